Background: an optimization exercise with open tools, aiming at small area, a short achievable clock period and few clock cycles per item. Do not read the settings as production practice.
RTL that was checked went through simulation tests only; none was proved equivalent to the original.
Runs are listed by start time; runs that overlapped did not see each other's results, and the first one shown may already differ from the original design.
Not every run is shown, and edits may drop behaviour that the tests do not exercise.
Function not checked in runs 2, 3, 6, 11 to 13, 15, 16, 21, 25, 28, 33 and 34: the RTL went through the layout flow alone.
No activity file was given, so power comes from the tool's default toggle rates.

$ cat design/flow/config.mk
export PLATFORM = sky130hd
export DESIGN_NAME = elastic_alu
export DESIGN_NICKNAME = elastic_alu
export VERILOG_FILES = /design/flow/design.v
export SDC_FILE = /design/flow/constraint.sdc
export NUM_CORES = 4
export LEC_CHECK = 0
export CAP_MARGIN = 20
export CORE_MARGIN = 2
export CORE_UTILIZATION = 40
export SLEW_MARGIN = 20
$ cat design/flow/constraint.sdc
create_clock -name core_clock -period 10.0 [get_ports {clk}]
set_input_delay 2.0000 -clock core_clock [delete_from_list [all_inputs] [get_ports {clk}]]
set_output_delay 2.0000 -clock core_clock [all_outputs]
set_load 0.01 [all_outputs]
$ cat design/flow/design.v
`timescale 1ns/1ps
package alu_pkg;
	localparam int DATA_W = 32;
	typedef logic [DATA_W-1:0] word_t;
	localparam int SHAMT_W = 5;
	typedef logic [SHAMT_W-1:0] shamt_t;
	typedef enum logic [3:0] {
		OP_ADD  = 4'd0,
		OP_SUB  = 4'd1,
		OP_MUL  = 4'd2,
		OP_AND  = 4'd3,
		OP_OR   = 4'd4,
		OP_XOR  = 4'd5,
		OP_SHL  = 4'd6,
		OP_LSHR = 4'd7,
		OP_ASHR = 4'd8,
		OP_EQ   = 4'd9,
		OP_NE   = 4'd10,
		OP_ULT  = 4'd11,
		OP_ULE  = 4'd12,
		OP_SLT  = 4'd13,
		OP_SLE  = 4'd14
	} alu_op_t;
	localparam int MUL_STAGES_DEF = 4;
endpackage
`timescale 1ns/1ps
module int_alu_comb (
	input alu_pkg::alu_op_t op,
	input alu_pkg::word_t lhs,
	input alu_pkg::word_t rhs,
	output alu_pkg::word_t res
);
	alu_pkg::shamt_t shamt;
	assign shamt = rhs[alu_pkg::SHAMT_W-1:0];
	always_comb begin
		res = '0;
		case (op)
			alu_pkg::OP_ADD: res = lhs + rhs;
			alu_pkg::OP_SUB: res = lhs - rhs;
			alu_pkg::OP_AND: res = lhs & rhs;
			alu_pkg::OP_OR: res = lhs | rhs;
			alu_pkg::OP_XOR: res = lhs ^ rhs;
			alu_pkg::OP_SHL: res = lhs << shamt;
			alu_pkg::OP_LSHR: res = lhs >> shamt;
			alu_pkg::OP_ASHR: res = $signed(lhs) >>> shamt;
			alu_pkg::OP_EQ: res[0] = (lhs == rhs);
			alu_pkg::OP_NE: res[0] = (lhs != rhs);
			alu_pkg::OP_ULT: res[0] = (lhs < rhs);
			alu_pkg::OP_ULE: res[0] = (lhs <= rhs);
			alu_pkg::OP_SLT: res[0] = ($signed(lhs) < $signed(rhs));
			alu_pkg::OP_SLE: res[0] = ($signed(lhs) <= $signed(rhs));
			default: res = '0;
		endcase
	end
endmodule
`timescale 1ns/1ps
module mul_pipe #(
	parameter int mul_stages = alu_pkg::MUL_STAGES_DEF
) (
	input logic clk,
	input logic ce,
	input alu_pkg::word_t a,
	input alu_pkg::word_t b,
	output alu_pkg::word_t p
);
	localparam int DEPTH = mul_stages - 1;
	localparam int HALF = alu_pkg::DATA_W / 2;
	alu_pkg::word_t pp_low_q;
	logic [HALF-1:0] pp_cross_q;
	alu_pkg::word_t sum;
	always_ff @(posedge clk) begin
		if (ce) begin
			pp_low_q <= a[HALF-1:0] * b[HALF-1:0];
			pp_cross_q <= a[HALF-1:0] * b[alu_pkg::DATA_W-1:HALF] + a[alu_pkg::DATA_W-1:HALF] * b[HALF-1:0];
		end
	end
	assign sum = pp_low_q + {pp_cross_q, {HALF{1'b0}}};
	generate
		if (DEPTH == 1) begin : g_single
			assign p = sum;
		end else begin : g_chain
			alu_pkg::word_t prod_q [DEPTH-1];
			always_ff @(posedge clk) begin
				if (ce) begin
					prod_q[0] <= sum;
					for (int i = 1; i < DEPTH - 1; i++) begin
						prod_q[i] <= prod_q[i-1];
					end
				end
			end
			assign p = prod_q[DEPTH-2];
		end
	endgenerate
endmodule
`timescale 1ns/1ps
module operand_join (
	input logic clk,
	input logic rst,
	input alu_pkg::word_t lhs,
	input alu_pkg::alu_op_t lhs_op,
	input logic lhs_valid,
	output logic lhs_ready,
	input alu_pkg::word_t rhs,
	input logic rhs_valid,
	output logic rhs_ready,
	output logic tok_valid,
	input logic tok_ready,
	output alu_pkg::alu_op_t tok_op,
	output alu_pkg::word_t tok_lhs,
	output alu_pkg::word_t tok_rhs
);
	logic join_valid;
	logic full;
	alu_pkg::alu_op_t held_op;
	alu_pkg::word_t held_lhs;
	alu_pkg::word_t held_rhs;
	assign join_valid = lhs_valid & rhs_valid;
	assign lhs_ready = ~lhs_valid | (rhs_valid & ~full);
	assign rhs_ready = ~rhs_valid | (lhs_valid & ~full);
	assign tok_valid = join_valid | full;
	assign tok_op = full ? held_op : lhs_op;
	assign tok_lhs = full ? held_lhs : lhs;
	assign tok_rhs = full ? held_rhs : rhs;
	always_ff @(posedge clk or posedge rst) begin
		if (rst) begin
			full <= 1'b0;
		end else begin
			full <= tok_valid & ~tok_ready;
		end
	end
	always_ff @(posedge clk) begin
		if (!full) begin
			held_op <= lhs_op;
			held_lhs <= lhs;
			held_rhs <= rhs;
		end
	end
endmodule
`timescale 1ns/1ps
module alu_pipeline #(
	parameter int mul_stages = alu_pkg::MUL_STAGES_DEF
) (
	input logic clk,
	input logic rst,
	input logic tok_valid,
	output logic tok_ready,
	input alu_pkg::alu_op_t tok_op,
	input alu_pkg::word_t tok_lhs,
	input alu_pkg::word_t tok_rhs,
	output logic res_valid,
	output alu_pkg::word_t res,
	input logic res_ready
);
	localparam int DEPTH = mul_stages - 1;
	logic ce;
	alu_pkg::word_t early;
	alu_pkg::word_t product;
	logic [DEPTH-1:0] valid_q;
	alu_pkg::alu_op_t op_q [DEPTH];
	alu_pkg::word_t early_q [DEPTH];
	assign ce = res_ready;
	assign tok_ready = ce;
	int_alu_comb u_int_alu_comb (
		.op(tok_op),
		.lhs(tok_lhs),
		.rhs(tok_rhs),
		.res(early)
	);
	mul_pipe #(
		.mul_stages(mul_stages)
	) u_mul_pipe (
		.clk(clk),
		.ce(ce),
		.a(tok_lhs),
		.b(tok_rhs),
		.p(product)
	);
	always_ff @(posedge clk or posedge rst) begin
		if (rst) begin
			valid_q <= '0;
		end else if (ce) begin
			valid_q[0] <= tok_valid;
			for (int i = 1; i < DEPTH; i++) begin
				valid_q[i] <= valid_q[i-1];
			end
		end
	end
	always_ff @(posedge clk) begin
		if (ce) begin
			op_q[0] <= tok_op;
			early_q[0] <= early;
			for (int i = 1; i < DEPTH; i++) begin
				op_q[i] <= op_q[i-1];
				early_q[i] <= early_q[i-1];
			end
		end
	end
	assign res_valid = valid_q[DEPTH-1];
	assign res = (op_q[DEPTH-1] == alu_pkg::OP_MUL) ? product : early_q[DEPTH-1];
endmodule
`timescale 1ns/1ps
module output_buffer (
	input logic clk,
	input logic rst,
	input logic in_valid,
	input alu_pkg::word_t in_data,
	output logic in_ready,
	output logic out_valid,
	output alu_pkg::word_t out_data,
	input logic out_ready
);
	assign in_ready = ~out_valid | out_ready;
	always_ff @(posedge clk or posedge rst) begin
		if (rst) begin
			out_valid <= 1'b0;
		end else if (in_ready) begin
			out_valid <= in_valid;
		end
	end
	always_ff @(posedge clk) begin
		if (in_valid && in_ready) begin
			out_data <= in_data;
		end
	end
endmodule
`timescale 1ns/1ps
module elastic_alu #(
	parameter int mul_stages = alu_pkg::MUL_STAGES_DEF
) (
	input logic clk,
	input logic rst,
	input alu_pkg::word_t lhs,
	input alu_pkg::alu_op_t lhs_op,
	input logic lhs_valid,
	output logic lhs_ready,
	input alu_pkg::word_t rhs,
	input logic rhs_valid,
	output logic rhs_ready,
	output alu_pkg::word_t result,
	output logic result_valid,
	input logic result_ready
);
	logic pipe_valid;
	logic pipe_ready;
	alu_pkg::word_t pipe_res;
	logic tok_valid;
	logic tok_ready;
	alu_pkg::alu_op_t tok_op;
	alu_pkg::word_t tok_lhs;
	alu_pkg::word_t tok_rhs;
	operand_join u_operand_join (
		.clk(clk),
		.rst(rst),
		.lhs(lhs),
		.lhs_op(lhs_op),
		.lhs_valid(lhs_valid),
		.lhs_ready(lhs_ready),
		.rhs(rhs),
		.rhs_valid(rhs_valid),
		.rhs_ready(rhs_ready),
		.tok_valid(tok_valid),
		.tok_ready(tok_ready),
		.tok_op(tok_op),
		.tok_lhs(tok_lhs),
		.tok_rhs(tok_rhs)
	);
	alu_pipeline #(
		.mul_stages(mul_stages)
	) u_alu_pipeline (
		.clk(clk),
		.rst(rst),
		.tok_valid(tok_valid),
		.tok_ready(tok_ready),
		.tok_op(tok_op),
		.tok_lhs(tok_lhs),
		.tok_rhs(tok_rhs),
		.res_valid(pipe_valid),
		.res(pipe_res),
		.res_ready(pipe_ready)
	);
	output_buffer u_output_buffer (
		.clk(clk),
		.rst(rst),
		.in_valid(pipe_valid),
		.in_data(pipe_res),
		.in_ready(pipe_ready),
		.out_valid(result_valid),
		.out_data(result),
		.out_ready(result_ready)
	);
endmodule
$ cat design/flow/run.sh
#!/bin/bash
# synth_recipe.tcl (not shown) runs the flow's synth.tcl, then flattens the netlist and writes it again
# the make line also repeats each setting of config.mk as NAME=value (left out here)
make -C /OpenROAD-flow-scripts/flow DESIGN_CONFIG=/design/flow/config.mk WORK_HOME=/design/flow/orfs CLKGATE_MAP_FILE= SYNTH_SCRIPT=/design/flow/synth_recipe.tcl finish
==> results of run 1 <==
## flip-flops by register name (all words and copies together) (netlist names)
| signal | cells |
|---|---|
| u_alu_pipeline.early_q | 96 |
| u_alu_pipeline.u_mul_pipe.g_chain.prod_q | 64 |
| u_alu_pipeline.u_mul_pipe.pp_low_q | 32 |
| u_operand_join.held_lhs | 32 |
| u_operand_join.held_rhs | 32 |
| u_output_buffer.out_data | 32 |
| u_alu_pipeline.u_mul_pipe.pp_cross_q | 16 |
| u_alu_pipeline.op_q | 12 |
| u_operand_join.held_op | 4 |
| u_alu_pipeline.valid_q | 3 |
| u_operand_join.full | 1 |
| u_output_buffer.out_valid | 1 |
## cell usage after synthesis, types with 45 or more instances
| library cell | count | area share [%] |
|---|---|---|
| dfxtp_1 | 68 | 3.9 |
| o21ai_0 | 151 | 2.2 |
| fa_1 | 381 | 22 |
| a21oi_1 | 156 | 2.2 |
| edfxtp_1 | 252 | 22 |
| ha_1 | 307 | 11 |
| inv_1 | 500 | 5.4 |
| xnor2_1 | 96 | 2.4 |
| mux2_2 | 45 | 1.4 |
| mux2i_1 | 102 | 2.9 |
| nand2_1 | 387 | 4.1 |
| clkbuf_1 | 122 | 1.3 |
| nor2_1 | 494 | 5.3 |
## cell usage in the layout, fill, tap and decap left out, types with 26 or more instances in the layout
cell | netlist | final
a21o_1 | 30 | 30
ha_1 | 307 | 307
o211ai_1 | 31 | 31
dfxtp_1 | 68 | 68
clkdlybuf4s50_1 | 0 | 107
edfxtp_1 | 252 | 252
fa_1 | 381 | 381
buf_4 | 7 | 142
a21oi_1 | 156 | 155
mux2i_1 | 102 | 93
nor2_1 | 494 | 493
mux2_2 | 45 | 45
o21ai_0 | 151 | 150
clkbuf_16 | 0 | 43
nor3_1 | 31 | 31
inv_1 | 500 | 499
nand3_1 | 31 | 31
a211oi_1 | 26 | 26
nand2_1 | 387 | 387
xnor2_1 | 96 | 96
## routing by layer
layer,wire length (um),share of wire [%]
met5,41,0.033
met4,8252,6.5
met3,12050,9.6
met1,51600,41
met2,54130,43
## worst max path at each step
stage | slack, ns | endpoint | startpoint | cells past startpoint
2_1_floorplan | 0.07 | u_output_buffer.out_data[0] | result_ready | 3
3_3_place_gp | 0.82 | u_alu_pipeline.u_mul_pipe.pp_cross_q[15] | rhs[4] | 23
3_5_place_dp | 0.75 | u_alu_pipeline.u_mul_pipe.pp_cross_q[15] | rhs[4] | 23
4_1_cts | 1.40 | u_alu_pipeline.u_mul_pipe.pp_cross_q[15] | rhs[4] | 23
5_1_grt | 1.03 | u_alu_pipeline.u_mul_pipe.pp_low_q[31] | rhs[8] | 27
6_report | 1.34 | u_alu_pipeline.u_mul_pipe.pp_cross_q[15] | rhs[4] | 23
## through the flow
step                setup WS (ns)  std cells  util [%]  hold slack (ns)  area (sq um)
floorplan                 0.06795       3709         -           0.4003         35060
global placement           0.8184       4932     43.93           0.4009         38110
detailed placement         0.7528       4932     43.94           0.4045         38120
CTS                         1.398       5009     45.59           0.4116         39550
global route                1.026       5009     45.60           0.4177         39560
finish                      1.342       5012     45.61           0.4104         39560
## cells by family after synthesis
family / Yosys count / synth area share [%]
AND/OR/NAND/NOR: 1050 / 12.34
buffers and inverters: 718 / 8.065
multiplexers: 185 / 6.273
flip-flops: 325 / 25.82
XOR/XNOR: 116 / 2.898
adder cells (fa/ha/maj): 688 / 32.71
AO/OA/AOI/OAI: 627 / 11.89
## worst register-to-register path, cell delays in order (launching register included)
cell      delay [ns]
dfrtp_4         0.98
buf_4           0.52
mux2i_4         0.34
inv_1           0.08
ha_1            0.39
fa_1            0.56
inv_1           0.05
fa_1            0.46
fa_1            0.51
inv_1           0.06
fa_1            0.49
fa_1            0.49
inv_1           0.05
fa_1            0.47
inv_1           0.04
ha_1            0.35
and3_1          0.23
and3_1          0.18
a211oi_1        0.19
a21bo_2         0.30
o21ai_1         0.15
buf_4           0.15
o21ai_0         0.16
o41a_1          0.39
a21o_1          0.19
a21oi_1         0.16
xnor2_1         0.08
## area by class of cell
cell class              instances  area, sq um
diodes                          3        7.507
flip-flops and latches        325         9057
fillers                      8387        47190
clock inverters                26        321.6
well taps                    1155         1445
inverters                     528         1982
repair buffers                258         2317
multi-input cells            2666        23320
clock buffers                  51         1116
==> out/metrics.csv, run 1 <==
metric;value;unit
dominant synthesized flop cell;edfxtp_1;
worst skew pair latency;0.61;ns
TritonCTS Buffers;42;
Slew HR;30.13;%
DR WL/cell;25.15;um
Die X;300.1;um
CP peak stage delay;0.59;ns
crit start category;primary input;
number of synthesized flops with an enable pin;252;
global route overflow;0;
met1 usage in global routing;37.53;%
IO buf count;107;
Crit path max-delay family;adder cells;
sequential area share after synthesis;25.82;%
clk buf depth;3;
Hold Crit Start;u_alu_pipeline.u_mul_pipe.g_chain.prod_q[0][7];
CTS H-tree lvls;2;
WS Path Type;primary input to register;
Setup crit end kind;register;
CP max stage cell;mux2i_4;
layout cell share with drive strength beyond 1;9.756;%
RR Startpoint;u_operand_join.full;
CTS tree;done;
YS warnings;8;
critical-path cell list;clkdlybuf4s50_1, mux2i_4, buf_4, nor2_1, fa_1, inv_1, fa_1, fa_1, inv_1, fa_1, inv_1, fa_1, fa_1, fa_1, fa_1, xnor2_1, xnor2_1, xnor2_1, xnor2_1, xnor2_1, xnor2_1, buf_4, xnor2_1;
io pins;108;
Fin Clk Skew;0.04913;ns
met2 usage;41.64;%
final hold violations;0;
fmax;115.5;MHz
hold endpoint;u_alu_pipeline.u_mul_pipe.g_chain.prod_q[1][7];
busiest grt layer;met2;
drt pass-1 iters;6;
Resize count post-CTS;0;
Via Count;28375;
Worst Path Max Fanout;12;
hold depth;0;
Initial Util;40.42;%
post-route ant nets;0;
Layout area overhead;12.84;%
Cell Area, Synth;35060;sq um
worst-margin pin slew;1.048;ns
max-cap viol count;0;
worst min-delay path category;register to register;
GP Congestion;0.9885;
cell mode on critical path;fa_1;
CP required;10.35;ns
cts hold-fix bufs;0;
average size of a mapped cell;9.453;sq um
largest net degree at the start of global routing;175;
Setup Viol. Count Final;0;
final WL;126.1;mm
FF-to-FF path depth;26;
fin crit period;8.658;ns
FF+latch count, synth;325;
unrepaired setup endpoints after global routing;no;
CP Buf/Inv Count;6;
syn_nets;4470;
Final #Nets;4582;
number of global-route vias before repair;28047;
vias per std cell;5.661;
First DRT Iteration DRCs;2869;
asr flop ratio synth;1.538;%
RR Endpoint;u_alu_pipeline.u_mul_pipe.pp_low_q[30];
cell count after synthesis;3709;
grt met3 use;6.128;%
Root Driver;clkbuf_16;
initial antenna violation count;8;
postcts setup bufs;0;
die height;300.1;um
die footprint;90040;sq um
CTS clk-pin slew, worst paths;0.06;ns
GRT Util Overall;27.89;%
outcome;complete, no violations;
CTS sink count;325;
fin. max-slew vios;0;
setup slack, reg-to-reg;1.74;ns
Cell variety after synth;93;
Crit path arrival time;9.00;ns
setup TNS;0;ns
Remaining DRCs;0;
Final period util;86.58;%
FP Rows;108;
core area;86750;sq um
dpl hpwl;96.21;mm
first-pass GRT wire length;185.1;mm
Testbench counts, summed over its fixed seeds: cycles 16,032, items 16,000.
Power of run 1 is not shown: default switching activity piles up to over one toggle a cycle in this logic, so the estimate is an artifact.
==> run 2, diff against run 1 <==
==> design/flow/design.v (replaced) <==
`timescale 1ns/1ps
package alu_pkg;
	localparam int DATA_W = 32;
	typedef logic [DATA_W-1:0] word_t;
	localparam int SHAMT_W = 5;
	typedef logic [SHAMT_W-1:0] shamt_t;
	typedef enum logic [3:0] {
		OP_ADD  = 4'd0,
		OP_SUB  = 4'd1,
		OP_MUL  = 4'd2,
		OP_AND  = 4'd3,
		OP_OR   = 4'd4,
		OP_XOR  = 4'd5,
		OP_SHL  = 4'd6,
		OP_LSHR = 4'd7,
		OP_ASHR = 4'd8,
		OP_EQ   = 4'd9,
		OP_NE   = 4'd10,
		OP_ULT  = 4'd11,
		OP_ULE  = 4'd12,
		OP_SLT  = 4'd13,
		OP_SLE  = 4'd14
	} alu_op_t;
	localparam int MUL_STAGES_DEF = 4;
endpackage
`timescale 1ns/1ps
module elastic_alu (
	input logic clk,
	input logic rst,
	input logic [31:0] lhs,
	input logic [3:0] lhs_op,
	input logic lhs_valid,
	output logic lhs_ready,
	input logic [31:0] rhs,
	input logic rhs_valid,
	output logic rhs_ready,
	output logic [31:0] result,
	output logic result_valid,
	input logic result_ready
);
	logic d_mul, d_sh, d_one, d_addr, d_subr, d_and, d_or, d_xor, d_cin, d_sgn, d_rt, d_s;
	logic [1:0] d_ck;
	logic [31:0] d_l;
	always_comb begin
		d_mul = (lhs_op == 4'd2);
		d_sh = (lhs_op == 4'd6) | (lhs_op == 4'd7) | (lhs_op == 4'd8);
		d_rt = (lhs_op == 4'd7) | (lhs_op == 4'd8);
		d_s = (lhs_op == 4'd8) & lhs[31];
		d_addr = (lhs_op == 4'd0);
		d_subr = (lhs_op == 4'd1) | ((lhs_op >= 4'd9) & (lhs_op <= 4'd14));
		d_one = d_addr | d_subr;
		d_and = (lhs_op == 4'd3);
		d_or = (lhs_op == 4'd4);
		d_xor = (lhs_op == 4'd5);
		d_cin = (lhs_op == 4'd1) | (lhs_op == 4'd9) | (lhs_op == 4'd10) | (lhs_op == 4'd11) | (lhs_op == 4'd13);
		d_sgn = (lhs_op == 4'd13) | (lhs_op == 4'd14);
		d_ck = (lhs_op == 4'd9) ? 2'd1 : (lhs_op == 4'd10) ? 2'd2 :
			((lhs_op >= 4'd11) & (lhs_op <= 4'd14)) ? 2'd3 : 2'd0;
		for (int i = 0; i < 32; i++) begin
			d_l[i] = d_rt ? (lhs[31 - i] ^ d_s) : lhs[i];
		end
	end
	logic lv, rv, fire, adv;
	logic [31:0] a_l, a_r;
	logic a_mul, a_sh, a_one, a_addr, a_subr, a_and, a_or, a_xor, a_cin, a_sgn, a_rt, a_s;
	logic [1:0] a_ck;
	assign fire = lv & rv & adv;
	assign lhs_ready = ~lv | fire;
	assign rhs_ready = ~rv | fire;
	always_ff @(posedge clk or posedge rst) begin
		if (rst) begin
			lv <= 1'b0;
			rv <= 1'b0;
		end else begin
			if (lhs_ready) lv <= lhs_valid;
			if (rhs_ready) rv <= rhs_valid;
		end
	end
	always_ff @(posedge clk) begin
		if (lhs_ready) begin
			a_l <= d_l;
			a_mul <= d_mul;
			a_sh <= d_sh;
			a_one <= d_one;
			a_addr <= d_addr;
			a_subr <= d_subr;
			a_and <= d_and;
			a_or <= d_or;
			a_xor <= d_xor;
			a_cin <= d_cin;
			a_sgn <= d_sgn;
			a_rt <= d_rt;
			a_s <= d_s;
			a_ck <= d_ck;
		end
		if (rhs_ready) begin
			a_r <= rhs;
		end
	end
	logic [15:0] one, two, neg;
	logic x0, x32;
	logic [31:0] ad;
	logic [32:0] rr;
	assign rr = {a_r, 1'b0};
	always_comb begin
		for (int j = 0; j < 16; j++) begin
			if (a_mul) begin
				one[j] = rr[2*j+1] ^ rr[2*j];
				two[j] = (rr[2*j+2] & ~rr[2*j+1] & ~rr[2*j]) | (~rr[2*j+2] & rr[2*j+1] & rr[2*j]);
				neg[j] = rr[2*j+2];
			end else if (a_sh) begin
				one[j] = (a_r[4:1] == j) & ~a_r[0];
				two[j] = (a_r[4:1] == j) & a_r[0];
				neg[j] = 1'b0;
			end else begin
				one[j] = (j == 0) & a_one;
				two[j] = 1'b0;
				neg[j] = 1'b0;
			end
		end
		x0 = a_mul ? neg[0] : a_cin;
		x32 = (a_ck != 2'd0) & ~(a_sgn & (a_l[31] ^ a_r[31]));
		ad = ({32{a_addr}} & a_r) | ({32{a_subr}} & ~a_r) | ({32{a_and}} & (a_l & a_r)) |
			({32{a_or}} & (a_l | a_r)) | ({32{a_xor}} & (a_l ^ a_r));
	end
	logic [31:0] pp0, pp1, pp2, pp3, pp4, pp5, pp6, pp7, pp8, pp9, pp10, pp11, pp12, pp13, pp14, pp15;
	logic [32:0] ll;
	assign ll = {a_l, 1'b0};
	always_comb begin
		for (int i = 0; i < 32; i++) begin
			pp0[i] = ((one[0] & ll[i+1]) | (two[0] & ll[i])) ^ neg[0];
			pp1[i] = ((one[1] & ll[i+1]) | (two[1] & ll[i])) ^ neg[1];
			pp2[i] = ((one[2] & ll[i+1]) | (two[2] & ll[i])) ^ neg[2];
			pp3[i] = ((one[3] & ll[i+1]) | (two[3] & ll[i])) ^ neg[3];
			pp4[i] = ((one[4] & ll[i+1]) | (two[4] & ll[i])) ^ neg[4];
			pp5[i] = ((one[5] & ll[i+1]) | (two[5] & ll[i])) ^ neg[5];
			pp6[i] = ((one[6] & ll[i+1]) | (two[6] & ll[i])) ^ neg[6];
			pp7[i] = ((one[7] & ll[i+1]) | (two[7] & ll[i])) ^ neg[7];
			pp8[i] = ((one[8] & ll[i+1]) | (two[8] & ll[i])) ^ neg[8];
			pp9[i] = ((one[9] & ll[i+1]) | (two[9] & ll[i])) ^ neg[9];
			pp10[i] = ((one[10] & ll[i+1]) | (two[10] & ll[i])) ^ neg[10];
			pp11[i] = ((one[11] & ll[i+1]) | (two[11] & ll[i])) ^ neg[11];
			pp12[i] = ((one[12] & ll[i+1]) | (two[12] & ll[i])) ^ neg[12];
			pp13[i] = ((one[13] & ll[i+1]) | (two[13] & ll[i])) ^ neg[13];
			pp14[i] = ((one[14] & ll[i+1]) | (two[14] & ll[i])) ^ neg[14];
			pp15[i] = ((one[15] & ll[i+1]) | (two[15] & ll[i])) ^ neg[15];
		end
	end
	logic [32:0] tx, ty;
	logic t1, t2, t3, t4, t5, t6, t7, t8, t9, t10, t11, t12, t13, t14, t15, t16, t17, t18, t19, t20, t21, t22, t23, t24, t25, t26, t27, t28, t29, t30, t31, t32, t33, t34, t35, t36, t37, t38, t39, t40, t41, t42, t43, t44, t45, t46, t47, t48, t49, t50, t51, t52, t53, t54, t55, t56, t57, t58, t59, t60, t61, t62, t63, t64, t65, t66, t67, t68, t69, t70, t71, t72, t73, t74, t75, t76, t77, t78, t79, t80, t81, t82, t83, t84, t85, t86, t87, t88, t89, t90, t91, t92, t93, t94, t95, t96, t97, t98, t99, t100, t101, t102, t103, t104, t105, t106, t107, t108, t109, t110, t111, t112, t113, t114, t115, t116, t117, t118, t119, t120, t121, t122, t123, t124, t125, t126, t127, t128, t129, t130, t131, t132, t133, t134, t135, t136, t137, t138, t139, t140, t141, t142, t143, t144, t145, t146, t147, t148, t149, t150, t151, t152, t153, t154, t155, t156, t157, t158, t159, t160, t161, t162, t163, t164, t165, t166, t167, t168, t169, t170, t171, t172, t173, t174, t175, t176, t177, t178, t179, t180, t181, t182, t183, t184, t185, t186, t187, t188, t189, t190, t191, t192, t193, t194, t195, t196, t197, t198, t199, t200, t201, t202, t203, t204, t205, t206, t207, t208, t209, t210, t211, t212, t213, t214, t215, t216, t217, t218, t219, t220, t221, t222, t223, t224, t225, t226, t227, t228, t229, t230, t231, t232, t233, t234, t235, t236, t237, t238, t239, t240, t241, t242, t243, t244, t245, t246, t247, t248, t249, t250, t251, t252, t253, t254, t255, t256, t257, t258, t259, t260, t261, t262, t263, t264, t265, t266, t267, t268, t269, t270, t271, t272, t273, t274, t275, t276, t277, t278, t279, t280, t281, t282, t283, t284, t285, t286, t287, t288, t289, t290, t291, t292, t293, t294, t295, t296, t297, t298, t299, t300, t301, t302, t303, t304, t305, t306, t307, t308, t309, t310, t311, t312, t313, t314, t315, t316, t317, t318, t319, t320, t321, t322, t323, t324, t325, t326, t327, t328, t329, t330, t331, t332, t333, t334, t335, t336, t337, t338, t339, t340, t341, t342, t343, t344, t345, t346, t347, t348, t349, t350, t351, t352, t353, t354, t355, t356, t357, t358, t359, t360, t361, t362, t363, t364, t365, t366, t367, t368, t369, t370, t371, t372, t373, t374, t375, t376, t377, t378, t379, t380, t381, t382, t383, t384, t385, t386, t387, t388, t389, t390, t391, t392, t393, t394, t395, t396, t397, t398, t399, t400, t401, t402, t403, t404, t405, t406, t407, t408, t409, t410, t411, t412, t413, t414, t415, t416, t417, t418, t419, t420, t421, t422, t423, t424, t425, t426;
	assign t1 = pp0[22] ^ pp1[20];
	assign t2 = pp0[22] & pp1[20];
	assign t3 = pp0[23] ^ pp1[21];
	assign t4 = pp0[23] & pp1[21];
	assign t5 = pp0[24] ^ pp1[22] ^ pp2[20];
	assign t6 = (pp0[24] & pp1[22]) | (pp0[24] & pp2[20]) | (pp1[22] & pp2[20]);
	assign t7 = pp3[18] ^ pp4[16];
	assign t8 = pp3[18] & pp4[16];
	assign t9 = pp0[25] ^ pp1[23] ^ pp2[21];
	assign t10 = (pp0[25] & pp1[23]) | (pp0[25] & pp2[21]) | (pp1[23] & pp2[21]);
	assign t11 = pp3[19] ^ pp4[17];
	assign t12 = pp3[19] & pp4[17];
	assign t13 = pp0[26] ^ pp1[24] ^ pp2[22];
	assign t14 = (pp0[26] & pp1[24]) | (pp0[26] & pp2[22]) | (pp1[24] & pp2[22]);
	assign t15 = pp3[20] ^ pp4[18] ^ pp5[16];
	assign t16 = (pp3[20] & pp4[18]) | (pp3[20] & pp5[16]) | (pp4[18] & pp5[16]);
	assign t17 = pp6[14] ^ pp7[12];
	assign t18 = pp6[14] & pp7[12];
	assign t19 = pp0[27] ^ pp1[25] ^ pp2[23];
	assign t20 = (pp0[27] & pp1[25]) | (pp0[27] & pp2[23]) | (pp1[25] & pp2[23]);
	assign t21 = pp3[21] ^ pp4[19] ^ pp5[17];
	assign t22 = (pp3[21] & pp4[19]) | (pp3[21] & pp5[17]) | (pp4[19] & pp5[17]);
	assign t23 = pp6[15] ^ pp7[13];
	assign t24 = pp6[15] & pp7[13];
	assign t25 = pp0[28] ^ pp1[26] ^ pp2[24];
	assign t26 = (pp0[28] & pp1[26]) | (pp0[28] & pp2[24]) | (pp1[26] & pp2[24]);
	assign t27 = pp3[22] ^ pp4[20] ^ pp5[18];
	assign t28 = (pp3[22] & pp4[20]) | (pp3[22] & pp5[18]) | (pp4[20] & pp5[18]);
	assign t29 = pp6[16] ^ pp7[14] ^ pp8[12];
	assign t30 = (pp6[16] & pp7[14]) | (pp6[16] & pp8[12]) | (pp7[14] & pp8[12]);
	assign t31 = pp9[10] ^ pp10[8];
	assign t32 = pp9[10] & pp10[8];
	assign t33 = pp0[29] ^ pp1[27] ^ pp2[25];
	assign t34 = (pp0[29] & pp1[27]) | (pp0[29] & pp2[25]) | (pp1[27] & pp2[25]);
	assign t35 = pp3[23] ^ pp4[21] ^ pp5[19];
	assign t36 = (pp3[23] & pp4[21]) | (pp3[23] & pp5[19]) | (pp4[21] & pp5[19]);
	assign t37 = pp6[17] ^ pp7[15] ^ pp8[13];
	assign t38 = (pp6[17] & pp7[15]) | (pp6[17] & pp8[13]) | (pp7[15] & pp8[13]);
	assign t39 = pp9[11] ^ pp10[9];
	assign t40 = pp9[11] & pp10[9];
	assign t41 = pp0[30] ^ pp1[28] ^ pp2[26];
	assign t42 = (pp0[30] & pp1[28]) | (pp0[30] & pp2[26]) | (pp1[28] & pp2[26]);
	assign t43 = pp3[24] ^ pp4[22] ^ pp5[20];
	assign t44 = (pp3[24] & pp4[22]) | (pp3[24] & pp5[20]) | (pp4[22] & pp5[20]);
	assign t45 = pp6[18] ^ pp7[16] ^ pp8[14];
	assign t46 = (pp6[18] & pp7[16]) | (pp6[18] & pp8[14]) | (pp7[16] & pp8[14]);
	assign t47 = pp9[12] ^ pp10[10] ^ pp11[8];
	assign t48 = (pp9[12] & pp10[10]) | (pp9[12] & pp11[8]) | (pp10[10] & pp11[8]);
	assign t49 = pp12[6] ^ pp13[4];
	assign t50 = pp12[6] & pp13[4];
	assign t51 = pp0[31] ^ pp1[29] ^ pp2[27];
	assign t52 = (pp0[31] & pp1[29]) | (pp0[31] & pp2[27]) | (pp1[29] & pp2[27]);
	assign t53 = pp3[25] ^ pp4[23] ^ pp5[21];
	assign t54 = (pp3[25] & pp4[23]) | (pp3[25] & pp5[21]) | (pp4[23] & pp5[21]);
	assign t55 = pp6[19] ^ pp7[17] ^ pp8[15];
	assign t56 = (pp6[19] & pp7[17]) | (pp6[19] & pp8[15]) | (pp7[17] & pp8[15]);
	assign t57 = pp9[13] ^ pp10[11] ^ pp11[9];
	assign t58 = (pp9[13] & pp10[11]) | (pp9[13] & pp11[9]) | (pp10[11] & pp11[9]);
	assign t59 = pp12[7] ^ pp13[5];
	assign t60 = pp12[7] & pp13[5];
	assign t61 = pp0[14] ^ pp1[12];
	assign t62 = pp0[14] & pp1[12];
	assign t63 = pp0[15] ^ pp1[13];
	assign t64 = pp0[15] & pp1[13];
	assign t65 = pp0[16] ^ pp1[14] ^ pp2[12];
	assign t66 = (pp0[16] & pp1[14]) | (pp0[16] & pp2[12]) | (pp1[14] & pp2[12]);
	assign t67 = pp3[10] ^ pp4[8];
	assign t68 = pp3[10] & pp4[8];
	assign t69 = pp0[17] ^ pp1[15] ^ pp2[13];
	assign t70 = (pp0[17] & pp1[15]) | (pp0[17] & pp2[13]) | (pp1[15] & pp2[13]);
	assign t71 = pp3[11] ^ pp4[9];
	assign t72 = pp3[11] & pp4[9];
	assign t73 = pp0[18] ^ pp1[16] ^ pp2[14];
	assign t74 = (pp0[18] & pp1[16]) | (pp0[18] & pp2[14]) | (pp1[16] & pp2[14]);
	assign t75 = pp3[12] ^ pp4[10] ^ pp5[8];
	assign t76 = (pp3[12] & pp4[10]) | (pp3[12] & pp5[8]) | (pp4[10] & pp5[8]);
	assign t77 = pp6[6] ^ pp7[4];
	assign t78 = pp6[6] & pp7[4];
	assign t79 = pp0[19] ^ pp1[17] ^ pp2[15];
	assign t80 = (pp0[19] & pp1[17]) | (pp0[19] & pp2[15]) | (pp1[17] & pp2[15]);
	assign t81 = pp3[13] ^ pp4[11] ^ pp5[9];
	assign t82 = (pp3[13] & pp4[11]) | (pp3[13] & pp5[9]) | (pp4[11] & pp5[9]);
	assign t83 = pp6[7] ^ pp7[5];
	assign t84 = pp6[7] & pp7[5];
	assign t85 = pp0[20] ^ pp1[18] ^ pp2[16];
	assign t86 = (pp0[20] & pp1[18]) | (pp0[20] & pp2[16]) | (pp1[18] & pp2[16]);
	assign t87 = pp3[14] ^ pp4[12] ^ pp5[10];
	assign t88 = (pp3[14] & pp4[12]) | (pp3[14] & pp5[10]) | (pp4[12] & pp5[10]);
	assign t89 = pp6[8] ^ pp7[6] ^ pp8[4];
	assign t90 = (pp6[8] & pp7[6]) | (pp6[8] & pp8[4]) | (pp7[6] & pp8[4]);
	assign t91 = pp9[2] ^ pp10[0];
	assign t92 = pp9[2] & pp10[0];
	assign t93 = pp0[21] ^ pp1[19] ^ pp2[17];
	assign t94 = (pp0[21] & pp1[19]) | (pp0[21] & pp2[17]) | (pp1[19] & pp2[17]);
	assign t95 = pp3[15] ^ pp4[13] ^ pp5[11];
	assign t96 = (pp3[15] & pp4[13]) | (pp3[15] & pp5[11]) | (pp4[13] & pp5[11]);
	assign t97 = pp6[9] ^ pp7[7] ^ pp8[5];
	assign t98 = (pp6[9] & pp7[7]) | (pp6[9] & pp8[5]) | (pp7[7] & pp8[5]);
	assign t99 = pp9[3] ^ pp10[1];
	assign t100 = pp9[3] & pp10[1];
	assign t101 = t1 ^ pp2[18] ^ pp3[16];
	assign t102 = (t1 & pp2[18]) | (t1 & pp3[16]) | (pp2[18] & pp3[16]);
	assign t103 = pp4[14] ^ pp5[12] ^ pp6[10];
	assign t104 = (pp4[14] & pp5[12]) | (pp4[14] & pp6[10]) | (pp5[12] & pp6[10]);
	assign t105 = pp7[8] ^ pp8[6] ^ pp9[4];
	assign t106 = (pp7[8] & pp8[6]) | (pp7[8] & pp9[4]) | (pp8[6] & pp9[4]);
	assign t107 = pp10[2] ^ pp11[0] ^ neg[11];
	assign t108 = (pp10[2] & pp11[0]) | (pp10[2] & neg[11]) | (pp11[0] & neg[11]);
	assign t109 = t3 ^ pp2[19] ^ pp3[17];
	assign t110 = (t3 & pp2[19]) | (t3 & pp3[17]) | (pp2[19] & pp3[17]);
	assign t111 = pp4[15] ^ pp5[13] ^ pp6[11];
	assign t112 = (pp4[15] & pp5[13]) | (pp4[15] & pp6[11]) | (pp5[13] & pp6[11]);
	assign t113 = pp7[9] ^ pp8[7] ^ pp9[5];
	assign t114 = (pp7[9] & pp8[7]) | (pp7[9] & pp9[5]) | (pp8[7] & pp9[5]);
	assign t115 = pp10[3] ^ pp11[1] ^ ad[23];
	assign t116 = (pp10[3] & pp11[1]) | (pp10[3] & ad[23]) | (pp11[1] & ad[23]);
	assign t117 = t5 ^ t7 ^ pp5[14];
	assign t118 = (t5 & t7) | (t5 & pp5[14]) | (t7 & pp5[14]);
	assign t119 = pp6[12] ^ pp7[10] ^ pp8[8];
	assign t120 = (pp6[12] & pp7[10]) | (pp6[12] & pp8[8]) | (pp7[10] & pp8[8]);
	assign t121 = pp9[6] ^ pp10[4] ^ pp11[2];
	assign t122 = (pp9[6] & pp10[4]) | (pp9[6] & pp11[2]) | (pp10[4] & pp11[2]);
	assign t123 = pp12[0] ^ neg[12] ^ ad[24];
	assign t124 = (pp12[0] & neg[12]) | (pp12[0] & ad[24]) | (neg[12] & ad[24]);
	assign t125 = t9 ^ t11 ^ pp5[15];
	assign t126 = (t9 & t11) | (t9 & pp5[15]) | (t11 & pp5[15]);
	assign t127 = pp6[13] ^ pp7[11] ^ pp8[9];
	assign t128 = (pp6[13] & pp7[11]) | (pp6[13] & pp8[9]) | (pp7[11] & pp8[9]);
	assign t129 = pp9[7] ^ pp10[5] ^ pp11[3];
	assign t130 = (pp9[7] & pp10[5]) | (pp9[7] & pp11[3]) | (pp10[5] & pp11[3]);
	assign t131 = pp12[1] ^ ad[25] ^ t6;
	assign t132 = (pp12[1] & ad[25]) | (pp12[1] & t6) | (ad[25] & t6);
	assign t133 = t13 ^ t15 ^ t17;
	assign t134 = (t13 & t15) | (t13 & t17) | (t15 & t17);
	assign t135 = pp8[10] ^ pp9[8] ^ pp10[6];
	assign t136 = (pp8[10] & pp9[8]) | (pp8[10] & pp10[6]) | (pp9[8] & pp10[6]);
	assign t137 = pp11[4] ^ pp12[2] ^ pp13[0];
	assign t138 = (pp11[4] & pp12[2]) | (pp11[4] & pp13[0]) | (pp12[2] & pp13[0]);
	assign t139 = neg[13] ^ ad[26] ^ t10;
	assign t140 = (neg[13] & ad[26]) | (neg[13] & t10) | (ad[26] & t10);
	assign t141 = t19 ^ t21 ^ t23;
	assign t142 = (t19 & t21) | (t19 & t23) | (t21 & t23);
	assign t143 = pp8[11] ^ pp9[9] ^ pp10[7];
	assign t144 = (pp8[11] & pp9[9]) | (pp8[11] & pp10[7]) | (pp9[9] & pp10[7]);
	assign t145 = pp11[5] ^ pp12[3] ^ pp13[1];
	assign t146 = (pp11[5] & pp12[3]) | (pp11[5] & pp13[1]) | (pp12[3] & pp13[1]);
	assign t147 = ad[27] ^ t14 ^ t16;
	assign t148 = (ad[27] & t14) | (ad[27] & t16) | (t14 & t16);
	assign t149 = t25 ^ t27 ^ t29;
	assign t150 = (t25 & t27) | (t25 & t29) | (t27 & t29);
	assign t151 = t31 ^ pp11[6] ^ pp12[4];
	assign t152 = (t31 & pp11[6]) | (t31 & pp12[4]) | (pp11[6] & pp12[4]);
	assign t153 = pp13[2] ^ pp14[0] ^ neg[14];
	assign t154 = (pp13[2] & pp14[0]) | (pp13[2] & neg[14]) | (pp14[0] & neg[14]);
	assign t155 = ad[28] ^ t20 ^ t22;
	assign t156 = (ad[28] & t20) | (ad[28] & t22) | (t20 & t22);
	assign t157 = t33 ^ t35 ^ t37;
	assign t158 = (t33 & t35) | (t33 & t37) | (t35 & t37);
	assign t159 = t39 ^ pp11[7] ^ pp12[5];
	assign t160 = (t39 & pp11[7]) | (t39 & pp12[5]) | (pp11[7] & pp12[5]);
	assign t161 = pp13[3] ^ pp14[1] ^ ad[29];
	assign t162 = (pp13[3] & pp14[1]) | (pp13[3] & ad[29]) | (pp14[1] & ad[29]);
	assign t163 = t26 ^ t28 ^ t30;
	assign t164 = (t26 & t28) | (t26 & t30) | (t28 & t30);
	assign t165 = t41 ^ t43 ^ t45;
	assign t166 = (t41 & t43) | (t41 & t45) | (t43 & t45);
	assign t167 = t47 ^ t49 ^ pp14[2];
	assign t168 = (t47 & t49) | (t47 & pp14[2]) | (t49 & pp14[2]);
	assign t169 = pp15[0] ^ neg[15] ^ ad[30];
	assign t170 = (pp15[0] & neg[15]) | (pp15[0] & ad[30]) | (neg[15] & ad[30]);
	assign t171 = t34 ^ t36 ^ t38;
	assign t172 = (t34 & t36) | (t34 & t38) | (t36 & t38);
	assign t173 = t51 ^ t53 ^ t55;
	assign t174 = (t51 & t53) | (t51 & t55) | (t53 & t55);
	assign t175 = t57 ^ t59 ^ pp14[3];
	assign t176 = (t57 & t59) | (t57 & pp14[3]) | (t59 & pp14[3]);
	assign t177 = pp15[1] ^ ad[31] ^ t42;
	assign t178 = (pp15[1] & ad[31]) | (pp15[1] & t42) | (ad[31] & t42);
	assign t179 = t44 ^ t46 ^ t48;
	assign t180 = (t44 & t46) | (t44 & t48) | (t46 & t48);
	assign t181 = x32 ^ t52;
	assign t182 = pp0[8] ^ pp1[6];
	assign t183 = pp0[8] & pp1[6];
	assign t184 = pp0[9] ^ pp1[7];
	assign t185 = pp0[9] & pp1[7];
	assign t186 = pp0[10] ^ pp1[8] ^ pp2[6];
	assign t187 = (pp0[10] & pp1[8]) | (pp0[10] & pp2[6]) | (pp1[8] & pp2[6]);
	assign t188 = pp3[4] ^ pp4[2];
	assign t189 = pp3[4] & pp4[2];
	assign t190 = pp0[11] ^ pp1[9] ^ pp2[7];
	assign t191 = (pp0[11] & pp1[9]) | (pp0[11] & pp2[7]) | (pp1[9] & pp2[7]);
	assign t192 = pp3[5] ^ pp4[3];
	assign t193 = pp3[5] & pp4[3];
	assign t194 = pp0[12] ^ pp1[10] ^ pp2[8];
	assign t195 = (pp0[12] & pp1[10]) | (pp0[12] & pp2[8]) | (pp1[10] & pp2[8]);
	assign t196 = pp3[6] ^ pp4[4] ^ pp5[2];
	assign t197 = (pp3[6] & pp4[4]) | (pp3[6] & pp5[2]) | (pp4[4] & pp5[2]);
	assign t198 = pp6[0] ^ neg[6];
	assign t199 = pp6[0] & neg[6];
	assign t200 = pp0[13] ^ pp1[11] ^ pp2[9];
	assign t201 = (pp0[13] & pp1[11]) | (pp0[13] & pp2[9]) | (pp1[11] & pp2[9]);
	assign t202 = pp3[7] ^ pp4[5] ^ pp5[3];
	assign t203 = (pp3[7] & pp4[5]) | (pp3[7] & pp5[3]) | (pp4[5] & pp5[3]);
	assign t204 = pp6[1] ^ ad[13];
	assign t205 = pp6[1] & ad[13];
	assign t206 = t61 ^ pp2[10] ^ pp3[8];
	assign t207 = (t61 & pp2[10]) | (t61 & pp3[8]) | (pp2[10] & pp3[8]);
	assign t208 = pp4[6] ^ pp5[4] ^ pp6[2];
	assign t209 = (pp4[6] & pp5[4]) | (pp4[6] & pp6[2]) | (pp5[4] & pp6[2]);
	assign t210 = pp7[0] ^ neg[7] ^ ad[14];
	assign t211 = (pp7[0] & neg[7]) | (pp7[0] & ad[14]) | (neg[7] & ad[14]);
	assign t212 = t63 ^ pp2[11] ^ pp3[9];
	assign t213 = (t63 & pp2[11]) | (t63 & pp3[9]) | (pp2[11] & pp3[9]);
	assign t214 = pp4[7] ^ pp5[5] ^ pp6[3];
	assign t215 = (pp4[7] & pp5[5]) | (pp4[7] & pp6[3]) | (pp5[5] & pp6[3]);
	assign t216 = pp7[1] ^ ad[15] ^ t62;
	assign t217 = (pp7[1] & ad[15]) | (pp7[1] & t62) | (ad[15] & t62);
	assign t218 = t65 ^ t67 ^ pp5[6];
	assign t219 = (t65 & t67) | (t65 & pp5[6]) | (t67 & pp5[6]);
	assign t220 = pp6[4] ^ pp7[2] ^ pp8[0];
	assign t221 = (pp6[4] & pp7[2]) | (pp6[4] & pp8[0]) | (pp7[2] & pp8[0]);
	assign t222 = neg[8] ^ ad[16] ^ t64;
	assign t223 = (neg[8] & ad[16]) | (neg[8] & t64) | (ad[16] & t64);
	assign t224 = t69 ^ t71 ^ pp5[7];
	assign t225 = (t69 & t71) | (t69 & pp5[7]) | (t71 & pp5[7]);
	assign t226 = pp6[5] ^ pp7[3] ^ pp8[1];
	assign t227 = (pp6[5] & pp7[3]) | (pp6[5] & pp8[1]) | (pp7[3] & pp8[1]);
	assign t228 = ad[17] ^ t66 ^ t68;
	assign t229 = (ad[17] & t66) | (ad[17] & t68) | (t66 & t68);
	assign t230 = t73 ^ t75 ^ t77;
	assign t231 = (t73 & t75) | (t73 & t77) | (t75 & t77);
	assign t232 = pp8[2] ^ pp9[0] ^ neg[9];
	assign t233 = (pp8[2] & pp9[0]) | (pp8[2] & neg[9]) | (pp9[0] & neg[9]);
	assign t234 = ad[18] ^ t70 ^ t72;
	assign t235 = (ad[18] & t70) | (ad[18] & t72) | (t70 & t72);
	assign t236 = t79 ^ t81 ^ t83;
	assign t237 = (t79 & t81) | (t79 & t83) | (t81 & t83);
	assign t238 = pp8[3] ^ pp9[1] ^ ad[19];
	assign t239 = (pp8[3] & pp9[1]) | (pp8[3] & ad[19]) | (pp9[1] & ad[19]);
	assign t240 = t74 ^ t76 ^ t78;
	assign t241 = (t74 & t76) | (t74 & t78) | (t76 & t78);
	assign t242 = t85 ^ t87 ^ t89;
	assign t243 = (t85 & t87) | (t85 & t89) | (t87 & t89);
	assign t244 = t91 ^ neg[10] ^ ad[20];
	assign t245 = (t91 & neg[10]) | (t91 & ad[20]) | (neg[10] & ad[20]);
	assign t246 = t80 ^ t82 ^ t84;
	assign t247 = (t80 & t82) | (t80 & t84) | (t82 & t84);
	assign t248 = t93 ^ t95 ^ t97;
	assign t249 = (t93 & t95) | (t93 & t97) | (t95 & t97);
	assign t250 = t99 ^ ad[21] ^ t86;
	assign t251 = (t99 & ad[21]) | (t99 & t86) | (ad[21] & t86);
	assign t252 = t88 ^ t90 ^ t92;
	assign t253 = (t88 & t90) | (t88 & t92) | (t90 & t92);
	assign t254 = t101 ^ t103 ^ t105;
	assign t255 = (t101 & t103) | (t101 & t105) | (t103 & t105);
	assign t256 = t107 ^ ad[22] ^ t94;
	assign t257 = (t107 & ad[22]) | (t107 & t94) | (ad[22] & t94);
	assign t258 = t96 ^ t98 ^ t100;
	assign t259 = (t96 & t98) | (t96 & t100) | (t98 & t100);
	assign t260 = t109 ^ t111 ^ t113;
	assign t261 = (t109 & t111) | (t109 & t113) | (t111 & t113);
	assign t262 = t115 ^ t2 ^ t102;
	assign t263 = (t115 & t2) | (t115 & t102) | (t2 & t102);
	assign t264 = t104 ^ t106 ^ t108;
	assign t265 = (t104 & t106) | (t104 & t108) | (t106 & t108);
	assign t266 = t117 ^ t119 ^ t121;
	assign t267 = (t117 & t119) | (t117 & t121) | (t119 & t121);
	assign t268 = t123 ^ t4 ^ t110;
	assign t269 = (t123 & t4) | (t123 & t110) | (t4 & t110);
	assign t270 = t112 ^ t114 ^ t116;
	assign t271 = (t112 & t114) | (t112 & t116) | (t114 & t116);
	assign t272 = t125 ^ t127 ^ t129;
	assign t273 = (t125 & t127) | (t125 & t129) | (t127 & t129);
	assign t274 = t131 ^ t8 ^ t118;
	assign t275 = (t131 & t8) | (t131 & t118) | (t8 & t118);
	assign t276 = t120 ^ t122 ^ t124;
	assign t277 = (t120 & t122) | (t120 & t124) | (t122 & t124);
	assign t278 = t133 ^ t135 ^ t137;
	assign t279 = (t133 & t135) | (t133 & t137) | (t135 & t137);
	assign t280 = t139 ^ t12 ^ t126;
	assign t281 = (t139 & t12) | (t139 & t126) | (t12 & t126);
	assign t282 = t128 ^ t130 ^ t132;
	assign t283 = (t128 & t130) | (t128 & t132) | (t130 & t132);
	assign t284 = t141 ^ t143 ^ t145;
	assign t285 = (t141 & t143) | (t141 & t145) | (t143 & t145);
	assign t286 = t147 ^ t18 ^ t134;
	assign t287 = (t147 & t18) | (t147 & t134) | (t18 & t134);
	assign t288 = t136 ^ t138 ^ t140;
	assign t289 = (t136 & t138) | (t136 & t140) | (t138 & t140);
	assign t290 = t149 ^ t151 ^ t153;
	assign t291 = (t149 & t151) | (t149 & t153) | (t151 & t153);
	assign t292 = t155 ^ t24 ^ t142;
	assign t293 = (t155 & t24) | (t155 & t142) | (t24 & t142);
	assign t294 = t144 ^ t146 ^ t148;
	assign t295 = (t144 & t146) | (t144 & t148) | (t146 & t148);
	assign t296 = t157 ^ t159 ^ t161;
	assign t297 = (t157 & t159) | (t157 & t161) | (t159 & t161);
	assign t298 = t163 ^ t32 ^ t150;
	assign t299 = (t163 & t32) | (t163 & t150) | (t32 & t150);
	assign t300 = t152 ^ t154 ^ t156;
	assign t301 = (t152 & t154) | (t152 & t156) | (t154 & t156);
	assign t302 = t165 ^ t167 ^ t169;
	assign t303 = (t165 & t167) | (t165 & t169) | (t167 & t169);
	assign t304 = t171 ^ t40 ^ t158;
	assign t305 = (t171 & t40) | (t171 & t158) | (t40 & t158);
	assign t306 = t160 ^ t162 ^ t164;
	assign t307 = (t160 & t162) | (t160 & t164) | (t162 & t164);
	assign t308 = t173 ^ t175 ^ t177;
	assign t309 = (t173 & t175) | (t173 & t177) | (t175 & t177);
	assign t310 = t179 ^ t50 ^ t166;
	assign t311 = (t179 & t50) | (t179 & t166) | (t50 & t166);
	assign t312 = t168 ^ t170 ^ t172;
	assign t313 = (t168 & t170) | (t168 & t172) | (t170 & t172);
	assign t314 = t181 ^ t54 ^ t56;
	assign t315 = t58 ^ t60 ^ t174;
	assign t316 = t176 ^ t178 ^ t180;
	assign t317 = pp0[4] ^ pp1[2];
	assign t318 = pp0[4] & pp1[2];
	assign t319 = pp0[5] ^ pp1[3];
	assign t320 = pp0[5] & pp1[3];
	assign t321 = pp0[6] ^ pp1[4] ^ pp2[2];
	assign t322 = (pp0[6] & pp1[4]) | (pp0[6] & pp2[2]) | (pp1[4] & pp2[2]);
	assign t323 = pp3[0] ^ neg[3];
	assign t324 = pp3[0] & neg[3];
	assign t325 = pp0[7] ^ pp1[5] ^ pp2[3];
	assign t326 = (pp0[7] & pp1[5]) | (pp0[7] & pp2[3]) | (pp1[5] & pp2[3]);
	assign t327 = pp3[1] ^ ad[7];
	assign t328 = pp3[1] & ad[7];
	assign t329 = t182 ^ pp2[4] ^ pp3[2];
	assign t330 = (t182 & pp2[4]) | (t182 & pp3[2]) | (pp2[4] & pp3[2]);
	assign t331 = pp4[0] ^ neg[4] ^ ad[8];
	assign t332 = (pp4[0] & neg[4]) | (pp4[0] & ad[8]) | (neg[4] & ad[8]);
	assign t333 = t184 ^ pp2[5] ^ pp3[3];
	assign t334 = (t184 & pp2[5]) | (t184 & pp3[3]) | (pp2[5] & pp3[3]);
	assign t335 = pp4[1] ^ ad[9] ^ t183;
	assign t336 = (pp4[1] & ad[9]) | (pp4[1] & t183) | (ad[9] & t183);
	assign t337 = t186 ^ t188 ^ pp5[0];
	assign t338 = (t186 & t188) | (t186 & pp5[0]) | (t188 & pp5[0]);
	assign t339 = neg[5] ^ ad[10] ^ t185;
	assign t340 = (neg[5] & ad[10]) | (neg[5] & t185) | (ad[10] & t185);
	assign t341 = t190 ^ t192 ^ pp5[1];
	assign t342 = (t190 & t192) | (t190 & pp5[1]) | (t192 & pp5[1]);
	assign t343 = ad[11] ^ t187 ^ t189;
	assign t344 = (ad[11] & t187) | (ad[11] & t189) | (t187 & t189);
	assign t345 = t194 ^ t196 ^ t198;
	assign t346 = (t194 & t196) | (t194 & t198) | (t196 & t198);
	assign t347 = ad[12] ^ t191 ^ t193;
	assign t348 = (ad[12] & t191) | (ad[12] & t193) | (t191 & t193);
	assign t349 = t200 ^ t202 ^ t204;
	assign t350 = (t200 & t202) | (t200 & t204) | (t202 & t204);
	assign t351 = t195 ^ t197 ^ t199;
	assign t352 = (t195 & t197) | (t195 & t199) | (t197 & t199);
	assign t353 = t206 ^ t208 ^ t210;
	assign t354 = (t206 & t208) | (t206 & t210) | (t208 & t210);
	assign t355 = t201 ^ t203 ^ t205;
	assign t356 = (t201 & t203) | (t201 & t205) | (t203 & t205);
	assign t357 = t212 ^ t214 ^ t216;
	assign t358 = (t212 & t214) | (t212 & t216) | (t214 & t216);
	assign t359 = t207 ^ t209 ^ t211;
	assign t360 = (t207 & t209) | (t207 & t211) | (t209 & t211);
	assign t361 = t218 ^ t220 ^ t222;
	assign t362 = (t218 & t220) | (t218 & t222) | (t220 & t222);
	assign t363 = t213 ^ t215 ^ t217;
	assign t364 = (t213 & t215) | (t213 & t217) | (t215 & t217);
	assign t365 = t224 ^ t226 ^ t228;
	assign t366 = (t224 & t226) | (t224 & t228) | (t226 & t228);
	assign t367 = t219 ^ t221 ^ t223;
	assign t368 = (t219 & t221) | (t219 & t223) | (t221 & t223);
	assign t369 = t230 ^ t232 ^ t234;
	assign t370 = (t230 & t232) | (t230 & t234) | (t232 & t234);
	assign t371 = t225 ^ t227 ^ t229;
	assign t372 = (t225 & t227) | (t225 & t229) | (t227 & t229);
	assign t373 = t236 ^ t238 ^ t240;
	assign t374 = (t236 & t238) | (t236 & t240) | (t238 & t240);
	assign t375 = t231 ^ t233 ^ t235;
	assign t376 = (t231 & t233) | (t231 & t235) | (t233 & t235);
	assign t377 = t242 ^ t244 ^ t246;
	assign t378 = (t242 & t244) | (t242 & t246) | (t244 & t246);
	assign t379 = t237 ^ t239 ^ t241;
	assign t380 = (t237 & t239) | (t237 & t241) | (t239 & t241);
	assign t381 = t248 ^ t250 ^ t252;
	assign t382 = (t248 & t250) | (t248 & t252) | (t250 & t252);
	assign t383 = t243 ^ t245 ^ t247;
	assign t384 = (t243 & t245) | (t243 & t247) | (t245 & t247);
	assign t385 = t254 ^ t256 ^ t258;
	assign t386 = (t254 & t256) | (t254 & t258) | (t256 & t258);
	assign t387 = t249 ^ t251 ^ t253;
	assign t388 = (t249 & t251) | (t249 & t253) | (t251 & t253);
	assign t389 = t260 ^ t262 ^ t264;
	assign t390 = (t260 & t262) | (t260 & t264) | (t262 & t264);
	assign t391 = t255 ^ t257 ^ t259;
	assign t392 = (t255 & t257) | (t255 & t259) | (t257 & t259);
	assign t393 = t266 ^ t268 ^ t270;
	assign t394 = (t266 & t268) | (t266 & t270) | (t268 & t270);
	assign t395 = t261 ^ t263 ^ t265;
	assign t396 = (t261 & t263) | (t261 & t265) | (t263 & t265);
	assign t397 = t272 ^ t274 ^ t276;
	assign t398 = (t272 & t274) | (t272 & t276) | (t274 & t276);
	assign t399 = t267 ^ t269 ^ t271;
	assign t400 = (t267 & t269) | (t267 & t271) | (t269 & t271);
	assign t401 = t278 ^ t280 ^ t282;
	assign t402 = (t278 & t280) | (t278 & t282) | (t280 & t282);
	assign t403 = t273 ^ t275 ^ t277;
	assign t404 = (t273 & t275) | (t273 & t277) | (t275 & t277);
	assign t405 = t284 ^ t286 ^ t288;
	assign t406 = (t284 & t286) | (t284 & t288) | (t286 & t288);
	assign t407 = t279 ^ t281 ^ t283;
	assign t408 = (t279 & t281) | (t279 & t283) | (t281 & t283);
	assign t409 = t290 ^ t292 ^ t294;
	assign t410 = (t290 & t292) | (t290 & t294) | (t292 & t294);
	assign t411 = t285 ^ t287 ^ t289;
	assign t412 = (t285 & t287) | (t285 & t289) | (t287 & t289);
	assign t413 = t296 ^ t298 ^ t300;
	assign t414 = (t296 & t298) | (t296 & t300) | (t298 & t300);
	assign t415 = t291 ^ t293 ^ t295;
	assign t416 = (t291 & t293) | (t291 & t295) | (t293 & t295);
	assign t417 = t302 ^ t304 ^ t306;
	assign t418 = (t302 & t304) | (t302 & t306) | (t304 & t306);
	assign t419 = t297 ^ t299 ^ t301;
	assign t420 = (t297 & t299) | (t297 & t301) | (t299 & t301);
	assign t421 = t308 ^ t310 ^ t312;
	assign t422 = (t308 & t310) | (t308 & t312) | (t310 & t312);
	assign t423 = t303 ^ t305 ^ t307;
	assign t424 = (t303 & t305) | (t303 & t307) | (t305 & t307);
	assign t425 = t314 ^ t315 ^ t316;
	assign t426 = t309 ^ t311 ^ t313;
	logic q0_0, q0_1, q0_2, q1_0, q1_1, q2_0, q2_1, q2_2, q2_3, q3_0, q3_1, q3_2, q4_0, q4_1, q4_2, q4_3, q5_0, q5_1, q5_2, q5_3, q6_0, q6_1, q6_2, q6_3, q7_0, q7_1, q7_2, q7_3, q8_0, q8_1, q8_2, q8_3, q9_0, q9_1, q9_2, q9_3, q10_0, q10_1, q10_2, q10_3, q11_0, q11_1, q11_2, q11_3, q12_0, q12_1, q12_2, q12_3, q13_0, q13_1, q13_2, q13_3, q14_0, q14_1, q14_2, q14_3, q15_0, q15_1, q15_2, q15_3, q16_0, q16_1, q16_2, q16_3, q17_0, q17_1, q17_2, q17_3, q18_0, q18_1, q18_2, q18_3, q19_0, q19_1, q19_2, q19_3, q20_0, q20_1, q20_2, q20_3, q21_0, q21_1, q21_2, q21_3, q22_0, q22_1, q22_2, q22_3, q23_0, q23_1, q23_2, q23_3, q24_0, q24_1, q24_2, q24_3, q25_0, q25_1, q25_2, q25_3, q26_0, q26_1, q26_2, q26_3, q27_0, q27_1, q27_2, q27_3, q28_0, q28_1, q28_2, q28_3, q29_0, q29_1, q29_2, q29_3, q30_0, q30_1, q30_2, q30_3, q31_0, q31_1, q31_2, q31_3, q32_0, q32_1, q32_2, q32_3;
	always_ff @(posedge clk) begin
		if (adv) begin
			q0_0 <= pp0[0];
			q0_1 <= x0;
			q0_2 <= ad[0];
			q1_0 <= pp0[1];
			q1_1 <= ad[1];
			q2_0 <= pp0[2];
			q2_1 <= pp1[0];
			q2_2 <= neg[1];
			q2_3 <= ad[2];
			q3_0 <= pp0[3];
			q3_1 <= pp1[1];
			q3_2 <= ad[3];
			q4_0 <= t317;
			q4_1 <= pp2[0];
			q4_2 <= neg[2];
			q4_3 <= ad[4];
			q5_0 <= t319;
			q5_1 <= pp2[1];
			q5_2 <= ad[5];
			q5_3 <= t318;
			q6_0 <= t321;
			q6_1 <= t323;
			q6_2 <= ad[6];
			q6_3 <= t320;
			q7_0 <= t325;
			q7_1 <= t327;
			q7_2 <= t322;
			q7_3 <= t324;
			q8_0 <= t329;
			q8_1 <= t331;
			q8_2 <= t326;
			q8_3 <= t328;
			q9_0 <= t333;
			q9_1 <= t335;
			q9_2 <= t330;
			q9_3 <= t332;
			q10_0 <= t337;
			q10_1 <= t339;
			q10_2 <= t334;
			q10_3 <= t336;
			q11_0 <= t341;
			q11_1 <= t343;
			q11_2 <= t338;
			q11_3 <= t340;
			q12_0 <= t345;
			q12_1 <= t347;
			q12_2 <= t342;
			q12_3 <= t344;
			q13_0 <= t349;
			q13_1 <= t351;
			q13_2 <= t346;
			q13_3 <= t348;
			q14_0 <= t353;
			q14_1 <= t355;
			q14_2 <= t350;
			q14_3 <= t352;
			q15_0 <= t357;
			q15_1 <= t359;
			q15_2 <= t354;
			q15_3 <= t356;
			q16_0 <= t361;
			q16_1 <= t363;
			q16_2 <= t358;
			q16_3 <= t360;
			q17_0 <= t365;
			q17_1 <= t367;
			q17_2 <= t362;
			q17_3 <= t364;
			q18_0 <= t369;
			q18_1 <= t371;
			q18_2 <= t366;
			q18_3 <= t368;
			q19_0 <= t373;
			q19_1 <= t375;
			q19_2 <= t370;
			q19_3 <= t372;
			q20_0 <= t377;
			q20_1 <= t379;
			q20_2 <= t374;
			q20_3 <= t376;
			q21_0 <= t381;
			q21_1 <= t383;
			q21_2 <= t378;
			q21_3 <= t380;
			q22_0 <= t385;
			q22_1 <= t387;
			q22_2 <= t382;
			q22_3 <= t384;
			q23_0 <= t389;
			q23_1 <= t391;
			q23_2 <= t386;
			q23_3 <= t388;
			q24_0 <= t393;
			q24_1 <= t395;
			q24_2 <= t390;
			q24_3 <= t392;
			q25_0 <= t397;
			q25_1 <= t399;
			q25_2 <= t394;
			q25_3 <= t396;
			q26_0 <= t401;
			q26_1 <= t403;
			q26_2 <= t398;
			q26_3 <= t400;
			q27_0 <= t405;
			q27_1 <= t407;
			q27_2 <= t402;
			q27_3 <= t404;
			q28_0 <= t409;
			q28_1 <= t411;
			q28_2 <= t406;
			q28_3 <= t408;
			q29_0 <= t413;
			q29_1 <= t415;
			q29_2 <= t410;
			q29_3 <= t412;
			q30_0 <= t417;
			q30_1 <= t419;
			q30_2 <= t414;
			q30_3 <= t416;
			q31_0 <= t421;
			q31_1 <= t423;
			q31_2 <= t418;
			q31_3 <= t420;
			q32_0 <= t425;
			q32_1 <= t426;
			q32_2 <= t422;
			q32_3 <= t424;
		end
	end
	logic u1, u2, u3, u4, u5, u6, u7, u8, u9, u10, u11, u12, u13, u14, u15, u16, u17, u18, u19, u20, u21, u22, u23, u24, u25, u26, u27, u28, u29, u30, u31, u32, u33, u34, u35, u36, u37, u38, u39, u40, u41, u42, u43, u44, u45, u46, u47, u48, u49, u50, u51, u52, u53, u54, u55, u56, u57, u58, u59, u60, u61, u62, u63, u64, u65, u66, u67, u68, u69, u70, u71, u72, u73, u74, u75, u76, u77, u78, u79, u80, u81, u82, u83, u84, u85, u86, u87, u88, u89, u90, u91, u92, u93, u94, u95, u96, u97, u98, u99, u100, u101, u102, u103, u104, u105, u106, u107, u108, u109, u110, u111, u112, u113, u114, u115, u116, u117, u118, u119, u120, u121, u122, u123, u124, u125, u126;
	assign u1 = q2_0 ^ q2_1;
	assign u2 = q2_0 & q2_1;
	assign u3 = q3_0 ^ q3_1;
	assign u4 = q3_0 & q3_1;
	assign u5 = q4_0 ^ q4_1 ^ q4_2;
	assign u6 = (q4_0 & q4_1) | (q4_0 & q4_2) | (q4_1 & q4_2);
	assign u7 = q5_0 ^ q5_1 ^ q5_2;
	assign u8 = (q5_0 & q5_1) | (q5_0 & q5_2) | (q5_1 & q5_2);
	assign u9 = q6_0 ^ q6_1 ^ q6_2;
	assign u10 = (q6_0 & q6_1) | (q6_0 & q6_2) | (q6_1 & q6_2);
	assign u11 = q7_0 ^ q7_1 ^ q7_2;
	assign u12 = (q7_0 & q7_1) | (q7_0 & q7_2) | (q7_1 & q7_2);
	assign u13 = q8_0 ^ q8_1 ^ q8_2;
	assign u14 = (q8_0 & q8_1) | (q8_0 & q8_2) | (q8_1 & q8_2);
	assign u15 = q9_0 ^ q9_1 ^ q9_2;
	assign u16 = (q9_0 & q9_1) | (q9_0 & q9_2) | (q9_1 & q9_2);
	assign u17 = q10_0 ^ q10_1 ^ q10_2;
	assign u18 = (q10_0 & q10_1) | (q10_0 & q10_2) | (q10_1 & q10_2);
	assign u19 = q11_0 ^ q11_1 ^ q11_2;
	assign u20 = (q11_0 & q11_1) | (q11_0 & q11_2) | (q11_1 & q11_2);
	assign u21 = q12_0 ^ q12_1 ^ q12_2;
	assign u22 = (q12_0 & q12_1) | (q12_0 & q12_2) | (q12_1 & q12_2);
	assign u23 = q13_0 ^ q13_1 ^ q13_2;
	assign u24 = (q13_0 & q13_1) | (q13_0 & q13_2) | (q13_1 & q13_2);
	assign u25 = q14_0 ^ q14_1 ^ q14_2;
	assign u26 = (q14_0 & q14_1) | (q14_0 & q14_2) | (q14_1 & q14_2);
	assign u27 = q15_0 ^ q15_1 ^ q15_2;
	assign u28 = (q15_0 & q15_1) | (q15_0 & q15_2) | (q15_1 & q15_2);
	assign u29 = q16_0 ^ q16_1 ^ q16_2;
	assign u30 = (q16_0 & q16_1) | (q16_0 & q16_2) | (q16_1 & q16_2);
	assign u31 = q17_0 ^ q17_1 ^ q17_2;
	assign u32 = (q17_0 & q17_1) | (q17_0 & q17_2) | (q17_1 & q17_2);
	assign u33 = q18_0 ^ q18_1 ^ q18_2;
	assign u34 = (q18_0 & q18_1) | (q18_0 & q18_2) | (q18_1 & q18_2);
	assign u35 = q19_0 ^ q19_1 ^ q19_2;
	assign u36 = (q19_0 & q19_1) | (q19_0 & q19_2) | (q19_1 & q19_2);
	assign u37 = q20_0 ^ q20_1 ^ q20_2;
	assign u38 = (q20_0 & q20_1) | (q20_0 & q20_2) | (q20_1 & q20_2);
	assign u39 = q21_0 ^ q21_1 ^ q21_2;
	assign u40 = (q21_0 & q21_1) | (q21_0 & q21_2) | (q21_1 & q21_2);
	assign u41 = q22_0 ^ q22_1 ^ q22_2;
	assign u42 = (q22_0 & q22_1) | (q22_0 & q22_2) | (q22_1 & q22_2);
	assign u43 = q23_0 ^ q23_1 ^ q23_2;
	assign u44 = (q23_0 & q23_1) | (q23_0 & q23_2) | (q23_1 & q23_2);
	assign u45 = q24_0 ^ q24_1 ^ q24_2;
	assign u46 = (q24_0 & q24_1) | (q24_0 & q24_2) | (q24_1 & q24_2);
	assign u47 = q25_0 ^ q25_1 ^ q25_2;
	assign u48 = (q25_0 & q25_1) | (q25_0 & q25_2) | (q25_1 & q25_2);
	assign u49 = q26_0 ^ q26_1 ^ q26_2;
	assign u50 = (q26_0 & q26_1) | (q26_0 & q26_2) | (q26_1 & q26_2);
	assign u51 = q27_0 ^ q27_1 ^ q27_2;
	assign u52 = (q27_0 & q27_1) | (q27_0 & q27_2) | (q27_1 & q27_2);
	assign u53 = q28_0 ^ q28_1 ^ q28_2;
	assign u54 = (q28_0 & q28_1) | (q28_0 & q28_2) | (q28_1 & q28_2);
	assign u55 = q29_0 ^ q29_1 ^ q29_2;
	assign u56 = (q29_0 & q29_1) | (q29_0 & q29_2) | (q29_1 & q29_2);
	assign u57 = q30_0 ^ q30_1 ^ q30_2;
	assign u58 = (q30_0 & q30_1) | (q30_0 & q30_2) | (q30_1 & q30_2);
	assign u59 = q31_0 ^ q31_1 ^ q31_2;
	assign u60 = (q31_0 & q31_1) | (q31_0 & q31_2) | (q31_1 & q31_2);
	assign u61 = q32_0 ^ q32_1 ^ q32_2;
	assign u62 = q0_0 ^ q0_1;
	assign u63 = q0_0 & q0_1;
	assign u64 = q1_0 ^ q1_1;
	assign u65 = q1_0 & q1_1;
	assign u66 = u1 ^ q2_2 ^ q2_3;
	assign u67 = (u1 & q2_2) | (u1 & q2_3) | (q2_2 & q2_3);
	assign u68 = u3 ^ q3_2 ^ u2;
	assign u69 = (u3 & q3_2) | (u3 & u2) | (q3_2 & u2);
	assign u70 = u5 ^ q4_3 ^ u4;
	assign u71 = (u5 & q4_3) | (u5 & u4) | (q4_3 & u4);
	assign u72 = u7 ^ q5_3 ^ u6;
	assign u73 = (u7 & q5_3) | (u7 & u6) | (q5_3 & u6);
	assign u74 = u9 ^ q6_3 ^ u8;
	assign u75 = (u9 & q6_3) | (u9 & u8) | (q6_3 & u8);
	assign u76 = u11 ^ q7_3 ^ u10;
	assign u77 = (u11 & q7_3) | (u11 & u10) | (q7_3 & u10);
	assign u78 = u13 ^ q8_3 ^ u12;
	assign u79 = (u13 & q8_3) | (u13 & u12) | (q8_3 & u12);
	assign u80 = u15 ^ q9_3 ^ u14;
	assign u81 = (u15 & q9_3) | (u15 & u14) | (q9_3 & u14);
	assign u82 = u17 ^ q10_3 ^ u16;
	assign u83 = (u17 & q10_3) | (u17 & u16) | (q10_3 & u16);
	assign u84 = u19 ^ q11_3 ^ u18;
	assign u85 = (u19 & q11_3) | (u19 & u18) | (q11_3 & u18);
	assign u86 = u21 ^ q12_3 ^ u20;
	assign u87 = (u21 & q12_3) | (u21 & u20) | (q12_3 & u20);
	assign u88 = u23 ^ q13_3 ^ u22;
	assign u89 = (u23 & q13_3) | (u23 & u22) | (q13_3 & u22);
	assign u90 = u25 ^ q14_3 ^ u24;
	assign u91 = (u25 & q14_3) | (u25 & u24) | (q14_3 & u24);
	assign u92 = u27 ^ q15_3 ^ u26;
	assign u93 = (u27 & q15_3) | (u27 & u26) | (q15_3 & u26);
	assign u94 = u29 ^ q16_3 ^ u28;
	assign u95 = (u29 & q16_3) | (u29 & u28) | (q16_3 & u28);
	assign u96 = u31 ^ q17_3 ^ u30;
	assign u97 = (u31 & q17_3) | (u31 & u30) | (q17_3 & u30);
	assign u98 = u33 ^ q18_3 ^ u32;
	assign u99 = (u33 & q18_3) | (u33 & u32) | (q18_3 & u32);
	assign u100 = u35 ^ q19_3 ^ u34;
	assign u101 = (u35 & q19_3) | (u35 & u34) | (q19_3 & u34);
	assign u102 = u37 ^ q20_3 ^ u36;
	assign u103 = (u37 & q20_3) | (u37 & u36) | (q20_3 & u36);
	assign u104 = u39 ^ q21_3 ^ u38;
	assign u105 = (u39 & q21_3) | (u39 & u38) | (q21_3 & u38);
	assign u106 = u41 ^ q22_3 ^ u40;
	assign u107 = (u41 & q22_3) | (u41 & u40) | (q22_3 & u40);
	assign u108 = u43 ^ q23_3 ^ u42;
	assign u109 = (u43 & q23_3) | (u43 & u42) | (q23_3 & u42);
	assign u110 = u45 ^ q24_3 ^ u44;
	assign u111 = (u45 & q24_3) | (u45 & u44) | (q24_3 & u44);
	assign u112 = u47 ^ q25_3 ^ u46;
	assign u113 = (u47 & q25_3) | (u47 & u46) | (q25_3 & u46);
	assign u114 = u49 ^ q26_3 ^ u48;
	assign u115 = (u49 & q26_3) | (u49 & u48) | (q26_3 & u48);
	assign u116 = u51 ^ q27_3 ^ u50;
	assign u117 = (u51 & q27_3) | (u51 & u50) | (q27_3 & u50);
	assign u118 = u53 ^ q28_3 ^ u52;
	assign u119 = (u53 & q28_3) | (u53 & u52) | (q28_3 & u52);
	assign u120 = u55 ^ q29_3 ^ u54;
	assign u121 = (u55 & q29_3) | (u55 & u54) | (q29_3 & u54);
	assign u122 = u57 ^ q30_3 ^ u56;
	assign u123 = (u57 & q30_3) | (u57 & u56) | (q30_3 & u56);
	assign u124 = u59 ^ q31_3 ^ u58;
	assign u125 = (u59 & q31_3) | (u59 & u58) | (q31_3 & u58);
	assign u126 = u61 ^ q32_3 ^ u60;
	assign tx = {u126, u124, u122, u120, u118, u116, u114, u112, u110, u108, u106, u104, u102, u100, u98, u96, u94, u92, u90, u88, u86, u84, u82, u80, u78, u76, u74, u72, u70, u68, u66, u64, u62};
	assign ty = {u125, u123, u121, u119, u117, u115, u113, u111, u109, u107, u105, u103, u101, u99, u97, u95, u93, u91, u89, u87, u85, u83, u81, u79, u77, u75, u73, u71, u69, u67, u65, u63, q0_2};
	logic bv;
	logic b_rt, b_s;
	logic [1:0] b_ck;
	always_ff @(posedge clk or posedge rst) begin
		if (rst) begin
			bv <= 1'b0;
		end else if (adv) begin
			bv <= fire;
		end
	end
	always_ff @(posedge clk) begin
		if (adv) begin
			b_rt <= a_rt;
			b_s <= a_s;
			b_ck <= a_ck;
		end
	end
	logic [32:0] sum;
	logic zero, flag;
	logic [31:0] res;
	assign sum = tx + ty;
	assign zero = (sum[31:0] == 32'd0);
	assign flag = (b_ck == 2'd1) ? zero : (b_ck == 2'd2) ? ~zero : sum[32];
	always_comb begin
		for (int i = 0; i < 32; i++) begin
			res[i] = b_rt ? (sum[31 - i] ^ b_s) : sum[i];
		end
		if (b_ck != 2'd0) res = {31'd0, flag};
	end
	logic ov, sv, take;
	logic [31:0] o_d, s_d;
	assign adv = ~sv;
	assign take = ov & result_ready;
	assign result_valid = ov;
	assign result = o_d;
	always_ff @(posedge clk or posedge rst) begin
		if (rst) begin
			ov <= 1'b0;
			sv <= 1'b0;
		end else if (sv) begin
			if (take) sv <= 1'b0;
		end else if (bv) begin
			if (ov & ~take) sv <= 1'b1;
			else ov <= 1'b1;
		end else if (take) begin
			ov <= 1'b0;
		end
	end
	always_ff @(posedge clk) begin
		if (sv) begin
			if (take) o_d <= s_d;
		end else begin
			s_d <= res;
			if (bv & (~ov | take)) o_d <= res;
		end
	end
endmodule
--- a/design/flow/config.mk
+++ b/design/flow/config.mk
@@ -8,4 +8,5 @@
 export CAP_MARGIN = 20
 export CORE_MARGIN = 2
 export CORE_UTILIZATION = 40
+export SETUP_SLACK_MARGIN = 5
 export SLEW_MARGIN = 20
==> out/metrics.csv, run 2 <==
metric;value;unit
cell mode on critical path;fa_1;
FF-to-FF path depth;13;
largest net degree at the start of global routing;78;
GRT Util Overall;23.35;%
YS warnings;1;
worst-margin pin slew;1.126;ns
CP max stage cell;fa_1;
Setup Viol. Count Final;0;
sequential area share after synthesis;31.77;%
fin crit period;4.969;ns
initial antenna violation count;4;
unrepaired setup endpoints after global routing;yes;
area occupied by multi-input gates;16720;sq um
commonest non-fill, non-tap cell in the layout;xnor2_1;
average size of a mapped cell;10.26;sq um
Initial Util;40.64;%
FF+latch count, synth;279;
CP Buf/Inv Count;0;
synth cell count leaders;298 x xnor2_1, 274 x edfxtp_1, 261 x a22oi_1;
Layout area overhead;13.30;%
worst min-delay path category;register to register;
Synth top area share;31.29;%
clk buf depth;3;
fmax;201.3;MHz
die footprint;67810;sq um
die height;260.4;um
GP Congestion;0.9375;
Setup crit end kind;register;
TritonCTS Buffers;31;
outcome;complete, no violations;
cell count after synthesis;2564;
crit start category;register;
Cell variety after synth;78;
First DRT Iteration DRCs;2035;
final WL;80.24;mm
asr flop ratio synth;1.792;%
hold endpoint;sv;
CTS tree;done;
DR WL/cell;23.29;um
FP Rows;93;
syn_nets;3007;
origin of the worst setup path;q20_0;
IO buf count;107;
core area;64700;sq um
Fin Clk Skew;0.02812;ns
setup slack, reg-to-reg;5.03;ns
hold depth;1;
fin. max-slew vios;0;
Reg area;8354;sq um
Via Count;19868;
vias per std cell;5.767;
Crit path arrival time;5.31;ns
Synth area leaders;edfxtp_1 31%, fa_1 18%, xnor2_1 9.9%, a22oi_1 7.5%, ha_1 6.5%;
CTS H-tree lvls;1;
number of synthesized flops with an enable pin;274;
first-pass GRT wire length;121.0;mm
RR Startpoint;q20_0;
Worst Path Max Fanout;8;
dominant synthesized flop cell;edfxtp_1;
most common cell in the synthesized netlist;xnor2_1;
final hold violations;0;
layout cell share with drive strength beyond 1;8.150;%
worst skew pair latency;0.62;ns
Remaining DRCs;0;
max-cap viol count;0;
CTS sink count;279;
CP peak stage delay;0.58;ns
Final period util;49.69;%
Filler Cell Count;6055;
global route overflow;0;
Cell Area, Synth;26300;sq um
critical-path cell list;fa_1, fa_1, ha_1, nand2_1, o21ai_0, o31ai_1, a31oi_1, a211oi_2, xnor2_1, or4_4, or3_4, a2111oi_2, nor3_1;
CP required;10.34;ns
io pins;108;
Die X;260.4;um
RR Endpoint;o_d[0];
number of global-route vias before repair;20108;
Crit path max-delay family;adder cells;
dpl hpwl;57.35;mm
Root Driver;clkbuf_16;
Final #Nets;3007;
drt pass-1 iters;6;
WS Path Type;register to register;
setup TNS;0;ns
final core utilization;46.05;%
post-route ant nets;0;
Slew HR;24.91;%
cell taking the most area after synthesis;edfxtp_1;
Hold Crit Start;ov;
most frequent cells in the layout;295 x xnor2_1, 274 x edfxtp_1, 261 x a22oi_1;
CTS clk-pin slew, worst paths;0.06;ns
run 2: changes by cell type after synthesis, sizes merged, moves of 34 or more:
| cell | previous run | this run |
|---|---|---|
| ha | 307 | 136 |
| xnor2 | 96 | 298 |
| mux2 | 45 | 11 |
| a22oi | 16 | 261 |
| o21ai | 157 | 79 |
| a21oi | 156 | 99 |
| dfxtp | 68 | 0 |
| mux2i | 132 | 5 |
| xor2 | 20 | 80 |
| nand2 | 387 | 190 |
| fa | 381 | 234 |
| nor2 | 495 | 112 |
| clkbuf | 122 | 165 |
| inv | 522 | 257 |
run 2: layout make-up:
cell class,instances,area share [%]
inverter,260,3.293
timing repair buffer,171,5.350
tap,855,3.591
clock buffer,42,2.810
clock inverter,16,0.7728
multi-input combinational,1821,56.13
sequential,279,28.04
antenna,1,0.008399
run 2: cells by family (layout without fill, tap and decap cells):
family                     Yosys count  after routing  synth area share, %
xor gates and xnor gates           379            379                12.68
adders and majority gates          370            370                24.29
DFF                                279            279                31.77
muxes                               16             16               0.6614
AOI/OAI and AO/OA                  613            614                16.26
other                                0              1                    0
buffers and inverters              465            489                6.800
and+or+nand+nor                    442            442                7.551
run 2: per-layer routing:
layer	share of wire, %	vias up	global-route usage, %	wire (um)
met5	0.15	-	1.140	123
met4	4.4	4	9.524	3536
met3	8.6	207	5.031	6909
met2	47	999	38.11	37340
li1	-	8892	-	-
met1	40	9766	30.09	32330
run 2: repair_timing:
item | 4_1_cts | 5_1_grt
setup buffers | 0 | 14
setup endpoints to repair | 11 | 31
hold buffers | 0 | 0
resized for setup | 30 | 53
cloned | 0 | 1
pin swaps | 0 | 12
run 2: metrics by stage:
| step | hold WS (ns) | cells | area [sq um] | setup WS, ns |
|---|---|---|---|---|
| floorplan | 0.4003 | 2564 | 26300 | 5.037 |
| global placement | 0.4747 | 3367 | 28080 | 4.709 |
| detailed placement | 0.4843 | 3370 | 28130 | 4.627 |
| CTS | 0.4924 | 3428 | 29330 | 4.965 |
| global route | 0.5340 | 3444 | 29790 | 4.962 |
| finish | 0.4939 | 3445 | 29790 | 5.031 |
run 2: worst max-delay path by stage:
stage | to | slack, ns | depth (start not counted)
floorplan | rhs_ready | 5.04 | 1
global placement | o_d[0] | 4.71 | 15
detailed placement | o_d[0] | 4.63 | 15
CTS | o_d[0] | 4.97 | 13
global route | o_d[0] | 4.96 | 16
finish | o_d[0] | 5.03 | 13
Power of run 2 is left out for the same reason.
==> run 3, diff against run 2 <==
--- a/design/flow/config.mk
+++ b/design/flow/config.mk
@@ -5,6 +5,7 @@
 export SDC_FILE = /design/flow/constraint.sdc
 export NUM_CORES = 4
 export LEC_CHECK = 0
+export ABC_CLOCK_PERIOD_IN_PS = 3500
 export CAP_MARGIN = 20
 export CORE_MARGIN = 2
 export CORE_UTILIZATION = 40
==> out/metrics.csv, run 3 <==
metric;value;unit
outcome;complete, no violations;
number of synthesized flops with an enable pin;274;
critical-path cell list;fa_1, fa_1, ha_1, nand2_1, o21ai_0, o31ai_1, a31oi_1, a211oi_2, xnor2_1, or4_4, or3_4, a2111oi_2, nor3_1;
Remaining DRCs;0;
initial antenna violation count;4;
hold depth;1;
cell taking the most area after synthesis;edfxtp_1;
setup slack, reg-to-reg;5.03;ns
CTS sink count;279;
Layout area overhead;13.30;%
WL met3;6.909;mm
Slew HR;24.91;%
unrepaired setup endpoints after global routing;yes;
dpl hpwl;57.35;mm
met1 wire length;32.33;mm
Setup crit end kind;register;
fin crit period;4.969;ns
hold endpoint;sv;
Setup Viol. Count Final;0;
setup TNS;0;ns
global route overflow;0;
cts hold-fix bufs;0;
Synth top area share;31.29;%
Max Used Layer;met5;
sequential area share after synthesis;31.77;%
drt pass-1 iters;6;
RR Startpoint;q20_0;
FF+latch count, synth;279;
layout cell share with drive strength beyond 1;8.150;%
commonest non-fill, non-tap cell in the layout;xnor2_1;
die height;260.4;um
worst skew pair latency;0.62;ns
Final #Nets;3007;
Filler Cell Count;6055;
cell count after synthesis;2564;
GP Congestion;0.9375;
cell mode on critical path;fa_1;
worst min-delay path category;register to register;
FF-to-FF path depth;13;
Final period util;49.69;%
dominant synthesized flop cell;edfxtp_1;
max-cap viol count;0;
GRT Util Overall;23.35;%
Die X;260.4;um
largest net degree at the start of global routing;78;
Synth area leaders;edfxtp_1 31%, fa_1 18%, xnor2_1 9.9%, a22oi_1 7.5%, ha_1 6.5%;
most common cell in the synthesized netlist;xnor2_1;
clk buf depth;3;
CP required;10.34;ns
First DRT Iteration DRCs;2035;
die footprint;67810;sq um
DR WL/cell;23.29;um
synth cell count leaders;298 x xnor2_1, 274 x edfxtp_1, 261 x a22oi_1;
first-pass GRT wire length;121.0;mm
syn_nets;3007;
CTS H-tree lvls;1;
fmax;201.3;MHz
worst-margin pin slew;1.126;ns
crit start category;register;
IO buf count;107;
number of global-route vias before repair;20108;
Worst Path Max Fanout;8;
Fin Clk Skew;0.02812;ns
CP max stage cell;fa_1;
core area;64700;sq um
Crit path arrival time;5.31;ns
WHS;0.4939;ns
final WL;80.24;mm
YS warnings;1;
Via Count;19868;
final hold violations;0;
most frequent cells in the layout;295 x xnor2_1, 274 x edfxtp_1, 261 x a22oi_1;
asr flop ratio synth;1.792;%
Root Driver;clkbuf_16;
Cell variety after synth;78;
post-route ant nets;0;
Cell Area, Synth;26300;sq um
Initial Util;40.64;%
Hold Crit Start;ov;
FP Rows;93;
CP peak stage delay;0.58;ns
vias per std cell;5.767;
TritonCTS Buffers;31;
RR Endpoint;o_d[0];
CTS tree;done;
fin. max-slew vios;0;
metal2 WL;37.34;mm
average size of a mapped cell;10.26;sq um
CTS clk-pin slew, worst paths;0.06;ns
WS Path Type;register to register;
io pins;108;
[run 3: cell counts in the layout (fill, tap and decap cells not counted)]
No cell type changed its count.
[run 3: critical path, delay by kind of cell, from the launching register on]
kind | cells | cell delay (ns)
compound gates | 5 | 1.45
xor+xnor | 1 | 0.21
fa+ha+maj | 3 | 1.54
flops | 1 | 0.40
simple gates | 4 | 1.08
[run 3: cell families after synthesis]
kind of cell	synth area share (%)
AOI/OAI and AO/OA	16.26
buffers and inverters	6.800
and+or+nand+nor	7.551
xor gates and xnor gates	12.68
adders and majority gates	24.29
DFF	31.77
muxes	0.6614
[run 3: how the worst max path moves through the flow]
stage,from,to,depth (start not counted)
5_1_grt,q4_1,o_d[0],16
3_5_place_dp,q4_1,o_d[0],15
3_3_place_gp,q4_1,o_d[0],15
2_1_floorplan,sv,rhs_ready,1
6_report,q20_0,o_d[0],13
4_1_cts,q9_0,o_d[0],13
[run 3: timing repair]
action,in CTS,in global routing
endpoints found under the setup margin,11,31
gates cloned,0,1
pin swaps,0,12
gates resized for setup,30,53
setup buffers,0,14
[run 3: metal layers]
metal | vias up | track usage [%]
met5 | - | 1.140
met4 | 4 | 9.524
met3 | 207 | 5.031
met2 | 999 | 38.11
met1 | 9766 | 30.09
li1 | 8892 | -
[run 3: area by class of cell]
cell class              instances  area [sq um]  area share (%)
clock inverters                16         230.2          0.7728
inverters                     260         980.9           3.293
well taps                     855          1070           3.591
flip-flops and latches        279          8354           28.04
clock buffers                  42         837.1           2.810
diodes                          1         2.502        0.008399
repair buffers                171          1594           5.350
multi-input cells            1821         16720           56.13
[run 3: stage by stage]
| stage | util [%] | area (sq um) | cells | worst slack (ns) |
|---|---|---|---|---|
| floorplan | - | 26300 | 2564 | 5.037 |
| global placement | 43.40 | 28080 | 3367 | 4.709 |
| detailed placement | 43.47 | 28130 | 3370 | 4.627 |
| CTS | 45.34 | 29330 | 3428 | 4.965 |
| global route | 46.05 | 29790 | 3444 | 4.962 |
| finish | 46.05 | 29790 | 3445 | 5.031 |
Power of run 3 is left out for the same reason.
==> run 4, diff against run 3 <==
--- a/design/flow/design.v
+++ b/design/flow/design.v
@@ -45,7 +45,7 @@
 		d_mul = (lhs_op == 4'd2);
 		d_sh = (lhs_op == 4'd6) | (lhs_op == 4'd7) | (lhs_op == 4'd8);
 		d_rt = (lhs_op == 4'd7) | (lhs_op == 4'd8);
-		d_s = (lhs_op == 4'd8) & lhs[31];
+		d_s = (lhs_op == 4'd8) & lhs[31];   
 		d_addr = (lhs_op == 4'd0);
 		d_subr = (lhs_op == 4'd1) | ((lhs_op >= 4'd9) & (lhs_op <= 4'd14));
 		d_one = d_addr | d_subr;
@@ -57,7 +57,7 @@
 		d_ck = (lhs_op == 4'd9) ? 2'd1 : (lhs_op == 4'd10) ? 2'd2 :
 			((lhs_op >= 4'd11) & (lhs_op <= 4'd14)) ? 2'd3 : 2'd0;
 		for (int i = 0; i < 32; i++) begin
-			d_l[i] = d_rt ? (lhs[31 - i] ^ d_s) : lhs[i];
+			d_l[i] = d_rt ? lhs[31 - i] : lhs[i];
 		end
 	end
 	logic lv, rv, fire, adv;
@@ -99,8 +99,9 @@
 	end
 	logic [15:0] one, two, neg;
 	logic x0, x32;
-	logic [31:0] ad;
+	logic [31:0] ad, fill;
 	logic [32:0] rr;
+	logic eq;
 	assign rr = {a_r, 1'b0};
 	always_comb begin
 		for (int j = 0; j < 16; j++) begin
@@ -120,8 +121,12 @@
 		end
 		x0 = a_mul ? neg[0] : a_cin;
 		x32 = (a_ck != 2'd0) & ~(a_sgn & (a_l[31] ^ a_r[31]));
+		for (int i = 0; i < 32; i++) begin
+			fill[i] = a_s & (i < a_r[4:0]);
+		end
 		ad = ({32{a_addr}} & a_r) | ({32{a_subr}} & ~a_r) | ({32{a_and}} & (a_l & a_r)) |
-			({32{a_or}} & (a_l | a_r)) | ({32{a_xor}} & (a_l ^ a_r));
+			({32{a_or}} & (a_l | a_r)) | ({32{a_xor}} & (a_l ^ a_r)) | fill;
+		eq = (a_l == a_r);
 	end
 	logic [31:0] pp0, pp1, pp2, pp3, pp4, pp5, pp6, pp7, pp8, pp9, pp10, pp11, pp12, pp13, pp14, pp15;
 	logic [32:0] ll;
@@ -837,8 +842,7 @@
 	assign tx = {u126, u124, u122, u120, u118, u116, u114, u112, u110, u108, u106, u104, u102, u100, u98, u96, u94, u92, u90, u88, u86, u84, u82, u80, u78, u76, u74, u72, u70, u68, u66, u64, u62};
 	assign ty = {u125, u123, u121, u119, u117, u115, u113, u111, u109, u107, u105, u103, u101, u99, u97, u95, u93, u91, u89, u87, u85, u83, u81, u79, u77, u75, u73, u71, u69, u67, u65, u63, q0_2};
 	logic bv;
-	logic b_rt, b_s;
-	logic [1:0] b_ck;
+	logic b_rt, b_cmp, b_sg, b_eq;
 	always_ff @(posedge clk or posedge rst) begin
 		if (rst) begin
 			bv <= 1'b0;
@@ -849,21 +853,19 @@
 	always_ff @(posedge clk) begin
 		if (adv) begin
 			b_rt <= a_rt;
-			b_s <= a_s;
-			b_ck <= a_ck;
+			b_cmp <= (a_ck != 2'd0);
+			b_sg <= (a_ck == 2'd3);
+			b_eq <= (a_ck == 2'd1) ? eq : ~eq;
 		end
 	end
 	logic [32:0] sum;
-	logic zero, flag;
 	logic [31:0] res;
 	assign sum = tx + ty;
-	assign zero = (sum[31:0] == 32'd0);
-	assign flag = (b_ck == 2'd1) ? zero : (b_ck == 2'd2) ? ~zero : sum[32];
 	always_comb begin
 		for (int i = 0; i < 32; i++) begin
-			res[i] = b_rt ? (sum[31 - i] ^ b_s) : sum[i];
+			res[i] = ~b_cmp & (b_rt ? sum[31 - i] : sum[i]);
 		end
-		if (b_ck != 2'd0) res = {31'd0, flag};
+		res[0] = b_cmp ? (b_sg ? sum[32] : b_eq) : b_rt ? sum[31] : sum[0];
 	end
 	logic ov, sv, take;
 	logic [31:0] o_d, s_d;
==> design/flow/flow/run.sh (new file) <==
#!/bin/bash
set -euo pipefail
MARGIN=${MARGIN:-6.5}
sed "s/\"\\\${@:-finish}\"/SETUP_SLACK_MARGIN=$MARGIN \"\${@:-finish}\"/" standard.sh > flow/standard_margin.sh
grep -q "SETUP_SLACK_MARGIN=$MARGIN" flow/standard_margin.sh
bash flow/standard_margin.sh > make_flow.log 2>&1
==> design/flow/flow/standard_margin.sh (new file) <==
#!/bin/bash
# The standard flow's own layout of this design, on the ORFS make targets given (by default finish). After
# finish it leaves the final layout's DEF at /design/flow/out/final.def.
set -euo pipefail
make -C /OpenROAD-flow-scripts/flow DESIGN_CONFIG=/design/flow/config.mk WORK_HOME=/design/flow/orfs CLKGATE_MAP_FILE= SYNTH_SCRIPT=/design/flow/synth_recipe.tcl CAP_MARGIN=20 CORE_MARGIN=2 CORE_UTILIZATION=40 SLEW_MARGIN=20 SETUP_SLACK_MARGIN=6.5 "${@:-finish}"
if [[ -f /design/flow/orfs/results/sky130hd/elastic_alu/base/6_final.odb ]]; then
  : # left out here: write the final layout as DEF
fi
==> design/flow/standard.sh (new file) <==
#!/bin/bash
# synth_recipe.tcl (not shown) runs the flow's synth.tcl, then flattens the netlist and writes it again
# the make line also repeats each setting of config.mk as NAME=value (left out here)
make -C /OpenROAD-flow-scripts/flow DESIGN_CONFIG=/design/flow/config.mk WORK_HOME=/design/flow/orfs CLKGATE_MAP_FILE= SYNTH_SCRIPT=/design/flow/synth_recipe.tcl "${@:-finish}"
==> design/flow/config.mk (replaced) <==
export PLATFORM = sky130hd
export DESIGN_NAME = elastic_alu
export DESIGN_NICKNAME = elastic_alu
export VERILOG_FILES = /design/flow/design.v
export SDC_FILE = /design/flow/constraint.sdc
export NUM_CORES = 4
export LEC_CHECK = 0
export CAP_MARGIN = 20
export CORE_MARGIN = 2
export CORE_UTILIZATION = 40
export SLEW_MARGIN = 20
removed: design/flow/run.sh
==> out/metrics.csv, run 4 <==
metric;value;unit
clk buf depth;3;
layout cell share with drive strength beyond 1;24.68;%
worst-margin pin slew;1.154;ns
setup TNS;0;ns
largest net degree at the start of global routing;72;
first-pass GRT wire length;135.4;mm
syn_nets;2936;
Via Count;20833;
cell taking the most area after synthesis;edfxtp_1;
Root Driver;clkbuf_16;
fin. max-slew vios;0;
core area;64350;sq um
Synth area leaders;edfxtp_1 32%, fa_1 18%, xnor2_1 8.0%, a22oi_1 7.9%, ha_1 6.6%;
Hold Crit Start;ov;
final WL;92.63;mm
Die X;258.8;um
WS Path Type;register to register;
Post-Layout Cell Count;3559;
CTS clk-pin slew, worst paths;0.06;ns
io pins;108;
setup slack, reg-to-reg;5.86;ns
vias per std cell;5.854;
YS warnings;1;
unrepaired setup endpoints after global routing;yes;
Filler Cell Count;5623;
asr flop ratio synth;1.792;%
FF-to-FF path depth;13;
commonest non-fill, non-tap cell in the layout;inv_1;
worst skew pair latency;0.58;ns
die footprint;66970;sq um
Cell Area, Synth;25970;sq um
initial antenna violation count;1;
DR WL/cell;26.03;um
fin crit period;4.140;ns
global route overflow;0;
hold depth;1;
Final #Nets;3124;
Levels on crit path;13;
critical-path cell list;buf_6, ha_4, and2_4, a22o_4, buf_12, a22oi_2, xnor2_2, fa_2, inv_2, fa_1, inv_1, fa_2, fa_2;
cell count after synthesis;2491;
Placed Instances;3313;
Cell variety after synth;69;
CP max stage cell;fa_2;
Layout area overhead;27.16;%
sequential area share after synthesis;32.17;%
fmax;241.6;MHz
worst min-delay path category;register to register;
drt pass-1 iters;6;
First DRT Iteration DRCs;2126;
die height;258.8;um
GRT Util Overall;27.22;%
Synth top area share;31.68;%
Crit path arrival time;4.44;ns
FF+latch count, synth;279;
outcome;complete, no violations;
average size of a mapped cell;10.42;sq um
most common cell in the synthesized netlist;inv_1;
Setup Viol. Count Final;0;
post-route ant nets;0;
CP peak stage delay;0.58;ns
origin of the worst setup path;a_r[1];
CTS tree;done;
Remaining DRCs;0;
GP Congestion;0.9766;
TritonCTS Buffers;35;
final hold violations;0;
CTS H-tree lvls;2;
Fin Clk Skew;0.02748;ns
IO buf count;107;
synth cell count leaders;318 x inv_1, 274 x a22oi_1, 274 x edfxtp_1;
Crit path max-delay family;adder cells;
Final period util;41.40;%
Worst Path Max Fanout;9;
CP Buf/Inv Count;4;
number of global-route vias before repair;21074;
FP Rows;93;
dominant synthesized flop cell;edfxtp_1;
CTS sink count;279;
max-cap viol count;0;
CP required;10.30;ns
most frequent cells in the layout;293 x inv_1, 274 x edfxtp_1, 225 x a22oi_1;
Initial Util;40.36;%
Setup crit end kind;register;
dpl hpwl;60.34;mm
RR Startpoint;a_r[1];
number of synthesized flops with an enable pin;274;
Slew HR;23.05;%
cell mode on critical path;fa_2;
crit start category;register;
==> run 4: cell count changes in the layout (fill, tap and decap cells not counted), sizes merged, moves of 16 or more <==
| cell | before | now |
|---|---|---|
| mux2i | 5 | 27 |
| buf | 64 | 221 |
| nand2 | 190 | 160 |
| nor2 | 112 | 62 |
| o21ai | 80 | 98 |
| inv | 261 | 324 |
| o31ai | 22 | 6 |
| a21oi | 99 | 71 |
| mux2 | 11 | 35 |
| xnor2 | 298 | 237 |
==> run 4: repair_timing <==
item,in CTS,in global routing
setup endpoints to repair,182,152
setup buffers,140,27
hold endpoints to repair,0,0
pin swaps,177,81
gates resized for setup,370,90
hold buffers,0,0
cloned,15,2
==> run 4: per-stage QoR <==
step                      cell area (sq um)  hold slack [ns]  setup WS (ns)  utilization (%)
after floorplan                       26620           0.4003          5.968                -
after global placement                28200           0.4806          5.061            43.82
after detailed placement              28200           0.4906          4.955            43.82
after CTS                             32400           0.4968          5.931            50.36
after global routing                  33020           0.5308          5.776            51.31
final                                 33020           0.4922          5.860            51.32
==> run 4: area by class of cell <==
class	instances	area, sq um	area share, %
repair buffers	335	3400	10.29
flip-flops and latches	279	8354	25.30
multi-input cells	1704	17790	53.88
clock inverters	18	256.5	0.7767
clock buffers	43	905.9	2.743
inverters	324	1242	3.762
well taps	855	1070	3.240
diodes	1	2.502	0.007578
==> run 4: routing by layer <==
metal	track usage [%]	wire [um]
met4	13.54	5518
met5	0	0
met3	5.301	8530
met1	34.89	35860
met2	44.12	42720
==> run 4: cells by family after synthesis <==
group	synth area share, %
mux	2.515
compound gates	16.11
xor+xnor	11.01
flops	32.17
fa+ha+maj	24.69
buf+inv	7.502
simple gates	6.008
==> run 4: final timing paths <==
| check | endpoint |
|---|---|
| max | q24_0 |
| max reg2reg | q24_0 |
| max in group asynchronous | sv |
| min in group asynchronous | ov |
| min reg2reg | sv |
| min | sv |
==> run 4: worst reg2reg max path, cell delays in order (launching register included) <==
cell      delay [ns]
edfxtp_1        0.50
buf_6           0.17
ha_4            0.17
and2_4          0.17
a22o_4          0.24
buf_12          0.15
a22oi_2         0.20
xnor2_2         0.12
fa_2            0.58
inv_2           0.04
fa_1            0.53
inv_1           0.05
fa_2            0.53
fa_2            0.44
Testbench counts for the RTL of run 4, summed over its fixed seeds: cycles 16,024, items 16,000.
Power of run 4 is left out for the same reason.
==> run 5, diff against run 4 <==
==> design/flow/run.sh (new file) <==
#!/bin/bash
# synth_recipe.tcl (not shown) runs the flow's synth.tcl, then flattens the netlist and writes it again
# the make line also repeats each setting of config.mk as NAME=value (left out here)
make -C /OpenROAD-flow-scripts/flow DESIGN_CONFIG=/design/flow/config.mk WORK_HOME=/design/flow/orfs CLKGATE_MAP_FILE= SYNTH_SCRIPT=/design/flow/synth_recipe.tcl finish
--- a/design/flow/config.mk
+++ b/design/flow/config.mk
@@ -8,4 +8,5 @@
 export CAP_MARGIN = 20
 export CORE_MARGIN = 2
 export CORE_UTILIZATION = 40
+export SETUP_SLACK_MARGIN = 5
 export SLEW_MARGIN = 20
removed: design/flow/flow/run.sh
removed: design/flow/flow/standard_margin.sh
removed: design/flow/standard.sh
==> out/metrics.csv, run 5 <==
metric;value;unit
Cell Area, Synth;25970;sq um
cell count after synthesis;2491;
CTS sink count;279;
vias per std cell;5.884;
io pins;108;
FF-to-FF path depth;13;
Final #Nets;2946;
FP Rows;93;
core area;64350;sq um
largest net degree at the start of global routing;73;
post-route ant nets;0;
dominant synthesized flop cell;edfxtp_1;
max-cap viol count;0;
CP required;10.29;ns
hold depth;1;
global route overflow;0;
fin. max-slew vios;0;
Setup crit end kind;register;
Initial Util;40.36;%
outcome;complete, no violations;
TritonCTS Buffers;35;
Filler Cell Count;6011;
Setup Viol. Count Final;0;
drt pass-1 iters;6;
die footprint;66970;sq um
die height;258.8;um
crit start category;register;
DR WL/cell;25.92;um
fmax;205.5;MHz
FF+latch count, synth;279;
fin crit period;4.866;ns
average size of a mapped cell;10.42;sq um
Synth top area share;31.68;%
syn_nets;2936;
Crit path arrival time;5.16;ns
Worst Path Max Fanout;28;
Via Count;19888;
setup TNS;0;ns
most frequent cells in the layout;317 x inv_1, 274 x a22oi_1, 274 x edfxtp_1;
Synth area leaders;edfxtp_1 32%, fa_1 18%, xnor2_1 8.0%, a22oi_1 7.9%, ha_1 6.6%;
worst min-delay path category;register to register;
GRT Util Overall;25.99;%
most common cell in the synthesized netlist;inv_1;
sequential area share after synthesis;32.17;%
dpl hpwl;61.09;mm
Placed Instances;3313;
unrepaired setup endpoints after global routing;no;
clk buf depth;3;
IO buf count;107;
first-pass GRT wire length;129.3;mm
CTS clk-pin slew, worst paths;0.06;ns
final WL;87.60;mm
synth cell count leaders;318 x inv_1, 274 x a22oi_1, 274 x edfxtp_1;
Final period util;48.66;%
initial antenna violation count;2;
YS warnings;1;
Root Driver;clkbuf_16;
WS Path Type;register to register;
Slew HR;19.54;%
GP Congestion;0.9642;
CTS tree;done;
number of global-route vias before repair;20320;
final hold violations;0;
cell taking the most area after synthesis;edfxtp_1;
CTS H-tree lvls;2;
worst-margin pin slew;1.207;ns
cts hold-fix bufs;0;
Remaining DRCs;0;
asr flop ratio synth;1.792;%
Cell variety after synth;69;
commonest non-fill, non-tap cell in the layout;inv_1;
Die X;258.8;um
layout cell share with drive strength beyond 1;6.894;%
Post-Layout Cell Count;3380;
Fin Clk Skew;0.03193;ns
First DRT Iteration DRCs;1964;
pre-CTS setup slack;4.602;ns
Layout area overhead;11.95;%
min setup slack post-route;5.134;ns
worst skew pair latency;0.57;ns
number of synthesized flops with an enable pin;274;
[run 5: path summary, 6_finish.rpt]
check / start / endpoint / slack, ns
min in group asynchronous: rst / lv / 1.62
max in group asynchronous: rst / sv / 8.21
max: a_r[0] / q24_0 / 5.13
min: ov / sv / 0.51
min reg2reg: ov / sv / 0.51
max reg2reg: a_r[0] / q24_0 / 5.13
[run 5: worst max-delay path: stages (launching register included)]
cell and delay, ns:
edfxtp_1 0.53, nand2b_1 0.24, nor2_2 0.30, and2_1 0.39, a22o_1 0.19, buf_4 0.40
a22oi_1 0.16, xnor2_1 0.20, fa_1 0.51, inv_1 0.06, fa_1 0.54, inv_1 0.06
fa_1 0.50, fa_1 0.47
[run 5: area by class of cell]
cell class | instances | area [sq um] | share of cell area [%]
clock buffers | 43 | 905.9 | 3.116
clock inverters | 17 | 200.2 | 0.6886
well taps | 855 | 1070 | 3.680
diodes | 1 | 2.502 | 0.008607
multi-input cells | 1701 | 15830 | 54.46
flip-flops and latches | 279 | 8353 | 28.73
repair buffers | 160 | 1480 | 5.091
inverters | 324 | 1229 | 4.226
[run 5: repair_timing]
item | 4_1_cts | 5_1_grt
endpoints found under the setup margin | 38 | 30
setup buffers | 0 | 5
gates resized for setup | 6 | 13
cloned | 0 | 1
[run 5: kinds of logic after synthesis]
kind of cell    share of synthesized area (%)
xor+xnor                                11.01
buf+inv                                 7.502
compound gates                          16.11
fa+ha+maj                               24.69
simple gates                            6.008
mux                                     2.515
flops                                   32.17
[run 5: metal layers]
layer  GRT usage [%]  routed length (um)  up-vias
li1                -                   -     8624
met1           33.42               34870     9841
met2           41.89               40100     1130
met3           4.842                7941      293
met4           13.46                4681        0
met5               0                   0        -
[run 5: through the flow]
| step | instance area, sq um | util (%) | hold slack [ns] |
|---|---|---|---|
| 2_1_floorplan | 25970 | - | 0.4003 |
| 3_3_place_gp | 27840 | 43.27 | 0.4908 |
| 3_5_place_dp | 27840 | 43.27 | 0.5082 |
| 4_1_cts | 28960 | 45.01 | 0.5227 |
| 5_1_grt | 29070 | 45.18 | 0.5400 |
| 6_report | 29070 | 45.18 | 0.5139 |
Power of run 5 is left out for the same reason.
## Run 6: large edit since run 5, in outline
design/flow/design.v: 897 -> 644 lines; modules unchanged: 0
  elastic_alu: edited, 871 -> 599 lines, shown in part
  csa_fa: new, 10 lines, not shown
  csa_ha: new, 9 lines, not shown
==> module elastic_alu as of run 6, first 4 of 599 lines <==
module elastic_alu (
	input logic clk,
	input logic rst,
	input logic [31:0] lhs,
removed: design/flow/run.sh
==> design/flow/flow/run.sh (new file) <==
#!/bin/bash
set -euo pipefail
MARGIN=${MARGIN:-6.5}
sed "s/\"\\\${@:-finish}\"/SETUP_SLACK_MARGIN=$MARGIN \"\${@:-finish}\"/" standard.sh > flow/standard_margin.sh
grep -q "SETUP_SLACK_MARGIN=$MARGIN" flow/standard_margin.sh
bash flow/standard_margin.sh > make_flow.log 2>&1
==> design/flow/flow/standard_margin.sh (new file) <==
#!/bin/bash
# The standard flow's own layout of this design, on the ORFS make targets given (by default finish). After
# finish it leaves the final layout's DEF at /design/flow/out/final.def.
set -euo pipefail
make -C /OpenROAD-flow-scripts/flow DESIGN_CONFIG=/design/flow/config.mk WORK_HOME=/design/flow/orfs CLKGATE_MAP_FILE= SYNTH_SCRIPT=/design/flow/synth_recipe.tcl CAP_MARGIN=20 CORE_MARGIN=2 CORE_UTILIZATION=40 SLEW_MARGIN=20 SYNTH_HIERARCHICAL=1 SETUP_SLACK_MARGIN=6.5 "${@:-finish}"
if [[ -f /design/flow/orfs/results/sky130hd/elastic_alu/base/6_final.odb ]]; then
  : # left out here: write the final layout as DEF
fi
==> design/flow/standard.sh (new file) <==
#!/bin/bash
# synth_recipe.tcl (not shown) runs the flow's synth.tcl, then flattens the netlist and writes it again
# the make line also repeats each setting of config.mk as NAME=value (left out here)
make -C /OpenROAD-flow-scripts/flow DESIGN_CONFIG=/design/flow/config.mk WORK_HOME=/design/flow/orfs CLKGATE_MAP_FILE= SYNTH_SCRIPT=/design/flow/synth_recipe.tcl "${@:-finish}"
--- a/design/flow/config.mk
+++ b/design/flow/config.mk
@@ -8,5 +8,5 @@
 export CAP_MARGIN = 20
 export CORE_MARGIN = 2
 export CORE_UTILIZATION = 40
-export SETUP_SLACK_MARGIN = 5
 export SLEW_MARGIN = 20
+export SYNTH_HIERARCHICAL = 1
==> out/metrics.csv, run 6 <==
metric;value;unit
outcome;complete, no violations;
RR Startpoint;a_mul;
CP max stage cell;fa_2;
fin crit period;4.118;ns
number of global-route vias before repair;20652;
number of synthesized flops with an enable pin;274;
Synth area leaders;edfxtp_1 32%, fa_1 19%, xnor2_1 9.3%, a22oi_1 7.8%, ha_1 6.8%;
cell taking the most area after synthesis;edfxtp_1;
commonest non-fill, non-tap cell in the layout;edfxtp_1;
Initial Util;40.35;%
Filler Cell Count;5374;
clk buf depth;3;
FF+latch count, synth;279;
cell count after synthesis;2267;
initial antenna violation count;0;
cts hold-fix bufs;0;
hold endpoint;b_rt;
GP Congestion;0.9337;
Worst Path Max Fanout;8;
largest net degree at the start of global routing;74;
FF-to-FF path depth;13;
WS Path Type;register to register;
hold depth;0;
final hold violations;0;
Final #Nets;2918;
Via Count;20004;
Cell Area, Synth;25410;sq um
unrepaired setup endpoints after global routing;yes;
dominant synthesized flop cell;edfxtp_1;
First DRT Iteration DRCs;1982;
die footprint;65550;sq um
CTS clk-pin slew, worst paths;0.06;ns
Hold Crit Start;a_rt;
CP peak stage delay;0.60;ns
cell mode on critical path;fa_2;
most common cell in the synthesized netlist;edfxtp_1;
RR Endpoint;q29_0;
CTS tree;done;
dpl hpwl;57.81;mm
fmax;242.8;MHz
TritonCTS Buffers;31;
Crit path arrival time;4.47;ns
max-cap viol count;0;
Crit path max-delay family;adder cells;
Root Driver;clkbuf_16;
Die X;256.0;um
first-pass GRT wire length;130.0;mm
CTS H-tree lvls;1;
Setup Viol. Count Final;0;
setup TNS;0;ns
vias per std cell;5.995;
Final period util;41.18;%
CP Buf/Inv Count;5;
Setup crit end kind;register;
final WL;87.54;mm
crit start category;register;
average size of a mapped cell;11.21;sq um
worst skew pair latency;0.62;ns
GRT Util Overall;26.06;%
CTS sink count;279;
Synth top area share;32.39;%
io pins;108;
DR WL/cell;26.23;um
IO buf count;107;
worst-margin pin slew;1.246;ns
sequential area share after synthesis;32.88;%
Layout area overhead;29.47;%
most frequent cells in the layout;274 x edfxtp_1, 233 x xnor2_1, 180 x a22oi_1;
CP required;10.35;ns
YS warnings;7;
layout cell share with drive strength beyond 1;29.53;%
fin. max-slew vios;0;
Slew HR;16.93;%
post-route ant nets;0;
FP Rows;92;
global route overflow;0;
die height;256.0;um
drt pass-1 iters;8;
syn_nets;2719;
setup slack, reg-to-reg;5.88;ns
asr flop ratio synth;1.792;%
core area;62970;sq um
Fin Clk Skew;0.01699;ns
Cell variety after synth;69;
critical-path cell list;buf_12, nor3b_4, buf_6, buf_12, a32o_2, buf_12, buf_8, a22oi_2, xnor2_2, fa_2, fa_2, fa_2, fa_2;
synth cell count leaders;274 x edfxtp_1, 270 x xnor2_1, 263 x a22oi_1;
Remaining DRCs;0;
worst min-delay path category;register to register;
[run 6: changes by cell type in the layout (fill, tap and decap cells not counted), moves of 40 or more]
cell     delta
mux2_4     +41
xor2_1     -43
inv_1     -205
a22oi_2    +83
fa_1       -79
fa_2       +86
o21ai_0    -40
a22oi_1    -94
buf_4     +118
a21oi_1    -42
[run 6: worst max-delay path by stage]
| stage | start | end | slack (ns) | cells past startpoint |
|---|---|---|---|---|
| 6_report | a_mul | q29_0 | 5.88 | 13 |
| 2_1_floorplan | a_r[1] | q25_0 | 5.99 | 12 |
| 3_5_place_dp | a_r[0] | q30_0 | 5.16 | 9 |
| 4_1_cts | a_mul | q31_0 | 5.94 | 12 |
| 3_3_place_gp | a_r[0] | q31_0 | 5.21 | 9 |
| 5_1_grt | a_mul | q26_0 | 5.83 | 12 |
[run 6: stage by stage]
stage / worst slack [ns] / instances / cell area [sq um] / hold slack (ns) / util, %
after detailed placement: 5.162 / 3074 / 27900 / 0.4183 / 44.30
after floorplan: 5.989 / 2267 / 26360 / 0.4003 / -
after global routing: 5.826 / 3335 / 32890 / 0.4380 / 52.23
after global placement: 5.209 / 3074 / 27900 / 0.4054 / 44.30
final: 5.882 / 3337 / 32890 / 0.4365 / 52.24
after CTS: 5.945 / 3278 / 31870 / 0.4341 / 50.62
[run 6: worst reg2reg max path: stages, from the launching register on]
cell and delay [ns]:
edfxtp_1 0.42, buf_12 0.16, nor3b_4 0.24, buf_6 0.14
buf_12 0.11, a32o_2 0.23, buf_12 0.15, buf_8 0.14
a22oi_2 0.08, xnor2_2 0.17, fa_2 0.60, fa_2 0.45
fa_2 0.54, fa_2 0.42
[run 6: modules after synthesis (local to each module, per instance)]
module / cell area (sq um) / flops+latches / cells inside
csa_fa: 20.02 / 0 / 1
csa_ha: 12.51 / 0 / 1
elastic_alu: 20200 / 279 / 1995
[run 6: kinds of logic (layout without fill, tap and decap cells)]
logic type | Yosys count | count (layout) | synth area share, %
muxes | 81 | 83 | 3.438
other | 0 | 2 | 0
xor gates and xnor gates | 321 | 321 | 11.07
adders and majority gates | 379 | 379 | 25.79
AOI/OAI and AO/OA | 551 | 552 | 15.89
buffers and inverters | 329 | 548 | 4.945
DFF | 279 | 279 | 32.88
and+or+nand+nor | 327 | 327 | 5.994
[run 6: repair_timing]
item	CTS	global route
pin swaps	176	132
gates cloned	17	1
endpoints found under the setup margin	201	184
hold endpoints to repair	0	0
resized for setup	348	119
setup buffers	131	54
[run 6: area by class of cell]
cell class | instances | area, sq um | area share [%]
Antenna cell | 2 | 5.005 | 0.01522
Clock buffer | 36 | 794.5 | 2.416
Clock inverter | 20 | 197.7 | 0.6010
Inverter | 133 | 514.2 | 1.563
Multi-Input combinational cell | 1662 | 18140 | 55.14
Sequential cell | 279 | 8354 | 25.40
Tap cell | 846 | 1059 | 3.218
Timing Repair Buffer | 359 | 3830 | 11.64
[run 6: per-layer routing]
layer | up-vias | global-route usage [%] | wire length, um
li1 | 8578 | - | -
met1 | 10039 | 33.47 | 35250
met2 | 1112 | 41.21 | 39500
met3 | 275 | 5.714 | 7458
met4 | 0 | 13.91 | 5329
met5 | - | 0 | 0
Power of run 6 is left out for the same reason.
==> run 7, diff against run 6 <==
--- a/design/flow/design.v
+++ b/design/flow/design.v
@@ -62,6 +62,24 @@
 	end
 	logic lv, rv, fire, adv;
 	logic [31:0] a_l, a_r;
+	logic [15:0] d_bo, d_bt, d_bn, d_so, d_st, r_bo, r_bt, r_bn, r_so, r_st;
+	logic [32:0] d_rr;
+	always_comb begin
+		d_rr = {rhs, 1'b0};
+		for (int j = 0; j < 16; j++) begin
+			d_bo[j] = d_rr[2*j+1] ^ d_rr[2*j];
+			d_bt[j] = (d_rr[2*j+2] & ~d_rr[2*j+1] & ~d_rr[2*j]) | (~d_rr[2*j+2] & d_rr[2*j+1] & d_rr[2*j]);
+			d_bn[j] = d_rr[2*j+2];
+			d_so[j] = (rhs[4:1] == j) & ~rhs[0];
+			d_st[j] = (rhs[4:1] == j) & rhs[0];
+		end
+	end
+	always_comb begin
+		for (int j = 0; j < 16; j++) begin
+			a_r[2*j+1] = r_bn[j];
+			a_r[2*j] = r_bo[j] ^ ((j == 0) ? 1'b0 : r_bn[(j == 0) ? 0 : j-1]);
+		end
+	end
 	logic a_mul, a_sh, a_one, a_addr, a_subr, a_and, a_or, a_xor, a_cin, a_sgn, a_rt, a_s;
 	logic [1:0] a_ck;
 	assign fire = lv & rv & adv;
@@ -94,30 +112,22 @@
 			a_ck <= d_ck;
 		end
 		if (rhs_ready) begin
-			a_r <= rhs;
+			r_bo <= d_bo;
+			r_bt <= d_bt;
+			r_bn <= d_bn;
+			r_so <= d_so;
+			r_st <= d_st;
 		end
 	end
 	logic [15:0] one, two, neg;
 	logic x0, x32;
 	logic [31:0] ad, fill;
-	logic [32:0] rr;
 	logic eq;
-	assign rr = {a_r, 1'b0};
 	always_comb begin
 		for (int j = 0; j < 16; j++) begin
-			if (a_mul) begin
-				one[j] = rr[2*j+1] ^ rr[2*j];
-				two[j] = (rr[2*j+2] & ~rr[2*j+1] & ~rr[2*j]) | (~rr[2*j+2] & rr[2*j+1] & rr[2*j]);
-				neg[j] = rr[2*j+2];
-			end else if (a_sh) begin
-				one[j] = (a_r[4:1] == j) & ~a_r[0];
-				two[j] = (a_r[4:1] == j) & a_r[0];
-				neg[j] = 1'b0;
-			end else begin
-				one[j] = (j == 0) & a_one;
-				two[j] = 1'b0;
-				neg[j] = 1'b0;
-			end
+			one[j] = (a_mul & r_bo[j]) | (a_sh & r_so[j]) | ((j == 0) & a_one);
+			two[j] = (a_mul & r_bt[j]) | (a_sh & r_st[j]);
+			neg[j] = a_mul & r_bn[j];
 		end
 		x0 = a_mul ? neg[0] : a_cin;
 		x32 = (a_ck != 2'd0) & ~(a_sgn & (a_l[31] ^ a_r[31]));
==> out/metrics.csv, run 7 <==
metric;value;unit
die height;264.1;um
post-synthesis simple-gate area fraction;6.692;%
Crit path arrival time;4.24;ns
Top Registers;a_l x32, o_d x32, s_d x32;
vias per std cell;6.003;
YS warnings;7;
Slew HR;31.93;%
number of synthesized flops with an enable pin;322;
asr flop ratio synth;1.529;%
main combinational cell family by area after synthesis;adder cells;
Cell Area, Synth;27050;sq um
most frequent cells in the layout;322 x edfxtp_1, 258 x xnor2_1, 220 x a22oi_1;
layout cell share with drive strength beyond 1;20.93;%
crit start category;register;
RR Startpoint;a_mul;
Remaining DRCs;0;
FF-to-FF path depth;10;
Compound-Gate Fraction of Synth Area;14.94;%
First DRT Iteration DRCs;2084;
worst min-delay path category;register to register;
adder-cell share of the synthesized area;24.59;%
fmax;253.3;MHz
worst-margin pin slew;1.021;ns
global route overflow;0;
Final period util;39.49;%
dominant synthesized flop cell;edfxtp_1;
commonest non-fill, non-tap cell in the layout;edfxtp_1;
synth cell count leaders;322 x edfxtp_1, 270 x xnor2_1, 264 x a22oi_1;
most common cell in the synthesized netlist;edfxtp_1;
dpl hpwl;61.67;mm
TritonCTS Buffers;38;
CP required;10.29;ns
unrepaired setup endpoints after global routing;yes;
max-cap viol count;0;
Layout area overhead;20.96;%
placed cell area;29280;sq um
average size of a mapped cell;11.55;sq um
core area;67040;sq um
FP Rows;95;
IO buf count;107;
number of global-route vias before repair;20471;
drt pass-1 iters;8;
cell area after layout;32720;sq um
syn_nets;2802;
outcome;complete, no violations;
initial antenna violation count;0;
CTS sink count;327;
CTS H-tree lvls;2;
Cell variety after synth;70;
diodes inserted;0;
Fin Clk Skew;0.03733;ns
die footprint;69730;sq um
fin. max-slew vios;0;
io pins;108;
Setup crit end kind;register;
XOR/XNOR Fraction of Synth Area;11.01;%
GP Congestion;0.9360;
Hold Crit Start;a_rt;
clk buf depth;3;
cell count after synthesis;2342;
setup TNS;0;ns
CTS clk-pin slew, worst paths;0.06;ns
FF+latch count, synth;327;
largest net degree at the start of global routing;102;
Synth top area share;35.74;%
Initial Util;40.35;%
cell taking the most area after synthesis;edfxtp_1;
CTS tree;done;
post-synthesis mux area share;2.558;%
Die X;264.1;um
Worst Path Max Fanout;12;
Final #Nets;2893;
post-route ant nets;0;
fin crit period;3.949;ns
first-pass GRT wire length;133.3;mm
Synth area leaders;edfxtp_1 36%, fa_1 18%, xnor2_1 8.7%, a22oi_1 7.3%, ha_1 6.8%;
Setup Viol. Count Final;0;
WHS;0.4293;ns
final hold violations;0;
origin of the worst setup path;a_mul;
Root Driver;clkbuf_16;
sequential area share after synthesis;36.20;%
DR WL/cell;26.91;um
cts hold-fix bufs;0;
Via Count;20014;
hold depth;0;
final WL;89.73;mm
GRT Util Overall;25.54;%
worst skew pair latency;0.58;ns
WS Path Type;register to register;
-- run 7: per-module statistics from Yosys, one instance, submodules excluded --
module	copies in the design	cells	cell area [sq um]	flip-flops and latches
csa_fa	240	1	20.02	0
elastic_alu	1	2070	21850	327
csa_ha	32	1	12.51	0
-- run 7: kinds of logic after synthesis --
group	Yosys count
AND/OR/NAND/NOR	375
AO/OA/AOI/OAI	565
flip-flops	327
buffers and inverters	284
multiplexers	64
XOR/XNOR	340
adder cells (fa/ha/maj)	387
-- run 7: path summary, 6_finish.rpt --
path | slack [ns] | endpoint
setup / recovery | 6.05 | q25_0
hold / removal | 0.43 | b_rt
setup reg to reg | 6.05 | q25_0
hold reg to reg | 0.43 | b_rt
max in group asynchronous | 8.17 | sv
min in group asynchronous | 1.63 | rv
-- run 7: metal layers --
layer	share of wire (%)	vias to the layer above	track usage [%]
met2	46	985	40.90
li1	-	8608	-
met5	0	-	0
met1	41	10190	33.93
met4	5.4	0	12.98
met3	7.1	231	3.617
-- run 7: repair_timing --
action / 4_1_cts / 5_1_grt
setup buffers: 56 / 11
setup endpoints to repair: 183 / 169
resized for setup: 290 / 66
gates cloned: 10 / 0
pin swaps: 100 / 53
-- run 7: cell type report --
class / instances / area [sq um]
inverter: 106 / 421.7
sequential: 327 / 9796
clock inverter: 25 / 262.8
timing repair buffer: 225 / 2342
tap: 873 / 1092
clock buffer: 43 / 969.7
multi-input combinational: 1735 / 17840
fill: 5882 / 34320
-- run 7: critical path, stage by stage, from the launching register on --
cell and delay [ns]:
edfxtp_1 0.37, buf_6 0.16, buf_12 0.14, a221o_2 0.39, buf_12 0.17, a22oi_2 0.16
xor2_1 0.23, fa_2 0.53, fa_1 0.51, fa_2 0.55, fa_2 0.43
-- run 7: through the flow --
stage,std cells,setup slack [ns],util [%]
floorplan,2342,6.117,-
global route,3334,5.974,48.81
finish,3334,6.051,48.81
detailed placement,3189,5.157,43.67
global placement,3189,5.183,43.67
CTS,3323,6.054,48.22
Testbench counts for the RTL of run 7, summed over its fixed seeds: cycles 16,024, items 16,000.
Power of run 7 is left out for the same reason.
==> run 8, diff against run 7 <==
==> design/flow/flow/standard_margin.sh (replaced) <==
#!/bin/bash
# The standard flow's own layout of this design, on the ORFS make targets given (by default finish). After
# finish it leaves the final layout's DEF at /design/flow/out/final.def.
set -euo pipefail
make -C /OpenROAD-flow-scripts/flow DESIGN_CONFIG=/design/flow/config.mk WORK_HOME=/design/flow/orfs CLKGATE_MAP_FILE= SYNTH_SCRIPT=/design/flow/synth_recipe.tcl CAP_MARGIN=20 CORE_MARGIN=2 CORE_UTILIZATION=65 SLEW_MARGIN=20 SYNTH_HIERARCHICAL=1 SETUP_SLACK_MARGIN=6.5 "${@:-finish}"
if [[ -f /design/flow/orfs/results/sky130hd/elastic_alu/base/6_final.odb ]]; then
  : # left out here: write the final layout as DEF
fi
--- a/design/flow/config.mk
+++ b/design/flow/config.mk
@@ -7,6 +7,6 @@
 export LEC_CHECK = 0
 export CAP_MARGIN = 20
 export CORE_MARGIN = 2
-export CORE_UTILIZATION = 40
+export CORE_UTILIZATION = 65
 export SLEW_MARGIN = 20
 export SYNTH_HIERARCHICAL = 1
==> out/metrics.csv, run 8 <==
metric;value;unit
fmax;252.9;MHz
Final #Nets;2907;
Reg area;9796;sq um
fin crit period;3.955;ns
syn_nets;2802;
vias per std cell;7.020;
CTS clk-pin slew, worst paths;0.06;ns
YS warnings;7;
synth cell count leaders;322 x edfxtp_1, 270 x xnor2_1, 264 x a22oi_1;
Synth area leaders;edfxtp_1 36%, fa_1 18%, xnor2_1 8.7%, a22oi_1 7.3%, ha_1 6.8%;
First DRT Iteration DRCs;2826;
Initial Util;66.11;%
post-route ant nets;0;
largest net degree at the start of global routing;73;
die footprint;43270;sq um
drt pass-1 iters;12;
commonest non-fill, non-tap cell in the layout;edfxtp_1;
io pins;108;
DR WL/cell;29.10;um
Top Registers;a_l x32, o_d x32, s_d x32;
WS Path Type;register to register;
clk buf depth;3;
GP Congestion;0.9938;
crit start category;register;
asr flop ratio synth;1.529;%
cts hold-fix bufs;0;
Slew HR;26.49;%
critical-path cell list;fa_1, fa_1, ha_1, nand2_1, nor2_1, o31ai_2, a211oi_4, o2111ai_2, and2_4, a221o_1, o2bb2ai_2, mux2_2;
max-cap viol count;0;
cell area after layout;32660;sq um
dominant synthesized flop cell;edfxtp_1;
CP peak stage delay;0.53;ns
Via Count;21096;
cell taking the most area after synthesis;edfxtp_1;
Setup crit end kind;register;
most common cell in the synthesized netlist;edfxtp_1;
area occupied by multi-input gates;17930;sq um
Cell variety after synth;70;
Remaining DRCs;0;
TritonCTS Buffers;36;
sequential area share after synthesis;36.20;%
average size of a mapped cell;11.55;sq um
most frequent cells in the layout;322 x edfxtp_1, 250 x xnor2_1, 220 x a22oi_1;
diodes inserted;0;
initial antenna violation count;1;
IO buf count;107;
Worst Path Max Fanout;5;
CP required;10.32;ns
cell count after synthesis;2342;
die height;208.0;um
setup TNS;0;ns
global route overflow;0;
CTS tree;done;
final WL;87.43;mm
outcome;complete, no violations;
worst-margin pin slew;1.100;ns
FF+latch count, synth;327;
placed cell area;28890;sq um
number of synthesized flops with an enable pin;322;
first-pass GRT wire length;127.2;mm
fin. max-slew vios;0;
setup slack, reg-to-reg;6.05;ns
worst min-delay path category;register to register;
Setup Viol. Count Final;0;
GRT Util Overall;38.87;%
Cell Area, Synth;27050;sq um
CP max stage cell;fa_1;
Final period util;39.55;%
worst skew pair latency;0.57;ns
unrepaired setup endpoints after global routing;yes;
CTS H-tree lvls;2;
Die X;208.0;um
FP Rows;74;
Filler Cell Count;2418;
Crit path arrival time;4.28;ns
dpl hpwl;56.23;mm
Root Driver;clkbuf_16;
final hold violations;0;
layout cell share with drive strength beyond 1;21.15;%
Synth top area share;35.74;%
cell mode on critical path;fa_1;
Layout area overhead;20.73;%
CTS sink count;327;
core area;40920;sq um
Fin Clk Skew;0.02312;ns
number of global-route vias before repair;20885;
==> run 8: critical path, delay by kind of cell, from the launching register on <==
family	cells	cell delay, ns
AND/OR/NAND/NOR	3	0.55
flip-flops	1	0.40
AO/OA/AOI/OAI	5	0.99
adder cells (fa/ha/maj)	3	1.51
multiplexers	1	0.27
==> run 8: per-module statistics from Yosys, one instance, submodules excluded <==
module / cells inside / times used
elastic_alu: 2070 / 1
csa_fa: 1 / 240
csa_ha: 1 / 32
==> run 8: final cells by class <==
| type | instances | area share, % |
|---|---|---|
| clock buffer | 42 | 2.827 |
| clock inverter | 22 | 0.8619 |
| inverter | 106 | 1.322 |
| multi-input combinational | 1731 | 54.91 |
| sequential | 327 | 29.99 |
| tap | 532 | 2.038 |
| timing repair buffer | 245 | 8.052 |
==> run 8: what timing repair did <==
item,in CTS,in global routing
pin swaps,86,89
gates resized for setup,236,137
cloned,8,3
setup endpoints to repair,153,128
setup buffers,39,38
==> run 8: routing by layer <==
metal / part of all wire, % / wire [um] / track usage, % / up-vias
li1: - / - / - / 8619
met1: 36 / 31810 / 50.46 / 10430
met2: 46 / 40190 / 61.52 / 1642
met3: 11 / 9719 / 9.253 / 405
met4: 6.5 / 5715 / 19.56 / 0
met5: 0 / 0 / 0 / -
==> run 8: kinds of logic after synthesis <==
group,Yosys count,synth area share (%)
adder cells (fa/ha/maj),387,24.59
multiplexers,64,2.558
buffers and inverters,284,4.014
XOR/XNOR,340,11.01
flip-flops,327,36.20
AND/OR/NAND/NOR,375,6.692
AO/OA/AOI/OAI,565,14.94
==> run 8: final timing paths <==
check | from | endpoint | cells past startpoint
setup / recovery | q20_0 | o_d[0] | 12
hold / removal | a_rt | b_rt | 0
setup reg to reg | q20_0 | o_d[0] | 12
hold reg to reg | a_rt | b_rt | 0
max in group asynchronous | rst | sv | 2
min in group asynchronous | rst | bv | 2
==> run 8: stage by stage <==
step / setup slack (ns) / cells / util [%] / hold slack, ns
3_3_place_gp: 5.557 / 2853 / 70.59 / 0.4248
4_1_cts: 6.090 / 2964 / 77.34 / 0.4230
6_report: 6.045 / 3005 / 79.81 / 0.4220
5_1_grt: 5.896 / 3005 / 79.81 / 0.4449
3_5_place_dp: 5.461 / 2853 / 70.59 / 0.4108
2_1_floorplan: 6.117 / 2342 / - / 0.4003
Power of run 8 is left out for the same reason.
==> run 9, diff against run 8 <==
==> design/flow/flow/run.sh (replaced) <==
#!/bin/bash
set -euo pipefail
MARGIN=${MARGIN:-7.5}
sed "s/\"\\\${@:-finish}\"/SETUP_SLACK_MARGIN=$MARGIN \"\${@:-finish}\"/" standard.sh > flow/standard_margin.sh
grep -q "SETUP_SLACK_MARGIN=$MARGIN" flow/standard_margin.sh
bash flow/standard_margin.sh > make_flow.log 2>&1
==> design/flow/flow/standard_margin.sh (replaced) <==
#!/bin/bash
# The standard flow's own layout of this design, on the ORFS make targets given (by default finish). After
# finish it leaves the final layout's DEF at /design/flow/out/final.def.
set -euo pipefail
make -C /OpenROAD-flow-scripts/flow DESIGN_CONFIG=/design/flow/config.mk WORK_HOME=/design/flow/orfs CLKGATE_MAP_FILE= SYNTH_SCRIPT=/design/flow/synth_recipe.tcl CAP_MARGIN=20 CORE_MARGIN=2 CORE_UTILIZATION=40 SLEW_MARGIN=20 SYNTH_HIERARCHICAL=1 SETUP_SLACK_MARGIN=7.5 "${@:-finish}"
if [[ -f /design/flow/orfs/results/sky130hd/elastic_alu/base/6_final.odb ]]; then
  : # left out here: write the final layout as DEF
fi
--- a/design/flow/config.mk
+++ b/design/flow/config.mk
@@ -7,6 +7,6 @@
 export LEC_CHECK = 0
 export CAP_MARGIN = 20
 export CORE_MARGIN = 2
-export CORE_UTILIZATION = 65
+export CORE_UTILIZATION = 40
 export SLEW_MARGIN = 20
 export SYNTH_HIERARCHICAL = 1
==> out/metrics.csv, run 9 <==
metric;value;unit
outcome;complete, no violations;
die footprint;69730;sq um
commonest non-fill, non-tap cell in the layout;edfxtp_1;
FP Rows;95;
WS Path Type;register to register;
Levels on crit path;10;
layout cell share with drive strength beyond 1;30.54;%
fin crit period;3.966;ns
worst min-delay path category;register to register;
Crit path arrival time;4.28;ns
drt pass-1 iters;5;
first-pass GRT wire length;131.7;mm
io pins;108;
Layout area overhead;26.31;%
Top Registers;a_l x32, o_d x32, s_d x32;
Critical Path Sink;q28_0;
Slew HR;33.36;%
CP peak stage delay;0.64;ns
number of synthesized flops with an enable pin;322;
crit start category;register;
worst skew pair latency;0.58;ns
core area;67040;sq um
GRT Util Overall;25.11;%
dominant synthesized flop cell;edfxtp_1;
DR WL/cell;27.05;um
setup TNS;0;ns
syn_nets;2802;
global route overflow;0;
final WL;91.66;mm
IO buf count;107;
GP Congestion;0.9265;
Final #Nets;2949;
Crit path max-delay family;adder cells;
Die X;264.1;um
Synth top area share;35.74;%
Post-Layout Cell Count;3389;
Fin Clk Skew;0.02617;ns
most common cell in the synthesized netlist;edfxtp_1;
CTS tree;done;
CTS sink count;327;
FF+latch count, synth;327;
RR Startpoint;a_mul;
largest net degree at the start of global routing;70;
Via Count;20224;
Hold Crit Start;a_rt;
max-cap viol count;0;
Setup crit end kind;register;
synth cell count leaders;322 x edfxtp_1, 270 x xnor2_1, 264 x a22oi_1;
unrepaired setup endpoints after global routing;yes;
cell taking the most area after synthesis;edfxtp_1;
critical-path cell list;buf_6, buf_12, a221o_2, clkbuf_16, a22oi_2, xor2_1, fa_1, fa_1, fa_2, fa_2;
Root Driver;clkbuf_16;
Placed Instances;3187;
vias per std cell;5.968;
most frequent cells in the layout;322 x edfxtp_1, 254 x xnor2_1, 180 x a22oi_1;
CP required;10.31;ns
TritonCTS Buffers;38;
sequential area share after synthesis;36.20;%
CTS H-tree lvls;2;
cell count after synthesis;2342;
min setup slack post-route;6.034;ns
CP Buf/Inv Count;3;
Cell variety after synth;70;
pre-CTS setup slack;5.139;ns
number of global-route vias before repair;20234;
origin of the worst setup path;a_mul;
initial antenna violation count;3;
fmax;252.1;MHz
die height;264.1;um
average size of a mapped cell;11.55;sq um
Worst Path Max Fanout;8;
Setup Viol. Count Final;0;
Synth area leaders;edfxtp_1 36%, fa_1 18%, xnor2_1 8.7%, a22oi_1 7.3%, ha_1 6.8%;
Initial Util;40.35;%
Cell Area, Synth;27050;sq um
CP max stage cell;fa_1;
final hold violations;0;
post-route ant nets;0;
FF-to-FF path depth;10;
First DRT Iteration DRCs;1899;
dpl hpwl;61.28;mm
asr flop ratio synth;1.529;%
Final period util;39.66;%
RR Endpoint;q28_0;
CTS clk-pin slew, worst paths;0.06;ns
clk buf depth;3;
YS warnings;7;
cts hold-fix bufs;0;
setup slack, reg-to-reg;6.03;ns
worst-margin pin slew;0.9997;ns
fin. max-slew vios;0;
Remaining DRCs;0;
## run 9: changes by cell type in the layout (fill, tap and decap cells not counted), sizes merged, moves of 5 or more
cell | before | now
clkinv | 15 | 21
a22o | 31 | 36
buf | 131 | 208
dlymetal6s2s | 0 | 5
clkbuf | 45 | 50
inv | 105 | 99
clkdlybuf4s50 | 96 | 49
## run 9: layout make-up
| cell class | count | area, sq um |
|---|---|---|
| Clock inverter | 22 | 235.2 |
| Antenna cell | 1 | 2.502 |
| Multi-Input combinational cell | 1737 | 18740 |
| Sequential cell | 327 | 9798 |
| Fill cell | 5743 | 32870 |
| Tap cell | 873 | 1092 |
| Clock buffer | 44 | 973.4 |
| Inverter | 106 | 454.2 |
| Timing Repair Buffer | 279 | 2877 |
## run 9: how the worst min path moves through the flow
stage	slack (ns)	end	cells past startpoint
2_1_floorplan	0.40	b_rt	0
3_3_place_gp	0.41	b_rt	0
3_5_place_dp	0.42	b_rt	0
4_1_cts	0.44	b_rt	0
5_1_grt	0.44	b_rt	0
6_report	0.43	b_rt	0
## run 9: cells by family (layout without fill, tap and decap cells)
family	Yosys count	count (layout)	synth area share, %
fa+ha+maj	387	387	24.59
xor+xnor	340	340	11.01
compound gates	565	571	14.94
simple gates	375	375	6.692
other cells	0	1	0
flops	327	327	36.20
buf+inv	284	451	4.014
mux	64	64	2.558
## run 9: modules after synthesis (local to each module, per instance)
module       flops+latches  cell area (sq um)
csa_fa                   0              20.02
csa_ha                   0              12.51
elastic_alu            327              21850
## run 9: timing repair
action	CTS	global route
setup buffers	73	45
gates cloned	6	11
pin swaps	53	91
resized for setup	393	179
setup endpoints to repair	472	345
endpoints found under the hold margin	0	0
## run 9: worst register-to-register path: stages, from the launching register on
cell       delay, ns
edfxtp_1        0.42
buf_6           0.15
buf_12          0.14
a221o_2         0.44
clkbuf_16       0.19
a22oi_2         0.16
xor2_1          0.12
fa_1            0.64
fa_1            0.48
fa_2            0.55
fa_2            0.42
## run 9: through the flow
step / utilization, % / hold WS, ns / area [sq um]
2_1_floorplan: - / 0.4003 / 28700
3_3_place_gp: 44.88 / 0.4111 / 30090
3_5_place_dp: 44.89 / 0.4218 / 30090
4_1_cts: 48.90 / 0.4358 / 32780
5_1_grt: 50.97 / 0.4390 / 34170
6_report: 50.97 / 0.4339 / 34170
## run 9: routing by layer
layer	vias to the layer above	routed length (um)	track usage, %
met3	191	7490	4.344
met1	10353	36760	33.49
met4	2	4400	10.06
met5	-	12	0
li1	8734	-	-
met2	944	42990	40.73
Power of run 9 is left out for the same reason.
==> run 10, diff against run 9 <==
==> design/flow/flow/run.sh (replaced) <==
#!/bin/bash
set -euo pipefail
MARGIN=${MARGIN:-6.5}
sed "s/\"\\\${@:-finish}\"/SETUP_SLACK_MARGIN=$MARGIN \"\${@:-finish}\"/" standard.sh > flow/standard_margin.sh
grep -q "SETUP_SLACK_MARGIN=$MARGIN" flow/standard_margin.sh
bash flow/standard_margin.sh > make_flow.log 2>&1
removed: design/flow/flow/standard_margin.sh
==> out/metrics.csv, run 10 <==
metric;value;unit
Die X;264.1;um
IO buf count;107;
worst min-delay path category;register to register;
Setup Viol. Count Final;0;
main combinational cell family by area after synthesis;adder cells;
setup TNS;0;ns
Root Driver;clkbuf_16;
adder-cell share of the synthesized area;24.59;%
commonest non-fill, non-tap cell in the layout;edfxtp_1;
initial antenna violation count;0;
FP Rows;95;
DR WL/cell;26.91;um
cell mode on critical path;fa_2;
CTS H-tree lvls;2;
core area;67040;sq um
Final #Nets;2893;
max-cap viol count;0;
final hold violations;0;
outcome;complete, no violations;
die height;264.1;um
CP required;10.29;ns
Compound-Gate Fraction of Synth Area;14.94;%
first-pass GRT wire length;133.3;mm
Placed Instances;3189;
Synth area leaders;edfxtp_1 36%, fa_1 18%, xnor2_1 8.7%, a22oi_1 7.3%, ha_1 6.8%;
Filler Cell Count;5882;
number of global-route vias before repair;20471;
CTS clk-pin slew, worst paths;0.06;ns
worst skew pair latency;0.58;ns
CP max stage cell;fa_2;
synth cell count leaders;322 x edfxtp_1, 270 x xnor2_1, 264 x a22oi_1;
most common cell in the synthesized netlist;edfxtp_1;
XOR/XNOR Fraction of Synth Area;11.01;%
asr flop ratio synth;1.529;%
Cell variety after synth;70;
TritonCTS Buffers;38;
unrepaired setup endpoints after global routing;yes;
Setup crit end kind;register;
cts hold-fix bufs;0;
post-route ant nets;0;
worst-margin pin slew;1.021;ns
dpl hpwl;61.67;mm
die footprint;69730;sq um
cell count after synthesis;2342;
cell taking the most area after synthesis;edfxtp_1;
dominant synthesized flop cell;edfxtp_1;
fin crit period;3.949;ns
post-synthesis mux area share;2.558;%
io pins;108;
CTS tree;done;
Top Registers;a_l x32, o_d x32, s_d x32;
drt pass-1 iters;8;
FF+latch count, synth;327;
clk buf depth;3;
final WL;89.73;mm
average size of a mapped cell;11.55;sq um
sequential area share after synthesis;36.20;%
Slew HR;31.93;%
Fin Clk Skew;0.03733;ns
Initial Util;40.35;%
Post-Layout Cell Count;3334;
critical-path cell list;buf_6, buf_12, a221o_2, buf_12, a22oi_2, xor2_1, fa_2, fa_1, fa_2, fa_2;
vias per std cell;6.003;
Via Count;20014;
First DRT Iteration DRCs;2084;
Worst Path Max Fanout;12;
YS warnings;7;
syn_nets;2802;
Layout area overhead;20.96;%
fin. max-slew vios;0;
GP Congestion;0.9360;
CTS sink count;327;
number of synthesized flops with an enable pin;322;
GRT Util Overall;25.54;%
CP peak stage delay;0.55;ns
Synth top area share;35.74;%
most frequent cells in the layout;322 x edfxtp_1, 258 x xnor2_1, 220 x a22oi_1;
Crit path arrival time;4.24;ns
Cell Area, Synth;27050;sq um
largest net degree at the start of global routing;102;
area occupied by multi-input gates;17840;sq um
diodes inserted;0;
crit start category;register;
fmax;253.3;MHz
Remaining DRCs;0;
Final period util;39.49;%
WS Path Type;register to register;
Reg area;9796;sq um
global route overflow;0;
layout cell share with drive strength beyond 1;20.93;%
post-synthesis simple-gate area fraction;6.692;%
==> run 10: cell count changes in the layout (fill, tap and decap cells not counted), sizes merged, moves of 2 or more <==
cell,before,now
buf,208,117
clkdlybuf4s50,49,100
clkbuf,50,43
inv,99,104
dlygate4sd2,8,4
dlymetal6s2s,5,1
clkinv,21,19
==> run 10: final timing paths <==
check | from | end | slack (ns) | depth (start not counted)
min reg2reg | a_rt | b_rt | 0.43 | 0
min in group asynchronous | rst | rv | 1.63 | 2
max reg2reg | a_mul | q25_0 | 6.05 | 10
max | a_mul | q25_0 | 6.05 | 10
max in group asynchronous | rst | sv | 8.17 | 2
min | a_rt | b_rt | 0.43 | 0
==> run 10: cell type report <==
class	instances	area share (%)
multi-input cells	1735	54.51
flip-flops and latches	327	29.94
repair buffers	225	7.158
well taps	873	3.338
clock buffers	43	2.963
inverters	106	1.289
clock inverters	25	0.8030
==> run 10: worst max-delay path: cells and delay by family (launching register included) <==
family	cells	cell delay (ns)
AOI/OAI and AO/OA	2	0.55
xor gates and xnor gates	1	0.23
adders and majority gates	4	2.02
buffers and inverters	3	0.47
DFF	1	0.37
==> run 10: modules after synthesis (local to each module, per instance) <==
| module | flip-flops and latches | copies in the design | cells inside |
|---|---|---|---|
| csa_fa | 0 | 240 | 1 |
| elastic_alu | 327 | 1 | 2070 |
| csa_ha | 0 | 32 | 1 |
==> run 10: timing repair <==
action / in CTS / in global routing
setup buffers: 56 / 11
endpoints found under the hold margin: 0 / 0
endpoints found under the setup margin: 183 / 169
resized for setup: 290 / 66
cloned: 10 / 0
pin swaps: 100 / 53
==> run 10: cells by family (layout without fill, tap and decap cells) <==
logic type,after synthesis,count (layout)
AOI/OAI and AO/OA,565,569
muxes,64,64
xor gates and xnor gates,340,340
buffers and inverters,284,399
and+or+nand+nor,375,375
DFF,327,327
adders and majority gates,387,387
==> run 10: stage by stage <==
stage	worst slack, ns	util [%]	hold WS (ns)	area, sq um
2_1_floorplan	6.117	-	0.4003	27620
3_3_place_gp	5.183	43.67	0.4227	29280
3_5_place_dp	5.157	43.67	0.4253	29280
4_1_cts	6.054	48.22	0.4438	32320
5_1_grt	5.974	48.81	0.4567	32720
6_report	6.051	48.81	0.4293	32720
==> run 10: layer usage <==
layer	wire length, um	global-route usage [%]	vias up
met1	36910	33.93	10190
met3	6389	3.617	231
met4	4837	12.98	0
li1	-	-	8608
met2	41600	40.90	985
met5	0	0	-
Power of run 10 is left out for the same reason.
## Run 11: large edit since run 10, in outline
design/flow/design.v: 654 -> 673 lines; modules unchanged: 2
  elastic_alu: edited, 609 -> 613 lines, shown in part
  csa_x2: new, 7 lines
  csa_mj: new, 8 lines
==> module elastic_alu as of run 11, first 23 of 613 lines <==
module elastic_alu (
	input logic clk,
	input logic rst,
	input logic [31:0] lhs,
	input logic [3:0] lhs_op,
	input logic lhs_valid,
	output logic lhs_ready,
	input logic [31:0] rhs,
	input logic rhs_valid,
	output logic rhs_ready,
	output logic [31:0] result,
	output logic result_valid,
	input logic result_ready
);
	logic d_mul, d_sh, d_one, d_addr, d_subr, d_and, d_or, d_xor, d_cin, d_sgn, d_rt, d_s;
	logic [1:0] d_ck;
	logic [31:0] d_l;
	always_comb begin
		d_mul = (lhs_op == 4'd2);
		d_sh = (lhs_op == 4'd6) | (lhs_op == 4'd7) | (lhs_op == 4'd8);
		d_rt = (lhs_op == 4'd7) | (lhs_op == 4'd8);
		d_s = (lhs_op == 4'd8) & lhs[31];   
		d_addr = (lhs_op == 4'd0);
==> module csa_x2 as of run 11 <==
module csa_x2 (
	input logic a,
	input logic b,
	output logic y
);
	assign y = a ^ b;
endmodule
==> module csa_mj as of run 11 <==
module csa_mj (
	input logic a,
	input logic b,
	input logic c,
	output logic y
);
	assign y = (a & b) | (a & c) | (b & c);
endmodule
==> design/flow/flow/standard_margin.sh (new file) <==
#!/bin/bash
# The standard flow's own layout of this design, on the ORFS make targets given (by default finish). After
# finish it leaves the final layout's DEF at /design/flow/out/final.def.
set -euo pipefail
make -C /OpenROAD-flow-scripts/flow DESIGN_CONFIG=/design/flow/config.mk WORK_HOME=/design/flow/orfs CLKGATE_MAP_FILE= SYNTH_SCRIPT=/design/flow/synth_recipe.tcl CAP_MARGIN=20 CORE_MARGIN=2 CORE_UTILIZATION=40 SLEW_MARGIN=20 SYNTH_HIERARCHICAL=1 SETUP_SLACK_MARGIN=6.5 "${@:-finish}"
if [[ -f /design/flow/orfs/results/sky130hd/elastic_alu/base/6_final.odb ]]; then
  : # left out here: write the final layout as DEF
fi
==> out/metrics.csv, run 11 <==
metric;value;unit
clk buf depth;3;
commonest non-fill, non-tap cell in the layout;edfxtp_1;
worst min-delay path category;register to register;
pre-CTS setup slack;5.438;ns
largest net degree at the start of global routing;81;
die height;264.2;um
IO buf count;107;
Hold Crit Start;ov;
YS warnings;7;
GRT Util Overall;25.84;%
FF-to-FF path depth;10;
hold depth;1;
cts hold-fix bufs;0;
Max Used Layer;met5;
FF+latch count, synth;327;
CP required;10.31;ns
vias per std cell;6.059;
Worst Path Max Fanout;5;
Die X;264.2;um
Crit path max-delay family;adder cells;
final WL;93.55;mm
Synth top area share;35.70;%
outcome;complete, no violations;
metal2 WL;43.49;mm
WS Path Type;register to register;
die footprint;69800;sq um
syn_nets;2804;
Initial Util;40.33;%
fin. max-slew vios;0;
Setup crit end kind;register;
sequential area share after synthesis;36.17;%
most common cell in the synthesized netlist;edfxtp_1;
setup slack, reg-to-reg;6.14;ns
Final period util;38.62;%
Setup Viol. Count Final;0;
diodes inserted;0;
worst-margin pin slew;1.020;ns
Final #Nets;2962;
DR WL/cell;27.46;um
CTS sink count;327;
asr flop ratio synth;1.529;%
Synth area leaders;edfxtp_1 36%, fa_1 18%, xnor2_1 8.6%, a22oi_1 7.5%, ha_1 6.7%;
Placed Instances;3194;
Remaining DRCs;0;
synth cell count leaders;322 x edfxtp_1, 270 x a22oi_1, 267 x xnor2_1;
max-cap viol count;0;
Post-Layout Cell Count;3407;
dominant synthesized flop cell;edfxtp_1;
drt pass-1 iters;8;
CTS clk-pin slew, worst paths;0.06;ns
number of synthesized flops with an enable pin;322;
crit start category;register;
GP Congestion;0.9336;
Cell variety after synth;71;
final hold violations;0;
RR Endpoint;q26_1;
unrepaired setup endpoints after global routing;yes;
first-pass GRT wire length;134.8;mm
setup TNS;0;ns
CTS tree;done;
fmax;258.9;MHz
io pins;108;
global route overflow;0;
initial antenna violation count;2;
Layout area overhead;25.42;%
Slew HR;32.03;%
Cell Area, Synth;27080;sq um
dpl hpwl;59.79;mm
CP max stage cell;fa_2;
number of global-route vias before repair;21437;
First DRT Iteration DRCs;2345;
fin crit period;3.862;ns
min setup slack post-route;6.138;ns
cell count after synthesis;2346;
CP peak stage delay;0.59;ns
critical-path cell list;buf_12, a221o_2, buf_12, buf_12, a22oi_2, xor2_1, fa_2, fa_2, fa_1, fa_2;
Top Registers;a_l x32, o_d x32, s_d x32;
cell taking the most area after synthesis;edfxtp_1;
most frequent cells in the layout;322 x edfxtp_1, 249 x xnor2_1, 205 x a22oi_1;
CTS H-tree lvls;2;
worst skew pair latency;0.58;ns
CP Buf/Inv Count;3;
Via Count;20644;
Fin Clk Skew;0.02510;ns
TritonCTS Buffers;39;
WL met3;7.915;mm
average size of a mapped cell;11.54;sq um
FP Rows;95;
Root Driver;clkbuf_16;
Crit path arrival time;4.17;ns
post-route ant nets;0;
RR Startpoint;a_mul;
hold endpoint;sv;
met1 wire length;37.18;mm
core area;67160;sq um
cell area after layout;33970;sq um
layout cell share with drive strength beyond 1;24.59;%
placed cell area;29170;sq um
Filler Cell Count;5743;
run 11: cell types whose count changed in the layout (fill, tap and decap cells not counted), moves of 12 or more:
cell and delta:
a22oi_2 +21, nand3_1 +15, buf_12 +12, a22oi_1 -15
nand2_1 -19, buf_4 +46
run 11: stage by stage:
stage                     hold slack [ns]  utilization (%)
after floorplan                    0.4962                -
after global placement             0.4864            43.44
after detailed placement           0.5000            43.44
after CTS                          0.5097            48.54
after global routing               0.5333            50.58
final                              0.5046            50.58
run 11: routing by layer:
metal	vias to the layer above	GRT usage (%)
met2	1147	42.42
met1	10393	32.82
met5	-	0
li1	8802	-
met4	4	12.87
met3	298	4.801
run 11: layout make-up:
| type | count | area (sq um) | share of cell area [%] |
|---|---|---|---|
| multi-input combinational | 1734 | 18060 | 53.18 |
| inverter | 110 | 450.4 | 1.326 |
| clock inverter | 27 | 390.4 | 1.149 |
| tap | 873 | 1092 | 3.216 |
| timing repair buffer | 292 | 3157 | 9.294 |
| sequential | 327 | 9798 | 28.85 |
| clock buffer | 44 | 1016 | 2.991 |
run 11: modules after synthesis (local to each module, per instance):
| module | area [sq um] | flip-flops and latches |
|---|---|---|
| csa_ha | 12.51 | 0 |
| csa_x2 | 8.758 | 0 |
| csa_mj | 11.26 | 0 |
| csa_fa | 20.02 | 0 |
| elastic_alu | 21860 | 327 |
run 11: worst max-delay path by stage:
stage / startpoint / cells past startpoint / endpoint
final: a_mul / 10 / q26_1
after floorplan: sv / 2 / rhs_ready
after detailed placement: lhs_op[2] / 5 / a_l[30]
after CTS: q5_0 / 11 / o_d[5]
after global routing: q5_0 / 12 / o_d[1]
after global placement: lhs_op[2] / 5 / a_l[30]
run 11: cells by family (layout without fill, tap and decap cells):
group / Yosys count / count (layout) / share of synthesized area, %
DFF: 327 / 327 / 36.17
AOI/OAI and AO/OA: 560 / 564 / 14.88
buffers and inverters: 289 / 473 / 4.047
xor gates and xnor gates: 336 / 336 / 10.87
and+or+nand+nor: 377 / 377 / 6.741
muxes: 70 / 70 / 2.809
adders and majority gates: 387 / 387 / 24.50
run 11: worst reg2reg max path, cell delays in order, from the launching register on:
cell and delay, ns:
edfxtp_1 0.44, buf_12 0.17, a221o_2 0.38, buf_12 0.15
buf_12 0.13, a22oi_2 0.18, xor2_1 0.11, fa_2 0.59
fa_2 0.46, fa_1 0.55, fa_2 0.44
run 11: what timing repair did:
item	in CTS	in global routing
gates cloned	11	7
pin swaps	96	126
resized for setup	269	194
setup buffers	68	56
setup endpoints to repair	152	190
Power of run 11 is left out for the same reason.
==> run 12, diff against run 11 <==
--- a/design/flow/design.v
+++ b/design/flow/design.v
@@ -38,50 +38,9 @@
 	output logic result_valid,
 	input logic result_ready
 );
-	logic d_mul, d_sh, d_one, d_addr, d_subr, d_and, d_or, d_xor, d_cin, d_sgn, d_rt, d_s;
-	logic [1:0] d_ck;
-	logic [31:0] d_l;
-	always_comb begin
-		d_mul = (lhs_op == 4'd2);
-		d_sh = (lhs_op == 4'd6) | (lhs_op == 4'd7) | (lhs_op == 4'd8);
-		d_rt = (lhs_op == 4'd7) | (lhs_op == 4'd8);
-		d_s = (lhs_op == 4'd8) & lhs[31];   
-		d_addr = (lhs_op == 4'd0);
-		d_subr = (lhs_op == 4'd1) | ((lhs_op >= 4'd9) & (lhs_op <= 4'd14));
-		d_one = d_addr | d_subr;
-		d_and = (lhs_op == 4'd3);
-		d_or = (lhs_op == 4'd4);
-		d_xor = (lhs_op == 4'd5);
-		d_cin = (lhs_op == 4'd1) | (lhs_op == 4'd9) | (lhs_op == 4'd10) | (lhs_op == 4'd11) | (lhs_op == 4'd13);
-		d_sgn = (lhs_op == 4'd13) | (lhs_op == 4'd14);
-		d_ck = (lhs_op == 4'd9) ? 2'd1 : (lhs_op == 4'd10) ? 2'd2 :
-			((lhs_op >= 4'd11) & (lhs_op <= 4'd14)) ? 2'd3 : 2'd0;
-		for (int i = 0; i < 32; i++) begin
-			d_l[i] = d_rt ? lhs[31 - i] : lhs[i];
-		end
-	end
 	logic lv, rv, fire, adv;
 	logic [31:0] a_l, a_r;
-	logic [15:0] d_bo, d_bt, d_bn, d_so, d_st, r_bo, r_bt, r_bn, r_so, r_st;
-	logic [32:0] d_rr;
-	always_comb begin
-		d_rr = {rhs, 1'b0};
-		for (int j = 0; j < 16; j++) begin
-			d_bo[j] = d_rr[2*j+1] ^ d_rr[2*j];
-			d_bt[j] = (d_rr[2*j+2] & ~d_rr[2*j+1] & ~d_rr[2*j]) | (~d_rr[2*j+2] & d_rr[2*j+1] & d_rr[2*j]);
-			d_bn[j] = d_rr[2*j+2];
-			d_so[j] = (rhs[4:1] == j) & ~rhs[0];
-			d_st[j] = (rhs[4:1] == j) & rhs[0];
-		end
-	end
-	always_comb begin
-		for (int j = 0; j < 16; j++) begin
-			a_r[2*j+1] = r_bn[j];
-			a_r[2*j] = r_bo[j] ^ ((j == 0) ? 1'b0 : r_bn[(j == 0) ? 0 : j-1]);
-		end
-	end
-	logic a_mul, a_sh, a_one, a_addr, a_subr, a_and, a_or, a_xor, a_cin, a_sgn, a_rt, a_s;
-	logic [1:0] a_ck;
+	logic [3:0] a_op;
 	assign fire = lv & rv & adv;
 	assign lhs_ready = ~lv | fire;
 	assign rhs_ready = ~rv | fire;
@@ -96,51 +55,83 @@
 	end
 	always_ff @(posedge clk) begin
 		if (lhs_ready) begin
-			a_l <= d_l;
-			a_mul <= d_mul;
-			a_sh <= d_sh;
-			a_one <= d_one;
-			a_addr <= d_addr;
-			a_subr <= d_subr;
-			a_and <= d_and;
-			a_or <= d_or;
-			a_xor <= d_xor;
-			a_cin <= d_cin;
-			a_sgn <= d_sgn;
-			a_rt <= d_rt;
-			a_s <= d_s;
-			a_ck <= d_ck;
+			a_l <= lhs;
+			a_op <= lhs_op;
 		end
 		if (rhs_ready) begin
-			r_bo <= d_bo;
-			r_bt <= d_bt;
-			r_bn <= d_bn;
-			r_so <= d_so;
-			r_st <= d_st;
+			a_r <= rhs;
 		end
 	end
-	logic [15:0] one, two, neg;
-	logic x0, x32;
-	logic [31:0] ad, fill;
-	logic eq;
+	logic o_mul, o_sh, o_one, o_addr, o_subr, o_and, o_or, o_xor, o_cin, o_sgn, o_rt, o_s;
+	logic [1:0] o_ck;
+	logic [31:0] e_l, e_ad, fill;
+	logic [15:0] e_one, e_two, e_neg;
+	logic [32:0] rr;
+	logic e_x0, e_x32, eq;
 	always_comb begin
+		o_mul = (a_op == 4'd2);
+		o_sh = (a_op == 4'd6) | (a_op == 4'd7) | (a_op == 4'd8);
+		o_rt = (a_op == 4'd7) | (a_op == 4'd8);
+		o_s = (a_op == 4'd8) & a_l[31];
+		o_addr = (a_op == 4'd0);
+		o_subr = (a_op == 4'd1) | ((a_op >= 4'd9) & (a_op <= 4'd14));
+		o_one = o_addr | o_subr;
+		o_and = (a_op == 4'd3);
+		o_or = (a_op == 4'd4);
+		o_xor = (a_op == 4'd5);
+		o_cin = (a_op == 4'd1) | (a_op == 4'd9) | (a_op == 4'd10) | (a_op == 4'd11) | (a_op == 4'd13);
+		o_sgn = (a_op == 4'd13) | (a_op == 4'd14);
+		o_ck = (a_op == 4'd9) ? 2'd1 : (a_op == 4'd10) ? 2'd2 :
+			((a_op >= 4'd11) & (a_op <= 4'd14)) ? 2'd3 : 2'd0;
+		for (int i = 0; i < 32; i++) begin
+			e_l[i] = o_rt ? a_l[31 - i] : a_l[i];
+		end
+		rr = {a_r, 1'b0};
 		for (int j = 0; j < 16; j++) begin
-			one[j] = (a_mul & r_bo[j]) | (a_sh & r_so[j]) | ((j == 0) & a_one);
-			two[j] = (a_mul & r_bt[j]) | (a_sh & r_st[j]);
-			neg[j] = a_mul & r_bn[j];
+			e_one[j] = (o_mul & (rr[2*j+1] ^ rr[2*j])) | (o_sh & (a_r[4:1] == j) & ~a_r[0]) | ((j == 0) & o_one);
+			e_two[j] = (o_mul & ((rr[2*j+2] & ~rr[2*j+1] & ~rr[2*j]) | (~rr[2*j+2] & rr[2*j+1] & rr[2*j]))) |
+				(o_sh & (a_r[4:1] == j) & a_r[0]);
+			e_neg[j] = o_mul & rr[2*j+2];
 		end
-		x0 = a_mul ? neg[0] : a_cin;
-		x32 = (a_ck != 2'd0) & ~(a_sgn & (a_l[31] ^ a_r[31]));
+		e_x0 = o_mul ? e_neg[0] : o_cin;
+		e_x32 = (o_ck != 2'd0) & ~(o_sgn & (a_l[31] ^ a_r[31]));
 		for (int i = 0; i < 32; i++) begin
-			fill[i] = a_s & (i < a_r[4:0]);
+			fill[i] = o_s & (i < a_r[4:0]);
 		end
-		ad = ({32{a_addr}} & a_r) | ({32{a_subr}} & ~a_r) | ({32{a_and}} & (a_l & a_r)) |
-			({32{a_or}} & (a_l | a_r)) | ({32{a_xor}} & (a_l ^ a_r)) | fill;
+		e_ad = ({32{o_addr}} & a_r) | ({32{o_subr}} & ~a_r) | ({32{o_and}} & (a_l & a_r)) |
+			({32{o_or}} & (a_l | a_r)) | ({32{o_xor}} & (a_l ^ a_r)) | fill;
 		eq = (a_l == a_r);
 	end
+	logic cv;
+	logic [31:0] c_l, ad;
+	logic [15:0] one, two, neg;
+	logic x0, x32;
+	logic c_sn, c_sr, c_fl, c_fe;
+	always_ff @(posedge clk or posedge rst) begin
+		if (rst) begin
+			cv <= 1'b0;
+		end else if (adv) begin
+			cv <= fire;
+		end
+	end
+	always_ff @(posedge clk) begin
+		if (adv) begin
+			c_l <= e_l;
+			ad <= e_ad;
+			one <= e_one;
+			two <= e_two;
+			neg <= e_neg;
+			x0 <= e_x0;
+			x32 <= e_x32;
+			c_sn <= (o_ck == 2'd0) & ~o_rt;
+			c_sr <= (o_ck == 2'd0) & o_rt;
+			c_fl <= (o_ck == 2'd3);
+			c_fe <= ((o_ck == 2'd1) & eq) | ((o_ck == 2'd2) & ~eq);
+		end
+	end
 	logic [31:0] pp0, pp1, pp2, pp3, pp4, pp5, pp6, pp7, pp8, pp9, pp10, pp11, pp12, pp13, pp14, pp15;
 	logic [32:0] ll;
-	assign ll = {a_l, 1'b0};
+	assign ll = {c_l, 1'b0};
 	always_comb begin
 		for (int i = 0; i < 32; i++) begin
 			pp0[i] = ((one[0] & ll[i+1]) | (two[0] & ll[i])) ^ neg[0];
@@ -161,7 +152,7 @@
 			pp15[i] = ((one[15] & ll[i+1]) | (two[15] & ll[i])) ^ neg[15];
 		end
 	end
-	logic [32:0] tx, ty;
+	logic [32:0] tx, ty, sum;
 	logic t1, t2, t3, t4, t5, t6, t7, t8, t9, t10, t11, t12, t13, t14, t15, t16, t17, t18, t19, t20, t21, t22, t23, t24, t25, t26, t27, t28, t29, t30, t31, t32, t33, t34, t35, t36, t37, t38, t39, t40, t41, t42, t43, t44, t45, t46, t47, t48, t49, t50, t51, t52, t53, t54, t55, t56, t57, t58, t59, t60, t61, t62, t63, t64, t65, t66, t67, t68, t69, t70, t71, t72, t73, t74, t75, t76, t77, t78, t79, t80, t81, t82, t83, t84, t85, t86, t87, t88, t89, t90, t91, t92, t93, t94, t95, t96, t97, t98, t99, t100, t101, t102, t103, t104, t105, t106, t107, t108, t109, t110, t111, t112, t113, t114, t115, t116, t117, t118, t119, t120, t121, t122, t123, t124, t125, t126, t127, t128, t129, t130, t131, t132, t133, t134, t135, t136, t137, t138, t139, t140, t141, t142, t143, t144, t145, t146, t147, t148, t149, t150, t151, t152, t153, t154, t155, t156, t157, t158, t159, t160, t161, t162, t163, t164, t165, t166, t167, t168, t169, t170, t171, t172, t173, t174, t175, t176, t177, t178, t179, t180, t181, t182, t183, t184, t185, t186, t187, t188, t189, t190, t191, t192, t193, t194, t195, t196, t197, t198, t199, t200, t201, t202, t203, t204, t205, t206, t207, t208, t209, t210, t211, t212, t213, t214, t215, t216, t217, t218, t219, t220, t221, t222, t223, t224, t225, t226, t227, t228, t229, t230, t231, t232, t233, t234, t235, t236, t237, t238, t239, t240, t241, t242, t243, t244, t245, t246, t247, t248, t249, t250, t251, t252, t253, t254, t255, t256, t257, t258, t259, t260, t261, t262, t263, t264, t265, t266, t267, t268, t269, t270, t271, t272, t273, t274, t275, t276, t277, t278, t279, t280, t281, t282, t283, t284, t285, t286, t287, t288, t289, t290, t291, t292, t293, t294, t295, t296, t297, t298, t299, t300, t301, t302, t303, t304, t305, t306, t307, t308, t309, t310, t311, t312, t313, t314, t315, t316, t317, t318, t319, t320, t321, t322, t323, t324, t325, t326, t327, t328, t329, t330, t331, t332, t333, t334, t335, t336, t337, t338, t339, t340, t341, t342, t343, t344, t345, t346, t347, t348, t349, t350, t351, t352, t353, t354, t355, t356, t357, t358, t359, t360, t361, t362, t363, t364, t365, t366, t367, t368, t369, t370, t371, t372, t373, t374, t375, t376, t377, t378, t379, t380, t381, t382, t383, t384, t385, t386, t387, t388, t389, t390, t391, t392, t393, t394, t395, t396, t397, t398, t399, t400, t401, t402, t403, t404, t405, t406, t407, t408, t409, t410, t411, t412, t413, t414, t415, t416, t417, t418, t419, t420, t421, t422, t423, t424, t425, t426;
 	csa_ha t1_h (.a(neg[11]), .b(ad[22]), .s(t1), .co(t2));
 	csa_ha t3_h (.a(ad[23]), .b(pp0[23]), .s(t3), .co(t4));
@@ -583,26 +574,25 @@
 	assign u128 = q32_3 ^ u60 ^ u61;
 	assign tx = {u128, u126, u124, u122, u120, u118, u116, u114, u112, u110, u108, u106, u104, u102, u100, u98, u96, u94, u92, u90, u88, u86, u84, u82, u80, u78, u76, u74, u71, u69, u66, u64, u62};
 	assign ty = {u127, u125, u123, u121, u119, u117, u115, u113, u111, u109, u107, u105, u103, u101, u99, u97, u95, u93, u91, u89, u87, u85, u83, u81, u79, u77, u75, u73, u70, u68, u65, u63, q0_2};
+	assign sum = tx + ty;
 	logic bv;
 	logic b_sn, b_sr, b_fl, b_fe;
 	always_ff @(posedge clk or posedge rst) begin
 		if (rst) begin
 			bv <= 1'b0;
 		end else if (adv) begin
-			bv <= fire;
+			bv <= cv;
 		end
 	end
 	always_ff @(posedge clk) begin
 		if (adv) begin
-			b_sn <= (a_ck == 2'd0) & ~a_rt;
-			b_sr <= (a_ck == 2'd0) & a_rt;
-			b_fl <= (a_ck == 2'd3);
-			b_fe <= ((a_ck == 2'd1) & eq) | ((a_ck == 2'd2) & ~eq);
+			b_sn <= c_sn;
+			b_sr <= c_sr;
+			b_fl <= c_fl;
+			b_fe <= c_fe;
 		end
 	end
-	logic [32:0] sum;
 	logic [31:0] res;
-	assign sum = tx + ty;
 	always_comb begin
 		for (int i = 0; i < 32; i++) begin
 			res[i] = (b_sn & sum[i]) | (b_sr & sum[31 - i]);
@@ -628,13 +618,20 @@
 			ov <= 1'b0;
 		end
 	end
-	always_ff @(posedge clk) begin
-		if (sv) begin
-			if (take) o_d <= s_d;
-		end else begin
-			s_d <= res;
-			if (bv & (~ov | take)) o_d <= res;
+	logic k_s, k_n, k_r;
+	logic [31:0] o_n;
+	assign k_s = sv;
+	assign k_n = ~sv & b_sn;
+	assign k_r = ~sv & b_sr;
+	always_comb begin
+		for (int i = 0; i < 32; i++) begin
+			o_n[i] = (k_s & s_d[i]) | (k_n & sum[i]) | (k_r & sum[31 - i]);
 		end
+		o_n[0] = o_n[0] | (~sv & ((b_fl & sum[32]) | b_fe));
+	end
+	always_ff @(posedge clk) begin
+		if (~sv) s_d <= res;
+		if ((sv & take) | (~sv & bv & (~ov | take))) o_d <= o_n;
 	end
 endmodule
 module csa_fa (
==> out/metrics.csv, run 12 <==
metric;value;unit
cts hold-fix bufs;0;
worst skew pair latency;0.59;ns
TritonCTS Buffers;44;
worst min-delay path category;register to register;
YS warnings;7;
Remaining DRCs;0;
sequential area share after synthesis;40.98;%
most common cell in the synthesized netlist;edfxtp_1;
cell taking the most area after synthesis;edfxtp_1;
Slew HR;28.64;%
CTS tree;done;
die footprint;73040;sq um
final hold violations;0;
Filler Cell Count;6359;
FP Rows;97;
CTS sink count;388;
WL met3;6.129;mm
Layout area overhead;16.56;%
max-cap viol count;0;
layout cell share with drive strength beyond 1;13.03;%
most frequent cells in the layout;382 x edfxtp_1, 307 x xnor2_1, 270 x a22oi_1;
Fin Clk Skew;0.02576;ns
Cell variety after synth;73;
post-route ant nets;0;
Final #Nets;2881;
Root Driver;clkbuf_16;
final WL;88.43;mm
global route overflow;0;
die height;270.3;um
worst-margin pin slew;1.070;ns
commonest non-fill, non-tap cell in the layout;edfxtp_1;
first-pass GRT wire length;132.5;mm
Setup crit end kind;register;
GRT Util Overall;23.92;%
Max Used Layer;met5;
IO buf count;107;
unrepaired setup endpoints after global routing;yes;
Synth area leaders;edfxtp_1 40%, fa_1 17%, xnor2_1 9.8%, a22oi_1 7.1%, ha_1 6.1%;
setup slack, reg-to-reg;6.18;ns
number of synthesized flops with an enable pin;382;
WS Path Type;register to register;
RR Startpoint;q12_0;
Worst Path Max Fanout;5;
dominant synthesized flop cell;edfxtp_1;
core area;70150;sq um
Via Count;19916;
dpl hpwl;63.47;mm
Final period util;38.24;%
metal2 WL;42.34;mm
vias per std cell;5.851;
First DRT Iteration DRCs;2046;
Initial Util;40.43;%
fin crit period;3.824;ns
cell count after synthesis;2374;
largest net degree at the start of global routing;88;
crit start category;register;
origin of the worst setup path;q12_0;
syn_nets;2824;
met1 wire length;35.88;mm
Hold Crit Start;ad[1];
fin. max-slew vios;0;
Crit path arrival time;4.16;ns
Setup Viol. Count Final;0;
asr flop ratio synth;1.546;%
clk buf depth;3;
pre-CTS setup slack;5.732;ns
number of global-route vias before repair;20496;
FF+latch count, synth;388;
final core utilization;47.12;%
io pins;108;
min setup slack post-route;6.176;ns
DR WL/cell;25.98;um
placed cell area;30270;sq um
Die X;270.3;um
CTS H-tree lvls;2;
fmax;261.5;MHz
diodes inserted;0;
drt pass-1 iters;7;
CTS clk-pin slew, worst paths;0.06;ns
cell area after layout;33050;sq um
GP Congestion;0.9884;
CP required;10.33;ns
Cell Area, Synth;28360;sq um
synth cell count leaders;382 x edfxtp_1, 317 x xnor2_1, 270 x a22oi_1;
outcome;complete, no violations;
average size of a mapped cell;11.95;sq um
setup TNS;0;ns
Synth top area share;40.45;%
initial antenna violation count;1;
[run 12: changes by cell type in the layout (fill, tap and decap cells not counted), moves of 31 or more]
cell	previous run	this run
a22oi_2	65	0
o21ai_0	57	113
xnor2_1	249	307
edfxtp_1	322	382
a22oi_1	205	270
fa_1	175	238
xor2_1	59	12
fa_2	64	1
mux2_4	36	5
[run 12: through the flow]
stage	hold slack [ns]	instances
after floorplan	0.4003	2374
after global placement	0.4096	3252
after detailed placement	0.4054	3252
after CTS	0.4201	3378
after global routing	0.4231	3404
final	0.4193	3404
[run 12: worst paths after layout]
kind                               end  cells past startpoint
max in group asynchronous           sv                      2
worst max register to register  o_d[0]                     10
worst max-delay path            o_d[0]                     10
worst min-delay path              q1_0                      0
worst min register to register    q1_0                      0
min in group asynchronous           ov                      2
[run 12: per-module statistics from Yosys, one instance, submodules excluded]
module,flip-flops and latches,copies in the design
csa_x2,0,4
csa_ha,0,32
csa_mj,0,2
elastic_alu,388,1
csa_fa,0,238
[run 12: area by class of cell]
type                       count  area (sq um)  area share, %
clock buffer                  53          1155          3.494
clock inverter                26         230.2         0.6965
inverter                      87         334.1          1.011
multi-input combinational   1688         16410          49.66
sequential                   388         11620          35.16
tap                          940          1176          3.558
timing repair buffer         222          2123          6.424
[run 12: critical path, stage by stage, from the launching register on]
cell and delay (ns):
edfxtp_1 0.39, fa_1 0.57, fa_1 0.47, ha_4 0.34, nand2_2 0.09, or4_4 0.60
a211oi_4 0.34, nor2_4 0.09, o2111ai_2 0.27, o211ai_2 0.13, mux2_4 0.28
[run 12: cell families after synthesis]
logic type | after synthesis | synth area share (%)
buffers and inverters | 298 | 4.002
adders and majority gates | 379 | 23.04
muxes | 22 | 0.8692
AOI/OAI and AO/OA | 629 | 15.60
xor gates and xnor gates | 334 | 10.39
DFF | 388 | 40.98
and+or+nand+nor | 324 | 5.122
[run 12: timing repair]
item / in CTS / in global routing
setup buffers: 46 / 24
pin swaps: 43 / 32
setup endpoints to repair: 83 / 81
endpoints found under the hold margin: 0 / 0
gates resized for setup: 112 / 43
cloned: 1 / 0
[run 12: routing by layer]
| layer | vias to the layer above | global-route usage [%] |
|---|---|---|
| met1 | 9991 | 30.89 |
| li1 | 8733 | - |
| met4 | 2 | 10.48 |
| met2 | 972 | 39.62 |
| met3 | 218 | 4.081 |
| met5 | - | 0 |
Power of run 12 is left out for the same reason.
==> run 13, diff against run 12 <==
--- a/design/flow/design.v
+++ b/design/flow/design.v
@@ -41,16 +41,23 @@
 	logic lv, rv, fire, adv;
 	logic [31:0] a_l, a_r;
 	logic [3:0] a_op;
+	logic lbusy, rbusy, lv_n, rv_n, sv_n;
 	assign fire = lv & rv & adv;
-	assign lhs_ready = ~lv | fire;
-	assign rhs_ready = ~rv | fire;
+	assign lhs_ready = ~lbusy;
+	assign rhs_ready = ~rbusy;
+	assign lv_n = lhs_ready ? lhs_valid : lv;
+	assign rv_n = rhs_ready ? rhs_valid : rv;
 	always_ff @(posedge clk or posedge rst) begin
 		if (rst) begin
 			lv <= 1'b0;
 			rv <= 1'b0;
+			lbusy <= 1'b0;
+			rbusy <= 1'b0;
 		end else begin
-			if (lhs_ready) lv <= lhs_valid;
-			if (rhs_ready) rv <= rhs_valid;
+			lv <= lv_n;
+			rv <= rv_n;
+			lbusy <= lv_n & ~(rv_n & ~sv_n);
+			rbusy <= rv_n & ~(lv_n & ~sv_n);
 		end
 	end
 	always_ff @(posedge clk) begin
@@ -605,17 +612,26 @@
 	assign take = ov & result_ready;
 	assign result_valid = ov;
 	assign result = o_d;
+	logic ov_n;
+	always_comb begin
+		ov_n = ov;
+		sv_n = sv;
+		if (sv) begin
+			if (take) sv_n = 1'b0;
+		end else if (bv) begin
+			if (ov & ~take) sv_n = 1'b1;
+			else ov_n = 1'b1;
+		end else if (take) begin
+			ov_n = 1'b0;
+		end
+	end
 	always_ff @(posedge clk or posedge rst) begin
 		if (rst) begin
 			ov <= 1'b0;
 			sv <= 1'b0;
-		end else if (sv) begin
-			if (take) sv <= 1'b0;
-		end else if (bv) begin
-			if (ov & ~take) sv <= 1'b1;
-			else ov <= 1'b1;
-		end else if (take) begin
-			ov <= 1'b0;
+		end else begin
+			ov <= ov_n;
+			sv <= sv_n;
 		end
 	end
 	logic k_s, k_n, k_r;
==> out/metrics.csv, run 13 <==
metric;value;unit
met1 wire length;35.63;mm
origin of the worst setup path;q9_0;
max-cap viol count;0;
commonest non-fill, non-tap cell in the layout;edfxtp_1;
post-route ant nets;0;
CP max stage cell;fa_1;
final WL;89.89;mm
average size of a mapped cell;11.84;sq um
RR Endpoint;o_d[24];
CP Buf/Inv Count;2;
Final #Nets;2909;
setup slack, reg-to-reg;6.35;ns
Initial Util;40.50;%
initial antenna violation count;2;
CP peak stage delay;0.58;ns
CTS tree;done;
Net Sw Frac;30.05;%
sequential area share after synthesis;41.01;%
P_int;3.269;mW
worst skew pair latency;0.60;ns
area occupied by multi-input gates;16640;sq um
WS Path Type;register to register;
GRT Util Overall;24.22;%
syn_nets;2853;
Sw Pwr;1.404;mW
fin. max-slew vios;0;
metal2 WL;43.40;mm
dominant synthesized flop cell;edfxtp_1;
most common cell in the synthesized netlist;edfxtp_1;
most frequent cells in the layout;382 x edfxtp_1, 307 x xnor2_1, 272 x a22oi_1;
FF+latch count, synth;390;
cell area after layout;33400;sq um
WL met3;6.839;mm
Crit path arrival time;4.01;ns
Synth top area share;40.31;%
DR WL/cell;26.16;um
Seq pwr share;45.2;%
unrepaired setup endpoints after global routing;yes;
worst min-delay path category;register to register;
CTS sink count;390;
cts hold-fix bufs;0;
die height;270.7;um
FP Rows;97;
drt pass-1 iters;6;
IO buf count;107;
global route overflow;0;
RR Startpoint;q9_0;
Layout area overhead;17.35;%
Leak;11.67;nW
Slew HR;27.69;%
Fin Clk Skew;0.03066;ns
Final period util;36.53;%
FF-to-FF path depth;13;
First DRT Iteration DRCs;2191;
setup TNS;0;ns
final hold violations;0;
synth cell count leaders;382 x edfxtp_1, 314 x xnor2_1, 272 x a22oi_1;
worst-margin pin slew;1.085;ns
outcome;complete, no violations;
clock network power share;36.0;%
vias per std cell;5.878;
Max Used Layer;met5;
number of synthesized flops with an enable pin;382;
die footprint;73290;sq um
layout cell share with drive strength beyond 1;13.99;%
dpl hpwl;61.86;mm
first-pass GRT wire length;134.4;mm
core area;70270;sq um
VDD IR max;0.0001539;V
clk buf depth;3;
Root Driver;clkbuf_16;
Die X;270.7;um
GP Congestion;0.9462;
Cell Area, Synth;28460;sq um
Reg area;11670;sq um
Via Count;20198;
TritonCTS Buffers;46;
Critical Path Sink;o_d[24];
Setup crit end kind;register;
Remaining DRCs;0;
CTS H-tree lvls;2;
Levels on crit path;13;
Pwr Total;4.673;mW
io pins;108;
fin crit period;3.653;ns
cell count after synthesis;2403;
CP required;10.36;ns
largest net degree at the start of global routing;172;
Setup Viol. Count Final;0;
crit start category;register;
Synth area leaders;edfxtp_1 40%, fa_1 17%, xnor2_1 9.7%, a22oi_1 7.2%, ha_1 6.1%;
cell taking the most area after synthesis;edfxtp_1;
number of global-route vias before repair;21013;
asr flop ratio synth;2.051;%
final core utilization;47.53;%
Filler Cell Count;6214;
YS warnings;7;
Crit path max-delay family;adder cells;
cell area power density;139.9;nW/um^2
CTS clk-pin slew, worst paths;0.06;ns
critical-path cell list;fa_1, fa_1, ha_4, a21o_1, buf_4, a31oi_2, o221a_2, nand3_2, buf_4, a41oi_4, xnor2_2, a22o_1, mux2_4;
Cell variety after synth;71;
placed cell area;30220;sq um
Worst Path Max Fanout;2;
Logic pwr share;18.8;%
fmax;273.7;MHz
==> run 13: cell types whose count changed after synthesis, sizes merged, moves of 5 or more <==
cell,delta
nand2,+19
a21oi,+9
a22o,-9
buf,+8
nand3,+8
nor2,+7
a31o,-5
inv,-5
or3,-5
==> run 13: power by group through the flow <==
stage                     clock, mW  combinational, mW  sequential [mW]
after floorplan                   0              0.529             2.06
after global placement            0              0.802             2.14
after detailed placement          0              0.817             2.14
after CTS                      1.72              0.876             2.11
after global routing           1.78              0.972             2.13
final                          1.68              0.880             2.11
==> run 13: layout make-up <==
cell class	count	share of cell area, %
antenna	1	0.007493
clock buffer	61	3.709
clock inverter	23	0.8654
inverter	83	0.9703
multi-input combinational	1714	49.84
sequential	390	34.95
tap	940	3.522
timing repair buffer	224	6.144
==> run 13: worst register-to-register path, stage by stage (launching register included) <==
cell and delay [ns]:
edfxtp_1 0.40, fa_1 0.58, fa_1 0.46, ha_4 0.24, a21o_1 0.17, buf_4 0.13, a31oi_2 0.14, o221a_2 0.24
nand3_2 0.10, buf_4 0.17, a41oi_4 0.15, xnor2_2 0.15, a22o_1 0.26, mux2_4 0.25
==> run 13: how the worst min path moves through the flow <==
stage | endpoint | cells past startpoint | start | slack [ns]
after floorplan | b_fe | 0 | c_fe | 0.40
after global placement | b_sr | 0 | c_sr | 0.41
after detailed placement | b_fl | 0 | c_fl | 0.40
after CTS | b_fl | 0 | c_fl | 0.42
after global routing | b_sr | 0 | c_sr | 0.42
final | b_fl | 0 | c_fl | 0.42
==> run 13: repair_timing <==
item	CTS	global route
pin swaps	69	50
gates cloned	1	0
setup buffers	54	22
endpoints found under the setup margin	99	69
gates resized for setup	172	58
==> run 13: Yosys stat by module (local to each module, per instance) <==
module       times used  cell area, sq um  cells  flip-flops and latches
csa_fa              238             20.02      1                       0
csa_ha               32             12.51      1                       0
csa_mj                2             11.26      1                       0
csa_x2                4             8.758      1                       0
elastic_alu           1             23240   2127                     390
==> run 13: cell families after synthesis <==
logic type | count (synthesis) | synth area share [%]
flops | 390 | 41.01
simple gates | 347 | 5.355
buf+inv | 299 | 4.036
compound gates | 634 | 15.54
fa+ha+maj | 379 | 22.96
xor+xnor | 332 | 10.22
mux | 22 | 0.8837
==> run 13: routing by layer <==
layer	global-route usage [%]	up-vias
met1	30.73	10145
met5	0	-
met2	40.24	993
li1	-	8817
met3	4.953	239
met4	10.31	4
==> run 13: metrics by stage <==
step	hold WS (ns)	worst slack (ns)	std cells
2_1_floorplan	0.4003	6.520	2403
3_3_place_gp	0.4072	5.754	3274
3_5_place_dp	0.4045	5.764	3274
4_1_cts	0.4184	6.315	3413
5_1_grt	0.4212	6.223	3435
6_report	0.4168	6.347	3436
--- run 14: outline of the changes from run 13 ---
design/flow/design.v: 686 -> 771 lines; modules unchanged: 4
  elastic_alu: edited, 626 -> 711 lines, shown in part
==> module elastic_alu as of run 14, first 61 of 711 lines <==
module elastic_alu (
	input logic clk,
	input logic rst,
	input logic [31:0] lhs,
	input logic [3:0] lhs_op,
	input logic lhs_valid,
	output logic lhs_ready,
	input logic [31:0] rhs,
	input logic rhs_valid,
	output logic rhs_ready,
	output logic [31:0] result,
	output logic result_valid,
	input logic result_ready
);
	logic lv, rv, fire, adv;
	logic [31:0] a_l, a_r;
	logic [3:0] a_op;
	logic lbusy, rbusy, lv_n, rv_n, sv_n;
	assign fire = lv & rv & adv;
	assign lhs_ready = ~lbusy;
	assign rhs_ready = ~rbusy;
	assign lv_n = lhs_ready ? lhs_valid : lv;
	assign rv_n = rhs_ready ? rhs_valid : rv;
	always_ff @(posedge clk or posedge rst) begin
		if (rst) begin
			lv <= 1'b0;
			rv <= 1'b0;
			lbusy <= 1'b0;
			rbusy <= 1'b0;
		end else begin
			lv <= lv_n;
			rv <= rv_n;
			lbusy <= lv_n & ~(rv_n & ~sv_n);
			rbusy <= rv_n & ~(lv_n & ~sv_n);
		end
	end
	always_ff @(posedge clk) begin
		if (lhs_ready) begin
			a_l <= lhs;
			a_op <= lhs_op;
		end
		if (rhs_ready) begin
			a_r <= rhs;
		end
	end
	logic o_mul, o_sh, o_one, o_addr, o_subr, o_and, o_or, o_xor, o_cin, o_sgn, o_rt, o_s;
	logic [1:0] o_ck;
	logic [31:0] e_l, e_ad, fill;
	logic [15:0] e_one, e_two, e_neg;
	logic [32:0] rr;
	logic e_x0, e_x32, eq;
	always_comb begin
		o_mul = (a_op == 4'd2);
		o_sh = (a_op == 4'd6) | (a_op == 4'd7) | (a_op == 4'd8);
		o_rt = (a_op == 4'd7) | (a_op == 4'd8);
		o_s = (a_op == 4'd8) & a_l[31];
		o_addr = (a_op == 4'd0);
		o_subr = (a_op == 4'd1) | ((a_op >= 4'd9) & (a_op <= 4'd14));
		o_one = o_addr | o_subr;
		o_and = (a_op == 4'd3);
		o_or = (a_op == 4'd4);
==> out/metrics.csv, run 14 <==
metric;value;unit
CTS sink count;360;
TritonCTS Buffers;44;
Reg area;10770;sq um
dpl hpwl;62.23;mm
area occupied by multi-input gates;16390;sq um
Cell Area, Synth;27950;sq um
fin crit period;3.448;ns
Synth area leaders;edfxtp_1 38%, fa_1 13%, xnor2_1 9.4%, a22oi_1 7.3%, ha_1 6.2%;
global route overflow;0;
Placed Instances;3343;
GP Congestion;0.9454;
P_int;3.102;mW
Final #Nets;2889;
Crit path max-delay family;buffers and inverters;
dominant synthesized flop cell;edfxtp_1;
First DRT Iteration DRCs;1860;
fin. max-slew vios;0;
clock network power share;35.4;%
Setup crit end kind;primary output;
final core utilization;46.57;%
hold depth;0;
CP Buf/Inv Count;1;
largest net degree at the start of global routing;127;
Sw Pwr;1.432;mW
asr flop ratio synth;2.222;%
WS Path Type;register to primary output;
cts hold-fix bufs;0;
GRT Util Overall;24.31;%
Leak;11.55;nW
clk buf depth;3;
Seq pwr share;44.2;%
sequential area share after synthesis;38.53;%
Die X;268.3;um
critical-path cell list;clkdlybuf4s50_1;
die height;268.3;um
Layout area overhead;14.86;%
CTS H-tree lvls;2;
final WL;87.17;mm
io pins;108;
Logic pwr share;20.4;%
setup slack, reg-to-reg;6.56;ns
Post-Layout Cell Count;3459;
YS warnings;7;
IO buf count;107;
drt pass-1 iters;6;
setup TNS;0;ns
cell taking the most area after synthesis;edfxtp_1;
average size of a mapped cell;11.39;sq um
Net Sw Frac;31.59;%
fmax;290.0;MHz
die footprint;72010;sq um
CP max stage cell;clkdlybuf4s50_1;
Via Count;20132;
VDD IR max;0.0001496;V
commonest non-fill, non-tap cell in the layout;edfxtp_1;
cell area power density;141.2;nW/um^2
Final period util;34.48;%
Filler Cell Count;6288;
CP peak stage delay;0.53;ns
worst skew pair latency;0.59;ns
Slew HR;42.32;%
Remaining DRCs;0;
most common cell in the synthesized netlist;edfxtp_1;
post-route ant nets;0;
final hold violations;0;
CTS clk-pin slew, worst paths;0.06;ns
placed cell area;29860;sq um
core area;68950;sq um
Fin Clk Skew;0.02444;ns
DR WL/cell;25.20;um
RR Endpoint;s_d[29];
initial antenna violation count;0;
Hold Crit Start;ad[0];
Worst Path Max Fanout;2;
CTS tree;done;
worst-margin pin slew;0.8647;ns
FF+latch count, synth;360;
Setup Viol. Count Final;0;
vias per std cell;5.820;
syn_nets;2851;
crit start category;register;
Cell variety after synth;67;
unrepaired setup endpoints after global routing;yes;
first-pass GRT wire length;130.7;mm
layout cell share with drive strength beyond 1;11.51;%
FP Rows;96;
Initial Util;40.54;%
most frequent cells in the layout;352 x edfxtp_1, 294 x xnor2_1, 271 x a22oi_1;
outcome;complete, no violations;
number of global-route vias before repair;20501;
RR Startpoint;q9_0;
Root Driver;clkbuf_16;
CP required;8.00;ns
cell area after layout;32110;sq um
cell count after synthesis;2455;
Crit path arrival time;1.45;ns
diodes inserted;0;
number of synthesized flops with an enable pin;352;
hold endpoint;q0_0;
synth cell count leaders;352 x edfxtp_1, 300 x xnor2_1, 272 x a22oi_1;
max-cap viol count;0;
Synth top area share;37.82;%
worst min-delay path category;register to register;
FF-to-FF path depth;9;
-- run 14: kinds of logic after synthesis --
| kind of cell | after synthesis | synth area share [%] |
|---|---|---|
| adders and majority gates | 379 | 21.68 |
| xor gates and xnor gates | 439 | 13.76 |
| DFF | 360 | 38.53 |
| buffers and inverters | 285 | 3.854 |
| AOI/OAI and AO/OA | 613 | 15.32 |
| muxes | 26 | 1.039 |
| and+or+nand+nor | 353 | 5.815 |
-- run 14: power groups by stage --
| stage | combinational [mW] | sequential, mW | clock, mW |
|---|---|---|---|
| floorplan | 0.529 | 1.93 | 0 |
| global placement | 0.827 | 2.03 | 0 |
| detailed placement | 0.830 | 2.03 | 0 |
| CTS | 0.910 | 2.00 | 1.64 |
| global route | 1.01 | 2.02 | 1.70 |
| finish | 0.924 | 2.00 | 1.61 |
-- run 14: how the worst max path moves through the flow --
stage | slack (ns) | cells past startpoint | from | endpoint
2_1_floorplan | 6.50 | 7 | neg[2] | q23_0
3_3_place_gp | 6.38 | 10 | q8_0 | o_d[4]
3_5_place_dp | 6.30 | 10 | q8_0 | o_d[4]
4_1_cts | 6.39 | 3 | lbusy | lhs_ready
5_1_grt | 6.40 | 10 | q15_0 | o_d[4]
6_report | 6.55 | 1 | ov | result_valid
-- run 14: layout make-up --
type	count	share of cell area, %
repair buffers	196	6.200
well taps	931	3.628
flip-flops and latches	360	33.55
inverters	81	0.9977
clock inverters	32	1.087
multi-input cells	1810	51.05
clock buffers	49	3.488
-- run 14: routing by layer --
metal / global-route usage, % / vias to the layer above / part of all wire, %
li1: - / 8978 / -
met1: 32.04 / 10021 / 42
met2: 39.62 / 925 / 47
met3: 3.482 / 208 / 6.4
met4: 11.37 / 0 / 4.9
met5: 0 / - / 0
-- run 14: metrics by stage --
step | setup WS (ns) | power (mW) | hold slack, ns
6_report | 6.552 | 4.535 | 0.4234
5_1_grt | 6.400 | 4.720 | 0.4306
4_1_cts | 6.388 | 4.550 | 0.4218
3_5_place_dp | 6.301 | 2.860 | 0.4072
3_3_place_gp | 6.378 | 2.857 | 0.4275
2_1_floorplan | 6.501 | 2.454 | 0.4003
-- run 14: per-module statistics from Yosys, one instance, submodules excluded --
module | copies in the design | area, sq um
csa_ha | 32 | 12.51
elastic_alu | 1 | 22120
csa_fa | 184 | 20.02
csa_x2 | 127 | 8.758
csa_mj | 56 | 11.26
-- run 14: timing repair --
action | 4_1_cts | 5_1_grt
resized for setup | 41 | 53
setup buffers | 9 | 23
cloned | 2 | 0
pin swaps | 7 | 17
endpoints found under the setup margin | 124 | 139
Testbench counts for the RTL of run 14, summed over its fixed seeds: cycles 16,032, items 16,000.
==> run 15: too many edits to list; what changed since run 14 <==
design/flow/design.v: 771 -> 746 lines; modules unchanged: 4
  elastic_alu: edited, 711 -> 686 lines, shown in part
==> module elastic_alu, changes in run 15, first 32 of 705 lines <==
@@ -19,8 +19,11 @@
 	assign fire = lv & rv & adv;
 	assign lhs_ready = ~lbusy;
 	assign rhs_ready = ~rbusy;
-	assign lv_n = lhs_ready ? lhs_valid : lv;
-	assign rv_n = rhs_ready ? rhs_valid : rv;
+	logic l_en, r_en;
+	assign l_en = ~lv | fire;
+	assign r_en = ~rv | fire;
+	assign lv_n = l_en ? lhs_valid : lv;
+	assign rv_n = r_en ? rhs_valid : rv;
 	always_ff @(posedge clk or posedge rst) begin
 		if (rst) begin
 			lv <= 1'b0;
@@ -35,11 +38,11 @@
 		end
 	end
 	always_ff @(posedge clk) begin
-		if (lhs_ready) begin
+		if (l_en) begin
 			a_l <= lhs;
 			a_op <= lhs_op;
 		end
-		if (rhs_ready) begin
+		if (r_en) begin
 			a_r <= rhs;
 		end
 	end
@@ -134,7 +137,7 @@
 		end
 	end
 	logic [32:0] tx, ty, sum;
==> out/metrics.csv, run 15 <==
metric;value;unit
IO buf count;107;
CP required;10.27;ns
RR Endpoint;o_d[0];
cell count after synthesis;2419;
Root Driver;clkbuf_16;
Final period util;35.51;%
max-cap viol count;0;
diodes inserted;0;
layout cell share with drive strength beyond 1;12.20;%
Cell variety after synth;61;
critical-path cell list;fa_1, ha_1, a211oi_1, o21ai_0, o211ai_1, o2bb2ai_1, o21ai_0, o2bb2ai_1, a221oi_1, a41oi_1;
post-route ant nets;0;
FP Rows;96;
FF+latch count, synth;360;
commonest non-fill, non-tap cell in the layout;edfxtp_1;
Crit path arrival time;3.82;ns
RR Startpoint;q25_0;
origin of the worst setup path;q25_0;
Final #Nets;2878;
most frequent cells in the layout;352 x edfxtp_1, 296 x xnor2_1, 270 x a22oi_1;
worst-margin pin slew;1.098;ns
TritonCTS Buffers;42;
setup TNS;0;ns
Critical Path Sink;o_d[0];
core area;68590;sq um
asr flop ratio synth;2.222;%
vias per std cell;5.876;
first-pass GRT wire length;125.9;mm
CTS sink count;360;
FF-to-FF path depth;10;
CTS clk-pin slew, worst paths;0.06;ns
dpl hpwl;60.09;mm
Remaining DRCs;0;
fmax;281.6;MHz
initial antenna violation count;0;
Fin Clk Skew;0.03430;ns
Die X;267.2;um
io pins;108;
crit start category;register;
YS warnings;7;
fin crit period;3.551;ns
Setup crit end kind;register;
number of global-route vias before repair;20238;
number of synthesized flops with an enable pin;352;
die footprint;71390;sq um
CP max stage cell;fa_1;
GRT Util Overall;23.42;%
First DRT Iteration DRCs;2209;
final WL;84.53;mm
sequential area share after synthesis;38.87;%
Synth area leaders;edfxtp_1 38%, fa_1 14%, xnor2_1 9.6%, a22oi_1 7.3%, ha_1 6.2%;
Slew HR;26.78;%
Worst Path Max Fanout;7;
dominant synthesized flop cell;edfxtp_1;
fin. max-slew vios;0;
cell taking the most area after synthesis;edfxtp_1;
CTS H-tree lvls;2;
worst min-delay path category;register to register;
average size of a mapped cell;11.45;sq um
GP Congestion;0.9378;
setup slack, reg-to-reg;6.45;ns
Initial Util;40.40;%
drt pass-1 iters;6;
Layout area overhead;15.88;%
most common cell in the synthesized netlist;edfxtp_1;
Setup Viol. Count Final;0;
WS Path Type;register to register;
largest net degree at the start of global routing;148;
Synth top area share;38.15;%
CTS tree;done;
Cell Area, Synth;27710;sq um
final hold violations;0;
unrepaired setup endpoints after global routing;yes;
cts hold-fix bufs;0;
DR WL/cell;24.64;um
clk buf depth;3;
synth cell count leaders;352 x edfxtp_1, 305 x xnor2_1, 271 x a22oi_1;
worst skew pair latency;0.59;ns
global route overflow;0;
Via Count;20154;
CP peak stage delay;0.68;ns
outcome;complete, no violations;
die height;267.2;um
syn_nets;2829;
run 15: cell types whose count changed in the layout (fill, tap and decap cells not counted), moves of 8 or more:
cell    delta
ha_4       +9
a21o_1     -8
fa_1      +13
xor2_1    -30
maj3_2    -14
ha_1      -12
buf_4     +19
run 15: per-layer routing:
| metal | share of wire, % | wire, um | global-route usage, % |
|---|---|---|---|
| met1 | 40 | 34210 | 30.06 |
| met2 | 48 | 40570 | 39.22 |
| met3 | 7.0 | 5916 | 3.393 |
| met4 | 4.5 | 3825 | 10.55 |
| met5 | 0 | 0 | 0 |
run 15: metrics by stage:
stage	hold slack, ns	setup WS, ns	utilization, %	area [sq um]	std cells
after CTS	0.4135	6.460	45.67	31320	3391
final	0.4030	6.449	46.81	32110	3430
after global placement	0.4066	6.215	43.00	29490	3287
after floorplan	0.4003	6.531	-	27720	2419
after detailed placement	0.4066	6.202	43.00	29490	3287
after global routing	0.4220	6.386	46.81	32110	3430
run 15: kinds of logic (layout without fill, tap and decap cells):
family | count (synthesis) | in the layout | share of synthesized area [%]
AOI/OAI and AO/OA | 606 | 606 | 15.25
buffers and inverters | 296 | 376 | 4.046
and+or+nand+nor | 339 | 339 | 5.423
adders and majority gates | 379 | 379 | 22.32
xor gates and xnor gates | 415 | 415 | 13.12
DFF | 360 | 360 | 38.87
muxes | 24 | 24 | 0.9753
run 15: worst min-delay path by stage:
stage	from	endpoint	slack (ns)	depth (start not counted)
2_1_floorplan	c_fe	b_fe	0.40	0
3_3_place_gp	c_fe	b_fe	0.41	0
3_5_place_dp	c_fe	b_fe	0.41	0
4_1_cts	c_sn	b_sn	0.41	0
5_1_grt	c_sn	b_sn	0.42	0
6_report	c_sn	b_sn	0.40	0
run 15: per-module statistics from Yosys (local to each module, per instance):
module       cell area, sq um  flops+latches  copies in the design  cells
csa_fa                  20.02              0                   198      1
csa_ha                  12.51              0                    32      1
csa_mj                  11.26              0                    42      1
csa_x2                  8.758              0                    99      1
elastic_alu             22000            360                     1   2048
run 15: what timing repair did:
| item | CTS | global route |
|---|---|---|
| setup buffers | 29 | 39 |
| endpoints found under the hold margin | 0 | 0 |
| pin swaps | 6 | 29 |
| setup endpoints to repair | 64 | 63 |
| resized for setup | 37 | 64 |
run 15: critical path, delay by kind of cell (launching register included):
family	cells	cell delay [ns]
fa+ha+maj	2	1.07
compound gates	8	1.74
flops	1	0.45
run 15: cell type report:
cell class                      instances  area, sq um
Clock buffer                           50         1091
Clock inverter                         25        305.3
Fill cell                            6156        36480
Inverter                               87        334.1
Multi-Input combinational cell       1763        16320
Sequential cell                       360        10770
Tap cell                              931         1165
Timing Repair Buffer                  214         2125
Power of run 15 is not shown: the default activity estimate is doubtful for this run.
==> run 16, diff against run 15 <==
==> design/flow/flow/run.sh (replaced) <==
#!/bin/bash
# The standard layout (standard.sh) with two changes to the ORFS run:
#  - timing repair aims at a larger setup slack (SETUP_SLACK_MARGIN), so the
#    layout is sped up beyond the 10 ns clock it must meet;
#  - the port buffers are buf_2 cells rather than the delay-cell buffer that
#    buffer_ports picks by default (every port still gets its own buffer).
# The make output goes to make_flow.log; ORFS keeps each tool's log under orfs/logs.
set -euo pipefail
MARGIN=${MARGIN:-6.5}
PORTBUF=${PORTBUF:-sky130_fd_sc_hd__buf_2}
sed "s/\"\\\${@:-finish}\"/SETUP_SLACK_MARGIN=$MARGIN 'BUFFER_PORTS_ARGS=-buffer_cell $PORTBUF' \"\${@:-finish}\"/" standard.sh > flow/standard_own.sh
grep -q "SETUP_SLACK_MARGIN=$MARGIN" flow/standard_own.sh
bash flow/standard_own.sh > make_flow.log 2>&1
==> design/flow/flow/standard_own.sh (new file) <==
#!/bin/bash
# The standard flow's own layout of this design, on the ORFS make targets given (by default finish). After
# finish it leaves the final layout's DEF at /design/flow/out/final.def.
set -euo pipefail
make -C /OpenROAD-flow-scripts/flow DESIGN_CONFIG=/design/flow/config.mk WORK_HOME=/design/flow/orfs CLKGATE_MAP_FILE= SYNTH_SCRIPT=/design/flow/synth_recipe.tcl CAP_MARGIN=20 CORE_MARGIN=2 CORE_UTILIZATION=40 SLEW_MARGIN=20 SYNTH_HIERARCHICAL=1 SETUP_SLACK_MARGIN=6.5 'BUFFER_PORTS_ARGS=-buffer_cell sky130_fd_sc_hd__buf_2' "${@:-finish}"
if [[ -f /design/flow/orfs/results/sky130hd/elastic_alu/base/6_final.odb ]]; then
  : # left out here: write the final layout as DEF
fi
removed: design/flow/flow/standard_margin.sh
==> out/metrics.csv, run 16 <==
metric;value;unit
outcome;complete, no violations;
area occupied by multi-input gates;16350;sq um
Setup Viol. Count Final;0;
Initial Util;40.40;%
Via Count;20336;
met2 usage;39.01;%
Final #Nets;2898;
pre-CTS setup slack;6.085;ns
Synth area leaders;edfxtp_1 38%, fa_1 14%, xnor2_1 9.6%, a22oi_1 7.3%, ha_1 6.2%;
Layout area overhead;14.81;%
CP required;10.32;ns
Filler Cell Count;6204;
clk buf depth;3;
sequential area share after synthesis;38.87;%
dominant synthesized flop cell;edfxtp_1;
cell taking the most area after synthesis;edfxtp_1;
Crit path max-delay family;compound AO/OA/AOI/OAI gates;
DR WL/cell;24.95;um
synth cell count leaders;352 x edfxtp_1, 305 x xnor2_1, 271 x a22oi_1;
vias per std cell;5.891;
Root Driver;clkbuf_16;
Cell variety after synth;61;
core area;68590;sq um
crit start category;register;
Crit path arrival time;3.83;ns
dpl hpwl;59.94;mm
CP Buf/Inv Count;0;
worst skew pair latency;0.58;ns
Slew HR;28.95;%
Synth top area share;38.15;%
Final period util;35.05;%
most frequent cells in the layout;352 x edfxtp_1, 295 x xnor2_1, 270 x a22oi_1;
Reg area;10770;sq um
io pins;108;
Setup crit end kind;register;
die height;267.2;um
YS warnings;7;
fmax;285.3;MHz
initial antenna violation count;0;
met1 usage in global routing;30.21;%
GRT Util Overall;23.75;%
CTS clk-pin slew, worst paths;0.06;ns
CP peak stage delay;0.60;ns
drt pass-1 iters;7;
Die X;267.2;um
die footprint;71390;sq um
asr flop ratio synth;2.222;%
worst min-delay path category;register to register;
worst-margin pin slew;1.066;ns
Worst Path Max Fanout;4;
min setup slack post-route;6.495;ns
final WL;86.14;mm
largest net degree at the start of global routing;164;
number of synthesized flops with an enable pin;352;
first-pass GRT wire length;127.2;mm
Cell Area, Synth;27710;sq um
average size of a mapped cell;11.45;sq um
max-cap viol count;0;
FF+latch count, synth;360;
critical-path cell list;fa_1, ha_4, a21o_1, a221o_1, o22a_1, a311oi_4, o21a_1, xnor2_2, a22o_1, mux2_4;
diodes inserted;0;
WHS;0.4193;ns
final hold violations;0;
unrepaired setup endpoints after global routing;yes;
CP max stage cell;fa_1;
IO buf count;107;
CTS H-tree lvls;2;
CTS tree;done;
GP Congestion;0.9527;
Fin Clk Skew;0.01792;ns
most common cell in the synthesized netlist;edfxtp_1;
number of global-route vias before repair;20564;
post-route ant nets;0;
TritonCTS Buffers;43;
fin. max-slew vios;0;
busiest grt layer;met2;
fin crit period;3.505;ns
First DRT Iteration DRCs;2068;
FP Rows;96;
cell count after synthesis;2419;
CTS sink count;360;
final core utilization;46.38;%
commonest non-fill, non-tap cell in the layout;edfxtp_1;
global route overflow;0;
layout cell share with drive strength beyond 1;17.10;%
grt met3 use;4.036;%
setup TNS;0;ns
Remaining DRCs;0;
WS Path Type;register to register;
syn_nets;2829;
-- run 16: final timing paths --
path                            start  depth (start not counted)  slack [ns]      end
max in group asynchronous         rst                          2        8.40       ov
worst max register to register   q2_0                         10        6.49  o_d[20]
min in group asynchronous         rst                          2        1.36       sv
worst min-delay path            ad[1]                          0        0.42     q1_0
worst min register to register  ad[1]                          0        0.42     q1_0
worst max-delay path             q2_0                         10        6.49  o_d[20]
-- run 16: worst register-to-register path, cell delays in order, from the launching register on --
cell and delay, ns:
edfxtp_1 0.40, fa_1 0.60, ha_4 0.23, a21o_1 0.19, a221o_1 0.35, o22a_1 0.26
a311oi_4 0.43, o21a_1 0.23, xnor2_2 0.10, a22o_1 0.20, mux2_4 0.26
-- run 16: metal layers --
metal | part of all wire [%] | wire length (um)
met4 | 5.4 | 4680
met1 | 40 | 34400
met3 | 7.5 | 6484
met2 | 47 | 40580
met5 | 0 | 0
-- run 16: cell families after synthesis --
family,after synthesis,synth area share [%]
buffers and inverters,296,4.046
XOR/XNOR,415,13.12
AND/OR/NAND/NOR,339,5.423
AO/OA/AOI/OAI,606,15.25
multiplexers,24,0.9753
flip-flops,360,38.87
adder cells (fa/ha/maj),379,22.32
-- run 16: area by class of cell --
cell class	instances	area share, %
multi-input cells	1763	51.40
flip-flops and latches	360	33.86
repair buffers	233	5.667
well taps	931	3.662
clock buffers	51	3.544
inverters	87	1.050
clock inverters	27	0.8259
-- run 16: timing repair --
item,CTS,global route
hold buffers,0,0
pin swaps,10,38
resized for setup,32,62
endpoints found under the setup margin,57,60
setup buffers,26,63
-- run 16: modules after synthesis (local to each module, per instance) --
module | cells | flip-flops and latches
csa_fa | 1 | 0
csa_mj | 1 | 0
csa_ha | 1 | 0
csa_x2 | 1 | 0
elastic_alu | 2048 | 360
-- run 16: per-stage QoR --
step	area [sq um]	cells
2_1_floorplan	27720	2419
3_3_place_gp	28950	3285
3_5_place_dp	28950	3285
4_1_cts	30810	3389
5_1_grt	31810	3452
6_report	31810	3452
Power of run 16 is not shown: the default activity estimate is doubtful for this run.
==> run 17, diff against run 16 <==
==> design/flow/design.v: back to that of run 14 <==
==> design/flow/flow/run.sh (replaced) <==
#!/bin/bash
set -euo pipefail
MARGIN=${MARGIN:-6.5}
sed "s/\"\\\${@:-finish}\"/SETUP_SLACK_MARGIN=$MARGIN \"\${@:-finish}\"/" standard.sh > flow/standard_margin.sh
grep -q "SETUP_SLACK_MARGIN=$MARGIN" flow/standard_margin.sh
bash flow/standard_margin.sh > make_flow.log 2>&1
removed: design/flow/flow/standard_own.sh
==> out/metrics.csv, run 17 <==
metric;value;unit
outcome;complete, no violations;
syn_nets;2851;
hold depth;0;
average size of a mapped cell;11.39;sq um
number of synthesized flops with an enable pin;352;
largest net degree at the start of global routing;127;
Slew HR;42.32;%
synth cell count leaders;352 x edfxtp_1, 300 x xnor2_1, 272 x a22oi_1;
CP max stage cell;clkdlybuf4s50_1;
hold endpoint;q0_0;
drt pass-1 iters;6;
Placed Instances;3343;
Root Driver;clkbuf_16;
Crit path max-delay family;buffers and inverters;
GRT Util Overall;24.31;%
die height;268.3;um
Initial Util;40.54;%
CTS sink count;360;
max-cap viol count;0;
Compound-Gate Fraction of Synth Area;15.32;%
clk buf depth;3;
setup TNS;0;ns
most common cell in the synthesized netlist;edfxtp_1;
Fin Clk Skew;0.02444;ns
DR WL/cell;25.20;um
worst min-delay path category;register to register;
TritonCTS Buffers;44;
post-route ant nets;0;
adder-cell share of the synthesized area;21.68;%
VDD IR max;0.0001496;V
sequential area share after synthesis;38.53;%
final core utilization;46.57;%
cell taking the most area after synthesis;edfxtp_1;
first-pass GRT wire length;130.7;mm
vias per std cell;5.820;
XOR/XNOR Fraction of Synth Area;13.76;%
min setup slack post-route;6.552;ns
most frequent cells in the layout;352 x edfxtp_1, 294 x xnor2_1, 271 x a22oi_1;
Setup crit end kind;primary output;
Setup Viol. Count Final;0;
fin. max-slew vios;0;
Cell Area, Synth;27950;sq um
crit start category;register;
cell area power density;141.2;nW/um^2
First DRT Iteration DRCs;1860;
critical-path cell list;clkdlybuf4s50_1;
unrepaired setup endpoints after global routing;yes;
global route overflow;0;
cell count after synthesis;2455;
Synth top area share;37.82;%
diodes inserted;0;
cts hold-fix bufs;0;
Layout area overhead;14.86;%
FP Rows;96;
Hold Crit Start;ad[0];
FF+latch count, synth;360;
Pwr Total;4.535;mW
FF-to-FF path depth;9;
RR Startpoint;q9_0;
worst skew pair latency;0.59;ns
CP required;8.00;ns
Via Count;20132;
Final #Nets;2889;
YS warnings;7;
final WL;87.17;mm
Crit path arrival time;1.45;ns
post-synthesis mux area share;1.038;%
CTS H-tree lvls;2;
pre-CTS setup slack;6.301;ns
Synth area leaders;edfxtp_1 38%, fa_1 13%, xnor2_1 9.4%, a22oi_1 7.3%, ha_1 6.2%;
GP Congestion;0.9454;
dpl hpwl;62.23;mm
main combinational cell family by area after synthesis;adder cells;
commonest non-fill, non-tap cell in the layout;edfxtp_1;
number of global-route vias before repair;20501;
Die X;268.3;um
WS Path Type;register to primary output;
Final period util;34.48;%
asr flop ratio synth;2.222;%
CP peak stage delay;0.53;ns
final hold violations;0;
fmax;290.0;MHz
CTS tree;done;
CTS clk-pin slew, worst paths;0.06;ns
Leak;11.55;nW
RR Endpoint;s_d[29];
io pins;108;
dominant synthesized flop cell;edfxtp_1;
Worst Path Max Fanout;2;
post-synthesis simple-gate area fraction;5.815;%
fin crit period;3.448;ns
setup slack, reg-to-reg;6.56;ns
Remaining DRCs;0;
Post-Layout Cell Count;3459;
die footprint;72010;sq um
initial antenna violation count;0;
layout cell share with drive strength beyond 1;11.51;%
worst-margin pin slew;0.8647;ns
CP Buf/Inv Count;1;
core area;68950;sq um
IO buf count;107;
Cell variety after synth;67;
==> run 17: cell types whose count changed in the layout (fill, tap and decap cells not counted), sizes merged, moves of 9 or more <==
cell,previous run,this run
buf,233,88
clkdlybuf4s50,0,90
xor2,110,139
o21ai,119,132
a21o,12,21
maj3,42,56
fa,199,185
dlygate4sd2,0,9
==> run 17: report_power, final <==
part | switching (mW) | leakage [nW] | internal (mW) | total, mW
Sequential | 0.179 | 3.37 | 1.82 | 2.00
Clock | 0.657 | 0.698 | 0.950 | 1.61
Combinational | 0.596 | 7.49 | 0.328 | 0.924
Total | 1.43 | 11.6 | 3.10 | 4.53
==> run 17: metrics by stage <==
stage | cell area (sq um) | hold slack, ns
3_5_place_dp | 29860 | 0.4072
3_3_place_gp | 29860 | 0.4275
5_1_grt | 32110 | 0.4306
6_report | 32110 | 0.4234
2_1_floorplan | 27960 | 0.4003
4_1_cts | 31560 | 0.4218
==> run 17: layout make-up <==
cell class / instances / area [sq um]
flip-flops and latches: 360 / 10770
clock buffers: 49 / 1120
clock inverters: 32 / 349.1
multi-input cells: 1810 / 16390
well taps: 931 / 1165
fillers: 6288 / 36840
repair buffers: 196 / 1991
inverters: 81 / 320.3
==> run 17: timing repair <==
action,4_1_cts,5_1_grt
gates resized for setup,41,53
endpoints found under the setup margin,124,139
setup buffers,9,23
gates cloned,2,0
pin swaps,7,17
==> run 17: modules after synthesis (local to each module, per instance) <==
module       copies in the design  cell area, sq um  cells inside  flops+latches
elastic_alu                     1             22120          2056            360
csa_fa                        184             20.02             1              0
csa_ha                         32             12.51             1              0
csa_mj                         56             11.26             1              0
csa_x2                        127             8.758             1              0
==> run 17: cells by family after synthesis <==
kind of cell	count (synthesis)
buffers and inverters	285
multiplexers	26
XOR/XNOR	439
AND/OR/NAND/NOR	353
AO/OA/AOI/OAI	613
adder cells (fa/ha/maj)	379
flip-flops	360
==> run 17: worst max path at each step <==
| stage | cells past startpoint | slack (ns) | to | start |
|---|---|---|---|---|
| 2_1_floorplan | 7 | 6.50 | q23_0 | neg[2] |
| 3_3_place_gp | 10 | 6.38 | o_d[4] | q8_0 |
| 3_5_place_dp | 10 | 6.30 | o_d[4] | q8_0 |
| 4_1_cts | 3 | 6.39 | lhs_ready | lbusy |
| 5_1_grt | 10 | 6.40 | o_d[4] | q15_0 |
| 6_report | 1 | 6.55 | result_valid | ov |
==> run 17: routing by layer <==
layer	vias up	global-route usage (%)	part of all wire, %
li1	8978	-	-
met1	10021	32.04	42
met2	925	39.62	47
met3	208	3.482	6.4
met4	0	11.37	4.9
met5	-	0	0
Testbench counts for the RTL of run 17, summed over its fixed seeds: cycles 16,032, items 16,000.
## Run 18: large edit since run 17, in outline
design/flow/design.v: 771 -> 761 lines; modules unchanged: 4
  elastic_alu: edited, 711 -> 701 lines, not shown
==> design/flow/flow/run.sh (replaced) <==
#!/bin/bash
# The standard layout (standard.sh) with two changes to the ORFS run:
#  - timing repair aims at a larger setup slack (SETUP_SLACK_MARGIN), so the
#    layout is sped up beyond the 10 ns clock it must meet;
#  - the port buffers are buf_2 cells rather than the delay-cell buffer that
#    buffer_ports picks by default (every port still gets its own buffer).
# The make output goes to make_flow.log; ORFS keeps each tool's log under orfs/logs.
set -euo pipefail
MARGIN=${MARGIN:-6.5}
PORTBUF=${PORTBUF:-sky130_fd_sc_hd__buf_2}
sed "s/\"\\\${@:-finish}\"/SETUP_SLACK_MARGIN=$MARGIN 'BUFFER_PORTS_ARGS=-buffer_cell $PORTBUF' \"\${@:-finish}\"/" standard.sh > flow/standard_own.sh
grep -q "SETUP_SLACK_MARGIN=$MARGIN" flow/standard_own.sh
bash flow/standard_own.sh > make_flow.log 2>&1
==> design/flow/flow/standard_own.sh (new file) <==
#!/bin/bash
# The standard flow's own layout of this design, on the ORFS make targets given (by default finish). After
# finish it leaves the final layout's DEF at /design/flow/out/final.def.
set -euo pipefail
make -C /OpenROAD-flow-scripts/flow DESIGN_CONFIG=/design/flow/config.mk WORK_HOME=/design/flow/orfs CLKGATE_MAP_FILE= SYNTH_SCRIPT=/design/flow/synth_recipe.tcl CAP_MARGIN=20 CORE_MARGIN=2 CORE_UTILIZATION=40 SLEW_MARGIN=20 SYNTH_HIERARCHICAL=1 SETUP_SLACK_MARGIN=6.5 'BUFFER_PORTS_ARGS=-buffer_cell sky130_fd_sc_hd__buf_2' "${@:-finish}"
if [[ -f /design/flow/orfs/results/sky130hd/elastic_alu/base/6_final.odb ]]; then
  : # left out here: write the final layout as DEF
fi
==> out/metrics.csv, run 18 <==
metric;value;unit
cell count after synthesis;2534;
synth cell count leaders;346 x edfxtp_1, 287 x xnor2_1, 271 x a22oi_1;
outcome;complete, no violations;
asr flop ratio synth;2.260;%
GRT Util Overall;24.23;%
layout cell share with drive strength beyond 1;14.65;%
final WL;89.73;mm
drt pass-1 iters;6;
WS Path Type;register to register;
Layout area overhead;12.57;%
largest net degree at the start of global routing;125;
Slew HR;36.75;%
max-cap viol count;0;
fin crit period;3.427;ns
Final #Nets;3008;
die footprint;72460;sq um
CP max stage cell;fa_1;
pre-CTS setup slack;6.402;ns
cell taking the most area after synthesis;edfxtp_1;
setup TNS;0;ns
Synth top area share;36.94;%
first-pass GRT wire length;134.1;mm
Final period util;34.27;%
initial antenna violation count;2;
WHS;0.4187;ns
most frequent cells in the layout;346 x edfxtp_1, 285 x xnor2_1, 271 x a22oi_1;
cell area after layout;31660;sq um
number of global-route vias before repair;21103;
fin. max-slew vios;0;
worst skew pair latency;0.58;ns
worst min-delay path category;register to register;
Setup crit end kind;register;
Synth area leaders;edfxtp_1 37%, fa_1 13%, xnor2_1 8.9%, ha_1 7.4%, a22oi_1 7.2%;
min setup slack post-route;6.573;ns
Cell Area, Synth;28130;sq um
syn_nets;2951;
Worst Path Max Fanout;5;
setup slack, reg-to-reg;6.57;ns
CTS H-tree lvls;2;
YS warnings;7;
number of synthesized flops with an enable pin;346;
sequential area share after synthesis;37.65;%
placed cell area;29480;sq um
TritonCTS Buffers;43;
most common cell in the synthesized netlist;edfxtp_1;
IO buf count;107;
commonest non-fill, non-tap cell in the layout;edfxtp_1;
final hold violations;0;
critical-path cell list;fa_1, ha_4, o211ai_1, a21o_1, or3_1, a2111o_1, a21oi_2, nor3_1, o31ai_1;
unrepaired setup endpoints after global routing;no;
CP required;10.35;ns
CTS sink count;354;
CTS tree;done;
DR WL/cell;25.19;um
Root Driver;clkbuf_16;
FF+latch count, synth;354;
CP peak stage delay;0.57;ns
Setup Viol. Count Final;0;
global route overflow;0;
core area;69790;sq um
First DRT Iteration DRCs;2496;
post-route ant nets;0;
FP Rows;97;
Crit path arrival time;3.78;ns
vias per std cell;5.860;
average size of a mapped cell;11.10;sq um
Fin Clk Skew;0.02773;ns
Via Count;20872;
Remaining DRCs;0;
GP Congestion;0.9490;
io pins;108;
fmax;291.8;MHz
worst-margin pin slew;0.9487;ns
CTS clk-pin slew, worst paths;0.06;ns
Initial Util;40.31;%
dominant synthesized flop cell;edfxtp_1;
dpl hpwl;63.01;mm
clk buf depth;3;
Cell variety after synth;58;
die height;269.2;um
crit start category;register;
Die X;269.2;um
## run 18: worst max-delay path: cells and delay by family, from the launching register on
| kind | cells | cell delay [ns] |
|---|---|---|
| AOI/OAI and AO/OA | 5 | 1.44 |
| adders and majority gates | 2 | 0.91 |
| DFF | 1 | 0.39 |
| and+or+nand+nor | 2 | 0.46 |
## run 18: Yosys stat by module (local to each module, per instance)
module,cells inside,cell area (sq um)
csa_ha,1,12.51
csa_fa,1,20.02
elastic_alu,2149,22540
csa_mj,1,11.26
csa_x2,1,8.758
## run 18: what timing repair did
item / CTS / global route
hold buffers: 0 / 0
pin swaps: 0 / 12
setup buffers: 28 / 37
endpoints found under the setup margin: 19 / 73
gates resized for setup: 4 / 41
gates cloned: 0 / 0
## run 18: routing by layer
layer / vias to the layer above / global-route usage [%] / wire [um]
li1: 9299 / - / -
met5: - / 0 / 0
met2: 1073 / 39.29 / 42340
met4: 0 / 10.26 / 3858
met1: 10273 / 31.79 / 36720
met3: 227 / 4.524 / 6804
## run 18: final timing paths
| kind | cells past startpoint | startpoint | to |
|---|---|---|---|
| hold / removal | 0 | c_sr | b_sr |
| setup / recovery | 9 | q5_0 | o_d[0] |
| min in group asynchronous | 2 | rst | sv |
| max in group asynchronous | 2 | rst | lv |
| setup reg to reg | 9 | q5_0 | o_d[0] |
| hold reg to reg | 0 | c_sr | b_sr |
## run 18: cell families (layout without fill, tap and decap cells)
kind of cell,count (synthesis),in the layout,share of synthesized area (%)
compound gates,658,658,16.28
xor+xnor,435,435,13.54
fa+ha+maj,393,393,21.99
buf+inv,302,389,4.030
flops,354,354,37.65
mux,13,13,0.5204
other cells,0,1,0
simple gates,379,379,5.987
## run 18: stage by stage
stage	instances	util, %
floorplan	2534	-
global placement	3421	42.24
detailed placement	3421	42.24
CTS	3524	44.51
global route	3561	45.37
finish	3562	45.37
## run 18: cell type report
cell class | instances | area (sq um)
diodes | 1 | 2.502
multi-input cells | 1878 | 16640
well taps | 940 | 1176
clock buffers | 52 | 1131
repair buffers | 220 | 1569
inverters | 94 | 360.3
fillers | 6447 | 38120
flip-flops and latches | 354 | 10590
clock inverters | 23 | 191.4
Testbench counts for the RTL of run 18, summed over its fixed seeds: cycles 16,032, items 16,000.
Power of run 18 is not shown: the default activity estimate is doubtful for this run.
==> run 19, diff against run 18 <==
==> design/flow/flow/standard_own.sh (replaced) <==
#!/bin/bash
# The standard flow's own layout of this design, on the ORFS make targets given (by default finish). After
# finish it leaves the final layout's DEF at /design/flow/out/final.def.
set -euo pipefail
make -C /OpenROAD-flow-scripts/flow DESIGN_CONFIG=/design/flow/config.mk WORK_HOME=/design/flow/orfs CLKGATE_MAP_FILE= SYNTH_SCRIPT=/design/flow/synth_recipe.tcl CAP_MARGIN=20 CORE_MARGIN=2 CORE_UTILIZATION=40 'CTS_BUF_LIST=sky130_fd_sc_hd__clkbuf_8 sky130_fd_sc_hd__clkbuf_4' SLEW_MARGIN=20 SYNTH_HIERARCHICAL=1 SETUP_SLACK_MARGIN=6.5 'BUFFER_PORTS_ARGS=-buffer_cell sky130_fd_sc_hd__buf_2' "${@:-finish}"
if [[ -f /design/flow/orfs/results/sky130hd/elastic_alu/base/6_final.odb ]]; then
  : # left out here: write the final layout as DEF
fi
--- a/design/flow/config.mk
+++ b/design/flow/config.mk
@@ -8,5 +8,6 @@
 export CAP_MARGIN = 20
 export CORE_MARGIN = 2
 export CORE_UTILIZATION = 40
+export CTS_BUF_LIST = sky130_fd_sc_hd__clkbuf_8 sky130_fd_sc_hd__clkbuf_4
 export SLEW_MARGIN = 20
 export SYNTH_HIERARCHICAL = 1
==> out/metrics.csv, run 19 <==
metric;value;unit
crit start category;register;
Worst Path Max Fanout;5;
Setup Viol. Count Final;0;
CP peak stage delay;0.54;ns
worst-margin pin slew;0.9532;ns
outcome;complete, no violations;
setup TNS;0;ns
GRT Util Overall;24.54;%
FF+latch count, synth;354;
max-cap viol count;0;
dpl hpwl;63.01;mm
RR Startpoint;q2_2;
global route overflow;0;
FP Rows;97;
CTS H-tree lvls;3;
io pins;108;
cell count after synthesis;2534;
Crit path arrival time;3.90;ns
commonest non-fill, non-tap cell in the layout;edfxtp_1;
final core utilization;45.40;%
core area;69790;sq um
setup slack, reg-to-reg;6.54;ns
YS warnings;7;
CTS tree;done;
fin. max-slew vios;0;
sequential area share after synthesis;37.65;%
Slew HR;36.46;%
Setup crit end kind;register;
fmax;289.4;MHz
Levels on crit path;9;
Initial Util;40.31;%
initial antenna violation count;1;
TritonCTS Buffers;68;
cts hold-fix bufs;0;
Synth area leaders;edfxtp_1 37%, fa_1 13%, xnor2_1 8.9%, ha_1 7.4%, a22oi_1 7.2%;
synth cell count leaders;346 x edfxtp_1, 287 x xnor2_1, 271 x a22oi_1;
drt pass-1 iters;6;
First DRT Iteration DRCs;2395;
number of synthesized flops with an enable pin;346;
WHS;0.4271;ns
Final #Nets;3037;
RR Endpoint;o_d[0];
vias per std cell;5.837;
Remaining DRCs;0;
Root Driver;clkbuf_8;
Fin Clk Skew;0.03662;ns
origin of the worst setup path;q2_2;
final WL;90.71;mm
final hold violations;0;
die footprint;72460;sq um
Final period util;34.55;%
dominant synthesized flop cell;edfxtp_1;
layout cell share with drive strength beyond 1;16.17;%
CP Buf/Inv Count;0;
Layout area overhead;12.64;%
Die X;269.2;um
Via Count;21084;
first-pass GRT wire length;135.3;mm
area occupied by multi-input gates;16630;sq um
Max Used Layer;met4;
clk buf depth;3;
CP required;10.44;ns
Reg area;10590;sq um
DR WL/cell;25.11;um
die height;269.2;um
CTS clk-pin slew, worst paths;0.06;ns
Crit path max-delay family;compound AO/OA/AOI/OAI gates;
average size of a mapped cell;11.10;sq um
Synth top area share;36.94;%
FF-to-FF path depth;9;
metal2 WL;42.70;mm
Critical Path Sink;o_d[0];
post-route ant nets;0;
CTS sink count;354;
most common cell in the synthesized netlist;edfxtp_1;
syn_nets;2951;
worst skew pair latency;0.67;ns
number of global-route vias before repair;21394;
fin crit period;3.455;ns
unrepaired setup endpoints after global routing;no;
met1 wire length;36.90;mm
Filler Cell Count;6489;
cell taking the most area after synthesis;edfxtp_1;
WL met3;7.084;mm
most frequent cells in the layout;346 x edfxtp_1, 285 x xnor2_1, 271 x a22oi_1;
Cell variety after synth;58;
IO buf count;107;
GP Congestion;0.9490;
CP max stage cell;fa_1;
worst min-delay path category;register to register;
Cell Area, Synth;28130;sq um
WS Path Type;register to register;
largest net degree at the start of global routing;125;
critical-path cell list;fa_1, ha_4, o21ai_1, o211a_1, or3_1, a2111o_1, a21oi_2, nor3_1, o31ai_1;
asr flop ratio synth;2.260;%
-- run 19: how the worst min path moves through the flow --
stage,start,end,cells past startpoint
after global placement,c_sr,b_sr,0
after CTS,c_sr,b_sr,0
after detailed placement,c_sn,b_sn,0
final,c_sr,b_sr,0
after floorplan,c_fe,b_fe,0
after global routing,c_sn,b_sn,0
-- run 19: through the flow --
step | cell area (sq um) | worst slack (ns) | instances
after floorplan | 28130 | 6.501 | 2534
after global placement | 29480 | 6.411 | 3421
after detailed placement | 29480 | 6.402 | 3421
after CTS | 31050 | 6.489 | 3570
after global routing | 31680 | 6.467 | 3611
final | 31680 | 6.545 | 3612
-- run 19: modules after synthesis, one instance, submodules excluded --
module | times used | area (sq um) | flops+latches
csa_fa | 176 | 20.02 | 0
csa_mj | 49 | 11.26 | 0
csa_ha | 31 | 12.51 | 0
csa_x2 | 129 | 8.758 | 0
elastic_alu | 1 | 22540 | 354
-- run 19: metal layers --
metal  vias up  global-route usage, %
li1       9361                      -
met1     10329                  31.94
met2      1143                  39.47
met3       251                  4.764
met4         0                  11.50
met5         -                      0
-- run 19: cell type report --
type	count	area share [%]
Sequential cell	354	33.43
Timing Repair Buffer	224	5.098
Clock buffer	80	3.238
Antenna cell	1	0.007898
Inverter	94	1.137
Multi-Input combinational cell	1878	52.50
Tap cell	940	3.712
Clock inverter	41	0.8767
-- run 19: what timing repair did --
| item | in CTS | in global routing |
|---|---|---|
| endpoints found under the hold margin | 0 | 0 |
| pin swaps | 0 | 11 |
| endpoints found under the setup margin | 18 | 72 |
| gates resized for setup | 4 | 41 |
| setup buffers | 28 | 41 |
-- run 19: logic make-up (layout without fill, tap and decap cells) --
kind of cell / Yosys count / in the layout / synth area share, %
AO/OA/AOI/OAI: 658 / 658 / 16.28
XOR/XNOR: 435 / 435 / 13.54
adder cells (fa/ha/maj): 393 / 393 / 21.99
buffers and inverters: 302 / 439 / 4.030
flip-flops: 354 / 354 / 37.65
multiplexers: 13 / 13 / 0.5204
other: 0 / 1 / 0
AND/OR/NAND/NOR: 379 / 379 / 5.987
Power of run 19 is not shown: the default activity estimate is doubtful for this run.
==> run 20, diff against run 19 <==
--- a/design/flow/flow/run.sh
+++ b/design/flow/flow/run.sh
@@ -6,7 +6,7 @@
 #    buffer_ports picks by default (every port still gets its own buffer).
 # The make output goes to make_flow.log; ORFS keeps each tool's log under orfs/logs.
 set -euo pipefail
-MARGIN=${MARGIN:-6.5}
+MARGIN=${MARGIN:-7.0}
 PORTBUF=${PORTBUF:-sky130_fd_sc_hd__buf_2}
 sed "s/\"\\\${@:-finish}\"/SETUP_SLACK_MARGIN=$MARGIN 'BUFFER_PORTS_ARGS=-buffer_cell $PORTBUF' \"\${@:-finish}\"/" standard.sh > flow/standard_own.sh
 grep -q "SETUP_SLACK_MARGIN=$MARGIN" flow/standard_own.sh
==> design/flow/flow/standard_own.sh (replaced) <==
#!/bin/bash
# The standard flow's own layout of this design, on the ORFS make targets given (by default finish). After
# finish it leaves the final layout's DEF at /design/flow/out/final.def.
set -euo pipefail
make -C /OpenROAD-flow-scripts/flow DESIGN_CONFIG=/design/flow/config.mk WORK_HOME=/design/flow/orfs CLKGATE_MAP_FILE= SYNTH_SCRIPT=/design/flow/synth_recipe.tcl CAP_MARGIN=20 CORE_MARGIN=2 CORE_UTILIZATION=40 SLEW_MARGIN=20 SYNTH_HIERARCHICAL=1 SETUP_SLACK_MARGIN=7.0 'BUFFER_PORTS_ARGS=-buffer_cell sky130_fd_sc_hd__buf_2' "${@:-finish}"
if [[ -f /design/flow/orfs/results/sky130hd/elastic_alu/base/6_final.odb ]]; then
  : # left out here: write the final layout as DEF
fi
--- a/design/flow/config.mk
+++ b/design/flow/config.mk
@@ -8,6 +8,5 @@
 export CAP_MARGIN = 20
 export CORE_MARGIN = 2
 export CORE_UTILIZATION = 40
-export CTS_BUF_LIST = sky130_fd_sc_hd__clkbuf_8 sky130_fd_sc_hd__clkbuf_4
 export SLEW_MARGIN = 20
 export SYNTH_HIERARCHICAL = 1
==> out/metrics.csv, run 20 <==
metric;value;unit
most common cell in the synthesized netlist;edfxtp_1;
Reg area;10590;sq um
GP Congestion;0.9661;
die height;269.2;um
synth cell count leaders;346 x edfxtp_1, 287 x xnor2_1, 271 x a22oi_1;
Synth top area share;36.94;%
CP max stage cell;fa_1;
outcome;complete, no violations;
asr flop ratio synth;2.260;%
Cell variety after synth;58;
dominant synthesized flop cell;edfxtp_1;
Setup Viol. Count Final;0;
IO buf count;107;
vias per std cell;5.936;
critical-path cell list;fa_1, ha_4, o21ai_1, o211a_1, or3_4, a2111o_1, and3b_2, o31ai_4, mux2_4;
Slew HR;30.43;%
post-route ant nets;0;
global route overflow;0;
post-synthesis simple-gate area fraction;5.987;%
max-cap viol count;0;
main combinational cell family by area after synthesis;adder cells;
commonest non-fill, non-tap cell in the layout;edfxtp_1;
Setup crit end kind;register;
clk buf depth;3;
CTS sink count;354;
adder-cell share of the synthesized area;21.99;%
number of global-route vias before repair;22639;
most frequent cells in the layout;346 x edfxtp_1, 259 x xnor2_1, 199 x a22oi_1;
Cell Area, Synth;28130;sq um
cell taking the most area after synthesis;edfxtp_1;
Crit path arrival time;3.89;ns
Initial Util;40.31;%
worst skew pair latency;0.58;ns
Final period util;34.27;%
Crit path max-delay family;compound AO/OA/AOI/OAI gates;
cell area after layout;35710;sq um
final WL;98.00;mm
first-pass GRT wire length;143.8;mm
WS Path Type;register to register;
area occupied by multi-input gates;18120;sq um
average size of a mapped cell;11.10;sq um
fmax;291.8;MHz
Filler Cell Count;6027;
worst min-delay path category;register to register;
Synth area leaders;edfxtp_1 37%, fa_1 13%, xnor2_1 8.9%, ha_1 7.4%, a22oi_1 7.2%;
DR WL/cell;26.06;um
YS warnings;7;
Final #Nets;3205;
First DRT Iteration DRCs;2254;
drt pass-1 iters;6;
io pins;108;
FP Rows;97;
Remaining DRCs;0;
placed cell area;29640;sq um
CP peak stage delay;0.54;ns
final core utilization;51.18;%
fin. max-slew vios;0;
XOR/XNOR Fraction of Synth Area;13.54;%
worst-margin pin slew;1.042;ns
crit start category;register;
initial antenna violation count;1;
FF+latch count, synth;354;
Compound-Gate Fraction of Synth Area;16.28;%
Worst Path Max Fanout;4;
fin crit period;3.427;ns
Root Driver;clkbuf_16;
Die X;269.2;um
number of synthesized flops with an enable pin;346;
diodes inserted;0;
WHS;0.4203;ns
post-synthesis mux area share;0.5204;%
syn_nets;2951;
CTS clk-pin slew, worst paths;0.06;ns
cell count after synthesis;2534;
sequential area share after synthesis;37.65;%
CP required;10.46;ns
Via Count;22326;
final hold violations;0;
core area;69790;sq um
CTS tree;done;
layout cell share with drive strength beyond 1;29.92;%
CTS H-tree lvls;2;
TritonCTS Buffers;44;
dpl hpwl;62.98;mm
die footprint;72460;sq um
Fin Clk Skew;0.02161;ns
Layout area overhead;26.97;%
GRT Util Overall;26.14;%
largest net degree at the start of global routing;115;
unrepaired setup endpoints after global routing;yes;
CP Buf/Inv Count;0;
setup TNS;0;ns
==> run 20: Yosys stat by module, one instance, submodules excluded <==
module / cells / area [sq um] / copies in the design
csa_mj: 1 / 11.26 / 49
csa_ha: 1 / 12.51 / 31
csa_fa: 1 / 20.02 / 176
csa_x2: 1 / 8.758 / 129
elastic_alu: 2149 / 22540 / 1
==> run 20: worst reg2reg max path: stages (launching register included) <==
cell      delay [ns]
edfxtp_1        0.40
fa_1            0.54
ha_4            0.33
o21ai_1         0.11
o211a_1         0.27
or3_4           0.34
a2111o_1        0.52
and3b_2         0.32
o31ai_4         0.28
mux2_4          0.19
==> run 20: final cells by class <==
type	instances	share of cell area, %
Inverter	94	1.019
Clock inverter	27	0.8093
Tap cell	940	3.293
Clock buffer	52	3.167
Sequential cell	354	29.65
Multi-Input combinational cell	1878	50.73
Timing Repair Buffer	416	11.33
==> run 20: timing repair <==
item,in CTS,in global routing
pin swaps,148,148
setup endpoints to repair,154,147
gates resized for setup,263,137
gates cloned,13,1
hold buffers,0,0
setup buffers,191,59
==> run 20: kinds of logic after synthesis <==
logic type / after synthesis
fa+ha+maj: 393
xor+xnor: 435
buf+inv: 302
flops: 354
compound gates: 658
mux: 13
simple gates: 379
==> run 20: path summary, 6_finish.rpt <==
| kind | startpoint | endpoint | slack [ns] | cells past startpoint |
|---|---|---|---|---|
| setup / recovery | q3_0 | o_d[8] | 6.57 | 9 |
| hold reg to reg | c_sn | b_sn | 0.42 | 0 |
| hold / removal | c_sn | b_sn | 0.42 | 0 |
| setup reg to reg | q3_0 | o_d[8] | 6.57 | 9 |
| max in group asynchronous | rst | rbusy | 8.41 | 2 |
| min in group asynchronous | rst | ov | 1.35 | 2 |
==> run 20: metal layers <==
layer	global-route usage, %	wire, um
met2	42.81	46210
met5	0	13
met1	33.15	38350
met3	5.263	8321
met4	12.45	5112
==> run 20: stage by stage <==
step / cells / setup slack (ns)
finish: 3761 / 6.573
global route: 3761 / 6.480
CTS: 3701 / 6.601
detailed placement: 3418 / 6.345
global placement: 3418 / 6.426
floorplan: 2534 / 6.907
Power of run 20 is not shown: the default activity estimate is doubtful for this run.
==> run 21, diff against run 20 <==
--- a/design/flow/design.v
+++ b/design/flow/design.v
@@ -607,56 +607,100 @@
 			q31_2 <= t519;
 		end
 	end
-	logic u1, u2, u3, u4, u5, u6, u7, u8, u9, u10, u11, u12, u13, u14, u15, u16, u17, u18, u19, u20, u21, u22, u23, u24, u25, u26, u27, u28, u29, u30, u31, u32, u33, u34, u35, u36, u37, u38, u39, u40, u41, u42, u43, u44, u45, u46, u47, u48, u49, u50, u51, u52, u53, u54, u55, u56, u57, u58, u59, u60, u61, u62, u63, u64, u65, u66, u67, u68, u69, u70, u71;
+	logic u1, u2, u3, u4, u5, u6, u7, u8, u9, u10, u11, u12, u13, u14, u15, u16, u17, u18, u19, u20, u21, u22, u23, u24, u25, u26, u27, u28, u29, u30, u31, u32, u33, u34, u35, u36, u37, u38, u39, u40, u41, u42, u43, u44, u45, u46, u47, u48, u49, u50, u51, u52, u53, u54, u55, u56, u57, u58, u59, u60, u61, u62, u63, u64, u65, u66, u67, u68, u69, u70, u71, u72, u73, u74, u75, u76, u77, u78, u79, u80, u81, u82, u83, u84, u85, u86, u87, u88, u89, u90, u91, u92, u93;
 	csa_ha u1_h (.a(q0_0), .b(q0_1), .s(u1), .co(u2));
 	csa_ha u3_h (.a(q1_0), .b(q1_1), .s(u3), .co(u4));
-	csa_fa u5_f (.a(q2_0), .b(q2_1), .c(q2_2), .s(u5), .co(u6));
-	csa_fa u7_f (.a(q3_0), .b(q3_1), .c(q3_2), .s(u7), .co(u8));
-	csa_fa u9_f (.a(q4_0), .b(q4_1), .c(q4_2), .s(u9), .co(u10));
-	csa_fa u11_f (.a(q5_0), .b(q5_1), .c(q5_2), .s(u11), .co(u12));
-	csa_fa u13_f (.a(q6_0), .b(q6_1), .c(q6_2), .s(u13), .co(u14));
-	csa_fa u15_f (.a(q7_0), .b(q7_1), .c(q7_2), .s(u15), .co(u16));
-	csa_fa u17_f (.a(q8_0), .b(q8_1), .c(q8_2), .s(u17), .co(u18));
-	csa_fa u19_f (.a(q9_0), .b(q9_1), .c(q9_2), .s(u19), .co(u20));
-	csa_fa u21_f (.a(q10_0), .b(q10_1), .c(q10_2), .s(u21), .co(u22));
-	csa_fa u23_f (.a(q11_0), .b(q11_1), .c(q11_2), .s(u23), .co(u24));
-	csa_fa u25_f (.a(q12_0), .b(q12_1), .c(q12_2), .s(u25), .co(u26));
-	csa_fa u27_f (.a(q13_0), .b(q13_1), .c(q13_2), .s(u27), .co(u28));
-	csa_fa u29_f (.a(q14_0), .b(q14_1), .c(q14_2), .s(u29), .co(u30));
-	csa_fa u31_f (.a(q15_0), .b(q15_1), .c(q15_2), .s(u31), .co(u32));
-	csa_fa u33_f (.a(q16_0), .b(q16_1), .c(q16_2), .s(u33), .co(u34));
-	csa_fa u35_f (.a(q17_0), .b(q17_1), .c(q17_2), .s(u35), .co(u36));
-	csa_fa u37_f (.a(q18_0), .b(q18_1), .c(q18_2), .s(u37), .co(u38));
-	csa_fa u39_f (.a(q19_0), .b(q19_1), .c(q19_2), .s(u39), .co(u40));
-	csa_fa u41_f (.a(q20_0), .b(q20_1), .c(q20_2), .s(u41), .co(u42));
-	csa_fa u43_f (.a(q21_0), .b(q21_1), .c(q21_2), .s(u43), .co(u44));
-	csa_fa u45_f (.a(q22_0), .b(q22_1), .c(q22_2), .s(u45), .co(u46));
-	csa_fa u47_f (.a(q23_0), .b(q23_1), .c(q23_2), .s(u47), .co(u48));
-	csa_x2 u50_x (.a(q24_0), .b(q24_1), .y(u50));
-	csa_x2 u49_x (.a(u50), .b(q24_2), .y(u49));
-	csa_mj u51_m (.a(q24_0), .b(q24_1), .c(q24_2), .y(u51));
-	csa_x2 u53_x (.a(q25_0), .b(q25_1), .y(u53));
-	csa_x2 u52_x (.a(u53), .b(q25_2), .y(u52));
-	csa_mj u54_m (.a(q25_0), .b(q25_1), .c(q25_2), .y(u54));
-	csa_x2 u56_x (.a(q26_0), .b(q26_1), .y(u56));
-	csa_x2 u55_x (.a(u56), .b(q26_2), .y(u55));
-	csa_mj u57_m (.a(q26_0), .b(q26_1), .c(q26_2), .y(u57));
-	csa_x2 u59_x (.a(q27_0), .b(q27_1), .y(u59));
-	csa_x2 u58_x (.a(u59), .b(q27_2), .y(u58));
-	csa_mj u60_m (.a(q27_0), .b(q27_1), .c(q27_2), .y(u60));
-	csa_x2 u62_x (.a(q28_0), .b(q28_1), .y(u62));
-	csa_x2 u61_x (.a(u62), .b(q28_2), .y(u61));
-	csa_mj u63_m (.a(q28_0), .b(q28_1), .c(q28_2), .y(u63));
-	csa_x2 u65_x (.a(q29_0), .b(q29_1), .y(u65));
-	csa_x2 u64_x (.a(u65), .b(q29_2), .y(u64));
-	csa_mj u66_m (.a(q29_0), .b(q29_1), .c(q29_2), .y(u66));
-	csa_x2 u68_x (.a(q30_0), .b(q30_1), .y(u68));
-	csa_x2 u67_x (.a(u68), .b(q30_2), .y(u67));
-	csa_mj u69_m (.a(q30_0), .b(q30_1), .c(q30_2), .y(u69));
-	csa_x2 u71_x (.a(q31_0), .b(q31_1), .y(u71));
-	csa_x2 u70_x (.a(u71), .b(q31_2), .y(u70));
-	assign tx = {u70, u67, u64, u61, u58, u55, u52, u49, u47, u45, u43, u41, u39, u37, u35, u33, u31, u29, u27, u25, u23, u21, u19, u17, u15, u13, u11, u9, u7, u5, u3, u1};
-	assign ty = {u69, u66, u63, u60, u57, u54, u51, u48, u46, u44, u42, u40, u38, u36, u34, u32, u30, u28, u26, u24, u22, u20, u18, u16, u14, u12, u10, u8, u6, u4, u2, q0_2};
+	csa_x2 u6_x (.a(q2_0), .b(q2_1), .y(u6));
+	csa_x2 u5_x (.a(u6), .b(q2_2), .y(u5));
+	csa_mj u7_m (.a(q2_0), .b(q2_1), .c(q2_2), .y(u7));
+	csa_x2 u9_x (.a(q3_0), .b(q3_1), .y(u9));
+	csa_x2 u8_x (.a(u9), .b(q3_2), .y(u8));
+	csa_mj u10_m (.a(q3_0), .b(q3_1), .c(q3_2), .y(u10));
+	csa_x2 u12_x (.a(q4_0), .b(q4_1), .y(u12));
+	csa_x2 u11_x (.a(u12), .b(q4_2), .y(u11));
+	csa_mj u13_m (.a(q4_0), .b(q4_1), .c(q4_2), .y(u13));
+	csa_x2 u15_x (.a(q5_0), .b(q5_1), .y(u15));
+	csa_x2 u14_x (.a(u15), .b(q5_2), .y(u14));
+	csa_mj u16_m (.a(q5_0), .b(q5_1), .c(q5_2), .y(u16));
+	csa_x2 u18_x (.a(q6_0), .b(q6_1), .y(u18));
+	csa_x2 u17_x (.a(u18), .b(q6_2), .y(u17));
+	csa_mj u19_m (.a(q6_0), .b(q6_1), .c(q6_2), .y(u19));
+	csa_x2 u21_x (.a(q7_0), .b(q7_1), .y(u21));
+	csa_x2 u20_x (.a(u21), .b(q7_2), .y(u20));
+	csa_mj u22_m (.a(q7_0), .b(q7_1), .c(q7_2), .y(u22));
+	csa_x2 u24_x (.a(q8_0), .b(q8_1), .y(u24));
+	csa_x2 u23_x (.a(u24), .b(q8_2), .y(u23));
+	csa_mj u25_m (.a(q8_0), .b(q8_1), .c(q8_2), .y(u25));
+	csa_x2 u27_x (.a(q9_0), .b(q9_1), .y(u27));
+	csa_x2 u26_x (.a(u27), .b(q9_2), .y(u26));
+	csa_mj u28_m (.a(q9_0), .b(q9_1), .c(q9_2), .y(u28));
+	csa_x2 u30_x (.a(q10_0), .b(q10_1), .y(u30));
+	csa_x2 u29_x (.a(u30), .b(q10_2), .y(u29));
+	csa_mj u31_m (.a(q10_0), .b(q10_1), .c(q10_2), .y(u31));
+	csa_x2 u33_x (.a(q11_0), .b(q11_1), .y(u33));
+	csa_x2 u32_x (.a(u33), .b(q11_2), .y(u32));
+	csa_mj u34_m (.a(q11_0), .b(q11_1), .c(q11_2), .y(u34));
+	csa_x2 u36_x (.a(q12_0), .b(q12_1), .y(u36));
+	csa_x2 u35_x (.a(u36), .b(q12_2), .y(u35));
+	csa_mj u37_m (.a(q12_0), .b(q12_1), .c(q12_2), .y(u37));
+	csa_x2 u39_x (.a(q13_0), .b(q13_1), .y(u39));
+	csa_x2 u38_x (.a(u39), .b(q13_2), .y(u38));
+	csa_mj u40_m (.a(q13_0), .b(q13_1), .c(q13_2), .y(u40));
+	csa_x2 u42_x (.a(q14_0), .b(q14_1), .y(u42));
+	csa_x2 u41_x (.a(u42), .b(q14_2), .y(u41));
+	csa_mj u43_m (.a(q14_0), .b(q14_1), .c(q14_2), .y(u43));
+	csa_x2 u45_x (.a(q15_0), .b(q15_1), .y(u45));
+	csa_x2 u44_x (.a(u45), .b(q15_2), .y(u44));
+	csa_mj u46_m (.a(q15_0), .b(q15_1), .c(q15_2), .y(u46));
+	csa_x2 u48_x (.a(q16_0), .b(q16_1), .y(u48));
+	csa_x2 u47_x (.a(u48), .b(q16_2), .y(u47));
+	csa_mj u49_m (.a(q16_0), .b(q16_1), .c(q16_2), .y(u49));
+	csa_x2 u51_x (.a(q17_0), .b(q17_1), .y(u51));
+	csa_x2 u50_x (.a(u51), .b(q17_2), .y(u50));
+	csa_mj u52_m (.a(q17_0), .b(q17_1), .c(q17_2), .y(u52));
+	csa_x2 u54_x (.a(q18_0), .b(q18_1), .y(u54));
+	csa_x2 u53_x (.a(u54), .b(q18_2), .y(u53));
+	csa_mj u55_m (.a(q18_0), .b(q18_1), .c(q18_2), .y(u55));
+	csa_x2 u57_x (.a(q19_0), .b(q19_1), .y(u57));
+	csa_x2 u56_x (.a(u57), .b(q19_2), .y(u56));
+	csa_mj u58_m (.a(q19_0), .b(q19_1), .c(q19_2), .y(u58));
+	csa_x2 u60_x (.a(q20_0), .b(q20_1), .y(u60));
+	csa_x2 u59_x (.a(u60), .b(q20_2), .y(u59));
+	csa_mj u61_m (.a(q20_0), .b(q20_1), .c(q20_2), .y(u61));
+	csa_x2 u63_x (.a(q21_0), .b(q21_1), .y(u63));
+	csa_x2 u62_x (.a(u63), .b(q21_2), .y(u62));
+	csa_mj u64_m (.a(q21_0), .b(q21_1), .c(q21_2), .y(u64));
+	csa_x2 u66_x (.a(q22_0), .b(q22_1), .y(u66));
+	csa_x2 u65_x (.a(u66), .b(q22_2), .y(u65));
+	csa_mj u67_m (.a(q22_0), .b(q22_1), .c(q22_2), .y(u67));
+	csa_x2 u69_x (.a(q23_0), .b(q23_1), .y(u69));
+	csa_x2 u68_x (.a(u69), .b(q23_2), .y(u68));
+	csa_mj u70_m (.a(q23_0), .b(q23_1), .c(q23_2), .y(u70));
+	csa_x2 u72_x (.a(q24_0), .b(q24_1), .y(u72));
+	csa_x2 u71_x (.a(u72), .b(q24_2), .y(u71));
+	csa_mj u73_m (.a(q24_0), .b(q24_1), .c(q24_2), .y(u73));
+	csa_x2 u75_x (.a(q25_0), .b(q25_1), .y(u75));
+	csa_x2 u74_x (.a(u75), .b(q25_2), .y(u74));
+	csa_mj u76_m (.a(q25_0), .b(q25_1), .c(q25_2), .y(u76));
+	csa_x2 u78_x (.a(q26_0), .b(q26_1), .y(u78));
+	csa_x2 u77_x (.a(u78), .b(q26_2), .y(u77));
+	csa_mj u79_m (.a(q26_0), .b(q26_1), .c(q26_2), .y(u79));
+	csa_x2 u81_x (.a(q27_0), .b(q27_1), .y(u81));
+	csa_x2 u80_x (.a(u81), .b(q27_2), .y(u80));
+	csa_mj u82_m (.a(q27_0), .b(q27_1), .c(q27_2), .y(u82));
+	csa_x2 u84_x (.a(q28_0), .b(q28_1), .y(u84));
+	csa_x2 u83_x (.a(u84), .b(q28_2), .y(u83));
+	csa_mj u85_m (.a(q28_0), .b(q28_1), .c(q28_2), .y(u85));
+	csa_x2 u87_x (.a(q29_0), .b(q29_1), .y(u87));
+	csa_x2 u86_x (.a(u87), .b(q29_2), .y(u86));
+	csa_mj u88_m (.a(q29_0), .b(q29_1), .c(q29_2), .y(u88));
+	csa_x2 u90_x (.a(q30_0), .b(q30_1), .y(u90));
+	csa_x2 u89_x (.a(u90), .b(q30_2), .y(u89));
+	csa_mj u91_m (.a(q30_0), .b(q30_1), .c(q30_2), .y(u91));
+	csa_x2 u93_x (.a(q31_0), .b(q31_1), .y(u93));
+	csa_x2 u92_x (.a(u93), .b(q31_2), .y(u92));
+	assign tx = {u92, u89, u86, u83, u80, u77, u74, u71, u68, u65, u62, u59, u56, u53, u50, u47, u44, u41, u38, u35, u32, u29, u26, u23, u20, u17, u14, u11, u8, u5, u3, u1};
+	assign ty = {u91, u88, u85, u82, u79, u76, u73, u70, u67, u64, u61, u58, u55, u52, u49, u46, u43, u40, u37, u34, u31, u28, u25, u22, u19, u16, u13, u10, u7, u4, u2, q0_2};
 	assign sum = tx + ty;
 	logic bv;
 	logic b_sn, b_sr, b_fe;
--- a/design/flow/flow/run.sh
+++ b/design/flow/flow/run.sh
@@ -6,7 +6,7 @@
 #    buffer_ports picks by default (every port still gets its own buffer).
 # The make output goes to make_flow.log; ORFS keeps each tool's log under orfs/logs.
 set -euo pipefail
-MARGIN=${MARGIN:-7.0}
+MARGIN=${MARGIN:-6.5}
 PORTBUF=${PORTBUF:-sky130_fd_sc_hd__buf_2}
 sed "s/\"\\\${@:-finish}\"/SETUP_SLACK_MARGIN=$MARGIN 'BUFFER_PORTS_ARGS=-buffer_cell $PORTBUF' \"\${@:-finish}\"/" standard.sh > flow/standard_own.sh
 grep -q "SETUP_SLACK_MARGIN=$MARGIN" flow/standard_own.sh
==> design/flow/flow/standard_own.sh (replaced) <==
#!/bin/bash
# The standard flow's own layout of this design, on the ORFS make targets given (by default finish). After
# finish it leaves the final layout's DEF at /design/flow/out/final.def.
set -euo pipefail
make -C /OpenROAD-flow-scripts/flow DESIGN_CONFIG=/design/flow/config.mk WORK_HOME=/design/flow/orfs CLKGATE_MAP_FILE= SYNTH_SCRIPT=/design/flow/synth_recipe.tcl CAP_MARGIN=20 CORE_MARGIN=2 CORE_UTILIZATION=40 SLEW_MARGIN=20 SYNTH_HIERARCHICAL=1 SETUP_SLACK_MARGIN=6.5 'BUFFER_PORTS_ARGS=-buffer_cell sky130_fd_sc_hd__buf_2' "${@:-finish}"
if [[ -f /design/flow/orfs/results/sky130hd/elastic_alu/base/6_final.odb ]]; then
  : # left out here: write the final layout as DEF
fi
==> out/metrics.csv, run 21 <==
metric;value;unit
post-route ant nets;0;
final hold violations;0;
number of global-route vias before repair;21298;
GRT Util Overall;24.04;%
Cell variety after synth;58;
first-pass GRT wire length;134.1;mm
Cell Area, Synth;28320;sq um
most common cell in the synthesized netlist;edfxtp_1;
Remaining DRCs;0;
cell taking the most area after synthesis;edfxtp_1;
Setup crit end kind;register;
outcome;complete, no violations;
CTS H-tree lvls;2;
CTS tree;done;
dpl hpwl;64.23;mm
CP max stage cell;edfxtp_1;
diodes inserted;0;
Crit path arrival time;3.80;ns
worst skew pair latency;0.57;ns
final WL;89.96;mm
Fin Clk Skew;0.03339;ns
fmax;287.6;MHz
max-cap viol count;0;
FP Rows;97;
syn_nets;2973;
Setup Viol. Count Final;0;
sequential area share after synthesis;37.39;%
initial antenna violation count;0;
setup TNS;0;ns
commonest non-fill, non-tap cell in the layout;edfxtp_1;
worst-margin pin slew;1.017;ns
CTS clk-pin slew, worst paths;0.06;ns
FF+latch count, synth;354;
worst min-delay path category;register to register;
clk buf depth;3;
First DRT Iteration DRCs;2289;
Final #Nets;3021;
synth cell count leaders;346 x edfxtp_1, 287 x xnor2_1, 271 x a22oi_1;
DR WL/cell;25.00;um
XOR/XNOR Fraction of Synth Area;14.81;%
die footprint;72950;sq um
number of synthesized flops with an enable pin;346;
post-synthesis mux area share;0.5169;%
adder-cell share of the synthesized area;21.16;%
asr flop ratio synth;2.260;%
fin crit period;3.477;ns
Via Count;21134;
cell count after synthesis;2578;
Layout area overhead;12.14;%
TritonCTS Buffers;42;
Slew HR;32.23;%
global route overflow;0;
critical-path cell list;xnor2_1, fa_1, fa_1, maj3_2, maj3_2, maj3_2;
CP peak stage delay;0.93;ns
dominant synthesized flop cell;edfxtp_1;
main combinational cell family by area after synthesis;adder cells;
die height;270.1;um
core area;70030;sq um
Worst Path Max Fanout;11;
CP required;10.32;ns
drt pass-1 iters;6;
Die X;270.1;um
largest net degree at the start of global routing;87;
crit start category;register;
post-synthesis simple-gate area fraction;5.947;%
pre-CTS setup slack;6.191;ns
YS warnings;7;
Final period util;34.77;%
average size of a mapped cell;10.99;sq um
Initial Util;40.44;%
Root Driver;clkbuf_16;
most frequent cells in the layout;346 x edfxtp_1, 286 x xnor2_1, 271 x a22oi_1;
IO buf count;107;
CTS sink count;354;
cell mode on critical path;maj3_2;
GP Congestion;0.9549;
vias per std cell;5.874;
WS Path Type;register to register;
fin. max-slew vios;0;
unrepaired setup endpoints after global routing;no;
Synth area leaders;edfxtp_1 37%, fa_1 11%, xnor2_1 8.9%, ha_1 7.4%, a22oi_1 7.2%;
Compound-Gate Fraction of Synth Area;16.17;%
Synth top area share;36.69;%
layout cell share with drive strength beyond 1;14.60;%
io pins;108;
min setup slack post-route;6.523;ns
WHS;0.4179;ns
==> run 21: area by class of cell <==
| type | instances | area (sq um) |
|---|---|---|
| Sequential cell | 354 | 10590 |
| Clock inverter | 24 | 292.8 |
| Tap cell | 940 | 1176 |
| Fill cell | 6512 | 38270 |
| Timing Repair Buffer | 212 | 1510 |
| Clock buffer | 52 | 1110 |
| Inverter | 94 | 360.3 |
| Multi-Input combinational cell | 1922 | 16720 |
==> run 21: path summary, 6_finish.rpt <==
kind / from / end / slack (ns) / depth (start not counted)
worst max-delay path: neg[11] / q31_2 / 6.52 / 6
worst min-delay path: c_sn / b_sn / 0.42 / 0
worst max register to register: neg[11] / q31_2 / 6.52 / 6
worst min register to register: c_sn / b_sn / 0.42 / 0
max in group asynchronous: rst / lbusy / 8.40 / 2
min in group asynchronous: rst / ov / 1.36 / 2
==> run 21: worst max-delay path, delay by kind of cell (launching register included) <==
family	cells	cell delay (ns)
adder cells (fa/ha/maj)	5	2.04
XOR/XNOR	1	0.27
flip-flops	1	0.93
==> run 21: timing repair <==
item,CTS,global route
pin swaps,0,2
hold buffers,0,0
setup buffers,4,53
gates resized for setup,3,14
setup endpoints to repair,20,68
==> run 21: routing by layer <==
layer | wire (um) | GRT usage [%] | up-vias
li1 | - | - | 9422
met1 | 36750 | 31.08 | 10380
met2 | 42500 | 39.81 | 1061
met3 | 6401 | 3.716 | 271
met4 | 4299 | 10.77 | 0
met5 | 0 | 0 | -
==> run 21: cell families after synthesis <==
group | count (synthesis)
multiplexers | 13
XOR/XNOR | 479
AND/OR/NAND/NOR | 379
flip-flops | 354
AO/OA/AOI/OAI | 658
adder cells (fa/ha/maj) | 393
buffers and inverters | 302
==> run 21: Yosys stat by module, one instance, submodules excluded <==
module       flops+latches  cell area, sq um  cells inside
elastic_alu            354             22540          2149
csa_fa                   0             20.02             1
csa_ha                   0             12.51             1
csa_mj                   0             11.26             1
csa_x2                   0             8.758             1
==> run 21: per-stage QoR <==
| step | instance area, sq um | cells | util, % |
|---|---|---|---|
| 6_report | 31760 | 3598 | 45.35 |
| 3_5_place_dp | 29670 | 3465 | 42.37 |
| 4_1_cts | 31140 | 3545 | 44.46 |
| 5_1_grt | 31760 | 3598 | 45.35 |
| 3_3_place_gp | 29670 | 3465 | 42.37 |
| 2_1_floorplan | 28330 | 2578 | - |
Power of run 21 is not shown: the default activity estimate is doubtful for this run.
==> run 22, diff against run 21 <==
==> design/flow/design.v: back to that of run 18 <==
--- a/design/flow/flow/run.sh
+++ b/design/flow/flow/run.sh
@@ -6,7 +6,7 @@
 #    buffer_ports picks by default (every port still gets its own buffer).
 # The make output goes to make_flow.log; ORFS keeps each tool's log under orfs/logs.
 set -euo pipefail
-MARGIN=${MARGIN:-6.5}
+MARGIN=${MARGIN:-6.7}
 PORTBUF=${PORTBUF:-sky130_fd_sc_hd__buf_2}
 sed "s/\"\\\${@:-finish}\"/SETUP_SLACK_MARGIN=$MARGIN 'BUFFER_PORTS_ARGS=-buffer_cell $PORTBUF' \"\${@:-finish}\"/" standard.sh > flow/standard_own.sh
 grep -q "SETUP_SLACK_MARGIN=$MARGIN" flow/standard_own.sh
==> design/flow/flow/standard_own.sh (replaced) <==
#!/bin/bash
# The standard flow's own layout of this design, on the ORFS make targets given (by default finish). After
# finish it leaves the final layout's DEF at /design/flow/out/final.def.
set -euo pipefail
make -C /OpenROAD-flow-scripts/flow DESIGN_CONFIG=/design/flow/config.mk WORK_HOME=/design/flow/orfs CLKGATE_MAP_FILE= SYNTH_SCRIPT=/design/flow/synth_recipe.tcl CAP_MARGIN=20 CORE_MARGIN=2 CORE_UTILIZATION=40 SLEW_MARGIN=20 SYNTH_HIERARCHICAL=1 SETUP_SLACK_MARGIN=6.7 'BUFFER_PORTS_ARGS=-buffer_cell sky130_fd_sc_hd__buf_2' "${@:-finish}"
if [[ -f /design/flow/orfs/results/sky130hd/elastic_alu/base/6_final.odb ]]; then
  : # left out here: write the final layout as DEF
fi
==> out/metrics.csv, run 22 <==
metric;value;unit
origin of the worst setup path;q6_0;
DR WL/cell;25.78;um
YS warnings;7;
worst min-delay path category;register to register;
Root Driver;clkbuf_16;
number of synthesized flops with an enable pin;346;
Critical Path Sink;o_d[8];
most common cell in the synthesized netlist;edfxtp_1;
Final period util;33.75;%
CTS tree;done;
final hold violations;0;
die height;269.2;um
CP required;10.35;ns
number of global-route vias before repair;21398;
post-route ant nets;0;
syn_nets;2951;
Slew HR;30.50;%
CTS H-tree lvls;2;
post-synthesis simple-gate area fraction;5.987;%
Fin Clk Skew;0.04496;ns
Compound-Gate Fraction of Synth Area;16.28;%
vias per std cell;5.833;
worst-margin pin slew;1.041;ns
GRT Util Overall;25.04;%
CTS sink count;354;
Cell variety after synth;58;
setup TNS;0;ns
Remaining DRCs;0;
commonest non-fill, non-tap cell in the layout;edfxtp_1;
synth cell count leaders;346 x edfxtp_1, 287 x xnor2_1, 271 x a22oi_1;
CTS clk-pin slew, worst paths;0.06;ns
clk buf depth;3;
initial antenna violation count;0;
Die X;269.2;um
max-cap viol count;0;
dominant synthesized flop cell;edfxtp_1;
Layout area overhead;18.84;%
Via Count;21181;
worst skew pair latency;0.60;ns
most frequent cells in the layout;346 x edfxtp_1, 274 x xnor2_1, 246 x a22oi_1;
WS Path Type;register to register;
FP Rows;97;
drt pass-1 iters;6;
Crit path arrival time;3.72;ns
FF+latch count, synth;354;
First DRT Iteration DRCs;2292;
Synth area leaders;edfxtp_1 37%, fa_1 13%, xnor2_1 8.9%, ha_1 7.4%, a22oi_1 7.2%;
Initial Util;40.31;%
outcome;complete, no violations;
XOR/XNOR Fraction of Synth Area;13.54;%
main combinational cell family by area after synthesis;adder cells;
largest net degree at the start of global routing;116;
first-pass GRT wire length;138.0;mm
layout cell share with drive strength beyond 1;21.55;%
fin crit period;3.375;ns
RR Endpoint;o_d[8];
cell taking the most area after synthesis;edfxtp_1;
RR Startpoint;q6_0;
core area;69790;sq um
IO buf count;107;
Setup Viol. Count Final;0;
sequential area share after synthesis;37.65;%
GP Congestion;0.9565;
cell count after synthesis;2534;
average size of a mapped cell;11.10;sq um
Setup crit end kind;register;
dpl hpwl;64.55;mm
asr flop ratio synth;2.260;%
FF-to-FF path depth;9;
unrepaired setup endpoints after global routing;yes;
final WL;93.60;mm
TritonCTS Buffers;43;
Final #Nets;3074;
global route overflow;0;
Cell Area, Synth;28130;sq um
post-synthesis mux area share;0.5204;%
die footprint;72460;sq um
cts hold-fix bufs;0;
Synth top area share;36.94;%
crit start category;register;
diodes inserted;0;
setup slack, reg-to-reg;6.62;ns
adder-cell share of the synthesized area;21.99;%
fin. max-slew vios;0;
Worst Path Max Fanout;4;
io pins;108;
fmax;296.3;MHz
run 22: per-layer routing:
layer | track usage, % | wire length (um)
met2 | 41.94 | 45460
met5 | 0 | 0
met4 | 10.13 | 3963
met1 | 32.02 | 38070
met3 | 4.479 | 6107
run 22: cell type report:
class,count,area [sq um]
fill,6266,36360
multi-input combinational,1878,17300
sequential,354,10590
timing repair buffer,286,2392
tap,940,1176
clock buffer,52,1151
clock inverter,27,462.9
inverter,94,360.3
run 22: what timing repair did:
item / CTS / global route
gates cloned: 1 / 3
resized for setup: 70 / 162
pin swaps: 25 / 79
setup buffers: 93 / 34
setup endpoints to repair: 89 / 81
run 22: worst min path at each step:
stage,cells after the start,slack [ns],startpoint,end
floorplan,0,0.40,c_fe,b_fe
CTS,0,0.41,ad[1],q1_0
finish,0,0.41,ad[1],q1_0
global route,0,0.42,ad[1],q1_0
detailed placement,0,0.42,c_sn,b_sn
global placement,0,0.41,ad[1],q1_0
run 22: worst max-delay path, stage by stage (launching register included):
cell and delay [ns]:
edfxtp_1 0.39, fa_1 0.55, ha_4 0.32, o211ai_1 0.12, a21o_1 0.23, or3_4 0.34
a2111o_1 0.50, a21boi_4 0.28, o31ai_4 0.10, mux2_4 0.29
run 22: per-module statistics from Yosys, one instance, submodules excluded:
module	cells inside	area [sq um]	flops+latches	times used
csa_x2	1	8.758	0	129
csa_mj	1	11.26	0	49
csa_ha	1	12.51	0	31
elastic_alu	2149	22540	354	1
csa_fa	1	20.02	0	176
run 22: through the flow:
stage | hold slack (ns) | std cells | area [sq um] | utilization, % | setup slack, ns
after floorplan | 0.4003 | 2534 | 28150 | - | 6.708
after global placement | 0.4111 | 3421 | 29480 | 42.24 | 6.367
after detailed placement | 0.4194 | 3421 | 29480 | 42.25 | 6.359
after CTS | 0.4142 | 3594 | 32340 | 46.34 | 6.657
after global routing | 0.4219 | 3631 | 33430 | 47.90 | 6.551
final | 0.4131 | 3631 | 33430 | 47.90 | 6.625
run 22: logic make-up (layout without fill, tap and decap cells):
family / count (synthesis) / count (layout)
buffers and inverters: 302 / 459
AO/OA/AOI/OAI: 658 / 658
adder cells (fa/ha/maj): 393 / 393
AND/OR/NAND/NOR: 379 / 379
flip-flops: 354 / 354
XOR/XNOR: 435 / 435
multiplexers: 13 / 13
Testbench counts for the RTL of run 22, summed over its fixed seeds: cycles 16,032, items 16,000.
Power of run 22 is not shown: the default activity estimate is doubtful for this run.
==> run 23, diff against run 22 <==
--- a/design/flow/flow/run.sh
+++ b/design/flow/flow/run.sh
@@ -6,7 +6,7 @@
 #    buffer_ports picks by default (every port still gets its own buffer).
 # The make output goes to make_flow.log; ORFS keeps each tool's log under orfs/logs.
 set -euo pipefail
-MARGIN=${MARGIN:-6.7}
+MARGIN=${MARGIN:-6.3}
 PORTBUF=${PORTBUF:-sky130_fd_sc_hd__buf_2}
 sed "s/\"\\\${@:-finish}\"/SETUP_SLACK_MARGIN=$MARGIN 'BUFFER_PORTS_ARGS=-buffer_cell $PORTBUF' \"\${@:-finish}\"/" standard.sh > flow/standard_own.sh
 grep -q "SETUP_SLACK_MARGIN=$MARGIN" flow/standard_own.sh
==> design/flow/flow/standard_own.sh (replaced) <==
#!/bin/bash
# The standard flow's own layout of this design, on the ORFS make targets given (by default finish). After
# finish it leaves the final layout's DEF at /design/flow/out/final.def.
set -euo pipefail
make -C /OpenROAD-flow-scripts/flow DESIGN_CONFIG=/design/flow/config.mk WORK_HOME=/design/flow/orfs CLKGATE_MAP_FILE= SYNTH_SCRIPT=/design/flow/synth_recipe.tcl CAP_MARGIN=20 CORE_MARGIN=2 CORE_UTILIZATION=40 SLEW_MARGIN=20 SYNTH_HIERARCHICAL=1 SETUP_SLACK_MARGIN=6.3 'BUFFER_PORTS_ARGS=-buffer_cell sky130_fd_sc_hd__buf_2' "${@:-finish}"
if [[ -f /design/flow/orfs/results/sky130hd/elastic_alu/base/6_final.odb ]]; then
  : # left out here: write the final layout as DEF
fi
==> out/metrics.csv, run 23 <==
metric;value;unit
io pins;108;
unrepaired setup endpoints after global routing;no;
FP Rows;97;
Post-Layout Cell Count;3513;
worst-margin pin slew;1.126;ns
Final period util;36.53;%
synth cell count leaders;346 x edfxtp_1, 287 x xnor2_1, 271 x a22oi_1;
initial antenna violation count;2;
layout cell share with drive strength beyond 1;12.14;%
CTS sink count;354;
sequential area share after synthesis;37.65;%
CTS clk-pin slew, worst paths;0.05;ns
commonest non-fill, non-tap cell in the layout;edfxtp_1;
average size of a mapped cell;11.10;sq um
cell count after synthesis;2534;
worst min-delay path category;register to register;
cts hold-fix bufs;0;
cell taking the most area after synthesis;edfxtp_1;
fin. max-slew vios;0;
Placed Instances;3423;
post-route ant nets;0;
most common cell in the synthesized netlist;edfxtp_1;
crit start category;register;
vias per std cell;5.921;
Fin Clk Skew;0.02932;ns
TritonCTS Buffers;42;
most frequent cells in the layout;346 x edfxtp_1, 287 x xnor2_1, 271 x a22oi_1;
first-pass GRT wire length;134.2;mm
drt pass-1 iters;6;
dpl hpwl;64.43;mm
final hold violations;0;
final WL;89.69;mm
largest net degree at the start of global routing;74;
Via Count;20799;
dominant synthesized flop cell;edfxtp_1;
Setup Viol. Count Final;0;
clk buf depth;3;
GRT Util Overall;24.26;%
First DRT Iteration DRCs;2140;
fmax;273.7;MHz
Synth area leaders;edfxtp_1 37%, fa_1 13%, xnor2_1 8.9%, ha_1 7.4%, a22oi_1 7.2%;
Layout area overhead;9.973;%
Cell variety after synth;58;
GP Congestion;0.9618;
Cell Area, Synth;28130;sq um
global route overflow;0;
DR WL/cell;25.53;um
core area;69790;sq um
CTS H-tree lvls;2;
Final #Nets;2958;
Root Driver;clkbuf_16;
asr flop ratio synth;2.260;%
Crit path arrival time;3.96;ns
Slew HR;24.94;%
YS warnings;7;
Setup crit end kind;register;
max-cap viol count;0;
Die X;269.2;um
die footprint;72460;sq um
FF+latch count, synth;354;
setup TNS;0;ns
Synth top area share;36.94;%
Remaining DRCs;0;
worst skew pair latency;0.59;ns
die height;269.2;um
fin crit period;3.653;ns
WHS;0.4158;ns
outcome;complete, no violations;
CTS tree;done;
IO buf count;107;
Initial Util;40.31;%
syn_nets;2951;
CP required;10.30;ns
WS Path Type;register to register;
number of synthesized flops with an enable pin;346;
number of global-route vias before repair;20974;
Worst Path Max Fanout;20;
-- run 23: cell counts after synthesis --
No cell type changed its count.
-- run 23: modules after synthesis (local to each module, per instance) --
module       times used  cells  cell area (sq um)  flops+latches
elastic_alu           1   2149              22540            354
csa_fa              176      1              20.02              0
csa_ha               31      1              12.51              0
csa_mj               49      1              11.26              0
csa_x2              129      1              8.758              0
-- run 23: worst paths after layout --
kind | endpoint | cells past startpoint | slack, ns | start
worst max register to register | q23_0 | 6 | 6.35 | one[6]
worst min-delay path | b_sr | 0 | 0.42 | c_sr
min in group asynchronous | lbusy | 2 | 1.34 | rst
max in group asynchronous | cv | 2 | 8.44 | rst
worst min register to register | b_sr | 0 | 0.42 | c_sr
worst max-delay path | q23_0 | 6 | 6.35 | one[6]
-- run 23: cell families (layout without fill, tap and decap cells) --
family | after synthesis | count (layout) | share of synthesized area, %
compound gates | 658 | 658 | 16.28
xor+xnor | 435 | 435 | 13.54
fa+ha+maj | 393 | 393 | 21.99
simple gates | 379 | 379 | 5.987
flops | 354 | 354 | 37.65
buf+inv | 302 | 338 | 4.030
mux | 13 | 13 | 0.5204
other cells | 0 | 3 | 0
-- run 23: per-stage QoR --
| stage | area [sq um] | setup slack, ns | util (%) |
|---|---|---|---|
| 2_1_floorplan | 28130 | 6.458 | - |
| 3_3_place_gp | 29490 | 6.340 | 42.26 |
| 3_5_place_dp | 29490 | 6.287 | 42.26 |
| 4_1_cts | 30750 | 6.349 | 44.07 |
| 5_1_grt | 30930 | 6.265 | 44.32 |
| 6_report | 30930 | 6.347 | 44.33 |
-- run 23: timing repair --
action | in CTS | in global routing
setup buffers | 1 | 13
gates resized for setup | 1 | 5
setup endpoints to repair | 2 | 24
endpoints found under the hold margin | 0 | 0
-- run 23: layout make-up --
class	count	area, sq um
Antenna cell	3	7.507
Tap cell	940	1176
Clock inverter	24	171.4
Inverter	94	360.3
Fill cell	6536	38850
Multi-Input combinational cell	1878	16490
Clock buffer	49	1077
Sequential cell	354	10590
Timing Repair Buffer	171	1059
-- run 23: routing by layer --
metal	part of all wire [%]	vias up	global-route usage [%]	routed length, um
met3	7.1	240	3.535	6374
met1	41	10339	31.69	36520
met2	48	1023	40.12	42650
li1	-	9195	-	-
met5	0.013	-	0	12
met4	4.6	2	10.59	4136
-- run 23: worst max-delay path: stages (launching register included) --
cell and delay, ns:
edfxtp_1 1.01, a22oi_1 0.23, xnor2_1 0.27, fa_1 0.49
fa_1 0.42, fa_1 0.53, fa_1 0.42
Power of run 23 is not shown: the default activity estimate is doubtful for this run.
==> run 24, diff against run 23 <==
--- a/design/flow/flow/run.sh
+++ b/design/flow/flow/run.sh
@@ -6,7 +6,7 @@
 #    buffer_ports picks by default (every port still gets its own buffer).
 # The make output goes to make_flow.log; ORFS keeps each tool's log under orfs/logs.
 set -euo pipefail
-MARGIN=${MARGIN:-6.3}
+MARGIN=${MARGIN:-6.5}
 PORTBUF=${PORTBUF:-sky130_fd_sc_hd__buf_2}
 sed "s/\"\\\${@:-finish}\"/SETUP_SLACK_MARGIN=$MARGIN 'BUFFER_PORTS_ARGS=-buffer_cell $PORTBUF' \"\${@:-finish}\"/" standard.sh > flow/standard_own.sh
 grep -q "SETUP_SLACK_MARGIN=$MARGIN" flow/standard_own.sh
removed: design/flow/flow/standard_own.sh
==> out/metrics.csv, run 24 <==
metric;value;unit
setup TNS;0;ns
Via Count;20872;
syn_nets;2951;
Final period util;34.27;%
max-cap viol count;0;
outcome;complete, no violations;
layout cell share with drive strength beyond 1;14.65;%
Root Driver;clkbuf_16;
fin crit period;3.427;ns
DR WL/cell;25.19;um
largest net degree at the start of global routing;125;
cts hold-fix bufs;0;
Final #Nets;3008;
cell count after synthesis;2534;
dominant synthesized flop cell;edfxtp_1;
Remaining DRCs;0;
CTS clk-pin slew, worst paths;0.06;ns
clk buf depth;3;
Cell Area, Synth;28130;sq um
Setup Viol. Count Final;0;
average size of a mapped cell;11.10;sq um
FF+latch count, synth;354;
placed cell area;29480;sq um
TritonCTS Buffers;43;
cell taking the most area after synthesis;edfxtp_1;
Setup crit end kind;register;
IO buf count;107;
Cell variety after synth;58;
cell area after layout;31660;sq um
die footprint;72460;sq um
dpl hpwl;63.01;mm
CTS H-tree lvls;2;
crit start category;register;
Layout area overhead;12.57;%
final WL;89.73;mm
hold depth;0;
Slew HR;36.75;%
FF-to-FF path depth;9;
Initial Util;40.31;%
YS warnings;7;
GRT Util Overall;24.23;%
fin. max-slew vios;0;
core area;69790;sq um
sequential area share after synthesis;37.65;%
unrepaired setup endpoints after global routing;no;
vias per std cell;5.860;
Worst Path Max Fanout;5;
FP Rows;97;
Fin Clk Skew;0.02773;ns
First DRT Iteration DRCs;2496;
Crit path arrival time;3.78;ns
worst skew pair latency;0.58;ns
global route overflow;0;
CTS sink count;354;
CTS tree;done;
number of global-route vias before repair;21103;
commonest non-fill, non-tap cell in the layout;edfxtp_1;
final hold violations;0;
io pins;108;
fmax;291.8;MHz
initial antenna violation count;2;
most common cell in the synthesized netlist;edfxtp_1;
asr flop ratio synth;2.260;%
synth cell count leaders;346 x edfxtp_1, 287 x xnor2_1, 271 x a22oi_1;
drt pass-1 iters;6;
number of synthesized flops with an enable pin;346;
worst min-delay path category;register to register;
worst-margin pin slew;0.9487;ns
post-route ant nets;0;
Die X;269.2;um
CP required;10.35;ns
most frequent cells in the layout;346 x edfxtp_1, 285 x xnor2_1, 271 x a22oi_1;
die height;269.2;um
first-pass GRT wire length;134.1;mm
Synth area leaders;edfxtp_1 37%, fa_1 13%, xnor2_1 8.9%, ha_1 7.4%, a22oi_1 7.2%;
WS Path Type;register to register;
Synth top area share;36.94;%
GP Congestion;0.9490;
[run 24: modules after synthesis (local to each module, per instance)]
| module | cells inside | flip-flops and latches | cell area, sq um |
|---|---|---|---|
| csa_x2 | 1 | 0 | 8.758 |
| elastic_alu | 2149 | 354 | 22540 |
| csa_fa | 1 | 0 | 20.02 |
| csa_ha | 1 | 0 | 12.51 |
| csa_mj | 1 | 0 | 11.26 |
[run 24: per-layer routing]
layer	part of all wire, %	GRT usage (%)
met4	4.3	10.26
met3	7.6	4.524
met5	0	0
met2	47	39.29
met1	41	31.79
[run 24: repair_timing]
item,CTS,global route
hold endpoints to repair,0,0
resized for setup,4,41
pin swaps,0,12
setup buffers,28,37
endpoints found under the setup margin,19,73
[run 24: layout make-up]
cell class	instances	area, sq um
Clock inverter	23	191.4
Tap cell	940	1176
Timing Repair Buffer	220	1569
Clock buffer	52	1131
Inverter	94	360.3
Sequential cell	354	10590
Multi-Input combinational cell	1878	16640
Antenna cell	1	2.502
Fill cell	6447	38120
[run 24: final timing paths]
check | startpoint | end | slack (ns)
min in group asynchronous | rst | sv | 1.36
setup / recovery | q5_0 | o_d[0] | 6.57
setup reg to reg | q5_0 | o_d[0] | 6.57
max in group asynchronous | rst | lv | 8.40
hold reg to reg | c_sr | b_sr | 0.42
hold / removal | c_sr | b_sr | 0.42
[run 24: metrics by stage]
stage	cells	hold WS, ns	util [%]	setup slack (ns)
2_1_floorplan	2534	0.4003	-	6.501
3_3_place_gp	3421	0.4036	42.24	6.411
3_5_place_dp	3421	0.4056	42.24	6.402
4_1_cts	3524	0.4191	44.51	6.491
5_1_grt	3561	0.4344	45.37	6.484
6_report	3562	0.4187	45.37	6.573
[run 24: cell families (layout without fill, tap and decap cells)]
kind of cell / Yosys count / in the layout / synth area share, %
other: 0 / 1 / 0
AOI/OAI and AO/OA: 658 / 658 / 16.28
adders and majority gates: 393 / 393 / 21.99
xor gates and xnor gates: 435 / 435 / 13.54
muxes: 13 / 13 / 0.5204
buffers and inverters: 302 / 389 / 4.030
and+or+nand+nor: 379 / 379 / 5.987
DFF: 354 / 354 / 37.65
[run 24: worst max-delay path, stage by stage, from the launching register on]
cell,delay [ns]
edfxtp_1,0.39
fa_1,0.57
ha_4,0.34
o211ai_1,0.12
a21o_1,0.23
or3_1,0.34
a2111o_1,0.51
a21oi_2,0.26
nor3_1,0.12
o31ai_1,0.32
Power of run 24 is not shown: the default activity estimate is doubtful for this run.
## Run 25: large edit since run 24, in outline
design/flow/design.v: 761 -> 767 lines; modules unchanged: 4
  elastic_alu: edited, 701 -> 707 lines, not shown
==> design/flow/flow/standard_own.sh (new file) <==
#!/bin/bash
# The standard flow's own layout of this design, on the ORFS make targets given (by default finish). After
# finish it leaves the final layout's DEF at /design/flow/out/final.def.
set -euo pipefail
make -C /OpenROAD-flow-scripts/flow DESIGN_CONFIG=/design/flow/config.mk WORK_HOME=/design/flow/orfs CLKGATE_MAP_FILE= SYNTH_SCRIPT=/design/flow/synth_recipe.tcl CAP_MARGIN=20 CORE_MARGIN=2 CORE_UTILIZATION=40 SLEW_MARGIN=20 SYNTH_HIERARCHICAL=1 SETUP_SLACK_MARGIN=6.5 'BUFFER_PORTS_ARGS=-buffer_cell sky130_fd_sc_hd__buf_2' "${@:-finish}"
if [[ -f /design/flow/orfs/results/sky130hd/elastic_alu/base/6_final.odb ]]; then
  : # left out here: write the final layout as DEF
fi
==> out/metrics.csv, run 25 <==
metric;value;unit
placed cell area;29140;sq um
cts hold-fix bufs;0;
grt met3 use;2.731;%
fmax;274.7;MHz
IO buf count;107;
Fin Clk Skew;0.02773;ns
worst-margin pin slew;1.119;ns
busiest grt layer;met2;
global route overflow;0;
critical-path cell list;maj3_2, ha_2, and4_4, nand2_2, or4_4, and3_4, a211o_1, o21ai_2, xor2_2, a221o_1, mux2_2;
vias per std cell;5.856;
setup TNS;0;ns
Setup crit end kind;register;
Root Driver;clkbuf_16;
FF+latch count, synth;322;
die height;267.8;um
cell count after synthesis;2633;
worst min-delay path category;register to register;
GRT Util Overall;22.88;%
CTS tree;done;
fin. max-slew vios;0;
Reg area;9629;sq um
FP Rows;96;
Slew HR;25.16;%
asr flop ratio synth;2.484;%
CTS sink count;322;
drt pass-1 iters;5;
area occupied by multi-input gates;17410;sq um
final hold violations;0;
first-pass GRT wire length;126.4;mm
Placed Instances;3514;
dpl hpwl;59.40;mm
CP peak stage delay;0.54;ns
Synth top area share;33.88;%
average size of a mapped cell;10.57;sq um
CP required;10.33;ns
Cell variety after synth;74;
Die X;267.8;um
Filler Cell Count;6445;
clk buf depth;3;
Setup Viol. Count Final;0;
WS Path Type;register to register;
core area;68710;sq um
io pins;108;
number of synthesized flops with an enable pin;314;
First DRT Iteration DRCs;1837;
Crit path arrival time;3.97;ns
die footprint;71710;sq um
most common cell in the synthesized netlist;xnor2_1;
Crit path max-delay family;simple AND/OR/NAND/NOR gates;
Worst Path Max Fanout;5;
met2 usage;39.95;%
Remaining DRCs;0;
TritonCTS Buffers;38;
Synth area leaders;edfxtp_1 34%, xnor2_1 10%, fa_1 9.1%, ha_1 7.4%, a22oi_1 7.0%;
CTS H-tree lvls;2;
Final #Nets;3026;
outcome;complete, no violations;
max-cap viol count;0;
number of global-route vias before repair;21265;
Via Count;21215;
CP max stage cell;or4_4;
worst skew pair latency;0.58;ns
DR WL/cell;22.86;um
commonest non-fill, non-tap cell in the layout;xnor2_1;
sequential area share after synthesis;34.60;%
layout cell share with drive strength beyond 1;15.42;%
largest net degree at the start of global routing;99;
cell area after layout;31060;sq um
CP Buf/Inv Count;0;
Cell Area, Synth;27830;sq um
synth cell count leaders;317 x xnor2_1, 314 x edfxtp_1, 259 x a22oi_1;
unrepaired setup endpoints after global routing;yes;
diodes inserted;0;
final WL;82.82;mm
cell taking the most area after synthesis;edfxtp_1;
pre-CTS setup slack;6.057;ns
syn_nets;2997;
Layout area overhead;11.59;%
Final period util;36.40;%
CTS clk-pin slew, worst paths;0.06;ns
Initial Util;40.51;%
min setup slack post-route;6.360;ns
Post-Layout Cell Count;3623;
initial antenna violation count;0;
met1 usage in global routing;28.80;%
GP Congestion;0.9203;
crit start category;register;
most frequent cells in the layout;316 x xnor2_1, 314 x edfxtp_1, 259 x a22oi_1;
dominant synthesized flop cell;edfxtp_1;
YS warnings;7;
post-route ant nets;0;
fin crit period;3.640;ns
run 25: worst paths after layout:
| check | from | end | slack [ns] | depth (start not counted) |
|---|---|---|---|---|
| setup / recovery | q8_2 | o_d[30] | 6.36 | 11 |
| hold / removal | c_sc | b_sc | 0.42 | 0 |
| setup reg to reg | q8_2 | o_d[30] | 6.36 | 11 |
| hold reg to reg | c_sc | b_sc | 0.42 | 0 |
| max in group asynchronous | rst | rbusy | 8.42 | 2 |
| min in group asynchronous | rst | cv | 1.35 | 2 |
run 25: cell families (layout without fill, tap and decap cells):
kind of cell,after synthesis,after routing,share of synthesized area (%)
flip-flops,322,322,34.60
adder cells (fa/ha/maj),360,360,19.30
AO/OA/AOI/OAI,710,710,17.60
multiplexers,35,35,1.385
buffers and inverters,303,362,4.208
AND/OR/NAND/NOR,365,365,5.984
XOR/XNOR,538,538,16.93
run 25: repair_timing:
item | CTS | global route
hold endpoints to repair | 0 | 0
setup endpoints to repair | 45 | 129
setup buffers | 16 | 22
pin swaps | 18 | 23
gates resized for setup | 30 | 45
run 25: through the flow:
stage | hold slack [ns] | utilization [%]
2_1_floorplan | 0.4003 | -
4_1_cts | 0.4302 | 44.59
3_5_place_dp | 0.4152 | 42.42
6_report | 0.4203 | 45.21
3_3_place_gp | 0.4075 | 42.42
5_1_grt | 0.4190 | 45.21
run 25: modules after synthesis, one instance, submodules excluded:
module       flip-flops and latches  copies in the design  cells
csa_fa                            0                   127      1
csa_ha                            0                    29      1
csa_mj                            0                    69      1
csa_x2                            0                   167      1
elastic_alu                     322                     1   2241
run 25: area by class of cell:
type	instances	area share, %
timing repair buffer	195	4.061
tap	931	3.751
clock buffer	46	3.158
sequential	322	31.00
multi-input combinational	2008	56.06
clock inverter	24	0.7694
inverter	97	1.196
run 25: worst register-to-register path, delay by kind of cell (launching register included):
kind | cells | cell delay [ns]
compound gates | 3 | 0.83
simple gates | 4 | 1.06
fa+ha+maj | 2 | 0.69
flops | 1 | 0.42
xor+xnor | 1 | 0.12
mux | 1 | 0.27
run 25: layer usage:
metal  part of all wire [%]  wire length [um]
met1                     41             33860
met2                     49             40620
met3                    6.0              4974
met4                    4.1              3376
met5                      0                 0
Power of run 25 is not shown: the default activity estimate is doubtful for this run.
==> run 26, diff against run 25 <==
==> design/flow/design.v: back to that of run 18 <==
==> design/flow/flow/standard_own.sh (replaced) <==
#!/bin/bash
# The standard flow's own layout of this design, on the ORFS make targets given (by default finish). After
# finish it leaves the final layout's DEF at /design/flow/out/final.def.
set -euo pipefail
make -C /OpenROAD-flow-scripts/flow DESIGN_CONFIG=/design/flow/config.mk WORK_HOME=/design/flow/orfs CLKGATE_MAP_FILE= SYNTH_SCRIPT=/design/flow/synth_recipe.tcl CAP_MARGIN=20 CORE_MARGIN=2 CORE_UTILIZATION=40 GPL_ROUTABILITY_DRIVEN=0 SLEW_MARGIN=20 SYNTH_HIERARCHICAL=1 SETUP_SLACK_MARGIN=6.5 'BUFFER_PORTS_ARGS=-buffer_cell sky130_fd_sc_hd__buf_2' "${@:-finish}"
if [[ -f /design/flow/orfs/results/sky130hd/elastic_alu/base/6_final.odb ]]; then
  : # left out here: write the final layout as DEF
fi
--- a/design/flow/config.mk
+++ b/design/flow/config.mk
@@ -8,5 +8,6 @@
 export CAP_MARGIN = 20
 export CORE_MARGIN = 2
 export CORE_UTILIZATION = 40
+export GPL_ROUTABILITY_DRIVEN = 0
 export SLEW_MARGIN = 20
 export SYNTH_HIERARCHICAL = 1
==> out/metrics.csv, run 26 <==
metric;value;unit
WS Path Type;register to register;
RR Endpoint;s_d[4];
Fin Clk Skew;0.03222;ns
CP required;10.28;ns
Cell Area, Synth;28130;sq um
number of global-route vias before repair;21034;
asr flop ratio synth;2.260;%
layout cell share with drive strength beyond 1;14.76;%
die height;269.2;um
fmax;289.1;MHz
crit start category;register;
dominant synthesized flop cell;edfxtp_1;
cell taking the most area after synthesis;edfxtp_1;
most common cell in the synthesized netlist;edfxtp_1;
vias per std cell;5.995;
setup slack, reg-to-reg;6.54;ns
TritonCTS Buffers;43;
worst-margin pin slew;0.9765;ns
CP peak stage delay;0.52;ns
Cell variety after synth;58;
max-cap viol count;0;
CP max stage cell;a2111o_1;
Setup Viol. Count Final;0;
RR Startpoint;q2_0;
Remaining DRCs;0;
cell count after synthesis;2534;
syn_nets;2951;
initial antenna violation count;1;
FF+latch count, synth;354;
Final period util;34.59;%
synth cell count leaders;346 x edfxtp_1, 287 x xnor2_1, 271 x a22oi_1;
die footprint;72460;sq um
drt pass-1 iters;6;
Die X;269.2;um
hold endpoint;b_sn;
Slew HR;34.21;%
cts hold-fix bufs;0;
GRT Util Overall;22.92;%
average size of a mapped cell;11.10;sq um
IO buf count;107;
Crit path max-delay family;compound AO/OA/AOI/OAI gates;
CTS tree;done;
core area;69790;sq um
Final #Nets;3007;
outcome;complete, no violations;
clk buf depth;3;
final hold violations;0;
fin. max-slew vios;0;
io pins;108;
CTS clk-pin slew, worst paths;0.06;ns
critical-path cell list;fa_1, ha_2, o21ai_1, o211a_1, or3_1, a2111o_1, a21boi_1, o21a_2, o31ai_1;
Layout area overhead;12.86;%
fin crit period;3.459;ns
hold depth;0;
post-route ant nets;0;
Via Count;21360;
FF-to-FF path depth;9;
final WL;85.80;mm
worst min-delay path category;register to register;
First DRT Iteration DRCs;2524;
Crit path arrival time;3.74;ns
Initial Util;40.31;%
Synth area leaders;edfxtp_1 37%, fa_1 13%, xnor2_1 8.9%, ha_1 7.4%, a22oi_1 7.2%;
CP Buf/Inv Count;0;
CTS sink count;354;
Levels on crit path;9;
Synth top area share;36.94;%
most frequent cells in the layout;346 x edfxtp_1, 286 x xnor2_1, 271 x a22oi_1;
global route overflow;0;
dpl hpwl;60.63;mm
unrepaired setup endpoints after global routing;yes;
FP Rows;97;
setup TNS;0;ns
first-pass GRT wire length;129.4;mm
Root Driver;clkbuf_16;
largest net degree at the start of global routing;113;
Hold Crit Start;c_sn;
YS warnings;7;
DR WL/cell;24.08;um
worst skew pair latency;0.59;ns
sequential area share after synthesis;37.65;%
Worst Path Max Fanout;5;
Setup crit end kind;register;
CTS H-tree lvls;2;
number of synthesized flops with an enable pin;346;
commonest non-fill, non-tap cell in the layout;edfxtp_1;
==> run 26: changes by cell type after synthesis, moves of 17 or more <==
cell | previous run | this run
a21o_1 | 32 | 12
o22ai_1 | 29 | 10
fa_1 | 127 | 177
nand2_1 | 112 | 163
maj3_2 | 69 | 49
a221oi_1 | 57 | 16
a21oi_1 | 110 | 89
o31ai_1 | 5 | 22
nand3_1 | 15 | 38
nor2_1 | 126 | 84
edfxtp_1 | 314 | 346
xnor2_1 | 317 | 287
xor2_1 | 221 | 148
a32o_1 | 0 | 27
==> run 26: through the flow <==
stage	hold WS, ns	worst slack (ns)	cells	cell area, sq um	util [%]
4_1_cts	0.4194	6.463	3524	31180	44.68
2_1_floorplan	0.4003	6.501	2534	28130	-
5_1_grt	0.4305	6.385	3562	31740	45.48
6_report	0.4220	6.541	3563	31740	45.49
3_3_place_gp	0.4065	6.217	3418	29450	42.21
3_5_place_dp	0.4056	6.138	3419	29460	42.22
==> run 26: layout make-up <==
cell class                 count  area (sq um)
antenna                        1         2.502
clock buffer                  50          1145
clock inverter                27         224.0
fill                        6393         38040
inverter                      94         360.3
multi-input combinational   1878         16630
sequential                   354         10590
tap                          940          1176
timing repair buffer         219          1619
==> run 26: worst max path at each step <==
| stage | slack, ns | start | end |
|---|---|---|---|
| after global placement | 6.22 | c_l[8] | q31_2 |
| after global routing | 6.39 | q7_0 | o_d[5] |
| after CTS | 6.46 | q18_0 | o_d[27] |
| final | 6.54 | q2_0 | s_d[4] |
| after detailed placement | 6.14 | c_l[4] | q31_2 |
| after floorplan | 6.50 | neg[2] | q23_0 |
==> run 26: layer usage <==
layer | vias up | GRT usage (%) | wire [um] | share of wire (%)
li1 | 9299 | - | - | -
met1 | 10544 | 30.75 | 35250 | 41
met2 | 1215 | 36.41 | 39130 | 46
met3 | 302 | 3.847 | 6852 | 8.0
met4 | 0 | 10.35 | 4570 | 5.3
met5 | - | 0 | 0 | 0
==> run 26: repair_timing <==
| action | 4_1_cts | 5_1_grt |
|---|---|---|
| setup buffers | 28 | 38 |
| gates resized for setup | 6 | 25 |
| endpoints found under the setup margin | 47 | 67 |
| pin swaps | 0 | 7 |
==> run 26: cells by family after synthesis <==
family                     Yosys count  share of synthesized area (%)
DFF                                354                          37.65
and+or+nand+nor                    379                          5.987
buffers and inverters              302                          4.030
AOI/OAI and AO/OA                  658                          16.28
muxes                               13                         0.5204
xor gates and xnor gates           435                          13.54
adders and majority gates          393                          21.99
==> run 26: worst reg2reg max path: stages, from the launching register on <==
cell and delay [ns]:
edfxtp_1 0.40, fa_1 0.49, ha_2 0.40, o21ai_1 0.10
o211a_1 0.26, or3_1 0.39, a2111o_1 0.52, a21boi_1 0.31
o21a_2 0.22, o31ai_1 0.09
==> run 26: Yosys stat by module (local to each module, per instance) <==
module       copies in the design  flops+latches
csa_ha                         31              0
csa_x2                        129              0
csa_mj                         49              0
csa_fa                        176              0
elastic_alu                     1            354
Testbench counts for the RTL of run 26, summed over its fixed seeds: cycles 16,032, items 16,000.
Power of run 26 is not shown: the default activity estimate is doubtful for this run.
==> run 27, diff against run 26 <==
==> design/flow/flow/standard_own.sh (replaced) <==
#!/bin/bash
# The standard flow's own layout of this design, on the ORFS make targets given (by default finish). After
# finish it leaves the final layout's DEF at /design/flow/out/final.def.
set -euo pipefail
make -C /OpenROAD-flow-scripts/flow DESIGN_CONFIG=/design/flow/config.mk WORK_HOME=/design/flow/orfs CLKGATE_MAP_FILE= SYNTH_SCRIPT=/design/flow/synth_recipe.tcl CAP_MARGIN=20 CORE_MARGIN=2 CORE_UTILIZATION=40 PLACE_DENSITY=0.75 SLEW_MARGIN=20 SYNTH_HIERARCHICAL=1 SETUP_SLACK_MARGIN=6.5 'BUFFER_PORTS_ARGS=-buffer_cell sky130_fd_sc_hd__buf_2' "${@:-finish}"
if [[ -f /design/flow/orfs/results/sky130hd/elastic_alu/base/6_final.odb ]]; then
  : # left out here: write the final layout as DEF
fi
--- a/design/flow/config.mk
+++ b/design/flow/config.mk
@@ -8,6 +8,6 @@
 export CAP_MARGIN = 20
 export CORE_MARGIN = 2
 export CORE_UTILIZATION = 40
-export GPL_ROUTABILITY_DRIVEN = 0
+export PLACE_DENSITY = 0.75
 export SLEW_MARGIN = 20
 export SYNTH_HIERARCHICAL = 1
==> out/metrics.csv, run 27 <==
metric;value;unit
outcome;complete, no violations;
worst-margin pin slew;1.020;ns
syn_nets;2951;
setup TNS;0;ns
layout cell share with drive strength beyond 1;13.76;%
Final #Nets;2984;
CTS clk-pin slew, worst paths;0.06;ns
io pins;108;
vias per std cell;5.945;
die footprint;72460;sq um
CTS tree;done;
most common cell in the synthesized netlist;edfxtp_1;
IO buf count;107;
Post-Layout Cell Count;3535;
dpl hpwl;56.30;mm
Crit path arrival time;3.85;ns
first-pass GRT wire length;122.2;mm
sequential area share after synthesis;37.65;%
fin. max-slew vios;0;
Initial Util;40.31;%
cell count after synthesis;2534;
post-route ant nets;0;
Slew HR;32.01;%
Die X;269.2;um
RR Startpoint;one[5];
fin crit period;3.480;ns
Via Count;21016;
CP max stage cell;edfxtp_1;
DR WL/cell;22.90;um
critical-path cell list;buf_4, a22oi_1, xnor2_1, fa_1, xor2_1, xor2_1, xor2_1, xor2_1, xor2_1;
GP Congestion;0.9469;
max-cap viol count;0;
final core utilization;44.90;%
Worst Path Max Fanout;12;
Hold Crit Start;c_sr;
cell mode on critical path;xor2_1;
worst min-delay path category;register to register;
CP required;10.37;ns
fmax;287.4;MHz
hold depth;0;
CP Buf/Inv Count;1;
Synth area leaders;edfxtp_1 37%, fa_1 13%, xnor2_1 8.9%, ha_1 7.4%, a22oi_1 7.2%;
FF+latch count, synth;354;
number of synthesized flops with an enable pin;346;
drt pass-1 iters;8;
CTS H-tree lvls;2;
WS Path Type;register to register;
synth cell count leaders;346 x edfxtp_1, 287 x xnor2_1, 271 x a22oi_1;
Cell Area, Synth;28130;sq um
Setup Viol. Count Final;0;
average size of a mapped cell;11.10;sq um
final hold violations;0;
number of global-route vias before repair;20513;
global route overflow;0;
diodes inserted;0;
Remaining DRCs;0;
FP Rows;97;
RR Endpoint;q27_0;
crit start category;register;
final WL;80.94;mm
clk buf depth;3;
core area;69790;sq um
dominant synthesized flop cell;edfxtp_1;
Cell variety after synth;58;
TritonCTS Buffers;39;
initial antenna violation count;1;
unrepaired setup endpoints after global routing;yes;
Crit path max-delay family;XOR/XNOR gates;
Placed Instances;3414;
worst skew pair latency;0.57;ns
hold endpoint;b_sr;
die height;269.2;um
Final period util;34.80;%
WHS;0.4087;ns
commonest non-fill, non-tap cell in the layout;edfxtp_1;
largest net degree at the start of global routing;134;
asr flop ratio synth;2.260;%
cell taking the most area after synthesis;edfxtp_1;
First DRT Iteration DRCs;2713;
GRT Util Overall;21.66;%
most frequent cells in the layout;346 x edfxtp_1, 285 x xnor2_1, 271 x a22oi_1;
CTS sink count;354;
Root Driver;clkbuf_16;
Fin Clk Skew;0.02967;ns
YS warnings;7;
Setup crit end kind;register;
Synth top area share;36.94;%
setup slack, reg-to-reg;6.52;ns
CP peak stage delay;0.79;ns
FF-to-FF path depth;9;
Levels on crit path;9;
Layout area overhead;11.40;%
## run 27: cell counts after synthesis
No cell type changed its count.
## run 27: repair_timing
item,4_1_cts,5_1_grt
pin swaps,0,7
setup endpoints to repair,15,61
setup buffers,15,36
resized for setup,2,26
hold buffers,0,0
## run 27: modules after synthesis, one instance, submodules excluded
module,flip-flops and latches,cell area [sq um],cells,times used
csa_ha,0,12.51,1,31
csa_fa,0,20.02,1,176
csa_x2,0,8.758,1,129
csa_mj,0,11.26,1,49
elastic_alu,354,22540,2149,1
## run 27: final cells by class
type / count / area, sq um
multi-input combinational: 1878 / 16580
fill: 6319 / 38450
sequential: 354 / 10590
clock inverter: 22 / 225.2
clock buffer: 47 / 1049
timing repair buffer: 200 / 1358
tap: 940 / 1176
inverter: 94 / 360.3
## run 27: worst max-delay path by stage
stage / to / startpoint
6_report: q27_0 / one[5]
5_1_grt: o_d[2] / q16_0
4_1_cts: q22_0 / c_l[13]
2_1_floorplan: q23_0 / neg[2]
3_5_place_dp: q31_2 / c_l[8]
3_3_place_gp: q31_2 / c_l[8]
## run 27: through the flow
stage	cell area (sq um)	setup slack, ns
floorplan	28130	6.501
global placement	29420	6.340
detailed placement	29420	6.261
CTS	30850	6.507
global route	31330	6.464
finish	31330	6.520
## run 27: logic make-up after synthesis
logic type	after synthesis	share of synthesized area, %
DFF	354	37.65
muxes	13	0.5204
adders and majority gates	393	21.99
xor gates and xnor gates	435	13.54
AOI/OAI and AO/OA	658	16.28
buffers and inverters	302	4.030
and+or+nand+nor	379	5.987
## run 27: routing by layer
layer	up-vias	part of all wire [%]	GRT usage (%)
met2	1446	45	33.87
met4	0	4.9	9.791
met3	292	11	4.640
met1	10035	40	28.83
li1	9243	-	-
met5	-	0	0
Power of run 27 is not shown: the default activity estimate is doubtful for this run.
## Run 28: large edit since run 27, in outline
design/flow/design.v: 761 -> 901 lines; modules unchanged: 4
  elastic_alu: edited, 701 -> 841 lines, shown in part
==> module elastic_alu as of run 28, first 28 of 841 lines <==
module elastic_alu (
	input logic clk,
	input logic rst,
	input logic [31:0] lhs,
	input logic [3:0] lhs_op,
	input logic lhs_valid,
	output logic lhs_ready,
	input logic [31:0] rhs,
	input logic rhs_valid,
	output logic rhs_ready,
	output logic [31:0] result,
	output logic result_valid,
	input logic result_ready
);
	logic lv, rv, fire, adv;
	logic [31:0] a_l, a_r;
	logic [3:0] a_op;
	logic lbusy, rbusy, lv_n, rv_n, sv_n;
	assign fire = lv & rv & adv;
	assign lhs_ready = ~lbusy;
	assign rhs_ready = ~rbusy;
	logic l_en, r_en;
	assign l_en = ~lv | fire;
	assign r_en = ~rv | fire;
	assign lv_n = l_en ? lhs_valid : lv;
	assign rv_n = r_en ? rhs_valid : rv;
	always_ff @(posedge clk or posedge rst) begin
		if (rst) begin
==> design/flow/flow/standard_own.sh (replaced) <==
#!/bin/bash
# The standard flow's own layout of this design, on the ORFS make targets given (by default finish). After
# finish it leaves the final layout's DEF at /design/flow/out/final.def.
set -euo pipefail
make -C /OpenROAD-flow-scripts/flow DESIGN_CONFIG=/design/flow/config.mk WORK_HOME=/design/flow/orfs CLKGATE_MAP_FILE= SYNTH_SCRIPT=/design/flow/synth_recipe.tcl CAP_MARGIN=20 CORE_MARGIN=2 CORE_UTILIZATION=40 SLEW_MARGIN=20 SYNTH_HIERARCHICAL=1 SETUP_SLACK_MARGIN=6.5 'BUFFER_PORTS_ARGS=-buffer_cell sky130_fd_sc_hd__buf_2' "${@:-finish}"
if [[ -f /design/flow/orfs/results/sky130hd/elastic_alu/base/6_final.odb ]]; then
  : # left out here: write the final layout as DEF
fi
--- a/design/flow/config.mk
+++ b/design/flow/config.mk
@@ -8,6 +8,5 @@
 export CAP_MARGIN = 20
 export CORE_MARGIN = 2
 export CORE_UTILIZATION = 40
-export PLACE_DENSITY = 0.75
 export SLEW_MARGIN = 20
 export SYNTH_HIERARCHICAL = 1
==> out/metrics.csv, run 28 <==
metric;value;unit
fin. max-slew vios;0;
Hold Crit Start;c_sr;
FP Rows;98;
Cell variety after synth;58;
die height;272.1;um
cell area after layout;32230;sq um
Remaining DRCs;0;
vias per std cell;5.828;
max-cap viol count;0;
YS warnings;7;
GP Congestion;0.9211;
number of global-route vias before repair;21559;
most common cell in the synthesized netlist;edfxtp_1;
IO buf count;107;
fin crit period;3.488;ns
unrepaired setup endpoints after global routing;yes;
Fin Clk Skew;0.02538;ns
cell taking the most area after synthesis;edfxtp_1;
Die X;272.1;um
CTS sink count;354;
Synth top area share;36.15;%
most frequent cells in the layout;346 x edfxtp_1, 287 x xor2_1, 285 x xnor2_1;
worst-margin pin slew;1.040;ns
largest net degree at the start of global routing;114;
Placed Instances;3569;
setup TNS;0;ns
first-pass GRT wire length;134.2;mm
initial antenna violation count;1;
clk buf depth;3;
core area;71360;sq um
Reg area;10590;sq um
Crit path arrival time;3.83;ns
worst skew pair latency;0.59;ns
Setup Viol. Count Final;0;
global route overflow;0;
fmax;286.7;MHz
DR WL/cell;24.44;um
placed cell area;30090;sq um
io pins;108;
worst min-delay path category;register to register;
final hold violations;0;
outcome;complete, no violations;
CTS clk-pin slew, worst paths;0.06;ns
drt pass-1 iters;6;
diodes inserted;0;
CTS tree;done;
GRT Util Overall;23.80;%
Initial Util;40.27;%
Synth area leaders;edfxtp_1 36%, xor2_1 8.8%, xnor2_1 8.7%, fa_1 7.5%, ha_1 7.3%;
WS Path Type;register to register;
Setup crit end kind;register;
cts hold-fix bufs;0;
Cell Area, Synth;28740;sq um
asr flop ratio synth;2.260;%
Post-Layout Cell Count;3711;
synth cell count leaders;346 x edfxtp_1, 288 x xor2_1, 287 x xnor2_1;
Root Driver;clkbuf_16;
First DRT Iteration DRCs;1945;
FF+latch count, synth;354;
Layout area overhead;12.12;%
area occupied by multi-input gates;17250;sq um
Via Count;21626;
post-route ant nets;0;
layout cell share with drive strength beyond 1;16.12;%
syn_nets;3021;
dominant synthesized flop cell;edfxtp_1;
average size of a mapped cell;10.75;sq um
dpl hpwl;64.18;mm
TritonCTS Buffers;44;
die footprint;74010;sq um
final WL;90.70;mm
Filler Cell Count;6694;
Final #Nets;3075;
Slew HR;30.66;%
commonest non-fill, non-tap cell in the layout;edfxtp_1;
Final period util;34.88;%
cell count after synthesis;2674;
number of synthesized flops with an enable pin;346;
crit start category;register;
RR Startpoint;q3_2;
CTS H-tree lvls;2;
CP required;10.34;ns
origin of the worst setup path;q3_2;
sequential area share after synthesis;36.85;%
Worst Path Max Fanout;4;
## run 28: timing repair
item	in CTS	in global routing
gates cloned	0	0
endpoints found under the setup margin	19	56
setup buffers	8	55
gates resized for setup	3	29
pin swaps	2	14
## run 28: modules after synthesis, one instance, submodules excluded
module | area, sq um | copies in the design
csa_x2 | 8.758 | 269
elastic_alu | 22540 | 1
csa_fa | 20.02 | 106
csa_ha | 12.51 | 31
csa_mj | 11.26 | 119
## run 28: critical path, cell delays in order, from the launching register on
cell and delay (ns):
edfxtp_1 0.40, fa_1 0.55, ha_4 0.31, o21ai_1 0.08, o211a_1 0.25, or3_4 0.37, a2111o_1 0.57, a21boi_4 0.30
o31ai_4 0.11, mux2_2 0.30
## run 28: layer usage
metal  track usage (%)  part of all wire, %  vias to the layer above
met5                 0                0.014                        -
met4             10.74                  4.7                        2
met3             3.297                  6.2                      255
met2             40.53                   48                      978
met1             30.04                   41                    10596
li1                  -                    -                     9795
## run 28: cell type report
class	instances	area share [%]
Clock buffer	50	3.487
Clock inverter	29	0.7027
Inverter	94	1.118
Multi-Input combinational cell	2018	53.53
Sequential cell	354	32.86
Tap cell	950	3.688
Timing Repair Buffer	216	4.616
## run 28: cell families after synthesis
group | Yosys count | share of synthesized area [%]
buffers and inverters | 302 | 3.944
adders and majority gates | 393 | 19.39
DFF | 354 | 36.85
xor gates and xnor gates | 575 | 17.52
and+or+nand+nor | 379 | 5.860
AOI/OAI and AO/OA | 658 | 15.93
muxes | 13 | 0.5093
## run 28: worst paths after layout
kind	end	slack, ns	depth (start not counted)
setup / recovery	o_d[8]	6.51	9
setup reg to reg	o_d[8]	6.51	9
max in group asynchronous	lv	8.42	2
hold / removal	b_sr	0.42	0
hold reg to reg	b_sr	0.42	0
min in group asynchronous	ov	1.35	2
## run 28: metrics by stage
step	hold WS [ns]	utilization, %	setup slack, ns
after global placement	0.4073	42.16	6.335
after floorplan	0.4003	-	6.538
final	0.4190	45.16	6.512
after detailed placement	0.4071	42.16	6.348
after global routing	0.4353	45.16	6.466
after CTS	0.4208	44.16	6.488
Power of run 28 is not shown: the default activity estimate is doubtful for this run.
==> run 29, diff against run 28 <==
==> design/flow/design.v: back to that of run 18 <==
--- a/design/flow/flow/run.sh
+++ b/design/flow/flow/run.sh
@@ -6,7 +6,7 @@
 #    buffer_ports picks by default (every port still gets its own buffer).
 # The make output goes to make_flow.log; ORFS keeps each tool's log under orfs/logs.
 set -euo pipefail
-MARGIN=${MARGIN:-6.5}
+MARGIN=${MARGIN:-6.6}
 PORTBUF=${PORTBUF:-sky130_fd_sc_hd__buf_2}
 sed "s/\"\\\${@:-finish}\"/SETUP_SLACK_MARGIN=$MARGIN 'BUFFER_PORTS_ARGS=-buffer_cell $PORTBUF' \"\${@:-finish}\"/" standard.sh > flow/standard_own.sh
 grep -q "SETUP_SLACK_MARGIN=$MARGIN" flow/standard_own.sh
==> design/flow/flow/standard_own.sh (replaced) <==
#!/bin/bash
# The standard flow's own layout of this design, on the ORFS make targets given (by default finish). After
# finish it leaves the final layout's DEF at /design/flow/out/final.def.
set -euo pipefail
make -C /OpenROAD-flow-scripts/flow DESIGN_CONFIG=/design/flow/config.mk WORK_HOME=/design/flow/orfs CLKGATE_MAP_FILE= SYNTH_SCRIPT=/design/flow/synth_recipe.tcl CAP_MARGIN=20 CORE_MARGIN=2 CORE_UTILIZATION=40 SLEW_MARGIN=20 SYNTH_HIERARCHICAL=1 SETUP_SLACK_MARGIN=6.6 'BUFFER_PORTS_ARGS=-buffer_cell sky130_fd_sc_hd__buf_2' "${@:-finish}"
if [[ -f /design/flow/orfs/results/sky130hd/elastic_alu/base/6_final.odb ]]; then
  : # left out here: write the final layout as DEF
fi
==> out/metrics.csv, run 29 <==
metric;value;unit
first-pass GRT wire length;135.0;mm
Layout area overhead;13.83;%
Slew HR;34.58;%
Initial Util;40.31;%
Cell variety after synth;58;
cell count after synthesis;2534;
TritonCTS Buffers;43;
sequential area share after synthesis;37.65;%
CTS sink count;354;
FP Rows;97;
clk buf depth;3;
initial antenna violation count;0;
Setup crit end kind;register;
FF+latch count, synth;354;
Reg area;10590;sq um
max-cap viol count;0;
Die X;269.2;um
WS Path Type;register to register;
CTS tree;done;
most frequent cells in the layout;346 x edfxtp_1, 285 x xnor2_1, 268 x a22oi_1;
Placed Instances;3421;
GP Congestion;0.9473;
Compound-Gate Fraction of Synth Area;16.28;%
fin crit period;3.448;ns
IO buf count;107;
diodes inserted;0;
asr flop ratio synth;2.260;%
Post-Layout Cell Count;3583;
Remaining DRCs;0;
crit start category;register;
unrepaired setup endpoints after global routing;yes;
CTS clk-pin slew, worst paths;0.06;ns
worst min-delay path category;register to register;
YS warnings;7;
die footprint;72460;sq um
cell taking the most area after synthesis;edfxtp_1;
most common cell in the synthesized netlist;edfxtp_1;
fin. max-slew vios;0;
commonest non-fill, non-tap cell in the layout;edfxtp_1;
worst skew pair latency;0.59;ns
synth cell count leaders;346 x edfxtp_1, 287 x xnor2_1, 271 x a22oi_1;
global route overflow;0;
XOR/XNOR Fraction of Synth Area;13.54;%
io pins;108;
post-synthesis mux area share;0.5204;%
outcome;complete, no violations;
syn_nets;2951;
Final period util;34.48;%
die height;269.2;um
final hold violations;0;
core area;69790;sq um
final WL;91.13;mm
vias per std cell;5.910;
Final #Nets;3026;
setup TNS;0;ns
worst-margin pin slew;0.9814;ns
Filler Cell Count;6381;
adder-cell share of the synthesized area;21.99;%
WHS;0.4288;ns
Worst Path Max Fanout;4;
Synth area leaders;edfxtp_1 37%, fa_1 13%, xnor2_1 8.9%, ha_1 7.4%, a22oi_1 7.2%;
CP required;10.34;ns
dominant synthesized flop cell;edfxtp_1;
Setup Viol. Count Final;0;
number of global-route vias before repair;21384;
Root Driver;clkbuf_16;
CTS H-tree lvls;2;
main combinational cell family by area after synthesis;adder cells;
Synth top area share;36.94;%
number of synthesized flops with an enable pin;346;
drt pass-1 iters;5;
First DRT Iteration DRCs;2505;
average size of a mapped cell;11.10;sq um
Crit path arrival time;3.79;ns
post-route ant nets;0;
Via Count;21177;
post-synthesis simple-gate area fraction;5.987;%
fmax;290.0;MHz
largest net degree at the start of global routing;120;
dpl hpwl;63.84;mm
final core utilization;45.88;%
Cell Area, Synth;28130;sq um
Fin Clk Skew;0.03999;ns
area occupied by multi-input gates;16750;sq um
GRT Util Overall;24.39;%
layout cell share with drive strength beyond 1;15.82;%
DR WL/cell;25.43;um
## run 29: cell count changes after synthesis
cell and change:
xor2_1 -140, maj3_2 -70, fa_1 +70
## run 29: worst paths after layout
check                      start       to  slack, ns  cells past startpoint
setup / recovery            q3_2  o_d[23]       6.55                      9
setup reg to reg            q3_2  o_d[23]       6.55                      9
hold reg to reg             c_sr     b_sr       0.43                      0
hold / removal              c_sr     b_sr       0.43                      0
min in group asynchronous    rst    lbusy       1.34                      2
max in group asynchronous    rst    rbusy       8.42                      2
## run 29: per-module statistics from Yosys, one instance, submodules excluded
module	area [sq um]	flops+latches	cells	copies in the design
elastic_alu	22540	354	2149	1
csa_ha	12.51	0	1	31
csa_fa	20.02	0	1	176
csa_mj	11.26	0	1	49
csa_x2	8.758	0	1	129
## run 29: cell families (layout without fill, tap and decap cells)
| group | after synthesis | in the layout |
|---|---|---|
| AOI/OAI and AO/OA | 658 | 658 |
| xor gates and xnor gates | 435 | 435 |
| adders and majority gates | 393 | 393 |
| and+or+nand+nor | 379 | 379 |
| DFF | 354 | 354 |
| buffers and inverters | 302 | 411 |
| muxes | 13 | 13 |
## run 29: what timing repair did
| action | in CTS | in global routing |
|---|---|---|
| gates resized for setup | 16 | 59 |
| pin swaps | 2 | 24 |
| hold buffers | 0 | 0 |
| cloned | 0 | 0 |
| endpoints found under the setup margin | 45 | 72 |
| hold endpoints to repair | 0 | 0 |
| setup buffers | 55 | 28 |
## run 29: final cells by class
cell class | count | area share, %
inverters | 94 | 1.125
well taps | 940 | 3.673
flip-flops and latches | 354 | 33.08
repair buffers | 238 | 5.682
clock inverters | 27 | 0.6565
multi-input cells | 1878 | 52.32
clock buffers | 52 | 3.466
## run 29: metrics by stage
| step | setup WS, ns | cell area, sq um |
|---|---|---|
| floorplan | 6.637 | 28140 |
| global placement | 6.449 | 29480 |
| detailed placement | 6.427 | 29480 |
| CTS | 6.558 | 31410 |
| global route | 6.519 | 32020 |
| finish | 6.552 | 32020 |
## run 29: worst max-delay path, cell delays in order (launching register included)
cell and delay [ns]:
edfxtp_1 0.39, fa_1 0.55, ha_4 0.33, o21ai_4 0.07, o211a_1 0.24, or3_4 0.38, a2111o_1 0.55, a21boi_2 0.28
o31ai_2 0.11, mux2_2 0.30
## run 29: routing by layer
metal / vias to the layer above / wire length [um] / global-route usage [%]
met4: 0 / 3942 / 10.48
met5: - / 0 / 0
li1: 9318 / - / -
met1: 10565 / 37270 / 31.57
met2: 1069 / 43270 / 39.95
met3: 225 / 6650 / 4.595
Testbench counts for the RTL of run 29, summed over its fixed seeds: cycles 16,032, items 16,000.
Power of run 29 is not shown: the default activity estimate is doubtful for this run.
## Run 30: large edit since run 29, in outline
design/flow/design.v: 761 -> 768 lines; modules unchanged: 4
  elastic_alu: edited, 701 -> 708 lines, not shown
--- a/design/flow/flow/run.sh
+++ b/design/flow/flow/run.sh
@@ -6,7 +6,7 @@
 #    buffer_ports picks by default (every port still gets its own buffer).
 # The make output goes to make_flow.log; ORFS keeps each tool's log under orfs/logs.
 set -euo pipefail
-MARGIN=${MARGIN:-6.6}
+MARGIN=${MARGIN:-6.5}
 PORTBUF=${PORTBUF:-sky130_fd_sc_hd__buf_2}
 sed "s/\"\\\${@:-finish}\"/SETUP_SLACK_MARGIN=$MARGIN 'BUFFER_PORTS_ARGS=-buffer_cell $PORTBUF' \"\${@:-finish}\"/" standard.sh > flow/standard_own.sh
 grep -q "SETUP_SLACK_MARGIN=$MARGIN" flow/standard_own.sh
==> design/flow/flow/standard_own.sh (replaced) <==
#!/bin/bash
# The standard flow's own layout of this design, on the ORFS make targets given (by default finish). After
# finish it leaves the final layout's DEF at /design/flow/out/final.def.
set -euo pipefail
make -C /OpenROAD-flow-scripts/flow DESIGN_CONFIG=/design/flow/config.mk WORK_HOME=/design/flow/orfs CLKGATE_MAP_FILE= SYNTH_SCRIPT=/design/flow/synth_recipe.tcl CAP_MARGIN=20 CORE_MARGIN=2 CORE_UTILIZATION=40 SLEW_MARGIN=20 SYNTH_HIERARCHICAL=1 SETUP_SLACK_MARGIN=6.5 'BUFFER_PORTS_ARGS=-buffer_cell sky130_fd_sc_hd__buf_2' "${@:-finish}"
if [[ -f /design/flow/orfs/results/sky130hd/elastic_alu/base/6_final.odb ]]; then
  : # left out here: write the final layout as DEF
fi
==> out/metrics.csv, run 30 <==
metric;value;unit
outcome;complete, no violations;
Final period util;34.46;%
RR Startpoint;one[10];
fin. max-slew vios;0;
Setup Viol. Count Final;0;
die height;269.6;um
Layout area overhead;9.941;%
Root Driver;clkbuf_16;
worst-margin pin slew;1.117;ns
Crit path arrival time;3.75;ns
cts hold-fix bufs;0;
clk buf depth;3;
largest net degree at the start of global routing;94;
cell taking the most area after synthesis;edfxtp_1;
Slew HR;25.54;%
commonest non-fill, non-tap cell in the layout;xnor2_1;
drt pass-1 iters;8;
synth cell count leaders;316 x xnor2_1, 314 x edfxtp_1, 263 x a22oi_1;
setup slack, reg-to-reg;6.55;ns
YS warnings;7;
Worst Path Max Fanout;12;
First DRT Iteration DRCs;1986;
worst min-delay path category;register to register;
io pins;108;
Setup crit end kind;register;
global route overflow;0;
Cell variety after synth;85;
worst skew pair latency;0.59;ns
number of global-route vias before repair;21275;
final hold violations;0;
FP Rows;97;
Synth area leaders;edfxtp_1 33%, xnor2_1 9.8%, fa_1 9.0%, ha_1 7.3%, a22oi_1 7.0%;
Initial Util;40.37;%
cell count after synthesis;2674;
Filler Cell Count;6643;
post-synthesis simple-gate area fraction;5.893;%
adder-cell share of the synthesized area;19.07;%
CTS H-tree lvls;2;
final WL;86.05;mm
hold endpoint;b_sn;
core area;69910;sq um
RR Endpoint;q31_2;
most common cell in the synthesized netlist;xnor2_1;
vias per std cell;5.884;
max-cap viol count;0;
FF+latch count, synth;322;
Hold Crit Start;c_sn;
CP required;10.30;ns
fin crit period;3.446;ns
first-pass GRT wire length;130.8;mm
Via Count;21399;
syn_nets;3038;
Synth top area share;33.41;%
Cell Area, Synth;28220;sq um
Final #Nets;3038;
GRT Util Overall;22.96;%
post-route ant nets;0;
DR WL/cell;23.66;um
WS Path Type;register to register;
GP Congestion;0.9265;
die footprint;72690;sq um
Remaining DRCs;0;
Die X;269.6;um
Compound-Gate Fraction of Synth Area;17.66;%
initial antenna violation count;0;
most frequent cells in the layout;316 x xnor2_1, 314 x edfxtp_1, 262 x a22oi_1;
post-synthesis mux area share;2.235;%
average size of a mapped cell;10.55;sq um
CTS tree;done;
dpl hpwl;61.17;mm
main combinational cell family by area after synthesis;adder cells;
setup TNS;0;ns
IO buf count;107;
CTS sink count;322;
hold depth;0;
Post-Layout Cell Count;3637;
TritonCTS Buffers;38;
unrepaired setup endpoints after global routing;yes;
CTS clk-pin slew, worst paths;0.06;ns
crit start category;register;
asr flop ratio synth;2.484;%
fmax;290.2;MHz
dominant synthesized flop cell;edfxtp_1;
Placed Instances;3549;
XOR/XNOR Fraction of Synth Area;16.54;%
layout cell share with drive strength beyond 1;14.46;%
number of synthesized flops with an enable pin;314;
Fin Clk Skew;0.04585;ns
FF-to-FF path depth;7;
sequential area share after synthesis;34.12;%
diodes inserted;0;
run 30: worst max-delay path, cell delays in order, from the launching register on:
cell and delay (ns):
edfxtp_1 0.79, a22oi_1 0.22, xnor2_1 0.22, fa_1 0.46, fa_1 0.49, maj3_2 0.35, maj3_2 0.34, maj3_2 0.30
run 30: cell families (layout without fill, tap and decap cells):
logic type / count (synthesis) / after routing
adder cells (fa/ha/maj): 361 / 361
flip-flops: 322 / 322
AND/OR/NAND/NOR: 349 / 349
XOR/XNOR: 533 / 533
multiplexers: 59 / 59
buffers and inverters: 318 / 341
AO/OA/AOI/OAI: 732 / 732
run 30: per-layer routing:
layer  global-route usage [%]  vias to the layer above  wire, um
met5                        0                        -         0
met4                    9.094                        0      3402
met3                    2.698                      197      5845
met2                    38.29                      988     41090
met1                    30.42                    10516     35700
li1                         -                     9698         -
run 30: metrics by stage:
| step | hold slack [ns] | setup slack [ns] | instance area [sq um] | utilization (%) |
|---|---|---|---|---|
| final | 0.4186 | 6.554 | 31020 | 44.38 |
| after global routing | 0.4270 | 6.466 | 31020 | 44.38 |
| after CTS | 0.4190 | 6.503 | 30700 | 43.91 |
| after detailed placement | 0.4054 | 6.190 | 29460 | 42.15 |
| after global placement | 0.4013 | 6.010 | 29420 | 42.09 |
| after floorplan | 0.4003 | 6.563 | 28230 | - |
run 30: area by class of cell:
| type | count | area [sq um] | area share [%] |
|---|---|---|---|
| clock buffer | 43 | 969.7 | 3.125 |
| clock inverter | 20 | 193.9 | 0.6251 |
| inverter | 101 | 386.6 | 1.246 |
| multi-input combinational | 2034 | 17460 | 56.29 |
| sequential | 322 | 9629 | 31.04 |
| tap | 940 | 1176 | 3.791 |
| timing repair buffer | 177 | 1205 | 3.884 |
run 30: worst max-delay path by stage:
stage / from / endpoint / slack, ns / cells after the start
floorplan: neg[2] / q22_0 / 6.56 / 7
global placement: two[0] / q31_2 / 6.01 / 7
detailed placement: a_inv / c_l[12] / 6.19 / 11
CTS: a_inv / c_fe / 6.50 / 11
global route: a_inv / c_l[29] / 6.47 / 11
finish: one[10] / q31_2 / 6.55 / 7
run 30: timing repair:
action	in CTS	in global routing
hold endpoints to repair	0	0
setup buffers	5	19
gates resized for setup	8	22
setup endpoints to repair	28	40
cloned	0	1
pin swaps	3	4
run 30: per-module statistics from Yosys (local to each module, per instance):
module,cells inside,times used,cell area (sq um),flip-flops and latches
csa_fa,1,127,20.02,0
csa_mj,1,69,11.26,0
csa_ha,1,29,12.51,0
csa_x2,1,167,8.758,0
elastic_alu,2282,1,23070,322
Testbench counts for the RTL of run 30, summed over its fixed seeds: cycles 16,032, items 16,000.
Power of run 30 is not shown: the default activity estimate is doubtful for this run.
==> run 31, diff against run 30 <==
--- a/design/flow/flow/run.sh
+++ b/design/flow/flow/run.sh
@@ -6,7 +6,7 @@
 #    buffer_ports picks by default (every port still gets its own buffer).
 # The make output goes to make_flow.log; ORFS keeps each tool's log under orfs/logs.
 set -euo pipefail
-MARGIN=${MARGIN:-6.5}
+MARGIN=${MARGIN:-6.6}
 PORTBUF=${PORTBUF:-sky130_fd_sc_hd__buf_2}
 sed "s/\"\\\${@:-finish}\"/SETUP_SLACK_MARGIN=$MARGIN 'BUFFER_PORTS_ARGS=-buffer_cell $PORTBUF' \"\${@:-finish}\"/" standard.sh > flow/standard_own.sh
 grep -q "SETUP_SLACK_MARGIN=$MARGIN" flow/standard_own.sh
==> design/flow/flow/standard_own.sh (replaced) <==
#!/bin/bash
# The standard flow's own layout of this design, on the ORFS make targets given (by default finish). After
# finish it leaves the final layout's DEF at /design/flow/out/final.def.
set -euo pipefail
make -C /OpenROAD-flow-scripts/flow DESIGN_CONFIG=/design/flow/config.mk WORK_HOME=/design/flow/orfs CLKGATE_MAP_FILE= SYNTH_SCRIPT=/design/flow/synth_recipe.tcl CAP_MARGIN=20 CORE_MARGIN=2 CORE_UTILIZATION=40 SLEW_MARGIN=20 SYNTH_HIERARCHICAL=1 SETUP_SLACK_MARGIN=6.6 'BUFFER_PORTS_ARGS=-buffer_cell sky130_fd_sc_hd__buf_2' "${@:-finish}"
if [[ -f /design/flow/orfs/results/sky130hd/elastic_alu/base/6_final.odb ]]; then
  : # left out here: write the final layout as DEF
fi
==> out/metrics.csv, run 31 <==
metric;value;unit
GP Congestion;0.9172;
dpl hpwl;61.72;mm
DR WL/cell;23.73;um
Cell Area, Synth;28220;sq um
FF+latch count, synth;322;
post-route ant nets;0;
most common cell in the synthesized netlist;xnor2_1;
CTS H-tree lvls;2;
Cell variety after synth;85;
Layout area overhead;14.25;%
clk buf depth;3;
fin. max-slew vios;0;
Setup Viol. Count Final;0;
most frequent cells in the layout;316 x xnor2_1, 314 x edfxtp_1, 262 x a22oi_1;
Remaining DRCs;0;
hold depth;0;
vias per std cell;5.865;
worst min-delay path category;register to register;
WS Path Type;register to register;
Final #Nets;3112;
FF-to-FF path depth;11;
CP required;10.43;ns
cts hold-fix bufs;0;
fmax;297.4;MHz
final core utilization;46.12;%
diodes inserted;0;
Setup crit end kind;register;
Fin Clk Skew;0.04200;ns
Initial Util;40.37;%
unrepaired setup endpoints after global routing;yes;
Slew HR;25.94;%
main combinational cell family by area after synthesis;adder cells;
synth cell count leaders;316 x xnor2_1, 314 x edfxtp_1, 263 x a22oi_1;
CTS clk-pin slew, worst paths;0.06;ns
die footprint;72690;sq um
adder-cell share of the synthesized area;19.07;%
TritonCTS Buffers;40;
crit start category;register;
dominant synthesized flop cell;edfxtp_1;
core area;69910;sq um
number of synthesized flops with an enable pin;314;
worst skew pair latency;0.60;ns
layout cell share with drive strength beyond 1;17.81;%
post-synthesis mux area share;2.235;%
die height;269.6;um
worst-margin pin slew;1.111;ns
number of global-route vias before repair;21398;
Filler Cell Count;6477;
Final period util;33.62;%
Synth area leaders;edfxtp_1 33%, xnor2_1 9.8%, fa_1 9.0%, ha_1 7.3%, a22oi_1 7.0%;
outcome;complete, no violations;
io pins;108;
average size of a mapped cell;10.55;sq um
setup TNS;0;ns
commonest non-fill, non-tap cell in the layout;xnor2_1;
initial antenna violation count;2;
syn_nets;3038;
sequential area share after synthesis;34.12;%
first-pass GRT wire length;133.3;mm
global route overflow;0;
GRT Util Overall;23.59;%
FP Rows;97;
drt pass-1 iters;6;
final hold violations;0;
Compound-Gate Fraction of Synth Area;17.66;%
Via Count;21813;
asr flop ratio synth;2.484;%
max-cap viol count;0;
cell taking the most area after synthesis;edfxtp_1;
YS warnings;7;
IO buf count;107;
Die X;269.6;um
Worst Path Max Fanout;18;
CTS sink count;322;
Crit path arrival time;3.80;ns
largest net degree at the start of global routing;83;
CTS tree;done;
final WL;88.27;mm
XOR/XNOR Fraction of Synth Area;16.54;%
fin crit period;3.362;ns
Synth top area share;33.41;%
First DRT Iteration DRCs;2075;
post-synthesis simple-gate area fraction;5.893;%
Root Driver;clkbuf_16;
cell count after synthesis;2674;
[run 31: per-stage QoR]
step | instance area (sq um) | hold WS [ns] | instances | setup slack, ns
after global placement | 29390 | 0.4047 | 3543 | 6.055
after detailed placement | 29490 | 0.4075 | 3547 | 6.144
after CTS | 31310 | 0.4219 | 3657 | 6.553
after floorplan | 28230 | 0.4003 | 2674 | 6.644
after global routing | 32240 | 0.4255 | 3719 | 6.496
final | 32240 | 0.4188 | 3719 | 6.638
[run 31: layout make-up]
class	instances	area [sq um]	share of cell area [%]
clock buffer	47	1027	3.186
clock inverter	26	296.5	0.9197
inverter	101	386.6	1.199
multi-input combinational	2034	17660	54.79
sequential	322	9629	29.87
tap	940	1176	3.648
timing repair buffer	249	2062	6.396
[run 31: kinds of logic (layout without fill, tap and decap cells)]
logic type,Yosys count,after routing
flops,322,322
xor+xnor,533,533
buf+inv,318,423
compound gates,732,732
simple gates,349,349
fa+ha+maj,361,361
mux,59,59
[run 31: final timing paths]
path                            start  endpoint  slack (ns)
worst max-delay path            a_inv      c_fe        6.64
worst min-delay path             c_sr      b_sr        0.42
worst max register to register  a_inv      c_fe        6.64
worst min register to register   c_sr      b_sr        0.42
max in group asynchronous         rst        rv        8.39
min in group asynchronous         rst        bv        1.35
[run 31: metal layers]
layer / up-vias / part of all wire (%) / track usage, %
met4: 2 / 4.4 / 10.09
met3: 220 / 6.6 / 2.930
met1: 10689 / 41 / 30.66
li1: 9870 / - / -
met2: 1032 / 48 / 39.58
met5: - / 0.014 / 0
[run 31: what timing repair did]
action / CTS / global route
gates cloned: 1 / 0
pin swaps: 5 / 12
setup buffers: 36 / 62
gates resized for setup: 20 / 49
setup endpoints to repair: 45 / 40
[run 31: critical path, cell delays in order (launching register included)]
cell and delay [ns]:
edfxtp_1 0.43, buf_12 0.19, xor2_2 0.21, ha_4 0.27
a211o_1 0.33, a311oi_4 0.36, o221ai_4 0.18, o2111ai_4 0.31
a21o_1 0.21, a31oi_2 0.13, maj3_2 0.33, a211oi_2 0.22
[run 31: modules after synthesis, one instance, submodules excluded]
| module | cells | flip-flops and latches | copies in the design | cell area (sq um) |
|---|---|---|---|---|
| elastic_alu | 2282 | 322 | 1 | 23070 |
| csa_fa | 1 | 0 | 127 | 20.02 |
| csa_x2 | 1 | 0 | 167 | 8.758 |
| csa_ha | 1 | 0 | 29 | 12.51 |
| csa_mj | 1 | 0 | 69 | 11.26 |
Power of run 31 is not shown: the default activity estimate is doubtful for this run.
==> run 32, diff against run 31 <==
--- a/design/flow/flow/run.sh
+++ b/design/flow/flow/run.sh
@@ -6,7 +6,7 @@
 #    buffer_ports picks by default (every port still gets its own buffer).
 # The make output goes to make_flow.log; ORFS keeps each tool's log under orfs/logs.
 set -euo pipefail
-MARGIN=${MARGIN:-6.6}
+MARGIN=${MARGIN:-6.5}
 PORTBUF=${PORTBUF:-sky130_fd_sc_hd__buf_2}
 sed "s/\"\\\${@:-finish}\"/SETUP_SLACK_MARGIN=$MARGIN 'BUFFER_PORTS_ARGS=-buffer_cell $PORTBUF' \"\${@:-finish}\"/" standard.sh > flow/standard_own.sh
 grep -q "SETUP_SLACK_MARGIN=$MARGIN" flow/standard_own.sh
removed: design/flow/flow/standard_own.sh
==> out/metrics.csv, run 32 <==
metric;value;unit
CP max stage cell;edfxtp_1;
cell count after synthesis;2674;
average size of a mapped cell;10.55;sq um
worst-margin pin slew;1.117;ns
Cell variety after synth;85;
most frequent cells in the layout;316 x xnor2_1, 314 x edfxtp_1, 262 x a22oi_1;
GP Congestion;0.9265;
Root Driver;clkbuf_16;
Slew HR;25.54;%
GRT Util Overall;22.96;%
vias per std cell;5.884;
IO buf count;107;
initial antenna violation count;0;
cell mode on critical path;maj3_2;
first-pass GRT wire length;130.8;mm
WHS;0.4186;ns
Fin Clk Skew;0.04585;ns
Setup crit end kind;register;
number of global-route vias before repair;21275;
outcome;complete, no violations;
cts hold-fix bufs;0;
number of synthesized flops with an enable pin;314;
syn_nets;3038;
unrepaired setup endpoints after global routing;yes;
cell area after layout;31020;sq um
cell taking the most area after synthesis;edfxtp_1;
fin crit period;3.446;ns
die footprint;72690;sq um
setup TNS;0;ns
Die X;269.6;um
TritonCTS Buffers;38;
Setup Viol. Count Final;0;
io pins;108;
dominant synthesized flop cell;edfxtp_1;
Crit path max-delay family;adder cells;
YS warnings;7;
Crit path arrival time;3.75;ns
setup slack, reg-to-reg;6.55;ns
worst min-delay path category;register to register;
Initial Util;40.37;%
commonest non-fill, non-tap cell in the layout;xnor2_1;
diodes inserted;0;
CTS tree;done;
die height;269.6;um
sequential area share after synthesis;34.12;%
Filler Cell Count;6643;
core area;69910;sq um
CP required;10.30;ns
FP Rows;97;
critical-path cell list;a22oi_1, xnor2_1, fa_1, fa_1, maj3_2, maj3_2, maj3_2;
placed cell area;29460;sq um
First DRT Iteration DRCs;1986;
fmax;290.2;MHz
CTS H-tree lvls;2;
CP peak stage delay;0.79;ns
post-route ant nets;0;
final WL;86.05;mm
CTS sink count;322;
worst skew pair latency;0.59;ns
Via Count;21399;
Reg area;9629;sq um
Cell Area, Synth;28220;sq um
layout cell share with drive strength beyond 1;14.46;%
synth cell count leaders;316 x xnor2_1, 314 x edfxtp_1, 263 x a22oi_1;
fin. max-slew vios;0;
drt pass-1 iters;8;
largest net degree at the start of global routing;94;
Layout area overhead;9.941;%
DR WL/cell;23.66;um
CTS clk-pin slew, worst paths;0.06;ns
asr flop ratio synth;2.484;%
Final #Nets;3038;
Synth top area share;33.41;%
area occupied by multi-input gates;17460;sq um
max-cap viol count;0;
Remaining DRCs;0;
FF+latch count, synth;322;
Worst Path Max Fanout;12;
most common cell in the synthesized netlist;xnor2_1;
dpl hpwl;61.17;mm
crit start category;register;
final core utilization;44.38;%
clk buf depth;3;
WS Path Type;register to register;
global route overflow;0;
CP Buf/Inv Count;0;
final hold violations;0;
Final period util;34.46;%
Synth area leaders;edfxtp_1 33%, xnor2_1 9.8%, fa_1 9.0%, ha_1 7.3%, a22oi_1 7.0%;
## run 32: cell types whose count changed in the layout (fill, tap and decap cells not counted), sizes merged
| cell | before | now |
|---|---|---|
| inv | 103 | 104 |
| bufbuf | 1 | 0 |
| bufinv | 4 | 2 |
| buf | 248 | 176 |
| clkbuf | 47 | 44 |
| clkinvlp | 7 | 2 |
## run 32: metal layers
| layer | GRT usage (%) | wire length (um) |
|---|---|---|
| met5 | 0 | 0 |
| met4 | 9.094 | 3402 |
| met3 | 2.698 | 5845 |
| met1 | 30.42 | 35700 |
| met2 | 38.29 | 41090 |
## run 32: kinds of logic after synthesis
| logic type | Yosys count | share of synthesized area, % |
|---|---|---|
| multiplexers | 59 | 2.235 |
| flip-flops | 322 | 34.12 |
| XOR/XNOR | 533 | 16.54 |
| AO/OA/AOI/OAI | 732 | 17.66 |
| AND/OR/NAND/NOR | 349 | 5.893 |
| adder cells (fa/ha/maj) | 361 | 19.07 |
| buffers and inverters | 318 | 4.474 |
## run 32: what timing repair did
action	4_1_cts	5_1_grt
gates resized for setup	8	22
gates cloned	0	1
setup buffers	5	19
endpoints found under the setup margin	28	40
pin swaps	3	4
## run 32: layout make-up
| class | count | share of cell area [%] |
|---|---|---|
| Tap cell | 940 | 3.791 |
| Sequential cell | 322 | 31.04 |
| Inverter | 101 | 1.246 |
| Timing Repair Buffer | 177 | 3.884 |
| Clock inverter | 20 | 0.6251 |
| Clock buffer | 43 | 3.125 |
| Multi-Input combinational cell | 2034 | 56.29 |
## run 32: through the flow
| stage | setup WS, ns | cells |
|---|---|---|
| 3_3_place_gp | 6.010 | 3547 |
| 3_5_place_dp | 6.190 | 3549 |
| 5_1_grt | 6.466 | 3637 |
| 2_1_floorplan | 6.563 | 2674 |
| 6_report | 6.554 | 3637 |
| 4_1_cts | 6.503 | 3617 |
## run 32: modules after synthesis, one instance, submodules excluded
module       cells  copies in the design  flip-flops and latches
csa_mj           1                    69                       0
elastic_alu   2282                     1                     322
csa_x2           1                   167                       0
csa_fa           1                   127                       0
csa_ha           1                    29                       0
## run 32: path summary, 6_finish.rpt
kind	start	depth (start not counted)	end
max in group asynchronous	rst	2	lbusy
setup / recovery	one[10]	7	q31_2
setup reg to reg	one[10]	7	q31_2
hold reg to reg	c_sn	0	b_sn
hold / removal	c_sn	0	b_sn
min in group asynchronous	rst	2	ov
## run 32: worst register-to-register path, cell delays in order, from the launching register on
cell,delay (ns)
edfxtp_1,0.79
a22oi_1,0.22
xnor2_1,0.22
fa_1,0.46
fa_1,0.49
maj3_2,0.35
maj3_2,0.34
maj3_2,0.30
Power of run 32 is not shown: the default activity estimate is doubtful for this run.
==> run 33, diff against run 32 <==
--- a/design/flow/design.v
+++ b/design/flow/design.v
@@ -168,7 +168,7 @@
 		end
 	end
 	logic [31:0] tx, ty, sum, rx;
-	logic t1, t2, t3, t4, t5, t6, t7, t8, t9, t10, t11, t12, t13, t14, t15, t16, t17, t18, t19, t20, t21, t22, t23, t24, t25, t26, t27, t28, t29, t30, t31, t32, t33, t34, t35, t36, t37, t38, t39, t40, t41, t42, t43, t44, t45, t46, t47, t48, t49, t50, t51, t52, t53, t54, t55, t56, t57, t58, t59, t60, t61, t62, t63, t64, t65, t66, t67, t68, t69, t70, t71, t72, t73, t74, t75, t76, t77, t78, t79, t80, t81, t82, t83, t84, t85, t86, t87, t88, t89, t90, t91, t92, t93, t94, t95, t96, t97, t98, t99, t100, t101, t102, t103, t104, t105, t106, t107, t108, t109, t110, t111, t112, t113, t114, t115, t116, t117, t118, t119, t120, t121, t122, t123, t124, t125, t126, t127, t128, t129, t130, t131, t132, t133, t134, t135, t136, t137, t138, t139, t140, t141, t142, t143, t144, t145, t146, t147, t148, t149, t150, t151, t152, t153, t154, t155, t156, t157, t158, t159, t160, t161, t162, t163, t164, t165, t166, t167, t168, t169, t170, t171, t172, t173, t174, t175, t176, t177, t178, t179, t180, t181, t182, t183, t184, t185, t186, t187, t188, t189, t190, t191, t192, t193, t194, t195, t196, t197, t198, t199, t200, t201, t202, t203, t204, t205, t206, t207, t208, t209, t210, t211, t212, t213, t214, t215, t216, t217, t218, t219, t220, t221, t222, t223, t224, t225, t226, t227, t228, t229, t230, t231, t232, t233, t234, t235, t236, t237, t238, t239, t240, t241, t242, t243, t244, t245, t246, t247, t248, t249, t250, t251, t252, t253, t254, t255, t256, t257, t258, t259, t260, t261, t262, t263, t264, t265, t266, t267, t268, t269, t270, t271, t272, t273, t274, t275, t276, t277, t278, t279, t280, t281, t282, t283, t284, t285, t286, t287, t288, t289, t290, t291, t292, t293, t294, t295, t296, t297, t298, t299, t300, t301, t302, t303, t304, t305, t306, t307, t308, t309, t310, t311, t312, t313, t314, t315, t316, t317, t318, t319, t320, t321, t322, t323, t324, t325, t326, t327, t328, t329, t330, t331, t332, t333, t334, t335, t336, t337, t338, t339, t340, t341, t342, t343, t344, t345, t346, t347, t348, t349, t350, t351, t352, t353, t354, t355, t356, t357, t358, t359, t360, t361, t362, t363, t364, t365, t366, t367, t368, t369, t370, t371, t372, t373, t374, t375, t376, t377, t378, t379, t380, t381, t382, t383, t384, t385, t386, t387, t388, t389, t390, t391, t392, t393, t394, t395, t396, t397, t398, t399, t400, t401, t402, t403, t404, t405, t406, t407, t408, t409, t410, t411, t412, t413, t414, t415, t416, t417, t418, t419, t420, t421, t422, t423, t424, t425, t426, t427, t428, t429, t430, t431, t432, t433, t434, t435, t436, t437, t438, t439, t440, t441, t442, t443, t444, t445, t446, t447, t448, t449, t450, t451, t452, t453, t454, t455, t456, t457, t458, t459, t460, t461;
+	logic t1, t2, t3, t4, t5, t6, t7, t8, t9, t10, t11, t12, t13, t14, t15, t16, t17, t18, t19, t20, t21, t22, t23, t24, t25, t26, t27, t28, t29, t30, t31, t32, t33, t34, t35, t36, t37, t38, t39, t40, t41, t42, t43, t44, t45, t46, t47, t48, t49, t50, t51, t52, t53, t54, t55, t56, t57, t58, t59, t60, t61, t62, t63, t64, t65, t66, t67, t68, t69, t70, t71, t72, t73, t74, t75, t76, t77, t78, t79, t80, t81, t82, t83, t84, t85, t86, t87, t88, t89, t90, t91, t92, t93, t94, t95, t96, t97, t98, t99, t100, t101, t102, t103, t104, t105, t106, t107, t108, t109, t110, t111, t112, t113, t114, t115, t116, t117, t118, t119, t120, t121, t122, t123, t124, t125, t126, t127, t128, t129, t130, t131, t132, t133, t134, t135, t136, t137, t138, t139, t140, t141, t142, t143, t144, t145, t146, t147, t148, t149, t150, t151, t152, t153, t154, t155, t156, t157, t158, t159, t160, t161, t162, t163, t164, t165, t166, t167, t168, t169, t170, t171, t172, t173, t174, t175, t176, t177, t178, t179, t180, t181, t182, t183, t184, t185, t186, t187, t188, t189, t190, t191, t192, t193, t194, t195, t196, t197, t198, t199, t200, t201, t202, t203, t204, t205, t206, t207, t208, t209, t210, t211, t212, t213, t214, t215, t216, t217, t218, t219, t220, t221, t222, t223, t224, t225, t226, t227, t228, t229, t230, t231, t232, t233, t234, t235, t236, t237, t238, t239, t240, t241, t242, t243, t244, t245, t246, t247, t248, t249, t250, t251, t252, t253, t254, t255, t256, t257, t258, t259, t260, t261, t262, t263, t264, t265, t266, t267, t268, t269, t270, t271, t272, t273, t274, t275, t276, t277, t278, t279, t280, t281, t282, t283, t284, t285, t286, t287, t288, t289, t290, t291, t292, t293, t294, t295, t296, t297, t298, t299, t300, t301, t302, t303, t304, t305, t306, t307, t308, t309, t310, t311, t312, t313, t314, t315, t316, t317, t318, t319, t320, t321, t322, t323, t324, t325, t326, t327, t328, t329, t330, t331, t332, t333, t334, t335, t336, t337, t338, t339, t340, t341, t342, t343, t344, t345, t346, t347, t348, t349, t350, t351, t352, t353, t354, t355, t356, t357, t358, t359, t360, t361, t362, t363, t364, t365, t366, t367, t368, t369, t370, t371, t372, t373, t374, t375, t376, t377, t378, t379, t380, t381, t382, t383, t384, t385, t386, t387, t388, t389, t390, t391, t392, t393, t394, t395, t396, t397, t398, t399, t400, t401, t402, t403, t404, t405, t406, t407, t408, t409, t410, t411, t412, t413, t414, t415, t416, t417, t418, t419, t420, t421, t422, t423, t424, t425, t426, t427, t428, t429, t430, t431, t432, t433, t434, t435, t436, t437;
 	csa_ha t1_h (.a(neg[12]), .b(pp0[24]), .s(t1), .co(t2));
 	csa_ha t3_h (.a(pp0[25]), .b(pp10[5]), .s(t3), .co(t4));
 	csa_fa t5_f (.a(neg[13]), .b(pp0[26]), .c(pp10[6]), .s(t5), .co(t6));
@@ -284,198 +284,150 @@
 	csa_fa t210_f (.a(pp9[5]), .b(t71), .c(t78), .s(t210), .co(t211));
 	csa_fa t212_f (.a(t65), .b(t67), .c(t69), .s(t212), .co(t213));
 	csa_fa t214_f (.a(t72), .b(t74), .c(t76), .s(t214), .co(t215));
-	csa_x2 t217_x (.a(t79), .b(t1), .y(t217));
-	csa_x2 t216_x (.a(t217), .b(t73), .y(t216));
-	csa_mj t218_m (.a(t79), .b(t1), .c(t73), .y(t218));
-	csa_x2 t220_x (.a(t75), .b(t77), .y(t220));
-	csa_x2 t219_x (.a(t220), .b(t80), .y(t219));
-	csa_mj t221_m (.a(t75), .b(t77), .c(t80), .y(t221));
-	csa_x2 t223_x (.a(t82), .b(t84), .y(t223));
-	csa_x2 t222_x (.a(t223), .b(t86), .y(t222));
-	csa_mj t224_m (.a(t82), .b(t84), .c(t86), .y(t224));
-	csa_x2 t226_x (.a(t3), .b(t81), .y(t226));
-	csa_x2 t225_x (.a(t226), .b(t83), .y(t225));
-	csa_mj t227_m (.a(t3), .b(t81), .c(t83), .y(t227));
-	csa_x2 t229_x (.a(t85), .b(t87), .y(t229));
-	csa_x2 t228_x (.a(t229), .b(t88), .y(t228));
-	csa_mj t230_m (.a(t85), .b(t87), .c(t88), .y(t230));
-	csa_x2 t232_x (.a(t90), .b(t92), .y(t232));
-	csa_x2 t231_x (.a(t232), .b(t94), .y(t231));
-	csa_mj t233_m (.a(t90), .b(t92), .c(t94), .y(t233));
-	csa_x2 t235_x (.a(t89), .b(t91), .y(t235));
-	csa_x2 t234_x (.a(t235), .b(t93), .y(t234));
-	csa_mj t236_m (.a(t89), .b(t91), .c(t93), .y(t236));
-	csa_x2 t238_x (.a(t100), .b(t5), .y(t238));
-	csa_x2 t237_x (.a(t238), .b(t96), .y(t237));
-	csa_mj t239_m (.a(t100), .b(t5), .c(t96), .y(t239));
-	csa_x2 t241_x (.a(t98), .b(t95), .y(t241));
-	csa_x2 t240_x (.a(t241), .b(t102), .y(t240));
-	csa_mj t242_m (.a(t98), .b(t95), .c(t102), .y(t242));
-	csa_x2 t244_x (.a(t101), .b(t97), .y(t244));
-	csa_x2 t243_x (.a(t244), .b(t99), .y(t243));
-	csa_mj t245_m (.a(t101), .b(t97), .c(t99), .y(t245));
-	csa_x2 t247_x (.a(t104), .b(t106), .y(t247));
-	csa_x2 t246_x (.a(t247), .b(t108), .y(t246));
-	csa_mj t248_m (.a(t104), .b(t106), .c(t108), .y(t248));
-	csa_x2 t250_x (.a(t9), .b(t103), .y(t250));
-	csa_x2 t249_x (.a(t250), .b(t110), .y(t249));
-	csa_mj t251_m (.a(t9), .b(t103), .c(t110), .y(t251));
-	csa_x2 t253_x (.a(t105), .b(t107), .y(t253));
-	csa_x2 t252_x (.a(t253), .b(t109), .y(t252));
-	csa_mj t254_m (.a(t105), .b(t107), .c(t109), .y(t254));
-	csa_x2 t256_x (.a(t112), .b(t114), .y(t256));
-	csa_x2 t255_x (.a(t256), .b(t15), .y(t255));
-	csa_mj t257_m (.a(t112), .b(t114), .c(t15), .y(t257));
-	csa_x2 t259_x (.a(t116), .b(t111), .y(t259));
-	csa_x2 t258_x (.a(t259), .b(t118), .y(t258));
-	csa_mj t260_m (.a(t116), .b(t111), .c(t118), .y(t260));
-	csa_x2 t262_x (.a(t113), .b(t115), .y(t262));
-	csa_x2 t261_x (.a(t262), .b(t120), .y(t261));
-	csa_mj t263_m (.a(t113), .b(t115), .c(t120), .y(t263));
-	csa_x2 t265_x (.a(t122), .b(t21), .y(t265));
-	csa_x2 t264_x (.a(t265), .b(t117), .y(t264));
-	csa_mj t266_m (.a(t122), .b(t21), .c(t117), .y(t266));
-	csa_x2 t268_x (.a(t124), .b(t119), .y(t268));
-	csa_x2 t267_x (.a(t268), .b(t126), .y(t267));
-	csa_mj t269_m (.a(t124), .b(t119), .c(t126), .y(t269));
-	csa_x2 t271_x (.a(t121), .b(t123), .y(t271));
-	csa_x2 t270_x (.a(t271), .b(t128), .y(t270));
-	csa_mj t272_m (.a(t121), .b(t123), .c(t128), .y(t272));
-	csa_x2 t274_x (.a(t130), .b(t29), .y(t274));
-	csa_x2 t273_x (.a(t274), .b(t125), .y(t273));
-	csa_mj t275_m (.a(t130), .b(t29), .c(t125), .y(t275));
-	csa_x2 t277_x (.a(t127), .b(t132), .y(t277));
-	csa_x2 t276_x (.a(t277), .b(t134), .y(t276));
-	csa_mj t278_m (.a(t127), .b(t132), .c(t134), .y(t278));
-	csa_x2 t280_x (.a(t129), .b(t131), .y(t280));
-	csa_x2 t279_x (.a(t280), .b(t136), .y(t279));
-	csa_x2 t282_x (.a(t37), .b(t138), .y(t282));
-	csa_x2 t281_x (.a(t282), .b(t133), .y(t281));
-	csa_x2 t284_x (.a(t140), .b(t142), .y(t284));
-	csa_x2 t283_x (.a(t284), .b(t135), .y(t283));
-	csa_ha t285_h (.a(neg[3]), .b(pp0[6]), .s(t285), .co(t286));
-	csa_ha t287_h (.a(pp0[7]), .b(pp1[5]), .s(t287), .co(t288));
-	csa_fa t289_f (.a(neg[4]), .b(pp0[8]), .c(pp1[6]), .s(t289), .co(t290));
-	csa_ha t291_h (.a(pp2[4]), .b(pp3[2]), .s(t291), .co(t292));
-	csa_fa t293_f (.a(pp0[9]), .b(pp1[7]), .c(pp2[5]), .s(t293), .co(t294));
-	csa_ha t295_h (.a(pp3[3]), .b(pp4[1]), .s(t295), .co(t296));
-	csa_fa t297_f (.a(pp1[8]), .b(pp2[6]), .c(pp3[4]), .s(t297), .co(t298));
-	csa_fa t299_f (.a(pp4[2]), .b(pp5[0]), .c(t144), .s(t299), .co(t300));
-	csa_fa t301_f (.a(pp2[7]), .b(pp3[5]), .c(pp4[3]), .s(t301), .co(t302));
-	csa_fa t303_f (.a(pp5[1]), .b(t145), .c(t146), .s(t303), .co(t304));
-	csa_fa t305_f (.a(pp4[4]), .b(pp5[2]), .c(pp6[0]), .s(t305), .co(t306));
-	csa_fa t307_f (.a(t147), .b(t150), .c(t148), .s(t307), .co(t308));
-	csa_fa t309_f (.a(pp5[3]), .b(pp6[1]), .c(t151), .s(t309), .co(t310));
-	csa_fa t311_f (.a(t154), .b(t149), .c(t152), .s(t311), .co(t312));
-	csa_fa t313_f (.a(pp7[0]), .b(t155), .c(t160), .s(t313), .co(t314));
-	csa_fa t315_f (.a(t153), .b(t156), .c(t158), .s(t315), .co(t316));
-	csa_fa t317_f (.a(t161), .b(t166), .c(t157), .s(t317), .co(t318));
-	csa_fa t319_f (.a(t159), .b(t162), .c(t164), .s(t319), .co(t320));
-	csa_fa t321_f (.a(t167), .b(t163), .c(t165), .s(t321), .co(t322));
-	csa_fa t323_f (.a(t168), .b(t170), .c(t172), .s(t323), .co(t324));
-	csa_fa t325_f (.a(t169), .b(t171), .c(t174), .s(t325), .co(t326));
-	csa_fa t327_f (.a(t176), .b(t173), .c(t178), .s(t327), .co(t328));
-	csa_fa t329_f (.a(t175), .b(t177), .c(t180), .s(t329), .co(t330));
-	csa_fa t331_f (.a(t182), .b(t179), .c(t184), .s(t331), .co(t332));
-	csa_fa t333_f (.a(t181), .b(t183), .c(t186), .s(t333), .co(t334));
-	csa_fa t335_f (.a(t188), .b(t185), .c(t190), .s(t335), .co(t336));
-	csa_fa t337_f (.a(t187), .b(t192), .c(t189), .s(t337), .co(t338));
-	csa_fa t339_f (.a(t194), .b(t191), .c(t196), .s(t339), .co(t340));
-	csa_fa t341_f (.a(t193), .b(t198), .c(t195), .s(t341), .co(t342));
-	csa_fa t343_f (.a(t197), .b(t200), .c(t202), .s(t343), .co(t344));
-	csa_fa t345_f (.a(t199), .b(t204), .c(t201), .s(t345), .co(t346));
-	csa_fa t347_f (.a(t203), .b(t206), .c(t208), .s(t347), .co(t348));
-	csa_fa t349_f (.a(t205), .b(t210), .c(t207), .s(t349), .co(t350));
-	csa_fa t351_f (.a(t209), .b(t212), .c(t214), .s(t351), .co(t352));
-	csa_x2 t354_x (.a(t211), .b(t216), .y(t354));
-	csa_x2 t353_x (.a(t354), .b(t213), .y(t353));
-	csa_mj t355_m (.a(t211), .b(t216), .c(t213), .y(t355));
-	csa_x2 t357_x (.a(t219), .b(t215), .y(t357));
-	csa_x2 t356_x (.a(t357), .b(t222), .y(t356));
-	csa_mj t358_m (.a(t219), .b(t215), .c(t222), .y(t358));
-	csa_x2 t360_x (.a(t218), .b(t225), .y(t360));
-	csa_x2 t359_x (.a(t360), .b(t228), .y(t359));
-	csa_mj t361_m (.a(t218), .b(t225), .c(t228), .y(t361));
-	csa_x2 t363_x (.a(t221), .b(t224), .y(t363));
-	csa_x2 t362_x (.a(t363), .b(t231), .y(t362));
-	csa_mj t364_m (.a(t221), .b(t224), .c(t231), .y(t364));
-	csa_x2 t366_x (.a(t227), .b(t234), .y(t366));
-	csa_x2 t365_x (.a(t366), .b(t230), .y(t365));
-	csa_mj t367_m (.a(t227), .b(t234), .c(t230), .y(t367));
-	csa_x2 t369_x (.a(t237), .b(t240), .y(t369));
-	csa_x2 t368_x (.a(t369), .b(t233), .y(t368));
-	csa_mj t370_m (.a(t237), .b(t240), .c(t233), .y(t370));
-	csa_x2 t372_x (.a(t236), .b(t243), .y(t372));
-	csa_x2 t371_x (.a(t372), .b(t239), .y(t371));
-	csa_mj t373_m (.a(t236), .b(t243), .c(t239), .y(t373));
-	csa_x2 t375_x (.a(t246), .b(t249), .y(t375));
-	csa_x2 t374_x (.a(t375), .b(t242), .y(t374));
-	csa_mj t376_m (.a(t246), .b(t249), .c(t242), .y(t376));
-	csa_x2 t378_x (.a(t245), .b(t252), .y(t378));
-	csa_x2 t377_x (.a(t378), .b(t248), .y(t377));
-	csa_mj t379_m (.a(t245), .b(t252), .c(t248), .y(t379));
-	csa_x2 t381_x (.a(t255), .b(t258), .y(t381));
-	csa_x2 t380_x (.a(t381), .b(t251), .y(t380));
-	csa_mj t382_m (.a(t255), .b(t258), .c(t251), .y(t382));
-	csa_x2 t384_x (.a(t254), .b(t261), .y(t384));
-	csa_x2 t383_x (.a(t384), .b(t257), .y(t383));
-	csa_mj t385_m (.a(t254), .b(t261), .c(t257), .y(t385));
-	csa_x2 t387_x (.a(t264), .b(t267), .y(t387));
-	csa_x2 t386_x (.a(t387), .b(t260), .y(t386));
-	csa_mj t388_m (.a(t264), .b(t267), .c(t260), .y(t388));
-	csa_x2 t390_x (.a(t270), .b(t263), .y(t390));
-	csa_x2 t389_x (.a(t390), .b(t273), .y(t389));
-	csa_mj t391_m (.a(t270), .b(t263), .c(t273), .y(t391));
-	csa_x2 t393_x (.a(t266), .b(t276), .y(t393));
-	csa_x2 t392_x (.a(t393), .b(t269), .y(t392));
-	csa_mj t394_m (.a(t266), .b(t276), .c(t269), .y(t394));
-	csa_x2 t396_x (.a(t279), .b(t272), .y(t396));
-	csa_x2 t395_x (.a(t396), .b(t281), .y(t395));
-	csa_x2 t398_x (.a(t275), .b(t283), .y(t398));
-	csa_x2 t397_x (.a(t398), .b(t278), .y(t397));
-	csa_ha t399_h (.a(neg[2]), .b(pp0[4]), .s(t399), .co(t400));
-	csa_ha t401_h (.a(pp0[5]), .b(pp1[3]), .s(t401), .co(t402));
-	csa_fa t403_f (.a(pp1[4]), .b(pp2[2]), .c(pp3[0]), .s(t403), .co(t404));
-	csa_fa t405_f (.a(pp2[3]), .b(pp3[1]), .c(t286), .s(t405), .co(t406));
-	csa_fa t407_f (.a(pp4[0]), .b(t288), .c(t291), .s(t407), .co(t408));
-	csa_fa t409_f (.a(t292), .b(t295), .c(t290), .s(t409), .co(t410));
-	csa_fa t411_f (.a(t296), .b(t294), .c(t297), .s(t411), .co(t412));
-	csa_fa t413_f (.a(t298), .b(t301), .c(t300), .s(t413), .co(t414));
-	csa_fa t415_f (.a(t302), .b(t305), .c(t304), .s(t415), .co(t416));
-	csa_fa t417_f (.a(t306), .b(t309), .c(t308), .s(t417), .co(t418));
-	csa_fa t419_f (.a(t310), .b(t313), .c(t312), .s(t419), .co(t420));
-	csa_fa t421_f (.a(t314), .b(t316), .c(t317), .s(t421), .co(t422));
-	csa_fa t423_f (.a(t318), .b(t320), .c(t321), .s(t423), .co(t424));
-	csa_fa t425_f (.a(t322), .b(t325), .c(t324), .s(t425), .co(t426));
-	csa_fa t427_f (.a(t326), .b(t329), .c(t328), .s(t427), .co(t428));
-	csa_fa t429_f (.a(t330), .b(t333), .c(t332), .s(t429), .co(t430));
-	csa_fa t431_f (.a(t334), .b(t337), .c(t336), .s(t431), .co(t432));
-	csa_fa t433_f (.a(t338), .b(t341), .c(t340), .s(t433), .co(t434));
-	csa_fa t435_f (.a(t342), .b(t345), .c(t344), .s(t435), .co(t436));
-	csa_fa t437_f (.a(t346), .b(t349), .c(t348), .s(t437), .co(t438));
-	csa_x2 t440_x (.a(t353), .b(t350), .y(t440));
-	csa_x2 t439_x (.a(t440), .b(t356), .y(t439));
-	csa_mj t441_m (.a(t353), .b(t350), .c(t356), .y(t441));
-	csa_x2 t443_x (.a(t355), .b(t359), .y(t443));
-	csa_x2 t442_x (.a(t443), .b(t358), .y(t442));
-	csa_mj t444_m (.a(t355), .b(t359), .c(t358), .y(t444));
-	csa_x2 t446_x (.a(t361), .b(t365), .y(t446));
-	csa_x2 t445_x (.a(t446), .b(t364), .y(t445));
-	csa_mj t447_m (.a(t361), .b(t365), .c(t364), .y(t447));
-	csa_x2 t449_x (.a(t367), .b(t371), .y(t449));
-	csa_x2 t448_x (.a(t449), .b(t370), .y(t448));
-	csa_mj t450_m (.a(t367), .b(t371), .c(t370), .y(t450));
-	csa_x2 t452_x (.a(t373), .b(t377), .y(t452));
-	csa_x2 t451_x (.a(t452), .b(t376), .y(t451));
-	csa_mj t453_m (.a(t373), .b(t377), .c(t376), .y(t453));
-	csa_x2 t455_x (.a(t379), .b(t383), .y(t455));
-	csa_x2 t454_x (.a(t455), .b(t382), .y(t454));
-	csa_mj t456_m (.a(t379), .b(t383), .c(t382), .y(t456));
-	csa_x2 t458_x (.a(t385), .b(t389), .y(t458));
-	csa_x2 t457_x (.a(t458), .b(t388), .y(t457));
-	csa_mj t459_m (.a(t385), .b(t389), .c(t388), .y(t459));
-	csa_x2 t461_x (.a(t391), .b(t395), .y(t461));
-	csa_x2 t460_x (.a(t461), .b(t394), .y(t460));
+	csa_fa t216_f (.a(t79), .b(t1), .c(t73), .s(t216), .co(t217));
+	csa_fa t218_f (.a(t75), .b(t77), .c(t80), .s(t218), .co(t219));
+	csa_fa t220_f (.a(t82), .b(t84), .c(t86), .s(t220), .co(t221));
+	csa_fa t222_f (.a(t3), .b(t81), .c(t83), .s(t222), .co(t223));
+	csa_fa t224_f (.a(t85), .b(t87), .c(t88), .s(t224), .co(t225));
+	csa_fa t226_f (.a(t90), .b(t92), .c(t94), .s(t226), .co(t227));
+	csa_fa t228_f (.a(t89), .b(t91), .c(t93), .s(t228), .co(t229));
+	csa_fa t230_f (.a(t100), .b(t5), .c(t96), .s(t230), .co(t231));
+	csa_fa t232_f (.a(t98), .b(t95), .c(t102), .s(t232), .co(t233));
+	csa_fa t234_f (.a(t101), .b(t97), .c(t99), .s(t234), .co(t235));
+	csa_fa t236_f (.a(t104), .b(t106), .c(t108), .s(t236), .co(t237));
+	csa_fa t238_f (.a(t9), .b(t103), .c(t110), .s(t238), .co(t239));
+	csa_x2 t241_x (.a(t105), .b(t107), .y(t241));
+	csa_x2 t240_x (.a(t241), .b(t109), .y(t240));
+	csa_mj t242_m (.a(t105), .b(t107), .c(t109), .y(t242));
+	csa_x2 t244_x (.a(t112), .b(t114), .y(t244));
+	csa_x2 t243_x (.a(t244), .b(t15), .y(t243));
+	csa_mj t245_m (.a(t112), .b(t114), .c(t15), .y(t245));
+	csa_x2 t247_x (.a(t116), .b(t111), .y(t247));
+	csa_x2 t246_x (.a(t247), .b(t118), .y(t246));
+	csa_mj t248_m (.a(t116), .b(t111), .c(t118), .y(t248));
+	csa_x2 t250_x (.a(t113), .b(t115), .y(t250));
+	csa_x2 t249_x (.a(t250), .b(t120), .y(t249));
+	csa_mj t251_m (.a(t113), .b(t115), .c(t120), .y(t251));
+	csa_x2 t253_x (.a(t122), .b(t21), .y(t253));
+	csa_x2 t252_x (.a(t253), .b(t117), .y(t252));
+	csa_mj t254_m (.a(t122), .b(t21), .c(t117), .y(t254));
+	csa_x2 t256_x (.a(t124), .b(t119), .y(t256));
+	csa_x2 t255_x (.a(t256), .b(t126), .y(t255));
+	csa_mj t257_m (.a(t124), .b(t119), .c(t126), .y(t257));
+	csa_x2 t259_x (.a(t121), .b(t123), .y(t259));
+	csa_x2 t258_x (.a(t259), .b(t128), .y(t258));
+	csa_mj t260_m (.a(t121), .b(t123), .c(t128), .y(t260));
+	csa_x2 t262_x (.a(t130), .b(t29), .y(t262));
+	csa_x2 t261_x (.a(t262), .b(t125), .y(t261));
+	csa_mj t263_m (.a(t130), .b(t29), .c(t125), .y(t263));
+	csa_x2 t265_x (.a(t127), .b(t132), .y(t265));
+	csa_x2 t264_x (.a(t265), .b(t134), .y(t264));
+	csa_mj t266_m (.a(t127), .b(t132), .c(t134), .y(t266));
+	csa_x2 t268_x (.a(t129), .b(t131), .y(t268));
+	csa_x2 t267_x (.a(t268), .b(t136), .y(t267));
+	csa_x2 t270_x (.a(t37), .b(t138), .y(t270));
+	csa_x2 t269_x (.a(t270), .b(t133), .y(t269));
+	csa_x2 t272_x (.a(t140), .b(t142), .y(t272));
+	csa_x2 t271_x (.a(t272), .b(t135), .y(t271));
+	csa_ha t273_h (.a(neg[3]), .b(pp0[6]), .s(t273), .co(t274));
+	csa_ha t275_h (.a(pp0[7]), .b(pp1[5]), .s(t275), .co(t276));
+	csa_fa t277_f (.a(neg[4]), .b(pp0[8]), .c(pp1[6]), .s(t277), .co(t278));
+	csa_ha t279_h (.a(pp2[4]), .b(pp3[2]), .s(t279), .co(t280));
+	csa_fa t281_f (.a(pp0[9]), .b(pp1[7]), .c(pp2[5]), .s(t281), .co(t282));
+	csa_ha t283_h (.a(pp3[3]), .b(pp4[1]), .s(t283), .co(t284));
+	csa_fa t285_f (.a(pp1[8]), .b(pp2[6]), .c(pp3[4]), .s(t285), .co(t286));
+	csa_fa t287_f (.a(pp4[2]), .b(pp5[0]), .c(t144), .s(t287), .co(t288));
+	csa_fa t289_f (.a(pp2[7]), .b(pp3[5]), .c(pp4[3]), .s(t289), .co(t290));
+	csa_fa t291_f (.a(pp5[1]), .b(t145), .c(t146), .s(t291), .co(t292));
+	csa_fa t293_f (.a(pp4[4]), .b(pp5[2]), .c(pp6[0]), .s(t293), .co(t294));
+	csa_fa t295_f (.a(t147), .b(t150), .c(t148), .s(t295), .co(t296));
+	csa_fa t297_f (.a(pp5[3]), .b(pp6[1]), .c(t151), .s(t297), .co(t298));
+	csa_fa t299_f (.a(t154), .b(t149), .c(t152), .s(t299), .co(t300));
+	csa_fa t301_f (.a(pp7[0]), .b(t155), .c(t160), .s(t301), .co(t302));
+	csa_fa t303_f (.a(t153), .b(t156), .c(t158), .s(t303), .co(t304));
+	csa_fa t305_f (.a(t161), .b(t166), .c(t157), .s(t305), .co(t306));
+	csa_fa t307_f (.a(t159), .b(t162), .c(t164), .s(t307), .co(t308));
+	csa_fa t309_f (.a(t167), .b(t163), .c(t165), .s(t309), .co(t310));
+	csa_fa t311_f (.a(t168), .b(t170), .c(t172), .s(t311), .co(t312));
+	csa_fa t313_f (.a(t169), .b(t171), .c(t174), .s(t313), .co(t314));
+	csa_fa t315_f (.a(t176), .b(t173), .c(t178), .s(t315), .co(t316));
+	csa_fa t317_f (.a(t175), .b(t177), .c(t180), .s(t317), .co(t318));
+	csa_fa t319_f (.a(t182), .b(t179), .c(t184), .s(t319), .co(t320));
+	csa_fa t321_f (.a(t181), .b(t183), .c(t186), .s(t321), .co(t322));
+	csa_fa t323_f (.a(t188), .b(t185), .c(t190), .s(t323), .co(t324));
+	csa_fa t325_f (.a(t187), .b(t192), .c(t189), .s(t325), .co(t326));
+	csa_fa t327_f (.a(t194), .b(t191), .c(t196), .s(t327), .co(t328));
+	csa_fa t329_f (.a(t193), .b(t198), .c(t195), .s(t329), .co(t330));
+	csa_fa t331_f (.a(t197), .b(t200), .c(t202), .s(t331), .co(t332));
+	csa_fa t333_f (.a(t199), .b(t204), .c(t201), .s(t333), .co(t334));
+	csa_fa t335_f (.a(t203), .b(t206), .c(t208), .s(t335), .co(t336));
+	csa_fa t337_f (.a(t205), .b(t210), .c(t207), .s(t337), .co(t338));
+	csa_fa t339_f (.a(t209), .b(t212), .c(t214), .s(t339), .co(t340));
+	csa_fa t341_f (.a(t211), .b(t213), .c(t215), .s(t341), .co(t342));
+	csa_fa t343_f (.a(t216), .b(t218), .c(t220), .s(t343), .co(t344));
+	csa_fa t345_f (.a(t217), .b(t219), .c(t221), .s(t345), .co(t346));
+	csa_fa t347_f (.a(t222), .b(t224), .c(t226), .s(t347), .co(t348));
+	csa_fa t349_f (.a(t223), .b(t225), .c(t228), .s(t349), .co(t350));
+	csa_fa t351_f (.a(t230), .b(t227), .c(t232), .s(t351), .co(t352));
+	csa_fa t353_f (.a(t229), .b(t231), .c(t234), .s(t353), .co(t354));
+	csa_fa t355_f (.a(t236), .b(t233), .c(t238), .s(t355), .co(t356));
+	csa_x2 t358_x (.a(t235), .b(t240), .y(t358));
+	csa_x2 t357_x (.a(t358), .b(t237), .y(t357));
+	csa_mj t359_m (.a(t235), .b(t240), .c(t237), .y(t359));
+	csa_x2 t361_x (.a(t243), .b(t246), .y(t361));
+	csa_x2 t360_x (.a(t361), .b(t239), .y(t360));
+	csa_mj t362_m (.a(t243), .b(t246), .c(t239), .y(t362));
+	csa_x2 t364_x (.a(t242), .b(t249), .y(t364));
+	csa_x2 t363_x (.a(t364), .b(t245), .y(t363));
+	csa_mj t365_m (.a(t242), .b(t249), .c(t245), .y(t365));
+	csa_x2 t367_x (.a(t252), .b(t255), .y(t367));
+	csa_x2 t366_x (.a(t367), .b(t248), .y(t366));
+	csa_mj t368_m (.a(t252), .b(t255), .c(t248), .y(t368));
+	csa_x2 t370_x (.a(t258), .b(t251), .y(t370));
+	csa_x2 t369_x (.a(t370), .b(t261), .y(t369));
+	csa_mj t371_m (.a(t258), .b(t251), .c(t261), .y(t371));
+	csa_x2 t373_x (.a(t254), .b(t264), .y(t373));
+	csa_x2 t372_x (.a(t373), .b(t257), .y(t372));
+	csa_mj t374_m (.a(t254), .b(t264), .c(t257), .y(t374));
+	csa_x2 t376_x (.a(t267), .b(t260), .y(t376));
+	csa_x2 t375_x (.a(t376), .b(t269), .y(t375));
+	csa_x2 t378_x (.a(t263), .b(t271), .y(t378));
+	csa_x2 t377_x (.a(t378), .b(t266), .y(t377));
+	csa_ha t379_h (.a(neg[2]), .b(pp0[4]), .s(t379), .co(t380));
+	csa_ha t381_h (.a(pp0[5]), .b(pp1[3]), .s(t381), .co(t382));
+	csa_fa t383_f (.a(pp1[4]), .b(pp2[2]), .c(pp3[0]), .s(t383), .co(t384));
+	csa_fa t385_f (.a(pp2[3]), .b(pp3[1]), .c(t274), .s(t385), .co(t386));
+	csa_fa t387_f (.a(pp4[0]), .b(t276), .c(t279), .s(t387), .co(t388));
+	csa_fa t389_f (.a(t280), .b(t283), .c(t278), .s(t389), .co(t390));
+	csa_fa t391_f (.a(t284), .b(t282), .c(t285), .s(t391), .co(t392));
+	csa_fa t393_f (.a(t286), .b(t289), .c(t288), .s(t393), .co(t394));
+	csa_fa t395_f (.a(t290), .b(t293), .c(t292), .s(t395), .co(t396));
+	csa_fa t397_f (.a(t294), .b(t297), .c(t296), .s(t397), .co(t398));
+	csa_fa t399_f (.a(t298), .b(t301), .c(t300), .s(t399), .co(t400));
+	csa_fa t401_f (.a(t302), .b(t304), .c(t305), .s(t401), .co(t402));
+	csa_fa t403_f (.a(t306), .b(t308), .c(t309), .s(t403), .co(t404));
+	csa_fa t405_f (.a(t310), .b(t313), .c(t312), .s(t405), .co(t406));
+	csa_fa t407_f (.a(t314), .b(t317), .c(t316), .s(t407), .co(t408));
+	csa_fa t409_f (.a(t318), .b(t321), .c(t320), .s(t409), .co(t410));
+	csa_fa t411_f (.a(t322), .b(t325), .c(t324), .s(t411), .co(t412));
+	csa_fa t413_f (.a(t326), .b(t329), .c(t328), .s(t413), .co(t414));
+	csa_fa t415_f (.a(t330), .b(t333), .c(t332), .s(t415), .co(t416));
+	csa_fa t417_f (.a(t334), .b(t337), .c(t336), .s(t417), .co(t418));
+	csa_fa t419_f (.a(t338), .b(t341), .c(t340), .s(t419), .co(t420));
+	csa_fa t421_f (.a(t342), .b(t345), .c(t344), .s(t421), .co(t422));
+	csa_fa t423_f (.a(t346), .b(t349), .c(t348), .s(t423), .co(t424));
+	csa_fa t425_f (.a(t350), .b(t353), .c(t352), .s(t425), .co(t426));
+	csa_x2 t428_x (.a(t357), .b(t354), .y(t428));
+	csa_x2 t427_x (.a(t428), .b(t360), .y(t427));
+	csa_mj t429_m (.a(t357), .b(t354), .c(t360), .y(t429));
+	csa_x2 t431_x (.a(t359), .b(t363), .y(t431));
+	csa_x2 t430_x (.a(t431), .b(t362), .y(t430));
+	csa_mj t432_m (.a(t359), .b(t363), .c(t362), .y(t432));
+	csa_x2 t434_x (.a(t365), .b(t369), .y(t434));
+	csa_x2 t433_x (.a(t434), .b(t368), .y(t433));
+	csa_mj t435_m (.a(t365), .b(t369), .c(t368), .y(t435));
+	csa_x2 t437_x (.a(t371), .b(t375), .y(t437));
+	csa_x2 t436_x (.a(t437), .b(t374), .y(t436));
 	logic q0_0, q0_1, q1_0, q2_0, q2_1, q2_2, q3_0, q3_1, q4_0, q4_1, q4_2, q5_0, q5_1, q5_2, q6_0, q6_1, q6_2, q7_0, q7_1, q7_2, q8_0, q8_1, q8_2, q9_0, q9_1, q9_2, q10_0, q10_1, q10_2, q11_0, q11_1, q11_2, q12_0, q12_1, q12_2, q13_0, q13_1, q13_2, q14_0, q14_1, q14_2, q15_0, q15_1, q15_2, q16_0, q16_1, q16_2, q17_0, q17_1, q17_2, q18_0, q18_1, q18_2, q19_0, q19_1, q19_2, q20_0, q20_1, q20_2, q21_0, q21_1, q21_2, q22_0, q22_1, q22_2, q23_0, q23_1, q23_2, q24_0, q24_1, q24_2, q25_0, q25_1, q25_2, q26_0, q26_1, q26_2, q27_0, q27_1, q27_2, q28_0, q28_1, q28_2, q29_0, q29_1, q29_2, q30_0, q30_1, q30_2, q31_0, q31_1, q31_2;
 	always_ff @(posedge clk) begin
 		if (adv) begin
@@ -487,90 +439,90 @@
 			q2_2 <= pp1[0];
 			q3_0 <= pp0[3];
 			q3_1 <= pp1[1];
-			q4_0 <= t399;
+			q4_0 <= t379;
 			q4_1 <= pp1[2];
 			q4_2 <= pp2[0];
-			q5_0 <= t401;
+			q5_0 <= t381;
 			q5_1 <= pp2[1];
-			q5_2 <= t400;
-			q6_0 <= t403;
-			q6_1 <= t285;
-			q6_2 <= t402;
-			q7_0 <= t405;
-			q7_1 <= t287;
-			q7_2 <= t404;
-			q8_0 <= t407;
-			q8_1 <= t289;
-			q8_2 <= t406;
-			q9_0 <= t409;
-			q9_1 <= t293;
-			q9_2 <= t408;
-			q10_0 <= t411;
-			q10_1 <= t299;
-			q10_2 <= t410;
-			q11_0 <= t413;
-			q11_1 <= t303;
-			q11_2 <= t412;
-			q12_0 <= t415;
-			q12_1 <= t307;
-			q12_2 <= t414;
-			q13_0 <= t417;
-			q13_1 <= t311;
-			q13_2 <= t416;
-			q14_0 <= t419;
-			q14_1 <= t315;
-			q14_2 <= t418;
-			q15_0 <= t421;
-			q15_1 <= t319;
-			q15_2 <= t420;
-			q16_0 <= t423;
-			q16_1 <= t323;
-			q16_2 <= t422;
-			q17_0 <= t425;
-			q17_1 <= t327;
-			q17_2 <= t424;
-			q18_0 <= t427;
-			q18_1 <= t331;
-			q18_2 <= t426;
-			q19_0 <= t429;
-			q19_1 <= t335;
-			q19_2 <= t428;
-			q20_0 <= t431;
-			q20_1 <= t339;
-			q20_2 <= t430;
-			q21_0 <= t433;
-			q21_1 <= t343;
-			q21_2 <= t432;
-			q22_0 <= t435;
-			q22_1 <= t347;
-			q22_2 <= t434;
-			q23_0 <= t437;
-			q23_1 <= t351;
-			q23_2 <= t436;
-			q24_0 <= t439;
-			q24_1 <= t352;
-			q24_2 <= t438;
-			q25_0 <= t442;
-			q25_1 <= t362;
-			q25_2 <= t441;
-			q26_0 <= t445;
-			q26_1 <= t368;
-			q26_2 <= t444;
-			q27_0 <= t448;
-			q27_1 <= t374;
-			q27_2 <= t447;
-			q28_0 <= t451;
-			q28_1 <= t380;
-			q28_2 <= t450;
-			q29_0 <= t454;
-			q29_1 <= t386;
-			q29_2 <= t453;
-			q30_0 <= t457;
-			q30_1 <= t392;
-			q30_2 <= t456;
-			q31_0 <= t460;
-			q31_1 <= t397;
-			q31_2 <= t459;
+			q5_2 <= t380;
+			q6_0 <= t383;
+			q6_1 <= t273;
+			q6_2 <= t382;
+			q7_0 <= t385;
+			q7_1 <= t275;
+			q7_2 <= t384;
+			q8_0 <= t387;
+			q8_1 <= t277;
+			q8_2 <= t386;
+			q9_0 <= t389;
+			q9_1 <= t281;
+			q9_2 <= t388;
+			q10_0 <= t391;
+			q10_1 <= t287;
+			q10_2 <= t390;
+			q11_0 <= t393;
+			q11_1 <= t291;
+			q11_2 <= t392;
+			q12_0 <= t395;
+			q12_1 <= t295;
+			q12_2 <= t394;
+			q13_0 <= t397;
+			q13_1 <= t299;
+			q13_2 <= t396;
+			q14_0 <= t399;
+			q14_1 <= t303;
+			q14_2 <= t398;
+			q15_0 <= t401;
+			q15_1 <= t307;
+			q15_2 <= t400;
+			q16_0 <= t403;
+			q16_1 <= t311;
+			q16_2 <= t402;
+			q17_0 <= t405;
+			q17_1 <= t315;
+			q17_2 <= t404;
+			q18_0 <= t407;
+			q18_1 <= t319;
+			q18_2 <= t406;
+			q19_0 <= t409;
+			q19_1 <= t323;
+			q19_2 <= t408;
+			q20_0 <= t411;
+			q20_1 <= t327;
+			q20_2 <= t410;
+			q21_0 <= t413;
+			q21_1 <= t331;
+			q21_2 <= t412;
+			q22_0 <= t415;
+			q22_1 <= t335;
+			q22_2 <= t414;
+			q23_0 <= t417;
+			q23_1 <= t339;
+			q23_2 <= t416;
+			q24_0 <= t419;
+			q24_1 <= t343;
+			q24_2 <= t418;
+			q25_0 <= t421;
+			q25_1 <= t347;
+			q25_2 <= t420;
+			q26_0 <= t423;
+			q26_1 <= t351;
+			q26_2 <= t422;
+			q27_0 <= t425;
+			q27_1 <= t355;
+			q27_2 <= t424;
+			q28_0 <= t427;
+			q28_1 <= t356;
+			q28_2 <= t426;
+			q29_0 <= t430;
+			q29_1 <= t366;
+			q29_2 <= t429;
+			q30_0 <= t433;
+			q30_1 <= t372;
+			q30_2 <= t432;
+			q31_0 <= t436;
+			q31_1 <= t377;
+			q31_2 <= t435;
 		end
 	end
 	logic u1, u2, u3, u4, u5, u6, u7, u8, u9, u10, u11, u12, u13, u14, u15, u16, u17, u18, u19, u20, u21, u22, u23, u24, u25, u26, u27, u28, u29, u30, u31, u32, u33, u34, u35, u36, u37, u38, u39, u40, u41, u42, u43, u44, u45, u46, u47, u48, u49, u50, u51, u52, u53, u54, u55, u56, u57, u58, u59, u60, u61, u62, u63, u64, u65, u66, u67, u68, u69, u70, u71, u72, u73, u74, u75, u76, u77, u78, u79, u80, u81, u82, u83, u84, u85, u86, u87;
==> design/flow/flow/standard_own.sh (new file) <==
#!/bin/bash
# The standard flow's own layout of this design, on the ORFS make targets given (by default finish). After
# finish it leaves the final layout's DEF at /design/flow/out/final.def.
set -euo pipefail
make -C /OpenROAD-flow-scripts/flow DESIGN_CONFIG=/design/flow/config.mk WORK_HOME=/design/flow/orfs CLKGATE_MAP_FILE= SYNTH_SCRIPT=/design/flow/synth_recipe.tcl CAP_MARGIN=20 CORE_MARGIN=2 CORE_UTILIZATION=40 SLEW_MARGIN=20 SYNTH_HIERARCHICAL=1 SETUP_SLACK_MARGIN=6.5 'BUFFER_PORTS_ARGS=-buffer_cell sky130_fd_sc_hd__buf_2' "${@:-finish}"
if [[ -f /design/flow/orfs/results/sky130hd/elastic_alu/base/6_final.odb ]]; then
  : # left out here: write the final layout as DEF
fi
==> out/metrics.csv, run 33 <==
metric;value;unit
outcome;complete, no violations;
Final #Nets;3047;
CP required;10.29;ns
FP Rows;97;
number of global-route vias before repair;21360;
largest net degree at the start of global routing;95;
Cell Area, Synth;28010;sq um
commonest non-fill, non-tap cell in the layout;xnor2_1;
TritonCTS Buffers;40;
Worst Path Max Fanout;14;
worst skew pair latency;0.59;ns
Setup Viol. Count Final;0;
CTS tree;done;
crit start category;register;
worst-margin pin slew;1.085;ns
Via Count;21534;
IO buf count;107;
CTS H-tree lvls;2;
unrepaired setup endpoints after global routing;yes;
most common cell in the synthesized netlist;xnor2_1;
Fin Clk Skew;0.04019;ns
Synth top area share;33.67;%
cell mode on critical path;fa_1;
FF+latch count, synth;322;
First DRT Iteration DRCs;2021;
sequential area share after synthesis;34.38;%
Synth area leaders;edfxtp_1 34%, fa_1 11%, xnor2_1 9.9%, ha_1 7.3%, a22oi_1 7.0%;
Remaining DRCs;0;
final WL;87.05;mm
Slew HR;27.69;%
fin crit period;3.455;ns
max-cap viol count;0;
Crit path arrival time;3.74;ns
DR WL/cell;23.99;um
WS Path Type;register to register;
post-route ant nets;0;
drt pass-1 iters;6;
worst min-delay path category;register to register;
GRT Util Overall;23.83;%
clk buf depth;3;
cell taking the most area after synthesis;edfxtp_1;
dominant synthesized flop cell;edfxtp_1;
synth cell count leaders;316 x xnor2_1, 314 x edfxtp_1, 263 x a22oi_1;
critical-path cell list;a22oi_1, xnor2_1, fa_1, fa_1, fa_1, fa_1;
syn_nets;3014;
fmax;289.4;MHz
grt met3 use;3.370;%
fin. max-slew vios;0;
core area;69660;sq um
final hold violations;0;
Cell variety after synth;84;
setup TNS;0;ns
GP Congestion;0.9007;
layout cell share with drive strength beyond 1;15.21;%
initial antenna violation count;0;
Initial Util;40.20;%
dpl hpwl;60.85;mm
number of synthesized flops with an enable pin;314;
placed cell area;29290;sq um
average size of a mapped cell;10.67;sq um
cell area after layout;31360;sq um
io pins;108;
CP peak stage delay;0.85;ns
met1 usage in global routing;31.29;%
WHS;0.4204;ns
CTS sink count;322;
most frequent cells in the layout;316 x xnor2_1, 314 x edfxtp_1, 262 x a22oi_1;
CTS clk-pin slew, worst paths;0.06;ns
origin of the worst setup path;one[9];
die height;268.6;um
Setup crit end kind;register;
Hold Crit Start;c_sc;
YS warnings;7;
die footprint;72150;sq um
met2 usage;39.18;%
cts hold-fix bufs;0;
CP max stage cell;edfxtp_1;
Die X;268.6;um
Final period util;34.55;%
RR Startpoint;one[9];
asr flop ratio synth;2.484;%
busiest grt layer;met2;
cell count after synthesis;2626;
Root Driver;clkbuf_16;
global route overflow;0;
first-pass GRT wire length;130.9;mm
vias per std cell;5.934;
Layout area overhead;11.95;%
diodes inserted;0;
-- run 33: layer usage --
| layer | vias to the layer above | routed length [um] | part of all wire (%) |
|---|---|---|---|
| met3 | 204 | 6240 | 7.2 |
| met1 | 10679 | 35860 | 41 |
| met4 | 0 | 3809 | 4.4 |
| met5 | - | 0 | 0 |
| met2 | 1054 | 41140 | 47 |
| li1 | 9597 | - | - |
-- run 33: final cells by class --
type	count	area [sq um]
fill	6533	38310
multi-input combinational	1986	17290
sequential	322	9629
timing repair buffer	208	1543
tap	940	1176
clock buffer	47	1049
inverter	101	386.6
clock inverter	25	282.8
-- run 33: logic make-up after synthesis --
group | share of synthesized area (%)
flip-flops | 34.38
XOR/XNOR | 15.17
buffers and inverters | 4.508
AND/OR/NAND/NOR | 5.933
AO/OA/AOI/OAI | 17.79
multiplexers | 2.251
adder cells (fa/ha/maj) | 19.97
-- run 33: Yosys stat by module (local to each module, per instance) --
module | cell area [sq um] | times used | flops+latches | cells
csa_mj | 11.26 | 45 | 0 | 1
csa_ha | 12.51 | 29 | 0 | 1
csa_x2 | 8.758 | 119 | 0 | 1
elastic_alu | 23070 | 1 | 322 | 2282
csa_fa | 20.02 | 151 | 0 | 1
-- run 33: critical path: cells and delay by family, from the launching register on --
family | cells | cell delay, ns
fa+ha+maj | 4 | 1.90
flops | 1 | 0.85
compound gates | 1 | 0.22
xor+xnor | 1 | 0.20
-- run 33: through the flow --
step | utilization (%) | instances | setup slack (ns)
2_1_floorplan | - | 2626 | 6.531
3_3_place_gp | 42.03 | 3508 | 6.311
3_5_place_dp | 42.05 | 3509 | 6.224
4_1_cts | 44.14 | 3590 | 6.496
5_1_grt | 45.01 | 3629 | 6.442
6_report | 45.01 | 3629 | 6.545
-- run 33: path summary, 6_finish.rpt --
check,slack (ns),endpoint,depth (start not counted)
hold reg to reg,0.42,b_sc,0
setup / recovery,6.54,q27_0,6
min in group asynchronous,1.35,ov,2
hold / removal,0.42,b_sc,0
setup reg to reg,6.54,q27_0,6
max in group asynchronous,8.42,lbusy,2
-- run 33: what timing repair did --
item	CTS	global route
setup buffers	9	37
endpoints found under the setup margin	35	51
cloned	0	1
resized for setup	8	39
hold endpoints to repair	0	0
pin swaps	1	8
Power of run 33 is not shown: the default activity estimate is doubtful for this run.
==> run 34: too many edits to list; what changed since run 33 <==
design/flow/design.v: 720 -> 816 lines; modules unchanged: 4
  elastic_alu: edited, 660 -> 756 lines, shown in part
==> module elastic_alu as of run 34, first 62 of 756 lines <==
module elastic_alu (
	input logic clk,
	input logic rst,
	input logic [31:0] lhs,
	input logic [3:0] lhs_op,
	input logic lhs_valid,
	output logic lhs_ready,
	input logic [31:0] rhs,
	input logic rhs_valid,
	output logic rhs_ready,
	output logic [31:0] result,
	output logic result_valid,
	input logic result_ready
);
	logic lv, rv, fire, adv;
	logic [31:0] a_l, a_r;
	logic [3:0] a_op;
	logic a_inv, a_sgn;
	logic lbusy, rbusy, lv_n, rv_n, sv_n;
	assign fire = lv & rv & adv;
	assign lhs_ready = ~lbusy;
	assign rhs_ready = ~rbusy;
	logic l_en, r_en;
	assign l_en = ~lv | fire;
	assign r_en = ~rv | fire;
	assign lv_n = l_en ? lhs_valid : lv;
	assign rv_n = r_en ? rhs_valid : rv;
	always_ff @(posedge clk or posedge rst) begin
		if (rst) begin
			lv <= 1'b0;
			rv <= 1'b0;
			lbusy <= 1'b0;
			rbusy <= 1'b0;
		end else begin
			lv <= lv_n;
			rv <= rv_n;
			lbusy <= lv_n & ~(rv_n & ~sv_n);
			rbusy <= rv_n & ~(lv_n & ~sv_n);
		end
	end
	always_ff @(posedge clk) begin
		if (l_en) begin
			a_l <= lhs;
			a_op <= lhs_op;
			a_inv <= (lhs_op == 4'd1) | ((lhs_op >= 4'd9) & (lhs_op <= 4'd14));
			a_sgn <= (lhs_op == 4'd13) | (lhs_op == 4'd14);
		end
		if (r_en) begin
			a_r <= rhs;
		end
	end
	logic o_mul, o_sh, o_rt, o_s, o_alu, o_inv, o_sgn;
	logic [31:0] e_l, opa, opb, lg;
	logic [33:0] as;
	logic [15:0] e_one, e_two, e_neg;
	logic [32:0] rr;
	logic e_x0, eq, lt, e_cmp;
	always_comb begin
		o_mul = (a_op == 4'd2);
		o_sh = (a_op == 4'd6) | (a_op == 4'd7) | (a_op == 4'd8);
		o_rt = (a_op == 4'd7) | (a_op == 4'd8);
		o_s = (a_op == 4'd8) & a_l[31];
==> out/metrics.csv, run 34 <==
metric;value;unit
final hold violations;0;
die footprint;72730;sq um
CTS sink count;322;
WS Path Type;register to register;
most frequent cells in the layout;314 x edfxtp_1, 309 x xnor2_1, 273 x xor2_1;
global route overflow;0;
worst-margin pin slew;1.065;ns
Fin Clk Skew;0.02178;ns
post-route ant nets;0;
most common cell in the synthesized netlist;edfxtp_1;
Setup Viol. Count Final;0;
YS warnings;7;
CP required;10.27;ns
IO buf count;107;
Setup crit end kind;register;
cell area after layout;31260;sq um
fin crit period;3.417;ns
hold depth;0;
drt pass-1 iters;6;
crit start category;register;
FP Rows;97;
setup slack, reg-to-reg;6.58;ns
Slew HR;29.03;%
outcome;complete, no violations;
Initial Util;40.39;%
die height;269.7;um
Hold Crit Start;c_sc;
CTS tree;done;
GP Congestion;0.9188;
sequential area share after synthesis;34.10;%
Via Count;21422;
Crit path arrival time;3.68;ns
Final period util;34.17;%
post-synthesis mux area share;2.553;%
initial antenna violation count;0;
XOR/XNOR Fraction of Synth Area;18.12;%
io pins;108;
largest net degree at the start of global routing;116;
syn_nets;3069;
FF-to-FF path depth;11;
core area;69910;sq um
fin. max-slew vios;0;
fmax;292.7;MHz
max-cap viol count;0;
placed cell area;29470;sq um
clk buf depth;3;
first-pass GRT wire length;127.8;mm
Layout area overhead;10.71;%
setup TNS;0;ns
Worst Path Max Fanout;6;
diodes inserted;0;
dominant synthesized flop cell;edfxtp_1;
adder-cell share of the synthesized area;18.28;%
DR WL/cell;22.90;um
Root Driver;clkbuf_16;
synth cell count leaders;314 x edfxtp_1, 309 x xnor2_1, 275 x xor2_1;
RR Startpoint;q12_1;
Synth area leaders;edfxtp_1 33%, xnor2_1 9.6%, xor2_1 8.5%, fa_1 7.3%, ha_1 7.3%;
critical-path cell list;maj3_2, ha_1, a21o_1, a21o_1, a21oi_1, a21oi_1, or3_1, nor2_2, o41ai_2, xnor2_1, o221ai_1;
CP max stage cell;edfxtp_1;
number of global-route vias before repair;21153;
CTS clk-pin slew, worst paths;0.06;ns
GRT Util Overall;22.36;%
CP peak stage delay;0.44;ns
commonest non-fill, non-tap cell in the layout;edfxtp_1;
unrepaired setup endpoints after global routing;yes;
hold endpoint;b_sc;
vias per std cell;5.813;
Cell variety after synth;75;
TritonCTS Buffers;39;
Cell Area, Synth;28230;sq um
Die X;269.7;um
Synth top area share;33.40;%
cell count after synthesis;2729;
Compound-Gate Fraction of Synth Area;17.00;%
Final #Nets;3056;
number of synthesized flops with an enable pin;314;
asr flop ratio synth;2.484;%
post-synthesis simple-gate area fraction;5.624;%
First DRT Iteration DRCs;1978;
worst skew pair latency;0.57;ns
layout cell share with drive strength beyond 1;15.23;%
RR Endpoint;o_d[26];
dpl hpwl;60.16;mm
average size of a mapped cell;10.35;sq um
CTS H-tree lvls;2;
main combinational cell family by area after synthesis;adder cells;
FF+latch count, synth;322;
Remaining DRCs;0;
worst min-delay path category;register to register;
final WL;84.39;mm
cell taking the most area after synthesis;edfxtp_1;
run 34: cell count changes in the layout (fill, tap and decap cells not counted), moves of 22 or more:
| cell | previous run | this run |
|---|---|---|
| nand2_1 | 97 | 123 |
| a21oi_1 | 152 | 174 |
| fa_1 | 151 | 103 |
| xor2_1 | 169 | 273 |
| maj3_2 | 46 | 93 |
| buf_4 | 76 | 52 |
run 34: what timing repair did:
action / in CTS / in global routing
setup buffers: 3 / 17
endpoints found under the setup margin: 20 / 26
gates resized for setup: 7 / 37
gates cloned: 0 / 1
pin swaps: 0 / 3
hold buffers: 0 / 0
run 34: per-stage QoR:
stage	util (%)	hold slack, ns	setup slack [ns]	std cells
6_report	44.71	0.4210	6.583	3685
5_1_grt	44.71	0.4327	6.415	3685
4_1_cts	44.14	0.4191	6.501	3664
3_5_place_dp	42.15	0.4054	6.187	3591
3_3_place_gp	42.15	0.4045	6.287	3591
2_1_floorplan	-	0.4003	6.611	2729
run 34: worst max-delay path: cells and delay by family (launching register included):
family | cells | cell delay [ns]
AO/OA/AOI/OAI | 6 | 0.99
adder cells (fa/ha/maj) | 2 | 0.76
AND/OR/NAND/NOR | 2 | 0.68
flip-flops | 1 | 0.44
XOR/XNOR | 1 | 0.26
run 34: modules after synthesis (local to each module, per instance):
module       area [sq um]  times used  cells  flip-flops and latches
csa_fa              20.02         103      1                       0
csa_ha              12.51          29      1                       0
csa_mj              11.26          93      1                       0
csa_x2              8.758         215      1                       0
elastic_alu         22880           1   2289                     322
run 34: worst max path at each step:
stage	from	end	slack [ns]	cells after the start
finish	q12_1	o_d[26]	6.58	11
global route	a_inv	c_l[30]	6.41	12
CTS	a_inv	c_l[30]	6.50	12
detailed placement	a_inv	c_l[22]	6.19	12
global placement	a_inv	c_l[22]	6.29	12
floorplan	sv	lbusy	6.61	5
run 34: layer usage:
| layer | share of wire, % | global-route usage, % |
|---|---|---|
| met1 | 42 | 28.99 |
| met2 | 47 | 37.05 |
| met3 | 6.1 | 2.859 |
| met4 | 4.9 | 10.58 |
| met5 | 0 | 0 |
run 34: cell families (layout without fill, tap and decap cells):
kind of cell	after synthesis	count (layout)
DFF	322	322
and+or+nand+nor	348	348
adders and majority gates	360	360
muxes	68	68
AOI/OAI and AO/OA	726	726
xor gates and xnor gates	584	584
buffers and inverters	321	337
run 34: layout make-up:
cell class,count,area [sq um]
Fill cell,6637,38650
Multi-Input combinational cell,2086,17600
Sequential cell,322,9629
Tap cell,940,1176
Timing Repair Buffer,175,1175
Clock buffer,45,1020
Inverter,92,352.8
Clock inverter,25,304.0
Power of run 34 is not shown: the default activity estimate is doubtful for this run.
==> run 35, diff against run 34 <==
==> design/flow/design.v: back to that of run 30 <==
==> design/flow/flow/standard_own.sh (replaced) <==
#!/bin/bash
# The standard flow's own layout of this design, on the ORFS make targets given (by default finish). After
# finish it leaves the final layout's DEF at /design/flow/out/final.def.
set -euo pipefail
make -C /OpenROAD-flow-scripts/flow DESIGN_CONFIG=/design/flow/config.mk WORK_HOME=/design/flow/orfs CLKGATE_MAP_FILE= SYNTH_SCRIPT=/design/flow/synth_recipe.tcl CAP_MARGIN=0 CORE_MARGIN=2 CORE_UTILIZATION=40 SLEW_MARGIN=10 SYNTH_HIERARCHICAL=1 SETUP_SLACK_MARGIN=6.5 'BUFFER_PORTS_ARGS=-buffer_cell sky130_fd_sc_hd__buf_2' "${@:-finish}"
if [[ -f /design/flow/orfs/results/sky130hd/elastic_alu/base/6_final.odb ]]; then
  : # left out here: write the final layout as DEF
fi
--- a/design/flow/config.mk
+++ b/design/flow/config.mk
@@ -5,8 +5,8 @@
 export SDC_FILE = /design/flow/constraint.sdc
 export NUM_CORES = 4
 export LEC_CHECK = 0
-export CAP_MARGIN = 20
+export CAP_MARGIN = 0
 export CORE_MARGIN = 2
 export CORE_UTILIZATION = 40
-export SLEW_MARGIN = 20
+export SLEW_MARGIN = 10
 export SYNTH_HIERARCHICAL = 1
==> out/metrics.csv, run 35 <==
metric;value;unit
Final #Nets;3046;
first-pass GRT wire length;131.2;mm
die footprint;72690;sq um
outcome;complete, no violations;
GP Congestion;0.9265;
Final period util;34.36;%
CTS sink count;322;
final hold violations;0;
cell mode on critical path;fa_1;
dominant synthesized flop cell;edfxtp_1;
global route overflow;0;
fin crit period;3.436;ns
asr flop ratio synth;2.484;%
Root Driver;clkbuf_16;
Via Count;21417;
Crit path max-delay family;adder cells;
TritonCTS Buffers;39;
Setup Viol. Count Final;0;
Synth area leaders;edfxtp_1 33%, xnor2_1 9.8%, fa_1 9.0%, ha_1 7.3%, a22oi_1 7.0%;
cell count after synthesis;2674;
FP Rows;97;
core area;69910;sq um
GRT Util Overall;23.02;%
hold endpoint;b_sn;
number of global-route vias before repair;21267;
layout cell share with drive strength beyond 1;14.84;%
First DRT Iteration DRCs;2133;
worst min-delay path category;register to register;
die height;269.6;um
CP peak stage delay;0.89;ns
worst-margin pin slew;1.051;ns
cell area after layout;31220;sq um
CP max stage cell;edfxtp_1;
Initial Util;40.37;%
final WL;86.58;mm
hold depth;0;
IO buf count;107;
Setup crit end kind;register;
clk buf depth;3;
cell taking the most area after synthesis;edfxtp_1;
CP required;10.29;ns
largest net degree at the start of global routing;94;
Layout area overhead;10.62;%
most frequent cells in the layout;316 x xnor2_1, 314 x edfxtp_1, 262 x a22oi_1;
CTS tree;done;
Placed Instances;3547;
DR WL/cell;23.73;um
Worst Path Max Fanout;15;
Remaining DRCs;0;
RR Endpoint;q21_0;
Hold Crit Start;c_sn;
most common cell in the synthesized netlist;xnor2_1;
critical-path cell list;a22oi_1, xnor2_1, fa_1, fa_1, fa_1, fa_1;
worst skew pair latency;0.59;ns
synth cell count leaders;316 x xnor2_1, 314 x edfxtp_1, 263 x a22oi_1;
cts hold-fix bufs;0;
number of synthesized flops with an enable pin;314;
Crit path arrival time;3.73;ns
setup slack, reg-to-reg;6.56;ns
post-route ant nets;0;
io pins;108;
commonest non-fill, non-tap cell in the layout;xnor2_1;
syn_nets;3038;
dpl hpwl;60.98;mm
diodes inserted;0;
Fin Clk Skew;0.03933;ns
CP Buf/Inv Count;0;
WS Path Type;register to register;
YS warnings;7;
crit start category;register;
Cell Area, Synth;28220;sq um
CTS clk-pin slew, worst paths;0.05;ns
Post-Layout Cell Count;3649;
RR Startpoint;two[2];
placed cell area;29420;sq um
average size of a mapped cell;10.55;sq um
vias per std cell;5.869;
Die X;269.6;um
fin. max-slew vios;0;
drt pass-1 iters;6;
max-cap viol count;0;
unrepaired setup endpoints after global routing;yes;
sequential area share after synthesis;34.12;%
CTS H-tree lvls;2;
setup TNS;0;ns
Synth top area share;33.41;%
initial antenna violation count;0;
fmax;291.0;MHz
Cell variety after synth;85;
FF+latch count, synth;322;
Slew HR;29.97;%
FF-to-FF path depth;6;
## run 35: cell types whose count changed in the layout (fill, tap and decap cells not counted), sizes merged, moves of 11 or more
| cell | delta |
|---|---|
| nor2 | +11 |
| nor3 | +11 |
| fa | +24 |
| xor2 | -58 |
| a221oi | +19 |
| nand2 | -26 |
| a21oi | -26 |
| a31oi | -15 |
| maj3 | -23 |
## run 35: logic make-up after synthesis
group	synth area share [%]
xor gates and xnor gates	16.54
AOI/OAI and AO/OA	17.66
and+or+nand+nor	5.893
muxes	2.235
DFF	34.12
buffers and inverters	4.474
adders and majority gates	19.07
## run 35: per-module statistics from Yosys, one instance, submodules excluded
module / cells / times used / flip-flops and latches
csa_fa: 1 / 127 / 0
csa_ha: 1 / 29 / 0
csa_mj: 1 / 69 / 0
csa_x2: 1 / 167 / 0
elastic_alu: 2282 / 1 / 322
## run 35: worst reg2reg max path, delay by kind of cell (launching register included)
kind | cells | cell delay, ns
compound gates | 1 | 0.20
xor+xnor | 1 | 0.28
fa+ha+maj | 4 | 1.79
flops | 1 | 0.89
## run 35: through the flow
| step | util, % | hold slack, ns | worst slack [ns] |
|---|---|---|---|
| final | 44.65 | 0.4185 | 6.564 |
| after global routing | 44.65 | 0.4261 | 6.464 |
| after CTS | 44.10 | 0.4184 | 6.501 |
| after detailed placement | 42.09 | 0.4054 | 6.007 |
| after global placement | 42.09 | 0.4013 | 6.010 |
| after floorplan | - | 0.4003 | 6.563 |
## run 35: cell type report
class / instances / area [sq um]
multi-input combinational: 2034 / 17480
clock buffer: 49 / 1035
timing repair buffer: 184 / 1262
inverter: 101 / 386.6
sequential: 322 / 9629
clock inverter: 19 / 249.0
tap: 940 / 1176
fill: 6637 / 38690
## run 35: repair_timing
item                       in CTS  in global routing
setup buffers                  10                 23
gates resized for setup         6                 27
pin swaps                       3                  5
gates cloned                    0                  1
setup endpoints to repair      61                 39
## run 35: worst max path at each step
stage                       from      end  slack, ns  depth (start not counted)
after floorplan           neg[2]    q22_0       6.56                          7
after global placement    two[0]    q31_2       6.01                          7
after detailed placement  two[0]    q31_2       6.01                          7
after CTS                  a_inv  c_l[29]       6.50                         11
after global routing       a_inv     c_fe       6.46                         11
final                     two[2]    q21_0       6.56                          6
## run 35: routing by layer
layer | track usage (%) | vias up | part of all wire (%)
li1 | - | 9728 | -
met1 | 29.88 | 10537 | 41
met2 | 38.67 | 962 | 48
met3 | 3.438 | 190 | 7.1
met4 | 8.962 | 0 | 3.8
met5 | 0 | - | 0
Testbench counts for the RTL of run 35, summed over its fixed seeds: cycles 16,032, items 16,000.
Power of run 35 is not shown: the default activity estimate is doubtful for this run.
==> run 36, diff against run 35 <==
==> design/flow/flow/standard_own.sh (replaced) <==
#!/bin/bash
# The standard flow's own layout of this design, on the ORFS make targets given (by default finish). After
# finish it leaves the final layout's DEF at /design/flow/out/final.def.
set -euo pipefail
make -C /OpenROAD-flow-scripts/flow DESIGN_CONFIG=/design/flow/config.mk WORK_HOME=/design/flow/orfs CLKGATE_MAP_FILE= SYNTH_SCRIPT=/design/flow/synth_recipe.tcl CAP_MARGIN=5 CORE_MARGIN=2 CORE_UTILIZATION=40 SLEW_MARGIN=5 SYNTH_HIERARCHICAL=1 SETUP_SLACK_MARGIN=6.5 'BUFFER_PORTS_ARGS=-buffer_cell sky130_fd_sc_hd__buf_2' "${@:-finish}"
if [[ -f /design/flow/orfs/results/sky130hd/elastic_alu/base/6_final.odb ]]; then
  : # left out here: write the final layout as DEF
fi
--- a/design/flow/config.mk
+++ b/design/flow/config.mk
@@ -5,8 +5,8 @@
 export SDC_FILE = /design/flow/constraint.sdc
 export NUM_CORES = 4
 export LEC_CHECK = 0
-export CAP_MARGIN = 0
+export CAP_MARGIN = 5
 export CORE_MARGIN = 2
 export CORE_UTILIZATION = 40
-export SLEW_MARGIN = 10
+export SLEW_MARGIN = 5
 export SYNTH_HIERARCHICAL = 1
==> out/metrics.csv, run 36 <==
metric;value;unit
critical-path cell list;a22oi_1, xnor2_1, fa_1, fa_1, fa_1, fa_1;
asr flop ratio synth;2.484;%
setup slack, reg-to-reg;6.56;ns
Final period util;34.36;%
layout cell share with drive strength beyond 1;14.84;%
cell mode on critical path;fa_1;
WS Path Type;register to register;
dominant synthesized flop cell;edfxtp_1;
global route overflow;0;
most common cell in the synthesized netlist;xnor2_1;
CTS sink count;322;
CTS tree;done;
final WL;86.58;mm
hold endpoint;b_sn;
sequential area share after synthesis;34.12;%
fin. max-slew vios;0;
number of synthesized flops with an enable pin;314;
RR Startpoint;two[2];
DR WL/cell;23.73;um
dpl hpwl;60.98;mm
cell count after synthesis;2674;
vias per std cell;5.869;
clk buf depth;3;
diodes inserted;0;
first-pass GRT wire length;131.2;mm
hold depth;0;
most frequent cells in the layout;316 x xnor2_1, 314 x edfxtp_1, 262 x a22oi_1;
cell taking the most area after synthesis;edfxtp_1;
largest net degree at the start of global routing;94;
FF-to-FF path depth;6;
Crit path max-delay family;adder cells;
Fin Clk Skew;0.03933;ns
commonest non-fill, non-tap cell in the layout;xnor2_1;
drt pass-1 iters;6;
max-cap viol count;0;
GRT Util Overall;23.02;%
worst-margin pin slew;1.051;ns
Synth top area share;33.41;%
Slew HR;29.97;%
Setup Viol. Count Final;0;
FF+latch count, synth;322;
unrepaired setup endpoints after global routing;yes;
FP Rows;97;
worst min-delay path category;register to register;
setup TNS;0;ns
CP required;10.29;ns
Layout area overhead;10.62;%
IO buf count;107;
Root Driver;clkbuf_16;
fin crit period;3.436;ns
TritonCTS Buffers;39;
Filler Cell Count;6637;
synth cell count leaders;316 x xnor2_1, 314 x edfxtp_1, 263 x a22oi_1;
post-route ant nets;0;
RR Endpoint;q21_0;
Synth area leaders;edfxtp_1 33%, xnor2_1 9.8%, fa_1 9.0%, ha_1 7.3%, a22oi_1 7.0%;
Via Count;21417;
syn_nets;3038;
number of global-route vias before repair;21267;
io pins;108;
First DRT Iteration DRCs;2133;
final hold violations;0;
Setup crit end kind;register;
average size of a mapped cell;10.55;sq um
Final #Nets;3046;
Hold Crit Start;c_sn;
YS warnings;7;
die footprint;72690;sq um
final core utilization;44.65;%
Cell Area, Synth;28220;sq um
Initial Util;40.37;%
Cell variety after synth;85;
Worst Path Max Fanout;15;
fmax;291.0;MHz
initial antenna violation count;0;
core area;69910;sq um
die height;269.6;um
Crit path arrival time;3.73;ns
outcome;complete, no violations;
CTS H-tree lvls;2;
CP max stage cell;edfxtp_1;
cts hold-fix bufs;0;
Die X;269.6;um
worst skew pair latency;0.59;ns
CP peak stage delay;0.89;ns
CP Buf/Inv Count;0;
GP Congestion;0.9265;
CTS clk-pin slew, worst paths;0.05;ns
Remaining DRCs;0;
crit start category;register;
## run 36: cell counts after synthesis
No cell type changed its count.
## run 36: logic make-up (layout without fill, tap and decap cells)
group                      count (synthesis)  count (layout)  share of synthesized area (%)
and+or+nand+nor                          349             349                          5.893
muxes                                     59              59                          2.235
buffers and inverters                    318             353                          4.474
DFF                                      322             322                          34.12
AOI/OAI and AO/OA                        732             732                          17.66
xor gates and xnor gates                 533             533                          16.54
adders and majority gates                361             361                          19.07
## run 36: timing repair
item / in CTS / in global routing
gates resized for setup: 6 / 27
cloned: 0 / 1
setup buffers: 10 / 23
setup endpoints to repair: 61 / 39
pin swaps: 3 / 5
## run 36: stage by stage
stage                     instances  worst slack, ns  cell area (sq um)  hold slack [ns]
after global placement         3547            6.010              29420           0.4013
after floorplan                2674            6.563              28230           0.4003
after detailed placement       3547            6.007              29420           0.4054
final                          3649            6.564              31220           0.4185
after global routing           3649            6.464              31220           0.4261
after CTS                      3625            6.501              30830           0.4184
## run 36: worst max path at each step
stage	to	from	depth (start not counted)	slack [ns]
2_1_floorplan	q22_0	neg[2]	7	6.56
3_3_place_gp	q31_2	two[0]	7	6.01
3_5_place_dp	q31_2	two[0]	7	6.01
4_1_cts	c_l[29]	a_inv	11	6.50
5_1_grt	c_fe	a_inv	11	6.46
6_report	q21_0	two[2]	6	6.56
## run 36: layout make-up
cell class                 instances  area (sq um)  area share (%)
tap                              940          1176           3.768
multi-input combinational       2034         17480           55.99
inverter                         101         386.6           1.239
clock buffer                      49          1035           3.315
timing repair buffer             184          1262           4.044
sequential                       322          9629           30.85
clock inverter                    19         249.0          0.7976
## run 36: routing by layer
layer	track usage, %	routed length, um
met1	29.88	35560
met2	38.67	41570
met3	3.438	6125
met4	8.962	3332
met5	0	0
## run 36: per-module statistics from Yosys (local to each module, per instance)
module       flip-flops and latches  cell area [sq um]  cells
csa_fa                            0              20.02      1
csa_mj                            0              11.26      1
elastic_alu                     322              23070   2282
csa_ha                            0              12.51      1
csa_x2                            0              8.758      1
Power of run 36 is not shown: the default activity estimate is doubtful for this run.
==> run 37, diff against run 36 <==
==> design/flow/flow/standard_own.sh (replaced) <==
#!/bin/bash
# The standard flow's own layout of this design, on the ORFS make targets given (by default finish). After
# finish it leaves the final layout's DEF at /design/flow/out/final.def.
set -euo pipefail
make -C /OpenROAD-flow-scripts/flow DESIGN_CONFIG=/design/flow/config.mk WORK_HOME=/design/flow/orfs CLKGATE_MAP_FILE= SYNTH_SCRIPT=/design/flow/synth_recipe.tcl ABC_AREA=1 CAP_MARGIN=20 CORE_MARGIN=2 CORE_UTILIZATION=40 SLEW_MARGIN=20 SYNTH_HIERARCHICAL=1 SETUP_SLACK_MARGIN=6.5 'BUFFER_PORTS_ARGS=-buffer_cell sky130_fd_sc_hd__buf_2' "${@:-finish}"
if [[ -f /design/flow/orfs/results/sky130hd/elastic_alu/base/6_final.odb ]]; then
  : # left out here: write the final layout as DEF
fi
--- a/design/flow/config.mk
+++ b/design/flow/config.mk
@@ -5,8 +5,9 @@
 export SDC_FILE = /design/flow/constraint.sdc
 export NUM_CORES = 4
 export LEC_CHECK = 0
-export CAP_MARGIN = 5
+export ABC_AREA = 1
+export CAP_MARGIN = 20
 export CORE_MARGIN = 2
 export CORE_UTILIZATION = 40
-export SLEW_MARGIN = 5
+export SLEW_MARGIN = 20
 export SYNTH_HIERARCHICAL = 1
==> out/metrics.csv, run 37 <==
metric;value;unit
post-synthesis mux area share;0;%
fmax;292.4;MHz
Root Driver;clkbuf_16;
final WL;98.59;mm
Crit path max-delay family;adder cells;
CP Buf/Inv Count;1;
synth cell count leaders;1,230 x nand2_1, 630 x inv_1, 314 x edfxtp_1;
initial antenna violation count;1;
worst min-delay path category;register to register;
sequential area share after synthesis;30.75;%
DR WL/cell;19.05;um
Cell variety after synth;50;
post-synthesis simple-gate area fraction;22.06;%
Setup Viol. Count Final;0;
IO buf count;107;
CP required;10.31;ns
drt pass-1 iters;8;
setup TNS;0;ns
number of global-route vias before repair;25749;
CTS H-tree lvls;2;
RR Startpoint;two[5];
TritonCTS Buffers;39;
GP Congestion;0.9837;
die footprint;80550;sq um
cell taking the most area after synthesis;edfxtp_1;
CTS sink count;322;
Slew HR;31.96;%
Compound-Gate Fraction of Synth Area;13.20;%
vias per std cell;5.318;
CP peak stage delay;0.63;ns
max-cap viol count;0;
Filler Cell Count;7698;
FF+latch count, synth;322;
Worst Path Max Fanout;21;
worst-margin pin slew;1.021;ns
adder-cell share of the synthesized area;14.67;%
post-route ant nets;0;
FP Rows;102;
core area;77470;sq um
clk buf depth;3;
crit start category;register;
Synth area leaders;edfxtp_1 30%, nand2_1 15%, xor2_1 8.5%, fa_1 8.1%, inv_1 7.6%;
outcome;complete, no violations;
dpl hpwl;73.60;mm
WS Path Type;register to register;
Initial Util;40.43;%
Final period util;34.20;%
fin. max-slew vios;0;
layout cell share with drive strength beyond 1;8.849;%
fin crit period;3.420;ns
cell count after synthesis;4074;
main combinational cell family by area after synthesis;simple AND/OR/NAND/NOR gates;
origin of the worst setup path;two[5];
most frequent cells in the layout;1,229 x nand2_1, 619 x inv_1, 314 x edfxtp_1;
worst skew pair latency;0.58;ns
CTS clk-pin slew, worst paths;0.06;ns
Synth top area share;30.11;%
Die X;283.8;um
global route overflow;0;
cts hold-fix bufs;0;
Layout area overhead;9.165;%
unrepaired setup endpoints after global routing;no;
io pins;108;
Fin Clk Skew;0.03196;ns
largest net degree at the start of global routing;100;
Cell Area, Synth;31320;sq um
commonest non-fill, non-tap cell in the layout;nand2_1;
CP max stage cell;inv_1;
CTS tree;done;
Final #Nets;4470;
diodes inserted;0;
Crit path arrival time;3.73;ns
Setup crit end kind;register;
syn_nets;4438;
XOR/XNOR Fraction of Synth Area;9.034;%
number of synthesized flops with an enable pin;314;
Via Count;27525;
YS warnings;7;
Hold Crit Start;c_sn;
cell mode on critical path;fa_1;
most common cell in the synthesized netlist;nand2_1;
die height;283.8;um
GRT Util Overall;23.96;%
critical-path cell list;inv_1, o22ai_1, xor2_1, fa_1, fa_1, fa_1, fa_1;
First DRT Iteration DRCs;2558;
Remaining DRCs;0;
asr flop ratio synth;2.484;%
final hold violations;0;
dominant synthesized flop cell;edfxtp_1;
first-pass GRT wire length;151.2;mm
average size of a mapped cell;7.687;sq um
run 37: cell count changes after synthesis, sizes merged, moves of 29 or more:
cell,previous run,this run
nand3,20,171
inv,101,645
xor2,217,305
o22ai,33,286
a21o,31,2
maj3,70,0
nor2,110,173
xnor2,316,18
mux2i,30,0
nand2,97,1237
clkbuf,169,104
a22oi,263,2
mux2,29,0
run 37: per-layer routing:
layer  global-route usage, %  wire [um]  vias to the layer above
li1                        -          -                    13374
met3                   3.457       6485                      268
met5                       0          0                        -
met1                   30.42      40920                    12762
met4                   11.87       5178                        0
met2                   39.87      46000                     1121
run 37: layout make-up:
type	count	area (sq um)	share of cell area, %
Clock buffer	48	1072	3.137
Tap cell	1040	1301	3.806
Multi-Input combinational cell	2919	18470	54.03
Clock inverter	23	190.2	0.5563
Timing Repair inverter	2	10.01	0.02928
Sequential cell	322	9629	28.17
Inverter	662	2562	7.496
Timing Repair Buffer	160	949.7	2.778
run 37: worst paths after layout:
path	end	slack [ns]	cells past startpoint
min in group asynchronous	lbusy	1.37	2
max	q23_0	6.58	7
min reg2reg	b_sn	0.42	0
min	b_sn	0.42	0
max reg2reg	q23_0	6.58	7
max in group asynchronous	bv	8.39	2
run 37: worst reg2reg max path: cells and delay by family, from the launching register on:
kind                     cells  cell delay (ns)
adder cells (fa/ha/maj)      4             1.82
XOR/XNOR                     1             0.18
AO/OA/AOI/OAI                1             0.19
buffers and inverters        1             0.63
flip-flops                   1             0.36
run 37: kinds of logic after synthesis:
family / count (synthesis)
AOI/OAI and AO/OA: 666
adders and majority gates: 291
DFF: 322
xor gates and xnor gates: 323
buffers and inverters: 833
and+or+nand+nor: 1639
run 37: through the flow:
stage | hold slack (ns) | setup WS [ns] | util (%) | cells | instance area, sq um
2_1_floorplan | 0.4003 | 6.705 | - | 4074 | 31320
3_5_place_dp | 0.4147 | 6.155 | 42.23 | 5088 | 32720
5_1_grt | 0.4385 | 6.498 | 44.13 | 5176 | 34190
3_3_place_gp | 0.4048 | 6.238 | 42.23 | 5088 | 32720
4_1_cts | 0.4224 | 6.520 | 43.89 | 5161 | 34000
6_report | 0.4208 | 6.580 | 44.13 | 5176 | 34190
run 37: Yosys stat by module, one instance, submodules excluded:
module / copies in the design / flip-flops and latches
elastic_alu: 1 / 322
csa_mj: 69 / 0
csa_fa: 127 / 0
csa_x2: 167 / 0
csa_ha: 29 / 0
run 37: timing repair:
item | CTS | global route
setup endpoints to repair | 28 | 17
pin swaps | 0 | 0
setup buffers | 1 | 14
cloned | 1 | 1
gates resized for setup | 4 | 17
Power of run 37 is left out: the tool's default activity adds up to more than one toggle a clock period on the data nets, which glitch-free logic cannot reach.

## static timing again, ports no longer ideal
How much do the figures lean on ideal ports? The routed layouts below were timed once more, with nothing changed but the port constraints. Step 1 assumes that a clkbuf_16 drives the clock port and a buf_2 every other input. Step 2 also shifts input and output timing later by t, the mid clock arrival at the registers, as if the neighbouring blocks saw the same clock. a / b / c = ideal ports / drivers / drivers and shift; a / b = the first two.
run | t (ns) | setup WS [ns] | latest minus earliest clock arrival (ns)
run 1 | 0.659 | 1.342 / 1.385 / 0.727 | 0.049 / 0.049
run 2 | 0.666 | 5.031 / 5.031 / 5.031 | 0.029 / 0.028
run 3 | 0.666 | 5.031 / 5.031 / 5.031 | 0.029 / 0.028
run 4 | 0.629 | 5.860 / 5.860 / 5.860 | 0.028 / 0.028
run 5 | 0.618 | 5.134 / 5.134 / 5.134 | 0.032 / 0.032
run 6 | 0.673 | 5.882 / 5.882 / 5.882 | 0.017 / 0.017
run 7 | 0.629 | 6.051 / 6.051 / 6.051 | 0.037 / 0.038
run 8 | 0.617 | 6.045 / 6.045 / 6.003 | 0.023 / 0.023
run 9 | 0.632 | 6.034 / 6.034 / 6.034 | 0.026 / 0.026
run 10 | 0.629 | 6.051 / 6.051 / 6.051 | 0.037 / 0.038
run 11 | 0.637 | 6.138 / 6.138 / 5.940 | 0.025 / 0.025
run 12 | 0.635 | 6.176 / 6.176 / 6.176 | 0.027 / 0.028
run 13 | 0.654 | 6.347 / 6.347 / 6.347 | 0.030 / 0.030
run 14 | 0.641 | 6.552 / 6.491 / 6.531 | 0.024 / 0.025
run 15 | 0.631 | 6.449 / 6.449 / 6.449 | 0.035 / 0.035
run 16 | 0.628 | 6.495 / 6.495 / 6.495 | 0.019 / 0.020
run 17 | 0.641 | 6.552 / 6.491 / 6.531 | 0.024 / 0.025
run 18 | 0.631 | 6.573 / 6.573 / 6.573 | 0.028 / 0.028
run 19 | 0.715 | 6.545 / 6.545 / 6.545 | 0.037 / 0.038
run 20 | 0.634 | 6.573 / 6.573 / 6.573 | 0.024 / 0.024
run 21 | 0.623 | 6.523 / 6.523 / 6.523 | 0.034 / 0.033
run 22 | 0.642 | 6.625 / 6.625 / 6.625 | 0.046 / 0.046
run 23 | 0.641 | 6.347 / 6.347 / 6.347 | 0.030 / 0.029
run 24 | 0.631 | 6.573 / 6.573 / 6.573 | 0.028 / 0.028
run 25 | 0.629 | 6.360 / 6.360 / 6.360 | 0.029 / 0.030
run 26 | 0.631 | 6.541 / 6.541 / 6.541 | 0.035 / 0.035
run 27 | 0.615 | 6.520 / 6.520 / 6.520 | 0.031 / 0.030
run 28 | 0.641 | 6.512 / 6.512 / 6.512 | 0.027 / 0.028
run 29 | 0.635 | 6.552 / 6.552 / 6.552 | 0.041 / 0.041
run 30 | 0.630 | 6.554 / 6.554 / 6.554 | 0.046 / 0.046
run 31 | 0.646 | 6.638 / 6.638 / 6.638 | 0.042 / 0.042
run 32 | 0.630 | 6.554 / 6.554 / 6.554 | 0.046 / 0.046
run 33 | 0.635 | 6.545 / 6.545 / 6.545 | 0.041 / 0.041
run 34 | 0.629 | 6.583 / 6.583 / 6.583 | 0.026 / 0.027
run 35 | 0.633 | 6.564 / 6.564 / 6.564 | 0.042 / 0.042
run 36 | 0.633 | 6.564 / 6.564 / 6.564 | 0.042 / 0.042
run 37 | 0.627 | 6.580 / 6.580 / 6.580 | 0.033 / 0.033
After both steps setup and hold are still met in every run listed. The setup slack of run 1, which loses most, moves by +0.043 ns with the drivers and by -0.615 ns with both steps.
